Background: an optimization exercise with open tools, aiming at small area and a short achievable clock period. Do not read the settings as production practice. At most, simulation tests tie the RTL to the original design; equivalence was not proved. Order is by start time. A run may have started before the one above it ended, and the first run may already hold edits. The series may have gaps, and a smaller design here may also do less where the tests do not look. Function not checked in runs 1 to 5, 11, 12, 14, 15, 21 to 23, 25, 27 to 29, 35, 50, 52, 55 and 56: the RTL went through the layout flow alone.

File: flow/run.sh
#!/bin/bash
# synth_recipe.tcl (not shown) runs the flow's synth.tcl, then flattens the netlist and writes it again
# the make line also repeats each setting of config.mk as NAME=value (left out here)
make -C /OpenROAD-flow-scripts/flow DESIGN_CONFIG=/design/flow/config.mk WORK_HOME=/design/flow/orfs CLKGATE_MAP_FILE= SYNTH_SCRIPT=/design/flow/synth_recipe.tcl finish
File: flow/config.mk
export PLATFORM = sky130hd
export DESIGN_NAME = grad_top
export DESIGN_NICKNAME = grad_top
export VERILOG_FILES = /design/flow/design.v
export SDC_FILE = /design/flow/constraint.sdc
export NUM_CORES = 4
export LEC_CHECK = 0
export CAP_MARGIN = 20
export CORE_MARGIN = 2
export CORE_UTILIZATION = 40
export SLEW_MARGIN = 20
File: flow/constraint.sdc
create_clock -name core_clock -period 26.0 [get_ports {clk}]
set_input_delay 5.2000 -clock core_clock [delete_from_list [all_inputs] [get_ports {clk}]]
set_output_delay 5.2000 -clock core_clock [all_outputs]
set_load 0.01 [all_outputs]
File: flow/design.v
`timescale 1ns/100ps
`default_nettype none
module grad_top (
    input  wire logic        clk,
    input  wire logic        rst,
    input  wire logic        in_valid,
    input  wire logic        sof,
    input  wire logic [7:0]  pixel,
    output logic             out_valid,
    output logic [32:0]      grad
);
    logic [7:0] sr [33];
    logic [3:0] col;
    logic [1:0] row;       
    logic [3:0] cur_col;
    logic [1:0] cur_row;
    logic       interior;
    assign cur_col  = sof ? 4'd0 : col;
    assign cur_row  = sof ? 2'd0 : row;
    assign interior = cur_row[1] && (cur_col[3:1] != 3'd0);
    always_ff @(posedge clk) begin
        if (!rst) begin
            col <= 4'd0;
            row <= 2'd0;
        end else if (in_valid) begin
            col <= cur_col + 4'd1;
            if (cur_col == 4'd15 && !cur_row[1])
                row <= cur_row + 2'd1;
            else
                row <= cur_row;
        end
    end
    always_ff @(posedge clk) begin
        if (in_valid) begin
            sr[0] <= pixel;
            for (int i = 1; i < 33; i++)
                sr[i] <= sr[i-1];
        end
    end
    logic [10:0] vld;
    always_ff @(posedge clk) begin
        if (!rst)
            vld <= '0;
        else
            vld <= {vld[9:0], in_valid & interior};
    end
    assign out_valid = vld[10];
    logic [8:0] dv, dh;
    logic [7:0] av, ah;
    assign dv = {1'b0, sr[0]}  - {1'b0, sr[32]};
    assign dh = {1'b0, sr[15]} - {1'b0, sr[17]};
    assign av = dv[8] ? 8'(-dv[7:0]) : dv[7:0];
    assign ah = dh[8] ? 8'(-dh[7:0]) : dh[7:0];
    logic [7:0] r1_av, r1_ah;
    logic       r1_neg;
    always_ff @(posedge clk) begin
        r1_av  <= av;
        r1_ah  <= ah;
        r1_neg <= dv[8] ^ dh[8];
    end
    logic        ovf0;
    logic [7:0]  dsr0;
    logic [16:0] ssq0;
    assign ovf0 = (r1_ah[7:5] == 3'd0) && (r1_av[7:3] >= r1_ah[4:0]) && (r1_av != 8'd0);
    assign dsr0 = {r1_ah[7:1], r1_ah[0] | (r1_ah == 8'd0)};
    logic sq_w1;
    logic sq_w2;
    assign sq_w1 = (r1_av[0] & r1_av[7]) ^ (r1_av[1] & r1_av[6]);
    assign sq_w2 = (r1_av[0] & r1_av[7]) & (r1_av[1] & r1_av[6]);
    logic sq_w3;
    logic sq_w4;
    assign sq_w3 = (r1_av[0] & r1_av[5]) ^ (r1_av[1] & r1_av[4]) ^ (r1_av[2] & r1_av[3]);
    assign sq_w4 = ((r1_av[0] & r1_av[5]) & (r1_av[1] & r1_av[4])) | ((r1_av[0] & r1_av[5]) & (r1_av[2] & r1_av[3])) | ((r1_av[1] & r1_av[4]) & (r1_av[2] & r1_av[3]));
    logic sq_w5;
    logic sq_w6;
    assign sq_w5 = (r1_av[0] & r1_av[6]) ^ (r1_av[1] & r1_av[5]);
    assign sq_w6 = (r1_av[0] & r1_av[6]) & (r1_av[1] & r1_av[5]);
    logic sq_w7;
    logic sq_w8;
    assign sq_w7 = sq_w1 ^ (r1_av[2] & r1_av[5]) ^ (r1_av[3] & r1_av[4]);
    assign sq_w8 = (sq_w1 & (r1_av[2] & r1_av[5])) | (sq_w1 & (r1_av[3] & r1_av[4])) | ((r1_av[2] & r1_av[5]) & (r1_av[3] & r1_av[4]));
    logic sq_w9;
    logic sq_w10;
    assign sq_w9 = r1_av[4] ^ (r1_ah[0] & r1_ah[7]) ^ (r1_ah[1] & r1_ah[6]);
    assign sq_w10 = (r1_av[4] & (r1_ah[0] & r1_ah[7])) | (r1_av[4] & (r1_ah[1] & r1_ah[6])) | ((r1_ah[0] & r1_ah[7]) & (r1_ah[1] & r1_ah[6]));
    logic sq_w11;
    logic sq_w12;
    assign sq_w11 = (r1_av[1] & r1_av[7]) ^ (r1_av[2] & r1_av[6]) ^ (r1_av[3] & r1_av[5]);
    assign sq_w12 = ((r1_av[1] & r1_av[7]) & (r1_av[2] & r1_av[6])) | ((r1_av[1] & r1_av[7]) & (r1_av[3] & r1_av[5])) | ((r1_av[2] & r1_av[6]) & (r1_av[3] & r1_av[5]));
    logic sq_w13;
    logic sq_w14;
    assign sq_w13 = (r1_ah[1] & r1_ah[7]) ^ (r1_ah[2] & r1_ah[6]);
    assign sq_w14 = (r1_ah[1] & r1_ah[7]) & (r1_ah[2] & r1_ah[6]);
    logic sq_w15;
    logic sq_w16;
    assign sq_w15 = (r1_av[2] & r1_av[7]) ^ (r1_av[3] & r1_av[6]) ^ (r1_av[4] & r1_av[5]);
    assign sq_w16 = ((r1_av[2] & r1_av[7]) & (r1_av[3] & r1_av[6])) | ((r1_av[2] & r1_av[7]) & (r1_av[4] & r1_av[5])) | ((r1_av[3] & r1_av[6]) & (r1_av[4] & r1_av[5]));
    logic sq_w17;
    logic sq_w18;
    assign sq_w17 = r1_av[5] ^ (r1_ah[2] & r1_ah[7]) ^ (r1_ah[3] & r1_ah[6]);
    assign sq_w18 = (r1_av[5] & (r1_ah[2] & r1_ah[7])) | (r1_av[5] & (r1_ah[3] & r1_ah[6])) | ((r1_ah[2] & r1_ah[7]) & (r1_ah[3] & r1_ah[6]));
    logic sq_w19;
    logic sq_w20;
    assign sq_w19 = (r1_av[0] & r1_av[3]) ^ (r1_av[1] & r1_av[2]) ^ r1_av[2];
    assign sq_w20 = ((r1_av[0] & r1_av[3]) & (r1_av[1] & r1_av[2])) | ((r1_av[0] & r1_av[3]) & r1_av[2]) | ((r1_av[1] & r1_av[2]) & r1_av[2]);
    logic sq_w21;
    logic sq_w22;
    assign sq_w21 = (r1_av[0] & r1_av[4]) ^ (r1_av[1] & r1_av[3]);
    assign sq_w22 = (r1_av[0] & r1_av[4]) & (r1_av[1] & r1_av[3]);
    logic sq_w23;
    logic sq_w24;
    assign sq_w23 = sq_w3 ^ r1_av[3] ^ (r1_ah[0] & r1_ah[5]);
    assign sq_w24 = (sq_w3 & r1_av[3]) | (sq_w3 & (r1_ah[0] & r1_ah[5])) | (r1_av[3] & (r1_ah[0] & r1_ah[5]));
    logic sq_w25;
    logic sq_w26;
    assign sq_w25 = (r1_ah[1] & r1_ah[4]) ^ (r1_ah[2] & r1_ah[3]);
    assign sq_w26 = (r1_ah[1] & r1_ah[4]) & (r1_ah[2] & r1_ah[3]);
    logic sq_w27;
    logic sq_w28;
    assign sq_w27 = sq_w5 ^ (r1_av[2] & r1_av[4]) ^ (r1_ah[0] & r1_ah[6]);
    assign sq_w28 = (sq_w5 & (r1_av[2] & r1_av[4])) | (sq_w5 & (r1_ah[0] & r1_ah[6])) | ((r1_av[2] & r1_av[4]) & (r1_ah[0] & r1_ah[6]));
    logic sq_w29;
    logic sq_w30;
    assign sq_w29 = (r1_ah[1] & r1_ah[5]) ^ (r1_ah[2] & r1_ah[4]) ^ sq_w4;
    assign sq_w30 = ((r1_ah[1] & r1_ah[5]) & (r1_ah[2] & r1_ah[4])) | ((r1_ah[1] & r1_ah[5]) & sq_w4) | ((r1_ah[2] & r1_ah[4]) & sq_w4);
    logic sq_w31;
    logic sq_w32;
    assign sq_w31 = sq_w7 ^ sq_w9 ^ (r1_ah[2] & r1_ah[5]);
    assign sq_w32 = (sq_w7 & sq_w9) | (sq_w7 & (r1_ah[2] & r1_ah[5])) | (sq_w9 & (r1_ah[2] & r1_ah[5]));
    logic sq_w33;
    logic sq_w34;
    assign sq_w33 = (r1_ah[3] & r1_ah[4]) ^ r1_ah[4] ^ sq_w6;
    assign sq_w34 = ((r1_ah[3] & r1_ah[4]) & r1_ah[4]) | ((r1_ah[3] & r1_ah[4]) & sq_w6) | (r1_ah[4] & sq_w6);
    logic sq_w35;
    logic sq_w36;
    assign sq_w35 = sq_w11 ^ sq_w13 ^ (r1_ah[3] & r1_ah[5]);
    assign sq_w36 = (sq_w11 & sq_w13) | (sq_w11 & (r1_ah[3] & r1_ah[5])) | (sq_w13 & (r1_ah[3] & r1_ah[5]));
    logic sq_w37;
    logic sq_w38;
    assign sq_w37 = sq_w2 ^ sq_w8 ^ sq_w10;
    assign sq_w38 = (sq_w2 & sq_w8) | (sq_w2 & sq_w10) | (sq_w8 & sq_w10);
    logic sq_w39;
    logic sq_w40;
    assign sq_w39 = sq_w15 ^ sq_w17 ^ (r1_ah[4] & r1_ah[5]);
    assign sq_w40 = (sq_w15 & sq_w17) | (sq_w15 & (r1_ah[4] & r1_ah[5])) | (sq_w17 & (r1_ah[4] & r1_ah[5]));
    logic sq_w41;
    logic sq_w42;
    assign sq_w41 = r1_ah[5] ^ sq_w12 ^ sq_w14;
    assign sq_w42 = (r1_ah[5] & sq_w12) | (r1_ah[5] & sq_w14) | (sq_w12 & sq_w14);
    logic sq_w43;
    logic sq_w44;
    assign sq_w43 = (r1_av[3] & r1_av[7]) ^ (r1_av[4] & r1_av[6]) ^ (r1_ah[3] & r1_ah[7]);
    assign sq_w44 = ((r1_av[3] & r1_av[7]) & (r1_av[4] & r1_av[6])) | ((r1_av[3] & r1_av[7]) & (r1_ah[3] & r1_ah[7])) | ((r1_av[4] & r1_av[6]) & (r1_ah[3] & r1_ah[7]));
    logic sq_w45;
    logic sq_w46;
    assign sq_w45 = (r1_ah[4] & r1_ah[6]) ^ sq_w16 ^ sq_w18;
    assign sq_w46 = ((r1_ah[4] & r1_ah[6]) & sq_w16) | ((r1_ah[4] & r1_ah[6]) & sq_w18) | (sq_w16 & sq_w18);
    logic sq_w47;
    logic sq_w48;
    assign sq_w47 = (r1_av[4] & r1_av[7]) ^ (r1_av[5] & r1_av[6]) ^ r1_av[6];
    assign sq_w48 = ((r1_av[4] & r1_av[7]) & (r1_av[5] & r1_av[6])) | ((r1_av[4] & r1_av[7]) & r1_av[6]) | ((r1_av[5] & r1_av[6]) & r1_av[6]);
    logic sq_w49;
    logic sq_w50;
    assign sq_w49 = (r1_ah[4] & r1_ah[7]) ^ (r1_ah[5] & r1_ah[6]) ^ r1_ah[6];
    assign sq_w50 = ((r1_ah[4] & r1_ah[7]) & (r1_ah[5] & r1_ah[6])) | ((r1_ah[4] & r1_ah[7]) & r1_ah[6]) | ((r1_ah[5] & r1_ah[6]) & r1_ah[6]);
    logic sq_w51;
    logic sq_w52;
    assign sq_w51 = (r1_av[0] & r1_av[1]) ^ r1_av[1];
    assign sq_w52 = (r1_av[0] & r1_av[1]) & r1_av[1];
    logic sq_w53;
    logic sq_w54;
    assign sq_w53 = sq_w19 ^ (r1_ah[0] & r1_ah[3]);
    assign sq_w54 = sq_w19 & (r1_ah[0] & r1_ah[3]);
    logic sq_w55;
    logic sq_w56;
    assign sq_w55 = sq_w21 ^ (r1_ah[0] & r1_ah[4]) ^ (r1_ah[1] & r1_ah[3]);
    assign sq_w56 = (sq_w21 & (r1_ah[0] & r1_ah[4])) | (sq_w21 & (r1_ah[1] & r1_ah[3])) | ((r1_ah[0] & r1_ah[4]) & (r1_ah[1] & r1_ah[3]));
    logic sq_w57;
    logic sq_w58;
    assign sq_w57 = sq_w23 ^ sq_w25 ^ r1_ah[3];
    assign sq_w58 = (sq_w23 & sq_w25) | (sq_w23 & r1_ah[3]) | (sq_w25 & r1_ah[3]);
    logic sq_w59;
    logic sq_w60;
    assign sq_w59 = sq_w27 ^ sq_w29 ^ sq_w24;
    assign sq_w60 = (sq_w27 & sq_w29) | (sq_w27 & sq_w24) | (sq_w29 & sq_w24);
    logic sq_w61;
    logic sq_w62;
    assign sq_w61 = sq_w31 ^ sq_w33 ^ sq_w28;
    assign sq_w62 = (sq_w31 & sq_w33) | (sq_w31 & sq_w28) | (sq_w33 & sq_w28);
    logic sq_w63;
    logic sq_w64;
    assign sq_w63 = sq_w35 ^ sq_w37 ^ sq_w32;
    assign sq_w64 = (sq_w35 & sq_w37) | (sq_w35 & sq_w32) | (sq_w37 & sq_w32);
    logic sq_w65;
    logic sq_w66;
    assign sq_w65 = sq_w39 ^ sq_w41 ^ sq_w36;
    assign sq_w66 = (sq_w39 & sq_w41) | (sq_w39 & sq_w36) | (sq_w41 & sq_w36);
    logic sq_w67;
    logic sq_w68;
    assign sq_w67 = sq_w43 ^ sq_w45 ^ sq_w40;
    assign sq_w68 = (sq_w43 & sq_w45) | (sq_w43 & sq_w40) | (sq_w45 & sq_w40);
    logic sq_w69;
    logic sq_w70;
    assign sq_w69 = sq_w47 ^ sq_w49 ^ sq_w44;
    assign sq_w70 = (sq_w47 & sq_w49) | (sq_w47 & sq_w44) | (sq_w49 & sq_w44);
    logic sq_w71;
    logic sq_w72;
    assign sq_w71 = (r1_av[5] & r1_av[7]) ^ (r1_ah[5] & r1_ah[7]) ^ sq_w48;
    assign sq_w72 = ((r1_av[5] & r1_av[7]) & (r1_ah[5] & r1_ah[7])) | ((r1_av[5] & r1_av[7]) & sq_w48) | ((r1_ah[5] & r1_ah[7]) & sq_w48);
    logic sq_w73;
    logic sq_w74;
    assign sq_w73 = (r1_av[6] & r1_av[7]) ^ r1_av[7] ^ (r1_ah[6] & r1_ah[7]);
    assign sq_w74 = ((r1_av[6] & r1_av[7]) & r1_av[7]) | ((r1_av[6] & r1_av[7]) & (r1_ah[6] & r1_ah[7])) | (r1_av[7] & (r1_ah[6] & r1_ah[7]));
    logic sq_w75;
    logic sq_w76;
    assign sq_w75 = sq_w51 ^ (r1_ah[0] & r1_ah[1]);
    assign sq_w76 = sq_w51 & (r1_ah[0] & r1_ah[1]);
    logic sq_w77;
    logic sq_w78;
    assign sq_w77 = (r1_av[0] & r1_av[2]) ^ (r1_ah[0] & r1_ah[2]) ^ sq_w52;
    assign sq_w78 = ((r1_av[0] & r1_av[2]) & (r1_ah[0] & r1_ah[2])) | ((r1_av[0] & r1_av[2]) & sq_w52) | ((r1_ah[0] & r1_ah[2]) & sq_w52);
    logic sq_w79;
    logic sq_w80;
    assign sq_w79 = sq_w53 ^ (r1_ah[1] & r1_ah[2]) ^ r1_ah[2];
    assign sq_w80 = (sq_w53 & (r1_ah[1] & r1_ah[2])) | (sq_w53 & r1_ah[2]) | ((r1_ah[1] & r1_ah[2]) & r1_ah[2]);
    logic sq_w81;
    logic sq_w82;
    assign sq_w81 = sq_w55 ^ sq_w20 ^ sq_w54;
    assign sq_w82 = (sq_w55 & sq_w20) | (sq_w55 & sq_w54) | (sq_w20 & sq_w54);
    logic sq_w83;
    logic sq_w84;
    assign sq_w83 = sq_w57 ^ sq_w22 ^ sq_w56;
    assign sq_w84 = (sq_w57 & sq_w22) | (sq_w57 & sq_w56) | (sq_w22 & sq_w56);
    logic sq_w85;
    logic sq_w86;
    assign sq_w85 = sq_w59 ^ sq_w26 ^ sq_w58;
    assign sq_w86 = (sq_w59 & sq_w26) | (sq_w59 & sq_w58) | (sq_w26 & sq_w58);
    logic sq_w87;
    logic sq_w88;
    assign sq_w87 = sq_w61 ^ sq_w30 ^ sq_w60;
    assign sq_w88 = (sq_w61 & sq_w30) | (sq_w61 & sq_w60) | (sq_w30 & sq_w60);
    logic sq_w89;
    logic sq_w90;
    assign sq_w89 = sq_w63 ^ sq_w34 ^ sq_w62;
    assign sq_w90 = (sq_w63 & sq_w34) | (sq_w63 & sq_w62) | (sq_w34 & sq_w62);
    logic sq_w91;
    logic sq_w92;
    assign sq_w91 = sq_w65 ^ sq_w38 ^ sq_w64;
    assign sq_w92 = (sq_w65 & sq_w38) | (sq_w65 & sq_w64) | (sq_w38 & sq_w64);
    logic sq_w93;
    logic sq_w94;
    assign sq_w93 = sq_w67 ^ sq_w42 ^ sq_w66;
    assign sq_w94 = (sq_w67 & sq_w42) | (sq_w67 & sq_w66) | (sq_w42 & sq_w66);
    logic sq_w95;
    logic sq_w96;
    assign sq_w95 = sq_w69 ^ sq_w46 ^ sq_w68;
    assign sq_w96 = (sq_w69 & sq_w46) | (sq_w69 & sq_w68) | (sq_w46 & sq_w68);
    logic sq_w97;
    logic sq_w98;
    assign sq_w97 = sq_w71 ^ sq_w50 ^ sq_w70;
    assign sq_w98 = (sq_w71 & sq_w50) | (sq_w71 & sq_w70) | (sq_w50 & sq_w70);
    logic sq_w99;
    logic sq_w100;
    assign sq_w99 = sq_w73 ^ r1_ah[7] ^ sq_w72;
    assign sq_w100 = (sq_w73 & r1_ah[7]) | (sq_w73 & sq_w72) | (r1_ah[7] & sq_w72);
    logic [16:0] sq_r0, sq_r1;
    assign sq_r0 = {1'b0, sq_w74, sq_w99, sq_w97, sq_w95, sq_w93, sq_w91, sq_w89, sq_w87, sq_w85, sq_w83, sq_w81, sq_w79, sq_w77, sq_w75, 1'b0, r1_av[0]};
    assign sq_r1 = {1'b0, sq_w100, sq_w98, sq_w96, sq_w94, sq_w92, sq_w90, sq_w88, sq_w86, sq_w84, sq_w82, sq_w80, sq_w78, sq_w76, r1_ah[1], 1'b0, r1_ah[0]};
    assign ssq0 = sq_r0 + sq_r1;
    logic [8:0] dq0_t;
    assign dq0_t = {{3'd0, r1_av[7:3]}, r1_av[2:0][2]};
    logic [8:0] dq0_d;
    logic dq0_ge;
    logic [9:0] dq0_x;
    assign dq0_x = {1'b0, dq0_t} - {1'b0, {1'b0, dsr0}};
    assign dq0_d = dq0_x[8:0];
    assign dq0_ge = !dq0_x[9];
    logic [7:0] dq0_r;
    assign dq0_r = dq0_ge ? dq0_d[7:0] : dq0_t[7:0];
    logic [0:0] dq0_q;
    assign dq0_q = {dq0_ge};
    logic [8:0] dq1_t;
    assign dq1_t = {dq0_r, r1_av[2:0][1]};
    logic [8:0] dq1_d;
    logic dq1_ge;
    logic [9:0] dq1_x;
    assign dq1_x = {1'b0, dq1_t} - {1'b0, {1'b0, dsr0}};
    assign dq1_d = dq1_x[8:0];
    assign dq1_ge = !dq1_x[9];
    logic [7:0] dq1_r;
    assign dq1_r = dq1_ge ? dq1_d[7:0] : dq1_t[7:0];
    logic [1:0] dq1_q;
    assign dq1_q = {dq0_q, dq1_ge};
    logic [7:0] p2_drem;
    logic [1:0] p2_dquo;
    logic [7:0] p2_dsr;
    logic p2_neg, p2_ovf;
    logic [2:0] p2_num;
    logic [16:0] p2_srad;
    always_ff @(posedge clk) begin
        p2_drem <= dq1_r;
        p2_dquo <= dq1_q;
        p2_dsr  <= dsr0;
        p2_neg  <= r1_neg;
        p2_ovf  <= ovf0;
        p2_num  <= r1_av[2:0];
        p2_srad <= ssq0;
    end
    logic [8:0] dq2_t;
    assign dq2_t = {p2_drem, p2_num[0]};
    logic [8:0] dq2_d;
    logic dq2_ge;
    logic [9:0] dq2_x;
    assign dq2_x = {1'b0, dq2_t} - {1'b0, {1'b0, p2_dsr}};
    assign dq2_d = dq2_x[8:0];
    assign dq2_ge = !dq2_x[9];
    logic [7:0] dq2_r;
    assign dq2_r = dq2_ge ? dq2_d[7:0] : dq2_t[7:0];
    logic [2:0] dq2_q;
    assign dq2_q = {p2_dquo, dq2_ge};
    logic [8:0] dq3_t;
    assign dq3_t = {dq2_r, 1'b0};
    logic [8:0] dq3_d;
    logic dq3_ge;
    logic [9:0] dq3_x;
    assign dq3_x = {1'b0, dq3_t} - {1'b0, {1'b0, p2_dsr}};
    assign dq3_d = dq3_x[8:0];
    assign dq3_ge = !dq3_x[9];
    logic [7:0] dq3_r;
    assign dq3_r = dq3_ge ? dq3_d[7:0] : dq3_t[7:0];
    logic [3:0] dq3_q;
    assign dq3_q = {dq2_q, dq3_ge};
    logic [2:0] sq0_c, sq0_t;
    assign sq0_c = 3'({1'b0, p2_srad[16]});
    assign sq0_t = 3'(3'b001);
    logic [2:0] sq0_d;
    logic sq0_ge;
    logic [3:0] sq0_x;
    assign sq0_x = {1'b0, sq0_c} - {1'b0, sq0_t};
    assign sq0_d = sq0_x[2:0];
    assign sq0_ge = !sq0_x[3];
    logic [1:0] sq0_r;
    logic [0:0] sq0_q;
    assign sq0_r = sq0_ge ? sq0_d[1:0] : sq0_c[1:0];
    assign sq0_q = {sq0_ge};
    logic [3:0] sq1_c, sq1_t;
    assign sq1_c = 4'({sq0_r, p2_srad[15:14]});
    assign sq1_t = 4'({sq0_q, 2'b01});
    logic [3:0] sq1_d;
    logic sq1_ge;
    logic [4:0] sq1_x;
    assign sq1_x = {1'b0, sq1_c} - {1'b0, sq1_t};
    assign sq1_d = sq1_x[3:0];
    assign sq1_ge = !sq1_x[4];
    logic [2:0] sq1_r;
    logic [1:0] sq1_q;
    assign sq1_r = sq1_ge ? sq1_d[2:0] : sq1_c[2:0];
    assign sq1_q = {sq0_q, sq1_ge};
    logic [7:0] p3_drem;
    logic [3:0] p3_dquo;
    logic [7:0] p3_dsr;
    logic p3_neg, p3_ovf;
    logic [16:0] p3_srad;
    logic [2:0] p3_srem;
    logic [1:0] p3_sroot;
    always_ff @(posedge clk) begin
        p3_drem <= dq3_r;
        p3_dquo <= dq3_q;
        p3_dsr  <= p2_dsr;
        p3_neg  <= p2_neg;
        p3_ovf  <= p2_ovf;
        p3_srad <= p2_srad;
        p3_srem  <= sq1_r;
        p3_sroot <= sq1_q;
    end
    logic [8:0] dq4_t;
    assign dq4_t = {p3_drem, 1'b0};
    logic [8:0] dq4_d;
    logic dq4_ge;
    logic [9:0] dq4_x;
    assign dq4_x = {1'b0, dq4_t} - {1'b0, {1'b0, p3_dsr}};
    assign dq4_d = dq4_x[8:0];
    assign dq4_ge = !dq4_x[9];
    logic [7:0] dq4_r;
    assign dq4_r = dq4_ge ? dq4_d[7:0] : dq4_t[7:0];
    logic [4:0] dq4_q;
    assign dq4_q = {p3_dquo, dq4_ge};
    logic [8:0] dq5_t;
    assign dq5_t = {dq4_r, 1'b0};
    logic [8:0] dq5_d;
    logic dq5_ge;
    logic [9:0] dq5_x;
    assign dq5_x = {1'b0, dq5_t} - {1'b0, {1'b0, p3_dsr}};
    assign dq5_d = dq5_x[8:0];
    assign dq5_ge = !dq5_x[9];
    logic [7:0] dq5_r;
    assign dq5_r = dq5_ge ? dq5_d[7:0] : dq5_t[7:0];
    logic [5:0] dq5_q;
    assign dq5_q = {dq4_q, dq5_ge};
    logic [4:0] sq2_c, sq2_t;
    assign sq2_c = 5'({p3_srem, p3_srad[13:12]});
    assign sq2_t = 5'({p3_sroot, 2'b01});
    logic [4:0] sq2_d;
    logic sq2_ge;
    logic [5:0] sq2_x;
    assign sq2_x = {1'b0, sq2_c} - {1'b0, sq2_t};
    assign sq2_d = sq2_x[4:0];
    assign sq2_ge = !sq2_x[5];
    logic [3:0] sq2_r;
    logic [2:0] sq2_q;
    assign sq2_r = sq2_ge ? sq2_d[3:0] : sq2_c[3:0];
    assign sq2_q = {p3_sroot, sq2_ge};
    logic [5:0] sq3_c, sq3_t;
    assign sq3_c = 6'({sq2_r, p3_srad[11:10]});
    assign sq3_t = 6'({sq2_q, 2'b01});
    logic [5:0] sq3_d;
    logic sq3_ge;
    logic [6:0] sq3_x;
    assign sq3_x = {1'b0, sq3_c} - {1'b0, sq3_t};
    assign sq3_d = sq3_x[5:0];
    assign sq3_ge = !sq3_x[6];
    logic [4:0] sq3_r;
    logic [3:0] sq3_q;
    assign sq3_r = sq3_ge ? sq3_d[4:0] : sq3_c[4:0];
    assign sq3_q = {sq2_q, sq3_ge};
    logic [7:0] p4_drem;
    logic [5:0] p4_dquo;
    logic [7:0] p4_dsr;
    logic p4_neg, p4_ovf;
    logic [16:0] p4_srad;
    logic [4:0] p4_srem;
    logic [3:0] p4_sroot;
    always_ff @(posedge clk) begin
        p4_drem <= dq5_r;
        p4_dquo <= dq5_q;
        p4_dsr  <= p3_dsr;
        p4_neg  <= p3_neg;
        p4_ovf  <= p3_ovf;
        p4_srad <= p3_srad;
        p4_srem  <= sq3_r;
        p4_sroot <= sq3_q;
    end
    logic [8:0] dq6_t;
    assign dq6_t = {p4_drem, 1'b0};
    logic [8:0] dq6_d;
    logic dq6_ge;
    logic [9:0] dq6_x;
    assign dq6_x = {1'b0, dq6_t} - {1'b0, {1'b0, p4_dsr}};
    assign dq6_d = dq6_x[8:0];
    assign dq6_ge = !dq6_x[9];
    logic [7:0] dq6_r;
    assign dq6_r = dq6_ge ? dq6_d[7:0] : dq6_t[7:0];
    logic [6:0] dq6_q;
    assign dq6_q = {p4_dquo, dq6_ge};
    logic [8:0] dq7_t;
    assign dq7_t = {dq6_r, 1'b0};
    logic [8:0] dq7_d;
    logic dq7_ge;
    logic [9:0] dq7_x;
    assign dq7_x = {1'b0, dq7_t} - {1'b0, {1'b0, p4_dsr}};
    assign dq7_d = dq7_x[8:0];
    assign dq7_ge = !dq7_x[9];
    logic [7:0] dq7_r;
    assign dq7_r = dq7_ge ? dq7_d[7:0] : dq7_t[7:0];
    logic [7:0] dq7_q;
    assign dq7_q = {dq6_q, dq7_ge};
    logic [6:0] sq4_c, sq4_t;
    assign sq4_c = 7'({p4_srem, p4_srad[9:8]});
    assign sq4_t = 7'({p4_sroot, 2'b01});
    logic [6:0] sq4_d;
    logic sq4_ge;
    logic [7:0] sq4_x;
    assign sq4_x = {1'b0, sq4_c} - {1'b0, sq4_t};
    assign sq4_d = sq4_x[6:0];
    assign sq4_ge = !sq4_x[7];
    logic [5:0] sq4_r;
    logic [4:0] sq4_q;
    assign sq4_r = sq4_ge ? sq4_d[5:0] : sq4_c[5:0];
    assign sq4_q = {p4_sroot, sq4_ge};
    logic [7:0] sq5_c, sq5_t;
    assign sq5_c = 8'({sq4_r, p4_srad[7:6]});
    assign sq5_t = 8'({sq4_q, 2'b01});
    logic [7:0] sq5_d;
    logic sq5_ge;
    logic [8:0] sq5_x;
    assign sq5_x = {1'b0, sq5_c} - {1'b0, sq5_t};
    assign sq5_d = sq5_x[7:0];
    assign sq5_ge = !sq5_x[8];
    logic [6:0] sq5_r;
    logic [5:0] sq5_q;
    assign sq5_r = sq5_ge ? sq5_d[6:0] : sq5_c[6:0];
    assign sq5_q = {sq4_q, sq5_ge};
    logic [7:0] p5_drem;
    logic [7:0] p5_dquo;
    logic [7:0] p5_dsr;
    logic p5_neg, p5_ovf;
    logic [16:0] p5_srad;
    logic [6:0] p5_srem;
    logic [5:0] p5_sroot;
    always_ff @(posedge clk) begin
        p5_drem <= dq7_r;
        p5_dquo <= dq7_q;
        p5_dsr  <= p4_dsr;
        p5_neg  <= p4_neg;
        p5_ovf  <= p4_ovf;
        p5_srad <= p4_srad;
        p5_srem  <= sq5_r;
        p5_sroot <= sq5_q;
    end
    logic [8:0] dq8_t;
    assign dq8_t = {p5_drem, 1'b0};
    logic [8:0] dq8_d;
    logic dq8_ge;
    logic [9:0] dq8_x;
    assign dq8_x = {1'b0, dq8_t} - {1'b0, {1'b0, p5_dsr}};
    assign dq8_d = dq8_x[8:0];
    assign dq8_ge = !dq8_x[9];
    logic [7:0] dq8_r;
    assign dq8_r = dq8_ge ? dq8_d[7:0] : dq8_t[7:0];
    logic [8:0] dq8_q;
    assign dq8_q = {p5_dquo, dq8_ge};
    logic [8:0] dq9_t;
    assign dq9_t = {dq8_r, 1'b0};
    logic [8:0] dq9_d;
    logic dq9_ge;
    logic [9:0] dq9_x;
    assign dq9_x = {1'b0, dq9_t} - {1'b0, {1'b0, p5_dsr}};
    assign dq9_d = dq9_x[8:0];
    assign dq9_ge = !dq9_x[9];
    logic [7:0] dq9_r;
    assign dq9_r = dq9_ge ? dq9_d[7:0] : dq9_t[7:0];
    logic [9:0] dq9_q;
    assign dq9_q = {dq8_q, dq9_ge};
    logic [8:0] sq6_c, sq6_t;
    assign sq6_c = 9'({p5_srem, p5_srad[5:4]});
    assign sq6_t = 9'({p5_sroot, 2'b01});
    logic [8:0] sq6_d;
    logic sq6_ge;
    logic [9:0] sq6_x;
    assign sq6_x = {1'b0, sq6_c} - {1'b0, sq6_t};
    assign sq6_d = sq6_x[8:0];
    assign sq6_ge = !sq6_x[9];
    logic [7:0] sq6_r;
    logic [6:0] sq6_q;
    assign sq6_r = sq6_ge ? sq6_d[7:0] : sq6_c[7:0];
    assign sq6_q = {p5_sroot, sq6_ge};
    logic [9:0] sq7_c, sq7_t;
    assign sq7_c = 10'({sq6_r, p5_srad[3:2]});
    assign sq7_t = 10'({sq6_q, 2'b01});
    logic [9:0] sq7_d;
    logic sq7_ge;
    logic [10:0] sq7_x;
    assign sq7_x = {1'b0, sq7_c} - {1'b0, sq7_t};
    assign sq7_d = sq7_x[9:0];
    assign sq7_ge = !sq7_x[10];
    logic [8:0] sq7_r;
    logic [7:0] sq7_q;
    assign sq7_r = sq7_ge ? sq7_d[8:0] : sq7_c[8:0];
    assign sq7_q = {sq6_q, sq7_ge};
    logic [7:0] p6_drem;
    logic [9:0] p6_dquo;
    logic [7:0] p6_dsr;
    logic p6_neg, p6_ovf;
    logic [16:0] p6_srad;
    logic [8:0] p6_srem;
    logic [7:0] p6_sroot;
    always_ff @(posedge clk) begin
        p6_drem <= dq9_r;
        p6_dquo <= dq9_q;
        p6_dsr  <= p5_dsr;
        p6_neg  <= p5_neg;
        p6_ovf  <= p5_ovf;
        p6_srad <= p5_srad;
        p6_srem  <= sq7_r;
        p6_sroot <= sq7_q;
    end
    logic [8:0] dq10_t;
    assign dq10_t = {p6_drem, 1'b0};
    logic [8:0] dq10_d;
    logic dq10_ge;
    logic [9:0] dq10_x;
    assign dq10_x = {1'b0, dq10_t} - {1'b0, {1'b0, p6_dsr}};
    assign dq10_d = dq10_x[8:0];
    assign dq10_ge = !dq10_x[9];
    logic [7:0] dq10_r;
    assign dq10_r = dq10_ge ? dq10_d[7:0] : dq10_t[7:0];
    logic [10:0] dq10_q;
    assign dq10_q = {p6_dquo, dq10_ge};
    logic [8:0] dq11_t;
    assign dq11_t = {dq10_r, 1'b0};
    logic [8:0] dq11_d;
    logic dq11_ge;
    logic [9:0] dq11_x;
    assign dq11_x = {1'b0, dq11_t} - {1'b0, {1'b0, p6_dsr}};
    assign dq11_d = dq11_x[8:0];
    assign dq11_ge = !dq11_x[9];
    logic [7:0] dq11_r;
    assign dq11_r = dq11_ge ? dq11_d[7:0] : dq11_t[7:0];
    logic [11:0] dq11_q;
    assign dq11_q = {dq10_q, dq11_ge};
    logic [10:0] sq8_c, sq8_t;
    assign sq8_c = 11'({p6_srem, p6_srad[1:0]});
    assign sq8_t = 11'({p6_sroot, 2'b01});
    logic [10:0] sq8_d;
    logic sq8_ge;
    logic [11:0] sq8_x;
    assign sq8_x = {1'b0, sq8_c} - {1'b0, sq8_t};
    assign sq8_d = sq8_x[10:0];
    assign sq8_ge = !sq8_x[11];
    logic [9:0] sq8_r;
    logic [8:0] sq8_q;
    assign sq8_r = sq8_ge ? sq8_d[9:0] : sq8_c[9:0];
    assign sq8_q = {p6_sroot, sq8_ge};
    logic [7:0] p7_drem;
    logic [11:0] p7_dquo;
    logic [7:0] p7_dsr;
    logic p7_neg, p7_ovf;
    logic [16:0] p7_srad;
    logic [9:0] p7_srem;
    logic [8:0] p7_sroot;
    always_ff @(posedge clk) begin
        p7_drem <= dq11_r;
        p7_dquo <= dq11_q;
        p7_dsr  <= p6_dsr;
        p7_neg  <= p6_neg;
        p7_ovf  <= p6_ovf;
        p7_srad <= p6_srad;
        p7_srem  <= sq8_r;
        p7_sroot <= sq8_q;
    end
    logic [8:0] dq12_t;
    assign dq12_t = {p7_drem, 1'b0};
    logic [8:0] dq12_d;
    logic dq12_ge;
    logic [9:0] dq12_x;
    assign dq12_x = {1'b0, dq12_t} - {1'b0, {1'b0, p7_dsr}};
    assign dq12_d = dq12_x[8:0];
    assign dq12_ge = !dq12_x[9];
    logic [7:0] dq12_r;
    assign dq12_r = dq12_ge ? dq12_d[7:0] : dq12_t[7:0];
    logic [12:0] dq12_q;
    assign dq12_q = {p7_dquo, dq12_ge};
    logic [8:0] dq13_t;
    assign dq13_t = {dq12_r, 1'b0};
    logic [8:0] dq13_d;
    logic dq13_ge;
    logic [9:0] dq13_x;
    assign dq13_x = {1'b0, dq13_t} - {1'b0, {1'b0, p7_dsr}};
    assign dq13_d = dq13_x[8:0];
    assign dq13_ge = !dq13_x[9];
    logic [7:0] dq13_r;
    assign dq13_r = dq13_ge ? dq13_d[7:0] : dq13_t[7:0];
    logic [13:0] dq13_q;
    assign dq13_q = {dq12_q, dq13_ge};
    logic [11:0] sq9_c, sq9_t;
    assign sq9_c = 12'({p7_srem, 2'b00});
    assign sq9_t = 12'({p7_sroot, 2'b01});
    logic [11:0] sq9_d;
    logic sq9_ge;
    logic [12:0] sq9_x;
    assign sq9_x = {1'b0, sq9_c} - {1'b0, sq9_t};
    assign sq9_d = sq9_x[11:0];
    assign sq9_ge = !sq9_x[12];
    logic [10:0] sq9_r;
    logic [9:0] sq9_q;
    assign sq9_r = sq9_ge ? sq9_d[10:0] : sq9_c[10:0];
    assign sq9_q = {p7_sroot, sq9_ge};
    logic [7:0] p8_drem;
    logic [13:0] p8_dquo;
    logic [7:0] p8_dsr;
    logic p8_neg, p8_ovf;
    logic [16:0] p8_srad;
    logic [10:0] p8_srem;
    logic [9:0] p8_sroot;
    always_ff @(posedge clk) begin
        p8_drem <= dq13_r;
        p8_dquo <= dq13_q;
        p8_dsr  <= p7_dsr;
        p8_neg  <= p7_neg;
        p8_ovf  <= p7_ovf;
        p8_srad <= p7_srad;
        p8_srem  <= sq9_r;
        p8_sroot <= sq9_q;
    end
    logic [8:0] dq14_t;
    assign dq14_t = {p8_drem, 1'b0};
    logic [8:0] dq14_d;
    logic dq14_ge;
    logic [9:0] dq14_x;
    assign dq14_x = {1'b0, dq14_t} - {1'b0, {1'b0, p8_dsr}};
    assign dq14_d = dq14_x[8:0];
    assign dq14_ge = !dq14_x[9];
    logic [7:0] dq14_r;
    assign dq14_r = dq14_ge ? dq14_d[7:0] : dq14_t[7:0];
    logic [14:0] dq14_q;
    assign dq14_q = {p8_dquo, dq14_ge};
    logic [8:0] dq15_t;
    assign dq15_t = {dq14_r, 1'b0};
    logic [8:0] dq15_d;
    logic dq15_ge;
    logic [9:0] dq15_x;
    assign dq15_x = {1'b0, dq15_t} - {1'b0, {1'b0, p8_dsr}};
    assign dq15_d = dq15_x[8:0];
    assign dq15_ge = !dq15_x[9];
    logic [7:0] dq15_r;
    assign dq15_r = dq15_ge ? dq15_d[7:0] : dq15_t[7:0];
    logic [15:0] dq15_q;
    assign dq15_q = {dq14_q, dq15_ge};
    logic [12:0] sq10_c, sq10_t;
    assign sq10_c = 13'({p8_srem, 2'b00});
    assign sq10_t = 13'({p8_sroot, 2'b01});
    logic [12:0] sq10_d;
    logic sq10_ge;
    logic [13:0] sq10_x;
    assign sq10_x = {1'b0, sq10_c} - {1'b0, sq10_t};
    assign sq10_d = sq10_x[12:0];
    assign sq10_ge = !sq10_x[13];
    logic [11:0] sq10_r;
    logic [10:0] sq10_q;
    assign sq10_r = sq10_ge ? sq10_d[11:0] : sq10_c[11:0];
    assign sq10_q = {p8_sroot, sq10_ge};
    logic [7:0] p9_drem;
    logic [15:0] p9_dquo;
    logic [7:0] p9_dsr;
    logic p9_neg, p9_ovf;
    logic [16:0] p9_srad;
    logic [11:0] p9_srem;
    logic [10:0] p9_sroot;
    always_ff @(posedge clk) begin
        p9_drem <= dq15_r;
        p9_dquo <= dq15_q;
        p9_dsr  <= p8_dsr;
        p9_neg  <= p8_neg;
        p9_ovf  <= p8_ovf;
        p9_srad <= p8_srad;
        p9_srem  <= sq10_r;
        p9_sroot <= sq10_q;
    end
    logic [8:0] dq16_t;
    assign dq16_t = {p9_drem, 1'b0};
    logic [8:0] dq16_d;
    logic dq16_ge;
    logic [9:0] dq16_x;
    assign dq16_x = {1'b0, dq16_t} - {1'b0, {1'b0, p9_dsr}};
    assign dq16_d = dq16_x[8:0];
    assign dq16_ge = !dq16_x[9];
    logic [7:0] dq16_r;
    assign dq16_r = dq16_ge ? dq16_d[7:0] : dq16_t[7:0];
    logic [16:0] dq16_q;
    assign dq16_q = {p9_dquo, dq16_ge};
    logic [8:0] dq17_t;
    assign dq17_t = {dq16_r, 1'b0};
    logic [8:0] dq17_d;
    logic dq17_ge;
    logic [9:0] dq17_x;
    assign dq17_x = {1'b0, dq17_t} - {1'b0, {1'b0, p9_dsr}};
    assign dq17_d = dq17_x[8:0];
    assign dq17_ge = !dq17_x[9];
    logic [7:0] dq17_r;
    assign dq17_r = dq17_ge ? dq17_d[7:0] : dq17_t[7:0];
    logic [17:0] dq17_q;
    assign dq17_q = {dq16_q, dq17_ge};
    logic [13:0] sq11_c, sq11_t;
    assign sq11_c = 14'({p9_srem, 2'b00});
    assign sq11_t = 14'({p9_sroot, 2'b01});
    logic [13:0] sq11_d;
    logic sq11_ge;
    logic [14:0] sq11_x;
    assign sq11_x = {1'b0, sq11_c} - {1'b0, sq11_t};
    assign sq11_d = sq11_x[13:0];
    assign sq11_ge = !sq11_x[14];
    logic [12:0] sq11_r;
    logic [11:0] sq11_q;
    assign sq11_r = sq11_ge ? sq11_d[12:0] : sq11_c[12:0];
    assign sq11_q = {p9_sroot, sq11_ge};
    logic [7:0] p10_drem;
    logic [17:0] p10_dquo;
    logic [7:0] p10_dsr;
    logic p10_neg, p10_ovf;
    logic [16:0] p10_srad;
    logic [12:0] p10_srem;
    logic [11:0] p10_sroot;
    always_ff @(posedge clk) begin
        p10_drem <= dq17_r;
        p10_dquo <= dq17_q;
        p10_dsr  <= p9_dsr;
        p10_neg  <= p9_neg;
        p10_ovf  <= p9_ovf;
        p10_srad <= p9_srad;
        p10_srem  <= sq11_r;
        p10_sroot <= sq11_q;
    end
    logic [8:0] dq18_t;
    assign dq18_t = {p10_drem, 1'b0};
    logic [8:0] dq18_d;
    logic dq18_ge;
    logic [9:0] dq18_x;
    assign dq18_x = {1'b0, dq18_t} - {1'b0, {1'b0, p10_dsr}};
    assign dq18_d = dq18_x[8:0];
    assign dq18_ge = !dq18_x[9];
    logic [7:0] dq18_r;
    assign dq18_r = dq18_ge ? dq18_d[7:0] : dq18_t[7:0];
    logic [18:0] dq18_q;
    assign dq18_q = {p10_dquo, dq18_ge};
    logic [14:0] sq12_c, sq12_t;
    assign sq12_c = 15'({p10_srem, 2'b00});
    assign sq12_t = 15'({p10_sroot, 2'b01});
    logic [14:0] sq12_d;
    logic sq12_ge;
    logic [15:0] sq12_x;
    assign sq12_x = {1'b0, sq12_c} - {1'b0, sq12_t};
    assign sq12_d = sq12_x[14:0];
    assign sq12_ge = !sq12_x[15];
    logic [13:0] sq12_r;
    logic [12:0] sq12_q;
    assign sq12_r = sq12_ge ? sq12_d[13:0] : sq12_c[13:0];
    assign sq12_q = {p10_sroot, sq12_ge};
    logic [18:0] q, q_low, q_neg;
    logic [19:0] tan;
    assign q = dq18_q;
    assign q_low[0] = 1'b0;
    for (genvar i = 1; i < 19; i++) begin : g_low
        assign q_low[i] = |q[i-1:0];
    end
    assign q_neg = q ^ q_low;
    assign tan = p10_ovf ? (p10_neg ? 20'h80000 : 20'h7ffff)
               : p10_neg ? {|q, q_neg} : {1'b0, q};
    always_ff @(posedge clk) begin
        grad <= {sq12_q, tan};
    end
endmodule
`default_nettype wire
==> results of run 1 <==
cells in the mapped netlist (36+ instances only):
library cell / count
dfxtp_1: 498
inv_1: 275
ha_1: 270
edfxtp_1: 264
nor2_1: 226
a21oi_1: 150
xnor2_1: 135
o21ai_0: 122
nand2_1: 113
mux2_2: 64
a21o_1: 63
xor2_1: 60
nor3_1: 54
fa_1: 53
nor2b_1: 50
nand2b_1: 41
mux2_1: 40
and2_1: 36
worst max-delay path: stages:
cell   delay [ns]
buf_8        0.62
buf_4        0.74
buf_4        0.80
sequential cells by signal (all words and copies together) (netlist names), 9 cells and up:
signal and cells:
p9_dquo 16, p3_srad 14, p4_srad 10, p8_dquo 14, p10_srem 12, sr 264
p9_srem 11, p6_dquo 10, p7_srem 10, p9_sroot 11, p10_sroot 12, p7_sroot 9
vld 11, p7_dquo 12, grad 33, p6_srem 9, p8_srem 10, p2_srad 17
p10_dquo 18, p8_sroot 10
worst paths after layout:
path | start | endpoint | slack (ns) | depth (start not counted)
worst max-delay path | in_valid | sr[32][4]$_DFFE_PP_ | 18.70 | 3
worst min-delay path | p7_dquo[11]$_DFF_P_ | p8_dquo[13]$_DFF_P_ | 0.31 | 0
worst max register to register | r1_av[6]$_DFF_P_ | p2_srad[16]$_DFF_P_ | 20.83 | 18
worst min register to register | p7_dquo[11]$_DFF_P_ | p8_dquo[13]$_DFF_P_ | 0.31 | 0
per-layer routing:
layer / GRT usage [%] / share of wire (%)
met5: 0 / 0
met4: 5.129 / 3.0
met3: 2.268 / 2.9
met2: 23.59 / 49
met1: 16.67 / 45
cells by family after synthesis:
| group | Yosys count | share of synthesized area [%] |
|---|---|---|
| flops | 762 | 54.12 |
| simple gates | 616 | 9.118 |
| fa+ha+maj | 323 | 13.42 |
| other cells | 1 | 0.01134 |
| xor+xnor | 195 | 5.165 |
| mux | 121 | 4.056 |
| buf+inv | 317 | 3.606 |
| compound gates | 549 | 10.50 |
cell type report:
| class | instances | area, µm² |
|---|---|---|
| Sequential cell | 762 | 17900 |
| Fill cell | 7509 | 44490 |
| Inverter | 281 | 1055 |
| Clock inverter | 45 | 533.0 |
| Timing Repair Buffer | 49 | 485.5 |
| Multi-Input combinational cell | 1805 | 13980 |
| Clock buffer | 102 | 2197 |
| Tap cell | 1070 | 1339 |
through the flow:
| step | cells | setup WS [ns] | area, µm² |
|---|---|---|---|
| after floorplan | 2884 | 19.89 | 33070 |
| after global placement | 3967 | 18.13 | 34760 |
| after detailed placement | 3967 | 18.04 | 34760 |
| after CTS | 4114 | 18.75 | 37490 |
| after global routing | 4114 | 18.49 | 37490 |
| final | 4114 | 18.70 | 37490 |
==> flow_metrics.tcl, run 1 <==
set metrics [dict create \
    synth_top_area_share_pct 30.15 \
    cts_setup_buffers 0 \
    synth_warnings 2 \
    clkLatencyLatePin_ns 0.62 \
    synth_area_leaders "dfxtp_1 (30%), edfxtp_1 (24%), ha_1 (10%)" \
    htree_levels 3 \
    clock-sinks 762 \
    rows 105 \
    yosysSeqAreaShare_pct 54.12 \
    viasPerCell 4.906 \
    core_um2 81980 \
    period_share_pct 28.08 \
    netlist_instances 2884 \
    hold_slack_ns 0.3147 \
    path_max_fanout 136 \
    cts_root_buf "clkbuf_16" \
    start_kind "primary input" \
    num_antenna_cells 0 \
    grt_pass1_vias 20760 \
    period_needed_ns 7.301 \
    postSynthAreaPerCell_um2 11.47 \
    async_reset_ff_share_pct 0 \
    pin_count 46 \
    io_buffers 45 \
    wl_mm 57.04 \
    drv_slew 0 \
    drc 0 \
    hold_buffers 0 \
    required_ns 26.24 \
    dieWidth_um 291.5 \
    utilization_pct 45.73 \
    cap_violations 0 \
    cts_buffer_depth 3 \
    drt-pass1-iter-count 5 \
    synth_cell_types 80 \
    die_area_um2 84990 \
    finalClockSkew_ns 0.01915 \
    clk_pin_slew_ns 0.06 \
    grt_pass1_wl_mm 97.30 \
    final_cell_mix "dfxtp_1 (497), inv_1 (275), ha_1 (270)" \
    relSlewSlack_pct 37.35 \
    status "timing/DRC/antenna clean" \
    layout-drive-gt1-share_pct 7.622 \
    syn_area_um2 33070 \
    cp_data_arrival_time_ns 7.54 \
    crit_type "primary input to flop" \
    setup_viol 0 \
    start_util_pct 40.34 \
    nets 3315 \
    fin_tns_setup_ns 0 \
    vias 20190 \
    synth_flop_cell "dfxtp_1" \
    rsz0062_at_grt "no" \
    ctsResizeCount 0 \
    overflow 0 \
    track_usage_pct 13.51 \
    gp_congestion 0.8610 \
    antenna_found_initial 0 \
    dp_hpwl_mm 40.93 \
    wl_per_cell_um 13.87 \
    yosysTopAreaCell "dfxtp_1" \
    synth_edf_count 264 \
    mostFrequentLayoutCell "dfxtp_1" \
    tightest_slew_ns 0.9357 \
    drt_iter0_drc 950 \
    syn_to_final_growth_pct 13.36 \
    cp-end-kind "flop" \
    ant_nets 0 \
    grt_start_max_net_pins 137 \
    fp.dieH_um 291.5 \
    synth_seq_cells 762 \
    cts_buffers 81 \
    cts_tree "built" \
    hold_violations 0 \
    hold_path_class "flop to flop" \
    fmax_mhz 137.0 \
]
Power of run 1 is left out: the tool's default activity adds up to more than one toggle a clock period on the data nets, which glitch-free logic cannot reach.
==> run 2: too many edits to list; what changed since run 1 <==
flow/design.v: 832 -> 3345 lines; modules unchanged: 0
  grad_top: edited, 829 -> 3342 lines, shown in part
==> module grad_top, changes in run 2, first 31 of 3544 lines <==
@@ -13,14 +13,22 @@
     logic [3:0] cur_col;
     logic [1:0] cur_row;
     logic       interior;
-    assign cur_col  = sof ? 4'd0 : col;
-    assign cur_row  = sof ? 2'd0 : row;
+    logic       in_v;
+    logic       in_sof;
+    logic [7:0] in_pix;
+    always_ff @(posedge clk) begin
+        in_v   <= in_valid;
+        in_sof <= sof;
+        in_pix <= pixel;
+    end
+    assign cur_col  = in_sof ? 4'd0 : col;
+    assign cur_row  = in_sof ? 2'd0 : row;
     assign interior = cur_row[1] && (cur_col[3:1] != 3'd0);
     always_ff @(posedge clk) begin
         if (!rst) begin
             col <= 4'd0;
             row <= 2'd0;
-        end else if (in_valid) begin
+        end else if (in_v) begin
             col <= cur_col + 4'd1;
             if (cur_col == 4'd15 && !cur_row[1])
                 row <= cur_row + 2'd1;
@@ -29,38 +37,36 @@
         end
     end
     always_ff @(posedge clk) begin
-        if (in_valid) begin
==> run 2 against run 1 <==
  * Critical path depth is 24 higher
  * Register-to-register slack worse by 2.2 ns
  * Final cell count is 12% lower
  * Clock-buffer cell count is 10 lower
==> flow_metrics.tcl, run 2 <==
set metrics [dict create \
    io_buffers 45 \
    synth_flop_cell "dfxtp_1" \
    nets 2990 \
    synth_top_area_share_pct 26.58 \
    htree_levels 3 \
    clk_pin_slew_ns 0.06 \
    grt_pass1_wl_mm 88.05 \
    cts_setup_buffers 0 \
    mostFrequentLayoutCell "dfxtp_1" \
    ant_nets 0 \
    cp-end-kind "flop" \
    synth_most_common_cell "dfxtp_1" \
    dp_hpwl_mm 37.92 \
    crit_type "flop to flop" \
    postSynthAreaPerCell_um2 11.82 \
    antenna_found_initial 0 \
    clock-sinks 627 \
    drc 0 \
    wl_per_cell_um 14.28 \
    syn_area_um2 29820 \
    period_share_pct 28.19 \
    clkLatencyLatePin_ns 0.58 \
    dieWidth_um 277.0 \
    cpMaxStageDelayCell "or3_1" \
    ctsResizeCount 0 \
    fp.dieH_um 277.0 \
    hold_path_class "flop to flop" \
    drv_slew 0 \
    relSlewSlack_pct 33.58 \
    core_um2 74070 \
    grt_pass1_vias 18300 \
    yosysSeqAreaShare_pct 50.95 \
    synth_seq_cells 627 \
    status "timing/DRC/antenna clean" \
    wl_mm 51.87 \
    largest_register_ffs 264 \
    top_regs "sr x264, grad x33, p7_dquo x18" \
    start_kind "flop" \
    start_util_pct 40.26 \
    die_area_um2 76750 \
    rows 100 \
    cts_root_buf "clkbuf_16" \
    cp_num_cells 27 \
    critPathTopFamily "compound AO/OA/AOI/OAI gates" \
    max_stage_delay_ns 0.53 \
    period_needed_ns 7.329 \
    drt_iter0_drc 873 \
    pin_count 46 \
    overflow 0 \
    n_fill_cell 6740 \
    async_reset_ff_share_pct 0 \
    num_antenna_cells 0 \
    synth_cell_types 80 \
    tightest_slew_ns 0.9963 \
    r2r_cells 27 \
    layout-drive-gt1-share_pct 7.998 \
    vias 17900 \
    stdcell_count 3632 \
    yosysTopAreaCell "edfxtp_1" \
    setup_viol 0 \
    cp_data_arrival_time_ns 7.81 \
    cap_violations 0 \
    netlist_instances 2522 \
    track_usage_pct 13.69 \
    synth_edf_count 264 \
    fin_tns_setup_ns 0 \
    gp_congestion 0.8463 \
    synth_area_leaders "edfxtp_1 (27%), dfxtp_1 (24%), ha_1 (11%)" \
    fmax_mhz 136.4 \
    viasPerCell 4.928 \
    critPathBufInv 4 \
    cts_buffer_depth 3 \
    synthTopCellsByCount "dfxtp_1 (363), inv_1 (276), edfxtp_1 (264), ha_1 (261), nor2_1 (175)" \
    drt-pass1-iter-count 5 \
    whs_path_depth 0 \
    rsz0062_at_grt "no" \
    cts_tree "built" \
    hold_buffers 0 \
    cts_buffers 68 \
    regMostFlops "sr" \
    path_max_fanout 9 \
    required_ns 26.48 \
    hold_violations 0 \
    grt_start_max_net_pins 89 \
    placedCellCount 3509 \
    synth_warnings 2 \
    final_cell_mix "dfxtp_1 (362), inv_1 (276), edfxtp_1 (264)" \
    syn_to_final_growth_pct 12.83 \
    finalClockSkew_ns 0.01918 \
]
run 2: cell families (layout without fill, tap and decap cells):
group                      count (synthesis)  count (layout)  synth area share [%]
muxes                                    133             133                 4.750
buffers and inverters                    312             453                 4.011
AOI/OAI and AO/OA                        380             380                 8.660
and+or+nand+nor                          553             553                 9.117
xor gates and xnor gates                 149             149                 4.376
adders and majority gates                368             368                 18.13
DFF                                      627             627                 50.95
run 2: metrics by stage:
stage	utilization [%]	hold WS [ns]	instance area (µm²)	worst slack [ns]
after detailed placement	42.37	0.3121	31380	18.68
final	45.42	0.3057	33650	18.67
after global placement	42.37	0.3096	31380	18.94
after global routing	45.42	0.3219	33650	18.07
after CTS	45.42	0.3081	33640	18.65
after floorplan	-	0.3096	29820	19.00
run 2: final timing paths:
check / startpoint / endpoint / slack (ns)
setup / recovery: p5_dsr[1]$_DFF_P_ / p6_drem[7]$_DFF_P_ / 18.67
hold / removal: p3_dquo[1]$_DFF_P_ / p4_dquo[4]$_DFF_P_ / 0.31
setup reg to reg: p5_dsr[1]$_DFF_P_ / p6_drem[7]$_DFF_P_ / 18.67
hold reg to reg: p3_dquo[1]$_DFF_P_ / p4_dquo[4]$_DFF_P_ / 0.31
run 2: cell type report:
cell class / count / area, µm² / area share (%)
Sequential cell: 627 / 15200 / 45.17
Multi-Input combinational cell: 1583 / 13430 / 39.92
Clock buffer: 92 / 1981 / 5.887
Tap cell: 969 / 1212 / 3.603
Inverter: 279 / 1047 / 3.113
Timing Repair Buffer: 51 / 499.2 / 1.484
Clock inverter: 31 / 277.8 / 0.8256
run 2: metal layers:
metal	routed length (µm)	track usage (%)	share of wire, %	up-vias
met5	0	0	0	-
met4	1300	4.599	2.5	0
met3	1679	2.464	3.2	90
met2	24400	23.00	47	241
met1	24500	17.80	47	8590
li1	-	-	-	8979
Power of run 2 is left out for the same reason.
--- run 3: outline of the changes from run 2 ---
flow/design.v: 3345 -> 3483 lines; modules unchanged: 0
  grad_top: edited, 3342 -> 3480 lines, not shown
==> run 3 against run 2 <==
  * Sequential cell count unchanged
  * Non-clock buffer count fell by 3
  * Global-route usage barely moved
  * Register-to-register slack worse by 0.80 ns
  * Hold slack gained 0.013 ns
  * First-iteration DRC count up 0.80%
  * Die area decreased by 2.4%
==> flow_metrics.tcl, run 3 <==
set metrics [dict create \
    fmax_mhz 123.1 \
    wl_mm 50.00 \
    drt_iter0_drc 880 \
    n_fill_cell 6491 \
    ctsResizeCount 0 \
    cp_num_cells 29 \
    stdcell_count 3584 \
    status "timing/DRC/antenna clean" \
    placedCellCount 3457 \
    cts_setup_buffers 0 \
    grt_start_max_net_pins 193 \
    rr_endpoint "p2_drem[6]$_DFF_P_" \
    async_reset_ff_share_pct 0 \
    netlist_instances 2490 \
    core_um2 71730 \
    top_regs "sr x264, grad x33, p7_dquo x18" \
    rows 98 \
    ant_nets 0 \
    viasPerCell 4.860 \
    regMostFlops "sr" \
    critPathBufInv 2 \
    synth_area_leaders "edfxtp_1 (27%), dfxtp_1 (25%), ha_1 (11%)" \
    gr-usage-met1_pct 17.83 \
    max_stage_delay_ns 0.75 \
    hold_violations 0 \
    pin_count 46 \
    postSynthAreaPerCell_um2 11.68 \
    track_usage_pct 13.71 \
    dieWidth_um 273.7 \
    grt_pass1_wl_mm 85.37 \
    start_kind "flop" \
    cpMaxStageDelayCell "a31oi_1" \
    synth_cell_types 72 \
    dp_hpwl_mm 36.18 \
    routed-wl-met3_mm 1.660 \
    drt-met1-wl_mm 23.78 \
    final_cell_mix "dfxtp_1 (362), edfxtp_1 (264), ha_1 (261)" \
    htree_levels 3 \
    fin_tns_setup_ns 0 \
    grt_pass1_vias 17940 \
    grt_use_met2_pct 22.71 \
    clkLatencyLatePin_ns 0.60 \
    cts_tree "built" \
    cpMostUsedCell "o21ai_0" \
    r2r_start "r1_dsr[1]$_DFF_P_" \
    yosysSeqAreaShare_pct 52.24 \
    drc 0 \
    gp_congestion 0.8515 \
    required_ns 26.47 \
    die_area_um2 74890 \
    setup.worst_path.start "r1_dsr[1]$_DFF_P_" \
    synth_most_common_cell "dfxtp_1" \
    cp_data_arrival_time_ns 8.60 \
    finalClockSkew_ns 0.01671 \
    use_met3_pct 2.491 \
    grt.busiest_layer "met2" \
    clock-sinks 627 \
    antenna_found_initial 0 \
    synth_edf_count 264 \
    overflow 0 \
    cts_buffer_depth 3 \
    period_needed_ns 8.125 \
    start_util_pct 40.55 \
    syn_to_final_growth_pct 13.50 \
    cap_violations 0 \
    vias 17420 \
    cts_root_buf "clkbuf_16" \
    cp-endpoint "p2_drem[6]$_DFF_P_" \
    synth_warnings 2 \
    period_share_pct 31.25 \
    num_antenna_cells 0 \
    io_buffers 45 \
    wl_per_cell_um 13.95 \
    syn_area_um2 29090 \
    synth_flop_cell "dfxtp_1" \
    critPathTopFamily "compound AO/OA/AOI/OAI gates" \
    drt-pass1-iter-count 5 \
    mostFrequentLayoutCell "dfxtp_1" \
    synth_top_area_share_pct 27.25 \
    hold_slack_ns 0.3189 \
    layout-drive-gt1-share_pct 8.238 \
    crit_type "flop to flop" \
    nets 2931 \
    r2r_cells 29 \
    synthTopCellsByCount "dfxtp_1 (363), edfxtp_1 (264), ha_1 (261), inv_1 (247), nor2_1 (210)" \
    path_max_fanout 13 \
    fp.dieH_um 273.7 \
    rrSetupSlack_ns 17.88 \
    hold_buffers 0 \
    cts_buffers 69 \
    hold_path_class "flop to flop" \
    synth_seq_cells 627 \
    setup_viol 0 \
    route.met2.wl_mm 23.17 \
    drv_slew 0 \
    clk_pin_slew_ns 0.06 \
    yosysTopAreaCell "edfxtp_1" \
    tightest_slew_ns 1.029 \
    cp-end-kind "flop" \
    relSlewSlack_pct 31.07 \
    largest_register_ffs 264 \
    maxUsedRoutingLayer "met4" \
    rsz0062_at_grt "no" \
]
-- run 3: cell count changes after synthesis, moves of 13 or more --
cell / change
a21oi_1: +48
mux2i_1: -39
nor2_1: +35
inv_1: -29
fa_1: -27
nor3_1: -27
nand3_1: -19
nor2b_1: +19
mux2_2: +16
o21ai_0: +16
xor2_1: +16
a21o_1: -13
-- run 3: worst min path at each step --
stage	from	endpoint	cells past startpoint
3_5_place_dp	p2_srad[11]$_DFF_P_	p3_srad[11]$_DFF_P_	0
5_1_grt	p2_srad[11]$_DFF_P_	p3_srad[11]$_DFF_P_	0
3_3_place_gp	p6_ovf$_DFF_P_	p7_ovf$_DFF_P_	0
6_report	p6_dquo[0]$_DFF_P_	p7_dquo[3]$_DFF_P_	0
4_1_cts	p6_dquo[0]$_DFF_P_	p7_dquo[3]$_DFF_P_	0
2_1_floorplan	r1_neg$_DFF_P_	p2_neg$_DFF_P_	0
-- run 3: logic make-up after synthesis --
logic type | Yosys count | share of synthesized area [%]
AO/OA/AOI/OAI | 423 | 9.205
XOR/XNOR | 169 | 5.089
adder cells (fa/ha/maj) | 341 | 16.73
buffers and inverters | 281 | 3.656
flip-flops | 627 | 52.24
multiplexers | 108 | 4.043
AND/OR/NAND/NOR | 541 | 9.037
-- run 3: layout make-up --
cell class	count	area [µm²]	share of cell area (%)
Sequential cell	627	15200	46.04
Tap cell	950	1189	3.600
Clock buffer	89	1936	5.863
Inverter	250	939.7	2.846
Clock inverter	38	436.7	1.323
Timing Repair Buffer	48	485.5	1.470
Multi-Input combinational cell	1582	12830	38.86
-- run 3: stage by stage --
step	area (µm²)	worst slack [ns]	util (%)
2_1_floorplan	29090	18.90	-
3_3_place_gp	30640	18.24	42.72
3_5_place_dp	30640	17.88	42.72
4_1_cts	33010	17.81	46.02
5_1_grt	33010	16.94	46.02
6_report	33010	17.88	46.02
Power of run 3 is left out for the same reason.
## Run 4: large edit since run 3, in outline
flow/design.v: 3483 -> 1825 lines; modules unchanged: 0
  grad_top: edited, 3480 -> 1822 lines, shown in part
==> module grad_top as of run 4, first 26 of 1822 lines <==
module grad_top (
    input  wire logic        clk,
    input  wire logic        rst,
    input  wire logic        in_valid,
    input  wire logic        sof,
    input  wire logic [7:0]  pixel,
    output logic             out_valid,
    output logic [32:0]      grad
);
    logic [7:0] sr [33];
    logic [3:0] col;
    logic [1:0] row;       
    logic [3:0] cur_col;
    logic [1:0] cur_row;
    logic       interior;
    logic       in_v;
    logic       in_sof;
    logic [7:0] in_pix;
    always_ff @(posedge clk) begin
        in_v   <= in_valid;
        in_sof <= sof;
        in_pix <= pixel;
    end
    assign cur_col  = in_sof ? 4'd0 : col;
    assign cur_row  = in_sof ? 2'd0 : row;
    assign interior = cur_row[1] && (cur_col[3:1] != 3'd0);
--- a/flow/config.mk
+++ b/flow/config.mk
@@ -7,5 +7,5 @@
 export LEC_CHECK = 0
 export CAP_MARGIN = 20
 export CORE_MARGIN = 2
-export CORE_UTILIZATION = 40
+export CORE_UTILIZATION = 65
 export SLEW_MARGIN = 20
==> run 4 against run 3 <==
  * Core utilization is 27 points higher
  * Register-to-register slack gained 1.2 ns
  * Die area down 36%
  * Clock skew fell by 0.0031 ns
  * Sequential cell count unchanged
  * Synthesized cell count increased by 5.8%
  * Setup slack improved by 1.2 ns
  * Non-clock buffer count is 4 higher
  * Critical path depth grew 1
  * Maximum frequency increased by 18%
==> flow_metrics.tcl, run 4 <==
set metrics [dict create \
    antenna_found_initial 0 \
    yosysTopAreaCell "edfxtp_1" \
    path_max_fanout 9 \
    hold_violations 0 \
    wl_per_cell_um 16.59 \
    start_kind "flop" \
    setup.worst_path.start "r1_av[2]$_DFF_P_" \
    hold_buffers 0 \
    dp_hpwl_mm 40.28 \
    hold_start "p3_dquo[3]$_DFF_P_" \
    synth_cell_types 82 \
    r2r_start "r1_av[2]$_DFF_P_" \
    die_area_um2 47930 \
    drv_slew 0 \
    fin_tns_setup_ns 0 \
    clock-sinks 627 \
    mostFrequentLayoutCell "dfxtp_1" \
    async_reset_ff_share_pct 0 \
    syn_area_um2 30030 \
    tightest_slew_ns 1.020 \
    gp_congestion 0.8729 \
    synthTopCellsByCount "dfxtp_1 (363), inv_1 (267), edfxtp_1 (264), ha_1 (260), nor2_1 (197)" \
    grt_start_max_net_pins 89 \
    vias 18960 \
    fp.dieH_um 218.9 \
    final_cell_mix "dfxtp_1 (361), inv_1 (267), edfxtp_1 (264)" \
    fmax_mhz 144.8 \
    final.setup.worst_slack_ns 19.09 \
    period_share_pct 26.56 \
    htree_levels 2 \
    grt_pass1_vias 18980 \
    cp-end-kind "flop" \
    setup_viol 0 \
    yosysSeqAreaShare_pct 50.60 \
    n_fill_cell 3090 \
    synth_warnings 2 \
    postSynthAreaPerCell_um2 11.40 \
    layout-drive-gt1-share_pct 7.915 \
    core_um2 45480 \
    finalClockSkew_ns 0.01360 \
    io_buffers 45 \
    drc 0 \
    clk_pin_slew_ns 0.06 \
    ant_nets 0 \
    clkLatencyLatePin_ns 0.62 \
    wl_mm 55.87 \
    synth_area_leaders "edfxtp_1 (26%), dfxtp_1 (24%), ha_1 (11%)" \
    max_stage_delay_ns 0.57 \
    dieWidth_um 218.9 \
    syn_to_final_growth_pct 10.55 \
    rows 78 \
    cpMostUsedCell "o21ai_0" \
    track_usage_pct 23.67 \
    regMostFlops "sr" \
    synth_most_common_cell "dfxtp_1" \
    required_ns 26.50 \
    pin_count 46 \
    period_needed_ns 6.906 \
    utilization_pct 72.99 \
    synth_edf_count 264 \
    drt_iter0_drc 1070 \
    relSlewSlack_pct 31.98 \
    cpMaxStageDelayCell "a211oi_2" \
    pre_cts_slack_ns 19.20 \
    top_regs "sr x264, grad x33, p7_dquo x18" \
    start_util_pct 66.03 \
    drt-pass1-iter-count 5 \
    viasPerCell 5.630 \
    cts_buffer_depth 3 \
    rsz0062_at_grt "no" \
    status "timing/DRC/antenna clean" \
    cap_violations 0 \
    largest_register_ffs 264 \
    overflow 0 \
    multi_input_area_um2 13650 \
    cts_setup_buffers 0 \
    crit_type "flop to flop" \
    num_antenna_cells 0 \
    netlist_instances 2635 \
    cts_tree "built" \
    nets 3060 \
    synth_seq_cells 627 \
    hold_path_class "flop to flop" \
    synth_flop_cell "dfxtp_1" \
    cts_root_buf "clkbuf_16" \
    ctsResizeCount 0 \
    cp_data_arrival_time_ns 7.40 \
    grt_pass1_wl_mm 91.90 \
    final-seq-area_um2 15200 \
    synth_top_area_share_pct 26.40 \
    cts_buffers 61 \
]
run 4: cell count changes after synthesis, sizes merged, moves of 15 or more:
cell / before / now
o21ai: 100 / 128
xor2: 64 / 47
mux2i: 32 / 49
a21o: 26 / 44
inv: 248 / 268
mux2: 76 / 91
run 4: path summary, 6_finish.rpt:
path	slack, ns	depth (start not counted)	endpoint
max	19.09	30	p2_drem[7]$_DFF_P_
min	0.32	0	p4_dquo[6]$_DFF_P_
max reg2reg	19.09	30	p2_drem[7]$_DFF_P_
min reg2reg	0.32	0	p4_dquo[6]$_DFF_P_
run 4: worst max-delay path: cells and delay by family (launching register included):
family | cells | cell delay, ns
AOI/OAI and AO/OA | 15 | 3.40
adders and majority gates | 4 | 0.92
buffers and inverters | 4 | 0.52
DFF | 1 | 0.44
muxes | 2 | 0.83
and+or+nand+nor | 5 | 0.69
run 4: kinds of logic (layout without fill, tap and decap cells):
logic type	count (synthesis)	count (layout)	synth area share, %
xor gates and xnor gates	159	159	4.638
DFF	627	627	50.60
buffers and inverters	301	433	3.929
other	1	1	0.01249
AOI/OAI and AO/OA	513	513	10.92
adders and majority gates	331	331	15.57
and+or+nand+nor	563	563	9.188
muxes	140	140	5.146
run 4: routing by layer:
metal  track usage, %  part of all wire, %
met2            41.96                   49
met3            2.786                  3.3
met5                0                    0
met4            7.297                  2.5
met1            30.42                   45
run 4: cell type report:
| class | instances | share of cell area, % |
|---|---|---|
| tap | 600 | 2.262 |
| clock inverter | 22 | 1.003 |
| multi-input combinational | 1707 | 41.13 |
| clock buffer | 91 | 5.273 |
| timing repair buffer | 52 | 1.515 |
| sequential | 627 | 45.79 |
| inverter | 268 | 3.030 |
run 4: metrics by stage:
stage / std cells / instance area [µm²] / hold slack (ns)
floorplan: 2635 / 30030 / 0.3096
global placement: 3253 / 31100 / 0.3099
detailed placement: 3253 / 31100 / 0.3121
CTS: 3366 / 33190 / 0.3235
global route: 3367 / 33200 / 0.3289
finish: 3367 / 33200 / 0.3157
Power of run 4 is left out for the same reason.
==> inputs of run 5 (changes only) <==
--- a/flow/config.mk
+++ b/flow/config.mk
@@ -7,5 +7,5 @@
 export LEC_CHECK = 0
 export CAP_MARGIN = 20
 export CORE_MARGIN = 2
-export CORE_UTILIZATION = 65
+export CORE_UTILIZATION = 40
 export SLEW_MARGIN = 20
==> run 5 against run 4 <==
  * Area after synthesis is the same
  * Synthesized cell count is the same
  * Sequential share of layout area shrank 1.0 points
  * Clock skew grew 0.0048 ns
  * Critical path type unchanged
==> flow_metrics.tcl, run 5 <==
set metrics [dict create \
    status "timing/DRC/antenna clean" \
    pin_count 46 \
    synth-compound-area-share_pct 10.92 \
    cpMaxStageDelayCell "a211oi_2" \
    viasPerCell 4.997 \
    grt.busiest_layer "met2" \
    fmax_mhz 141.3 \
    rsz0062_at_grt "no" \
    cts_root_buf "clkbuf_16" \
    max_stage_delay_ns 0.56 \
    die_area_um2 77280 \
    num_antenna_cells 0 \
    start_util_pct 40.40 \
    syn_to_final_growth_pct 13.02 \
    synth_cell_types 82 \
    placed_area_um2 31570 \
    yosysTopAreaCell "edfxtp_1" \
    vias 18730 \
    synth_edf_count 264 \
    yosysSeqAreaShare_pct 50.60 \
    netlist_instances 2635 \
    synth_top_area_share_pct 26.40 \
    synth_adder_area_share_pct 15.57 \
    ant_nets 0 \
    drv_slew 0 \
    fin_tns_setup_ns 0 \
    synthTopCellsByCount "dfxtp_1 (363), inv_1 (267), edfxtp_1 (264), ha_1 (260), nor2_1 (197)" \
    crit_type "flop to flop" \
    stdcell_count 3748 \
    hold_buffers 0 \
    cts_setup_buffers 0 \
    yosys-mux-area-fraction_pct 5.146 \
    synth_comb_area_leader "adder cells" \
    use_met3_pct 2.359 \
    period_share_pct 27.23 \
    antenna_found_initial 0 \
    final_cell_mix "dfxtp_1 (362), inv_1 (267), edfxtp_1 (264)" \
    cts_buffer_depth 3 \
    cp-end-kind "flop" \
    synthSimpleGateAreaFrac_pct 9.188 \
    synth_warnings 2 \
    htree_levels 3 \
    cap_violations 0 \
    wl_per_cell_um 14.64 \
    hold_path_class "flop to flop" \
    cts_tree "built" \
    placedCellCount 3623 \
    regMostFlops "sr" \
    drt_iter0_drc 795 \
    overflow 0 \
    synth_most_common_cell "dfxtp_1" \
    finalClockSkew_ns 0.01839 \
    gp_congestion 0.8605 \
    cpMostUsedCell "o21ai_0" \
    track_usage_pct 14.31 \
    gr-usage-met1_pct 17.95 \
    postSynthAreaPerCell_um2 11.40 \
    fp.dieH_um 278.0 \
    wl_mm 54.86 \
    required_ns 26.49 \
    synth_flop_cell "dfxtp_1" \
    grt_pass1_vias 19090 \
    synth-xor-area-share_pct 4.638 \
    grt_use_met2_pct 24.85 \
    cp_data_arrival_time_ns 7.57 \
    grt_start_max_net_pins 91 \
    async_reset_ff_share_pct 0 \
    top_regs "sr x264, grad x33, p7_dquo x18" \
    io_buffers 45 \
    cts_buffers 68 \
    relSlewSlack_pct 30.65 \
    dieWidth_um 278.0 \
    clk_pin_slew_ns 0.06 \
    synth_area_leaders "edfxtp_1 (26%), dfxtp_1 (24%), ha_1 (11%)" \
    ctsResizeCount 0 \
    nets 3068 \
    dp_hpwl_mm 39.65 \
    largest_register_ffs 264 \
    start_kind "flop" \
    setup_viol 0 \
    clkLatencyLatePin_ns 0.61 \
    grt_pass1_wl_mm 91.96 \
    drc 0 \
    rows 100 \
    synth_seq_cells 627 \
    core_um2 74320 \
    mostFrequentLayoutCell "dfxtp_1" \
    tightest_slew_ns 1.040 \
    final_area_um2 33940 \
    clock-sinks 627 \
    layout-drive-gt1-share_pct 8.672 \
    hold_violations 0 \
    path_max_fanout 9 \
    drt-pass1-iter-count 5 \
    period_needed_ns 7.080 \
    syn_area_um2 30030 \
]
==> run 5: worst max-delay path: cells and delay by family, from the launching register on <==
family | cells | cell delay, ns
DFF | 1 | 0.45
adders and majority gates | 4 | 1.05
and+or+nand+nor | 5 | 0.52
buffers and inverters | 3 | 0.51
AOI/OAI and AO/OA | 15 | 3.60
muxes | 2 | 0.80
==> run 5: worst paths after layout <==
check	start	to	slack (ns)	cells past startpoint
worst max-delay path	r1_av[2]$_DFF_P_	p2_drem[6]$_DFF_P_	18.92	29
worst min-delay path	p2_srad[6]$_DFF_P_	p3_srad[6]$_DFF_P_	0.32	0
worst max register to register	r1_av[2]$_DFF_P_	p2_drem[6]$_DFF_P_	18.92	29
worst min register to register	p2_srad[6]$_DFF_P_	p3_srad[6]$_DFF_P_	0.32	0
==> run 5: layer usage <==
layer | vias up | share of wire [%]
li1 | 9391 | -
met1 | 8988 | 46
met2 | 244 | 49
met3 | 105 | 2.8
met4 | 0 | 2.8
met5 | - | 0
==> run 5: kinds of logic after synthesis <==
kind of cell,count (synthesis)
AO/OA/AOI/OAI,513
XOR/XNOR,159
adder cells (fa/ha/maj),331
buffers and inverters,301
flip-flops,627
multiplexers,140
other,1
AND/OR/NAND/NOR,563
==> run 5: area by class of cell <==
cell class | instances | area [µm²]
fill | 6816 | 40380
sequential | 627 | 15200
multi-input combinational | 1707 | 13650
clock buffer | 87 | 1906
tap | 969 | 1212
inverter | 268 | 1006
timing repair buffer | 53 | 510.5
clock inverter | 37 | 451.7
==> run 5: per-stage QoR <==
step | setup WS, ns | hold slack [ns] | util, %
floorplan | 19.00 | 0.3096 | -
global placement | 19.33 | 0.3107 | 42.48
detailed placement | 18.95 | 0.3121 | 42.48
CTS | 18.90 | 0.3222 | 45.65
global route | 18.11 | 0.3250 | 45.66
finish | 18.92 | 0.3186 | 45.66
Power of run 5 is left out for the same reason.
==> inputs of run 6 (changes only) <==
--- a/flow/design.v
+++ b/flow/design.v
@@ -59,12 +59,14 @@
     assign dh = {1'b0, sr[15]} - {1'b0, sr[17]};
     assign av = dv[8] ? 8'(-dv[7:0]) : dv[7:0];
     assign ah = dh[8] ? 8'(-dh[7:0]) : dh[7:0];
-    logic [7:0] r1_av, r1_ah, r1_dsr;
-    logic       r1_neg, r1_ovf;
+    logic [7:0] r1_av, r1_ah;
+    logic       r1_hz, r1_neg, r1_ovf;
+    logic [7:0] r1_dsr;
+    assign r1_dsr = {r1_ah[7:1], r1_ah[0] | r1_hz};
     always_ff @(posedge clk) begin
         r1_av  <= av;
         r1_ah  <= ah;
-        r1_dsr <= {ah[7:1], ah[0] | (ah == 8'd0)};
+        r1_hz  <= (ah == 8'd0);
         r1_neg <= dv[8] ^ dh[8];
         r1_ovf <= (ah[7:5] == 3'd0) && (av[7:3] >= ah[4:0]) && (av != 8'd0);
     end
@@ -297,33 +299,35 @@
     assign dq1_r = dq1_ge ? dq1_d[7:0] : dq1_t[7:0];
     logic [1:0] dq1_q;
     assign dq1_q = {dq0_q, dq1_ge};
-    logic [8:0] dq2_t;
-    assign dq2_t = {dq1_r, r1_av[2:0][0]};
-    logic [8:0] dq2_d;
-    logic dq2_ge;
-    logic [9:0] dq2_x;
-    assign dq2_x = {1'b0, dq2_t} - {1'b0, {1'b0, r1_dsr}};
-    assign dq2_d = dq2_x[8:0];
-    assign dq2_ge = !dq2_x[9];
-    logic [7:0] dq2_r;
-    assign dq2_r = dq2_ge ? dq2_d[7:0] : dq2_t[7:0];
-    logic [2:0] dq2_q;
-    assign dq2_q = {dq1_q, dq2_ge};
     logic [7:0] p2_drem;
-    logic [2:0] p2_dquo;
+    logic [1:0] p2_dquo;
     logic [7:0] p2_dsr;
     logic p2_neg, p2_ovf;
+    logic [2:0] p2_num;
     logic [16:0] p2_srad;
     always_ff @(posedge clk) begin
-        p2_drem <= dq2_r;
-        p2_dquo <= dq2_q;
+        p2_drem <= dq1_r;
+        p2_dquo <= dq1_q;
         p2_dsr  <= r1_dsr;
         p2_neg  <= r1_neg;
         p2_ovf  <= r1_ovf;
+        p2_num  <= r1_av[2:0];
         p2_srad <= ssq0;
     end
+    logic [8:0] dq2_t;
+    assign dq2_t = {p2_drem, p2_num[0]};
+    logic [8:0] dq2_d;
+    logic dq2_ge;
+    logic [9:0] dq2_x;
+    assign dq2_x = {1'b0, dq2_t} - {1'b0, {1'b0, p2_dsr}};
+    assign dq2_d = dq2_x[8:0];
+    assign dq2_ge = !dq2_x[9];
+    logic [7:0] dq2_r;
+    assign dq2_r = dq2_ge ? dq2_d[7:0] : dq2_t[7:0];
+    logic [2:0] dq2_q;
+    assign dq2_q = {p2_dquo, dq2_ge};
     logic [8:0] dq3_t;
-    assign dq3_t = {p2_drem, 1'b0};
+    assign dq3_t = {dq2_r, 1'b0};
     logic [8:0] dq3_d;
     logic dq3_ge;
     logic [9:0] dq3_x;
@@ -333,7 +337,7 @@
     logic [7:0] dq3_r;
     assign dq3_r = dq3_ge ? dq3_d[7:0] : dq3_t[7:0];
     logic [3:0] dq3_q;
-    assign dq3_q = {p2_dquo, dq3_ge};
+    assign dq3_q = {dq2_q, dq3_ge};
     logic [8:0] dq4_t;
     assign dq4_t = {dq3_r, 1'b0};
     logic [8:0] dq4_d;
@@ -346,18 +350,6 @@
     assign dq4_r = dq4_ge ? dq4_d[7:0] : dq4_t[7:0];
     logic [4:0] dq4_q;
     assign dq4_q = {dq3_q, dq4_ge};
-    logic [8:0] dq5_t;
-    assign dq5_t = {dq4_r, 1'b0};
-    logic [8:0] dq5_d;
-    logic dq5_ge;
-    logic [9:0] dq5_x;
-    assign dq5_x = {1'b0, dq5_t} - {1'b0, {1'b0, p2_dsr}};
-    assign dq5_d = dq5_x[8:0];
-    assign dq5_ge = !dq5_x[9];
-    logic [7:0] dq5_r;
-    assign dq5_r = dq5_ge ? dq5_d[7:0] : dq5_t[7:0];
-    logic [5:0] dq5_q;
-    assign dq5_q = {dq4_q, dq5_ge};
     logic [2:0] sq0_c, sq0_t;
     assign sq0_c = 3'({1'b0, p2_srad[16]});
     assign sq0_t = 3'(3'b001);
@@ -500,15 +492,15 @@
     assign sq2_r = sq2_ge ? sq2_d[3:0] : sq2_c[3:0];
     assign sq2_q = {sq1_q, sq2_ge};
     logic [7:0] p3_drem;
-    logic [5:0] p3_dquo;
+    logic [4:0] p3_dquo;
     logic [7:0] p3_dsr;
     logic p3_neg, p3_ovf;
     logic [16:0] p3_srad;
     logic [3:0] p3_srem;
     logic [2:0] p3_sroot;
     always_ff @(posedge clk) begin
-        p3_drem <= dq5_r;
-        p3_dquo <= dq5_q;
+        p3_drem <= dq4_r;
+        p3_dquo <= dq4_q;
         p3_dsr  <= p2_dsr;
         p3_neg  <= p2_neg;
         p3_ovf  <= p2_ovf;
@@ -516,8 +508,20 @@
         p3_srem  <= sq2_r;
         p3_sroot <= sq2_q;
     end
+    logic [8:0] dq5_t;
+    assign dq5_t = {p3_drem, 1'b0};
+    logic [8:0] dq5_d;
+    logic dq5_ge;
+    logic [9:0] dq5_x;
+    assign dq5_x = {1'b0, dq5_t} - {1'b0, {1'b0, p3_dsr}};
+    assign dq5_d = dq5_x[8:0];
+    assign dq5_ge = !dq5_x[9];
+    logic [7:0] dq5_r;
+    assign dq5_r = dq5_ge ? dq5_d[7:0] : dq5_t[7:0];
+    logic [5:0] dq5_q;
+    assign dq5_q = {p3_dquo, dq5_ge};
     logic [8:0] dq6_t;
-    assign dq6_t = {p3_drem, 1'b0};
+    assign dq6_t = {dq5_r, 1'b0};
     logic [8:0] dq6_d;
     logic dq6_ge;
     logic [9:0] dq6_x;
@@ -527,7 +531,7 @@
     logic [7:0] dq6_r;
     assign dq6_r = dq6_ge ? dq6_d[7:0] : dq6_t[7:0];
     logic [6:0] dq6_q;
-    assign dq6_q = {p3_dquo, dq6_ge};
+    assign dq6_q = {dq5_q, dq6_ge};
     logic [8:0] dq7_t;
     assign dq7_t = {dq6_r, 1'b0};
     logic [8:0] dq7_d;
@@ -540,18 +544,6 @@
     assign dq7_r = dq7_ge ? dq7_d[7:0] : dq7_t[7:0];
     logic [7:0] dq7_q;
     assign dq7_q = {dq6_q, dq7_ge};
-    logic [8:0] dq8_t;
-    assign dq8_t = {dq7_r, 1'b0};
-    logic [8:0] dq8_d;
-    logic dq8_ge;
-    logic [9:0] dq8_x;
-    assign dq8_x = {1'b0, dq8_t} - {1'b0, {1'b0, p3_dsr}};
-    assign dq8_d = dq8_x[8:0];
-    assign dq8_ge = !dq8_x[9];
-    logic [7:0] dq8_r;
-    assign dq8_r = dq8_ge ? dq8_d[7:0] : dq8_t[7:0];
-    logic [8:0] dq8_q;
-    assign dq8_q = {dq7_q, dq8_ge};
     logic [5:0] sq3_c, sq3_t;
     assign sq3_c = 6'({p3_srem, p3_srad[11:10]});
     assign sq3_t = 6'({p3_sroot, 2'b01});
@@ -775,15 +767,15 @@
     assign sq5_r = sq5_ge ? sq5_d[6:0] : sq5_c[6:0];
     assign sq5_q = {sq4_q, sq5_ge};
     logic [7:0] p4_drem;
-    logic [8:0] p4_dquo;
+    logic [7:0] p4_dquo;
     logic [7:0] p4_dsr;
     logic p4_neg, p4_ovf;
     logic [16:0] p4_srad;
     logic [6:0] p4_srem;
     logic [5:0] p4_sroot;
     always_ff @(posedge clk) begin
-        p4_drem <= dq8_r;
-        p4_dquo <= dq8_q;
+        p4_drem <= dq7_r;
+        p4_dquo <= dq7_q;
         p4_dsr  <= p3_dsr;
         p4_neg  <= p3_neg;
         p4_ovf  <= p3_ovf;
@@ -791,8 +783,20 @@
         p4_srem  <= sq5_r;
         p4_sroot <= sq5_q;
     end
+    logic [8:0] dq8_t;
+    assign dq8_t = {p4_drem, 1'b0};
+    logic [8:0] dq8_d;
+    logic dq8_ge;
+    logic [9:0] dq8_x;
+    assign dq8_x = {1'b0, dq8_t} - {1'b0, {1'b0, p4_dsr}};
+    assign dq8_d = dq8_x[8:0];
+    assign dq8_ge = !dq8_x[9];
+    logic [7:0] dq8_r;
+    assign dq8_r = dq8_ge ? dq8_d[7:0] : dq8_t[7:0];
+    logic [8:0] dq8_q;
+    assign dq8_q = {p4_dquo, dq8_ge};
     logic [8:0] dq9_t;
-    assign dq9_t = {p4_drem, 1'b0};
+    assign dq9_t = {dq8_r, 1'b0};
     logic [8:0] dq9_d;
     logic dq9_ge;
     logic [9:0] dq9_x;
@@ -802,7 +806,7 @@
     logic [7:0] dq9_r;
     assign dq9_r = dq9_ge ? dq9_d[7:0] : dq9_t[7:0];
     logic [9:0] dq9_q;
-    assign dq9_q = {p4_dquo, dq9_ge};
+    assign dq9_q = {dq8_q, dq9_ge};
     logic [8:0] dq10_t;
     assign dq10_t = {dq9_r, 1'b0};
     logic [8:0] dq10_d;
@@ -815,18 +819,6 @@
     assign dq10_r = dq10_ge ? dq10_d[7:0] : dq10_t[7:0];
     logic [10:0] dq10_q;
     assign dq10_q = {dq9_q, dq10_ge};
-    logic [8:0] dq11_t;
-    assign dq11_t = {dq10_r, 1'b0};
-    logic [8:0] dq11_d;
-    logic dq11_ge;
-    logic [9:0] dq11_x;
-    assign dq11_x = {1'b0, dq11_t} - {1'b0, {1'b0, p4_dsr}};
-    assign dq11_d = dq11_x[8:0];
-    assign dq11_ge = !dq11_x[9];
-    logic [7:0] dq11_r;
-    assign dq11_r = dq11_ge ? dq11_d[7:0] : dq11_t[7:0];
-    logic [11:0] dq11_q;
-    assign dq11_q = {dq10_q, dq11_ge};
     logic [8:0] sq6_c, sq6_t;
     assign sq6_c = 9'({p4_srem, p4_srad[5:4]});
     assign sq6_t = 9'({p4_sroot, 2'b01});
@@ -1021,15 +1013,15 @@
     assign sq7_r = sq7_ge ? sq7_d[8:0] : sq7_c[8:0];
     assign sq7_q = {sq6_q, sq7_ge};
     logic [7:0] p5_drem;
-    logic [11:0] p5_dquo;
+    logic [10:0] p5_dquo;
     logic [7:0] p5_dsr;
     logic p5_neg, p5_ovf;
     logic [16:0] p5_srad;
     logic [8:0] p5_srem;
     logic [7:0] p5_sroot;
     always_ff @(posedge clk) begin
-        p5_drem <= dq11_r;
-        p5_dquo <= dq11_q;
+        p5_drem <= dq10_r;
+        p5_dquo <= dq10_q;
         p5_dsr  <= p4_dsr;
         p5_neg  <= p4_neg;
         p5_ovf  <= p4_ovf;
@@ -1037,8 +1029,20 @@
         p5_srem  <= sq7_r;
         p5_sroot <= sq7_q;
     end
+    logic [8:0] dq11_t;
+    assign dq11_t = {p5_drem, 1'b0};
+    logic [8:0] dq11_d;
+    logic dq11_ge;
+    logic [9:0] dq11_x;
+    assign dq11_x = {1'b0, dq11_t} - {1'b0, {1'b0, p5_dsr}};
+    assign dq11_d = dq11_x[8:0];
+    assign dq11_ge = !dq11_x[9];
+    logic [7:0] dq11_r;
+    assign dq11_r = dq11_ge ? dq11_d[7:0] : dq11_t[7:0];
+    logic [11:0] dq11_q;
+    assign dq11_q = {p5_dquo, dq11_ge};
     logic [8:0] dq12_t;
-    assign dq12_t = {p5_drem, 1'b0};
+    assign dq12_t = {dq11_r, 1'b0};
     logic [8:0] dq12_d;
     logic dq12_ge;
     logic [9:0] dq12_x;
@@ -1048,7 +1052,7 @@
     logic [7:0] dq12_r;
     assign dq12_r = dq12_ge ? dq12_d[7:0] : dq12_t[7:0];
     logic [12:0] dq12_q;
-    assign dq12_q = {p5_dquo, dq12_ge};
+    assign dq12_q = {dq11_q, dq12_ge};
     logic [8:0] dq13_t;
     assign dq13_t = {dq12_r, 1'b0};
     logic [8:0] dq13_d;
@@ -1061,18 +1065,6 @@
     assign dq13_r = dq13_ge ? dq13_d[7:0] : dq13_t[7:0];
     logic [13:0] dq13_q;
     assign dq13_q = {dq12_q, dq13_ge};
-    logic [8:0] dq14_t;
-    assign dq14_t = {dq13_r, 1'b0};
-    logic [8:0] dq14_d;
-    logic dq14_ge;
-    logic [9:0] dq14_x;
-    assign dq14_x = {1'b0, dq14_t} - {1'b0, {1'b0, p5_dsr}};
-    assign dq14_d = dq14_x[8:0];
-    assign dq14_ge = !dq14_x[9];
-    logic [7:0] dq14_r;
-    assign dq14_r = dq14_ge ? dq14_d[7:0] : dq14_t[7:0];
-    logic [14:0] dq14_q;
-    assign dq14_q = {dq13_q, dq14_ge};
     logic [10:0] sq8_c, sq8_t;
     assign sq8_c = 11'({p5_srem, p5_srad[1:0]});
     assign sq8_t = 11'({p5_sroot, 2'b01});
@@ -1307,15 +1299,15 @@
     assign sq9_r = sq9_ge ? sq9_d[10:0] : sq9_c[10:0];
     assign sq9_q = {sq8_q, sq9_ge};
     logic [7:0] p6_drem;
-    logic [14:0] p6_dquo;
+    logic [13:0] p6_dquo;
     logic [7:0] p6_dsr;
     logic p6_neg, p6_ovf;
     logic [16:0] p6_srad;
     logic [10:0] p6_srem;
     logic [9:0] p6_sroot;
     always_ff @(posedge clk) begin
-        p6_drem <= dq14_r;
-        p6_dquo <= dq14_q;
+        p6_drem <= dq13_r;
+        p6_dquo <= dq13_q;
         p6_dsr  <= p5_dsr;
         p6_neg  <= p5_neg;
         p6_ovf  <= p5_ovf;
@@ -1323,8 +1315,20 @@
         p6_srem  <= sq9_r;
         p6_sroot <= sq9_q;
     end
+    logic [8:0] dq14_t;
+    assign dq14_t = {p6_drem, 1'b0};
+    logic [8:0] dq14_d;
+    logic dq14_ge;
+    logic [9:0] dq14_x;
+    assign dq14_x = {1'b0, dq14_t} - {1'b0, {1'b0, p6_dsr}};
+    assign dq14_d = dq14_x[8:0];
+    assign dq14_ge = !dq14_x[9];
+    logic [7:0] dq14_r;
+    assign dq14_r = dq14_ge ? dq14_d[7:0] : dq14_t[7:0];
+    logic [14:0] dq14_q;
+    assign dq14_q = {p6_dquo, dq14_ge};
     logic [8:0] dq15_t;
-    assign dq15_t = {p6_drem, 1'b0};
+    assign dq15_t = {dq14_r, 1'b0};
     logic [8:0] dq15_d;
     logic dq15_ge;
     logic [9:0] dq15_x;
@@ -1334,7 +1338,7 @@
     logic [7:0] dq15_r;
     assign dq15_r = dq15_ge ? dq15_d[7:0] : dq15_t[7:0];
     logic [15:0] dq15_q;
-    assign dq15_q = {p6_dquo, dq15_ge};
+    assign dq15_q = {dq14_q, dq15_ge};
     logic [8:0] dq16_t;
     assign dq16_t = {dq15_r, 1'b0};
     logic [8:0] dq16_d;
@@ -1347,18 +1351,6 @@
     assign dq16_r = dq16_ge ? dq16_d[7:0] : dq16_t[7:0];
     logic [16:0] dq16_q;
     assign dq16_q = {dq15_q, dq16_ge};
-    logic [8:0] dq17_t;
-    assign dq17_t = {dq16_r, 1'b0};
-    logic [8:0] dq17_d;
-    logic dq17_ge;
-    logic [9:0] dq17_x;
-    assign dq17_x = {1'b0, dq17_t} - {1'b0, {1'b0, p6_dsr}};
-    assign dq17_d = dq17_x[8:0];
-    assign dq17_ge = !dq17_x[9];
-    logic [7:0] dq17_r;
-    assign dq17_r = dq17_ge ? dq17_d[7:0] : dq17_t[7:0];
-    logic [17:0] dq17_q;
-    assign dq17_q = {dq16_q, dq17_ge};
     logic [12:0] sq10_c, sq10_t;
     assign sq10_c = 13'({p6_srem, 2'b00});
     assign sq10_t = 13'({p6_sroot, 2'b01});
@@ -1627,15 +1619,15 @@
     assign sq11_r = sq11_ge ? sq11_d[12:0] : sq11_c[12:0];
     assign sq11_q = {sq10_q, sq11_ge};
     logic [7:0] p7_drem;
-    logic [17:0] p7_dquo;
+    logic [16:0] p7_dquo;
     logic [7:0] p7_dsr;
     logic p7_neg, p7_ovf;
     logic [16:0] p7_srad;
     logic [12:0] p7_srem;
     logic [11:0] p7_sroot;
     always_ff @(posedge clk) begin
-        p7_drem <= dq17_r;
-        p7_dquo <= dq17_q;
+        p7_drem <= dq16_r;
+        p7_dquo <= dq16_q;
         p7_dsr  <= p6_dsr;
         p7_neg  <= p6_neg;
         p7_ovf  <= p6_ovf;
@@ -1643,8 +1635,20 @@
         p7_srem  <= sq11_r;
         p7_sroot <= sq11_q;
     end
+    logic [8:0] dq17_t;
+    assign dq17_t = {p7_drem, 1'b0};
+    logic [8:0] dq17_d;
+    logic dq17_ge;
+    logic [9:0] dq17_x;
+    assign dq17_x = {1'b0, dq17_t} - {1'b0, {1'b0, p7_dsr}};
+    assign dq17_d = dq17_x[8:0];
+    assign dq17_ge = !dq17_x[9];
+    logic [7:0] dq17_r;
+    assign dq17_r = dq17_ge ? dq17_d[7:0] : dq17_t[7:0];
+    logic [17:0] dq17_q;
+    assign dq17_q = {p7_dquo, dq17_ge};
     logic [8:0] dq18_t;
-    assign dq18_t = {p7_drem, 1'b0};
+    assign dq18_t = {dq17_r, 1'b0};
     logic [8:0] dq18_d;
     logic dq18_ge;
     logic [9:0] dq18_x;
@@ -1654,7 +1658,7 @@
     logic [7:0] dq18_r;
     assign dq18_r = dq18_ge ? dq18_d[7:0] : dq18_t[7:0];
     logic [18:0] dq18_q;
-    assign dq18_q = {p7_dquo, dq18_ge};
+    assign dq18_q = {dq17_q, dq18_ge};
     logic [14:0] sq12_c, sq12_t;
     assign sq12_c = 15'({p7_srem, 2'b00});
     assign sq12_t = 15'({p7_sroot, 2'b01});
--- a/flow/config.mk
+++ b/flow/config.mk
@@ -7,5 +7,5 @@
 export LEC_CHECK = 0
 export CAP_MARGIN = 20
 export CORE_MARGIN = 2
-export CORE_UTILIZATION = 40
+export CORE_UTILIZATION = 65
 export SLEW_MARGIN = 20
==> run 6 against run 5 <==
  * Still clean
  * Clock-buffer cell count is 15 lower
  * Global-route usage is 10 points higher
  * Final cell count shrank 7.7%
  * Sequential share of layout area up 0.23 points
  * Non-clock buffer count is the same
  * Routed wire length grew 6.8%
  * Area after synthesis grew 1.2%
==> flow_metrics.tcl, run 6 <==
set metrics [dict create \
    relSlewSlack_pct 27.91 \
    mostFrequentLayoutCell "dfxtp_1" \
    final_cell_mix "dfxtp_1 (357), edfxtp_1 (264), ha_1 (260)" \
    pin_count 46 \
    rr_endpoint "p4_drem[5]$_DFF_P_" \
    required_ns 26.50 \
    buf_share_pct 1.522 \
    synth_top_area_share_pct 26.08 \
    num_antenna_cells 0 \
    drt-pass1-iter-count 5 \
    dieWidth_um 220.2 \
    synth_edf_count 264 \
    final-seq-area_um2 15100 \
    seq_cells 622 \
    status "timing/DRC/antenna clean" \
    syn_area_um2 30400 \
    grt_pass1_wl_mm 95.23 \
    netlist_instances 2721 \
    top_regs "sr x264, grad x33" \
    largest_cell_class "registers" \
    tightest_slew_ns 1.080 \
    sh_seq_area_pct 45.01 \
    synth_area_leaders "edfxtp_1 (26%), dfxtp_1 (24%), ha_1 (11%)" \
    antenna_found_initial 0 \
    rrSetupSlack_ns 19.25 \
    ctsResizeCount 0 \
    vias 19660 \
    synthTopCellsByCount "dfxtp_1 (358), edfxtp_1 (264), ha_1 (260), inv_1 (259), nor2_1 (212)" \
    clockBufferCount 72 \
    inv_count 260 \
    yosysSeqAreaShare_pct 49.66 \
    yosysTopAreaCell "edfxtp_1" \
    drt_iter0_drc 1037 \
    track_usage_pct 24.30 \
    clk_pin_slew_ns 0.06 \
    cts_buffer_depth 3 \
    synth_warnings 2 \
    drc 0 \
    taps 607 \
    period_needed_ns 6.755 \
    htree_levels 2 \
    n_fill_cell 3232 \
    largest_register_ffs 264 \
    synth_seq_cells 622 \
    cts_buffers 60 \
    async_reset_ff_share_pct 0 \
    nMultiInputCombCells 1806 \
    postSynthAreaPerCell_um2 11.17 \
    crit_type "flop to flop" \
    syn_to_final_growth_pct 10.35 \
    core_um2 46360 \
    path_max_fanout 8 \
    dp_hpwl_mm 41.72 \
    layout-drive-gt1-share_pct 7.226 \
    clkLatencyLatePin_ns 0.62 \
    hold_buffers 0 \
    grt_pass1_vias 19500 \
    utilization_pct 72.35 \
    whs_path_depth 0 \
    rows 79 \
    cts_tree "built" \
    cp-end-kind "flop" \
    setup.worst_path.start "p3_dsr[1]$_DFF_P_" \
    multi_input_area_share_pct 42.26 \
    synth_cell_types 93 \
    clock-sinks 622 \
    cp_data_arrival_time_ns 7.25 \
    wl_per_cell_um 16.95 \
    rsz0062_at_grt "no" \
    cp-endpoint "p4_drem[5]$_DFF_P_" \
    gp_congestion 0.8675 \
    fin_tns_setup_ns 0 \
    r2r_cells 23 \
    overflow 0 \
    viasPerCell 5.684 \
    r2r_start "p3_dsr[1]$_DFF_P_" \
    io_buffers 45 \
    grt_start_max_net_pins 92 \
    finalClockSkew_ns 0.01528 \
    setup_viol 0 \
    die_area_um2 48510 \
    period_share_pct 25.98 \
    fmax_mhz 148.0 \
    hold_start "p3_srad[0]$_DFF_P_" \
    start_util_pct 65.57 \
    nets 3147 \
    synth_most_common_cell "dfxtp_1" \
    cts_setup_buffers 0 \
    drv_slew 0 \
    fp.dieH_um 220.2 \
    regMostFlops "sr" \
    hold_path_class "flop to flop" \
    ant_nets 0 \
    multi_input_area_um2 14170 \
    cts_root_buf "clkbuf_16" \
    start_kind "flop" \
    synth_flop_cell "dfxtp_1" \
    cap_violations 0 \
    signal_buffers 53 \
    hold_violations 0 \
    wl_mm 58.61 \
    clk_share_pct 6.032 \
    hold_slack_ns 0.3223 \
]
## run 6: logic make-up (layout without fill, tap and decap cells)
family	after synthesis	after routing	synth area share [%]
simple gates	640	640	10.33
flops	622	622	49.66
compound gates	565	565	12.40
fa+ha+maj	332	332	15.44
buf+inv	293	423	3.725
xor+xnor	159	159	4.582
mux	109	109	3.845
other cells	1	1	0.01234
## run 6: critical path, cell delays in order, from the launching register on
cell,delay (ns)
dfxtp_1,0.42
inv_1,0.12
ha_1,0.30
nor2b_1,0.14
o31a_1,0.29
o31ai_2,0.33
nand2_1,0.28
a21oi_1,0.39
ha_1,0.35
a21oi_1,0.16
nor2b_1,0.08
a311oi_1,0.34
a21bo_2,0.28
nor2_1,0.46
o21ai_0,0.27
ha_1,0.38
o21a_1,0.21
o31a_1,0.13
o31a_1,0.28
o31ai_1,0.45
nand4b_1,0.18
nor3_1,0.31
nor2_2,0.18
mux2_2,0.31
## run 6: worst min path at each step
stage / endpoint / slack (ns)
6_report: p4_srad[0]$_DFF_P_ / 0.32
5_1_grt: p7_dquo[10]$_DFF_P_ / 0.33
4_1_cts: p3_dquo[3]$_DFF_P_ / 0.32
3_5_place_dp: p3_srad[3]$_DFF_P_ / 0.31
3_3_place_gp: p3_neg$_DFF_P_ / 0.31
2_1_floorplan: p2_neg$_DFF_P_ / 0.31
## run 6: metrics by stage
stage	setup WS (ns)	cells	cell area, µm²
6_report	19.25	3458	33540
5_1_grt	18.70	3458	33540
4_1_cts	19.17	3458	33540
3_5_place_dp	19.15	3348	31510
3_3_place_gp	19.48	3348	31510
2_1_floorplan	19.00	2721	30400
## run 6: per-layer routing
layer	up-vias	global-route usage, %	share of wire [%]
met1	9406	31.48	45
li1	9789	-	-
met4	0	7.002	2.1
met5	-	0	0
met2	366	42.70	50
met3	96	3.258	3.3
Power of run 6 is left out for the same reason.
==> inputs of run 7 (changes only) <==
--- a/flow/config.mk
+++ b/flow/config.mk
@@ -8,4 +8,6 @@
 export CAP_MARGIN = 20
 export CORE_MARGIN = 2
 export CORE_UTILIZATION = 65
+export CTS_BUF_LIST = sky130_fd_sc_hd__clkbuf_8
+export CTS_CLUSTER_SIZE = 30
 export SLEW_MARGIN = 20
==> run 7 against run 6 <==
  * Clock skew up 0.017 ns
  * Sequential share of layout area down 0.065 points
  * First-iteration DRC count decreased by 6.1%
  * Final cell count grew 2.0%
  * Die area is the same
  * Clock-buffer cell count increased by 45
  * Maximum frequency increased by 0.33%
  * Register-to-register slack gained 0.08 ns
  * Cell area grew 0.15%
  * Sequential cell count stayed put
  * Synthesized cell count did not move
  * Critical path depth fell by 22
  * Highest routed layer is now met5
==> flow_metrics.tcl, run 7 <==
set metrics [dict create \
    drt-pass1-iter-count 7 \
    max_stage_delay_ns 0.55 \
    viasPerCell 5.600 \
    hold_path_class "flop to flop" \
    syn_area_um2 30400 \
    clock-sinks 622 \
    yosysTopAreaCell "edfxtp_1" \
    drv_slew 0 \
    nets 3183 \
    cts_buffers 96 \
    postSynthAreaPerCell_um2 11.17 \
    mostFrequentLayoutCell "dfxtp_1" \
    antenna_found_initial 1 \
    status "timing/DRC/antenna clean" \
    final-seq-area_um2 15100 \
    grt_pass1_vias 19640 \
    drc 0 \
    grt_pass1_wl_mm 93.18 \
    cts_buffer_depth 3 \
    cap_violations 0 \
    relSlewSlack_pct 28.94 \
    dp_hpwl_mm 41.72 \
    die_area_um2 48510 \
    fin_tns_setup_ns 0 \
    critPathBufInv 1 \
    cts_setup_buffers 0 \
    yosysSeqAreaShare_pct 49.66 \
    overflow 0 \
    rows 79 \
    synth_area_leaders "edfxtp_1 (26%), dfxtp_1 (24%), ha_1 (11%)" \
    period_share_pct 25.90 \
    drt_iter0_drc 974 \
    syn_to_final_growth_pct 10.51 \
    tightest_slew_ns 1.064 \
    layout-drive-gt1-share_pct 8.767 \
    wl_per_cell_um 16.14 \
    multi_input_area_um2 14170 \
    vias 19750 \
    num_antenna_cells 0 \
    largest_register_ffs 264 \
    cpMaxStageDelayCell "clkdlybuf4s50_1" \
    cts_tree "built" \
    hold_slack_ns 0.3133 \
    htree_levels 3 \
    crit_type "flop to output port" \
    finalClockSkew_ns 0.03185 \
    async_reset_ff_share_pct 0 \
    dieWidth_um 220.2 \
    cts_root_buf "clkbuf_8" \
    rsz0062_at_grt "no" \
    top_regs "sr x264, grad x33" \
    synth_warnings 2 \
    grt_start_max_net_pins 92 \
    synthTopCellsByCount "dfxtp_1 (358), edfxtp_1 (264), ha_1 (260), inv_1 (259), nor2_1 (212)" \
    path_max_fanout 1 \
    core_um2 46360 \
    ant_nets 0 \
    track_usage_pct 23.78 \
    critPathTopFamily "buffers and inverters" \
    regMostFlops "sr" \
    clk_pin_slew_ns 0.07 \
    fmax_mhz 148.5 \
    synth_flop_cell "dfxtp_1" \
    gp_congestion 0.8675 \
    synth_seq_cells 622 \
    hold_violations 0 \
    netlist_instances 2721 \
    cp_data_arrival_time_ns 1.53 \
    period_needed_ns 6.733 \
    synth_top_area_share_pct 26.08 \
    setup_viol 0 \
    start_kind "flop" \
    synth_most_common_cell "dfxtp_1" \
    n_fill_cell 3252 \
    cp-end-kind "output port" \
    ctsResizeCount 0 \
    wl_mm 56.94 \
    final_cell_mix "dfxtp_1 (357), inv_1 (282), edfxtp_1 (264)" \
    hold_buffers 0 \
    synth_cell_types 93 \
    synth_edf_count 264 \
    start_util_pct 65.57 \
    pin_count 46 \
    clkLatencyLatePin_ns 0.70 \
    io_buffers 45 \
    fp.dieH_um 220.2 \
    required_ns 20.80 \
    critical_path.cell_chain "clkdlybuf4s50_1" \
]
## run 7: logic make-up (layout without fill, tap and decap cells)
group,after synthesis,count (layout),synth area share (%)
adder cells (fa/ha/maj),332,332,15.44
other,1,1,0.01234
AND/OR/NAND/NOR,640,640,10.33
AO/OA/AOI/OAI,565,565,12.40
buffers and inverters,293,492,3.725
XOR/XNOR,159,159,4.582
multiplexers,109,109,3.845
flip-flops,622,622,49.66
## run 7: final timing paths
check / start / to / slack, ns / cells after the start
min: p2_dquo[1]$_DFF_P_ / p3_dquo[4]$_DFF_P_ / 0.31 / 0
max: grad[13]$_DFF_P_ / grad[13] / 19.27 / 1
max reg2reg: p3_dsr[6]$_DFF_P_ / p4_drem[5]$_DFF_P_ / 19.33 / 22
min reg2reg: p2_dquo[1]$_DFF_P_ / p3_dquo[4]$_DFF_P_ / 0.31 / 0
## run 7: final cells by class
| type | instances | area share (%) |
|---|---|---|
| Clock buffer | 117 | 4.794 |
| Clock inverter | 62 | 1.374 |
| Inverter | 260 | 2.905 |
| Multi-Input combinational cell | 1806 | 42.20 |
| Sequential cell | 622 | 44.95 |
| Tap cell | 607 | 2.261 |
| Timing Repair Buffer | 53 | 1.520 |
## run 7: metal layers
metal | vias to the layer above | wire length (µm) | global-route usage, %
met2 | 355 | 27820 | 41.03
met4 | 2 | 1390 | 7.852
met1 | 9400 | 25730 | 30.31
met3 | 121 | 1995 | 4.316
met5 | - | 12 | 0
li1 | 9874 | - | -
## run 7: metrics by stage
| stage | util, % | setup WS (ns) | cell area [µm²] | cells |
|---|---|---|---|---|
| 6_report | 72.46 | 19.27 | 33590 | 3527 |
| 5_1_grt | 72.46 | 18.75 | 33590 | 3527 |
| 4_1_cts | 72.45 | 19.17 | 33580 | 3527 |
| 3_5_place_dp | 67.98 | 19.15 | 31510 | 3348 |
| 3_3_place_gp | 67.98 | 19.48 | 31510 | 3348 |
| 2_1_floorplan | - | 19.00 | 30400 | 2721 |
Power of run 7 is left out for the same reason.
==> inputs of run 8 (changes only) <==
--- a/flow/design.v
+++ b/flow/design.v
@@ -62,12 +62,12 @@
     logic [7:0] r1_av, r1_ah;
     logic       r1_hz, r1_neg, r1_ovf;
     logic [7:0] r1_dsr;
-    assign r1_dsr = {r1_ah[7:1], r1_ah[0] | r1_hz};
+    assign r1_dsr = r1_ovf ? 8'd0 : {r1_ah[7:1], r1_ah[0] | r1_hz};
     always_ff @(posedge clk) begin
         r1_av  <= av;
         r1_ah  <= ah;
         r1_hz  <= (ah == 8'd0);
-        r1_neg <= dv[8] ^ dh[8];
+        r1_neg <= (dv[8] ^ dh[8]) && (av != 8'd0);
         r1_ovf <= (ah[7:5] == 3'd0) && (av[7:3] >= ah[4:0]) && (av != 8'd0);
     end
     logic [16:0] ssq0;
@@ -302,7 +302,7 @@
     logic [7:0] p2_drem;
     logic [1:0] p2_dquo;
     logic [7:0] p2_dsr;
-    logic p2_neg, p2_ovf;
+    logic p2_neg;
     logic [2:0] p2_num;
     logic [16:0] p2_srad;
     always_ff @(posedge clk) begin
@@ -310,7 +310,6 @@
         p2_dquo <= dq1_q;
         p2_dsr  <= r1_dsr;
         p2_neg  <= r1_neg;
-        p2_ovf  <= r1_ovf;
         p2_num  <= r1_av[2:0];
         p2_srad <= ssq0;
     end
@@ -494,7 +493,7 @@
     logic [7:0] p3_drem;
     logic [4:0] p3_dquo;
     logic [7:0] p3_dsr;
-    logic p3_neg, p3_ovf;
+    logic p3_neg;
     logic [16:0] p3_srad;
     logic [3:0] p3_srem;
     logic [2:0] p3_sroot;
@@ -503,7 +502,6 @@
         p3_dquo <= dq4_q;
         p3_dsr  <= p2_dsr;
         p3_neg  <= p2_neg;
-        p3_ovf  <= p2_ovf;
         p3_srad <= p2_srad;
         p3_srem  <= sq2_r;
         p3_sroot <= sq2_q;
@@ -769,7 +767,7 @@
     logic [7:0] p4_drem;
     logic [7:0] p4_dquo;
     logic [7:0] p4_dsr;
-    logic p4_neg, p4_ovf;
+    logic p4_neg;
     logic [16:0] p4_srad;
     logic [6:0] p4_srem;
     logic [5:0] p4_sroot;
@@ -778,7 +776,6 @@
         p4_dquo <= dq7_q;
         p4_dsr  <= p3_dsr;
         p4_neg  <= p3_neg;
-        p4_ovf  <= p3_ovf;
         p4_srad <= p3_srad;
         p4_srem  <= sq5_r;
         p4_sroot <= sq5_q;
@@ -1015,7 +1012,7 @@
     logic [7:0] p5_drem;
     logic [10:0] p5_dquo;
     logic [7:0] p5_dsr;
-    logic p5_neg, p5_ovf;
+    logic p5_neg;
     logic [16:0] p5_srad;
     logic [8:0] p5_srem;
     logic [7:0] p5_sroot;
@@ -1024,7 +1021,6 @@
         p5_dquo <= dq10_q;
         p5_dsr  <= p4_dsr;
         p5_neg  <= p4_neg;
-        p5_ovf  <= p4_ovf;
         p5_srad <= p4_srad;
         p5_srem  <= sq7_r;
         p5_sroot <= sq7_q;
@@ -1301,7 +1297,7 @@
     logic [7:0] p6_drem;
     logic [13:0] p6_dquo;
     logic [7:0] p6_dsr;
-    logic p6_neg, p6_ovf;
+    logic p6_neg;
     logic [16:0] p6_srad;
     logic [10:0] p6_srem;
     logic [9:0] p6_sroot;
@@ -1310,7 +1306,6 @@
         p6_dquo <= dq13_q;
         p6_dsr  <= p5_dsr;
         p6_neg  <= p5_neg;
-        p6_ovf  <= p5_ovf;
         p6_srad <= p5_srad;
         p6_srem  <= sq9_r;
         p6_sroot <= sq9_q;
@@ -1621,7 +1616,7 @@
     logic [7:0] p7_drem;
     logic [16:0] p7_dquo;
     logic [7:0] p7_dsr;
-    logic p7_neg, p7_ovf;
+    logic p7_neg;
     logic [16:0] p7_srad;
     logic [12:0] p7_srem;
     logic [11:0] p7_sroot;
@@ -1630,7 +1625,6 @@
         p7_dquo <= dq16_q;
         p7_dsr  <= p6_dsr;
         p7_neg  <= p6_neg;
-        p7_ovf  <= p6_ovf;
         p7_srad <= p6_srad;
         p7_srem  <= sq11_r;
         p7_sroot <= sq11_q;
@@ -1820,8 +1814,7 @@
         assign q_low[i] = |q[i-1:0];
     end
     assign q_neg = q ^ q_low;
-    assign tan = p7_ovf ? (p7_neg ? 20'h80000 : 20'h7ffff)
-               : p7_neg ? {|q, q_neg} : {1'b0, q};
+    assign tan = p7_neg ? {1'b1, (&q) ? 19'd0 : q_neg} : {1'b0, q};
     always_ff @(posedge clk) begin
         grad <= {sq12_q, tan};
     end
--- a/flow/config.mk
+++ b/flow/config.mk
@@ -8,6 +8,4 @@
 export CAP_MARGIN = 20
 export CORE_MARGIN = 2
 export CORE_UTILIZATION = 65
-export CTS_BUF_LIST = sky130_fd_sc_hd__clkbuf_8
-export CTS_CLUSTER_SIZE = 30
 export SLEW_MARGIN = 20
==> run 8 against run 7 <==
  * Core utilization is 0.48 points higher
  * Routed wire length is 1.2% lower
  * Largest cell class unchanged
  * Critical path depth stayed put
  * Register-to-register slack better by 0.14 ns
  * Synthesized cell count is 2.4% lower
  * Final cell count is 3.9% lower
  * Setup slack better by 0.029 ns
  * Cell area is 1.5% lower
==> flow_metrics.tcl, run 8 <==
set metrics [dict create \
    fmax_mhz 149.2 \
    whs_path_depth 0 \
    setup.worst_path.start "grad[15]$_DFF_P_" \
    cap_violations 0 \
    cp_data_arrival_time_ns 1.50 \
    wl_mm 56.24 \
    hold_slack_ns 0.3235 \
    cp-endpoint "grad[15]" \
    cpMaxStageDelayCell "clkdlybuf4s50_1" \
    route.met2.wl_mm 27.50 \
    synth_warnings 2 \
    critPathBufInv 1 \
    required_ns 20.80 \
    max_stage_delay_ns 0.56 \
    layout-drive-gt1-share_pct 7.532 \
    yosysTopAreaCell "edfxtp_1" \
    drt_iter0_drc 1245 \
    synth_flop_cell "dfxtp_1" \
    dp_hpwl_mm 39.91 \
    cp-end-kind "output port" \
    antenna_found_initial 0 \
    die_area_um2 47750 \
    synth_adder_area_share_pct 15.70 \
    drc 0 \
    start_kind "flop" \
    synth_comb_area_leader "adder cells" \
    largest_register_ffs 264 \
    syn_to_final_growth_pct 10.67 \
    fp.dieH_um 218.5 \
    grt_start_max_net_pins 82 \
    regMostFlops "sr" \
    cts_buffer_depth 3 \
    finalClockSkew_ns 0.02247 \
    dieWidth_um 218.5 \
    cts_root_buf "clkbuf_16" \
    cts_setup_buffers 0 \
    async_reset_ff_share_pct 0 \
    synth_seq_cells 616 \
    viasPerCell 5.615 \
    synth_edf_count 264 \
    synth-compound-area-share_pct 11.49 \
    mostFrequentLayoutCell "dfxtp_1" \
    yosysSeqAreaShare_pct 50.06 \
    hold_buffers 0 \
    ant_nets 0 \
    synthTopCellsByCount "dfxtp_1 (352), inv_1 (266), edfxtp_1 (264), ha_1 (260), nor2_1 (183)" \
    period_share_pct 25.78 \
    num_antenna_cells 0 \
    grt_pass1_vias 19330 \
    top_regs "sr x264, grad x33" \
    setup_viol 0 \
    io_buffers 45 \
    r2r_cells 24 \
    overflow 0 \
    hold_violations 0 \
    clk_pin_slew_ns 0.06 \
    cts_buffers 60 \
    relSlewSlack_pct 34.81 \
    gp_congestion 0.8575 \
    rows 78 \
    drt-met1-wl_mm 25.30 \
    synth-xor-area-share_pct 4.861 \
    path_max_fanout 1 \
    clkLatencyLatePin_ns 0.62 \
    syn_area_um2 29910 \
    synth_most_common_cell "dfxtp_1" \
    final_cell_mix "dfxtp_1 (351), inv_1 (266), edfxtp_1 (264)" \
    start_util_pct 65.91 \
    wl_per_cell_um 16.60 \
    hold_path_class "flop to flop" \
    nets 3080 \
    rsz0062_at_grt "no" \
    critPathTopFamily "buffers and inverters" \
    rr_endpoint "p6_drem[7]$_DFF_P_" \
    rrSetupSlack_ns 19.47 \
    clock-sinks 616 \
    synth_top_area_share_pct 26.50 \
    critical_path.cell_chain "clkdlybuf4s50_1" \
    tightest_slew_ns 0.9758 \
    cp_num_cells 1 \
    r2r_start "p5_dsr[1]$_DFF_P_" \
    drv_slew 0 \
    drt-pass1-iter-count 5 \
    routed-wl-met3_mm 1.955 \
    n_fill_cell 3108 \
    grt_pass1_wl_mm 92.85 \
    pin_count 46 \
    track_usage_pct 23.98 \
    postSynthAreaPerCell_um2 11.26 \
    netlist_instances 2657 \
    ctsResizeCount 0 \
    core_um2 45380 \
    synth_cell_types 77 \
    period_needed_ns 6.704 \
    maxUsedRoutingLayer "met4" \
    status "timing/DRC/antenna clean" \
    synth_area_leaders "edfxtp_1 (27%), dfxtp_1 (24%), ha_1 (11%)" \
    crit_type "flop to output port" \
    fin_tns_setup_ns 0 \
    htree_levels 2 \
    synthSimpleGateAreaFrac_pct 9.621 \
    vias 19020 \
    yosys-mux-area-fraction_pct 4.405 \
    cts_tree "built" \
]
run 8: cell count changes after synthesis, sizes merged, moves of 10 or more:
cell | before | now
and2 | 41 | 56
o21ai | 142 | 152
xnor2 | 108 | 118
mux2 | 59 | 77
nor2 | 213 | 183
o31ai | 14 | 26
a21o | 55 | 43
run 8: stage by stage:
step | instances | util, % | setup slack (ns) | instance area [µm²]
2_1_floorplan | 2657 | - | 19.00 | 29910
3_3_place_gp | 3274 | 68.33 | 19.69 | 31010
3_5_place_dp | 3274 | 68.33 | 19.57 | 31010
4_1_cts | 3388 | 72.92 | 19.26 | 33090
5_1_grt | 3388 | 72.94 | 18.87 | 33100
6_report | 3388 | 72.94 | 19.30 | 33100
run 8: routing by layer:
layer  GRT usage, %  vias up
met5              0        -
met4          8.435        0
met3          3.159      102
met2          41.69      341
met1          30.80     9106
li1               -     9475
run 8: layout make-up:
type | count | area [µm²] | area share (%)
Tap cell | 600 | 750.7 | 2.268
Sequential cell | 616 | 14980 | 45.25
Multi-Input combinational cell | 1740 | 13790 | 41.67
Timing Repair Buffer | 50 | 488.0 | 1.474
Inverter | 268 | 1006 | 3.039
Clock buffer | 82 | 1685 | 5.091
Clock inverter | 32 | 399.1 | 1.206
run 8: worst min-delay path by stage:
stage | from | end | slack [ns]
after detailed placement | p4_dquo[7]$_DFF_P_ | p5_dquo[10]$_DFF_P_ | 0.31
final | p3_dquo[3]$_DFF_P_ | p4_dquo[6]$_DFF_P_ | 0.32
after CTS | p3_dquo[0]$_DFF_P_ | p4_dquo[3]$_DFF_P_ | 0.32
after global placement | p3_srad[5]$_DFF_P_ | p4_srad[5]$_DFF_P_ | 0.31
after floorplan | r1_neg$_DFF_P_ | p2_neg$_DFF_P_ | 0.31
after global routing | p3_dquo[3]$_DFF_P_ | p4_dquo[6]$_DFF_P_ | 0.33
Power of run 8 is left out for the same reason.
==> inputs of run 9 (changes only) <==
--- a/flow/config.mk
+++ b/flow/config.mk
@@ -8,4 +8,6 @@
 export CAP_MARGIN = 20
 export CORE_MARGIN = 2
 export CORE_UTILIZATION = 65
+export CTS_CLUSTER_DIAMETER = 60
+export CTS_CLUSTER_SIZE = 20
 export SLEW_MARGIN = 20
==> run 9 against run 8 <==
  * Still clean on timing, DRC and antenna
  * Core utilization fell by 1.4 points
  * Synthesized cell count did not move
  * Clock skew rose by 0.0051 ns
  * First-iteration DRC count fell by 11%
  * Area after synthesis did not move
  * Via count fell by 0.84%
  * Sequential share of layout area rose by 0.88 points
  * Critical path depth did not move
  * Maximum frequency rose by 0.23%
  * Die area did not move
  * Hold slack got worse by 0.0027 ns
  * Largest cell class unchanged
==> flow_metrics.tcl, run 9 <==
set metrics [dict create \
    netlist_instances 2657 \
    cts_root_buf "clkbuf_16" \
    synth_warnings 2 \
    synth_area_leaders "edfxtp_1 (27%), dfxtp_1 (24%), ha_1 (11%)" \
    synthSimpleGateAreaFrac_pct 9.621 \
    layout-drive-gt1-share_pct 6.502 \
    hold_start "p3_dquo[3]$_DFF_P_" \
    clockBufferCount 58 \
    io_buffers 45 \
    synth-xor-area-share_pct 4.861 \
    relSlewSlack_pct 35.22 \
    nMultiInputCombCells 1740 \
    clock-sinks 616 \
    cts_setup_buffers 0 \
    fmax_mhz 149.5 \
    rr_endpoint "p6_drem[7]$_DFF_P_" \
    critical_path.cell_chain "clkdlybuf4s50_1" \
    synth_seq_cells 616 \
    inv_count 268 \
    cpMaxStageDelayCell "clkdlybuf4s50_1" \
    cap_violations 0 \
    track_usage_pct 23.41 \
    antenna_found_initial 0 \
    n_fill_cell 3195 \
    synth_flop_cell "dfxtp_1" \
    num_antenna_cells 0 \
    clkLatencyLatePin_ns 0.59 \
    synth_comb_area_leader "adder cells" \
    synth_edf_count 264 \
    synth_cell_types 77 \
    dp_hpwl_mm 39.91 \
    grt.busiest_layer "met2" \
    cp-end-kind "output port" \
    required_ns 20.80 \
    pin_count 46 \
    hold_buffers 0 \
    drv_slew 0 \
    grt_pass1_vias 19010 \
    use_met3_pct 2.603 \
    cts_buffers 44 \
    path_max_fanout 1 \
    gp_congestion 0.8575 \
    cts_buffer_depth 3 \
    final-seq-area_um2 14980 \
    largest_cell_class "registers" \
    gr-usage-met1_pct 30.46 \
    yosysTopAreaCell "edfxtp_1" \
    synth_most_common_cell "dfxtp_1" \
    drt_iter0_drc 1102 \
    viasPerCell 5.626 \
    final_cell_mix "dfxtp_1 (351), inv_1 (266), edfxtp_1 (264)" \
    fin_tns_setup_ns 0 \
    clk_pin_slew_ns 0.08 \
    grt_pass1_wl_mm 91.08 \
    synthTopCellsByCount "dfxtp_1 (352), inv_1 (266), edfxtp_1 (264), ha_1 (260), nor2_1 (183)" \
    nets 3064 \
    async_reset_ff_share_pct 0 \
    critPathBufInv 1 \
    rrSetupSlack_ns 19.50 \
    synth_adder_area_share_pct 15.70 \
    cts_tree "built" \
    mostFrequentLayoutCell "dfxtp_1" \
    tightest_slew_ns 0.9697 \
    wl_per_cell_um 16.36 \
    die_area_um2 47750 \
    largest_register_ffs 264 \
    yosysSeqAreaShare_pct 50.06 \
    r2r_start "p5_dsr[1]$_DFF_P_" \
    fp.dieH_um 218.5 \
    ctsResizeCount 0 \
    period_share_pct 25.72 \
    rsz0062_at_grt "no" \
    max_stage_delay_ns 0.57 \
    start_kind "flop" \
    dieWidth_um 218.5 \
    top_regs "sr x264, grad x33" \
    finalClockSkew_ns 0.02762 \
    synth-compound-area-share_pct 11.49 \
    core_um2 45380 \
    sh_seq_area_pct 46.13 \
    htree_levels 2 \
    status "timing/DRC/antenna clean" \
    multi_input_area_um2 13790 \
    period_needed_ns 6.688 \
    signal_buffers 50 \
    hold_path_class "flop to flop" \
    regMostFlops "sr" \
    ant_nets 0 \
    start_util_pct 65.91 \
    critPathTopFamily "buffers and inverters" \
    taps 600 \
    syn_to_final_growth_pct 8.559 \
    drc 0 \
    buf_share_pct 1.503 \
    cp_data_arrival_time_ns 1.49 \
    drt-pass1-iter-count 5 \
    postSynthAreaPerCell_um2 11.26 \
    whs_path_depth 0 \
    yosys-mux-area-fraction_pct 4.405 \
    overflow 0 \
    grt_start_max_net_pins 82 \
    setup_viol 0 \
]
==> run 9: cell count changes in the layout (fill, tap and decap cells not counted) <==
| cell | change |
|---|---|
| clkbuf_1 | -1 |
| inv_6 | +2 |
| clkinvlp_2 | -1 |
| clkbuf_8 | -7 |
| clkinv_1 | -3 |
| bufinv_16 | -6 |
| clkinvlp_4 | -3 |
| inv_8 | +1 |
| clkinv_8 | +3 |
| inv_12 | +4 |
| clkinv_2 | -4 |
| clkbuf_16 | -16 |
| clkinv_4 | -4 |
==> run 9: metal layers <==
metal  vias up  routed length, µm
li1       9419                  -
met1      9092              24890
met2       275              27240
met3        79               1612
met4         0               1100
met5         -                  0
==> run 9: kinds of logic (layout without fill, tap and decap cells) <==
logic type,count (synthesis),after routing
other cells,1,1
buf+inv,301,397
flops,616,616
fa+ha+maj,332,332
simple gates,589,589
xor+xnor,166,166
mux,122,122
compound gates,530,530
==> run 9: through the flow <==
step	std cells	area [µm²]	util, %	hold WS, ns	worst slack [ns]
floorplan	2657	29910	-	0.3096	19.00
global route	3353	32470	71.55	0.3216	18.87
finish	3353	32470	71.55	0.3208	19.31
detailed placement	3274	31010	68.33	0.3121	19.57
global placement	3274	31010	68.33	0.3109	19.69
CTS	3353	32460	71.53	0.3250	19.29
==> run 9: worst max path at each step <==
| stage | slack (ns) | start | to | depth (start not counted) |
|---|---|---|---|---|
| 2_1_floorplan | 19.00 | in_v$_DFF_P_ | col[3]$_SDFFE_PN0P_ | 4 |
| 3_5_place_dp | 19.57 | p5_dsr[1]$_DFF_P_ | p6_drem[3]$_DFF_P_ | 24 |
| 3_3_place_gp | 19.69 | p5_dsr[1]$_DFF_P_ | p6_drem[4]$_DFF_P_ | 24 |
| 6_report | 19.31 | grad[15]$_DFF_P_ | grad[15] | 1 |
| 4_1_cts | 19.29 | grad[15]$_DFF_P_ | grad[15] | 1 |
| 5_1_grt | 18.87 | p5_dsr[1]$_DFF_P_ | p6_drem[6]$_DFF_P_ | 24 |
Power of run 9 is left out for the same reason.
==> inputs of run 10 (changes only) <==
==> flow/flow/run.sh (new file) <==
#!/bin/bash
# The standard layout, with the port buffers made from buf_4 cells instead of the
# resizer's default pick (a delay cell), so that the ports are not slowed down.
set -euo pipefail
export BUFFER_PORTS_ARGS="-buffer_cell sky130_fd_sc_hd__buf_4"
bash standard.sh > standard.log 2>&1
==> flow/standard.sh (new file) <==
#!/bin/bash
# synth_recipe.tcl (not shown) runs the flow's synth.tcl, then flattens the netlist and writes it again
# the make line also repeats each setting of config.mk as NAME=value (left out here)
make -C /OpenROAD-flow-scripts/flow DESIGN_CONFIG=/design/flow/config.mk WORK_HOME=/design/flow/orfs CLKGATE_MAP_FILE= SYNTH_SCRIPT=/design/flow/synth_recipe.tcl "${@:-finish}"
--- a/flow/config.mk
+++ b/flow/config.mk
@@ -8,6 +8,6 @@
 export CAP_MARGIN = 20
 export CORE_MARGIN = 2
 export CORE_UTILIZATION = 65
-export CTS_CLUSTER_DIAMETER = 60
-export CTS_CLUSTER_SIZE = 20
+export CTS_CLUSTER_DIAMETER = 80
+export CTS_CLUSTER_SIZE = 25
 export SLEW_MARGIN = 20
removed: flow/run.sh
==> run 10 against run 9 <==
  * Still clean
  * Register-to-register slack lost 0.22 ns
  * Final cell count shrank 0.72%
  * Clock-buffer cell count shrank 13
  * Via count shrank 1.1%
  * Critical path depth grew 23
  * Sequential cell count is the same
==> flow_metrics.tcl, run 10 <==
set metrics [dict create \
    rsz0062_at_grt "no" \
    hold_buffers 0 \
    netlist_instances 2657 \
    gp_congestion 0.8703 \
    synth_comb_area_leader "adder cells" \
    grt_start_max_net_pins 198 \
    stdcell_count 3329 \
    cp-end-kind "flop" \
    wl_per_cell_um 16.41 \
    min_to "p2_neg$_DFF_P_" \
    cts_buffers 34 \
    fp.dieH_um 218.5 \
    synth-compound-area-share_pct 11.49 \
    synth_warnings 2 \
    viasPerCell 5.603 \
    drt-pass1-iter-count 5 \
    final_cell_mix "dfxtp_1 (351), inv_1 (266), edfxtp_1 (264)" \
    n_fill_cell 3241 \
    synth-xor-area-share_pct 4.861 \
    clock-sinks 616 \
    clkLatencyLatePin_ns 0.58 \
    synth_area_leaders "edfxtp_1 (27%), dfxtp_1 (24%), ha_1 (11%)" \
    synth_most_common_cell "dfxtp_1" \
    grt_pass1_wl_mm 90.60 \
    start_kind "flop" \
    htree_levels 2 \
    drv_slew 0 \
    clk_pin_slew_ns 0.09 \
    cap_violations 0 \
    dp_hpwl_mm 40.00 \
    rrSetupSlack_ns 19.28 \
    utilization_pct 70.50 \
    layout-drive-gt1-share_pct 7.439 \
    final_area_um2 32000 \
    yosysTopAreaCell "edfxtp_1" \
    rr_endpoint "p6_drem[7]$_DFF_P_" \
    fmax_mhz 148.8 \
    cp_data_arrival_time_ns 7.19 \
    final.setup.worst_slack_ns 19.28 \
    placed_area_um2 30900 \
    start_util_pct 65.91 \
    yosys-mux-area-fraction_pct 4.405 \
    mostFrequentLayoutCell "dfxtp_1" \
    synth_cell_types 77 \
    ant_nets 0 \
    top_regs "sr x264, grad x33" \
    synth_edf_count 264 \
    die_area_um2 47750 \
    track_usage_pct 23.42 \
    grt_pass1_vias 18850 \
    antenna_found_initial 0 \
    period_share_pct 25.85 \
    num_antenna_cells 0 \
    placedCellCount 3272 \
    cts_tree "built" \
    synthSimpleGateAreaFrac_pct 9.621 \
    postSynthAreaPerCell_um2 11.26 \
    core_um2 45380 \
    nets 3052 \
    hold_path_class "flop to flop" \
    rows 78 \
    multi_input_area_um2 13790 \
    fin_tns_setup_ns 0 \
    whs_path_depth 0 \
    async_reset_ff_share_pct 0 \
    cts_setup_buffers 0 \
    relSlewSlack_pct 35.74 \
    tightest_slew_ns 0.9638 \
    dieWidth_um 218.5 \
    synth_top_area_share_pct 26.50 \
    hold_violations 0 \
    regMostFlops "sr" \
    pre_cts_slack_ns 19.32 \
    hold_start "r1_neg$_DFF_P_" \
    io_buffers 45 \
    largest_register_ffs 264 \
    period_needed_ns 6.721 \
    final-seq-area_um2 14980 \
    synthTopCellsByCount "dfxtp_1 (352), inv_1 (266), edfxtp_1 (264), ha_1 (260), nor2_1 (183)" \
    ctsResizeCount 0 \
    vias 18650 \
    finalClockSkew_ns 0.02488 \
    crit_type "flop to flop" \
    wl_mm 54.64 \
    status "timing/DRC/antenna clean" \
    path_max_fanout 8 \
    synth_seq_cells 616 \
    setup_viol 0 \
    hold_slack_ns 0.3123 \
    drt_iter0_drc 1019 \
    synth_flop_cell "dfxtp_1" \
    r2r_cells 24 \
    synth_adder_area_share_pct 15.70 \
    r2r_start "p5_dsr[1]$_DFF_P_" \
    cts_root_buf "clkbuf_16" \
    yosysSeqAreaShare_pct 50.06 \
    cts_buffer_depth 3 \
    syn_to_final_growth_pct 6.973 \
    required_ns 26.47 \
    overflow 0 \
    pin_count 46 \
    drc 0 \
    syn_area_um2 29910 \
]
==> run 10: how the worst max path moves through the flow <==
stage	start	end	slack [ns]	cells after the start
global route	p5_dsr[1]$_DFF_P_	p6_drem[7]$_DFF_P_	18.74	24
detailed placement	p5_dsr[1]$_DFF_P_	p6_drem[4]$_DFF_P_	19.32	24
global placement	p5_dsr[1]$_DFF_P_	p6_drem[1]$_DFF_P_	19.55	24
CTS	p5_dsr[1]$_DFF_P_	p6_drem[7]$_DFF_P_	19.31	24
finish	p5_dsr[1]$_DFF_P_	p6_drem[7]$_DFF_P_	19.28	24
floorplan	in_v$_DFF_P_	col[3]$_SDFFE_PN0P_	19.00	4
==> run 10: metal layers <==
layer | track usage (%) | share of wire, %
met2 | 41.19 | 49
met1 | 30.26 | 45
met3 | 2.380 | 2.8
met4 | 7.914 | 2.6
met5 | 0 | 0
==> run 10: cell type report <==
| class | count | share of cell area [%] |
|---|---|---|
| clock inverter | 12 | 0.5318 |
| multi-input combinational | 1740 | 43.11 |
| timing repair buffer | 48 | 1.165 |
| tap | 600 | 2.346 |
| inverter | 268 | 3.144 |
| clock buffer | 45 | 2.886 |
| sequential | 616 | 46.81 |
==> run 10: kinds of logic after synthesis <==
group | after synthesis
buffers and inverters | 301
and+or+nand+nor | 589
muxes | 122
xor gates and xnor gates | 166
adders and majority gates | 332
DFF | 616
AOI/OAI and AO/OA | 530
other | 1
==> run 10: critical path, cell delays in order (launching register included) <==
cell and delay, ns:
dfxtp_1 0.42, inv_1 0.13, ha_1 0.31, nor2b_1 0.14, o31a_1 0.29, o31ai_1 0.33
and2_1 0.24, clkinv_1 0.27, mux2_2 0.38, ha_1 0.22, a21oi_1 0.15, nor2b_1 0.07
a311oi_1 0.28, a21boi_0 0.40, and2_1 0.37, mux2_2 0.39, ha_1 0.32, o21a_1 0.13
o31a_1 0.19, o31a_1 0.20, o31ai_1 0.12, o2111a_1 0.16, and3_1 0.18, nor2_1 0.51
mux2_2 0.41
Power of run 10 is left out for the same reason.
==> inputs of run 11 (changes only) <==
--- a/flow/design.v
+++ b/flow/design.v
@@ -45,14 +45,14 @@
                 sr[i] <= sr[i-1];
         end
     end
-    logic [7:0] vld;
+    logic [8:0] vld;
     always_ff @(posedge clk) begin
         if (!rst)
             vld <= '0;
         else
-            vld <= {vld[6:0], in_v & interior};
+            vld <= {vld[7:0], in_v & interior};
     end
-    assign out_valid = vld[7];
+    assign out_valid = vld[8];
     logic [8:0] dv, dh;
     logic [7:0] av, ah;
     assign dv = {1'b0, sr[0]}  - {1'b0, sr[32]};
@@ -530,18 +530,6 @@
     assign dq6_r = dq6_ge ? dq6_d[7:0] : dq6_t[7:0];
     logic [6:0] dq6_q;
     assign dq6_q = {dq5_q, dq6_ge};
-    logic [8:0] dq7_t;
-    assign dq7_t = {dq6_r, 1'b0};
-    logic [8:0] dq7_d;
-    logic dq7_ge;
-    logic [9:0] dq7_x;
-    assign dq7_x = {1'b0, dq7_t} - {1'b0, {1'b0, p3_dsr}};
-    assign dq7_d = dq7_x[8:0];
-    assign dq7_ge = !dq7_x[9];
-    logic [7:0] dq7_r;
-    assign dq7_r = dq7_ge ? dq7_d[7:0] : dq7_t[7:0];
-    logic [7:0] dq7_q;
-    assign dq7_q = {dq6_q, dq7_ge};
     logic [5:0] sq3_c, sq3_t;
     assign sq3_c = 6'({p3_srem, p3_srad[11:10]});
     assign sq3_t = 6'({p3_sroot, 2'b01});
@@ -765,23 +753,35 @@
     assign sq5_r = sq5_ge ? sq5_d[6:0] : sq5_c[6:0];
     assign sq5_q = {sq4_q, sq5_ge};
     logic [7:0] p4_drem;
-    logic [7:0] p4_dquo;
+    logic [6:0] p4_dquo;
     logic [7:0] p4_dsr;
     logic p4_neg;
     logic [16:0] p4_srad;
     logic [6:0] p4_srem;
     logic [5:0] p4_sroot;
     always_ff @(posedge clk) begin
-        p4_drem <= dq7_r;
-        p4_dquo <= dq7_q;
+        p4_drem <= dq6_r;
+        p4_dquo <= dq6_q;
         p4_dsr  <= p3_dsr;
         p4_neg  <= p3_neg;
         p4_srad <= p3_srad;
         p4_srem  <= sq5_r;
         p4_sroot <= sq5_q;
     end
+    logic [8:0] dq7_t;
+    assign dq7_t = {p4_drem, 1'b0};
+    logic [8:0] dq7_d;
+    logic dq7_ge;
+    logic [9:0] dq7_x;
+    assign dq7_x = {1'b0, dq7_t} - {1'b0, {1'b0, p4_dsr}};
+    assign dq7_d = dq7_x[8:0];
+    assign dq7_ge = !dq7_x[9];
+    logic [7:0] dq7_r;
+    assign dq7_r = dq7_ge ? dq7_d[7:0] : dq7_t[7:0];
+    logic [7:0] dq7_q;
+    assign dq7_q = {p4_dquo, dq7_ge};
     logic [8:0] dq8_t;
-    assign dq8_t = {p4_drem, 1'b0};
+    assign dq8_t = {dq7_r, 1'b0};
     logic [8:0] dq8_d;
     logic dq8_ge;
     logic [9:0] dq8_x;
@@ -791,7 +791,7 @@
     logic [7:0] dq8_r;
     assign dq8_r = dq8_ge ? dq8_d[7:0] : dq8_t[7:0];
     logic [8:0] dq8_q;
-    assign dq8_q = {p4_dquo, dq8_ge};
+    assign dq8_q = {dq7_q, dq8_ge};
     logic [8:0] dq9_t;
     assign dq9_t = {dq8_r, 1'b0};
     logic [8:0] dq9_d;
@@ -804,18 +804,6 @@
     assign dq9_r = dq9_ge ? dq9_d[7:0] : dq9_t[7:0];
     logic [9:0] dq9_q;
     assign dq9_q = {dq8_q, dq9_ge};
-    logic [8:0] dq10_t;
-    assign dq10_t = {dq9_r, 1'b0};
-    logic [8:0] dq10_d;
-    logic dq10_ge;
-    logic [9:0] dq10_x;
-    assign dq10_x = {1'b0, dq10_t} - {1'b0, {1'b0, p4_dsr}};
-    assign dq10_d = dq10_x[8:0];
-    assign dq10_ge = !dq10_x[9];
-    logic [7:0] dq10_r;
-    assign dq10_r = dq10_ge ? dq10_d[7:0] : dq10_t[7:0];
-    logic [10:0] dq10_q;
-    assign dq10_q = {dq9_q, dq10_ge};
     logic [8:0] sq6_c, sq6_t;
     assign sq6_c = 9'({p4_srem, p4_srad[5:4]});
     assign sq6_t = 9'({p4_sroot, 2'b01});
@@ -1010,23 +998,35 @@
     assign sq7_r = sq7_ge ? sq7_d[8:0] : sq7_c[8:0];
     assign sq7_q = {sq6_q, sq7_ge};
     logic [7:0] p5_drem;
-    logic [10:0] p5_dquo;
+    logic [9:0] p5_dquo;
     logic [7:0] p5_dsr;
     logic p5_neg;
     logic [16:0] p5_srad;
     logic [8:0] p5_srem;
     logic [7:0] p5_sroot;
     always_ff @(posedge clk) begin
-        p5_drem <= dq10_r;
-        p5_dquo <= dq10_q;
+        p5_drem <= dq9_r;
+        p5_dquo <= dq9_q;
         p5_dsr  <= p4_dsr;
         p5_neg  <= p4_neg;
         p5_srad <= p4_srad;
         p5_srem  <= sq7_r;
         p5_sroot <= sq7_q;
     end
+    logic [8:0] dq10_t;
+    assign dq10_t = {p5_drem, 1'b0};
+    logic [8:0] dq10_d;
+    logic dq10_ge;
+    logic [9:0] dq10_x;
+    assign dq10_x = {1'b0, dq10_t} - {1'b0, {1'b0, p5_dsr}};
+    assign dq10_d = dq10_x[8:0];
+    assign dq10_ge = !dq10_x[9];
+    logic [7:0] dq10_r;
+    assign dq10_r = dq10_ge ? dq10_d[7:0] : dq10_t[7:0];
+    logic [10:0] dq10_q;
+    assign dq10_q = {p5_dquo, dq10_ge};
     logic [8:0] dq11_t;
-    assign dq11_t = {p5_drem, 1'b0};
+    assign dq11_t = {dq10_r, 1'b0};
     logic [8:0] dq11_d;
     logic dq11_ge;
     logic [9:0] dq11_x;
@@ -1036,31 +1036,7 @@
     logic [7:0] dq11_r;
     assign dq11_r = dq11_ge ? dq11_d[7:0] : dq11_t[7:0];
     logic [11:0] dq11_q;
-    assign dq11_q = {p5_dquo, dq11_ge};
-    logic [8:0] dq12_t;
-    assign dq12_t = {dq11_r, 1'b0};
-    logic [8:0] dq12_d;
-    logic dq12_ge;
-    logic [9:0] dq12_x;
-    assign dq12_x = {1'b0, dq12_t} - {1'b0, {1'b0, p5_dsr}};
-    assign dq12_d = dq12_x[8:0];
-    assign dq12_ge = !dq12_x[9];
-    logic [7:0] dq12_r;
-    assign dq12_r = dq12_ge ? dq12_d[7:0] : dq12_t[7:0];
-    logic [12:0] dq12_q;
-    assign dq12_q = {dq11_q, dq12_ge};
-    logic [8:0] dq13_t;
-    assign dq13_t = {dq12_r, 1'b0};
-    logic [8:0] dq13_d;
-    logic dq13_ge;
-    logic [9:0] dq13_x;
-    assign dq13_x = {1'b0, dq13_t} - {1'b0, {1'b0, p5_dsr}};
-    assign dq13_d = dq13_x[8:0];
-    assign dq13_ge = !dq13_x[9];
-    logic [7:0] dq13_r;
-    assign dq13_r = dq13_ge ? dq13_d[7:0] : dq13_t[7:0];
-    logic [13:0] dq13_q;
-    assign dq13_q = {dq12_q, dq13_ge};
+    assign dq11_q = {dq10_q, dq11_ge};
     logic [10:0] sq8_c, sq8_t;
     assign sq8_c = 11'({p5_srem, p5_srad[1:0]});
     assign sq8_t = 11'({p5_sroot, 2'b01});
@@ -1295,23 +1271,47 @@
     assign sq9_r = sq9_ge ? sq9_d[10:0] : sq9_c[10:0];
     assign sq9_q = {sq8_q, sq9_ge};
     logic [7:0] p6_drem;
-    logic [13:0] p6_dquo;
+    logic [11:0] p6_dquo;
     logic [7:0] p6_dsr;
     logic p6_neg;
     logic [16:0] p6_srad;
     logic [10:0] p6_srem;
     logic [9:0] p6_sroot;
     always_ff @(posedge clk) begin
-        p6_drem <= dq13_r;
-        p6_dquo <= dq13_q;
+        p6_drem <= dq11_r;
+        p6_dquo <= dq11_q;
         p6_dsr  <= p5_dsr;
         p6_neg  <= p5_neg;
         p6_srad <= p5_srad;
         p6_srem  <= sq9_r;
         p6_sroot <= sq9_q;
     end
+    logic [8:0] dq12_t;
+    assign dq12_t = {p6_drem, 1'b0};
+    logic [8:0] dq12_d;
+    logic dq12_ge;
+    logic [9:0] dq12_x;
+    assign dq12_x = {1'b0, dq12_t} - {1'b0, {1'b0, p6_dsr}};
+    assign dq12_d = dq12_x[8:0];
+    assign dq12_ge = !dq12_x[9];
+    logic [7:0] dq12_r;
+    assign dq12_r = dq12_ge ? dq12_d[7:0] : dq12_t[7:0];
+    logic [12:0] dq12_q;
+    assign dq12_q = {p6_dquo, dq12_ge};
+    logic [8:0] dq13_t;
+    assign dq13_t = {dq12_r, 1'b0};
+    logic [8:0] dq13_d;
+    logic dq13_ge;
+    logic [9:0] dq13_x;
+    assign dq13_x = {1'b0, dq13_t} - {1'b0, {1'b0, p6_dsr}};
+    assign dq13_d = dq13_x[8:0];
+    assign dq13_ge = !dq13_x[9];
+    logic [7:0] dq13_r;
+    assign dq13_r = dq13_ge ? dq13_d[7:0] : dq13_t[7:0];
+    logic [13:0] dq13_q;
+    assign dq13_q = {dq12_q, dq13_ge};
     logic [8:0] dq14_t;
-    assign dq14_t = {p6_drem, 1'b0};
+    assign dq14_t = {dq13_r, 1'b0};
     logic [8:0] dq14_d;
     logic dq14_ge;
     logic [9:0] dq14_x;
@@ -1321,31 +1321,7 @@
     logic [7:0] dq14_r;
     assign dq14_r = dq14_ge ? dq14_d[7:0] : dq14_t[7:0];
     logic [14:0] dq14_q;
-    assign dq14_q = {p6_dquo, dq14_ge};
-    logic [8:0] dq15_t;
-    assign dq15_t = {dq14_r, 1'b0};
-    logic [8:0] dq15_d;
-    logic dq15_ge;
-    logic [9:0] dq15_x;
-    assign dq15_x = {1'b0, dq15_t} - {1'b0, {1'b0, p6_dsr}};
-    assign dq15_d = dq15_x[8:0];
-    assign dq15_ge = !dq15_x[9];
-    logic [7:0] dq15_r;
-    assign dq15_r = dq15_ge ? dq15_d[7:0] : dq15_t[7:0];
-    logic [15:0] dq15_q;
-    assign dq15_q = {dq14_q, dq15_ge};
-    logic [8:0] dq16_t;
-    assign dq16_t = {dq15_r, 1'b0};
-    logic [8:0] dq16_d;
-    logic dq16_ge;
-    logic [9:0] dq16_x;
-    assign dq16_x = {1'b0, dq16_t} - {1'b0, {1'b0, p6_dsr}};
-    assign dq16_d = dq16_x[8:0];
-    assign dq16_ge = !dq16_x[9];
-    logic [7:0] dq16_r;
-    assign dq16_r = dq16_ge ? dq16_d[7:0] : dq16_t[7:0];
-    logic [16:0] dq16_q;
-    assign dq16_q = {dq15_q, dq16_ge};
+    assign dq14_q = {dq13_q, dq14_ge};
     logic [12:0] sq10_c, sq10_t;
     assign sq10_c = 13'({p6_srem, 2'b00});
     assign sq10_t = 13'({p6_sroot, 2'b01});
@@ -1476,9 +1452,49 @@
     logic [10:0] sq10_q;
     assign sq10_r = sq10_ge ? sq10_d[11:0] : sq10_c[11:0];
     assign sq10_q = {p6_sroot, sq10_ge};
+    logic [7:0] p7_drem;
+    logic [14:0] p7_dquo;
+    logic [7:0] p7_dsr;
+    logic p7_neg;
+    logic [16:0] p7_srad;
+    logic [11:0] p7_srem;
+    logic [10:0] p7_sroot;
+    always_ff @(posedge clk) begin
+        p7_drem <= dq14_r;
+        p7_dquo <= dq14_q;
+        p7_dsr  <= p6_dsr;
+        p7_neg  <= p6_neg;
+        p7_srad <= p6_srad;
+        p7_srem  <= sq10_r;
+        p7_sroot <= sq10_q;
+    end
+    logic [8:0] dq15_t;
+    assign dq15_t = {p7_drem, 1'b0};
+    logic [8:0] dq15_d;
+    logic dq15_ge;
+    logic [9:0] dq15_x;
+    assign dq15_x = {1'b0, dq15_t} - {1'b0, {1'b0, p7_dsr}};
+    assign dq15_d = dq15_x[8:0];
+    assign dq15_ge = !dq15_x[9];
+    logic [7:0] dq15_r;
+    assign dq15_r = dq15_ge ? dq15_d[7:0] : dq15_t[7:0];
+    logic [15:0] dq15_q;
+    assign dq15_q = {p7_dquo, dq15_ge};
+    logic [8:0] dq16_t;
+    assign dq16_t = {dq15_r, 1'b0};
+    logic [8:0] dq16_d;
+    logic dq16_ge;
+    logic [9:0] dq16_x;
+    assign dq16_x = {1'b0, dq16_t} - {1'b0, {1'b0, p7_dsr}};
+    assign dq16_d = dq16_x[8:0];
+    assign dq16_ge = !dq16_x[9];
+    logic [7:0] dq16_r;
+    assign dq16_r = dq16_ge ? dq16_d[7:0] : dq16_t[7:0];
+    logic [16:0] dq16_q;
+    assign dq16_q = {dq15_q, dq16_ge};
     logic [13:0] sq11_c, sq11_t;
-    assign sq11_c = 14'({sq10_r, 2'b00});
-    assign sq11_t = 14'({sq10_q, 2'b01});
+    assign sq11_c = 14'({p7_srem, 2'b00});
+    assign sq11_t = 14'({p7_sroot, 2'b01});
     logic [13:0] sq11_a, sq11_b;
     assign sq11_a = sq11_c;
     assign sq11_b = sq11_t;
@@ -1612,41 +1628,41 @@
     logic [12:0] sq11_r;
     logic [11:0] sq11_q;
     assign sq11_r = sq11_ge ? sq11_d[12:0] : sq11_c[12:0];
-    assign sq11_q = {sq10_q, sq11_ge};
-    logic [7:0] p7_drem;
-    logic [16:0] p7_dquo;
-    logic [7:0] p7_dsr;
-    logic p7_neg;
-    logic [16:0] p7_srad;
-    logic [12:0] p7_srem;
-    logic [11:0] p7_sroot;
+    assign sq11_q = {p7_sroot, sq11_ge};
+    logic [7:0] p8_drem;
+    logic [16:0] p8_dquo;
+    logic [7:0] p8_dsr;
+    logic p8_neg;
+    logic [16:0] p8_srad;
+    logic [12:0] p8_srem;
+    logic [11:0] p8_sroot;
     always_ff @(posedge clk) begin
-        p7_drem <= dq16_r;
-        p7_dquo <= dq16_q;
-        p7_dsr  <= p6_dsr;
-        p7_neg  <= p6_neg;
-        p7_srad <= p6_srad;
-        p7_srem  <= sq11_r;
-        p7_sroot <= sq11_q;
+        p8_drem <= dq16_r;
+        p8_dquo <= dq16_q;
+        p8_dsr  <= p7_dsr;
+        p8_neg  <= p7_neg;
+        p8_srad <= p7_srad;
+        p8_srem  <= sq11_r;
+        p8_sroot <= sq11_q;
     end
     logic [8:0] dq17_t;
-    assign dq17_t = {p7_drem, 1'b0};
+    assign dq17_t = {p8_drem, 1'b0};
     logic [8:0] dq17_d;
     logic dq17_ge;
     logic [9:0] dq17_x;
-    assign dq17_x = {1'b0, dq17_t} - {1'b0, {1'b0, p7_dsr}};
+    assign dq17_x = {1'b0, dq17_t} - {1'b0, {1'b0, p8_dsr}};
     assign dq17_d = dq17_x[8:0];
     assign dq17_ge = !dq17_x[9];
     logic [7:0] dq17_r;
     assign dq17_r = dq17_ge ? dq17_d[7:0] : dq17_t[7:0];
     logic [17:0] dq17_q;
-    assign dq17_q = {p7_dquo, dq17_ge};
+    assign dq17_q = {p8_dquo, dq17_ge};
     logic [8:0] dq18_t;
     assign dq18_t = {dq17_r, 1'b0};
     logic [8:0] dq18_d;
     logic dq18_ge;
     logic [9:0] dq18_x;
-    assign dq18_x = {1'b0, dq18_t} - {1'b0, {1'b0, p7_dsr}};
+    assign dq18_x = {1'b0, dq18_t} - {1'b0, {1'b0, p8_dsr}};
     assign dq18_d = dq18_x[8:0];
     assign dq18_ge = !dq18_x[9];
     logic [7:0] dq18_r;
@@ -1654,8 +1670,8 @@
     logic [18:0] dq18_q;
     assign dq18_q = {dq17_q, dq18_ge};
     logic [14:0] sq12_c, sq12_t;
-    assign sq12_c = 15'({p7_srem, 2'b00});
-    assign sq12_t = 15'({p7_sroot, 2'b01});
+    assign sq12_c = 15'({p8_srem, 2'b00});
+    assign sq12_t = 15'({p8_sroot, 2'b01});
     logic [14:0] sq12_a, sq12_b;
     assign sq12_a = sq12_c;
     assign sq12_b = sq12_t;
@@ -1805,7 +1821,7 @@
     logic [13:0] sq12_r;
     logic [12:0] sq12_q;
     assign sq12_r = sq12_ge ? sq12_d[13:0] : sq12_c[13:0];
-    assign sq12_q = {p7_sroot, sq12_ge};
+    assign sq12_q = {p8_sroot, sq12_ge};
     logic [18:0] q, q_low, q_neg;
     logic [19:0] tan;
     assign q = dq18_q;
@@ -1814,7 +1830,7 @@
         assign q_low[i] = |q[i-1:0];
     end
     assign q_neg = q ^ q_low;
-    assign tan = p7_neg ? {1'b1, (&q) ? 19'd0 : q_neg} : {1'b0, q};
+    assign tan = p8_neg ? {1'b1, (&q) ? 19'd0 : q_neg} : {1'b0, q};
     always_ff @(posedge clk) begin
         grad <= {sq12_q, tan};
     end
==> run 11 against run 10 <==
  * Non-clock buffer count increased by 4
  * Routed wire length decreased by 7.6%
  * Global-route usage decreased by 2.2 points
  * First-iteration DRC count down 16%
  * Die area rose by 1.7%
  * Maximum frequency increased by 3.2%
  * Sequential share of layout area increased by 2.0 points
  * Register-to-register slack improved by 0.21 ns
  * Highest routed layer unchanged
  * Clock skew is 0.0022 ns lower
==> flow_metrics.tcl, run 11 <==
set metrics [dict create \
    grt_start_max_net_pins 74 \
    route.met2.wl_mm 25.26 \
    routed-wl-met3_mm 1.399 \
    synth_most_common_cell "dfxtp_1" \
    dp_hpwl_mm 37.33 \
    hold_slack_ns 0.3097 \
    dieWidth_um 220.4 \
    cp-end-kind "flop" \
    rr_endpoint "p3_drem[5]$_DFF_P_" \
    pin_count 46 \
    synthTopCellsByCount "dfxtp_1 (402), inv_1 (266), edfxtp_1 (264), ha_1 (260), nor2_1 (163)" \
    fin_tns_setup_ns 0 \
    cpMaxStageDelayCell "a2111oi_4" \
    yosysTopAreaCell "dfxtp_1" \
    final-seq-area_um2 15980 \
    final.setup.worst_slack_ns 19.49 \
    ctsResizeCount 0 \
    synth_edf_count 264 \
    hold_violations 0 \
    netlist_instances 2594 \
    clock-sinks 666 \
    die_area_um2 48570 \
    status "timing/DRC/antenna clean" \
    tightest_slew_ns 0.8912 \
    rows 79 \
    cpMostUsedCell "o21ai_0" \
    antenna_found_initial 1 \
    multi_input_area_um2 13320 \
    core_um2 46360 \
    max_stage_delay_ns 0.61 \
    maxUsedRoutingLayer "met4" \
    path_max_fanout 12 \
    utilization_pct 70.61 \
    critPathTopFamily "compound AO/OA/AOI/OAI gates" \
    syn_area_um2 30440 \
    drc 0 \
    wl_per_cell_um 15.34 \
    synth_seq_cells 666 \
    stdcell_count 3291 \
    period_share_pct 25.04 \
    nets 3003 \
    gp_congestion 0.8943 \
    finalClockSkew_ns 0.02272 \
    track_usage_pct 21.19 \
    fp.dieH_um 220.4 \
    overflow 0 \
    syn_to_final_growth_pct 7.552 \
    cp-endpoint "p3_drem[5]$_DFF_P_" \
    io_buffers 45 \
    drt_iter0_drc 856 \
    pre_cts_slack_ns 19.49 \
    clkLatencyLatePin_ns 0.57 \
    final_cell_mix "dfxtp_1 (401), inv_1 (266), edfxtp_1 (264)" \
    top_regs "sr x264, grad x33" \
    regMostFlops "sr" \
    rsz0062_at_grt "no" \
    fmax_mhz 153.6 \
    viasPerCell 5.475 \
    num_antenna_cells 0 \
    grt_pass1_wl_mm 83.74 \
    htree_levels 2 \
    drt-pass1-iter-count 5 \
    setup.worst_path.start "p2_dsr[1]$_DFF_P_" \
    required_ns 26.47 \
    mostFrequentLayoutCell "dfxtp_1" \
    r2r_start "p2_dsr[1]$_DFF_P_" \
    critPathBufInv 3 \
    hold_buffers 0 \
    wl_mm 50.48 \
    synth_flop_cell "dfxtp_1" \
    drv_slew 0 \
    synth_top_area_share_pct 26.44 \
    placed_area_um2 31460 \
    cts_tree "built" \
    largest_register_ffs 264 \
    period_needed_ns 6.511 \
    rrSetupSlack_ns 19.49 \
    crit_type "flop to flop" \
    cts_root_buf "clkbuf_16" \
    vias 18020 \
    cts_buffer_depth 3 \
    synth_warnings 2 \
    setup_viol 0 \
    drt-met1-wl_mm 22.77 \
    n_fill_cell 3310 \
    cap_violations 0 \
    yosysSeqAreaShare_pct 52.49 \
    hold_path_class "flop to flop" \
    r2r_cells 27 \
    ant_nets 0 \
    placedCellCount 3224 \
    async_reset_ff_share_pct 0 \
    synth_cell_types 74 \
    final_area_um2 32730 \
    relSlewSlack_pct 40.58 \
    grt_pass1_vias 17880 \
    postSynthAreaPerCell_um2 11.73 \
    clk_pin_slew_ns 0.09 \
    cts_buffers 38 \
    cp_data_arrival_time_ns 6.98 \
    start_kind "flop" \
    cp_num_cells 27 \
    start_util_pct 65.65 \
    synth_area_leaders "dfxtp_1 (26%), edfxtp_1 (26%), ha_1 (11%)" \
    cts_setup_buffers 0 \
    layout-drive-gt1-share_pct 9.091 \
]
run 11: cell types whose count changed after synthesis, sizes merged, moves of 10 or more:
cell    before  now
mux2i       45   22
mux2        77  109
dfxtp      352  402
nor3        51   39
nand3       26   12
nor2       183  164
or3         27   10
o21a        43   33
o31ai       26   13
o21ai      152  123
a21o        43   66
o21bai       8   18
run 11: area by class of cell:
| class | count | share of cell area [%] |
|---|---|---|
| tap | 607 | 2.320 |
| sequential | 666 | 48.82 |
| timing repair buffer | 52 | 1.193 |
| multi-input combinational | 1630 | 40.70 |
| inverter | 269 | 3.085 |
| clock buffer | 51 | 3.280 |
| clock inverter | 16 | 0.6078 |
run 11: how the worst min path moves through the flow:
stage	from	end	slack, ns	cells past startpoint
after detailed placement	p4_dquo[1]$_DFF_P_	p5_dquo[4]$_DFF_P_	0.31	0
after floorplan	r1_neg$_DFF_P_	p2_neg$_DFF_P_	0.31	0
after global placement	p3_srad[5]$_DFF_P_	p4_srad[5]$_DFF_P_	0.31	0
final	p4_dquo[6]$_DFF_P_	p5_dquo[9]$_DFF_P_	0.31	0
after CTS	p4_dquo[6]$_DFF_P_	p5_dquo[9]$_DFF_P_	0.31	0
after global routing	p4_dquo[6]$_DFF_P_	p5_dquo[9]$_DFF_P_	0.31	0
run 11: layer usage:
metal  track usage [%]  vias up
met3             2.529       66
met4             6.085        0
met5                 0        -
met1             27.25     8652
met2             37.73      218
li1                  -     9083
run 11: cells by family (layout without fill, tap and decap cells):
| family | Yosys count | count (layout) | synth area share, % |
|---|---|---|---|
| multiplexers | 131 | 131 | 4.855 |
| flip-flops | 666 | 666 | 52.49 |
| adder cells (fa/ha/maj) | 334 | 334 | 15.56 |
| other | 1 | 1 | 0.01232 |
| AND/OR/NAND/NOR | 526 | 526 | 8.489 |
| XOR/XNOR | 167 | 167 | 4.806 |
| buffers and inverters | 298 | 388 | 3.749 |
| AO/OA/AOI/OAI | 471 | 471 | 10.04 |
Power of run 11 is left out for the same reason.
==> inputs of run 12 (changes only) <==
--- a/flow/config.mk
+++ b/flow/config.mk
@@ -8,6 +8,6 @@
 export CAP_MARGIN = 20
 export CORE_MARGIN = 2
 export CORE_UTILIZATION = 65
-export CTS_CLUSTER_DIAMETER = 80
-export CTS_CLUSTER_SIZE = 25
+export CTS_CLUSTER_DIAMETER = 90
+export CTS_CLUSTER_SIZE = 30
 export SLEW_MARGIN = 20
==> run 12 against run 11 <==
  * Critical path type unchanged
  * Clock skew decreased by 0.0020 ns
  * Final cell count fell by 0.49%
  * Sequential share of layout area grew 0.53 points
  * Via count shrank 0.70%
  * Setup slack worse by 0.0065 ns
  * Area after synthesis unchanged
  * Hold slack better by 0.013 ns
  * Global-route usage fell by 0.44 points
  * Register-to-register slack is essentially flat
  * Maximum frequency barely moved
  * Routed wire length down 1.6%
==> flow_metrics.tcl, run 12 <==
set metrics [dict create \
    status "timing/DRC/antenna clean" \
    period_share_pct 25.07 \
    rows 79 \
    grt_start_max_net_pins 74 \
    postSynthAreaPerCell_um2 11.73 \
    max_stage_delay_ns 0.61 \
    yosysSeqAreaShare_pct 52.49 \
    grt_pass1_wl_mm 82.81 \
    cts_buffer_depth 3 \
    synth_flop_cell "dfxtp_1" \
    drv_slew 0 \
    layout-drive-gt1-share_pct 8.546 \
    synth_most_common_cell "dfxtp_1" \
    synth_area_leaders "dfxtp_1 (26%), edfxtp_1 (26%), ha_1 (11%)" \
    clk_pin_slew_ns 0.11 \
    pin_count 46 \
    clock-sinks 666 \
    setup_viol 0 \
    synth_warnings 2 \
    async_reset_ff_share_pct 0 \
    cpMaxStageDelayCell "a2111oi_4" \
    cts_buffers 29 \
    use_met3_pct 1.966 \
    setup.worst_path.start "p2_dsr[1]$_DFF_P_" \
    synth_edf_count 264 \
    hold_path_class "flop to flop" \
    top_regs "sr x264, grad x33" \
    start_util_pct 65.65 \
    fin_tns_setup_ns 0 \
    synthTopCellsByCount "dfxtp_1 (402), inv_1 (266), edfxtp_1 (264), ha_1 (260), nor2_1 (163)" \
    final-seq-area_um2 15980 \
    synth_top_area_share_pct 26.44 \
    synth_seq_cells 666 \
    largest_register_ffs 264 \
    hold_violations 0 \
    hold_start "p7_dquo[6]$_DFF_P_" \
    vias 17890 \
    mostFrequentLayoutCell "dfxtp_1" \
    dp_hpwl_mm 37.33 \
    antenna_found_initial 0 \
    drt-pass1-iter-count 5 \
    grt_pass1_vias 17810 \
    dieWidth_um 220.4 \
    drc 0 \
    nets 2994 \
    io_buffers 45 \
    ant_nets 0 \
    r2r_start "p2_dsr[1]$_DFF_P_" \
    netlist_instances 2594 \
    grt.busiest_layer "met2" \
    hold_buffers 0 \
    cts_tree "built" \
    period_needed_ns 6.518 \
    grt_use_met2_pct 37.15 \
    core_um2 46360 \
    gp_congestion 0.8943 \
    regMostFlops "sr" \
    multi_input_area_um2 13320 \
    cpMostUsedCell "o21ai_0" \
    wl_mm 49.66 \
    fmax_mhz 153.4 \
    drt_iter0_drc 870 \
    num_antenna_cells 0 \
    die_area_um2 48570 \
    overflow 0 \
    cap_violations 0 \
    start_kind "flop" \
    critPathTopFamily "compound AO/OA/AOI/OAI gates" \
    viasPerCell 5.464 \
    clkLatencyLatePin_ns 0.61 \
    gr-usage-met1_pct 27.22 \
    path_max_fanout 12 \
    cts_root_buf "clkbuf_16" \
    yosysTopAreaCell "dfxtp_1" \
    critPathBufInv 3 \
    ctsResizeCount 0 \
    finalClockSkew_ns 0.02072 \
    cp-end-kind "flop" \
    final_cell_mix "dfxtp_1 (401), inv_1 (266), edfxtp_1 (264)" \
    syn_to_final_growth_pct 6.405 \
    required_ns 26.51 \
    wl_per_cell_um 15.16 \
    crit_type "flop to flop" \
    fp.dieH_um 220.4 \
    cp_data_arrival_time_ns 7.03 \
    cts_setup_buffers 0 \
    track_usage_pct 20.74 \
    synth_cell_types 74 \
    syn_area_um2 30440 \
    n_fill_cell 3341 \
    relSlewSlack_pct 38.63 \
    rsz0062_at_grt "no" \
    htree_levels 1 \
    tightest_slew_ns 0.9205 \
]
run 12: layout make-up:
| cell class | count | area share (%) |
|---|---|---|
| Sequential cell | 666 | 49.34 |
| Multi-Input combinational cell | 1630 | 41.14 |
| Inverter | 269 | 3.118 |
| Clock buffer | 40 | 2.430 |
| Tap cell | 607 | 2.345 |
| Timing Repair Buffer | 52 | 1.205 |
| Clock inverter | 11 | 0.4211 |
run 12: layer usage:
| layer | vias to the layer above | routed length [µm] | share of wire (%) |
|---|---|---|---|
| li1 | 9068 | - | - |
| met4 | 0 | 1023 | 2.1 |
| met5 | - | 0 | 0 |
| met1 | 8585 | 22910 | 46 |
| met3 | 61 | 1152 | 2.3 |
| met2 | 179 | 24580 | 49 |
run 12: stage by stage:
stage	util (%)	instance area [µm²]	hold slack, ns	instances	setup slack, ns
6_report	69.86	32380	0.3226	3275	19.48
5_1_grt	69.86	32380	0.3277	3275	18.76
4_1_cts	69.85	32380	0.3257	3275	19.44
3_5_place_dp	67.86	31460	0.3121	3224	19.49
3_3_place_gp	67.86	31460	0.3096	3224	19.59
2_1_floorplan	-	30440	0.3096	2594	18.90
run 12: cells by family (layout without fill, tap and decap cells):
kind of cell | after synthesis | count (layout) | share of synthesized area (%)
compound gates | 471 | 471 | 10.04
xor+xnor | 167 | 167 | 4.806
fa+ha+maj | 334 | 334 | 15.56
buf+inv | 298 | 372 | 3.749
flops | 666 | 666 | 52.49
mux | 131 | 131 | 4.855
other cells | 1 | 1 | 0.01232
simple gates | 526 | 526 | 8.489
run 12: worst paths after layout:
path,end,slack (ns),depth (start not counted)
max,p3_drem[5]$_DFF_P_,19.48,27
min,p8_dquo[8]$_DFF_P_,0.32,0
max reg2reg,p3_drem[5]$_DFF_P_,19.48,27
min reg2reg,p8_dquo[8]$_DFF_P_,0.32,0
Power of run 12 is left out for the same reason.
==> inputs of run 13 (changes only) <==
==> flow/design.v: back to that of run 8 <==
==> flow/run.sh (new file) <==
#!/bin/bash
# synth_recipe.tcl (not shown) runs the flow's synth.tcl, then flattens the netlist and writes it again
# the make line also repeats each setting of config.mk as NAME=value (left out here)
make -C /OpenROAD-flow-scripts/flow DESIGN_CONFIG=/design/flow/config.mk WORK_HOME=/design/flow/orfs CLKGATE_MAP_FILE= SYNTH_SCRIPT=/design/flow/synth_recipe.tcl finish
--- a/flow/config.mk
+++ b/flow/config.mk
@@ -8,6 +8,6 @@
 export CAP_MARGIN = 20
 export CORE_MARGIN = 2
 export CORE_UTILIZATION = 65
-export CTS_CLUSTER_DIAMETER = 90
-export CTS_CLUSTER_SIZE = 30
+export CTS_CLUSTER_DIAMETER = 80
+export CTS_CLUSTER_SIZE = 25
 export SLEW_MARGIN = 20
removed: flow/flow/run.sh
removed: flow/standard.sh
==> run 13 against run 12 <==
  * Cell area fell by 1.2%
  * Still clean on timing, DRC and antenna
  * Sequential cell count is 50 lower
  * Highest routed layer unchanged
  * Largest cell class unchanged
  * Clock skew grew 0.0035 ns
  * Sequential share of layout area shrank 2.5 points
  * Synthesized cell count up 2.4%
==> flow_metrics.tcl, run 13 <==
set metrics [dict create \
    required_ns 20.80 \
    cp_data_arrival_time_ns 1.52 \
    critical_path.cell_chain "clkdlybuf4s50_1" \
    synth_area_leaders "edfxtp_1 (27%), dfxtp_1 (24%), ha_1 (11%)" \
    max_stage_delay_ns 0.56 \
    top_regs "sr x264, grad x33" \
    fp.dieH_um 218.5 \
    htree_levels 1 \
    critPathTopFamily "buffers and inverters" \
    yosysTopAreaCell "edfxtp_1" \
    rows 78 \
    clk_pin_slew_ns 0.10 \
    overflow 0 \
    period_share_pct 25.84 \
    start_util_pct 65.91 \
    largest_register_ffs 264 \
    wl_mm 53.80 \
    cap_violations 0 \
    async_reset_ff_share_pct 0 \
    clkLatencyLatePin_ns 0.62 \
    vias 18710 \
    synth_seq_cells 616 \
    grt_start_max_net_pins 82 \
    final_cell_mix "dfxtp_1 (351), inv_1 (266), edfxtp_1 (264)" \
    cts_buffers 31 \
    start_kind "flop" \
    synth_warnings 2 \
    gp_congestion 0.8575 \
    antenna_found_initial 0 \
    yosysSeqAreaShare_pct 50.06 \
    die_area_um2 47750 \
    io_buffers 45 \
    synth_cell_types 77 \
    drt_iter0_drc 1111 \
    tightest_slew_ns 0.9738 \
    synth_flop_cell "dfxtp_1" \
    cp-end-kind "output port" \
    postSynthAreaPerCell_um2 11.26 \
    cts_root_buf "clkbuf_16" \
    rrSetupSlack_ns 19.50 \
    hold_buffers 0 \
    fmax_mhz 148.8 \
    hold_path_class "flop to flop" \
    synth_top_area_share_pct 26.50 \
    clock-sinks 616 \
    synth_most_common_cell "dfxtp_1" \
    synth_edf_count 264 \
    num_antenna_cells 0 \
    cpMaxStageDelayCell "clkdlybuf4s50_1" \
    drt-pass1-iter-count 5 \
    relSlewSlack_pct 34.95 \
    core_um2 45380 \
    grt_pass1_wl_mm 89.23 \
    pin_count 46 \
    dieWidth_um 218.5 \
    viasPerCell 5.619 \
    drc 0 \
    regMostFlops "sr" \
    multi_input_area_um2 13790 \
    syn_area_um2 29910 \
    nets 3051 \
    syn_to_final_growth_pct 6.969 \
    finalClockSkew_ns 0.02420 \
    fin_tns_setup_ns 0 \
    wl_per_cell_um 16.16 \
    layout-drive-gt1-share_pct 5.716 \
    track_usage_pct 22.80 \
    mostFrequentLayoutCell "dfxtp_1" \
    cts_buffer_depth 3 \
    setup_viol 0 \
    drv_slew 0 \
    netlist_instances 2657 \
    status "timing/DRC/antenna clean" \
    final-seq-area_um2 14980 \
    period_needed_ns 6.720 \
    n_fill_cell 3260 \
    critPathBufInv 1 \
    ctsResizeCount 0 \
    path_max_fanout 1 \
    dp_hpwl_mm 39.91 \
    hold_violations 0 \
    cts_setup_buffers 0 \
    cts_tree "built" \
    grt_pass1_vias 18730 \
    rsz0062_at_grt "no" \
    ant_nets 0 \
    synthTopCellsByCount "dfxtp_1 (352), inv_1 (266), edfxtp_1 (264), ha_1 (260), nor2_1 (183)" \
    crit_type "flop to output port" \
]
[run 13: changes by cell type after synthesis, moves of 10 or more]
cell / previous run / this run
o21ai_0: 120 / 152
nand3_1: 12 / 26
mux2i_1: 22 / 45
nor2_1: 163 / 183
or3_1: 10 / 26
o21bai_1: 18 / 8
mux2_2: 100 / 77
dfxtp_1: 402 / 352
a21oi_1: 120 / 130
o21a_1: 33 / 43
nor3_1: 38 / 49
o31ai_1: 11 / 25
a21o_1: 66 / 43
[run 13: layout make-up]
type,count,share of cell area [%]
inverter,268,3.144
clock inverter,10,0.3715
timing repair buffer,50,1.525
tap,600,2.346
multi-input combinational,1740,43.12
clock buffer,45,2.683
sequential,616,46.81
[run 13: path summary, 6_finish.rpt]
kind | start | to | cells after the start
hold / removal | p2_dquo[1]$_DFF_P_ | p3_dquo[4]$_DFF_P_ | 0
setup / recovery | grad[15]$_DFF_P_ | grad[15] | 1
hold reg to reg | p2_dquo[1]$_DFF_P_ | p3_dquo[4]$_DFF_P_ | 0
setup reg to reg | p5_dsr[1]$_DFF_P_ | p6_drem[7]$_DFF_P_ | 24
[run 13: cell families (layout without fill, tap and decap cells)]
family	after synthesis	count (layout)	share of synthesized area, %
flops	616	616	50.06
simple gates	589	589	9.621
compound gates	530	530	11.49
fa+ha+maj	332	332	15.70
buf+inv	301	373	3.849
xor+xnor	166	166	4.861
mux	122	122	4.405
other cells	1	1	0.01254
[run 13: layer usage]
layer  routed length (µm)  track usage [%]  up-vias
li1                     -                -     9376
met1                24770            30.06     8986
met2                26290            40.31      272
met3                 1647            2.408       71
met4                 1095            5.646        0
met5                    0                0        -
[run 13: through the flow]
stage               area, µm²  hold slack [ns]  setup slack (ns)  utilization (%)  instances
floorplan               29910           0.3096             19.00                -       2657
global placement        31010           0.3109             19.69            68.33       3274
detailed placement      31010           0.3121             19.57            68.33       3274
CTS                     31980           0.3155             19.24            70.48       3329
global route            31990           0.3196             18.87            70.50       3329
finish                  31990           0.3123             19.28            70.50       3329
Power of run 13 is left out for the same reason.
==> run 14: too many edits to list; what changed since run 13 <==
flow/design.v: 1822 -> 1814 lines; modules unchanged: 0
  grad_top: edited, 1819 -> 1811 lines, shown in part
==> module grad_top, changes in run 14, first 36 of 947 lines <==
@@ -7,12 +7,6 @@
     output logic             out_valid,
     output logic [32:0]      grad
 );
-    logic [7:0] sr [33];
-    logic [3:0] col;
-    logic [1:0] row;       
-    logic [3:0] cur_col;
-    logic [1:0] cur_row;
-    logic       interior;
     logic       in_v;
     logic       in_sof;
     logic [7:0] in_pix;
@@ -21,6 +15,12 @@
         in_sof <= sof;
         in_pix <= pixel;
     end
+    logic [7:0] sr [33];
+    logic [3:0] col;
+    logic [1:0] row;       
+    logic [3:0] cur_col;
+    logic [1:0] cur_row;
+    logic       interior;
     assign cur_col  = in_sof ? 4'd0 : col;
     assign cur_row  = in_sof ? 2'd0 : row;
     assign interior = cur_row[1] && (cur_col[3:1] != 3'd0);
@@ -43,148 +43,170 @@
                 sr[i] <= sr[i-1];
         end
     end
-    logic [7:0] vld;
+    logic [7-1:0] vld;
     always_ff @(posedge clk) begin
         if (!rst)
             vld <= '0;
         else
==> run 14 against run 13 <==
  * Synthesized cell count decreased by 2.7%
  * Clock skew fell by 0.0096 ns
  * Global-route usage rose by 0.21 points
  * Hold slack improved by 0.017 ns
  * Routed wire length down 1.2%
  * Clock-buffer cell count unchanged
  * Cell area fell by 2.8%
  * Critical path depth up 26
  * Register-to-register slack got worse by 0.60 ns
  * Via count decreased by 2.4%
==> flow_metrics.tcl, run 14 <==
set metrics [dict create \
    grt.busiest_layer "met2" \
    routed-wl-met3_mm 1.663 \
    vias 18250 \
    cp-end-kind "flop" \
    synth_most_common_cell "dfxtp_1" \
    fp.dieH_um 215.3 \
    yosysSeqAreaShare_pct 49.38 \
    postSynthAreaPerCell_um2 11.23 \
    start_util_pct 65.79 \
    crit_type "flop to flop" \
    track_usage_pct 23.01 \
    status "timing/DRC/antenna clean" \
    io_buffers 45 \
    grt_pass1_vias 18450 \
    drt-met1-wl_mm 23.86 \
    cpMaxStageDelayCell "a221o_1" \
    drv_slew 0 \
    antenna_found_initial 1 \
    mostFrequentLayoutCell "dfxtp_1" \
    viasPerCell 5.619 \
    hold_buffers 0 \
    ant_nets 0 \
    final_cell_mix "dfxtp_1 (319), edfxtp_1 (264), ha_1 (257)" \
    synth_warnings 2 \
    synthTopCellsByCount "dfxtp_1 (320), edfxtp_1 (264), ha_1 (257), inv_1 (242), nor2_1 (180)" \
    synth_cell_types 87 \
    cts_root_buf "clkbuf_16" \
    maxUsedRoutingLayer "met4" \
    grt_pass1_wl_mm 88.29 \
    clkLatencyLatePin_ns 0.61 \
    rows 77 \
    syn_to_final_growth_pct 7.138 \
    hold_path_class "flop to flop" \
    gr-usage-met1_pct 29.51 \
    setup_viol 0 \
    num_antenna_cells 0 \
    drt-pass1-iter-count 5 \
    cap_violations 0 \
    nets 2974 \
    drc 0 \
    synth_seq_cells 584 \
    wl_per_cell_um 16.37 \
    grt_use_met2_pct 41.06 \
    drt_iter0_drc 886 \
    top_regs "sr x264, grad x33, p2_srad x17" \
    hold_violations 0 \
    synth_edf_count 264 \
    overflow 0 \
    required_ns 26.49 \
    gp_congestion 0.9013 \
    die_area_um2 46370 \
    layout-drive-gt1-share_pct 5.648 \
    synth_area_leaders "edfxtp_1 (27%), dfxtp_1 (22%), ha_1 (11%)" \
    clock-sinks 584 \
    synth_flop_cell "dfxtp_1" \
    max_stage_delay_ns 0.54 \
    period_share_pct 27.30 \
    netlist_instances 2585 \
    route.met2.wl_mm 26.35 \
    syn_area_um2 29030 \
    grt_start_max_net_pins 90 \
    cts_buffer_depth 3 \
    tightest_slew_ns 1.039 \
    finalClockSkew_ns 0.01461 \
    cts_buffers 30 \
    synth_top_area_share_pct 27.31 \
    fmax_mhz 140.9 \
    largest_register_ffs 264 \
    yosysTopAreaCell "edfxtp_1" \
    cts_setup_buffers 0 \
    wl_mm 53.18 \
    cts_tree "built" \
    rsz0062_at_grt "no" \
    htree_levels 1 \
    async_reset_ff_share_pct 0 \
    period_needed_ns 7.097 \
    cpMostUsedCell "o21ai_0" \
    dieWidth_um 215.3 \
    cp_data_arrival_time_ns 7.59 \
    ctsResizeCount 0 \
    use_met3_pct 2.661 \
    path_max_fanout 12 \
    core_um2 44120 \
    pin_count 46 \
    dp_hpwl_mm 39.68 \
    regMostFlops "sr" \
    clk_pin_slew_ns 0.10 \
    relSlewSlack_pct 30.76 \
    fin_tns_setup_ns 0 \
    start_kind "flop" \
]
-- run 14: cell count changes after synthesis, sizes merged, moves of 13 or more --
cell    delta
a211o     +14
a21boi    -13
a21o      +13
a21oi     +21
dfxtp     -32
inv       -23
o21ai     -22
-- run 14: worst paths after layout --
kind | slack, ns | cells past startpoint | from | end
max reg2reg | 18.90 | 27 | p1_dsr[1]$_DFF_P_ | p2_drem[7]$_DFF_P_
max | 18.90 | 27 | p1_dsr[1]$_DFF_P_ | p2_drem[7]$_DFF_P_
min reg2reg | 0.33 | 0 | p2_srad[11]$_DFF_P_ | p3_srad[11]$_DFF_P_
min | 0.33 | 0 | p2_srad[11]$_DFF_P_ | p3_srad[11]$_DFF_P_
-- run 14: logic make-up (layout without fill, tap and decap cells) --
family | after synthesis | in the layout | synth area share (%)
mux | 104 | 104 | 3.922
compound gates | 532 | 532 | 11.87
xor+xnor | 170 | 170 | 5.129
flops | 584 | 584 | 49.38
buf+inv | 278 | 349 | 3.685
simple gates | 586 | 586 | 9.888
other cells | 1 | 1 | 0.01292
fa+ha+maj | 330 | 330 | 16.11
-- run 14: cell type report --
type,instances,area (µm²)
clock inverter,11,147.6
timing repair buffer,48,473.0
sequential,584,14340
multi-input combinational,1723,13630
inverter,245,922.1
fill,3243,13020
tap,592,740.7
clock buffer,45,848.3
-- run 14: worst max-delay path, delay by kind of cell (launching register included) --
family / cells / cell delay (ns)
AO/OA/AOI/OAI: 16 / 4.43
adder cells (fa/ha/maj): 3 / 0.88
AND/OR/NAND/NOR: 5 / 0.64
multiplexers: 1 / 0.39
flip-flops: 1 / 0.38
buffers and inverters: 2 / 0.26
-- run 14: through the flow --
step	utilization (%)	instance area (µm²)	hold slack, ns	std cells	setup slack, ns
after detailed placement	68.21	30100	0.3121	3192	18.97
after global placement	68.21	30100	0.3099	3192	19.15
after global routing	70.48	31100	0.3335	3248	18.18
final	70.48	31100	0.3290	3248	18.90
after floorplan	-	29030	0.3096	2585	19.00
after CTS	70.47	31090	0.3300	3248	18.93
Power of run 14 is left out for the same reason.
--- run 15: outline of the changes from run 14 ---
flow/design.v: 1814 -> 1830 lines; modules unchanged: 0
  grad_top: edited, 1811 -> 1827 lines, shown in part
==> module grad_top, changes in run 15, first 31 of 671 lines <==
@@ -43,14 +43,14 @@
                 sr[i] <= sr[i-1];
         end
     end
-    logic [7-1:0] vld;
+    logic [8-1:0] vld;
     always_ff @(posedge clk) begin
         if (!rst)
             vld <= '0;
         else
-            vld <= {vld[7-2:0], in_v & interior};
+            vld <= {vld[8-2:0], in_v & interior};
     end
-    assign out_valid = vld[7-1];
+    assign out_valid = vld[8-1];
     logic [8:0] dv, dh;
     logic [7:0] av, ah;
     logic       neg, ovf, hz;
@@ -63,30 +63,16 @@
     assign ovf = (ah[7:5] == 3'd0) && (av[7:3] >= ah[4:0]) && (av != 8'd0);
     assign hz  = (ah == 8'd0);
     assign dsr = ovf ? 8'd0 : {ah[7:1], ah[0] | hz};
-    logic [8:0] dq0_t;
-    assign dq0_t = {{3'd0, av[7:3]}, av[2:0][2]};
-    logic [8:0] dq0_d;
-    logic dq0_ge;
-    logic [9:0] dq0_x;
-    assign dq0_x = {1'b0, dq0_t} - {1'b0, {1'b0, dsr}};
-    assign dq0_d = dq0_x[8:0];
-    assign dq0_ge = !dq0_x[9];
-    logic [7:0] dq0_r;
==> run 15 against run 14 <==
  * Sequential share of layout area up 1.1 points
  * Hold slack worse by 0.0071 ns
  * Global-route usage down 1.6 points
  * Core utilization up 0.11 points
  * Die area up 2.4%
  * Critical path depth shrank 2
  * Cell area is 2.8% higher
  * First-iteration DRC count is 14% higher
  * Sequential cell count is 38 higher
  * Non-clock buffer count is 1 lower
  * Largest cell class unchanged
==> flow_metrics.tcl, run 15 <==
set metrics [dict create \
    status "timing/DRC/antenna clean" \
    num_antenna_cells 0 \
    placed_area_um2 30820 \
    vias 18220 \
    taps 600 \
    hold_path_class "flop to flop" \
    synth_warnings 2 \
    fin_tns_setup_ns 0 \
    synth_flop_cell "dfxtp_1" \
    track_usage_pct 21.42 \
    gp_congestion 0.8862 \
    drc 0 \
    drv_slew 0 \
    ant_nets 0 \
    final_area_um2 31970 \
    netlist_instances 2613 \
    inv_count 261 \
    pre_cts_slack_ns 19.00 \
    regMostFlops "sr" \
    grt_start_max_net_pins 199 \
    n_fill_cell 3341 \
    tightest_slew_ns 1.018 \
    cts_tree "built" \
    largest_cell_class "registers" \
    synth_most_common_cell "dfxtp_1" \
    multi_input_area_share_pct 42.28 \
    signal_buffers 47 \
    multi_input_area_um2 13520 \
    route.met2.wl_mm 24.83 \
    htree_levels 2 \
    yosysTopAreaCell "edfxtp_1" \
    routed-wl-met3_mm 1.461 \
    core_um2 45280 \
    syn_to_final_growth_pct 7.516 \
    drt_iter0_drc 1007 \
    cts_buffer_depth 3 \
    layout-drive-gt1-share_pct 6.506 \
    wl_mm 49.94 \
    relSlewSlack_pct 31.75 \
    clkLatencyLatePin_ns 0.57 \
    dieWidth_um 217.9 \
    clock-sinks 622 \
    largest_register_ffs 264 \
    synthTopCellsByCount "dfxtp_1 (358), edfxtp_1 (264), ha_1 (260), inv_1 (258), nor2_1 (183)" \
    fp.dieH_um 217.9 \
    sh_seq_area_pct 47.23 \
    start_util_pct 65.66 \
    final.setup.worst_slack_ns 18.99 \
    grt_pass1_wl_mm 83.85 \
    ctsResizeCount 0 \
    postSynthAreaPerCell_um2 11.38 \
    hold_buffers 0 \
    cts_root_buf "clkbuf_16" \
    synth_area_leaders "edfxtp_1 (27%), dfxtp_1 (24%), ha_1 (11%)" \
    async_reset_ff_share_pct 0 \
    cts_setup_buffers 0 \
    pin_count 46 \
    clk_share_pct 3.581 \
    final_cell_mix "dfxtp_1 (357), edfxtp_1 (264), ha_1 (260)" \
    start_kind "flop" \
    maxUsedRoutingLayer "met5" \
    fmax_mhz 142.7 \
    syn_area_um2 29730 \
    hold_slack_ns 0.3219 \
    overflow 0 \
    rows 78 \
    synth_top_area_share_pct 26.66 \
    antenna_found_initial 1 \
    crit_type "flop to flop" \
    cp_data_arrival_time_ns 7.45 \
    drt-pass1-iter-count 5 \
    top_regs "sr x264, grad x33" \
    synth_seq_cells 622 \
    nMultiInputCombCells 1699 \
    cap_violations 0 \
    required_ns 26.44 \
    cts_buffers 35 \
    finalClockSkew_ns 0.02853 \
    seq_cells 622 \
    dp_hpwl_mm 37.68 \
    die_area_um2 47470 \
    viasPerCell 5.537 \
    setup_viol 0 \
    mostFrequentLayoutCell "dfxtp_1" \
    synth_edf_count 264 \
    period_needed_ns 7.008 \
    period_share_pct 26.95 \
    io_buffers 45 \
    drt-met1-wl_mm 22.54 \
    buf_share_pct 1.495 \
    grt_pass1_vias 18240 \
    rsz0062_at_grt "no" \
    final-seq-area_um2 15100 \
    cp-end-kind "flop" \
    utilization_pct 70.59 \
    clockBufferCount 49 \
    nets 3010 \
    wl_per_cell_um 15.18 \
    path_max_fanout 12 \
    synth_cell_types 84 \
    stdcell_count 3290 \
    hold_violations 0 \
    yosysSeqAreaShare_pct 50.77 \
    placedCellCount 3229 \
    clk_pin_slew_ns 0.10 \
]
-- run 15: cell count changes in the layout (fill, tap and decap cells not counted), sizes merged, moves of 13 or more --
| cell | change |
|---|---|
| dfxtp | +38 |
| inv | +18 |
| mux2 | +18 |
| a21boi | +13 |
| nor2b | +14 |
-- run 15: critical path, stage by stage (launching register included) --
cell and delay, ns:
dfxtp_1 0.46, inv_1 0.12, ha_1 0.30, nor2b_1 0.14
o31a_1 0.30, o31ai_4 0.24, a21o_1 0.16, inv_1 0.16
o21ai_0 0.37, inv_1 0.08, ha_1 0.27, nor2b_1 0.12
o21ai_0 0.15, nand2b_1 0.10, a31oi_1 0.33, o21ai_0 0.12
a21oi_1 0.76, mux2_2 0.43, ha_1 0.31, a21boi_1 0.15
o21ai_0 0.23, a21boi_0 0.17, o21ai_0 0.23, a21boi_1 0.16
a2111oi_4 0.60, mux2_2 0.40
-- run 15: cell families after synthesis --
| logic type | count (synthesis) | synth area share (%) |
|---|---|---|
| flops | 622 | 50.77 |
| simple gates | 580 | 9.519 |
| compound gates | 503 | 10.94 |
| fa+ha+maj | 332 | 15.79 |
| buf+inv | 292 | 3.775 |
| xor+xnor | 171 | 5.037 |
| mux | 112 | 4.162 |
| other cells | 1 | 0.01261 |
-- run 15: worst paths after layout --
kind                startpoint            endpoint  slack [ns]  depth (start not counted)
max reg2reg  p2_dsr[1]$_DFF_P_  p3_drem[1]$_DFF_P_       18.99                         25
min             p2_neg$_DFF_P_      p3_neg$_DFF_P_        0.32                          0
max          p2_dsr[1]$_DFF_P_  p3_drem[1]$_DFF_P_       18.99                         25
min reg2reg     p2_neg$_DFF_P_      p3_neg$_DFF_P_        0.32                          0
-- run 15: routing by layer --
metal / track usage (%) / vias up
met3: 3.180 / 83
met5: 0 / -
met2: 38.49 / 225
li1: - / 9192
met4: 5.828 / 2
met1: 26.96 / 8716
Power of run 15 is left out for the same reason.
==> inputs of run 16 (changes only) <==
==> flow/design.v: back to that of run 8 <==
--- a/flow/config.mk
+++ b/flow/config.mk
@@ -7,7 +7,8 @@
 export LEC_CHECK = 0
 export CAP_MARGIN = 20
 export CORE_MARGIN = 2
-export CORE_UTILIZATION = 65
+export CORE_UTILIZATION = 80
 export CTS_CLUSTER_DIAMETER = 80
 export CTS_CLUSTER_SIZE = 25
+export PLACE_DENSITY = 0.85
 export SLEW_MARGIN = 20
==> run 16 against run 15 <==
  * Still clean
  * Hold slack hardly changed
  * Non-clock buffer count grew 3
  * Register-to-register slack improved by 0.09 ns
  * Routed wire length up 36%
  * Final cell count decreased by 2.7%
  * Area after synthesis up 0.60%
  * Highest routed layer is now met4
==> flow_metrics.tcl, run 16 <==
set metrics [dict create \
    fin_tns_setup_ns 0 \
    synth_warnings 2 \
    mostFrequentLayoutCell "dfxtp_1" \
    setup_viol 0 \
    final-seq-area_um2 14980 \
    start_util_pct 81.50 \
    syn_to_final_growth_pct 6.911 \
    layout-drive-gt1-share_pct 5.857 \
    stdcell_count 3200 \
    required_ns 26.47 \
    tightest_slew_ns 1.099 \
    clk_pin_slew_ns 0.10 \
    status "timing/DRC/antenna clean" \
    multi_input_area_um2 13790 \
    start_kind "flop" \
    n_fill_cell 1653 \
    final_area_um2 31980 \
    nets 3054 \
    use_met3_pct 7.256 \
    drc 0 \
    cts_root_buf "clkbuf_16" \
    hold_slack_ns 0.3221 \
    hold_buffers 0 \
    dp_hpwl_mm 45.09 \
    cts_tree "built" \
    drt_iter0_drc 2247 \
    synth_flop_cell "dfxtp_1" \
    antenna_found_initial 0 \
    path_max_fanout 9 \
    overflow 0 \
    fmax_mhz 144.5 \
    wl_mm 68.14 \
    cts_setup_buffers 0 \
    num_antenna_cells 0 \
    cts_buffers 34 \
    placed_area_um2 30840 \
    critical_path.cell_chain "inv_1 > ha_1 > a21o_1 > a21boi_0 > o21a_1 > mux2_2 > ha_1 > o21a_1 > o31a_1 > o21ai_0 > a21oi_1 > nand2_1 > and2_1 > o21ai_0 > ha_1 > o21ai_0 > a21boi_0 > o31ai_1 > a21oi_1 > a311oi_4 > mux2_2" \
    synth_cell_types 77 \
    synth_top_area_share_pct 26.50 \
    crit_type "flop to flop" \
    grt.busiest_layer "met2" \
    rows 70 \
    track_usage_pct 35.69 \
    fp.dieH_um 197.4 \
    critPathTopFamily "compound AO/OA/AOI/OAI gates" \
    synth_most_common_cell "dfxtp_1" \
    grt_start_max_net_pins 83 \
    cp_data_arrival_time_ns 7.39 \
    top_regs "sr x264, grad x33" \
    postSynthAreaPerCell_um2 11.26 \
    dieWidth_um 197.4 \
    synthTopCellsByCount "dfxtp_1 (352), inv_1 (266), edfxtp_1 (264), ha_1 (260), nor2_1 (183)" \
    vias 20910 \
    synth_seq_cells 616 \
    async_reset_ff_share_pct 0 \
    synth_area_leaders "edfxtp_1 (27%), dfxtp_1 (24%), ha_1 (11%)" \
    relSlewSlack_pct 25.83 \
    period_share_pct 26.61 \
    cts_buffer_depth 3 \
    hold_path_class "flop to flop" \
    cpMaxStageDelayCell "a311oi_4" \
    io_buffers 45 \
    max_stage_delay_ns 0.56 \
    hold_violations 0 \
    syn_area_um2 29910 \
    rsz0062_at_grt "no" \
    die_area_um2 38950 \
    ctsResizeCount 0 \
    drt-pass1-iter-count 7 \
    grt_pass1_wl_mm 108.7 \
    synth_edf_count 264 \
    clkLatencyLatePin_ns 0.59 \
    grt_pass1_vias 21180 \
    final.setup.worst_slack_ns 19.08 \
    final_cell_mix "dfxtp_1 (351), inv_1 (266), edfxtp_1 (264)" \
    viasPerCell 6.533 \
    largest_register_ffs 264 \
    period_needed_ns 6.919 \
    core_um2 36700 \
    yosysSeqAreaShare_pct 50.06 \
    clock-sinks 616 \
    grt_use_met2_pct 61.24 \
    ant_nets 0 \
    finalClockSkew_ns 0.03422 \
    drv_slew 0 \
    gr-usage-met1_pct 42.87 \
    cap_violations 0 \
    htree_levels 2 \
    pre_cts_slack_ns 19.52 \
    pin_count 46 \
    cp-end-kind "flop" \
    gp_congestion 0.9148 \
    critPathBufInv 1 \
    netlist_instances 2657 \
    placedCellCount 3142 \
    wl_per_cell_um 21.29 \
    utilization_pct 87.14 \
    regMostFlops "sr" \
    yosysTopAreaCell "edfxtp_1" \
]
[run 16: changes by cell type after synthesis, moves of 7 or more]
cell,change
nor2b_1,-15
o21ai_1,-9
clkbuf_1,+7
nand2b_1,+8
inv_1,+8
a21oi_1,-8
o21ai_0,+29
o211ai_1,+7
o31ai_1,+10
or3_1,+10
mux2_2,-8
nand3_1,+13
mux2i_1,+20
[run 16: routing by layer]
layer | wire length (µm) | part of all wire (%)
met1 | 25350 | 37
met2 | 33080 | 49
met3 | 5901 | 8.7
met4 | 3804 | 5.6
met5 | 0 | 0
[run 16: final cells by class]
class	instances	share of cell area, %
Sequential cell	616	46.84
Multi-Input combinational cell	1740	43.14
Inverter	268	3.146
Clock buffer	48	3.056
Tap cell	468	1.831
Timing Repair Buffer	50	1.526
Clock inverter	10	0.4617
[run 16: worst register-to-register path: cells and delay by family (launching register included)]
kind,cells,cell delay [ns]
AO/OA/AOI/OAI,13,3.66
adder cells (fa/ha/maj),3,1.12
multiplexers,2,0.82
AND/OR/NAND/NOR,2,0.68
flip-flops,1,0.40
buffers and inverters,1,0.14
[run 16: path summary, 6_finish.rpt]
kind                                    startpoint  depth (start not counted)  slack, ns                  to
worst max-delay path             p3_dsr[6]$_DFF_P_                         21      19.08  p4_drem[7]$_DFF_P_
worst min-delay path            p2_srad[2]$_DFF_P_                          0       0.32  p3_srad[2]$_DFF_P_
worst max register to register   p3_dsr[6]$_DFF_P_                         21      19.08  p4_drem[7]$_DFF_P_
worst min register to register  p2_srad[2]$_DFF_P_                          0       0.32  p3_srad[2]$_DFF_P_
[run 16: cell families after synthesis]
logic type      after synthesis  share of synthesized area [%]
flops                       616                          50.06
simple gates                589                          9.621
compound gates              530                          11.49
fa+ha+maj                   332                          15.70
buf+inv                     301                          3.849
xor+xnor                    166                          4.861
mux                         122                          4.405
other cells                   1                        0.01254
Power of run 16 is left out for the same reason.
==> inputs of run 17 (changes only) <==
--- a/flow/config.mk
+++ b/flow/config.mk
@@ -7,8 +7,8 @@
 export LEC_CHECK = 0
 export CAP_MARGIN = 20
 export CORE_MARGIN = 2
-export CORE_UTILIZATION = 80
+export CORE_UTILIZATION = 70
 export CTS_CLUSTER_DIAMETER = 80
 export CTS_CLUSTER_SIZE = 25
-export PLACE_DENSITY = 0.85
+export PLACE_DENSITY = 0.75
 export SLEW_MARGIN = 20
==> run 17 against run 16 <==
  * Still clean
  * Cell area fell by 0.22%
  * Sequential share of layout area rose by 0.10 points
  * Setup slack improved by 0.22 ns
  * First-iteration DRC count fell by 52%
  * Clock skew fell by 0.0067 ns
  * Non-clock buffer count did not move
  * Critical endpoint is now p6_drem[6]$_DFF_P_
  * Largest cell class unchanged
==> flow_metrics.tcl, run 17 <==
set metrics [dict create \
    status "timing/DRC/antenna clean" \
    antenna_found_initial 0 \
    cts_tree "built" \
    regMostFlops "sr" \
    min_to "p3_srad[1]$_DFF_P_" \
    vias 18850 \
    cts_buffers 31 \
    async_reset_ff_share_pct 0 \
    wl_per_cell_um 16.54 \
    cp-end-kind "flop" \
    syn_to_final_growth_pct 6.672 \
    fin_tns_setup_ns 0 \
    finalClockSkew_ns 0.02753 \
    fmax_mhz 149.3 \
    ant_nets 0 \
    start_kind "flop" \
    htree_levels 1 \
    postSynthAreaPerCell_um2 11.26 \
    drt_iter0_drc 1072 \
    yosysSeqAreaShare_pct 50.06 \
    overflow 0 \
    cap_violations 0 \
    hold_start "p2_srad[1]$_DFF_P_" \
    synth_edf_count 264 \
    setup.worst_path.start "p5_dsr[1]$_DFF_P_" \
    yosysTopAreaCell "edfxtp_1" \
    synth_warnings 2 \
    mostFrequentLayoutCell "dfxtp_1" \
    max_stage_delay_ns 0.49 \
    rsz0062_at_grt "no" \
    syn_area_um2 29910 \
    wl_mm 54.05 \
    r2r_cells 24 \
    top_regs "sr x264, grad x33" \
    hold_violations 0 \
    cts_buffer_depth 3 \
    drt-pass1-iter-count 5 \
    die_area_um2 44400 \
    tightest_slew_ns 1.031 \
    grt_pass1_wl_mm 89.69 \
    critical_path.cell_chain "inv_1 > ha_1 > nor2b_1 > o31a_1 > o31ai_1 > and2_1 > clkinv_1 > mux2_2 > ha_1 > a21oi_1 > nor2b_1 > a311oi_1 > a21boi_0 > and2_1 > mux2_2 > ha_1 > o21a_1 > o31a_1 > o31a_1 > o31ai_1 > o2111a_1 > and3_1 > nor2_1 > mux2_2" \
    io_buffers 45 \
    hold_path_class "flop to flop" \
    synth_flop_cell "dfxtp_1" \
    pin_count 46 \
    viasPerCell 5.769 \
    fp.dieH_um 210.7 \
    cts_setup_buffers 0 \
    rows 75 \
    relSlewSlack_pct 31.30 \
    clkLatencyLatePin_ns 0.61 \
    synth_most_common_cell "dfxtp_1" \
    core_um2 42040 \
    setup_viol 0 \
    cts_root_buf "clkbuf_16" \
    gp_congestion 0.9522 \
    num_antenna_cells 0 \
    drc 0 \
    rr_endpoint "p6_drem[6]$_DFF_P_" \
    ctsResizeCount 0 \
    cpMaxStageDelayCell "nor2_1" \
    synth_seq_cells 616 \
    crit_type "flop to flop" \
    synth_area_leaders "edfxtp_1 (27%), dfxtp_1 (24%), ha_1 (11%)" \
    required_ns 26.49 \
    period_share_pct 25.76 \
    drv_slew 0 \
    clock-sinks 616 \
    dieWidth_um 210.7 \
    grt_pass1_vias 18990 \
    start_util_pct 71.15 \
    synth_cell_types 77 \
    clk_pin_slew_ns 0.09 \
    dp_hpwl_mm 39.50 \
    r2r_start "p5_dsr[1]$_DFF_P_" \
    layout-drive-gt1-share_pct 5.680 \
    hold_buffers 0 \
    synth_top_area_share_pct 26.50 \
    netlist_instances 2657 \
    cp_data_arrival_time_ns 7.19 \
    largest_register_ffs 264 \
    rrSetupSlack_ns 19.30 \
    synthTopCellsByCount "dfxtp_1 (352), inv_1 (266), edfxtp_1 (264), ha_1 (260), nor2_1 (183)" \
    nets 3051 \
    track_usage_pct 24.55 \
    path_max_fanout 8 \
    period_needed_ns 6.696 \
    whs_path_depth 0 \
    final_cell_mix "dfxtp_1 (351), inv_1 (266), edfxtp_1 (264)" \
    cp-endpoint "p6_drem[6]$_DFF_P_" \
    grt_start_max_net_pins 97 \
]
## run 17: cell counts after synthesis
No cell type changed its count.
## run 17: kinds of logic (layout without fill, tap and decap cells)
logic type / count (synthesis) / in the layout / share of synthesized area (%)
DFF: 616 / 616 / 50.06
and+or+nand+nor: 589 / 589 / 9.621
AOI/OAI and AO/OA: 530 / 530 / 11.49
adders and majority gates: 332 / 332 / 15.70
buffers and inverters: 301 / 373 / 3.849
xor gates and xnor gates: 166 / 166 / 4.861
muxes: 122 / 122 / 4.405
other: 1 / 1 / 0.01254
## run 17: critical path: cells and delay by family (launching register included)
kind            cells  cell delay [ns]
buf+inv             2             0.35
simple gates        6             1.52
flops               1             0.36
fa+ha+maj           3             0.85
compound gates     10             2.33
mux                 3             1.17
## run 17: layout make-up
| class | count | area, µm² |
|---|---|---|
| well taps | 539 | 674.4 |
| clock buffers | 43 | 830.8 |
| fillers | 2813 | 10130 |
| multi-input cells | 1740 | 13790 |
| flip-flops and latches | 616 | 14980 |
| repair buffers | 50 | 491.7 |
| inverters | 268 | 1006 |
| clock inverters | 12 | 136.4 |
## run 17: metal layers
layer	global-route usage, %	routed length, µm	share of wire (%)
met1	31.43	24060	45
met5	0	0	0
met2	44.66	27150	50
met4	6.314	1148	2.1
met3	2.557	1683	3.1
## run 17: metrics by stage
| step | instances | utilization, % | instance area, µm² | hold WS (ns) | setup slack, ns |
|---|---|---|---|---|---|
| 5_1_grt | 3268 | 75.89 | 31910 | 0.3279 | 18.91 |
| 3_5_place_dp | 3213 | 73.57 | 30930 | 0.3121 | 19.42 |
| 4_1_cts | 3268 | 75.88 | 31900 | 0.3222 | 19.29 |
| 6_report | 3268 | 75.89 | 31910 | 0.3164 | 19.30 |
| 2_1_floorplan | 2657 | - | 29910 | 0.3096 | 19.00 |
| 3_3_place_gp | 3213 | 73.57 | 30930 | 0.3097 | 19.75 |
Power of run 17 is left out for the same reason.
==> inputs of run 18 (changes only) <==
==> flow/config.mk (replaced) <==
export PLATFORM = sky130hd
export DESIGN_NAME = grad_top
export DESIGN_NICKNAME = grad_top
export VERILOG_FILES = /design/flow/design.v
export SDC_FILE = /design/flow/constraint.sdc
export NUM_CORES = 4
export LEC_CHECK = 0
export CAP_MARGIN = 50
export CORE_MARGIN = 2
export CORE_UTILIZATION = 65
export CTS_CLUSTER_DIAMETER = 80
export CTS_CLUSTER_SIZE = 25
export SLEW_MARGIN = 80
==> run 18 against run 17 <==
  * Still clean on timing, DRC and antenna
  * Final cell count is 4.1% higher
  * Hold slack got worse by 0.00063 ns
  * Maximum frequency is 1.0% higher
  * Setup slack improved by 0.066 ns
  * Die area rose by 7.5%
==> flow_metrics.tcl, run 18 <==
set metrics [dict create \
    htree_levels 2 \
    wl_per_cell_um 16.91 \
    final_cell_mix "dfxtp_1 (325), inv_1 (264), edfxtp_1 (264)" \
    drt-pass1-iter-count 7 \
    yosysSeqAreaShare_pct 50.06 \
    fmax_mhz 150.8 \
    grt_pass1_wl_mm 92.90 \
    finalClockSkew_ns 0.01891 \
    wl_mm 57.54 \
    num_antenna_cells 0 \
    hold_start "p3_srad[0]$_DFF_P_" \
    multi_input_area_um2 15000 \
    pin_count 46 \
    cp-endpoint "grad[14]" \
    mostFrequentLayoutCell "dfxtp_1" \
    critPathTopFamily "buffers and inverters" \
    synth_flop_cell "dfxtp_1" \
    placedCellCount 3332 \
    synth-compound-area-share_pct 11.49 \
    drv_slew 0 \
    setup_viol 0 \
    syn_to_final_growth_pct 13.69 \
    cp_data_arrival_time_ns 1.43 \
    period_needed_ns 6.630 \
    ant_nets 0 \
    critical_path.cell_chain "clkdlybuf4s50_1" \
    netlist_instances 2657 \
    antenna_found_initial 0 \
    cts_buffer_depth 3 \
    drc 0 \
    synth_edf_count 264 \
    nets 3123 \
    required_ns 20.80 \
    n_fill_cell 3018 \
    path_max_fanout 1 \
    top_regs "sr x264, grad x33" \
    synth_top_area_share_pct 26.50 \
    rows 78 \
    hold_violations 0 \
    rrSetupSlack_ns 19.55 \
    critPathBufInv 1 \
    yosys-mux-area-fraction_pct 4.405 \
    r2r_cells 24 \
    overflow 0 \
    hold_buffers 0 \
    yosysTopAreaCell "edfxtp_1" \
    synth_most_common_cell "dfxtp_1" \
    dp_hpwl_mm 42.30 \
    synth-xor-area-share_pct 4.861 \
    largest_register_ffs 264 \
    setup.worst_path.start "grad[14]$_DFF_P_" \
    synth_warnings 2 \
    cts_root_buf "clkbuf_16" \
    stdcell_count 3402 \
    utilization_pct 74.93 \
    cap_violations 0 \
    cts_tree "built" \
    layout-drive-gt1-share_pct 13.31 \
    cpMaxStageDelayCell "clkdlybuf4s50_1" \
    hold_path_class "flop to flop" \
    synth_comb_area_leader "adder cells" \
    cp_num_cells 1 \
    io_buffers 45 \
    vias 19280 \
    placed_area_um2 32190 \
    die_area_um2 47750 \
    fp.dieH_um 218.5 \
    regMostFlops "sr" \
    clkLatencyLatePin_ns 0.57 \
    final-seq-area_um2 15010 \
    synthSimpleGateAreaFrac_pct 9.621 \
    syn_area_um2 29910 \
    cp-end-kind "output port" \
    final_area_um2 34010 \
    drt_iter0_drc 1032 \
    clk_pin_slew_ns 0.09 \
    clock-sinks 616 \
    start_util_pct 65.91 \
    synthTopCellsByCount "dfxtp_1 (352), inv_1 (266), edfxtp_1 (264), ha_1 (260), nor2_1 (183)" \
    synth_adder_area_share_pct 15.70 \
    start_kind "flop" \
    grt_start_max_net_pins 30 \
    core_um2 45380 \
    rr_endpoint "p6_srem[10]$_DFF_P_" \
    max_stage_delay_ns 0.55 \
    grt_pass1_vias 19490 \
    fin_tns_setup_ns 0 \
    dieWidth_um 218.5 \
    period_share_pct 25.50 \
    synth_seq_cells 616 \
    status "timing/DRC/antenna clean" \
    synth_cell_types 77 \
    ctsResizeCount 0 \
    track_usage_pct 23.94 \
    gp_congestion 0.8575 \
    r2r_start "p5_sroot[1]$_DFF_P_" \
    viasPerCell 5.666 \
    cts_setup_buffers 0 \
    async_reset_ff_share_pct 0 \
    cts_buffers 34 \
    rsz0062_at_grt "no" \
    postSynthAreaPerCell_um2 11.26 \
    crit_type "flop to output port" \
    synth_area_leaders "edfxtp_1 (27%), dfxtp_1 (24%), ha_1 (11%)" \
]
-- run 18: cell counts after synthesis --
No cell type changed its count.
-- run 18: how the worst min path moves through the flow --
stage	to	slack (ns)	depth (start not counted)
after detailed placement	p4_dquo[6]$_DFF_P_	0.31	0
after global routing	p4_srad[0]$_DFF_P_	0.33	0
final	p4_srad[0]$_DFF_P_	0.32	0
after global placement	p4_srad[5]$_DFF_P_	0.31	0
after floorplan	p2_neg$_DFF_P_	0.31	0
after CTS	p4_srad[0]$_DFF_P_	0.32	0
-- run 18: layer usage --
layer  up-vias  part of all wire (%)  global-route usage [%]
li1       9540                     -                       -
met1      9312                    44                   30.36
met2       320                    50                   42.81
met3       105                   3.1                   3.271
met4         0                   2.4                   6.644
met5         -                     0                       0
-- run 18: cell type report --
type | count | area share, %
Tap cell | 600 | 2.208
Sequential cell | 616 | 44.15
Timing Repair Buffer | 119 | 3.253
Clock buffer | 50 | 2.955
Multi-Input combinational cell | 1740 | 44.12
Inverter | 268 | 2.966
Clock inverter | 9 | 0.3495
-- run 18: cells by family after synthesis --
family / count (synthesis)
other cells: 1
compound gates: 530
xor+xnor: 166
simple gates: 589
buf+inv: 301
flops: 616
mux: 122
fa+ha+maj: 332
-- run 18: metrics by stage --
stage	hold slack [ns]	setup WS, ns
finish	0.3158	19.37
global route	0.3264	19.11
CTS	0.3171	19.32
detailed placement	0.3121	19.49
global placement	0.3109	19.69
floorplan	0.3096	19.00
Power of run 18 is left out for the same reason.
==> inputs of run 19 (changes only) <==
--- a/flow/config.mk
+++ b/flow/config.mk
@@ -5,9 +5,9 @@
 export SDC_FILE = /design/flow/constraint.sdc
 export NUM_CORES = 4
 export LEC_CHECK = 0
-export CAP_MARGIN = 50
+export CAP_MARGIN = 80
 export CORE_MARGIN = 2
 export CORE_UTILIZATION = 65
 export CTS_CLUSTER_DIAMETER = 80
 export CTS_CLUSTER_SIZE = 25
-export SLEW_MARGIN = 80
+export SLEW_MARGIN = 90
==> run 19 against run 18 <==
  * The flow now stops in clock tree synthesis
  * Area after synthesis is the same
  * Synthesized cell count is the same
==> flow_metrics.tcl, run 19 <==
set metrics [dict create \
    synth_cell_types 77 \
    start_util_pct 65.91 \
    synth_flop_cell "dfxtp_1" \
    hold_buffers 0 \
    rows 78 \
    clock-sinks 616 \
    yosysSeqAreaShare_pct 50.06 \
    syn_area_um2 29910 \
    postSynthAreaPerCell_um2 11.26 \
    gp_congestion 0.8575 \
    status "did not finish" \
    yosysTopAreaCell "edfxtp_1" \
    firstError "[ERROR DPL-0033] detailed placement checks failed during check placement." \
    stop_stage "clock tree synthesis" \
    pin_count 46 \
    dp_hpwl_mm 80.90 \
    synth_edf_count 264 \
    synthTopCellsByCount "dfxtp_1 (352), inv_1 (266), edfxtp_1 (264), ha_1 (260), nor2_1 (183)" \
    placedCellCount 4048 \
    ctsResizeCount 0 \
    netlist_instances 2657 \
    synth_seq_cells 616 \
    fp.dieH_um 218.5 \
    io_buffers 45 \
    synth_top_area_share_pct 26.50 \
    cts_root_buf "clkbuf_16" \
    synth_area_leaders "edfxtp_1 (27%), dfxtp_1 (24%), ha_1 (11%)" \
    synth_warnings 2 \
    cts_buffer_depth 3 \
    dieWidth_um 218.5 \
    pre_cts_slack_ns 7.026 \
    htree_levels 2 \
    synth_most_common_cell "dfxtp_1" \
    async_reset_ff_share_pct 0 \
    cts_setup_buffers 0 \
    cts_buffers 35 \
]
run 19: cell counts after synthesis:
No cell type changed its count.
run 19: worst max-delay path by stage:
stage | start | cells past startpoint | end
after floorplan | in_v$_DFF_P_ | 4 | col[3]$_SDFFE_PN0P_
after global placement | p5_dsr[1]$_DFF_P_ | 24 | p6_drem[4]$_DFF_P_
after detailed placement | p4_dsr[0]$_DFF_P_ | 50 | p5_drem[4]$_DFF_P_
run 19: cell families after synthesis:
kind of cell	count (synthesis)	share of synthesized area, %
AO/OA/AOI/OAI	530	11.49
XOR/XNOR	166	4.861
multiplexers	122	4.405
buffers and inverters	301	3.849
other	1	0.01254
adder cells (fa/ha/maj)	332	15.70
AND/OR/NAND/NOR	589	9.621
flip-flops	616	50.06
run 19: per-stage QoR:
stage          cell area [µm²]  util [%]  hold WS [ns]
3_5_place_dp             43240     95.28        0.3121
3_3_place_gp             31010     68.33        0.3109
2_1_floorplan            29910         -        0.3096
==> inputs of run 20 (changes only) <==
==> flow/config.mk (replaced) <==
export PLATFORM = sky130hd
export DESIGN_NAME = grad_top
export DESIGN_NICKNAME = grad_top
export VERILOG_FILES = /design/flow/design.v
export SDC_FILE = /design/flow/constraint.sdc
export NUM_CORES = 4
export LEC_CHECK = 0
export CAP_MARGIN = 20
export CORE_MARGIN = 2
export CORE_UTILIZATION = 65
export CTS_CLUSTER_DIAMETER = 90
export CTS_CLUSTER_SIZE = 30
export SLEW_MARGIN = 20
==> run 20 against run 19 <==
  * Now clean on timing, DRC and antenna
  * Synthesized cell count unchanged
  * Area after synthesis unchanged
==> flow_metrics.tcl, run 20 <==
set metrics [dict create \
    hold_start "p4_srad[0]$_DFF_P_" \
    synth_adder_area_share_pct 15.70 \
    synth_flop_cell "dfxtp_1" \
    hold_buffers 0 \
    synth_cell_types 77 \
    synth_seq_cells 616 \
    ctsResizeCount 0 \
    async_reset_ff_share_pct 0 \
    n_fill_cell 3273 \
    synth_warnings 2 \
    syn_area_um2 29910 \
    postSynthAreaPerCell_um2 11.26 \
    critPathTopFamily "buffers and inverters" \
    io_buffers 45 \
    gp_congestion 0.8575 \
    drt_iter0_drc 1104 \
    relSlewSlack_pct 35.77 \
    clk_pin_slew_ns 0.11 \
    synth_top_area_share_pct 26.50 \
    htree_levels 1 \
    cp_data_arrival_time_ns 1.51 \
    cts_setup_buffers 0 \
    required_ns 20.80 \
    viasPerCell 5.624 \
    grt_pass1_vias 18650 \
    tightest_slew_ns 0.9615 \
    syn_to_final_growth_pct 6.162 \
    wl_mm 53.25 \
    path_max_fanout 1 \
    max_stage_delay_ns 0.57 \
    setup_viol 0 \
    num_antenna_cells 0 \
    synth_most_common_cell "dfxtp_1" \
    ant_nets 0 \
    fmax_mhz 149.1 \
    grt_pass1_wl_mm 88.71 \
    overflow 0 \
    layout-drive-gt1-share_pct 5.263 \
    largest_register_ffs 264 \
    hold_path_class "flop to flop" \
    yosysSeqAreaShare_pct 50.06 \
    start_util_pct 65.91 \
    regMostFlops "sr" \
    fin_tns_setup_ns 0 \
    yosys-mux-area-fraction_pct 4.405 \
    cts_buffer_depth 3 \
    dp_hpwl_mm 39.91 \
    cts_buffers 25 \
    netlist_instances 2657 \
    grt_start_max_net_pins 82 \
    fp.dieH_um 218.5 \
    top_regs "sr x264, grad x33" \
    rsz0062_at_grt "no" \
    status "timing/DRC/antenna clean" \
    track_usage_pct 22.57 \
    cpMaxStageDelayCell "clkdlybuf4s50_1" \
    cts_tree "built" \
    pin_count 46 \
    synthTopCellsByCount "dfxtp_1 (352), inv_1 (266), edfxtp_1 (264), ha_1 (260), nor2_1 (183)" \
    utilization_pct 69.97 \
    period_share_pct 25.79 \
    clock-sinks 616 \
    crit_type "flop to output port" \
    yosysTopAreaCell "edfxtp_1" \
    drt-pass1-iter-count 5 \
    drv_slew 0 \
    setup.worst_path.start "grad[15]$_DFF_P_" \
    cap_violations 0 \
    vias 18650 \
    synth-xor-area-share_pct 4.861 \
    wl_per_cell_um 16.05 \
    start_kind "flop" \
    core_um2 45380 \
    critPathBufInv 1 \
    cp-end-kind "output port" \
    hold_violations 0 \
    dieWidth_um 218.5 \
    rows 78 \
    synth_edf_count 264 \
    die_area_um2 47750 \
    mostFrequentLayoutCell "dfxtp_1" \
    nets 3045 \
    final_cell_mix "dfxtp_1 (351), inv_1 (266), edfxtp_1 (264)" \
    finalClockSkew_ns 0.03114 \
    synth-compound-area-share_pct 11.49 \
    critical_path.cell_chain "clkdlybuf4s50_1" \
    synth_comb_area_leader "adder cells" \
    synthSimpleGateAreaFrac_pct 9.621 \
    synth_area_leaders "edfxtp_1 (27%), dfxtp_1 (24%), ha_1 (11%)" \
    period_needed_ns 6.706 \
    r2r_start "p5_dsr[1]$_DFF_P_" \
    antenna_found_initial 0 \
    cts_root_buf "clkbuf_16" \
    clkLatencyLatePin_ns 0.61 \
    drc 0 \
]
run 20: cell counts after synthesis:
Identical to the previous run, type by type.
run 20: final timing paths:
path	endpoint	slack (ns)	cells after the start
worst min register to register	p5_srad[0]$_DFF_P_	0.32	0
worst min-delay path	p5_srad[0]$_DFF_P_	0.32	0
worst max-delay path	grad[15]	19.29	1
worst max register to register	p6_drem[7]$_DFF_P_	19.51	24
run 20: cells by family after synthesis:
logic type	after synthesis
AOI/OAI and AO/OA	530
xor gates and xnor gates	166
adders and majority gates	332
muxes	122
and+or+nand+nor	589
DFF	616
other	1
buffers and inverters	301
run 20: metal layers:
metal | track usage (%) | routed length [µm]
met3 | 2.213 | 1408
met5 | 0 | 0
met4 | 4.921 | 1057
met1 | 29.85 | 24610
met2 | 40.24 | 26180
run 20: cell type report:
class	count	area (µm²)	share of cell area [%]
multi-input cells	1740	13790	43.44
clock inverters	6	65.06	0.2049
flip-flops and latches	616	14980	47.17
clock buffers	37	670.6	2.112
repair buffers	50	488.0	1.537
inverters	268	1006	3.168
well taps	600	750.7	2.364
run 20: metrics by stage:
step / setup WS [ns] / area [µm²] / hold WS, ns / cells
after global routing: 18.86 / 31750 / 0.3348 / 3317
final: 19.29 / 31750 / 0.3245 / 3317
after global placement: 19.69 / 31010 / 0.3109 / 3274
after CTS: 19.26 / 31740 / 0.3261 / 3317
after floorplan: 19.00 / 29910 / 0.3096 / 2657
after detailed placement: 19.57 / 31010 / 0.3121 / 3274
Power of run 20 is left out for the same reason.
## Run 21: large edit since run 20, in outline
flow/design.v: 1822 -> 1862 lines; modules unchanged: 0
  grad_top: edited, 1819 -> 1859 lines, shown in part
==> module grad_top, changes in run 21, first 5 of 1016 lines <==
@@ -7,12 +7,6 @@
     output logic             out_valid,
     output logic [32:0]      grad
 );
-    logic [7:0] sr [33];
removed: flow/run.sh
==> flow/flow/run.sh (new file) <==
#!/bin/bash
# The standard layout, with the port buffers made from buf_4 cells instead of the
# resizer's default pick (a delay cell), so that the ports are not slowed down.
set -euo pipefail
export BUFFER_PORTS_ARGS="-buffer_cell sky130_fd_sc_hd__buf_4"
bash standard.sh > standard.log 2>&1
==> flow/standard.sh (new file) <==
#!/bin/bash
# synth_recipe.tcl (not shown) runs the flow's synth.tcl, then flattens the netlist and writes it again
# the make line also repeats each setting of config.mk as NAME=value (left out here)
make -C /OpenROAD-flow-scripts/flow DESIGN_CONFIG=/design/flow/config.mk WORK_HOME=/design/flow/orfs CLKGATE_MAP_FILE= SYNTH_SCRIPT=/design/flow/synth_recipe.tcl "${@:-finish}"
--- a/flow/config.mk
+++ b/flow/config.mk
@@ -8,6 +8,6 @@
 export CAP_MARGIN = 20
 export CORE_MARGIN = 2
 export CORE_UTILIZATION = 65
-export CTS_CLUSTER_DIAMETER = 90
-export CTS_CLUSTER_SIZE = 30
+export CTS_CLUSTER_DIAMETER = 80
+export CTS_CLUSTER_SIZE = 25
 export SLEW_MARGIN = 20
==> run 21 against run 20 <==
  * Setup slack improved by 0.18 ns
  * Final cell count down 0.66%
  * Non-clock buffer count rose by 10
  * Highest routed layer unchanged
  * Critical endpoint is now p1_drem[2]$_DFF_P_
  * Maximum frequency is 2.7% higher
  * Via count fell by 4.1%
  * Core utilization is 0.38 points higher
  * Global-route usage fell by 2.4 points
==> flow_metrics.tcl, run 21 <==
set metrics [dict create \
    status "timing/DRC/antenna clean" \
    cts_buffer_depth 3 \
    tightest_slew_ns 0.9784 \
    core_um2 47450 \
    gp_congestion 0.8235 \
    netlist_instances 2591 \
    clk_pin_slew_ns 0.09 \
    clkLatencyLatePin_ns 0.58 \
    cts_tree "built" \
    final.setup.worst_slack_ns 19.47 \
    start_kind "flop" \
    stdcell_count 3295 \
    top_regs "sr x264, grad x33" \
    drv_slew 0 \
    track_usage_pct 20.19 \
    required_ns 26.47 \
    num_antenna_cells 0 \
    ctsResizeCount 0 \
    cp_data_arrival_time_ns 6.99 \
    hold_violations 0 \
    mostFrequentLayoutCell "dfxtp_1" \
    async_reset_ff_share_pct 0 \
    synth_edf_count 264 \
    period_needed_ns 6.526 \
    rows 80 \
    ant_nets 0 \
    fmax_mhz 153.2 \
    synthTopCellsByCount "dfxtp_1 (465), edfxtp_1 (264), ha_1 (259), inv_1 (233), a21oi_1 (199)" \
    grt_pass1_vias 17800 \
    synth_seq_cells 729 \
    yosysTopAreaCell "dfxtp_1" \
    drt-pass1-iter-count 5 \
    path_max_fanout 12 \
    dp_hpwl_mm 35.30 \
    drt_iter0_drc 968 \
    synth_flop_cell "dfxtp_1" \
    cpMostUsedCell "inv_1" \
    synth_cell_types 74 \
    antenna_found_initial 0 \
    postSynthAreaPerCell_um2 11.98 \
    pin_count 46 \
    final-seq-area_um2 17240 \
    regMostFlops "sr" \
    synth_most_common_cell "dfxtp_1" \
    setup_viol 0 \
    yosysSeqAreaShare_pct 55.55 \
    drc 0 \
    crit_type "flop to flop" \
    grt_pass1_wl_mm 83.05 \
    wl_per_cell_um 14.87 \
    fin_tns_setup_ns 0 \
    hold_buffers 0 \
    synth_warnings 2 \
    overflow 0 \
    grt_start_max_net_pins 184 \
    vias 17890 \
    cpMaxStageDelayCell "fa_1" \
    placedCellCount 3230 \
    multi_input_area_um2 12770 \
    r2r_cells 30 \
    synth_top_area_share_pct 30.00 \
    htree_levels 2 \
    hold_path_class "flop to flop" \
    largest_register_ffs 264 \
    fp.dieH_um 222.5 \
    cts_buffers 39 \
    dieWidth_um 222.5 \
    syn_area_um2 31030 \
    placed_area_um2 32110 \
    final_area_um2 33380 \
    io_buffers 45 \
    cts_setup_buffers 0 \
    layout-drive-gt1-share_pct 6.978 \
    relSlewSlack_pct 34.64 \
    viasPerCell 5.431 \
    max_stage_delay_ns 0.42 \
    rsz0062_at_grt "no" \
    whs_path_depth 0 \
    finalClockSkew_ns 0.02744 \
    synth_area_leaders "dfxtp_1 (30%), edfxtp_1 (26%), ha_1 (10%)" \
    cts_root_buf "clkbuf_16" \
    start_util_pct 65.40 \
    wl_mm 48.99 \
    die_area_um2 49500 \
    pre_cts_slack_ns 19.50 \
    period_share_pct 25.10 \
    syn_to_final_growth_pct 7.573 \
    cp-end-kind "flop" \
    nets 3003 \
    cap_violations 0 \
    n_fill_cell 3359 \
    final_cell_mix "dfxtp_1 (464), edfxtp_1 (264), ha_1 (259)" \
    clock-sinks 729 \
]
[run 21: cell type report]
cell class	count	share of cell area, %
Clock buffer	53	3.209
Clock inverter	11	0.4985
Inverter	235	2.643
Multi-Input combinational cell	1592	38.25
Sequential cell	729	51.65
Tap cell	615	2.305
Timing Repair Buffer	60	1.447
[run 21: kinds of logic after synthesis]
| family | synth area share, % |
|---|---|
| adders and majority gates | 15.32 |
| xor gates and xnor gates | 5.278 |
| buffers and inverters | 3.306 |
| DFF | 55.55 |
| muxes | 2.536 |
| other | 0.01209 |
| and+or+nand+nor | 7.452 |
| AOI/OAI and AO/OA | 10.55 |
[run 21: layer usage]
layer  track usage (%)  wire [µm]
met2             35.19      24170
met5                 0          0
met4             6.387       1347
met3             3.068       1359
met1             26.02      22110
[run 21: path summary, 6_finish.rpt]
check	startpoint	end	slack [ns]
setup reg to reg	sr[0][0]$_DFFE_PP_	p1_drem[2]$_DFF_P_	19.47
hold / removal	p3_srad[2]$_DFF_P_	p4_srad[2]$_DFF_P_	0.31
setup / recovery	sr[0][0]$_DFFE_PP_	p1_drem[2]$_DFF_P_	19.47
hold reg to reg	p3_srad[2]$_DFF_P_	p4_srad[2]$_DFF_P_	0.31
[run 21: critical path: cells and delay by family (launching register included)]
| family | cells | cell delay (ns) |
|---|---|---|
| flip-flops | 1 | 0.39 |
| AO/OA/AOI/OAI | 11 | 2.32 |
| buffers and inverters | 5 | 0.37 |
| adder cells (fa/ha/maj) | 6 | 1.73 |
| multiplexers | 1 | 0.36 |
| AND/OR/NAND/NOR | 6 | 0.96 |
| XOR/XNOR | 1 | 0.28 |
[run 21: per-stage QoR]
step / hold WS [ns] / utilization [%]
finish: 0.3097 / 70.35
global route: 0.3085 / 70.35
CTS: 0.3089 / 70.30
detailed placement: 0.3121 / 67.69
global placement: 0.3097 / 67.69
floorplan: 0.3096 / -
Power of run 21 is left out for the same reason.
==> inputs of run 22 (changes only) <==
--- a/flow/design.v
+++ b/flow/design.v
@@ -70,13 +70,13 @@
     logic [8:0] dq0_d;
     logic dq0_ge;
     logic [9:0] dq0_x;
-    assign dq0_x = {1'b0, dq0_t} - {1'b0, {1'b0, dsr}};
+    assign dq0_x = {1'b0, dq0_t} - {1'b0, {1'b0, ah}};
     assign dq0_d = dq0_x[8:0];
     assign dq0_ge = !dq0_x[9];
     logic [7:0] dq0_r;
     assign dq0_r = dq0_ge ? dq0_d[7:0] : dq0_t[7:0];
     logic [0:0] dq0_q;
-    assign dq0_q = {dq0_ge};
+    assign dq0_q = {(dq0_ge && av != 8'd0) || ovf};
     logic [7:0] p1_drem;
     logic [7:0] p1_ndsr;
     logic p1_neg;
==> run 22 against run 21 <==
  * Critical endpoint is now out_valid
  * Non-clock buffer count is 7 lower
  * Still clean on timing, DRC and antenna
  * Sequential cell count stayed put
  * Synthesized cell count is 3.1% higher
  * Largest cell class unchanged
  * Die area is 1.8% higher
==> flow_metrics.tcl, run 22 <==
set metrics [dict create \
    status "timing/DRC/antenna clean" \
    drt_iter0_drc 1026 \
    critPathBufInv 1 \
    placedCellCount 3307 \
    use_met3_pct 2.822 \
    overflow 0 \
    gr-usage-met1_pct 27.38 \
    critPathTopFamily "flip-flops" \
    period_share_pct 23.96 \
    grt_use_met2_pct 36.43 \
    clock-sinks 729 \
    fmax_mhz 160.5 \
    synth_area_leaders "dfxtp_1 (29%), edfxtp_1 (25%), ha_1 (10%)" \
    synth_seq_cells 729 \
    num_antenna_cells 0 \
    synth_cell_types 78 \
    start_kind "flop" \
    period_needed_ns 6.231 \
    max_stage_delay_ns 0.32 \
    largest_register_ffs 264 \
    syn_area_um2 31600 \
    grt.busiest_layer "met2" \
    synth_warnings 2 \
    synth_flop_cell "dfxtp_1" \
    required_ns 20.80 \
    clkLatencyLatePin_ns 0.58 \
    relSlewSlack_pct 29.41 \
    synth_edf_count 264 \
    mostFrequentLayoutCell "dfxtp_1" \
    top_regs "sr x264, grad x33" \
    antenna_found_initial 0 \
    grt_pass1_wl_mm 86.39 \
    grt_start_max_net_pins 216 \
    drc 0 \
    async_reset_ff_share_pct 0 \
    yosysTopAreaCell "dfxtp_1" \
    grt_pass1_vias 18370 \
    die_area_um2 50390 \
    synth_top_area_share_pct 29.46 \
    cp_data_arrival_time_ns 1.03 \
    start_util_pct 66.04 \
    postSynthAreaPerCell_um2 11.83 \
    pin_count 46 \
    ant_nets 0 \
    fp.dieH_um 224.5 \
    drv_slew 0 \
    hold_violations 0 \
    track_usage_pct 20.74 \
    hold_buffers 0 \
    yosysSeqAreaShare_pct 54.55 \
    cts_buffers 39 \
    vias 18670 \
    core_um2 47850 \
    rsz0062_at_grt "no" \
    cts_tree "built" \
    crit_type "flop to output port" \
    viasPerCell 5.536 \
    cts_root_buf "clkbuf_16" \
    cp-end-kind "output port" \
    netlist_instances 2672 \
    stdcell_count 3372 \
    io_buffers 45 \
    hold_path_class "flop to flop" \
    n_fill_cell 3343 \
    syn_to_final_growth_pct 7.298 \
    synthTopCellsByCount "dfxtp_1 (465), edfxtp_1 (264), ha_1 (261), inv_1 (204), a21oi_1 (190)" \
    final_cell_mix "dfxtp_1 (464), edfxtp_1 (264), ha_1 (261)" \
    rows 80 \
    synth_most_common_cell "dfxtp_1" \
    wl_mm 51.10 \
    critical_path.cell_chain "buf_4" \
    nets 3081 \
    path_max_fanout 1 \
    drt-pass1-iter-count 5 \
    gp_congestion 0.8393 \
    fin_tns_setup_ns 0 \
    hold_slack_ns 0.3260 \
    cts_buffer_depth 3 \
    regMostFlops "sr" \
    cpMaxStageDelayCell "dfxtp_1" \
    tightest_slew_ns 1.059 \
    utilization_pct 70.86 \
    cts_setup_buffers 0 \
    ctsResizeCount 0 \
    htree_levels 2 \
    cap_violations 0 \
    setup_viol 0 \
    wl_per_cell_um 15.15 \
    clk_pin_slew_ns 0.09 \
    dieWidth_um 224.5 \
    finalClockSkew_ns 0.02104 \
    layout-drive-gt1-share_pct 7.327 \
    dp_hpwl_mm 37.33 \
]
==> run 22: logic make-up after synthesis <==
logic type	share of synthesized area [%]
adder cells (fa/ha/maj)	15.09
XOR/XNOR	5.184
multiplexers	2.701
AND/OR/NAND/NOR	8.474
other	0.01187
flip-flops	54.55
AO/OA/AOI/OAI	11.13
buffers and inverters	2.859
==> run 22: worst paths after layout <==
check / cells past startpoint / slack, ns / from / end
worst max-delay path: 1 / 19.77 / vld[9]$_SDFF_PN0_ / out_valid
worst min-delay path: 0 / 0.33 / p2_srad[11]$_DFF_P_ / p3_srad[11]$_DFF_P_
worst max register to register: 18 / 20.74 / p6_sroot[0]$_DFF_P_ / p7_srem[10]$_DFF_P_
worst min register to register: 0 / 0.33 / p2_srad[11]$_DFF_P_ / p3_srad[11]$_DFF_P_
==> run 22: final cells by class <==
type	count	area [µm²]	share of cell area, %
multi-input cells	1705	13470	39.73
well taps	615	769.5	2.270
flip-flops and latches	729	17240	50.85
clock inverters	13	167.7	0.4945
repair buffers	53	410.4	1.211
clock buffers	52	1077	3.178
inverters	205	769.5	2.270
==> run 22: stage by stage <==
step | worst slack (ns) | cell area [µm²]
after floorplan | 18.90 | 31600
after global placement | 20.37 | 32650
after detailed placement | 20.34 | 32650
after CTS | 19.74 | 33900
after global routing | 19.73 | 33900
final | 19.77 | 33900
==> run 22: per-layer routing <==
metal  vias to the layer above  share of wire [%]  routed length (µm)
met4                         0                2.0                1039
met5                         -                  0                   0
met1                      8913                 46               23440
li1                       9466                  -                   -
met2                       220                 49               25120
met3                        70                2.9                1495
Power of run 22 is left out for the same reason.
==> run 23: too many edits to list; what changed since run 22 <==
flow/design.v: 1862 -> 2435 lines; modules unchanged: 0
  grad_top: edited, 1859 -> 2432 lines, not shown
==> run 23 against run 22 <==
  * Area after synthesis fell by 3.7%
  * Clock skew fell by 0.00080 ns
  * Critical path depth did not move
  * Sequential cell count did not move
  * Setup slack improved by 0.0076 ns
  * Non-clock buffer count fell by 4
  * Register-to-register slack got worse by 0.85 ns
  * Via count fell by 11%
  * First-iteration DRC count fell by 28%
  * Maximum frequency rose by 0.12%
  * Critical endpoint is now grad[12]
  * Highest routed layer unchanged
==> flow_metrics.tcl, run 23 <==
set metrics [dict create \
    status "timing/DRC/antenna clean" \
    max_stage_delay_ns 0.32 \
    rows 79 \
    synth_warnings 2 \
    nets 2856 \
    synth_most_common_cell "dfxtp_1" \
    utilization_pct 70.48 \
    hold_start "p7_neg$_DFF_P_" \
    clk_pin_slew_ns 0.09 \
    fp.dieH_um 220.4 \
    top_regs "sr x264, grad x33" \
    critPathTopFamily "flip-flops" \
    antenna_found_initial 0 \
    pin_count 46 \
    synthSimpleGateAreaFrac_pct 6.860 \
    dp_hpwl_mm 33.35 \
    drc 0 \
    io_buffers 45 \
    synth_top_area_share_pct 30.58 \
    mostFrequentLayoutCell "dfxtp_1" \
    synth_cell_types 73 \
    finalClockSkew_ns 0.02024 \
    synth_comb_area_leader "adder cells" \
    cts_setup_buffers 0 \
    relSlewSlack_pct 31.69 \
    vias 16610 \
    cp-end-kind "output port" \
    path_max_fanout 1 \
    grt_pass1_wl_mm 76.71 \
    critPathBufInv 1 \
    min_to "p8_neg$_DFF_P_" \
    grt_start_max_net_pins 191 \
    critical_path.cell_chain "buf_4" \
    pre_cts_slack_ns 19.92 \
    fmax_mhz 160.7 \
    wl_per_cell_um 14.49 \
    async_reset_ff_share_pct 0 \
    whs_path_depth 0 \
    final.setup.worst_slack_ns 19.78 \
    drt_iter0_drc 741 \
    overflow 0 \
    r2r_start "p1_av[1]$_DFF_P_" \
    yosysSeqAreaShare_pct 56.62 \
    htree_levels 2 \
    final-seq-area_um2 17240 \
    viasPerCell 5.279 \
    wl_mm 45.58 \
    drt-pass1-iter-count 5 \
    start_kind "flop" \
    tightest_slew_ns 1.025 \
    synth-compound-area-share_pct 8.224 \
    hold_path_class "flop to flop" \
    period_needed_ns 6.223 \
    synth_adder_area_share_pct 16.71 \
    n_fill_cell 3278 \
    cpMaxStageDelayCell "dfxtp_1" \
    synth_seq_cells 729 \
    cts_root_buf "clkbuf_16" \
    netlist_instances 2460 \
    final_cell_mix "dfxtp_1 (464), inv_1 (325), edfxtp_1 (264)" \
    r2r_cells 23 \
    ant_nets 0 \
    die_area_um2 48580 \
    cts_buffers 38 \
    rsz0062_at_grt "no" \
    hold_violations 0 \
    syn_to_final_growth_pct 7.332 \
    num_antenna_cells 0 \
    multi_input_area_um2 11860 \
    synth_area_leaders "dfxtp_1 (31%), edfxtp_1 (26%), fa_1 (8.6%)" \
    postSynthAreaPerCell_um2 12.38 \
    largest_register_ffs 264 \
    start_util_pct 65.67 \
    fin_tns_setup_ns 0 \
    ctsResizeCount 0 \
    period_share_pct 23.93 \
    cts_tree "built" \
    cp_data_arrival_time_ns 1.02 \
    synth_flop_cell "dfxtp_1" \
    synth_edf_count 264 \
    layout-drive-gt1-share_pct 7.168 \
    syn_area_um2 30440 \
    track_usage_pct 19.46 \
    regMostFlops "sr" \
    synth-xor-area-share_pct 4.024 \
    rrSetupSlack_ns 19.89 \
    clkLatencyLatePin_ns 0.58 \
    grt_pass1_vias 16490 \
    synthTopCellsByCount "dfxtp_1 (465), inv_1 (325), edfxtp_1 (264), ha_1 (197), fa_1 (131)" \
    core_um2 46360 \
    dieWidth_um 220.4 \
    clock-sinks 729 \
    required_ns 20.80 \
    cts_buffer_depth 3 \
    gp_congestion 0.8465 \
    rr_endpoint "p2_drem[5]$_DFF_P_" \
    yosysTopAreaCell "dfxtp_1" \
    setup_viol 0 \
    drv_slew 0 \
    crit_type "flop to output port" \
    yosys-mux-area-fraction_pct 3.115 \
    cap_violations 0 \
    hold_buffers 0 \
]
run 23: cell types whose count changed in the layout (fill, tap and decap cells not counted), sizes merged, moves of 51 or more:
cell,delta
inv,+120
a21oi,-65
ha,-64
fa,+56
nor3,-54
nor2,-51
o21ai,-51
run 23: worst max path at each step:
stage                     start                   to  cells after the start  slack (ns)
2_1_floorplan      in_v$_DFF_P_  col[3]$_SDFFE_PN0P_                      4       19.00
3_3_place_gp   p1_av[1]$_DFF_P_   p2_drem[6]$_DFF_P_                     23       20.21
3_5_place_dp   p1_av[1]$_DFF_P_   p2_drem[5]$_DFF_P_                     23       19.92
4_1_cts        grad[32]$_DFF_P_             grad[32]                      1       19.74
5_1_grt        p1_av[1]$_DFF_P_   p2_drem[6]$_DFF_P_                     23       19.30
6_report       grad[12]$_DFF_P_             grad[12]                      1       19.78
run 23: metal layers:
metal | vias to the layer above | global-route usage [%] | part of all wire, %
met3 | 88 | 2.419 | 2.4
met4 | 0 | 7.517 | 3.4
met1 | 8007 | 24.43 | 44
met2 | 158 | 34.45 | 50
li1 | 8354 | - | -
met5 | - | 0 | 0
run 23: cell families after synthesis:
| family | after synthesis |
|---|---|
| compound gates | 393 |
| xor+xnor | 139 |
| fa+ha+maj | 328 |
| buf+inv | 359 |
| flops | 729 |
| mux | 87 |
| other cells | 1 |
| simple gates | 424 |
run 23: cell type report:
type / instances / area share, %
sequential: 729 / 52.76
multi-input combinational: 1372 / 36.30
inverter: 326 / 3.745
clock buffer: 49 / 3.102
tap: 607 / 2.324
timing repair buffer: 49 / 1.164
clock inverter: 14 / 0.6050
run 23: through the flow:
step / std cells / instance area, µm² / hold WS (ns)
2_1_floorplan: 2460 / 30440 / 0.3096
3_3_place_gp: 3083 / 31460 / 0.3103
3_5_place_dp: 3083 / 31460 / 0.3121
4_1_cts: 3146 / 32670 / 0.3316
5_1_grt: 3146 / 32680 / 0.3333
6_report: 3146 / 32680 / 0.3282
Power of run 23 is left out for the same reason.
==> inputs of run 24 (changes only) <==
--- a/flow/design.v
+++ b/flow/design.v
@@ -505,12 +505,15 @@
     logic sq0_G0_m, sq0_P0_m;
     assign sq0_G0_m = sq0_g[0] | (sq0_p[0] & 1'b1);
     assign sq0_P0_m = sq0_p[0] & 1'b0;
+    logic sq0_G2_1, sq0_P2_1;
+    assign sq0_G2_1 = sq0_g[2] | (sq0_p[2] & sq0_g[1]);
+    assign sq0_P2_1 = sq0_p[2] & sq0_p[1];
+    logic sq0_G2_m, sq0_P2_m;
+    assign sq0_G2_m = sq0_G2_1 | (sq0_P2_1 & sq0_G0_m);
+    assign sq0_P2_m = sq0_P2_1 & sq0_P0_m;
     logic sq0_G1_m, sq0_P1_m;
     assign sq0_G1_m = sq0_g[1] | (sq0_p[1] & sq0_G0_m);
     assign sq0_P1_m = sq0_p[1] & sq0_P0_m;
-    logic sq0_G2_m, sq0_P2_m;
-    assign sq0_G2_m = sq0_g[2] | (sq0_p[2] & sq0_G1_m);
-    assign sq0_P2_m = sq0_p[2] & sq0_P1_m;
     assign sq0_cy[0] = 1'b1;
     assign sq0_cy[1] = sq0_G0_m;
     assign sq0_cy[2] = sq0_G1_m;
@@ -543,12 +546,15 @@
     logic sq1_G0_m, sq1_P0_m;
     assign sq1_G0_m = sq1_g[0] | (sq1_p[0] & 1'b1);
     assign sq1_P0_m = sq1_p[0] & 1'b0;
+    logic sq1_G2_1, sq1_P2_1;
+    assign sq1_G2_1 = sq1_g[2] | (sq1_p[2] & sq1_g[1]);
+    assign sq1_P2_1 = sq1_p[2] & sq1_p[1];
+    logic sq1_G2_m, sq1_P2_m;
+    assign sq1_G2_m = sq1_G2_1 | (sq1_P2_1 & sq1_G0_m);
+    assign sq1_P2_m = sq1_P2_1 & sq1_P0_m;
     logic sq1_G1_m, sq1_P1_m;
     assign sq1_G1_m = sq1_g[1] | (sq1_p[1] & sq1_G0_m);
     assign sq1_P1_m = sq1_p[1] & sq1_P0_m;
-    logic sq1_G2_m, sq1_P2_m;
-    assign sq1_G2_m = sq1_g[2] | (sq1_p[2] & sq1_G1_m);
-    assign sq1_P2_m = sq1_p[2] & sq1_P1_m;
     logic sq1_G3_m, sq1_P3_m;
     assign sq1_G3_m = sq1_g[3] | (sq1_p[3] & sq1_G2_m);
     assign sq1_P3_m = sq1_p[3] & sq1_P2_m;
@@ -693,18 +699,24 @@
     logic sq2_G0_m, sq2_P0_m;
     assign sq2_G0_m = sq2_g[0] | (sq2_p[0] & 1'b1);
     assign sq2_P0_m = sq2_p[0] & 1'b0;
+    logic sq2_G2_1, sq2_P2_1;
+    assign sq2_G2_1 = sq2_g[2] | (sq2_p[2] & sq2_g[1]);
+    assign sq2_P2_1 = sq2_p[2] & sq2_p[1];
+    logic sq2_G4_3, sq2_P4_3;
+    assign sq2_G4_3 = sq2_g[4] | (sq2_p[4] & sq2_g[3]);
+    assign sq2_P4_3 = sq2_p[4] & sq2_p[3];
+    logic sq2_G2_m, sq2_P2_m;
+    assign sq2_G2_m = sq2_G2_1 | (sq2_P2_1 & sq2_G0_m);
+    assign sq2_P2_m = sq2_P2_1 & sq2_P0_m;
+    logic sq2_G4_m, sq2_P4_m;
+    assign sq2_G4_m = sq2_G4_3 | (sq2_P4_3 & sq2_G2_m);
+    assign sq2_P4_m = sq2_P4_3 & sq2_P2_m;
     logic sq2_G1_m, sq2_P1_m;
     assign sq2_G1_m = sq2_g[1] | (sq2_p[1] & sq2_G0_m);
     assign sq2_P1_m = sq2_p[1] & sq2_P0_m;
-    logic sq2_G2_m, sq2_P2_m;
-    assign sq2_G2_m = sq2_g[2] | (sq2_p[2] & sq2_G1_m);
-    assign sq2_P2_m = sq2_p[2] & sq2_P1_m;
     logic sq2_G3_m, sq2_P3_m;
     assign sq2_G3_m = sq2_g[3] | (sq2_p[3] & sq2_G2_m);
     assign sq2_P3_m = sq2_p[3] & sq2_P2_m;
-    logic sq2_G4_m, sq2_P4_m;
-    assign sq2_G4_m = sq2_g[4] | (sq2_p[4] & sq2_G3_m);
-    assign sq2_P4_m = sq2_p[4] & sq2_P3_m;
     assign sq2_cy[0] = 1'b1;
     assign sq2_cy[1] = sq2_G0_m;
     assign sq2_cy[2] = sq2_G1_m;
==> run 24 against run 23 <==
  * Still clean on timing, DRC and antenna
  * Clock skew down 0.0029 ns
  * Via count decreased by 0.29%
  * Non-clock buffer count up 3
  * Routed wire length is 0.48% higher
  * Sequential share of layout area is 0.073 points lower
  * Critical path depth did not move
  * Setup slack improved by 0.0023 ns
  * Register-to-register slack better by 0.05 ns
  * Sequential cell count is the same
  * Hold slack worse by 0.0044 ns
  * Critical path type unchanged
  * Critical endpoint is now grad[0]
  * Largest cell class unchanged
  * Highest routed layer unchanged
==> flow_metrics.tcl, run 24 <==
set metrics [dict create \
    status "timing/DRC/antenna clean" \
    clockBufferCount 52 \
    cp-end-kind "output port" \
    utilization_pct 70.43 \
    clk_pin_slew_ns 0.09 \
    path_max_fanout 1 \
    htree_levels 2 \
    rsz0062_at_grt "no" \
    synth_seq_cells 729 \
    buf_share_pct 1.231 \
    stdcell_count 3139 \
    setup.worst_path.start "grad[0]$_DFF_P_" \
    rr_endpoint "p2_drem[6]$_DFF_P_" \
    cts_setup_buffers 0 \
    core_um2 46460 \
    overflow 0 \
    final.setup.worst_slack_ns 19.78 \
    period_needed_ns 6.221 \
    num_antenna_cells 0 \
    multi_input_area_share_pct 36.58 \
    ctsResizeCount 0 \
    cpMaxStageDelayCell "dfxtp_1" \
    required_ns 20.80 \
    hold_path_class "flop to flop" \
    layout-drive-gt1-share_pct 8.215 \
    cp_num_cells 1 \
    drc 0 \
    ant_nets 0 \
    critical_path.cell_chain "buf_4" \
    seq_cells 729 \
    fp.dieH_um 220.6 \
    rrSetupSlack_ns 19.94 \
    drt-pass1-iter-count 4 \
    drv_slew 0 \
    cts_buffer_depth 3 \
    wl_per_cell_um 14.59 \
    nMultiInputCombCells 1374 \
    cp-endpoint "grad[0]" \
    rows 79 \
    fmax_mhz 160.8 \
    track_usage_pct 19.46 \
    syn_area_um2 30500 \
    synth_most_common_cell "dfxtp_1" \
    synth_area_leaders "dfxtp_1 (31%), edfxtp_1 (26%), fa_1 (8.5%)" \
    largest_cell_class "registers" \
    postSynthAreaPerCell_um2 12.45 \
    synth_warnings 2 \
    placedCellCount 3077 \
    cts_buffers 37 \
    max_stage_delay_ns 0.32 \
    nets 2848 \
    tightest_slew_ns 0.9289 \
    final_area_um2 32720 \
    r2r_start "p1_av[1]$_DFF_P_" \
    synth-compound-area-share_pct 8.384 \
    r2r_cells 23 \
    viasPerCell 5.275 \
    n_fill_cell 3282 \
    cp_data_arrival_time_ns 1.02 \
    taps 607 \
    fin_tns_setup_ns 0 \
    setup_viol 0 \
    netlist_instances 2450 \
    critPathBufInv 1 \
    yosysTopAreaCell "dfxtp_1" \
    yosys-mux-area-fraction_pct 3.011 \
    sh_seq_area_pct 52.69 \
    synth-xor-area-share_pct 4.065 \
    multi_input_area_um2 11970 \
    critPathTopFamily "flip-flops" \
    final-seq-area_um2 17240 \
    placed_area_um2 31550 \
    gp_congestion 0.8330 \
    vias 16560 \
    cts_tree "built" \
    clkLatencyLatePin_ns 0.58 \
    start_kind "flop" \
    finalClockSkew_ns 0.01731 \
    dp_hpwl_mm 33.29 \
    wl_mm 45.80 \
    period_share_pct 23.93 \
    cts_root_buf "clkbuf_16" \
    clk_share_pct 3.560 \
    grt_start_max_net_pins 178 \
    syn_to_final_growth_pct 7.264 \
    whs_path_depth 0 \
    antenna_found_initial 1 \
    cap_violations 0 \
    pin_count 46 \
    synthTopCellsByCount "dfxtp_1 (465), inv_1 (315), edfxtp_1 (264), ha_1 (198), fa_1 (129)" \
    dieWidth_um 220.6 \
    pre_cts_slack_ns 19.93 \
    start_util_pct 65.66 \
    signal_buffers 52 \
    regMostFlops "sr" \
    die_area_um2 48680 \
    io_buffers 45 \
    synth_edf_count 264 \
    top_regs "sr x264, grad x33" \
    synth_top_area_share_pct 30.52 \
    mostFrequentLayoutCell "dfxtp_1" \
    relSlewSlack_pct 38.07 \
]
## run 24: cell count changes in the layout (fill, tap and decap cells not counted), moves of 4 or more
cell	before	now
xnor2_1	98	93
nand2_1	106	102
o21ai_0	87	70
or2_2	4	8
o21ai_1	0	5
inv_1	325	315
mux2i_1	28	22
## run 24: routing by layer
layer,global-route usage (%),vias to the layer above,part of all wire [%]
met4,5.422,0,2.1
met1,24.80,7964,45
li1,-,8354,-
met3,2.323,70,2.5
met2,35.10,171,50
met5,0,-,0
## run 24: worst min path at each step
stage / startpoint / endpoint
2_1_floorplan: p1_dquo$_DFF_P_ / p2_dquo[2]$_DFF_P_
3_3_place_gp: p3_dquo[0]$_DFF_P_ / p4_dquo[2]$_DFF_P_
3_5_place_dp: p2_srad[10]$_DFF_P_ / p3_srad[10]$_DFF_P_
4_1_cts: p2_srad[1]$_DFF_P_ / p3_srad[1]$_DFF_P_
5_1_grt: p8_neg$_DFF_P_ / p9_neg$_DFF_P_
6_report: p2_srad[1]$_DFF_P_ / p3_srad[1]$_DFF_P_
## run 24: logic make-up (layout without fill, tap and decap cells)
logic type               count (synthesis)  after routing
flip-flops                             729            729
AND/OR/NAND/NOR                        435            435
AO/OA/AOI/OAI                          388            388
buffers and inverters                  347            429
adder cells (fa/ha/maj)                327            327
XOR/XNOR                               139            139
multiplexers                            84             84
other                                    1              1
## run 24: worst reg2reg max path, cell delays in order (launching register included)
cell and delay [ns]:
dfxtp_1 0.43, inv_1 0.12, ha_1 0.21, fa_1 0.39
fa_1 0.40, fa_1 0.40, fa_1 0.40, fa_1 0.39
fa_1 0.37, inv_1 0.08, fa_1 0.15, or2_2 0.26
nand2_1 0.08, o21ai_0 0.18, inv_1 0.09, ha_1 0.28
nor2b_1 0.11, o21ai_0 0.09, a21boi_0 0.26, o21ai_0 0.14
a21boi_0 0.33, o211ai_1 0.13, nand2_1 0.29, mux2_2 0.39
Power of run 24 is left out for the same reason.
## Run 25: large edit since run 24, in outline
flow/design.v: 2447 -> 2443 lines; modules unchanged: 0
  grad_top: edited, 2444 -> 2440 lines, shown in part
==> module grad_top as of run 25, first 32 of 2440 lines <==
module grad_top (
    input  wire logic        clk,
    input  wire logic        rst,
    input  wire logic        in_valid,
    input  wire logic        sof,
    input  wire logic [7:0]  pixel,
    output logic             out_valid,
    output logic [32:0]      grad
);
    logic       in_v;
    logic       in_sof;
    logic [7:0] in_pix;
    always_ff @(posedge clk) begin
        in_v   <= in_valid;
        in_sof <= sof;
        in_pix <= pixel;
    end
    logic [7:0] sr [33];
    logic [3:0] col;
    logic [1:0] row;       
    logic [3:0] cur_col;
    logic [1:0] cur_row;
    logic       interior;
    assign cur_col  = in_sof ? 4'd0 : col;
    assign cur_row  = in_sof ? 2'd0 : row;
    assign interior = cur_row[1] && (cur_col[3:1] != 3'd0);
    always_ff @(posedge clk) begin
        if (!rst) begin
            col <= 4'd0;
            row <= 2'd0;
        end else if (in_v) begin
            col <= cur_col + 4'd1;
==> run 25 against run 24 <==
  * Clock skew rose by 0.0017 ns
  * Via count rose by 0.71%
  * Register-to-register slack got worse by 0.19 ns
  * Hold slack improved by 0.00059 ns
  * Clock-buffer cell count did not move
==> flow_metrics.tcl, run 25 <==
set metrics [dict create \
    status "timing/DRC/antenna clean" \
    stdcell_count 3142 \
    cts_root_buf "clkbuf_16" \
    hold_violations 0 \
    largest_register_ffs 264 \
    synth_top_area_share_pct 30.21 \
    yosysSeqAreaShare_pct 56.38 \
    netlist_instances 2442 \
    grt_start_max_net_pins 91 \
    dp_hpwl_mm 33.45 \
    die_area_um2 48340 \
    r2r_cells 23 \
    clkLatencyLatePin_ns 0.58 \
    fin_tns_setup_ns 0 \
    top_regs "sr x264, grad x33" \
    cts_tree "built" \
    synth_seq_cells 721 \
    cp-end-kind "flop" \
    hold_slack_ns 0.3244 \
    rsz0062_at_grt "no" \
    critPathTopFamily "adder cells" \
    rr_endpoint "p2_drem[2]$_DFF_P_" \
    clock-sinks 721 \
    drt_iter0_drc 698 \
    htree_levels 2 \
    drc 0 \
    critical_path.cell_chain "inv_1 > ha_1 > fa_1 > fa_1 > fa_1 > fa_1 > fa_1 > fa_1 > inv_1 > fa_1 > or2_2 > nand2_1 > o21ai_0 > inv_1 > ha_1 > nor2b_1 > o21ai_0 > a21boi_0 > o21ai_0 > a21boi_0 > o21ai_0 > a21oi_1 > mux2_2" \
    fmax_mhz 160.1 \
    ant_nets 0 \
    io_buffers 45 \
    core_um2 46260 \
    start_kind "flop" \
    critPathBufInv 3 \
    relSlewSlack_pct 30.99 \
    rrSetupSlack_ns 19.75 \
    yosysTopAreaCell "dfxtp_1" \
    regMostFlops "sr" \
    min_to "p8_dquo[13]$_DFF_P_" \
    viasPerCell 5.308 \
    postSynthAreaPerCell_um2 12.40 \
    cts_setup_buffers 0 \
    cts_buffers 37 \
    cp-endpoint "p2_drem[2]$_DFF_P_" \
    fp.dieH_um 219.9 \
    cp_data_arrival_time_ns 6.71 \
    synth_area_leaders "dfxtp_1 (30%), edfxtp_1 (26%), fa_1 (8.5%)" \
    hold_start "p7_dquo[11]$_DFF_P_" \
    drt-pass1-iter-count 5 \
    clk_pin_slew_ns 0.09 \
    r2r_start "p1_ndsr[0]$_DFF_P_" \
    placedCellCount 3077 \
    vias 16680 \
    whs_path_depth 0 \
    pin_count 46 \
    cpMaxStageDelayCell "a21oi_1" \
    cap_violations 0 \
    cts_buffer_depth 3 \
    gp_congestion 0.8722 \
    overflow 0 \
    synth_edf_count 264 \
    grt_pass1_vias 17070 \
    hold_buffers 0 \
    finalClockSkew_ns 0.01905 \
    layout-drive-gt1-share_pct 7.929 \
    tightest_slew_ns 1.035 \
    cpMostUsedCell "fa_1" \
    wl_per_cell_um 14.52 \
    crit_type "flop to flop" \
    syn_area_um2 30290 \
    setup.worst_path.start "p1_ndsr[0]$_DFF_P_" \
    track_usage_pct 19.80 \
    syn_to_final_growth_pct 7.394 \
    grt_pass1_wl_mm 78.16 \
    synth_cell_types 72 \
    final_cell_mix "dfxtp_1 (456), inv_1 (319), edfxtp_1 (264)" \
    period_share_pct 24.02 \
    hold_path_class "flop to flop" \
    setup_viol 0 \
    antenna_found_initial 0 \
    num_antenna_cells 0 \
    wl_mm 45.63 \
    start_util_pct 65.47 \
    required_ns 26.47 \
    synth_warnings 2 \
    max_stage_delay_ns 0.62 \
    rows 79 \
    synth_most_common_cell "dfxtp_1" \
    dieWidth_um 219.9 \
    path_max_fanout 17 \
    cp_num_cells 23 \
    nets 2846 \
    synthTopCellsByCount "dfxtp_1 (457), inv_1 (319), edfxtp_1 (264), ha_1 (197), fa_1 (128)" \
    synth_flop_cell "dfxtp_1" \
    drv_slew 0 \
    mostFrequentLayoutCell "dfxtp_1" \
    ctsResizeCount 0 \
    period_needed_ns 6.246 \
    async_reset_ff_share_pct 0 \
]
-- run 25: changes by cell type after synthesis, sizes merged, moves of 6 or more --
cell / previous run / this run
nand2b: 31 / 24
mux2i: 22 / 31
nand2: 103 / 85
nor2b: 33 / 39
a211oi: 12 / 21
o21ai: 77 / 101
a21o: 59 / 44
a31oi: 8 / 15
and2: 63 / 69
xor2: 46 / 40
dfxtp: 465 / 457
-- run 25: logic make-up after synthesis --
kind of cell | Yosys count | synth area share (%)
AO/OA/AOI/OAI | 398 | 8.229
AND/OR/NAND/NOR | 420 | 7.068
flip-flops | 721 | 56.38
XOR/XNOR | 137 | 3.962
adder cells (fa/ha/maj) | 325 | 16.60
buffers and inverters | 344 | 4.271
multiplexers | 96 | 3.478
other | 1 | 0.01238
-- run 25: routing by layer --
| layer | GRT usage, % | share of wire [%] |
|---|---|---|
| met4 | 5.928 | 2.6 |
| met1 | 24.12 | 44 |
| met5 | 0 | 0 |
| met3 | 2.871 | 2.3 |
| met2 | 36.31 | 51 |
-- run 25: per-stage QoR --
stage | util [%] | instance area (µm²) | setup WS, ns
after floorplan | - | 30290 | 19.00
after global placement | 67.77 | 31350 | 20.00
after detailed placement | 67.77 | 31350 | 19.74
after CTS | 70.31 | 32530 | 19.73
after global routing | 70.32 | 32530 | 19.18
final | 70.32 | 32530 | 19.75
-- run 25: area by class of cell --
cell class,count,area (µm²)
Timing Repair Buffer,52,390.4
Multi-Input combinational cell,1377,11920
Clock buffer,52,1056
Fill cell,3336,13730
Tap cell,607,759.5
Sequential cell,721,17080
Clock inverter,13,121.4
Inverter,320,1201
Power of run 25 is left out for the same reason.
==> inputs of run 26 (changes only) <==
==> flow/design.v: back to that of run 24 <==
--- a/flow/config.mk
+++ b/flow/config.mk
@@ -8,6 +8,7 @@
 export CAP_MARGIN = 20
 export CORE_MARGIN = 2
 export CORE_UTILIZATION = 65
-export CTS_CLUSTER_DIAMETER = 80
-export CTS_CLUSTER_SIZE = 25
+export CTS_BUF_LIST = sky130_fd_sc_hd__clkbuf_8
+export CTS_CLUSTER_DIAMETER = 60
+export CTS_CLUSTER_SIZE = 16
 export SLEW_MARGIN = 20
==> run 26 against run 25 <==
  * Still clean on timing, DRC and antenna
  * Cell area rose by 0.25%
  * Global-route usage down 0.20 points
  * Synthesized cell count rose by 0.33%
  * Maximum frequency decreased by 1.3%
  * Critical path depth decreased by 22
  * Register-to-register slack improved by 0.19 ns
  * Sequential cell count is 8 higher
  * Non-clock buffer count did not move
  * Clock-buffer cell count up 5
  * Hold slack worse by 0.012 ns
  * Critical endpoint is now grad[0]
  * Highest routed layer unchanged
==> flow_metrics.tcl, run 26 <==
set metrics [dict create \
    rr_endpoint "grad[18]$_DFF_P_" \
    min_to "p3_srad[8]$_DFF_P_" \
    synth_flop_cell "dfxtp_1" \
    grt_start_max_net_pins 178 \
    cts_buffer_depth 3 \
    hold_violations 0 \
    rsz0062_at_grt "no" \
    pre_cts_slack_ns 19.93 \
    syn_to_final_growth_pct 6.895 \
    netlist_instances 2450 \
    wl_mm 45.88 \
    synth_seq_cells 729 \
    hold_buffers 0 \
    num_antenna_cells 0 \
    io_buffers 45 \
    clock-sinks 729 \
    hold_slack_ns 0.3126 \
    ctsResizeCount 0 \
    n_fill_cell 3319 \
    synth_top_area_share_pct 30.52 \
    cp-end-kind "output port" \
    cts_setup_buffers 0 \
    htree_levels 2 \
    finalClockSkew_ns 0.03497 \
    synth-xor-area-share_pct 4.065 \
    drt_iter0_drc 761 \
    setup_viol 0 \
    final_cell_mix "dfxtp_1 (464), inv_1 (337), edfxtp_1 (264)" \
    grt_pass1_vias 16680 \
    critPathTopFamily "flip-flops" \
    drv_slew 0 \
    synth_most_common_cell "dfxtp_1" \
    period_share_pct 24.34 \
    overflow 0 \
    track_usage_pct 19.60 \
    period_needed_ns 6.327 \
    rrSetupSlack_ns 19.94 \
    r2r_start "p9_ndsr[1]$_DFF_P_" \
    pin_count 46 \
    drt-pass1-iter-count 5 \
    async_reset_ff_share_pct 0 \
    layout-drive-gt1-share_pct 8.711 \
    placed_area_um2 31550 \
    grt_pass1_wl_mm 77.38 \
    final_area_um2 32610 \
    synth-compound-area-share_pct 8.384 \
    drc 0 \
    postSynthAreaPerCell_um2 12.45 \
    synth_area_leaders "dfxtp_1 (31%), edfxtp_1 (26%), fa_1 (8.5%)" \
    cts_tree "built" \
    yosysSeqAreaShare_pct 56.51 \
    nets 2865 \
    start_util_pct 65.66 \
    synth_edf_count 264 \
    viasPerCell 5.249 \
    synth_adder_area_share_pct 16.59 \
    synthTopCellsByCount "dfxtp_1 (465), inv_1 (315), edfxtp_1 (264), ha_1 (198), fa_1 (129)" \
    wl_per_cell_um 14.49 \
    top_regs "sr x264, grad x33" \
    stdcell_count 3167 \
    final-seq-area_um2 17240 \
    die_area_um2 48680 \
    mostFrequentLayoutCell "dfxtp_1" \
    max_stage_delay_ns 0.32 \
    path_max_fanout 1 \
    cpMaxStageDelayCell "dfxtp_1" \
    utilization_pct 70.19 \
    rows 79 \
    whs_path_depth 0 \
    antenna_found_initial 0 \
    synth_cell_types 85 \
    required_ns 20.80 \
    ant_nets 0 \
    synth_warnings 2 \
    hold_start "p2_srad[8]$_DFF_P_" \
    largest_register_ffs 264 \
    clkLatencyLatePin_ns 0.68 \
    synth_comb_area_leader "adder cells" \
    hold_path_class "flop to flop" \
    fmax_mhz 158.0 \
    vias 16630 \
    tightest_slew_ns 0.8963 \
    gp_congestion 0.8330 \
    relSlewSlack_pct 40.25 \
    yosysTopAreaCell "dfxtp_1" \
    synthSimpleGateAreaFrac_pct 7.141 \
    cts_buffers 54 \
    critPathBufInv 1 \
    regMostFlops "sr" \
    multi_input_area_um2 11970 \
    critical_path.cell_chain "buf_4" \
    start_kind "flop" \
    r2r_cells 24 \
    dp_hpwl_mm 33.29 \
    dieWidth_um 220.6 \
    cap_violations 0 \
    yosys-mux-area-fraction_pct 3.011 \
    clk_pin_slew_ns 0.10 \
    core_um2 46460 \
    cts_root_buf "clkbuf_8" \
    syn_area_um2 30500 \
    cp_data_arrival_time_ns 1.13 \
    crit_type "flop to output port" \
    fp.dieH_um 220.6 \
    status "timing/DRC/antenna clean" \
    fin_tns_setup_ns 0 \
    final.setup.worst_slack_ns 19.67 \
    placedCellCount 3077 \
]
==> run 26: cell count changes in the layout (fill, tap and decap cells not counted), sizes merged, moves of 6 or more <==
cell and delta:
and2 -6, a31oi -7, nand2b +7, inv +16, dfxtp +8, a211oi -9
nand2 +18, nor2b -6, xor2 +6, a21o +15, mux2i -9, o21ai -24
==> run 26: cells by family (layout without fill, tap and decap cells) <==
kind of cell | count (synthesis) | in the layout
AO/OA/AOI/OAI | 388 | 388
XOR/XNOR | 139 | 139
adder cells (fa/ha/maj) | 327 | 327
buffers and inverters | 347 | 457
flip-flops | 729 | 729
multiplexers | 84 | 84
other | 1 | 1
AND/OR/NAND/NOR | 435 | 435
==> run 26: worst max-delay path by stage <==
stage / start / to / slack (ns) / cells after the start
2_1_floorplan: in_v$_DFF_P_ / col[3]$_SDFFE_PN0P_ / 19.00 / 4
3_3_place_gp: p9_ndsr[1]$_DFF_P_ / grad[18]$_DFF_P_ / 20.11 / 24
3_5_place_dp: p9_ndsr[0]$_DFF_P_ / grad[18]$_DFF_P_ / 19.93 / 24
4_1_cts: grad[0]$_DFF_P_ / grad[0] / 19.60 / 1
5_1_grt: p1_av[1]$_DFF_P_ / p2_drem[3]$_DFF_P_ / 19.36 / 23
6_report: grad[0]$_DFF_P_ / grad[0] / 19.67 / 1
==> run 26: final cells by class <==
class                           instances  area share [%]
Timing Repair Buffer                   52           1.236
Multi-Input combinational cell       1374           36.71
Sequential cell                       729           52.87
Clock buffer                           57           2.406
Tap cell                              607           2.329
Inverter                              315           3.626
Clock inverter                         33          0.8212
==> run 26: layer usage <==
metal  wire [µm]  GRT usage, %  share of wire [%]  vias to the layer above
li1            -             -                  -                     8397
met1       20580         24.74                 45                     7990
met2       23160         35.39                 50                      170
met3        1312         2.529                2.9                       68
met4         837         5.644                1.8                        0
met5           0             0                  0                        -
Power of run 26 is left out for the same reason.
--- run 27: outline of the changes from run 26 ---
flow/design.v: 2447 -> 2447 lines; modules unchanged: 0
  grad_top: edited, 2444 -> 2444 lines, not shown
--- a/flow/config.mk
+++ b/flow/config.mk
@@ -8,7 +8,6 @@
 export CAP_MARGIN = 20
 export CORE_MARGIN = 2
 export CORE_UTILIZATION = 65
-export CTS_BUF_LIST = sky130_fd_sc_hd__clkbuf_8
-export CTS_CLUSTER_DIAMETER = 60
-export CTS_CLUSTER_SIZE = 16
+export CTS_CLUSTER_DIAMETER = 80
+export CTS_CLUSTER_SIZE = 25
 export SLEW_MARGIN = 20
==> run 27 against run 26 <==
  * Synthesized cell count shrank 1.1%
  * Die area up 1.5%
  * Maximum frequency grew 1.6%
  * Area after synthesis grew 1.5%
  * Critical path type unchanged
  * Non-clock buffer count shrank 3
  * Highest routed layer unchanged
  * Clock skew shrank 0.0093 ns
  * Global-route usage up 0.14 points
  * Sequential cell count stayed put
  * Register-to-register slack improved by 0.48 ns
  * Core utilization increased by 0.70 points
  * Setup slack gained 0.098 ns
  * Hold slack gained 0.0043 ns
==> flow_metrics.tcl, run 27 <==
set metrics [dict create \
    r2r_start "p1_av[1]$_DFF_P_" \
    relSlewSlack_pct 27.16 \
    drt-pass1-iter-count 4 \
    track_usage_pct 19.74 \
    critPathTopFamily "flip-flops" \
    cts_buffer_depth 3 \
    drv_slew 0 \
    ant_nets 0 \
    wl_per_cell_um 15.11 \
    rsz0062_at_grt "no" \
    synth_cell_types 91 \
    pin_count 46 \
    cts_tree "built" \
    fp.dieH_um 222.3 \
    synth_flop_cell "dfxtp_1" \
    yosysSeqAreaShare_pct 55.67 \
    start_util_pct 66.23 \
    rr_endpoint "p2_drem[7]$_DFF_P_" \
    final_cell_mix "dfxtp_1 (464), inv_1 (266), edfxtp_1 (264)" \
    synth_edf_count 264 \
    dp_hpwl_mm 34.61 \
    viasPerCell 5.385 \
    period_needed_ns 6.229 \
    nets 2836 \
    fin_tns_setup_ns 0 \
    cp-endpoint "grad[21]" \
    hold_slack_ns 0.3168 \
    regMostFlops "sr" \
    cap_violations 0 \
    r2r_cells 18 \
    period_share_pct 23.96 \
    cts_buffers 37 \
    fmax_mhz 160.5 \
    cp_num_cells 1 \
    critical_path.cell_chain "buf_4" \
    start_kind "flop" \
    cp_data_arrival_time_ns 1.03 \
    die_area_um2 49400 \
    crit_type "flop to output port" \
    synth_seq_cells 729 \
    hold_start "p5_neg$_DFF_P_" \
    pre_cts_slack_ns 20.32 \
    ctsResizeCount 0 \
    clkLatencyLatePin_ns 0.59 \
    grt_pass1_wl_mm 80.20 \
    required_ns 20.80 \
    tightest_slew_ns 1.093 \
    final_area_um2 33140 \
    antenna_found_initial 1 \
    cts_root_buf "clkbuf_16" \
    critPathBufInv 1 \
    num_antenna_cells 0 \
    synth_most_common_cell "dfxtp_1" \
    largest_register_ffs 264 \
    syn_to_final_growth_pct 7.039 \
    max_stage_delay_ns 0.31 \
    core_um2 46750 \
    vias 16790 \
    hold_buffers 0 \
    drc 0 \
    grt_pass1_vias 17070 \
    postSynthAreaPerCell_um2 12.78 \
    dieWidth_um 222.3 \
    async_reset_ff_share_pct 0 \
    utilization_pct 70.89 \
    hold_path_class "flop to flop" \
    clk_pin_slew_ns 0.09 \
    synth_warnings 2 \
    setup_viol 0 \
    syn_area_um2 30960 \
    layout-drive-gt1-share_pct 7.726 \
    drt_iter0_drc 853 \
    top_regs "sr x264, grad x33" \
    synth_area_leaders "dfxtp_1 (30%), edfxtp_1 (26%), ha_1 (8.5%)" \
    yosysTopAreaCell "dfxtp_1" \
    cts_setup_buffers 0 \
    synthTopCellsByCount "dfxtp_1 (465), inv_1 (266), edfxtp_1 (264), ha_1 (211), fa_1 (123)" \
    hold_violations 0 \
    rows 79 \
    gp_congestion 0.8262 \
    setup.worst_path.start "grad[21]$_DFF_P_" \
    grt_start_max_net_pins 205 \
    clock-sinks 729 \
    final.setup.worst_slack_ns 19.77 \
    placed_area_um2 32020 \
    netlist_instances 2422 \
    cp-end-kind "output port" \
    overflow 0 \
    status "timing/DRC/antenna clean" \
    placedCellCount 3058 \
    synth_top_area_share_pct 30.06 \
    path_max_fanout 1 \
    rrSetupSlack_ns 20.42 \
    mostFrequentLayoutCell "dfxtp_1" \
    htree_levels 2 \
    io_buffers 45 \
    wl_mm 47.13 \
    stdcell_count 3118 \
    cpMaxStageDelayCell "dfxtp_1" \
    finalClockSkew_ns 0.02562 \
]
==> run 27: cell count changes in the layout (fill, tap and decap cells not counted), moves of 16 or more <==
cell / previous run / this run
clkbuf_16: 0 / 39
clkbuf_8: 57 / 0
inv_1: 337 / 266
mux2_1: 3 / 19
mux2_2: 59 / 26
mux2i_1: 22 / 87
nand2_1: 102 / 83
xor2_1: 43 / 62
==> run 27: worst min path at each step <==
| stage | end | slack (ns) | cells after the start |
|---|---|---|---|
| 5_1_grt | p6_neg$_DFF_P_ | 0.32 | 0 |
| 3_5_place_dp | p4_srad[9]$_DFF_P_ | 0.31 | 0 |
| 6_report | p6_neg$_DFF_P_ | 0.32 | 0 |
| 3_3_place_gp | p4_dquo[3]$_DFF_P_ | 0.31 | 0 |
| 4_1_cts | p6_neg$_DFF_P_ | 0.32 | 0 |
| 2_1_floorplan | p2_dquo[2]$_DFF_P_ | 0.31 | 0 |
==> run 27: area by class of cell <==
class	instances	area, µm²
inverters	271	1017
clock inverters	11	103.9
clock buffers	49	1015
repair buffers	49	380.4
fillers	3236	13610
multi-input cells	1402	12630
flip-flops and latches	729	17240
well taps	607	759.5
==> run 27: metal layers <==
metal / global-route usage, % / wire length, µm / up-vias
li1: - / - / 8442
met1: 25.00 / 21070 / 8088
met2: 34.69 / 23420 / 179
met3: 3.121 / 1285 / 82
met4: 6.626 / 1348 / 0
met5: 0 / 0 / -
==> run 27: kinds of logic (layout without fill, tap and decap cells) <==
family / after synthesis / count (layout) / synth area share (%)
compound gates: 400 / 400 / 8.999
xor+xnor: 147 / 147 / 4.243
buf+inv: 291 / 380 / 3.572
flops: 729 / 729 / 55.67
simple gates: 379 / 379 / 6.142
other cells: 1 / 1 / 0.01211
mux: 141 / 141 / 4.885
fa+ha+maj: 334 / 334 / 16.48
Power of run 27 is left out for the same reason.
## Run 28: large edit since run 27, in outline
flow/design.v: 2447 -> 3194 lines; modules unchanged: 0
  grad_top: edited, 2444 -> 3191 lines, not shown
==> run 28 against run 27 <==
  * Still clean
  * Core utilization decreased by 0.26 points
  * Non-clock buffer count decreased by 1
  * Global-route usage decreased by 0.60 points
  * Hold slack improved by 0.0093 ns
  * Clock-buffer cell count increased by 3
  * Routed wire length decreased by 4.6%
  * Synthesized cell count decreased by 1.2%
  * First-iteration DRC count decreased by 17%
  * Clock skew decreased by 0.0071 ns
  * Maximum frequency increased by 0.14%
  * Via count decreased by 2.2%
  * Sequential cell count unchanged
==> flow_metrics.tcl, run 28 <==
set metrics [dict create \
    status "timing/DRC/antenna clean" \
    htree_levels 2 \
    largest_register_ffs 264 \
    setup_viol 0 \
    pin_count 46 \
    yosys-mux-area-fraction_pct 4.145 \
    placedCellCount 3019 \
    path_max_fanout 1 \
    cp_data_arrival_time_ns 1.02 \
    layout-drive-gt1-share_pct 8.034 \
    wl_per_cell_um 14.58 \
    hold_path_class "flop to flop" \
    regMostFlops "sr" \
    drt_iter0_drc 706 \
    synth_adder_area_share_pct 17.26 \
    cpMaxStageDelayCell "dfxtp_1" \
    relSlewSlack_pct 28.88 \
    grt_start_max_net_pins 193 \
    utilization_pct 70.63 \
    ctsResizeCount 0 \
    drt-pass1-iter-count 4 \
    syn_area_um2 30610 \
    yosysTopAreaCell "dfxtp_1" \
    grt_pass1_vias 16980 \
    synth_warnings 2 \
    hold_buffers 0 \
    synth_flop_cell "dfxtp_1" \
    synth_top_area_share_pct 30.41 \
    vias 16410 \
    synth_seq_cells 729 \
    critical_path.cell_chain "buf_4" \
    io_buffers 45 \
    cap_violations 0 \
    max_stage_delay_ns 0.31 \
    synth-compound-area-share_pct 8.159 \
    cts_root_buf "clkbuf_16" \
    async_reset_ff_share_pct 0 \
    die_area_um2 48840 \
    fmax_mhz 160.8 \
    rows 79 \
    tightest_slew_ns 1.067 \
    clkLatencyLatePin_ns 0.58 \
    num_antenna_cells 0 \
    period_needed_ns 6.220 \
    clock-sinks 729 \
    synthSimpleGateAreaFrac_pct 6.385 \
    syn_to_final_growth_pct 7.436 \
    hold_violations 0 \
    stdcell_count 3084 \
    synth_edf_count 264 \
    core_um2 46560 \
    period_share_pct 23.92 \
    dp_hpwl_mm 32.60 \
    top_regs "sr x264, grad x33" \
    finalClockSkew_ns 0.01848 \
    netlist_instances 2392 \
    mostFrequentLayoutCell "dfxtp_1" \
    critPathBufInv 1 \
    synth_area_leaders "dfxtp_1 (30%), edfxtp_1 (26%), fa_1 (8.6%)" \
    synthTopCellsByCount "dfxtp_1 (465), inv_1 (286), edfxtp_1 (264), ha_1 (211), fa_1 (132)" \
    cts_buffers 38 \
    gp_congestion 0.8336 \
    critPathTopFamily "flip-flops" \
    final_cell_mix "dfxtp_1 (464), inv_1 (286), edfxtp_1 (264)" \
    yosysSeqAreaShare_pct 56.31 \
    synth-xor-area-share_pct 3.855 \
    clk_pin_slew_ns 0.09 \
    start_util_pct 65.74 \
    crit_type "flop to output port" \
    viasPerCell 5.322 \
    ant_nets 0 \
    cts_setup_buffers 0 \
    postSynthAreaPerCell_um2 12.80 \
    drv_slew 0 \
    synth_comb_area_leader "adder cells" \
    synth_cell_types 82 \
    cts_buffer_depth 3 \
    cts_tree "built" \
    cp-end-kind "output port" \
    antenna_found_initial 0 \
    wl_mm 44.96 \
    fp.dieH_um 221 \
    synth_most_common_cell "dfxtp_1" \
    overflow 0 \
    n_fill_cell 3248 \
    drc 0 \
    fin_tns_setup_ns 0 \
    required_ns 20.80 \
    rsz0062_at_grt "no" \
    grt_pass1_wl_mm 78.48 \
    track_usage_pct 19.14 \
    nets 2807 \
    start_kind "flop" \
    dieWidth_um 221 \
]
==> run 28: cell count changes after synthesis, sizes merged, moves of 12 or more <==
cell / delta
a21oi: -45
o21ai: +26
mux2i: -21
o21bai: -21
inv: +16
nand2: +12
==> run 28: area by class of cell <==
class	instances	area (µm²)	share of cell area (%)
Clock inverter	13	167.7	0.5099
Tap cell	607	759.5	2.310
Clock buffer	52	1067	3.246
Inverter	286	1074	3.265
Multi-Input combinational cell	1349	12200	37.11
Sequential cell	729	17240	52.43
Timing Repair Buffer	48	372.9	1.134
==> run 28: cell families after synthesis <==
logic type               after synthesis
AO/OA/AOI/OAI                        368
XOR/XNOR                             133
adder cells (fa/ha/maj)              343
buffers and inverters                314
flip-flops                           729
multiplexers                         120
other                                  1
AND/OR/NAND/NOR                      384
==> run 28: metrics by stage <==
| stage | area [µm²] | hold WS [ns] | setup WS, ns |
|---|---|---|---|
| finish | 32880 | 0.3261 | 19.78 |
| global route | 32880 | 0.3311 | 19.73 |
| CTS | 32870 | 0.3259 | 19.73 |
| detailed placement | 31640 | 0.3121 | 20.34 |
| global placement | 31630 | 0.3095 | 20.36 |
| floorplan | 30610 | 0.3096 | 19.00 |
==> run 28: final timing paths <==
check | startpoint | end | slack (ns) | cells after the start
setup / recovery | grad[16]$_DFF_P_ | grad[16] | 19.78 | 1
setup reg to reg | p1_av[1]$_DFF_P_ | p2_drem[7]$_DFF_P_ | 20.33 | 18
hold reg to reg | p4_neg$_DFF_P_ | p5_neg$_DFF_P_ | 0.33 | 0
hold / removal | p4_neg$_DFF_P_ | p5_neg$_DFF_P_ | 0.33 | 0
==> run 28: layer usage <==
layer / share of wire (%) / track usage [%]
met5: 0 / 0
met4: 2.2 / 5.564
met1: 46 / 24.77
met3: 2.8 / 2.629
met2: 49 / 33.74
Power of run 28 is left out for the same reason.
==> run 29: too many edits to list; what changed since run 28 <==
flow/design.v: 3194 -> 2587 lines; modules unchanged: 0
  grad_top: edited, 3191 -> 2584 lines, not shown
==> run 29 against run 28 <==
  * Still clean
  * Sequential share of layout area is 0.37 points higher
  * Clock-buffer cell count is 4 lower
  * First-iteration DRC count is 0.57% higher
==> flow_metrics.tcl, run 29 <==
set metrics [dict create \
    status "timing/DRC/antenna clean" \
    cts_tree "built" \
    final.setup.worst_slack_ns 19.77 \
    tightest_slew_ns 1.050 \
    top_regs "sr x264, grad x33" \
    cap_violations 0 \
    path_max_fanout 1 \
    period_share_pct 23.95 \
    clock-sinks 729 \
    required_ns 20.80 \
    postSynthAreaPerCell_um2 12.80 \
    synth_flop_cell "dfxtp_1" \
    synthTopCellsByCount "dfxtp_1 (465), edfxtp_1 (264), inv_1 (257), ha_1 (203), fa_1 (131)" \
    dieWidth_um 220.5 \
    n_fill_cell 3300 \
    start_kind "flop" \
    core_um2 46460 \
    die_area_um2 48620 \
    yosysTopAreaCell "dfxtp_1" \
    hold_path_class "flop to flop" \
    synth_most_common_cell "dfxtp_1" \
    placedCellCount 3013 \
    track_usage_pct 19.40 \
    synth_comb_area_leader "adder cells" \
    vias 16370 \
    synth_top_area_share_pct 30.55 \
    relSlewSlack_pct 29.97 \
    num_antenna_cells 0 \
    critical_path.cell_chain "buf_4" \
    synth-compound-area-share_pct 8.373 \
    pre_cts_slack_ns 20.29 \
    pin_count 46 \
    netlist_instances 2380 \
    fmax_mhz 160.6 \
    finalClockSkew_ns 0.01864 \
    utilization_pct 70.29 \
    dp_hpwl_mm 32.44 \
    clk_pin_slew_ns 0.09 \
    period_needed_ns 6.227 \
    antenna_found_initial 0 \
    synth_adder_area_share_pct 16.94 \
    nets 2791 \
    crit_type "flop to output port" \
    wl_per_cell_um 14.67 \
    critPathTopFamily "flip-flops" \
    rsz0062_at_grt "no" \
    cp-end-kind "output port" \
    wl_mm 45.06 \
    yosysSeqAreaShare_pct 56.57 \
    cts_buffers 37 \
    clkLatencyLatePin_ns 0.59 \
    mostFrequentLayoutCell "dfxtp_1" \
    fp.dieH_um 220.5 \
    cts_root_buf "clkbuf_16" \
    largest_register_ffs 264 \
    syn_to_final_growth_pct 7.166 \
    drc 0 \
    drv_slew 0 \
    cts_buffer_depth 3 \
    grt_pass1_vias 16350 \
    start_util_pct 65.59 \
    stdcell_count 3071 \
    synth_warnings 2 \
    synth_edf_count 264 \
    io_buffers 45 \
    synth_seq_cells 729 \
    synth-xor-area-share_pct 4.168 \
    syn_area_um2 30470 \
    cts_setup_buffers 0 \
    synth_cell_types 69 \
    synth_area_leaders "dfxtp_1 (31%), edfxtp_1 (26%), fa_1 (8.6%)" \
    cp_data_arrival_time_ns 1.03 \
    critPathBufInv 1 \
    htree_levels 2 \
    drt_iter0_drc 710 \
    layout-drive-gt1-share_pct 7.711 \
    rows 79 \
    synthSimpleGateAreaFrac_pct 5.901 \
    regMostFlops "sr" \
    setup_viol 0 \
    final_cell_mix "dfxtp_1 (464), edfxtp_1 (264), inv_1 (257)" \
    cpMaxStageDelayCell "dfxtp_1" \
    viasPerCell 5.329 \
    gp_congestion 0.8465 \
    grt_start_max_net_pins 192 \
    overflow 0 \
    hold_buffers 0 \
    fin_tns_setup_ns 0 \
    ctsResizeCount 0 \
    async_reset_ff_share_pct 0 \
    yosys-mux-area-fraction_pct 4.488 \
    ant_nets 0 \
    drt-pass1-iter-count 5 \
    max_stage_delay_ns 0.31 \
    hold_violations 0 \
    grt_pass1_wl_mm 76.61 \
]
## run 29: cell count changes after synthesis, moves of 9 or more
cell,before,now
a21oi_1,87,108
a31oi_1,15,6
and2_1,63,52
inv_1,286,257
mux2i_1,66,77
nor2_1,95,116
nor3_1,32,22
o21ai_1,17,0
o21bai_1,10,34
xnor2_1,73,94
## run 29: final cells by class
cell class,instances,area (µm²),share of cell area (%)
clock buffer,48,1010,3.092
clock inverter,10,101.3,0.3104
multi-input combinational,1366,12170,37.27
tap,607,759.5,2.326
timing repair buffer,51,395.4,1.211
inverter,260,975.9,2.989
sequential,729,17240,52.80
## run 29: kinds of logic after synthesis
kind of cell / count (synthesis)
buffers and inverters: 285
other: 1
muxes: 130
adders and majority gates: 334
xor gates and xnor gates: 145
AOI/OAI and AO/OA: 387
and+or+nand+nor: 369
DFF: 729
## run 29: routing by layer
metal  wire length [µm]  vias up  global-route usage, %  share of wire [%]
met4                939        0                  6.156                2.1
li1                   -     8262                      -                  -
met2              22280      167                  33.65                 49
met5                  0        -                      0                  0
met1              20680     7876                  25.54                 46
met3               1160       61                  2.474                2.6
## run 29: metrics by stage
stage | hold slack [ns] | cell area, µm²
floorplan | 0.3096 | 30470
global placement | 0.3099 | 31540
detailed placement | 0.3121 | 31540
CTS | 0.3230 | 32650
global route | 0.3332 | 32650
finish | 0.3207 | 32650
## run 29: final timing paths
kind / end / startpoint / depth (start not counted) / slack [ns]
setup reg to reg: p2_drem[7]$_DFF_P_ / p1_av[1]$_DFF_P_ / 18 / 20.43
setup / recovery: grad[23] / grad[23]$_DFF_P_ / 1 / 19.77
hold / removal: p3_srad[12]$_DFF_P_ / p2_srad[12]$_DFF_P_ / 0 / 0.32
hold reg to reg: p3_srad[12]$_DFF_P_ / p2_srad[12]$_DFF_P_ / 0 / 0.32
Power of run 29 is left out for the same reason.
--- run 30: outline of the changes from run 29 ---
flow/design.v: 2587 -> 3334 lines; modules unchanged: 0
  grad_top: edited, 2584 -> 3331 lines, not shown
--- a/flow/config.mk
+++ b/flow/config.mk
@@ -8,6 +8,6 @@
 export CAP_MARGIN = 20
 export CORE_MARGIN = 2
 export CORE_UTILIZATION = 65
-export CTS_CLUSTER_DIAMETER = 80
-export CTS_CLUSTER_SIZE = 25
+export CTS_CLUSTER_DIAMETER = 70
+export CTS_CLUSTER_SIZE = 30
 export SLEW_MARGIN = 20
==> run 30 against run 29 <==
  * Clock skew rose by 0.0054 ns
  * Setup slack got worse by 0.010 ns
  * First-iteration DRC count fell by 4.1%
  * Critical endpoint is now grad[17]
  * Register-to-register slack barely moved
  * Still clean
  * Sequential cell count did not move
==> flow_metrics.tcl, run 30 <==
set metrics [dict create \
    io_buffers 45 \
    cp-end-kind "output port" \
    critPathTopFamily "flip-flops" \
    final.setup.worst_slack_ns 19.76 \
    clock-sinks 729 \
    rows 79 \
    start_util_pct 65.67 \
    layout-drive-gt1-share_pct 7.786 \
    cts_tree "built" \
    critPathBufInv 1 \
    path_max_fanout 1 \
    pre_cts_slack_ns 20.35 \
    gr-usage-met1_pct 24.88 \
    finalClockSkew_ns 0.02408 \
    synth_top_area_share_pct 30.58 \
    regMostFlops "sr" \
    required_ns 20.80 \
    drc 0 \
    grt_pass1_wl_mm 75.51 \
    clkLatencyLatePin_ns 0.58 \
    cpMaxStageDelayCell "dfxtp_1" \
    grt_pass1_vias 16330 \
    final_cell_mix "dfxtp_1 (464), inv_1 (280), edfxtp_1 (264)" \
    viasPerCell 5.288 \
    cap_violations 0 \
    synth_seq_cells 729 \
    syn_area_um2 30440 \
    pin_count 46 \
    synth_cell_types 74 \
    relSlewSlack_pct 32.53 \
    die_area_um2 48580 \
    nets 2780 \
    grt_start_max_net_pins 188 \
    largest_register_ffs 264 \
    ant_nets 0 \
    yosysTopAreaCell "dfxtp_1" \
    cts_buffer_depth 3 \
    hold_buffers 0 \
    cp_data_arrival_time_ns 1.04 \
    drt-met1-wl_mm 20.45 \
    gp_congestion 0.8026 \
    fp.dieH_um 220.4 \
    rsz0062_at_grt "no" \
    setup_viol 0 \
    dieWidth_um 220.4 \
    synth_flop_cell "dfxtp_1" \
    fmax_mhz 160.3 \
    mostFrequentLayoutCell "dfxtp_1" \
    netlist_instances 2365 \
    start_kind "flop" \
    synth_warnings 2 \
    async_reset_ff_share_pct 0 \
    cts_root_buf "clkbuf_16" \
    synth_most_common_cell "dfxtp_1" \
    clk_pin_slew_ns 0.10 \
    use_met3_pct 2.351 \
    syn_to_final_growth_pct 7.871 \
    ctsResizeCount 0 \
    grt.busiest_layer "met2" \
    wl_mm 44.44 \
    maxUsedRoutingLayer "met4" \
    status "timing/DRC/antenna clean" \
    vias 16180 \
    drt_iter0_drc 681 \
    hold_violations 0 \
    htree_levels 2 \
    num_antenna_cells 0 \
    synthTopCellsByCount "dfxtp_1 (465), inv_1 (280), edfxtp_1 (264), ha_1 (203), fa_1 (140)" \
    tightest_slew_ns 1.012 \
    dp_hpwl_mm 32.30 \
    track_usage_pct 19.07 \
    synth_edf_count 264 \
    postSynthAreaPerCell_um2 12.87 \
    grt_use_met2_pct 33.32 \
    core_um2 46360 \
    drv_slew 0 \
    cts_buffers 38 \
    period_needed_ns 6.237 \
    overflow 0 \
    drt-pass1-iter-count 5 \
    antenna_found_initial 0 \
    route.met2.wl_mm 21.72 \
    critical_path.cell_chain "buf_4" \
    max_stage_delay_ns 0.32 \
    top_regs "sr x264, grad x33" \
    routed-wl-met3_mm 1.178 \
    hold_path_class "flop to flop" \
    fin_tns_setup_ns 0 \
    cts_setup_buffers 0 \
    period_share_pct 23.99 \
    crit_type "flop to output port" \
    wl_per_cell_um 14.52 \
    synth_area_leaders "dfxtp_1 (31%), edfxtp_1 (26%), fa_1 (9.2%)" \
    yosysSeqAreaShare_pct 56.62 \
]
run 30: cell types whose count changed after synthesis, moves of 10 or more:
| cell | before | now |
|---|---|---|
| xor2_1 | 51 | 61 |
| xnor2_1 | 94 | 72 |
| a31oi_1 | 6 | 16 |
| and2_1 | 52 | 63 |
| a21oi_1 | 108 | 90 |
| mux2i_1 | 77 | 64 |
| o21bai_1 | 34 | 10 |
| inv_1 | 257 | 280 |
run 30: cell type report:
class	instances	area, µm²
timing repair buffer	48	372.9
sequential	729	17240
clock inverter	20	301.5
clock buffer	48	1061
inverter	280	1051
multi-input combinational	1328	12050
fill	3215	13520
tap	607	759.5
run 30: path summary, 6_finish.rpt:
check                                         from            endpoint  slack (ns)  depth (start not counted)
worst max-delay path              grad[17]$_DFF_P_            grad[17]       19.76                          1
worst max register to register    p1_av[1]$_DFF_P_  p2_drem[7]$_DFF_P_       20.44                         18
worst min-delay path            p2_srad[5]$_DFF_P_  p3_srad[5]$_DFF_P_        0.32                          0
worst min register to register  p2_srad[5]$_DFF_P_  p3_srad[5]$_DFF_P_        0.32                          0
run 30: cell families after synthesis:
family                     after synthesis  share of synthesized area (%)
AOI/OAI and AO/OA                      348                          7.566
xor gates and xnor gates               133                          3.826
DFF                                    729                          56.62
and+or+nand+nor                        389                          6.580
other                                    1                        0.01232
muxes                                  114                          4.003
adders and majority gates              343                          17.55
buffers and inverters                  308                          3.843
run 30: worst reg2reg max path: cells and delay by family (launching register included):
family,cells,cell delay [ns]
simple gates,2,0.35
mux,2,0.64
compound gates,4,0.87
flops,1,0.37
fa+ha+maj,8,2.99
buf+inv,2,0.24
run 30: metrics by stage:
stage                     hold slack (ns)  cell area (µm²)  utilization, %  instances
final                              0.3219            32840           70.84       3060
after global routing               0.3253            32840           70.84       3060
after CTS                          0.3216            32830           70.82       3060
after detailed placement           0.3121            31470           67.88       2992
after global placement             0.3098            31460           67.86       2992
after floorplan                    0.3096            30440               -       2365
Power of run 30 is left out for the same reason.
==> inputs of run 31 (changes only) <==
--- a/flow/config.mk
+++ b/flow/config.mk
@@ -8,6 +8,6 @@
 export CAP_MARGIN = 20
 export CORE_MARGIN = 2
 export CORE_UTILIZATION = 65
-export CTS_CLUSTER_DIAMETER = 70
-export CTS_CLUSTER_SIZE = 30
+export CTS_CLUSTER_DIAMETER = 60
+export CTS_CLUSTER_SIZE = 35
 export SLEW_MARGIN = 20
==> run 31 against run 30 <==
  * Still clean
  * Setup slack got worse by 0.011 ns
  * Final cell count up 0.33%
  * Clock-buffer cell count decreased by 4
  * Area after synthesis unchanged
  * Critical path depth unchanged
  * Maximum frequency decreased by 0.18%
  * Sequential cell count is the same
  * Critical endpoint unchanged
  * Highest routed layer unchanged
==> flow_metrics.tcl, run 31 <==
set metrics [dict create \
    critical_path.cell_chain "buf_4" \
    drv_slew 0 \
    htree_levels 2 \
    period_share_pct 24.03 \
    clk_pin_slew_ns 0.10 \
    clkLatencyLatePin_ns 0.60 \
    start_util_pct 65.67 \
    ant_nets 0 \
    path_max_fanout 1 \
    synth_top_area_share_pct 30.58 \
    cts_buffer_depth 3 \
    synth_edf_count 264 \
    hold_violations 0 \
    critPathTopFamily "flip-flops" \
    grt_pass1_vias 16450 \
    vias 16300 \
    synth_warnings 2 \
    overflow 0 \
    fin_tns_setup_ns 0 \
    synth_seq_cells 729 \
    synth_flop_cell "dfxtp_1" \
    nets 2785 \
    utilization_pct 71.41 \
    synth_most_common_cell "dfxtp_1" \
    top_regs "sr x264, grad x33" \
    netlist_instances 2365 \
    yosysSeqAreaShare_pct 56.62 \
    die_area_um2 48580 \
    hold_slack_ns 0.3147 \
    io_buffers 45 \
    dp_hpwl_mm 32.30 \
    drt-pass1-iter-count 5 \
    wl_per_cell_um 14.61 \
    cp-end-kind "output port" \
    viasPerCell 5.311 \
    pin_count 46 \
    max_stage_delay_ns 0.32 \
    num_antenna_cells 0 \
    drt_iter0_drc 699 \
    postSynthAreaPerCell_um2 12.87 \
    cts_tree "built" \
    async_reset_ff_share_pct 0 \
    rsz0062_at_grt "no" \
    grt_pass1_wl_mm 76.49 \
    core_um2 46360 \
    antenna_found_initial 0 \
    cts_buffers 42 \
    wl_mm 44.87 \
    required_ns 20.80 \
    dieWidth_um 220.4 \
    mostFrequentLayoutCell "dfxtp_1" \
    cts_root_buf "clkbuf_16" \
    setup_viol 0 \
    finalClockSkew_ns 0.02344 \
    tightest_slew_ns 1.007 \
    synth_cell_types 74 \
    hold_buffers 0 \
    syn_to_final_growth_pct 8.746 \
    fp.dieH_um 220.4 \
    syn_area_um2 30440 \
    yosysTopAreaCell "dfxtp_1" \
    synthTopCellsByCount "dfxtp_1 (465), inv_1 (280), edfxtp_1 (264), ha_1 (203), fa_1 (140)" \
    hold_path_class "flop to flop" \
    fmax_mhz 160.0 \
    final_cell_mix "dfxtp_1 (464), inv_1 (280), edfxtp_1 (264)" \
    regMostFlops "sr" \
    status "timing/DRC/antenna clean" \
    layout-drive-gt1-share_pct 8.323 \
    grt_start_max_net_pins 188 \
    ctsResizeCount 0 \
    start_kind "flop" \
    clock-sinks 729 \
    cpMaxStageDelayCell "dfxtp_1" \
    gp_congestion 0.8026 \
    cp_data_arrival_time_ns 1.05 \
    relSlewSlack_pct 32.87 \
    largest_register_ffs 264 \
    track_usage_pct 19.35 \
    cts_setup_buffers 0 \
    cap_violations 0 \
    period_needed_ns 6.248 \
    rows 79 \
    drc 0 \
    synth_area_leaders "dfxtp_1 (31%), edfxtp_1 (26%), fa_1 (9.2%)" \
    critPathBufInv 1 \
    crit_type "flop to output port" \
]
[run 31: cell counts after synthesis]
No cell type changed its count.
[run 31: worst paths after layout]
| check | startpoint | end | slack (ns) | cells past startpoint |
|---|---|---|---|---|
| min | p2_srad[5]$_DFF_P_ | p3_srad[5]$_DFF_P_ | 0.31 | 0 |
| max reg2reg | p1_av[1]$_DFF_P_ | p2_drem[7]$_DFF_P_ | 20.44 | 18 |
| min reg2reg | p2_srad[5]$_DFF_P_ | p3_srad[5]$_DFF_P_ | 0.31 | 0 |
| max | grad[17]$_DFF_P_ | grad[17] | 19.75 | 1 |
[run 31: per-layer routing]
layer	GRT usage (%)	vias to the layer above	wire (µm)	share of wire [%]
li1	-	8176	-	-
met1	25.26	7875	20450	46
met2	33.59	172	22080	49
met3	2.777	81	1299	2.9
met4	6.063	0	1045	2.3
met5	0	-	0	0
[run 31: through the flow]
step	cell area, µm²	std cells	worst slack [ns]
after floorplan	30440	2365	18.68
after global placement	31460	2992	20.37
after detailed placement	31470	2992	20.35
after CTS	33090	3069	19.70
after global routing	33110	3070	19.69
final	33110	3070	19.75
[run 31: area by class of cell]
type / count / area, µm²
clock inverter: 33 / 531.8
fill: 3189 / 13250
multi-input combinational: 1328 / 12050
inverter: 280 / 1051
timing repair buffer: 49 / 380.4
sequential: 729 / 17240
clock buffer: 44 / 1090
tap: 607 / 759.5
[run 31: cell families after synthesis]
logic type	share of synthesized area [%]
buf+inv	3.843
flops	56.62
xor+xnor	3.826
mux	4.003
simple gates	6.580
fa+ha+maj	17.55
compound gates	7.566
other cells	0.01232
Power of run 31 is left out for the same reason.
==> inputs of run 32 (changes only) <==
==> flow/flow/run.sh (replaced) <==
#!/bin/bash
# The standard layout, with the port buffers made from buf_4 cells instead of the
# resizer's default pick (a delay cell), and a clock tree with fewer levels.
set -euo pipefail
export BUFFER_PORTS_ARGS="-buffer_cell sky130_fd_sc_hd__buf_4"
export CTS_ARGS="-sink_clustering_enable -repair_clock_nets -sink_clustering_size 25 -sink_clustering_max_diameter 80 -sink_clustering_levels 1"
bash standard.sh > standard.log 2>&1
--- a/flow/config.mk
+++ b/flow/config.mk
@@ -8,6 +8,6 @@
 export CAP_MARGIN = 20
 export CORE_MARGIN = 2
 export CORE_UTILIZATION = 65
-export CTS_CLUSTER_DIAMETER = 60
-export CTS_CLUSTER_SIZE = 35
+export CTS_CLUSTER_DIAMETER = 80
+export CTS_CLUSTER_SIZE = 25
 export SLEW_MARGIN = 20
==> run 32 against run 31 <==
  * Core utilization is 1.1 points lower
  * Synthesized cell count is the same
  * Die area stayed put
  * Sequential share of layout area increased by 0.79 points
  * Register-to-register slack better by 0.02 ns
  * Cell area is 1.5% lower
  * Routed wire length fell by 0.86%
  * Area after synthesis unchanged
  * Highest routed layer unchanged
  * Hold slack improved by 0.012 ns
  * First-iteration DRC count grew 0.14%
==> flow_metrics.tcl, run 32 <==
set metrics [dict create \
    status "timing/DRC/antenna clean" \
    clkLatencyLatePin_ns 0.58 \
    mostFrequentLayoutCell "dfxtp_1" \
    rrSetupSlack_ns 20.46 \
    grt_pass1_wl_mm 75.59 \
    critPathBufInv 1 \
    clk_pin_slew_ns 0.09 \
    nets 2779 \
    yosysTopAreaCell "dfxtp_1" \
    ant_nets 0 \
    start_util_pct 65.67 \
    cts_tree "built" \
    period_needed_ns 6.221 \
    maxUsedRoutingLayer "met4" \
    synth_most_common_cell "dfxtp_1" \
    top_regs "sr x264, grad x33" \
    largest_register_ffs 264 \
    drc 0 \
    hold_violations 0 \
    critical_path.cell_chain "buf_4" \
    synth_cell_types 74 \
    path_max_fanout 1 \
    syn_to_final_growth_pct 7.118 \
    cts_root_buf "clkbuf_16" \
    route.met2.wl_mm 21.74 \
    layout-drive-gt1-share_pct 7.312 \
    cts_buffer_depth 3 \
    dieWidth_um 220.4 \
    wl_per_cell_um 14.56 \
    drv_slew 0 \
    fin_tns_setup_ns 0 \
    regMostFlops "sr" \
    grt_start_max_net_pins 188 \
    wl_mm 44.48 \
    overflow 0 \
    grt_pass1_vias 16310 \
    tightest_slew_ns 1.011 \
    period_share_pct 23.93 \
    viasPerCell 5.298 \
    max_stage_delay_ns 0.31 \
    synth_edf_count 264 \
    synthTopCellsByCount "dfxtp_1 (465), inv_1 (280), edfxtp_1 (264), ha_1 (203), fa_1 (140)" \
    ctsResizeCount 0 \
    io_buffers 45 \
    die_area_um2 48580 \
    rsz0062_at_grt "no" \
    cts_buffers 37 \
    postSynthAreaPerCell_um2 12.87 \
    antenna_found_initial 0 \
    drt_iter0_drc 700 \
    synth_area_leaders "dfxtp_1 (31%), edfxtp_1 (26%), fa_1 (9.2%)" \
    fmax_mhz 160.8 \
    hold_path_class "flop to flop" \
    cp_data_arrival_time_ns 1.02 \
    critPathTopFamily "flip-flops" \
    cap_violations 0 \
    setup_viol 0 \
    drt-met1-wl_mm 20.49 \
    track_usage_pct 19.09 \
    rows 79 \
    synth_seq_cells 729 \
    synth_warnings 2 \
    pin_count 46 \
    finalClockSkew_ns 0.02651 \
    yosysSeqAreaShare_pct 56.62 \
    routed-wl-met3_mm 1.313 \
    synth_flop_cell "dfxtp_1" \
    num_antenna_cells 0 \
    clock-sinks 729 \
    fp.dieH_um 220.4 \
    crit_type "flop to output port" \
    gp_congestion 0.8026 \
    drt-pass1-iter-count 6 \
    hold_slack_ns 0.3262 \
    vias 16190 \
    final_cell_mix "dfxtp_1 (464), inv_1 (280), edfxtp_1 (264)" \
    cts_setup_buffers 0 \
    syn_area_um2 30440 \
    cpMaxStageDelayCell "dfxtp_1" \
    synth_top_area_share_pct 30.58 \
    hold_buffers 0 \
    netlist_instances 2365 \
    core_um2 46360 \
    dp_hpwl_mm 32.30 \
    htree_levels 2 \
    relSlewSlack_pct 32.60 \
    async_reset_ff_share_pct 0 \
    required_ns 20.80 \
    start_kind "flop" \
    cp-end-kind "output port" \
]
==> run 32: layout make-up <==
| type | count | area [µm²] |
|---|---|---|
| Inverter | 280 | 1051 |
| Tap cell | 607 | 759.5 |
| Sequential cell | 729 | 17240 |
| Clock inverter | 13 | 148.9 |
| Timing Repair Buffer | 48 | 372.9 |
| Clock buffer | 50 | 984.7 |
| Fill cell | 3241 | 13750 |
| Multi-Input combinational cell | 1328 | 12050 |
==> run 32: worst paths after layout <==
kind / startpoint / endpoint / cells past startpoint
setup reg to reg: p3_ndsr[1]$_DFF_P_ / p4_drem[1]$_DFF_P_ / 19
hold reg to reg: p6_dquo[7]$_DFF_P_ / p7_dquo[9]$_DFF_P_ / 0
setup / recovery: vld[9]$_SDFF_PN0_ / out_valid / 1
hold / removal: p6_dquo[7]$_DFF_P_ / p7_dquo[9]$_DFF_P_ / 0
==> run 32: routing by layer <==
metal	track usage, %	up-vias
met4	5.101	0
li1	-	8138
met2	33.23	175
met5	0	-
met3	2.983	71
met1	25.04	7802
==> run 32: kinds of logic (layout without fill, tap and decap cells) <==
family / Yosys count / count (layout) / synth area share (%)
XOR/XNOR: 133 / 133 / 3.826
AND/OR/NAND/NOR: 389 / 389 / 6.580
adder cells (fa/ha/maj): 343 / 343 / 17.55
multiplexers: 114 / 114 / 4.003
buffers and inverters: 308 / 391 / 3.843
flip-flops: 729 / 729 / 56.62
AO/OA/AOI/OAI: 348 / 348 / 7.566
other: 1 / 1 / 0.01232
==> run 32: per-stage QoR <==
stage / cell area, µm² / utilization, % / std cells / setup slack (ns)
after floorplan: 30440 / - / 2365 / 18.68
after global placement: 31460 / 67.86 / 2992 / 20.37
after detailed placement: 31470 / 67.88 / 2992 / 20.35
after CTS: 32600 / 70.32 / 3055 / 19.73
after global routing: 32610 / 70.34 / 3055 / 19.73
final: 32610 / 70.34 / 3055 / 19.78
Power of run 32 is left out for the same reason.
==> inputs of run 33 (changes only) <==
==> flow/flow/run.sh (replaced) <==
#!/bin/bash
# The standard layout, with the port buffers made from buf_4 cells instead of the
# resizer's default pick (a delay cell), and a clock tree with fewer levels.
set -euo pipefail
export BUFFER_PORTS_ARGS="-buffer_cell sky130_fd_sc_hd__buf_4"
export CTS_ARGS="-sink_clustering_enable -repair_clock_nets -sink_clustering_size 25 -sink_clustering_max_diameter 80 -distance_between_buffers 1000 -branching_point_buffers_distance 1000"
bash standard.sh > standard.log 2>&1
==> run 33 against run 32 <==
  * Still clean
  * Core utilization is the same
  * Synthesized cell count unchanged
  * Sequential cell count unchanged
  * Global-route usage did not move
  * Highest routed layer unchanged
  * Critical endpoint unchanged
==> flow_metrics.tcl, run 33 <==
set metrics [dict create \
    async_reset_ff_share_pct 0 \
    grt_pass1_wl_mm 75.59 \
    final_cell_mix "dfxtp_1 (464), inv_1 (280), edfxtp_1 (264)" \
    wl_per_cell_um 14.56 \
    hold_path_class "flop to flop" \
    synthTopCellsByCount "dfxtp_1 (465), inv_1 (280), edfxtp_1 (264), ha_1 (203), fa_1 (140)" \
    io_buffers 45 \
    critical_path.cell_chain "buf_4" \
    syn_area_um2 30440 \
    r2r_cells 19 \
    synth_area_leaders "dfxtp_1 (31%), edfxtp_1 (26%), fa_1 (9.2%)" \
    pin_count 46 \
    cts_tree "built" \
    htree_levels 2 \
    viasPerCell 5.298 \
    largest_register_ffs 264 \
    nets 2779 \
    mostFrequentLayoutCell "dfxtp_1" \
    start_util_pct 65.67 \
    period_share_pct 23.93 \
    cp_num_cells 1 \
    status "timing/DRC/antenna clean" \
    dieWidth_um 220.4 \
    cts_buffer_depth 3 \
    synth_edf_count 264 \
    synth_warnings 2 \
    finalClockSkew_ns 0.02651 \
    layout-drive-gt1-share_pct 7.312 \
    cap_violations 0 \
    hold_violations 0 \
    drv_slew 0 \
    start_kind "flop" \
    rr_endpoint "p4_drem[1]$_DFF_P_" \
    dp_hpwl_mm 32.30 \
    synth_cell_types 74 \
    cp-endpoint "out_valid" \
    relSlewSlack_pct 32.60 \
    cpMaxStageDelayCell "dfxtp_1" \
    required_ns 20.80 \
    cts_buffers 37 \
    setup.worst_path.start "vld[9]$_SDFF_PN0_" \
    max_stage_delay_ns 0.31 \
    yosysSeqAreaShare_pct 56.62 \
    track_usage_pct 19.09 \
    cp-end-kind "output port" \
    num_antenna_cells 0 \
    regMostFlops "sr" \
    critPathBufInv 1 \
    path_max_fanout 1 \
    die_area_um2 48580 \
    cts_root_buf "clkbuf_16" \
    hold_buffers 0 \
    fin_tns_setup_ns 0 \
    core_um2 46360 \
    period_needed_ns 6.221 \
    min_to "p7_dquo[9]$_DFF_P_" \
    clk_pin_slew_ns 0.09 \
    netlist_instances 2365 \
    drt_iter0_drc 700 \
    syn_to_final_growth_pct 7.118 \
    setup_viol 0 \
    wl_mm 44.48 \
    tightest_slew_ns 1.011 \
    fmax_mhz 160.8 \
    synth_seq_cells 729 \
    antenna_found_initial 0 \
    cp_data_arrival_time_ns 1.02 \
    rsz0062_at_grt "no" \
    clock-sinks 729 \
    top_regs "sr x264, grad x33" \
    critPathTopFamily "flip-flops" \
    r2r_start "p3_ndsr[1]$_DFF_P_" \
    grt_start_max_net_pins 188 \
    n_fill_cell 3241 \
    overflow 0 \
    gp_congestion 0.8026 \
    yosysTopAreaCell "dfxtp_1" \
    hold_start "p6_dquo[7]$_DFF_P_" \
    grt_pass1_vias 16310 \
    vias 16190 \
    drt-pass1-iter-count 6 \
    synth_most_common_cell "dfxtp_1" \
    crit_type "flop to output port" \
    synth_top_area_share_pct 30.58 \
    whs_path_depth 0 \
    rrSetupSlack_ns 20.46 \
    rows 79 \
    synth_flop_cell "dfxtp_1" \
    ant_nets 0 \
    fp.dieH_um 220.4 \
    clkLatencyLatePin_ns 0.58 \
    drc 0 \
    ctsResizeCount 0 \
    cts_setup_buffers 0 \
    postSynthAreaPerCell_um2 12.87 \
]
==> run 33: cell counts after synthesis <==
Identical to the previous run, type by type.
==> run 33: cell families (layout without fill, tap and decap cells) <==
family                   after synthesis  after routing  share of synthesized area [%]
other                                  1              1                        0.01232
buffers and inverters                308            391                          3.843
AND/OR/NAND/NOR                      389            389                          6.580
multiplexers                         114            114                          4.003
adder cells (fa/ha/maj)              343            343                          17.55
flip-flops                           729            729                          56.62
AO/OA/AOI/OAI                        348            348                          7.566
XOR/XNOR                             133            133                          3.826
==> run 33: area by class of cell <==
| type | instances | area [µm²] | area share, % |
|---|---|---|---|
| Clock buffer | 50 | 984.7 | 3.020 |
| Clock inverter | 13 | 148.9 | 0.4566 |
| Multi-Input combinational cell | 1328 | 12050 | 36.96 |
| Timing Repair Buffer | 48 | 372.9 | 1.143 |
| Tap cell | 607 | 759.5 | 2.329 |
| Inverter | 280 | 1051 | 3.223 |
| Sequential cell | 729 | 17240 | 52.87 |
==> run 33: routing by layer <==
metal,global-route usage [%],vias to the layer above,routed length [µm]
met4,5.101,0,934
met2,33.23,175,21740
met1,25.04,7802,20490
met5,0,-,0
met3,2.983,71,1313
li1,-,8138,-
==> run 33: per-stage QoR <==
step                util [%]  worst slack (ns)  cells  hold slack, ns  cell area [µm²]
floorplan                  -             18.68   2365          0.3096            30440
global placement       67.86             20.37   2992          0.3098            31460
detailed placement     67.88             20.35   2992          0.3121            31470
CTS                    70.32             19.73   3055          0.3221            32600
global route           70.34             19.73   3055          0.3335            32610
finish                 70.34             19.78   3055          0.3262            32610
==> run 33: worst reg2reg max path, delay by kind of cell (launching register included) <==
kind / cells / cell delay (ns)
flops: 1 / 0.38
fa+ha+maj: 8 / 2.78
compound gates: 9 / 1.95
buf+inv: 1 / 0.09
simple gates: 1 / 0.23
Power of run 33 is left out for the same reason.
==> inputs of run 34 (changes only) <==
==> flow/flow/run.sh (replaced) <==
#!/bin/bash
# The standard layout, with the port buffers made from buf_4 cells instead of the
# resizer's default pick (a delay cell), so that the ports are not slowed down.
set -euo pipefail
export BUFFER_PORTS_ARGS="-buffer_cell sky130_fd_sc_hd__buf_4"
bash standard.sh > standard.log 2>&1
==> run 34 against run 33 <==
  * Final cell count stayed put
  * Maximum frequency stayed put
  * Register-to-register slack hardly changed
  * Global-route usage stayed put
  * First-iteration DRC count stayed put
  * Clock skew stayed put
  * Critical path type unchanged
  * Still clean on timing, DRC and antenna
==> flow_metrics.tcl, run 34 <==
set metrics [dict create \
    status "timing/DRC/antenna clean" \
    top_regs "sr x264, grad x33" \
    track_usage_pct 19.09 \
    synth-compound-area-share_pct 7.566 \
    setup_viol 0 \
    crit_type "flop to output port" \
    tightest_slew_ns 1.011 \
    hold_path_class "flop to flop" \
    synth_adder_area_share_pct 17.55 \
    synth-xor-area-share_pct 3.826 \
    path_max_fanout 1 \
    rsz0062_at_grt "no" \
    ant_nets 0 \
    core_um2 46360 \
    htree_levels 2 \
    die_area_um2 48580 \
    cts_buffers 37 \
    synth_flop_cell "dfxtp_1" \
    synth_cell_types 74 \
    final_area_um2 32610 \
    viasPerCell 5.298 \
    grt_start_max_net_pins 188 \
    fmax_mhz 160.8 \
    drv_slew 0 \
    synth_top_area_share_pct 30.58 \
    layout-drive-gt1-share_pct 7.312 \
    synth_seq_cells 729 \
    n_fill_cell 3241 \
    drc 0 \
    drt-pass1-iter-count 6 \
    required_ns 20.80 \
    wl_per_cell_um 14.56 \
    period_share_pct 23.93 \
    cts_setup_buffers 0 \
    synthTopCellsByCount "dfxtp_1 (465), inv_1 (280), edfxtp_1 (264), ha_1 (203), fa_1 (140)" \
    hold_violations 0 \
    nets 2779 \
    start_util_pct 65.67 \
    dieWidth_um 220.4 \
    critPathTopFamily "flip-flops" \
    mostFrequentLayoutCell "dfxtp_1" \
    final_cell_mix "dfxtp_1 (464), inv_1 (280), edfxtp_1 (264)" \
    cts_tree "built" \
    cp_data_arrival_time_ns 1.02 \
    drt_iter0_drc 700 \
    clk_pin_slew_ns 0.09 \
    io_buffers 45 \
    fp.dieH_um 220.4 \
    wl_mm 44.48 \
    relSlewSlack_pct 32.60 \
    synth_area_leaders "dfxtp_1 (31%), edfxtp_1 (26%), fa_1 (9.2%)" \
    num_antenna_cells 0 \
    gp_congestion 0.8026 \
    cap_violations 0 \
    ctsResizeCount 0 \
    yosys-mux-area-fraction_pct 4.003 \
    hold_buffers 0 \
    syn_to_final_growth_pct 7.118 \
    cp-end-kind "output port" \
    cpMaxStageDelayCell "dfxtp_1" \
    grt_pass1_wl_mm 75.59 \
    regMostFlops "sr" \
    synthSimpleGateAreaFrac_pct 6.580 \
    synth_warnings 2 \
    syn_area_um2 30440 \
    grt_pass1_vias 16310 \
    period_needed_ns 6.221 \
    critical_path.cell_chain "buf_4" \
    rows 79 \
    yosysSeqAreaShare_pct 56.62 \
    finalClockSkew_ns 0.02651 \
    pin_count 46 \
    critPathBufInv 1 \
    cts_buffer_depth 3 \
    max_stage_delay_ns 0.31 \
    cts_root_buf "clkbuf_16" \
    synth_most_common_cell "dfxtp_1" \
    antenna_found_initial 0 \
    largest_register_ffs 264 \
    start_kind "flop" \
    clock-sinks 729 \
    vias 16190 \
    fin_tns_setup_ns 0 \
    async_reset_ff_share_pct 0 \
    overflow 0 \
    synth_edf_count 264 \
    clkLatencyLatePin_ns 0.58 \
    yosysTopAreaCell "dfxtp_1" \
    netlist_instances 2365 \
    placed_area_um2 31470 \
    postSynthAreaPerCell_um2 12.87 \
    dp_hpwl_mm 32.30 \
    synth_comb_area_leader "adder cells" \
]
## run 34: cell counts in the layout (fill, tap and decap cells not counted)
Identical to the previous run, type by type.
## run 34: routing by layer
metal  vias to the layer above  GRT usage (%)  wire [µm]
li1                       8138              -          -
met1                      7802          25.04      20490
met2                       175          33.23      21740
met3                        71          2.983       1313
met4                         0          5.101        934
met5                         -              0          0
## run 34: final cells by class
type | count | area [µm²] | area share (%)
Multi-Input combinational cell | 1328 | 12050 | 36.96
Inverter | 280 | 1051 | 3.223
Clock inverter | 13 | 148.9 | 0.4566
Sequential cell | 729 | 17240 | 52.87
Clock buffer | 50 | 984.7 | 3.020
Tap cell | 607 | 759.5 | 2.329
Timing Repair Buffer | 48 | 372.9 | 1.143
## run 34: path summary, 6_finish.rpt
path | startpoint | end | slack (ns) | cells past startpoint
min reg2reg | p6_dquo[7]$_DFF_P_ | p7_dquo[9]$_DFF_P_ | 0.33 | 0
max reg2reg | p3_ndsr[1]$_DFF_P_ | p4_drem[1]$_DFF_P_ | 20.46 | 19
min | p6_dquo[7]$_DFF_P_ | p7_dquo[9]$_DFF_P_ | 0.33 | 0
max | vld[9]$_SDFF_PN0_ | out_valid | 19.78 | 1
## run 34: stage by stage
step	hold WS (ns)	utilization, %	instances	worst slack, ns
floorplan	0.3096	-	2365	18.68
finish	0.3262	70.34	3055	19.78
detailed placement	0.3121	67.88	2992	20.35
CTS	0.3221	70.32	3055	19.73
global placement	0.3098	67.86	2992	20.37
global route	0.3335	70.34	3055	19.73
## run 34: cell families after synthesis
logic type                 after synthesis
and+or+nand+nor                        389
buffers and inverters                  308
xor gates and xnor gates               133
other                                    1
AOI/OAI and AO/OA                      348
muxes                                  114
DFF                                    729
adders and majority gates              343
## run 34: worst reg2reg max path: cells and delay by family (launching register included)
family / cells / cell delay [ns]
buffers and inverters: 1 / 0.09
AO/OA/AOI/OAI: 9 / 1.95
AND/OR/NAND/NOR: 1 / 0.23
flip-flops: 1 / 0.38
adder cells (fa/ha/maj): 8 / 2.78
Power of run 34 is left out for the same reason.
==> inputs of run 35 (changes only) <==
--- a/flow/design.v
+++ b/flow/design.v
@@ -78,7 +78,8 @@
     logic [0:0] dq0_q;
     assign dq0_q = {(dq0_ge && av != 8'd0) || ovf};
     logic [7:0] p1_drem;
-    logic [7:0] p1_ndsr;
+    logic p1_hz;
+    logic p1_ovf;
     logic p1_neg;
     logic p1_dquo;
     logic [2:0] p1_num;
@@ -86,7 +87,8 @@
     logic [7:0] p1_ah;
     always_ff @(posedge clk) begin
         p1_drem <= dq0_r;
-        p1_ndsr <= ~(dsr);
+        p1_hz <= hz;
+        p1_ovf <= ovf;
         p1_neg <= neg;
         p1_dquo <= dq0_q;
         p1_num <= av[2:0];
@@ -471,7 +473,7 @@
     assign dq1_t = {p1_drem, p1_num[1]};
     logic [8:0] dq1_a, dq1_b;
     assign dq1_a = dq1_t;
-    assign dq1_b = {1'b0, (~p1_ndsr)};
+    assign dq1_b = {1'b0, (p1_ovf ? 8'd0 : {p1_ah[7:1], p1_ah[0] | p1_hz})};
     logic [8:0] dq1_g, dq1_p, dq1_d;
     logic [9:0] dq1_cy;
     logic dq1_ge;
@@ -566,7 +568,7 @@
     assign dq2_t = {dq1_r, p1_num[0]};
     logic [8:0] dq2_a, dq2_b;
     assign dq2_a = dq2_t;
-    assign dq2_b = {1'b0, (~p1_ndsr)};
+    assign dq2_b = {1'b0, (p1_ovf ? 8'd0 : {p1_ah[7:1], p1_ah[0] | p1_hz})};
     logic [8:0] dq2_g, dq2_p, dq2_d;
     logic [9:0] dq2_cy;
     logic dq2_ge;
@@ -646,7 +648,7 @@
     logic [16:0] p2_srad;
     always_ff @(posedge clk) begin
         p2_drem <= dq2_r;
-        p2_ndsr <= ~((~p1_ndsr));
+        p2_ndsr <= ~((p1_ovf ? 8'd0 : {p1_ah[7:1], p1_ah[0] | p1_hz}));
         p2_neg <= p1_neg;
         p2_dquo <= dq2_q;
         p2_srad <= ssq;
==> run 35 against run 34 <==
  * Hold slack improved by 0.0038 ns
  * Via count increased by 2.9%
  * Highest routed layer unchanged
  * Synthesized cell count increased by 1.4%
  * Clock skew decreased by 0.0048 ns
  * Maximum frequency increased by 0.12%
  * Critical endpoint unchanged
  * Sequential cell count decreased by 6
  * Routed wire length increased by 4.4%
  * Critical path depth unchanged
  * Still clean on timing, DRC and antenna
  * Largest cell class unchanged
==> flow_metrics.tcl, run 35 <==
set metrics [dict create \
    status "timing/DRC/antenna clean" \
    rr_endpoint "p2_drem[2]$_DFF_P_" \
    grt_pass1_wl_mm 78.05 \
    cts_setup_buffers 0 \
    dp_hpwl_mm 34.17 \
    regMostFlops "sr" \
    largest_register_ffs 264 \
    netlist_instances 2399 \
    min_to "p9_dquo[6]$_DFF_P_" \
    cp-end-kind "output port" \
    synth_warnings 2 \
    wl_per_cell_um 15.01 \
    final.setup.worst_slack_ns 19.79 \
    setup_viol 0 \
    top_regs "sr x264, grad x33" \
    tightest_slew_ns 1.060 \
    clkLatencyLatePin_ns 0.58 \
    synth_seq_cells 723 \
    synth_cell_types 72 \
    r2r_start "p1_ah[1]$_DFF_P_" \
    ctsResizeCount 0 \
    fin_tns_setup_ns 0 \
    hold_violations 0 \
    cpMaxStageDelayCell "dfxtp_1" \
    synth_flop_cell "dfxtp_1" \
    ant_nets 0 \
    r2r_cells 18 \
    hold_start "p8_dquo[4]$_DFF_P_" \
    grt.busiest_layer "met2" \
    vias 16660 \
    fp.dieH_um 220.4 \
    layout-drive-gt1-share_pct 7.841 \
    rsz0062_at_grt "no" \
    io_buffers 45 \
    finalClockSkew_ns 0.02173 \
    cts_buffers 37 \
    async_reset_ff_share_pct 0 \
    viasPerCell 5.384 \
    drt_iter0_drc 814 \
    period_needed_ns 6.213 \
    critPathBufInv 1 \
    gr-usage-met1_pct 24.09 \
    drv_slew 0 \
    synth_edf_count 264 \
    cts_tree "built" \
    cp_data_arrival_time_ns 1.01 \
    clock-sinks 723 \
    syn_to_final_growth_pct 7.260 \
    crit_type "flop to output port" \
    whs_path_depth 0 \
    core_um2 46360 \
    postSynthAreaPerCell_um2 12.69 \
    synthTopCellsByCount "dfxtp_1 (459), inv_1 (273), edfxtp_1 (264), ha_1 (203), fa_1 (140)" \
    clk_pin_slew_ns 0.10 \
    grt_use_met2_pct 36.13 \
    path_max_fanout 1 \
    antenna_found_initial 0 \
    period_share_pct 23.90 \
    required_ns 20.80 \
    hold_buffers 0 \
    fmax_mhz 160.9 \
    pin_count 46 \
    cts_root_buf "clkbuf_16" \
    die_area_um2 48600 \
    drt-pass1-iter-count 5 \
    wl_mm 46.44 \
    max_stage_delay_ns 0.31 \
    nets 2819 \
    pre_cts_slack_ns 20.08 \
    yosysSeqAreaShare_pct 56.21 \
    rrSetupSlack_ns 20.07 \
    htree_levels 2 \
    syn_area_um2 30450 \
    gp_congestion 0.8366 \
    final_cell_mix "dfxtp_1 (458), inv_1 (273), edfxtp_1 (264)" \
    grt_pass1_vias 16790 \
    start_util_pct 65.69 \
    synth_area_leaders "dfxtp_1 (30%), edfxtp_1 (26%), fa_1 (9.2%)" \
    hold_path_class "flop to flop" \
    start_kind "flop" \
    mostFrequentLayoutCell "dfxtp_1" \
    track_usage_pct 19.83 \
    num_antenna_cells 0 \
    cap_violations 0 \
    critPathTopFamily "flip-flops" \
    dieWidth_um 220.4 \
    cts_buffer_depth 3 \
    synth_most_common_cell "dfxtp_1" \
    relSlewSlack_pct 29.36 \
    overflow 0 \
    drc 0 \
    rows 79 \
    critical_path.cell_chain "buf_4" \
    yosysTopAreaCell "dfxtp_1" \
    grt_start_max_net_pins 188 \
    use_met3_pct 2.900 \
    synth_top_area_share_pct 30.18 \
]
-- run 35: how the worst max path moves through the flow --
| stage | from | to | slack, ns | cells after the start |
|---|---|---|---|---|
| 5_1_grt | p1_ah[1]$_DFF_P_ | p2_drem[5]$_DFF_P_ | 19.66 | 18 |
| 3_5_place_dp | p1_ah[1]$_DFF_P_ | p2_drem[4]$_DFF_P_ | 20.08 | 18 |
| 3_3_place_gp | p1_ah[1]$_DFF_P_ | p2_drem[1]$_DFF_P_ | 20.31 | 18 |
| 6_report | vld[9]$_SDFF_PN0_ | out_valid | 19.79 | 1 |
| 4_1_cts | vld[9]$_SDFF_PN0_ | out_valid | 19.74 | 1 |
| 2_1_floorplan | in_v$_DFF_P_ | row[0]$_SDFFE_PN0P_ | 18.90 | 5 |
-- run 35: routing by layer --
layer / part of all wire, % / vias up
li1: - / 8331
met3: 2.8 / 84
met4: 2.9 / 0
met5: 0 / -
met1: 43 / 8029
met2: 52 / 213
-- run 35: cells by family (layout without fill, tap and decap cells) --
family | count (synthesis) | count (layout) | share of synthesized area (%)
adders and majority gates | 343 | 343 | 17.54
AOI/OAI and AO/OA | 349 | 349 | 7.918
DFF | 723 | 723 | 56.21
buffers and inverters | 298 | 386 | 3.681
and+or+nand+nor | 459 | 459 | 7.511
muxes | 105 | 105 | 3.645
other | 1 | 1 | 0.01231
xor gates and xnor gates | 121 | 121 | 3.480
-- run 35: area by class of cell --
class | count | area, µm²
flip-flops and latches | 723 | 17120
fillers | 3305 | 13700
multi-input cells | 1378 | 12210
clock buffers | 52 | 1046
inverters | 273 | 1025
well taps | 607 | 759.5
repair buffers | 51 | 395.4
clock inverters | 10 | 102.6
-- run 35: per-stage QoR --
stage	utilization (%)	cell area, µm²	hold slack (ns)	instances
floorplan	-	30450	0.3096	2399
global placement	67.96	31510	0.3110	3031
detailed placement	67.96	31510	0.3121	3031
CTS	70.44	32660	0.3277	3093
global route	70.46	32660	0.3369	3094
finish	70.46	32660	0.3300	3094
Power of run 35 is left out for the same reason.
==> inputs of run 36 (changes only) <==
--- a/flow/design.v
+++ b/flow/design.v
@@ -78,8 +78,7 @@
     logic [0:0] dq0_q;
     assign dq0_q = {(dq0_ge && av != 8'd0) || ovf};
     logic [7:0] p1_drem;
-    logic p1_hz;
-    logic p1_ovf;
+    logic [7:0] p1_ndsr;
     logic p1_neg;
     logic p1_dquo;
     logic [2:0] p1_num;
@@ -87,8 +86,7 @@
     logic [7:0] p1_ah;
     always_ff @(posedge clk) begin
         p1_drem <= dq0_r;
-        p1_hz <= hz;
-        p1_ovf <= ovf;
+        p1_ndsr <= ~(dsr);
         p1_neg <= neg;
         p1_dquo <= dq0_q;
         p1_num <= av[2:0];
@@ -473,7 +471,7 @@
     assign dq1_t = {p1_drem, p1_num[1]};
     logic [8:0] dq1_a, dq1_b;
     assign dq1_a = dq1_t;
-    assign dq1_b = {1'b0, (p1_ovf ? 8'd0 : {p1_ah[7:1], p1_ah[0] | p1_hz})};
+    assign dq1_b = {1'b0, (~p1_ndsr)};
     logic [8:0] dq1_g, dq1_p, dq1_d;
     logic [9:0] dq1_cy;
     logic dq1_ge;
@@ -568,7 +566,7 @@
     assign dq2_t = {dq1_r, p1_num[0]};
     logic [8:0] dq2_a, dq2_b;
     assign dq2_a = dq2_t;
-    assign dq2_b = {1'b0, (p1_ovf ? 8'd0 : {p1_ah[7:1], p1_ah[0] | p1_hz})};
+    assign dq2_b = {1'b0, (~p1_ndsr)};
     logic [8:0] dq2_g, dq2_p, dq2_d;
     logic [9:0] dq2_cy;
     logic dq2_ge;
@@ -648,7 +646,7 @@
     logic [16:0] p2_srad;
     always_ff @(posedge clk) begin
         p2_drem <= dq2_r;
-        p2_ndsr <= ~((p1_ovf ? 8'd0 : {p1_ah[7:1], p1_ah[0] | p1_hz}));
+        p2_ndsr <= ~((~p1_ndsr));
         p2_neg <= p1_neg;
         p2_dquo <= dq2_q;
         p2_srad <= ssq;
--- a/flow/config.mk
+++ b/flow/config.mk
@@ -7,7 +7,7 @@
 export LEC_CHECK = 0
 export CAP_MARGIN = 20
 export CORE_MARGIN = 2
-export CORE_UTILIZATION = 65
+export CORE_UTILIZATION = 55
 export CTS_CLUSTER_DIAMETER = 80
 export CTS_CLUSTER_SIZE = 25
 export SLEW_MARGIN = 20
==> run 36 against run 35 <==
  * Sequential share of layout area increased by 0.18 points
  * Highest routed layer unchanged
  * Sequential cell count increased by 6
  * Cell area increased by 0.35%
  * Hold slack got worse by 0.0025 ns
  * Global-route usage decreased by 3.2 points
  * Final cell count increased by 1.9%
  * Die area increased by 18%
  * Routed wire length decreased by 2.7%
  * Non-clock buffer count increased by 1
==> flow_metrics.tcl, run 36 <==
set metrics [dict create \
    status "timing/DRC/antenna clean" \
    whs_path_depth 0 \
    num_antenna_cells 0 \
    hold_violations 0 \
    critical_path.cell_chain "buf_4" \
    yosysTopAreaCell "dfxtp_1" \
    syn_to_final_growth_pct 7.669 \
    setup_viol 0 \
    synth_top_area_share_pct 30.58 \
    die_area_um2 57250 \
    syn_area_um2 30440 \
    grt_start_max_net_pins 201 \
    cts_buffer_depth 3 \
    fp.dieH_um 239.3 \
    utilization_pct 59.73 \
    io_buffers 45 \
    gp_congestion 0.8033 \
    final_area_um2 32780 \
    async_reset_ff_share_pct 0 \
    postSynthAreaPerCell_um2 12.87 \
    period_share_pct 23.92 \
    clock-sinks 729 \
    grt_pass1_vias 16580 \
    pin_count 46 \
    antenna_found_initial 1 \
    grt_pass1_wl_mm 78.29 \
    finalClockSkew_ns 0.02191 \
    layout-drive-gt1-share_pct 7.429 \
    hold_start "p8_dquo[5]$_DFF_P_" \
    placed_area_um2 31610 \
    drc 0 \
    period_needed_ns 6.220 \
    synth_cell_types 74 \
    top_regs "sr x264, grad x33" \
    drt_iter0_drc 748 \
    rows 86 \
    overflow 0 \
    synth_seq_cells 729 \
    core_um2 54880 \
    rrSetupSlack_ns 20.41 \
    cap_violations 0 \
    hold_path_class "flop to flop" \
    synthTopCellsByCount "dfxtp_1 (465), inv_1 (280), edfxtp_1 (264), ha_1 (203), fa_1 (140)" \
    critPathTopFamily "flip-flops" \
    drv_slew 0 \
    pre_cts_slack_ns 20.35 \
    largest_register_ffs 264 \
    cp-end-kind "output port" \
    setup.worst_path.start "grad[20]$_DFF_P_" \
    rsz0062_at_grt "no" \
    cts_tree "built" \
    mostFrequentLayoutCell "dfxtp_1" \
    min_to "p9_dquo[7]$_DFF_P_" \
    htree_levels 2 \
    track_usage_pct 16.63 \
    vias 16140 \
    max_stage_delay_ns 0.31 \
    drt-pass1-iter-count 4 \
    synth_edf_count 264 \
    regMostFlops "sr" \
    dieWidth_um 239.3 \
    cpMaxStageDelayCell "dfxtp_1" \
    r2r_start "p1_av[1]$_DFF_P_" \
    fin_tns_setup_ns 0 \
    path_max_fanout 1 \
    hold_buffers 0 \
    cts_root_buf "clkbuf_16" \
    crit_type "flop to output port" \
    cts_buffers 37 \
    synth_most_common_cell "dfxtp_1" \
    final.setup.worst_slack_ns 19.78 \
    cts_setup_buffers 0 \
    clk_pin_slew_ns 0.09 \
    nets 2783 \
    required_ns 20.80 \
    cp_data_arrival_time_ns 1.02 \
    rr_endpoint "p2_drem[7]$_DFF_P_" \
    wl_mm 45.16 \
    start_kind "flop" \
    synth_area_leaders "dfxtp_1 (31%), edfxtp_1 (26%), fa_1 (9.2%)" \
    tightest_slew_ns 1.095 \
    yosysSeqAreaShare_pct 56.62 \
    synth_warnings 2 \
    ctsResizeCount 0 \
    fmax_mhz 160.8 \
    critPathBufInv 1 \
    synth_flop_cell "dfxtp_1" \
    relSlewSlack_pct 27.03 \
    start_util_pct 55.47 \
    netlist_instances 2365 \
    wl_per_cell_um 14.32 \
    viasPerCell 5.117 \
    r2r_cells 19 \
    clkLatencyLatePin_ns 0.59 \
    ant_nets 0 \
    final_cell_mix "dfxtp_1 (464), inv_1 (280), edfxtp_1 (264)" \
    dp_hpwl_mm 32.81 \
]
==> run 36: worst max-delay path by stage <==
| stage | end | cells after the start |
|---|---|---|
| after CTS | grad[20] | 1 |
| after global placement | vld[0]$_SDFF_PN0_ | 3 |
| after detailed placement | vld[0]$_SDFF_PN0_ | 3 |
| after global routing | grad[29] | 1 |
| after floorplan | row[0]$_SDFFE_PN0P_ | 5 |
| final | grad[20] | 1 |
==> run 36: routing by layer <==
| metal | routed length, µm | vias to the layer above | global-route usage (%) | share of wire (%) |
|---|---|---|---|---|
| met2 | 21930 | 141 | 28.90 | 49 |
| met4 | 1120 | 0 | 5.133 | 2.5 |
| met5 | 0 | - | 0 | 0 |
| met3 | 989 | 72 | 1.948 | 2.2 |
| li1 | - | 8154 | - | - |
| met1 | 21120 | 7771 | 21.90 | 47 |
==> run 36: metrics by stage <==
| stage | hold slack, ns | std cells |
|---|---|---|
| 2_1_floorplan | 0.3096 | 2365 |
| 3_3_place_gp | 0.3096 | 3093 |
| 3_5_place_dp | 0.3121 | 3093 |
| 4_1_cts | 0.3322 | 3154 |
| 5_1_grt | 0.3354 | 3154 |
| 6_report | 0.3276 | 3154 |
==> run 36: kinds of logic after synthesis <==
group	Yosys count	share of synthesized area [%]
other	1	0.01232
AND/OR/NAND/NOR	389	6.580
AO/OA/AOI/OAI	348	7.566
XOR/XNOR	133	3.826
adder cells (fa/ha/maj)	343	17.55
flip-flops	729	56.62
buffers and inverters	308	3.843
multiplexers	114	4.003
==> run 36: layout make-up <==
cell class	instances	area, µm²
multi-input combinational	1328	12040
fill	4420	22100
clock buffer	49	1033
timing repair buffer	52	402.9
sequential	729	17240
inverter	280	1051
tap	704	880.8
clock inverter	12	126.4
Power of run 36 is left out for the same reason.
==> inputs of run 37 (changes only) <==
--- a/flow/config.mk
+++ b/flow/config.mk
@@ -7,7 +7,7 @@
 export LEC_CHECK = 0
 export CAP_MARGIN = 20
 export CORE_MARGIN = 2
-export CORE_UTILIZATION = 55
+export CORE_UTILIZATION = 85
 export CTS_CLUSTER_DIAMETER = 80
 export CTS_CLUSTER_SIZE = 25
 export SLEW_MARGIN = 20
==> run 37 against run 36 <==
  * Routed wire length grew 43%
  * Clock skew rose by 0.0046 ns
  * First-iteration DRC count rose to 2.7 times the previous value
  * Synthesized cell count unchanged
  * Register-to-register slack worse by 0.69 ns
  * Final cell count decreased by 8.0%
  * Still clean
  * Area after synthesis stayed put
  * Sequential share of layout area up 0.75 points
  * Via count grew 14%
  * Global-route usage rose by 18 points
  * Cell area shrank 1.4%
==> flow_metrics.tcl, run 37 <==
set metrics [dict create \
    status "timing/DRC/antenna clean" \
    hold_violations 0 \
    track_usage_pct 35.13 \
    grt_pass1_wl_mm 103.1 \
    vias 18380 \
    netlist_instances 2365 \
    htree_levels 2 \
    period_share_pct 24.14 \
    cts_root_buf "clkbuf_16" \
    period_needed_ns 6.277 \
    use_met3_pct 6.172 \
    synth_warnings 2 \
    synth_most_common_cell "dfxtp_1" \
    syn_area_um2 30440 \
    drt_iter0_drc 1997 \
    num_antenna_cells 0 \
    required_ns 26.47 \
    route.met2.wl_mm 33.34 \
    n_fill_cell 1212 \
    cpMaxStageDelayCell "nand2_1" \
    clock-sinks 729 \
    overflow 0 \
    grt_start_max_net_pins 94 \
    grt.busiest_layer "met2" \
    synth_top_area_share_pct 30.58 \
    synthTopCellsByCount "dfxtp_1 (465), inv_1 (280), edfxtp_1 (264), ha_1 (203), fa_1 (140)" \
    ctsResizeCount 0 \
    fmax_mhz 159.3 \
    regMostFlops "sr" \
    synth_cell_types 74 \
    setup_viol 0 \
    critical_path.cell_chain "inv_1 > ha_1 > nor2b_1 > o21a_1 > o21a_1 > o211a_1 > o21ai_0 > nand2_1 > mux2_2 > fa_1 > fa_1 > fa_1 > fa_1 > fa_1 > fa_1 > inv_1 > fa_1 > a31oi_2 > mux2_2" \
    syn_to_final_growth_pct 6.148 \
    core_um2 35400 \
    dieWidth_um 193.3 \
    hold_buffers 0 \
    die_area_um2 37350 \
    fp.dieH_um 193.3 \
    final_cell_mix "dfxtp_1 (464), inv_1 (280), edfxtp_1 (264)" \
    postSynthAreaPerCell_um2 12.87 \
    dp_hpwl_mm 40.64 \
    yosysSeqAreaShare_pct 56.62 \
    max_stage_delay_ns 0.43 \
    cts_setup_buffers 0 \
    viasPerCell 6.337 \
    routed-wl-met3_mm 4.901 \
    synth_area_leaders "dfxtp_1 (31%), edfxtp_1 (26%), fa_1 (9.2%)" \
    gr-usage-met1_pct 40.23 \
    crit_type "flop to flop" \
    path_max_fanout 9 \
    clk_pin_slew_ns 0.11 \
    rows 69 \
    cts_buffer_depth 3 \
    top_regs "sr x264, grad x33" \
    wl_per_cell_um 22.24 \
    antenna_found_initial 2 \
    gp_congestion 0.8452 \
    start_util_pct 86.01 \
    wl_mm 64.52 \
    drt-pass1-iter-count 6 \
    layout-drive-gt1-share_pct 7.090 \
    pin_count 46 \
    yosysTopAreaCell "dfxtp_1" \
    grt_pass1_vias 19810 \
    clkLatencyLatePin_ns 0.57 \
    tightest_slew_ns 1.060 \
    maxUsedRoutingLayer "met5" \
    rsz0062_at_grt "no" \
    async_reset_ff_share_pct 0 \
    cp-end-kind "flop" \
    drv_slew 0 \
    finalClockSkew_ns 0.02655 \
    synth_flop_cell "dfxtp_1" \
    io_buffers 45 \
    cap_violations 0 \
    cts_buffers 35 \
    drt-met1-wl_mm 22.48 \
    synth_seq_cells 729 \
    cpMostUsedCell "fa_1" \
    ant_nets 0 \
    largest_register_ffs 264 \
    hold_path_class "flop to flop" \
    relSlewSlack_pct 29.34 \
    grt_use_met2_pct 63.21 \
    synth_edf_count 264 \
    start_kind "flop" \
    nets 2780 \
    cts_tree "built" \
    fin_tns_setup_ns 0 \
    mostFrequentLayoutCell "dfxtp_1" \
    cp_data_arrival_time_ns 6.75 \
    drc 0 \
]
## run 37: cell counts after synthesis
No cell type changed its count.
## run 37: stage by stage
step                      area, µm²  instances  worst slack (ns)  utilization (%)  hold slack, ns
after global routing          32310       2901             19.64            91.29          0.3305
after floorplan               30440       2365             18.68                -          0.3096
after detailed placement      31280       2848             20.14            88.37          0.3121
final                         32310       2901             19.72            91.29          0.3223
after global placement        31280       2848             20.37            88.37          0.3096
after CTS                     32290       2900             19.75            91.21          0.3294
## run 37: layout make-up
| class | count | area, µm² | area share [%] |
|---|---|---|---|
| multi-input combinational | 1328 | 12060 | 37.31 |
| tap | 461 | 576.8 | 1.785 |
| sequential | 729 | 17240 | 53.35 |
| clock buffer | 49 | 980.9 | 3.036 |
| clock inverter | 3 | 25.02 | 0.07744 |
| inverter | 280 | 1051 | 3.252 |
| timing repair buffer | 51 | 384.1 | 1.189 |
## run 37: path summary, 6_finish.rpt
kind | startpoint | to | slack [ns] | cells after the start
hold reg to reg | p3_srad[7]$_DFF_P_ | p4_srad[7]$_DFF_P_ | 0.32 | 0
hold / removal | p3_srad[7]$_DFF_P_ | p4_srad[7]$_DFF_P_ | 0.32 | 0
setup reg to reg | p1_av[1]$_DFF_P_ | p2_drem[7]$_DFF_P_ | 19.72 | 19
setup / recovery | p1_av[1]$_DFF_P_ | p2_drem[7]$_DFF_P_ | 19.72 | 19
## run 37: cells by family after synthesis
logic type,Yosys count,synth area share [%]
AO/OA/AOI/OAI,348,7.566
XOR/XNOR,133,3.826
adder cells (fa/ha/maj),343,17.55
buffers and inverters,308,3.843
flip-flops,729,56.62
multiplexers,114,4.003
other,1,0.01232
AND/OR/NAND/NOR,389,6.580
## run 37: critical path, delay by kind of cell, from the launching register on
family	cells	cell delay, ns
adders and majority gates	8	2.89
AOI/OAI and AO/OA	5	1.24
muxes	2	0.81
and+or+nand+nor	2	0.50
DFF	1	0.41
buffers and inverters	2	0.31
Power of run 37 is left out for the same reason.
==> inputs of run 38 (changes only) <==
--- a/flow/config.mk
+++ b/flow/config.mk
@@ -7,7 +7,7 @@
 export LEC_CHECK = 0
 export CAP_MARGIN = 20
 export CORE_MARGIN = 2
-export CORE_UTILIZATION = 85
+export CORE_UTILIZATION = 75
 export CTS_CLUSTER_DIAMETER = 80
 export CTS_CLUSTER_SIZE = 25
 export SLEW_MARGIN = 20
==> run 38 against run 37 <==
  * Routed wire length decreased by 24%
  * Hold slack improved by 0.0066 ns
  * Die area increased by 13%
  * Area after synthesis unchanged
  * Via count decreased by 9.0%
  * Critical path depth decreased by 18
  * Critical endpoint is now out_valid
  * First-iteration DRC count decreased by 62%
==> flow_metrics.tcl, run 38 <==
set metrics [dict create \
    syn_area_um2 30440 \
    grt.busiest_layer "met2" \
    period_share_pct 23.89 \
    cts_buffer_depth 3 \
    die_area_um2 42220 \
    final_area_um2 32420 \
    cp-end-kind "output port" \
    ctsResizeCount 0 \
    cts_buffers 35 \
    largest_register_ffs 264 \
    dp_hpwl_mm 34.46 \
    htree_levels 2 \
    grt_pass1_vias 17230 \
    fp.dieH_um 205.5 \
    start_util_pct 76.27 \
    io_buffers 45 \
    synth_edf_count 264 \
    synth_flop_cell "dfxtp_1" \
    synth_seq_cells 729 \
    fmax_mhz 161.0 \
    rsz0062_at_grt "no" \
    start_kind "flop" \
    fin_tns_setup_ns 0 \
    routed-wl-met3_mm 1.539 \
    ant_nets 0 \
    grt_use_met2_pct 43.83 \
    synth_top_area_share_pct 30.58 \
    yosysSeqAreaShare_pct 56.62 \
    grt_pass1_wl_mm 81.84 \
    drt-pass1-iter-count 5 \
    hold_path_class "flop to flop" \
    synth_area_leaders "dfxtp_1 (31%), edfxtp_1 (26%), fa_1 (9.2%)" \
    tightest_slew_ns 1.065 \
    cpMaxStageDelayCell "dfxtp_1" \
    max_stage_delay_ns 0.31 \
    core_um2 39910 \
    clkLatencyLatePin_ns 0.58 \
    vias 16730 \
    clock-sinks 729 \
    netlist_instances 2365 \
    drt-met1-wl_mm 20.65 \
    cts_setup_buffers 0 \
    syn_to_final_growth_pct 6.494 \
    synth_most_common_cell "dfxtp_1" \
    gp_congestion 0.8209 \
    yosysTopAreaCell "dfxtp_1" \
    grt_start_max_net_pins 207 \
    synthTopCellsByCount "dfxtp_1 (465), inv_1 (280), edfxtp_1 (264), ha_1 (203), fa_1 (140)" \
    hold_buffers 0 \
    postSynthAreaPerCell_um2 12.87 \
    synth_warnings 2 \
    layout-drive-gt1-share_pct 7.043 \
    top_regs "sr x264, grad x33" \
    maxUsedRoutingLayer "met4" \
    num_antenna_cells 0 \
    clk_pin_slew_ns 0.09 \
    path_max_fanout 1 \
    nets 2777 \
    overflow 0 \
    required_ns 20.80 \
    relSlewSlack_pct 29.00 \
    cts_root_buf "clkbuf_16" \
    synth_cell_types 74 \
    critical_path.cell_chain "buf_4" \
    setup_viol 0 \
    async_reset_ff_share_pct 0 \
    n_fill_cell 2199 \
    period_needed_ns 6.212 \
    placed_area_um2 31360 \
    hold_violations 0 \
    finalClockSkew_ns 0.02255 \
    track_usage_pct 24.25 \
    cp_data_arrival_time_ns 1.01 \
    gr-usage-met1_pct 30.10 \
    utilization_pct 81.22 \
    use_met3_pct 2.882 \
    critPathTopFamily "flip-flops" \
    drt_iter0_drc 762 \
    viasPerCell 5.639 \
    dieWidth_um 205.5 \
    wl_mm 48.76 \
    critPathBufInv 1 \
    pin_count 46 \
    drv_slew 0 \
    final_cell_mix "dfxtp_1 (464), inv_1 (280), edfxtp_1 (264)" \
    cap_violations 0 \
    wl_per_cell_um 16.44 \
    status "timing/DRC/antenna clean" \
    crit_type "flop to output port" \
    route.met2.wl_mm 25.18 \
    drc 0 \
    mostFrequentLayoutCell "dfxtp_1" \
    antenna_found_initial 0 \
    cts_tree "built" \
    regMostFlops "sr" \
    rows 73 \
]
run 38: changes by cell type in the layout (fill, tap and decap cells not counted), sizes merged:
cell      before  now
clkinv         1    2
buf           51   48
clkbuf        49   51
bufinv         0    1
clkinvlp       0    2
inv          282  281
run 38: cell families (layout without fill, tap and decap cells):
group	count (synthesis)	after routing	synth area share, %
AND/OR/NAND/NOR	389	389	6.580
buffers and inverters	308	385	3.843
AO/OA/AOI/OAI	348	348	7.566
other	1	1	0.01232
flip-flops	729	729	56.62
multiplexers	114	114	4.003
adder cells (fa/ha/maj)	343	343	17.55
XOR/XNOR	133	133	3.826
run 38: final timing paths:
check | from | end | slack (ns) | depth (start not counted)
worst min-delay path | p2_neg$_DFF_P_ | p3_neg$_DFF_P_ | 0.33 | 0
worst max-delay path | vld[9]$_SDFF_PN0_ | out_valid | 19.79 | 1
worst max register to register | p1_av[1]$_DFF_P_ | p2_drem[7]$_DFF_P_ | 20.38 | 18
worst min register to register | p2_neg$_DFF_P_ | p3_neg$_DFF_P_ | 0.33 | 0
run 38: per-stage QoR:
| step | worst slack, ns | instances | hold slack [ns] |
|---|---|---|---|
| after floorplan | 18.68 | 2365 | 0.3096 |
| after global placement | 20.38 | 2910 | 0.3099 |
| after detailed placement | 20.29 | 2910 | 0.3121 |
| after CTS | 19.76 | 2967 | 0.3300 |
| after global routing | 19.75 | 2967 | 0.3360 |
| final | 19.79 | 2967 | 0.3289 |
run 38: layout make-up:
class / instances / area [µm²] / share of cell area (%)
Multi-Input combinational cell: 1328 / 12060 / 37.19
Timing Repair Buffer: 48 / 372.9 / 1.150
Tap cell: 525 / 656.9 / 2.026
Clock buffer: 51 / 967.2 / 2.983
Clock inverter: 6 / 75.07 / 0.2316
Inverter: 280 / 1051 / 3.242
Sequential cell: 729 / 17240 / 53.18
Power of run 38 is left out for the same reason.
## Run 39: large edit since run 38, in outline
flow/design.v: 3334 -> 3348 lines; modules unchanged: 0
  grad_top: edited, 3331 -> 3345 lines, shown in part
==> module grad_top as of run 39, first 32 of 3345 lines <==
module grad_top (
    input  wire logic        clk,
    input  wire logic        rst,
    input  wire logic        in_valid,
    input  wire logic        sof,
    input  wire logic [7:0]  pixel,
    output logic             out_valid,
    output logic [32:0]      grad
);
    logic       in_v;
    logic       in_sof;
    logic [7:0] in_pix;
    always_ff @(posedge clk) begin
        in_v   <= in_valid;
        in_sof <= sof;
        in_pix <= pixel;
    end
    logic [7:0] sr [33];
    logic [3:0] col;
    logic [1:0] row;       
    logic [3:0] cur_col;
    logic [1:0] cur_row;
    logic       interior;
    assign cur_col  = in_sof ? 4'd0 : col;
    assign cur_row  = in_sof ? 2'd0 : row;
    assign interior = cur_row[1] && (cur_col[3:1] != 3'd0);
    always_ff @(posedge clk) begin
        if (!rst) begin
            col <= 4'd0;
            row <= 2'd0;
        end else if (in_v) begin
            col <= cur_col + 4'd1;
==> run 39 against run 38 <==
  * Via count increased by 2.3%
  * Cell area decreased by 0.20%
  * Critical path type unchanged
  * Final cell count increased by 1.1%
  * Clock skew decreased by 0.0035 ns
  * Global-route usage increased by 0.71 points
  * Maximum frequency about the same
  * Largest cell class unchanged
  * Setup slack got worse by 0.0035 ns
  * Critical path depth unchanged
  * Hold slack got worse by 0.0014 ns
==> flow_metrics.tcl, run 39 <==
set metrics [dict create \
    synth_seq_cells 721 \
    status "timing/DRC/antenna clean" \
    cts_setup_buffers 0 \
    synth_area_leaders "dfxtp_1 (30%), edfxtp_1 (26%), fa_1 (8.8%)" \
    largest_register_ffs 264 \
    drv_slew 0 \
    hold_path_class "flop to flop" \
    synth_adder_area_share_pct 17.47 \
    async_reset_ff_share_pct 0 \
    io_buffers 45 \
    cp_data_arrival_time_ns 1.02 \
    stdcell_count 2999 \
    regMostFlops "sr" \
    cts_buffers 37 \
    grt_pass1_vias 17550 \
    multi_input_area_um2 12110 \
    synth_edf_count 264 \
    drt_iter0_drc 805 \
    yosys-mux-area-fraction_pct 3.746 \
    critical_path.cell_chain "buf_4" \
    synth_flop_cell "dfxtp_1" \
    fin_tns_setup_ns 0 \
    cpMaxStageDelayCell "dfxtp_1" \
    critPathTopFamily "flip-flops" \
    period_share_pct 23.91 \
    clk_pin_slew_ns 0.09 \
    htree_levels 2 \
    cts_root_buf "clkbuf_16" \
    synth_warnings 2 \
    pin_count 46 \
    synthTopCellsByCount "dfxtp_1 (457), inv_1 (274), edfxtp_1 (264), ha_1 (209), fa_1 (134)" \
    drt-pass1-iter-count 5 \
    cp-end-kind "output port" \
    placedCellCount 2941 \
    num_antenna_cells 0 \
    top_regs "sr x264, grad x33" \
    antenna_found_initial 1 \
    track_usage_pct 24.96 \
    clkLatencyLatePin_ns 0.57 \
    ctsResizeCount 0 \
    viasPerCell 5.709 \
    netlist_instances 2396 \
    hold_buffers 0 \
    required_ns 20.80 \
    drc 0 \
    synth_comb_area_leader "adder cells" \
    mostFrequentLayoutCell "dfxtp_1" \
    period_needed_ns 6.215 \
    yosysSeqAreaShare_pct 56.30 \
    die_area_um2 42070 \
    syn_area_um2 30330 \
    grt_pass1_wl_mm 83.52 \
    utilization_pct 81.24 \
    crit_type "flop to output port" \
    final_cell_mix "dfxtp_1 (456), inv_1 (274), edfxtp_1 (264)" \
    gp_congestion 0.8507 \
    start_util_pct 76.16 \
    start_kind "flop" \
    tightest_slew_ns 1.087 \
    wl_per_cell_um 16.95 \
    synth_top_area_share_pct 30.16 \
    rsz0062_at_grt "no" \
    finalClockSkew_ns 0.01908 \
    dieWidth_um 205.1 \
    clock-sinks 721 \
    core_um2 39820 \
    wl_mm 50.82 \
    syn_to_final_growth_pct 6.670 \
    cts_tree "built" \
    cts_buffer_depth 3 \
    synth_most_common_cell "dfxtp_1" \
    rows 73 \
    vias 17120 \
    layout-drive-gt1-share_pct 7.033 \
    nets 2810 \
    dp_hpwl_mm 35.77 \
    hold_violations 0 \
    hold_slack_ns 0.3275 \
    grt_start_max_net_pins 200 \
    yosysTopAreaCell "dfxtp_1" \
    critPathBufInv 1 \
    synth_cell_types 77 \
    overflow 0 \
    final-seq-area_um2 17080 \
    synth-compound-area-share_pct 8.180 \
    fmax_mhz 160.9 \
    setup_viol 0 \
    ant_nets 0 \
    relSlewSlack_pct 27.53 \
    cap_violations 0 \
    synthSimpleGateAreaFrac_pct 6.687 \
    n_fill_cell 2256 \
    synth-xor-area-share_pct 3.812 \
    path_max_fanout 1 \
    postSynthAreaPerCell_um2 12.66 \
    max_stage_delay_ns 0.32 \
    fp.dieH_um 205.1 \
]
==> run 39: cell count changes after synthesis, sizes merged, moves of 8 or more <==
cell and delta:
nand2 +14, mux2 -14, mux2i +9, a21o -14
dfxtp -8, o21ai +17
==> run 39: worst paths after layout <==
path	start	depth (start not counted)	slack, ns	end
max	grad[6]$_DFF_P_	1	19.78	grad[6]
min	p5_dquo[6]$_DFF_P_	0	0.33	p6_dquo[8]$_DFF_P_
max reg2reg	p3_ndsr[1]$_DFF_P_	18	20.38	p4_drem[1]$_DFF_P_
min reg2reg	p5_dquo[6]$_DFF_P_	0	0.33	p6_dquo[8]$_DFF_P_
==> run 39: kinds of logic after synthesis <==
group                    count (synthesis)
adder cells (fa/ha/maj)                343
multiplexers                           109
buffers and inverters                  305
flip-flops                             721
other                                    1
AND/OR/NAND/NOR                        409
XOR/XNOR                               132
AO/OA/AOI/OAI                          376
==> run 39: per-stage QoR <==
step,area [µm²],worst slack (ns)
2_1_floorplan,30330,18.90
3_3_place_gp,31260,20.38
3_5_place_dp,31260,20.35
4_1_cts,32340,19.74
5_1_grt,32350,19.74
6_report,32350,19.78
==> run 39: area by class of cell <==
type,count,share of cell area (%)
multi-input cells,1370,37.44
inverters,275,3.191
well taps,525,2.030
flip-flops and latches,721,52.79
clock inverters,9,0.2823
clock buffers,49,3.067
repair buffers,50,1.199
==> run 39: routing by layer <==
layer  GRT usage (%)  vias up  routed length [µm]
li1                -     8296                   -
met1           28.98     8406               20730
met2           46.50      302               26640
met3           3.166      118                1584
met4           10.30        0                1865
met5               0        -                   0
Power of run 39 is left out for the same reason.
==> inputs of run 40 (changes only) <==
--- a/flow/config.mk
+++ b/flow/config.mk
@@ -9,5 +9,5 @@
 export CORE_MARGIN = 2
 export CORE_UTILIZATION = 75
 export CTS_CLUSTER_DIAMETER = 80
-export CTS_CLUSTER_SIZE = 25
+export CTS_CLUSTER_SIZE = 20
 export SLEW_MARGIN = 20
==> run 40 against run 39 <==
  * First-iteration DRC count up 23%
  * Clock-buffer cell count up 12
  * Critical path type unchanged
  * Sequential share of layout area down 0.15 points
  * Non-clock buffer count unchanged
  * Still clean
  * Final cell count up 0.20%
  * Area after synthesis unchanged
  * Global-route usage up 0.49 points
  * Highest routed layer unchanged
==> flow_metrics.tcl, run 40 <==
set metrics [dict create \
    status "timing/DRC/antenna clean" \
    cp_data_arrival_time_ns 1.01 \
    postSynthAreaPerCell_um2 12.66 \
    utilization_pct 81.48 \
    cpMaxStageDelayCell "dfxtp_1" \
    hold_buffers 0 \
    final.setup.worst_slack_ns 19.79 \
    period_needed_ns 6.206 \
    fin_tns_setup_ns 0 \
    largest_register_ffs 264 \
    overflow 0 \
    netlist_instances 2396 \
    synth_edf_count 264 \
    regMostFlops "sr" \
    whs_path_depth 0 \
    cts_setup_buffers 0 \
    ant_nets 0 \
    antenna_found_initial 0 \
    required_ns 20.80 \
    synth_most_common_cell "dfxtp_1" \
    fmax_mhz 161.1 \
    drt-pass1-iter-count 6 \
    drt_iter0_drc 992 \
    finalClockSkew_ns 0.02943 \
    ctsResizeCount 0 \
    route.met2.wl_mm 26.88 \
    crit_type "flop to output port" \
    pin_count 46 \
    top_regs "sr x264, grad x33" \
    path_max_fanout 1 \
    setup_viol 0 \
    die_area_um2 42070 \
    grt_use_met2_pct 46.94 \
    r2r_cells 16 \
    drc 0 \
    pre_cts_slack_ns 20.35 \
    hold_start "p6_dquo[5]$_DFF_P_" \
    track_usage_pct 25.45 \
    clock-sinks 721 \
    dieWidth_um 205.1 \
    cp-end-kind "output port" \
    n_fill_cell 2205 \
    yosysSeqAreaShare_pct 56.30 \
    gr-usage-met1_pct 29.65 \
    synth_flop_cell "dfxtp_1" \
    rr_endpoint "p3_drem[7]$_DFF_P_" \
    cts_buffers 42 \
    yosysTopAreaCell "dfxtp_1" \
    hold_path_class "flop to flop" \
    htree_levels 2 \
    cap_violations 0 \
    synth_top_area_share_pct 30.16 \
    grt.busiest_layer "met2" \
    hold_violations 0 \
    max_stage_delay_ns 0.31 \
    viasPerCell 5.737 \
    cts_buffer_depth 3 \
    synth_seq_cells 721 \
    mostFrequentLayoutCell "dfxtp_1" \
    async_reset_ff_share_pct 0 \
    routed-wl-met3_mm 2.049 \
    num_antenna_cells 0 \
    tightest_slew_ns 1.053 \
    wl_mm 51.54 \
    rows 73 \
    rsz0062_at_grt "no" \
    nets 2815 \
    grt_pass1_vias 17870 \
    clkLatencyLatePin_ns 0.58 \
    min_to "p7_dquo[7]$_DFF_P_" \
    synth_warnings 2 \
    gp_congestion 0.8507 \
    drv_slew 0 \
    grt_pass1_wl_mm 85.42 \
    synth_cell_types 77 \
    start_util_pct 76.16 \
    period_share_pct 23.87 \
    rrSetupSlack_ns 20.50 \
    core_um2 39820 \
    wl_per_cell_um 17.15 \
    cts_root_buf "clkbuf_16" \
    relSlewSlack_pct 29.79 \
    grt_start_max_net_pins 200 \
    clk_pin_slew_ns 0.08 \
    synth_area_leaders "dfxtp_1 (30%), edfxtp_1 (26%), fa_1 (8.8%)" \
    dp_hpwl_mm 35.77 \
    synthTopCellsByCount "dfxtp_1 (457), inv_1 (274), edfxtp_1 (264), ha_1 (209), fa_1 (134)" \
    io_buffers 45 \
    maxUsedRoutingLayer "met4" \
    critPathTopFamily "flip-flops" \
    start_kind "flop" \
    syn_area_um2 30330 \
    fp.dieH_um 205.1 \
    r2r_start "p2_ndsr[1]$_DFF_P_" \
    critical_path.cell_chain "buf_4" \
    use_met3_pct 3.659 \
    vias 17240 \
    cts_tree "built" \
    syn_to_final_growth_pct 6.976 \
    critPathBufInv 1 \
    drt-met1-wl_mm 20.73 \
    final_cell_mix "dfxtp_1 (456), inv_1 (274), edfxtp_1 (264)" \
    layout-drive-gt1-share_pct 7.016 \
    hold_slack_ns 0.3219 \
]
run 40: cell count changes in the layout (fill, tap and decap cells not counted), sizes merged:
| cell | before | now |
|---|---|---|
| inv | 279 | 277 |
| clkbuf | 49 | 61 |
| clkinv | 5 | 1 |
run 40: worst max-delay path by stage:
stage,startpoint,to,slack (ns),depth (start not counted)
6_report,grad[24]$_DFF_P_,grad[24],19.79,1
5_1_grt,grad[27]$_DFF_P_,grad[27],19.75,1
4_1_cts,grad[6]$_DFF_P_,grad[6],19.75,1
3_5_place_dp,rst,vld[0]$_SDFF_PN0_,20.35,3
3_3_place_gp,rst,vld[0]$_SDFF_PN0_,20.38,3
2_1_floorplan,in_v$_DFF_P_,row[0]$_SDFFE_PN0P_,18.90,5
run 40: final cells by class:
class / count / area, µm² / area share, %
flip-flops and latches: 721 / 17080 / 52.64
clock inverters: 3 / 28.78 / 0.08869
multi-input cells: 1370 / 12120 / 37.34
well taps: 525 / 656.9 / 2.025
repair buffers: 50 / 387.9 / 1.195
inverters: 275 / 1032 / 3.181
clock buffers: 61 / 1144 / 3.525
run 40: kinds of logic (layout without fill, tap and decap cells):
family                     Yosys count  count (layout)  share of synthesized area, %
AOI/OAI and AO/OA                  376             376                         8.180
xor gates and xnor gates           132             132                         3.812
adders and majority gates          343             343                         17.47
buffers and inverters              305             389                         3.795
DFF                                721             721                         56.30
muxes                              109             109                         3.746
other                                1               1                       0.01236
and+or+nand+nor                    409             409                         6.687
run 40: stage by stage:
| step | cell area (µm²) | instances |
|---|---|---|
| after floorplan | 30330 | 2396 |
| after global placement | 31260 | 2941 |
| after detailed placement | 31260 | 2941 |
| after CTS | 32430 | 3005 |
| after global routing | 32450 | 3005 |
| final | 32450 | 3005 |
Power of run 40 is left out for the same reason.
==> inputs of run 41 (changes only) <==
--- a/flow/config.mk
+++ b/flow/config.mk
@@ -8,6 +8,6 @@
 export CAP_MARGIN = 20
 export CORE_MARGIN = 2
 export CORE_UTILIZATION = 75
-export CTS_CLUSTER_DIAMETER = 80
-export CTS_CLUSTER_SIZE = 20
+export CTS_CLUSTER_DIAMETER = 90
+export CTS_CLUSTER_SIZE = 30
 export SLEW_MARGIN = 20
==> run 41 against run 40 <==
  * Still clean on timing, DRC and antenna
  * Maximum frequency decreased by 0.78%
  * Cell area decreased by 1.1%
  * First-iteration DRC count decreased by 15%
  * Routed wire length decreased by 3.2%
  * Synthesized cell count unchanged
  * Critical endpoint is now grad[25]
  * Largest cell class unchanged
==> flow_metrics.tcl, run 41 <==
set metrics [dict create \
    status "timing/DRC/antenna clean" \
    track_usage_pct 24.48 \
    drt_iter0_drc 844 \
    placedCellCount 2941 \
    antenna_found_initial 0 \
    wl_per_cell_um 16.70 \
    tightest_slew_ns 1.051 \
    synth_cell_types 77 \
    netlist_instances 2396 \
    drt-pass1-iter-count 5 \
    r2r_start "p8_ndsr[1]$_DFF_P_" \
    vias 16990 \
    grt_pass1_wl_mm 83.21 \
    cts_buffers 28 \
    viasPerCell 5.690 \
    largest_register_ffs 264 \
    path_max_fanout 1 \
    pin_count 46 \
    fp.dieH_um 205.1 \
    cpMaxStageDelayCell "dfxtp_1" \
    synth_top_area_share_pct 30.16 \
    rsz0062_at_grt "no" \
    mostFrequentLayoutCell "dfxtp_1" \
    top_regs "sr x264, grad x33" \
    wl_mm 49.87 \
    critical_path.cell_chain "buf_4" \
    gp_congestion 0.8507 \
    postSynthAreaPerCell_um2 12.66 \
    dieWidth_um 205.1 \
    clkLatencyLatePin_ns 0.60 \
    cts_root_buf "clkbuf_16" \
    cp_data_arrival_time_ns 1.05 \
    cts_buffer_depth 3 \
    clk_pin_slew_ns 0.11 \
    ctsResizeCount 0 \
    grt_pass1_vias 17520 \
    whs_path_depth 0 \
    max_stage_delay_ns 0.32 \
    hold_path_class "flop to flop" \
    rrSetupSlack_ns 20.48 \
    cts_setup_buffers 0 \
    synthTopCellsByCount "dfxtp_1 (457), inv_1 (274), edfxtp_1 (264), ha_1 (209), fa_1 (134)" \
    synth_warnings 2 \
    start_kind "flop" \
    die_area_um2 42070 \
    htree_levels 1 \
    period_share_pct 24.06 \
    nets 2801 \
    synth_area_leaders "dfxtp_1 (30%), edfxtp_1 (26%), fa_1 (8.8%)" \
    hold_buffers 0 \
    io_buffers 45 \
    final_cell_mix "dfxtp_1 (456), inv_1 (274), edfxtp_1 (264)" \
    cp-end-kind "output port" \
    rr_endpoint "p9_drem[1]$_DFF_P_" \
    cts_tree "built" \
    required_ns 20.80 \
    cap_violations 0 \
    overflow 0 \
    period_needed_ns 6.255 \
    fmax_mhz 159.9 \
    drv_slew 0 \
    yosysTopAreaCell "dfxtp_1" \
    dp_hpwl_mm 35.77 \
    ant_nets 0 \
    stdcell_count 2986 \
    placed_area_um2 31260 \
    regMostFlops "sr" \
    clock-sinks 721 \
    synth_most_common_cell "dfxtp_1" \
    fin_tns_setup_ns 0 \
    async_reset_ff_share_pct 0 \
    grt_start_max_net_pins 200 \
    num_antenna_cells 0 \
    hold_violations 0 \
    final_area_um2 32080 \
    crit_type "flop to output port" \
    finalClockSkew_ns 0.02003 \
    critPathBufInv 1 \
    layout-drive-gt1-share_pct 6.501 \
    relSlewSlack_pct 29.92 \
    synth_seq_cells 721 \
    syn_area_um2 30330 \
    drc 0 \
    start_util_pct 76.16 \
    rows 73 \
    syn_to_final_growth_pct 5.775 \
    r2r_cells 19 \
    yosysSeqAreaShare_pct 56.30 \
    min_to "p9_dquo[5]$_DFF_P_" \
    synth_edf_count 264 \
    hold_start "p8_dquo[3]$_DFF_P_" \
    core_um2 39820 \
    critPathTopFamily "flip-flops" \
    synth_flop_cell "dfxtp_1" \
    setup_viol 0 \
]
## run 41: cell count changes in the layout (fill, tap and decap cells not counted), sizes merged
cell,change
clkbuf,-19
## run 41: cells by family after synthesis
group	after synthesis	synth area share [%]
AOI/OAI and AO/OA	376	8.180
muxes	109	3.746
adders and majority gates	343	17.47
and+or+nand+nor	409	6.687
other	1	0.01236
buffers and inverters	305	3.795
DFF	721	56.30
xor gates and xnor gates	132	3.812
## run 41: cell type report
class	instances	area (µm²)
repair buffers	50	387.9
flip-flops and latches	721	17080
clock inverters	3	33.78
multi-input cells	1370	12120
fillers	2298	7741
inverters	275	1032
well taps	525	656.9
clock buffers	42	774.5
## run 41: routing by layer
| metal | GRT usage (%) | wire (µm) | vias to the layer above |
|---|---|---|---|
| met4 | 8.813 | 1585 | 0 |
| met1 | 29.40 | 20770 | 8294 |
| met2 | 45.61 | 25990 | 306 |
| met3 | 2.482 | 1519 | 108 |
| li1 | - | - | 8281 |
| met5 | 0 | 0 | - |
## run 41: how the worst max path moves through the flow
stage                     start                   to  slack (ns)  cells after the start
2_1_floorplan      in_v$_DFF_P_  row[0]$_SDFFE_PN0P_       18.90                      5
3_3_place_gp                rst    vld[0]$_SDFF_PN0_       20.38                      3
3_5_place_dp                rst    vld[0]$_SDFF_PN0_       20.35                      3
4_1_cts         grad[6]$_DFF_P_              grad[6]       19.72                      1
5_1_grt        grad[27]$_DFF_P_             grad[27]       19.70                      1
6_report       grad[25]$_DFF_P_             grad[25]       19.75                      1
## run 41: through the flow
stage          utilization, %  hold WS (ns)  worst slack [ns]
2_1_floorplan               -        0.3096             18.90
3_3_place_gp            78.50        0.3097             20.38
3_5_place_dp            78.50        0.3121             20.35
4_1_cts                 80.53        0.3309             19.72
5_1_grt                 80.56        0.3366             19.70
6_report                80.56        0.3254             19.75
Power of run 41 is left out for the same reason.
==> inputs of run 42 (changes only) <==
--- a/flow/config.mk
+++ b/flow/config.mk
@@ -8,6 +8,7 @@
 export CAP_MARGIN = 20
 export CORE_MARGIN = 2
 export CORE_UTILIZATION = 75
-export CTS_CLUSTER_DIAMETER = 90
-export CTS_CLUSTER_SIZE = 30
+export CTS_BUF_LIST = sky130_fd_sc_hd__clkbuf_8 sky130_fd_sc_hd__clkbuf_16
+export CTS_CLUSTER_DIAMETER = 80
+export CTS_CLUSTER_SIZE = 25
 export SLEW_MARGIN = 20
==> run 42 against run 41 <==
  * Register-to-register slack got worse by 0.09 ns
  * Hold slack better by 0.0047 ns
  * Synthesized cell count did not move
  * Area after synthesis unchanged
  * Critical path depth stayed put
  * Cell area increased by 0.85%
  * Sequential cell count is the same
  * Clock skew barely moved
  * Non-clock buffer count stayed put
  * Largest cell class unchanged
  * Core utilization grew 0.68 points
  * Final cell count up 0.44%
==> flow_metrics.tcl, run 42 <==
set metrics [dict create \
    cts_buffers 37 \
    nets 2810 \
    path_max_fanout 1 \
    cp-end-kind "output port" \
    hold_path_class "flop to flop" \
    synth_top_area_share_pct 30.16 \
    stdcell_count 2999 \
    num_antenna_cells 0 \
    setup_viol 0 \
    synth_cell_types 77 \
    synth_flop_cell "dfxtp_1" \
    fp.dieH_um 205.1 \
    synth_most_common_cell "dfxtp_1" \
    cts_root_buf "clkbuf_16" \
    drv_slew 0 \
    cts_tree "built" \
    tightest_slew_ns 1.038 \
    yosysSeqAreaShare_pct 56.30 \
    relSlewSlack_pct 30.77 \
    rr_endpoint "p4_drem[1]$_DFF_P_" \
    postSynthAreaPerCell_um2 12.66 \
    clk_pin_slew_ns 0.09 \
    drt-met1-wl_mm 20.68 \
    ctsResizeCount 0 \
    finalClockSkew_ns 0.01970 \
    rows 73 \
    cap_violations 0 \
    track_usage_pct 24.96 \
    drc 0 \
    placedCellCount 2941 \
    rsz0062_at_grt "no" \
    grt_pass1_wl_mm 83.52 \
    viasPerCell 5.713 \
    antenna_found_initial 1 \
    ant_nets 0 \
    period_needed_ns 6.215 \
    cp-endpoint "grad[6]" \
    syn_area_um2 30330 \
    fmax_mhz 160.9 \
    dp_hpwl_mm 35.77 \
    required_ns 20.80 \
    gp_congestion 0.8507 \
    yosysTopAreaCell "dfxtp_1" \
    mostFrequentLayoutCell "dfxtp_1" \
    grt_start_max_net_pins 200 \
    setup.worst_path.start "grad[6]$_DFF_P_" \
    final-seq-area_um2 17080 \
    wl_per_cell_um 16.94 \
    hold_slack_ns 0.3301 \
    final_cell_mix "dfxtp_1 (456), inv_1 (285), edfxtp_1 (264)" \
    vias 17130 \
    dieWidth_um 205.1 \
    cts_setup_buffers 0 \
    max_stage_delay_ns 0.32 \
    regMostFlops "sr" \
    synth_seq_cells 721 \
    pre_cts_slack_ns 20.35 \
    route.met2.wl_mm 26.59 \
    wl_mm 50.79 \
    synth_edf_count 264 \
    drt_iter0_drc 845 \
    hold_buffers 0 \
    start_util_pct 76.16 \
    clock-sinks 721 \
    hold_violations 0 \
    routed-wl-met3_mm 1.663 \
    overflow 0 \
    n_fill_cell 2256 \
    cp_data_arrival_time_ns 1.02 \
    top_regs "sr x264, grad x33" \
    cpMaxStageDelayCell "dfxtp_1" \
    clkLatencyLatePin_ns 0.57 \
    fin_tns_setup_ns 0 \
    synth_area_leaders "dfxtp_1 (30%), edfxtp_1 (26%), fa_1 (8.8%)" \
    die_area_um2 42070 \
    multi_input_area_um2 12110 \
    start_kind "flop" \
    final.setup.worst_slack_ns 19.78 \
    netlist_instances 2396 \
    period_share_pct 23.90 \
    largest_register_ffs 264 \
    status "timing/DRC/antenna clean" \
    crit_type "flop to output port" \
    grt_pass1_vias 17550 \
    cp_num_cells 1 \
    cts_buffer_depth 3 \
    synth_warnings 2 \
    syn_to_final_growth_pct 6.670 \
    layout-drive-gt1-share_pct 7.033 \
    core_um2 39820 \
    htree_levels 2 \
    io_buffers 45 \
    critPathTopFamily "flip-flops" \
    async_reset_ff_share_pct 0 \
    rrSetupSlack_ns 20.39 \
    drt-pass1-iter-count 6 \
    critical_path.cell_chain "buf_4" \
    r2r_start "p3_ndsr[1]$_DFF_P_" \
    r2r_cells 18 \
    synthTopCellsByCount "dfxtp_1 (457), inv_1 (274), edfxtp_1 (264), ha_1 (209), fa_1 (134)" \
    maxUsedRoutingLayer "met4" \
    critPathBufInv 1 \
    pin_count 46 \
]
-- run 42: cell counts after synthesis --
Identical to the previous run, type by type.
-- run 42: layer usage --
layer	global-route usage, %	vias up
met3	3.166	116
met4	10.30	0
met1	28.98	8381
met2	46.50	341
li1	-	8295
met5	0	-
-- run 42: worst min path at each step --
stage / from / depth (start not counted) / slack (ns) / endpoint
floorplan: p1_ah[0]$_DFF_P_ / 0 / 0.31 / p2_ah[0]$_DFF_P_
detailed placement: p1_dquo$_DFF_P_ / 0 / 0.31 / p2_dquo[2]$_DFF_P_
CTS: p2_av[2]$_DFF_P_ / 0 / 0.32 / p3_av[2]$_DFF_P_
finish: p5_dquo[6]$_DFF_P_ / 0 / 0.33 / p6_dquo[8]$_DFF_P_
global route: p2_ah[0]$_DFF_P_ / 0 / 0.33 / p3_ah[0]$_DFF_P_
global placement: p5_srad[1]$_DFF_P_ / 0 / 0.31 / p6_srad[1]$_DFF_P_
-- run 42: through the flow --
stage / util, % / instance area (µm²)
2_1_floorplan: - / 30330
3_3_place_gp: 78.50 / 31260
3_5_place_dp: 78.50 / 31260
4_1_cts: 81.22 / 32340
5_1_grt: 81.24 / 32350
6_report: 81.24 / 32350
-- run 42: logic make-up (layout without fill, tap and decap cells) --
| kind of cell | count (synthesis) | in the layout | share of synthesized area, % |
|---|---|---|---|
| AO/OA/AOI/OAI | 376 | 376 | 8.180 |
| XOR/XNOR | 132 | 132 | 3.812 |
| adder cells (fa/ha/maj) | 343 | 343 | 17.47 |
| buffers and inverters | 305 | 383 | 3.795 |
| flip-flops | 721 | 721 | 56.30 |
| multiplexers | 109 | 109 | 3.746 |
| other | 1 | 1 | 0.01236 |
| AND/OR/NAND/NOR | 409 | 409 | 6.687 |
-- run 42: final cells by class --
class / count / area share, %
flip-flops and latches: 721 / 52.79
multi-input cells: 1370 / 37.44
inverters: 275 / 3.191
clock buffers: 38 / 2.939
well taps: 525 / 2.030
repair buffers: 50 / 1.199
clock inverters: 20 / 0.4099
Power of run 42 is left out for the same reason.
==> inputs of run 43 (changes only) <==
==> flow/flow/run.sh (replaced) <==
#!/bin/bash
# The standard layout, with the port buffers made from buf_4 cells instead of the
# resizer's default pick (a delay cell), and clkbuf_8 cells at the clock tree's leaves.
set -euo pipefail
export BUFFER_PORTS_ARGS="-buffer_cell sky130_fd_sc_hd__buf_4"
export CTS_ARGS="-sink_clustering_enable -repair_clock_nets -sink_clustering_size 20 -sink_clustering_max_diameter 80 -buf_list {sky130_fd_sc_hd__clkbuf_8 sky130_fd_sc_hd__clkbuf_16} -root_buf sky130_fd_sc_hd__clkbuf_16 -sink_clustering_buffer sky130_fd_sc_hd__clkbuf_8"
bash standard.sh > standard.log 2>&1
--- a/flow/config.mk
+++ b/flow/config.mk
@@ -8,7 +8,6 @@
 export CAP_MARGIN = 20
 export CORE_MARGIN = 2
 export CORE_UTILIZATION = 75
-export CTS_BUF_LIST = sky130_fd_sc_hd__clkbuf_8 sky130_fd_sc_hd__clkbuf_16
 export CTS_CLUSTER_DIAMETER = 80
 export CTS_CLUSTER_SIZE = 25
 export SLEW_MARGIN = 20
==> run 43 against run 42 <==
  * Sequential cell count stayed put
  * Sequential share of layout area grew 0.53 points
  * Routed wire length is 4.0% lower
  * Critical path depth stayed put
  * Area after synthesis is the same
  * First-iteration DRC count rose by 1.3%
==> flow_metrics.tcl, run 43 <==
set metrics [dict create \
    critical_path.cell_chain "buf_4" \
    top_regs "sr x264, grad x33" \
    period_needed_ns 6.202 \
    rrSetupSlack_ns 20.51 \
    final-seq-area_um2 17080 \
    rr_endpoint "p2_drem[7]$_DFF_P_" \
    drt-pass1-iter-count 5 \
    setup_viol 0 \
    wl_mm 48.75 \
    fp.dieH_um 205.1 \
    grt_pass1_vias 17360 \
    overflow 0 \
    drc 0 \
    cts_setup_buffers 0 \
    synth_area_leaders "dfxtp_1 (30%), edfxtp_1 (26%), fa_1 (8.8%)" \
    fmax_mhz 161.2 \
    route.met2.wl_mm 25.06 \
    n_fill_cell 2314 \
    hold_violations 0 \
    tightest_slew_ns 1.062 \
    placedCellCount 2941 \
    start_util_pct 76.16 \
    rows 73 \
    antenna_found_initial 1 \
    required_ns 20.80 \
    dieWidth_um 205.1 \
    setup.worst_path.start "grad[12]$_DFF_P_" \
    cts_buffer_depth 3 \
    yosysSeqAreaShare_pct 56.30 \
    syn_to_final_growth_pct 5.619 \
    routed-wl-met3_mm 1.420 \
    htree_levels 2 \
    rsz0062_at_grt "no" \
    pin_count 46 \
    track_usage_pct 24.10 \
    placed_area_um2 31260 \
    clkLatencyLatePin_ns 0.56 \
    synth_top_area_share_pct 30.16 \
    cp-end-kind "output port" \
    synth_most_common_cell "dfxtp_1" \
    synth_flop_cell "dfxtp_1" \
    final_area_um2 32030 \
    critPathBufInv 1 \
    gp_congestion 0.8507 \
    grt_start_max_net_pins 200 \
    path_max_fanout 1 \
    cp_data_arrival_time_ns 1.00 \
    largest_register_ffs 264 \
    viasPerCell 5.650 \
    multi_input_area_um2 12120 \
    drv_slew 0 \
    regMostFlops "sr" \
    max_stage_delay_ns 0.32 \
    syn_area_um2 30330 \
    cpMaxStageDelayCell "dfxtp_1" \
    r2r_start "p1_ndsr[1]$_DFF_P_" \
    postSynthAreaPerCell_um2 12.66 \
    yosysTopAreaCell "dfxtp_1" \
    io_buffers 45 \
    cap_violations 0 \
    status "timing/DRC/antenna clean" \
    netlist_instances 2396 \
    crit_type "flop to output port" \
    clk_pin_slew_ns 0.12 \
    synth_warnings 2 \
    die_area_um2 42070 \
    relSlewSlack_pct 29.20 \
    drt-met1-wl_mm 20.64 \
    synth_cell_types 77 \
    num_antenna_cells 0 \
    start_kind "flop" \
    cp-endpoint "grad[12]" \
    clock-sinks 721 \
    stdcell_count 3005 \
    final_cell_mix "dfxtp_1 (456), inv_1 (292), edfxtp_1 (264)" \
    drt_iter0_drc 856 \
    vias 16980 \
    cts_root_buf "clkbuf_16" \
    async_reset_ff_share_pct 0 \
    mostFrequentLayoutCell "dfxtp_1" \
    hold_path_class "flop to flop" \
    finalClockSkew_ns 0.03154 \
    core_um2 39820 \
    maxUsedRoutingLayer "met4" \
    ant_nets 0 \
    hold_buffers 0 \
    synthTopCellsByCount "dfxtp_1 (457), inv_1 (274), edfxtp_1 (264), ha_1 (209), fa_1 (134)" \
    layout-drive-gt1-share_pct 7.016 \
    wl_per_cell_um 16.22 \
    synth_edf_count 264 \
    synth_seq_cells 721 \
    critPathTopFamily "flip-flops" \
    ctsResizeCount 0 \
    cts_tree "built" \
    grt_pass1_wl_mm 81.47 \
    cp_num_cells 1 \
    r2r_cells 18 \
    period_share_pct 23.85 \
    fin_tns_setup_ns 0 \
    dp_hpwl_mm 35.77 \
    cts_buffers 42 \
    nets 2815 \
]
[run 43: layout make-up]
type | instances | share of cell area, %
multi-input combinational | 1370 | 37.82
sequential | 721 | 53.32
timing repair buffer | 50 | 1.211
inverter | 275 | 3.222
clock buffer | 44 | 2.101
clock inverter | 20 | 0.2734
tap | 525 | 2.051
[run 43: logic make-up after synthesis]
kind of cell | synth area share, %
AND/OR/NAND/NOR | 6.687
adder cells (fa/ha/maj) | 17.47
multiplexers | 3.746
other | 0.01236
XOR/XNOR | 3.812
AO/OA/AOI/OAI | 8.180
buffers and inverters | 3.795
flip-flops | 56.30
[run 43: through the flow]
| step | worst slack (ns) | hold WS (ns) | util, % |
|---|---|---|---|
| after floorplan | 18.90 | 0.3096 | - |
| after global placement | 20.38 | 0.3097 | 78.50 |
| after detailed placement | 20.35 | 0.3121 | 78.50 |
| after CTS | 19.75 | 0.3193 | 80.41 |
| after global routing | 19.73 | 0.3309 | 80.44 |
| final | 19.80 | 0.3238 | 80.44 |
[run 43: worst min-delay path by stage]
stage          depth (start not counted)  slack (ns)            endpoint               start
5_1_grt                                0        0.33    p3_ah[1]$_DFF_P_    p2_ah[1]$_DFF_P_
3_5_place_dp                           0        0.31  p2_dquo[2]$_DFF_P_     p1_dquo$_DFF_P_
4_1_cts                                0        0.32    p3_ah[1]$_DFF_P_    p2_ah[1]$_DFF_P_
3_3_place_gp                           0        0.31  p6_srad[1]$_DFF_P_  p5_srad[1]$_DFF_P_
6_report                               0        0.32    p3_ah[1]$_DFF_P_    p2_ah[1]$_DFF_P_
2_1_floorplan                          0        0.31    p2_ah[0]$_DFF_P_    p1_ah[0]$_DFF_P_
[run 43: per-layer routing]
layer	global-route usage, %	up-vias
li1	-	8298
met4	9.430	0
met5	0	-
met2	44.04	274
met3	3.277	103
met1	28.83	8304
Power of run 43 is left out for the same reason.
==> inputs of run 44 (changes only) <==
==> flow/flow/run.sh (replaced) <==
#!/bin/bash
# The standard layout, with the port buffers made from buf_4 cells instead of the
# resizer's default pick (a delay cell), and clkbuf_8 cells at the clock tree's leaves.
set -euo pipefail
export BUFFER_PORTS_ARGS="-buffer_cell sky130_fd_sc_hd__buf_4"
export CTS_ARGS="-sink_clustering_enable -repair_clock_nets -sink_clustering_size 18 -sink_clustering_max_diameter 60 -buf_list {sky130_fd_sc_hd__clkbuf_8 sky130_fd_sc_hd__clkbuf_16} -root_buf sky130_fd_sc_hd__clkbuf_16 -sink_clustering_buffer sky130_fd_sc_hd__clkbuf_8"
bash standard.sh > standard.log 2>&1
==> run 44 against run 43 <==
  * Clock skew shrank 0.0010 ns
  * Area after synthesis is the same
  * Hold slack lost 0.0088 ns
  * Global-route usage grew 0.44 points
  * Largest cell class unchanged
  * Critical path type unchanged
  * Setup slack lost 0.021 ns
  * Final cell count grew 0.77%
  * Die area is the same
==> flow_metrics.tcl, run 44 <==
set metrics [dict create \
    status "timing/DRC/antenna clean" \
    routed-wl-met3_mm 1.565 \
    yosysSeqAreaShare_pct 56.30 \
    hold_buffers 0 \
    rows 73 \
    htree_levels 2 \
    placedCellCount 2941 \
    period_share_pct 23.93 \
    final-seq-area_um2 17080 \
    layout-drive-gt1-share_pct 7.990 \
    multi_input_area_um2 12120 \
    rrSetupSlack_ns 20.48 \
    largest_register_ffs 264 \
    fp.dieH_um 205.1 \
    cts_buffer_depth 3 \
    dieWidth_um 205.1 \
    drt-pass1-iter-count 5 \
    drv_slew 0 \
    whs_path_depth 0 \
    hold_start "p2_ah[1]$_DFF_P_" \
    synthTopCellsByCount "dfxtp_1 (457), inv_1 (274), edfxtp_1 (264), ha_1 (209), fa_1 (134)" \
    die_area_um2 42070 \
    crit_type "flop to output port" \
    synth_edf_count 264 \
    synth_top_area_share_pct 30.16 \
    dp_hpwl_mm 35.77 \
    ctsResizeCount 0 \
    hold_path_class "flop to flop" \
    wl_mm 49.65 \
    top_regs "sr x264, grad x33" \
    cpMaxStageDelayCell "dfxtp_1" \
    relSlewSlack_pct 31.20 \
    finalClockSkew_ns 0.03051 \
    overflow 0 \
    r2r_start "p6_ndsr[1]$_DFF_P_" \
    rsz0062_at_grt "no" \
    io_buffers 45 \
    regMostFlops "sr" \
    fmax_mhz 160.7 \
    pin_count 46 \
    postSynthAreaPerCell_um2 12.66 \
    start_util_pct 76.16 \
    clk_pin_slew_ns 0.11 \
    utilization_pct 81.17 \
    drt-met1-wl_mm 20.68 \
    required_ns 20.80 \
    cts_root_buf "clkbuf_16" \
    path_max_fanout 1 \
    drc 0 \
    start_kind "flop" \
    num_antenna_cells 0 \
    cts_buffers 51 \
    cts_setup_buffers 0 \
    vias 17100 \
    ant_nets 0 \
    maxUsedRoutingLayer "met4" \
    grt_start_max_net_pins 200 \
    nets 2824 \
    synth_cell_types 77 \
    r2r_cells 19 \
    setup_viol 0 \
    drt_iter0_drc 822 \
    critPathBufInv 1 \
    yosysTopAreaCell "dfxtp_1" \
    hold_violations 0 \
    gp_congestion 0.8507 \
    fin_tns_setup_ns 0 \
    synth_area_leaders "dfxtp_1 (30%), edfxtp_1 (26%), fa_1 (8.8%)" \
    grt_pass1_vias 17600 \
    synth_seq_cells 721 \
    track_usage_pct 24.54 \
    synth_warnings 2 \
    stdcell_count 3028 \
    clkLatencyLatePin_ns 0.57 \
    clock-sinks 721 \
    grt_pass1_wl_mm 82.86 \
    antenna_found_initial 0 \
    critical_path.cell_chain "buf_4" \
    mostFrequentLayoutCell "dfxtp_1" \
    syn_area_um2 30330 \
    period_needed_ns 6.223 \
    cp_num_cells 1 \
    async_reset_ff_share_pct 0 \
    wl_per_cell_um 16.40 \
    synth_most_common_cell "dfxtp_1" \
    netlist_instances 2396 \
    route.met2.wl_mm 25.78 \
    cts_tree "built" \
    cp-end-kind "output port" \
    syn_to_final_growth_pct 6.580 \
    cp_data_arrival_time_ns 1.02 \
    setup.worst_path.start "grad[25]$_DFF_P_" \
    n_fill_cell 2275 \
    max_stage_delay_ns 0.32 \
    tightest_slew_ns 1.032 \
    final_cell_mix "dfxtp_1 (456), inv_1 (289), edfxtp_1 (264)" \
    synth_flop_cell "dfxtp_1" \
    critPathTopFamily "flip-flops" \
    viasPerCell 5.648 \
    core_um2 39820 \
    cap_violations 0 \
]
## run 44: cell types whose count changed in the layout (fill, tap and decap cells not counted)
| cell | before | now |
|---|---|---|
| clkbuf_8 | 38 | 49 |
| inv_6 | 1 | 5 |
| clkinv_2 | 0 | 3 |
| inv_1 | 292 | 289 |
| clkinv_4 | 0 | 2 |
| clkinv_8 | 0 | 2 |
| clkinvlp_4 | 0 | 2 |
| bufinv_16 | 0 | 1 |
| inv_4 | 0 | 1 |
## run 44: per-stage QoR
step	setup WS, ns	instance area [µm²]	hold slack, ns
2_1_floorplan	18.90	30330	0.3096
3_3_place_gp	20.38	31260	0.3097
3_5_place_dp	20.35	31260	0.3121
4_1_cts	19.74	32310	0.3148
5_1_grt	19.73	32330	0.3327
6_report	19.78	32330	0.3150
## run 44: worst paths after layout
path | end
max | grad[25]
min | p3_ah[1]$_DFF_P_
max reg2reg | p7_drem[1]$_DFF_P_
min reg2reg | p3_ah[1]$_DFF_P_
## run 44: cells by family after synthesis
group	synth area share, %
compound gates	8.180
xor+xnor	3.812
fa+ha+maj	17.47
buf+inv	3.795
flops	56.30
mux	3.746
other cells	0.01236
simple gates	6.687
## run 44: final cells by class
type,instances,share of cell area (%)
Sequential cell,721,52.84
Tap cell,525,2.032
Inverter,275,3.193
Clock inverter,32,0.7044
Timing Repair Buffer,50,1.200
Clock buffer,55,2.551
Multi-Input combinational cell,1370,37.48
## run 44: routing by layer
metal,vias to the layer above,GRT usage (%)
met5,-,0
met4,0,9.995
met3,115,3.198
met2,320,44.84
met1,8332,29.30
li1,8334,-
Power of run 44 is left out for the same reason.
==> inputs of run 45 (changes only) <==
==> flow/flow/run.sh (replaced) <==
#!/bin/bash
# The standard layout, with the port buffers made from buf_4 cells instead of the
# resizer's default pick (a delay cell), and clkbuf_8 cells at the clock tree's leaves.
set -euo pipefail
export BUFFER_PORTS_ARGS="-buffer_cell sky130_fd_sc_hd__buf_4"
export CTS_ARGS="-sink_clustering_enable -repair_clock_nets -sink_clustering_size 16 -sink_clustering_max_diameter 80 -buf_list {sky130_fd_sc_hd__clkbuf_8 sky130_fd_sc_hd__clkbuf_16} -root_buf sky130_fd_sc_hd__clkbuf_16 -sink_clustering_buffer sky130_fd_sc_hd__clkbuf_8"
bash standard.sh > standard.log 2>&1
==> run 45 against run 44 <==
  * Maximum frequency grew 0.15%
  * Final cell count shrank 0.33%
  * Die area is the same
  * Setup slack gained 0.0095 ns
  * Clock-buffer cell count shrank 1
  * Register-to-register slack gained 0.02 ns
  * Clock skew grew 0.0014 ns
  * Routed wire length grew 0.25%
  * Synthesized cell count is the same
  * Sequential cell count is the same
  * Sequential share of layout area grew 0.23 points
  * Critical path type unchanged
  * Largest cell class unchanged
  * Highest routed layer unchanged
==> flow_metrics.tcl, run 45 <==
set metrics [dict create \
    grt_pass1_vias 17530 \
    final_cell_mix "dfxtp_1 (456), inv_1 (294), edfxtp_1 (264)" \
    hold_violations 0 \
    setup_viol 0 \
    cts_buffers 51 \
    path_max_fanout 1 \
    vias 17080 \
    status "timing/DRC/antenna clean" \
    hold_path_class "flop to flop" \
    finalClockSkew_ns 0.03187 \
    clock-sinks 721 \
    max_stage_delay_ns 0.31 \
    antenna_found_initial 1 \
    synth_comb_area_leader "adder cells" \
    fp.dieH_um 205.1 \
    rsz0062_at_grt "no" \
    synth_edf_count 264 \
    synth_top_area_share_pct 30.16 \
    syn_to_final_growth_pct 6.110 \
    start_util_pct 76.16 \
    ant_nets 0 \
    grt_start_max_net_pins 200 \
    synth-compound-area-share_pct 8.180 \
    drc 0 \
    placed_area_um2 31260 \
    critical_path.cell_chain "buf_4" \
    die_area_um2 42070 \
    synthSimpleGateAreaFrac_pct 6.687 \
    synth_cell_types 77 \
    cts_root_buf "clkbuf_16" \
    viasPerCell 5.658 \
    overflow 0 \
    n_fill_cell 2294 \
    async_reset_ff_share_pct 0 \
    netlist_instances 2396 \
    htree_levels 2 \
    crit_type "flop to output port" \
    drt_iter0_drc 878 \
    top_regs "sr x264, grad x33" \
    hold_slack_ns 0.3250 \
    synth_most_common_cell "dfxtp_1" \
    hold_buffers 0 \
    syn_area_um2 30330 \
    final.setup.worst_slack_ns 19.79 \
    clk_pin_slew_ns 0.09 \
    yosysSeqAreaShare_pct 56.30 \
    nets 2824 \
    io_buffers 45 \
    wl_mm 49.78 \
    track_usage_pct 24.54 \
    yosysTopAreaCell "dfxtp_1" \
    cap_violations 0 \
    yosys-mux-area-fraction_pct 3.746 \
    tightest_slew_ns 1.025 \
    critPathBufInv 1 \
    synth_warnings 2 \
    cts_tree "built" \
    period_share_pct 23.90 \
    synth_area_leaders "dfxtp_1 (30%), edfxtp_1 (26%), fa_1 (8.8%)" \
    clkLatencyLatePin_ns 0.59 \
    synth-xor-area-share_pct 3.812 \
    cts_setup_buffers 0 \
    drt-pass1-iter-count 5 \
    gp_congestion 0.8507 \
    synth_adder_area_share_pct 17.47 \
    fmax_mhz 160.9 \
    mostFrequentLayoutCell "dfxtp_1" \
    dp_hpwl_mm 35.77 \
    period_needed_ns 6.213 \
    final_area_um2 32180 \
    cts_buffer_depth 3 \
    pre_cts_slack_ns 20.35 \
    postSynthAreaPerCell_um2 12.66 \
    core_um2 39820 \
    synthTopCellsByCount "dfxtp_1 (457), inv_1 (274), edfxtp_1 (264), ha_1 (209), fa_1 (134)" \
    critPathTopFamily "flip-flops" \
    regMostFlops "sr" \
    cp_data_arrival_time_ns 1.01 \
    layout-drive-gt1-share_pct 7.421 \
    start_kind "flop" \
    cp-end-kind "output port" \
    ctsResizeCount 0 \
    required_ns 20.80 \
    pin_count 46 \
    drv_slew 0 \
    dieWidth_um 205.1 \
    synth_flop_cell "dfxtp_1" \
    grt_pass1_wl_mm 82.46 \
    wl_per_cell_um 16.49 \
    synth_seq_cells 721 \
    largest_register_ffs 264 \
    fin_tns_setup_ns 0 \
    cpMaxStageDelayCell "dfxtp_1" \
    num_antenna_cells 0 \
    relSlewSlack_pct 31.69 \
    rows 73 \
]
[run 45: kinds of logic after synthesis]
group,Yosys count
xor+xnor,132
fa+ha+maj,343
compound gates,376
simple gates,409
mux,109
buf+inv,305
flops,721
other cells,1
[run 45: layout make-up]
| type | instances | area, µm² | share of cell area [%] |
|---|---|---|---|
| flip-flops and latches | 721 | 17080 | 53.07 |
| multi-input cells | 1370 | 12120 | 37.65 |
| inverters | 275 | 1032 | 3.207 |
| clock buffers | 54 | 810.8 | 2.519 |
| well taps | 525 | 656.9 | 2.041 |
| repair buffers | 50 | 387.9 | 1.205 |
| clock inverters | 23 | 98.84 | 0.3071 |
[run 45: stage by stage]
stage / std cells / util (%)
3_5_place_dp: 2941 / 78.50
6_report: 3018 / 80.82
5_1_grt: 3018 / 80.82
4_1_cts: 3018 / 80.78
3_3_place_gp: 2941 / 78.50
2_1_floorplan: 2396 / -
[run 45: final timing paths]
path	startpoint	to	slack, ns	cells past startpoint
max reg2reg	p8_ndsr[1]$_DFF_P_	p9_drem[1]$_DFF_P_	20.50	19
min	p5_srad[4]$_DFF_P_	p6_srad[4]$_DFF_P_	0.32	0
max	grad[25]$_DFF_P_	grad[25]	19.79	1
min reg2reg	p5_srad[4]$_DFF_P_	p6_srad[4]$_DFF_P_	0.32	0
[run 45: per-layer routing]
metal  part of all wire [%]  vias up  track usage, %
li1                       -     8315               -
met1                     42     8343           28.93
met2                     51      291           44.49
met3                    3.3      128           4.232
met4                    3.7        0           9.969
met5                      0        -               0
Power of run 45 is left out for the same reason.
==> inputs of run 46 (changes only) <==
==> flow/flow/run.sh (replaced) <==
#!/bin/bash
# The standard layout, with the port buffers made from buf_2 cells instead of the
# resizer's default pick (a delay cell), and clkbuf_8 cells at the clock tree's leaves.
set -euo pipefail
export BUFFER_PORTS_ARGS="-buffer_cell sky130_fd_sc_hd__buf_2"
export CTS_ARGS="-sink_clustering_enable -repair_clock_nets -sink_clustering_size 16 -sink_clustering_max_diameter 80 -buf_list {sky130_fd_sc_hd__clkbuf_8 sky130_fd_sc_hd__clkbuf_16} -root_buf sky130_fd_sc_hd__clkbuf_16 -sink_clustering_buffer sky130_fd_sc_hd__clkbuf_8"
bash standard.sh > standard.log 2>&1
==> run 46 against run 45 <==
  * Routed wire length shrank 1.9%
  * Core utilization shrank 0.28 points
  * Still clean
  * Critical endpoint is now grad[6]
  * Clock skew shrank 0.0066 ns
  * Final cell count is the same
  * Global-route usage shrank 0.35 points
  * Critical path type unchanged
  * Area after synthesis is the same
  * Synthesized cell count is the same
  * Cell area shrank 0.35%
  * Maximum frequency is essentially flat
  * Register-to-register slack lost 0.03 ns
==> flow_metrics.tcl, run 46 <==
set metrics [dict create \
    status "timing/DRC/antenna clean" \
    clock-sinks 721 \
    clkLatencyLatePin_ns 0.57 \
    finalClockSkew_ns 0.02524 \
    grt_use_met2_pct 43.99 \
    fp.dieH_um 205.1 \
    rows 73 \
    gr-usage-met1_pct 29.01 \
    top_regs "sr x264, grad x33" \
    path_max_fanout 1 \
    tightest_slew_ns 1.025 \
    drv_slew 0 \
    clk_pin_slew_ns 0.10 \
    relSlewSlack_pct 31.22 \
    grt_start_max_net_pins 194 \
    synth_edf_count 264 \
    grt_pass1_wl_mm 81.66 \
    gp_congestion 0.8351 \
    required_ns 20.80 \
    synth_cell_types 77 \
    period_needed_ns 6.207 \
    fmax_mhz 161.1 \
    crit_type "flop to output port" \
    hold_buffers 0 \
    dp_hpwl_mm 35.89 \
    cts_buffer_depth 3 \
    num_antenna_cells 0 \
    setup_viol 0 \
    pin_count 46 \
    syn_to_final_growth_pct 5.738 \
    critPathTopFamily "flip-flops" \
    grt_pass1_vias 17620 \
    postSynthAreaPerCell_um2 12.66 \
    cap_violations 0 \
    viasPerCell 5.618 \
    final.setup.worst_slack_ns 19.79 \
    drc 0 \
    ctsResizeCount 0 \
    vias 16960 \
    hold_path_class "flop to flop" \
    synth_area_leaders "dfxtp_1 (30%), edfxtp_1 (26%), fa_1 (8.8%)" \
    synth_top_area_share_pct 30.16 \
    cts_tree "built" \
    cp_data_arrival_time_ns 1.01 \
    synthTopCellsByCount "dfxtp_1 (457), inv_1 (274), edfxtp_1 (264), ha_1 (209), fa_1 (134)" \
    period_share_pct 23.87 \
    mostFrequentLayoutCell "dfxtp_1" \
    largest_register_ffs 264 \
    htree_levels 2 \
    yosysSeqAreaShare_pct 56.30 \
    synth_warnings 2 \
    max_stage_delay_ns 0.33 \
    track_usage_pct 24.19 \
    ant_nets 0 \
    synth_most_common_cell "dfxtp_1" \
    core_um2 39820 \
    synth_flop_cell "dfxtp_1" \
    synth_seq_cells 721 \
    io_buffers 45 \
    wl_mm 48.85 \
    async_reset_ff_share_pct 0 \
    cts_root_buf "clkbuf_16" \
    fin_tns_setup_ns 0 \
    cpMaxStageDelayCell "dfxtp_1" \
    regMostFlops "sr" \
    netlist_instances 2396 \
    overflow 0 \
    nets 2825 \
    antenna_found_initial 0 \
    final_cell_mix "dfxtp_1 (456), inv_1 (295), edfxtp_1 (264)" \
    use_met3_pct 3.038 \
    grt.busiest_layer "met2" \
    syn_area_um2 30330 \
    utilization_pct 80.53 \
    cts_setup_buffers 0 \
    start_kind "flop" \
    cts_buffers 51 \
    hold_violations 0 \
    layout-drive-gt1-share_pct 7.341 \
    yosysTopAreaCell "dfxtp_1" \
    rsz0062_at_grt "no" \
    critical_path.cell_chain "buf_2" \
    drt-pass1-iter-count 6 \
    dieWidth_um 205.1 \
    critPathBufInv 1 \
    start_util_pct 76.16 \
    drt_iter0_drc 824 \
    cp-end-kind "output port" \
    die_area_um2 42070 \
    pre_cts_slack_ns 20.26 \
    wl_per_cell_um 16.19 \
]
[run 46: cell counts after synthesis]
Identical to the previous run, type by type.
[run 46: layer usage]
metal	up-vias	wire (µm)	part of all wire (%)
met5	-	0	0
met3	118	1476	3.0
met4	0	1680	3.4
li1	8333	-	-
met2	284	25140	51
met1	8221	20550	42
[run 46: cells by family (layout without fill, tap and decap cells)]
family                     after synthesis  count (layout)  share of synthesized area [%]
AOI/OAI and AO/OA                      376             376                          8.180
xor gates and xnor gates               132             132                          3.812
adders and majority gates              343             343                          17.47
buffers and inverters                  305             402                          3.795
DFF                                    721             721                          56.30
muxes                                  109             109                          3.746
other                                    1               1                        0.01236
and+or+nand+nor                        409             409                          6.687
[run 46: worst paths after layout]
path	depth (start not counted)	to	slack, ns	from
max	1	grad[6]	19.79	grad[6]$_DFF_P_
min	0	p3_ah[0]$_DFF_P_	0.32	p2_ah[0]$_DFF_P_
max reg2reg	18	p2_drem[7]$_DFF_P_	20.47	p1_ndsr[1]$_DFF_P_
min reg2reg	0	p3_ah[0]$_DFF_P_	0.32	p2_ah[0]$_DFF_P_
[run 46: cell type report]
type	count	area (µm²)
Clock buffer	52	783.3
Clock inverter	24	122.6
Fill cell	2284	7752
Inverter	275	1032
Multi-Input combinational cell	1370	12110
Sequential cell	721	17080
Tap cell	525	656.9
Timing Repair Buffer	51	282.8
[run 46: stage by stage]
stage / hold WS [ns] / area [µm²] / cells
3_3_place_gp: 0.3096 / 31150 / 2942
3_5_place_dp: 0.3121 / 31150 / 2942
6_report: 0.3171 / 32070 / 3018
5_1_grt: 0.3313 / 32070 / 3018
4_1_cts: 0.3177 / 32060 / 3018
2_1_floorplan: 0.3096 / 30330 / 2396
Power of run 46 is left out for the same reason.
==> inputs of run 47 (changes only) <==
==> flow/flow/run.sh (replaced) <==
#!/bin/bash
# The standard layout, with the port buffers made from buf_1 cells instead of the
# resizer's default pick (a delay cell), and clkbuf_8 cells at the clock tree's leaves.
set -euo pipefail
export BUFFER_PORTS_ARGS="-buffer_cell sky130_fd_sc_hd__buf_1"
export CTS_ARGS="-sink_clustering_enable -repair_clock_nets -sink_clustering_size 16 -sink_clustering_max_diameter 80 -buf_list {sky130_fd_sc_hd__clkbuf_8 sky130_fd_sc_hd__clkbuf_16} -root_buf sky130_fd_sc_hd__clkbuf_16 -sink_clustering_buffer sky130_fd_sc_hd__clkbuf_8"
bash standard.sh > standard.log 2>&1
==> run 47 against run 46 <==
  * Hold slack better by 0.0016 ns
  * Clock skew up 0.011 ns
  * Register-to-register slack lost 0.04 ns
==> flow_metrics.tcl, run 47 <==
set metrics [dict create \
    wl_per_cell_um 16.07 \
    top_regs "sr x264, grad x33" \
    drt-met1-wl_mm 20.29 \
    multi_input_area_um2 12110 \
    core_um2 39820 \
    fmax_mhz 160.4 \
    route.met2.wl_mm 25.01 \
    hold_violations 0 \
    setup_viol 0 \
    gp_congestion 0.8565 \
    cts_root_buf "clkbuf_16" \
    viasPerCell 5.627 \
    grt_pass1_wl_mm 81.53 \
    critPathTopFamily "flip-flops" \
    rows 73 \
    grt_start_max_net_pins 186 \
    io_buffers 45 \
    drv_slew 0 \
    cts_tree "built" \
    cts_buffers 51 \
    clock-sinks 721 \
    max_stage_delay_ns 0.33 \
    clk_pin_slew_ns 0.10 \
    synth_area_leaders "dfxtp_1 (30%), edfxtp_1 (26%), fa_1 (8.8%)" \
    period_share_pct 23.97 \
    yosysTopAreaCell "dfxtp_1" \
    layout-drive-gt1-share_pct 5.647 \
    postSynthAreaPerCell_um2 12.66 \
    routed-wl-met3_mm 1.545 \
    ant_nets 0 \
    syn_area_um2 30330 \
    overflow 0 \
    synth_cell_types 77 \
    drc 0 \
    synth_top_area_share_pct 30.16 \
    required_ns 20.80 \
    synth_flop_cell "dfxtp_1" \
    cap_violations 0 \
    mostFrequentLayoutCell "dfxtp_1" \
    critPathBufInv 1 \
    start_util_pct 76.16 \
    hold_buffers 0 \
    finalClockSkew_ns 0.03642 \
    htree_levels 2 \
    grt_pass1_vias 17500 \
    track_usage_pct 24.05 \
    fp.dieH_um 205.1 \
    critical_path.cell_chain "buf_1" \
    hold_path_class "flop to flop" \
    async_reset_ff_share_pct 0 \
    synth_seq_cells 721 \
    drt_iter0_drc 873 \
    drt-pass1-iter-count 5 \
    dieWidth_um 205.1 \
    ctsResizeCount 0 \
    vias 17010 \
    maxUsedRoutingLayer "met4" \
    final_cell_mix "dfxtp_1 (456), inv_1 (296), edfxtp_1 (264)" \
    wl_mm 48.57 \
    dp_hpwl_mm 35.22 \
    pin_count 46 \
    status "timing/DRC/antenna clean" \
    path_max_fanout 1 \
    syn_to_final_growth_pct 5.668 \
    cp_data_arrival_time_ns 1.03 \
    synth_warnings 2 \
    rsz0062_at_grt "no" \
    cts_setup_buffers 0 \
    antenna_found_initial 0 \
    regMostFlops "sr" \
    relSlewSlack_pct 31.66 \
    start_kind "flop" \
    die_area_um2 42070 \
    netlist_instances 2396 \
    clkLatencyLatePin_ns 0.57 \
    tightest_slew_ns 1.025 \
    cpMaxStageDelayCell "dfxtp_1" \
    synth_edf_count 264 \
    nets 2828 \
    synthTopCellsByCount "dfxtp_1 (457), inv_1 (274), edfxtp_1 (264), ha_1 (209), fa_1 (134)" \
    synth_most_common_cell "dfxtp_1" \
    fin_tns_setup_ns 0 \
    largest_register_ffs 264 \
    n_fill_cell 2349 \
    period_needed_ns 6.233 \
    final-seq-area_um2 17080 \
    yosysSeqAreaShare_pct 56.30 \
    cts_buffer_depth 3 \
    cp-end-kind "output port" \
    num_antenna_cells 0 \
    crit_type "flop to output port" \
]
run 47: per-stage QoR:
stage	setup slack (ns)	hold WS (ns)	cell area, µm²	utilization, %	instances
after detailed placement	20.05	0.3121	31110	78.11	2943
after global routing	19.69	0.3250	32050	80.48	3022
after floorplan	18.90	0.3096	30330	-	2396
final	19.77	0.3187	32050	80.48	3022
after global placement	20.13	0.3098	31110	78.11	2943
after CTS	19.73	0.3225	32000	80.37	3020
run 47: path summary, 6_finish.rpt:
kind                 startpoint            endpoint  slack [ns]  depth (start not counted)
max            grad[10]$_DFF_P_            grad[10]       19.77                          1
min            p2_ah[2]$_DFF_P_    p3_ah[2]$_DFF_P_        0.32                          0
max reg2reg  p1_ndsr[1]$_DFF_P_  p2_drem[7]$_DFF_P_       20.43                         18
min reg2reg    p2_ah[2]$_DFF_P_    p3_ah[2]$_DFF_P_        0.32                          0
run 47: metal layers:
| layer | vias to the layer above | track usage (%) |
|---|---|---|
| met5 | - | 0 |
| met2 | 294 | 43.64 |
| met4 | 0 | 9.789 |
| met1 | 8280 | 28.88 |
| met3 | 116 | 3.293 |
| li1 | 8316 | - |
run 47: cells by family (layout without fill, tap and decap cells):
group / after synthesis / after routing / share of synthesized area [%]
mux: 109 / 109 / 3.746
fa+ha+maj: 343 / 343 / 17.47
xor+xnor: 132 / 132 / 3.812
flops: 721 / 721 / 56.30
other cells: 1 / 1 / 0.01236
compound gates: 376 / 376 / 8.180
simple gates: 409 / 409 / 6.687
buf+inv: 305 / 406 / 3.795
run 47: cell type report:
cell class / count / share of cell area, %
well taps: 525 / 2.050
flip-flops and latches: 721 / 53.29
inverters: 275 / 3.221
multi-input cells: 1370 / 37.79
clock buffers: 54 / 2.495
clock inverters: 23 / 0.3084
repair buffers: 54 / 0.8394
Power of run 47 is left out for the same reason.
==> inputs of run 48 (changes only) <==
==> flow/flow/run.sh (replaced) <==
#!/bin/bash
# The standard layout, with the port buffers made from buf_2 cells instead of the
# resizer's default pick (a delay cell), and clkbuf_8 cells at the clock tree's leaves.
set -euo pipefail
export BUFFER_PORTS_ARGS="-buffer_cell sky130_fd_sc_hd__buf_2"
export CTS_ARGS="-sink_clustering_enable -repair_clock_nets -sink_clustering_size 18 -sink_clustering_max_diameter 80 -buf_list {sky130_fd_sc_hd__clkbuf_8 sky130_fd_sc_hd__clkbuf_16} -root_buf sky130_fd_sc_hd__clkbuf_16 -sink_clustering_buffer sky130_fd_sc_hd__clkbuf_8"
bash standard.sh > standard.log 2>&1
==> run 48 against run 47 <==
  * Clock-buffer cell count down 5
  * Critical path depth stayed put
  * Maximum frequency increased by 0.37%
  * Sequential cell count unchanged
  * Critical path type unchanged
  * Non-clock buffer count down 3
  * Final cell count decreased by 0.40%
  * Setup slack improved by 0.023 ns
  * Still clean on timing, DRC and antenna
  * Via count shrank 0.20%
==> flow_metrics.tcl, run 48 <==
set metrics [dict create \
    netlist_instances 2396 \
    cp-end-kind "output port" \
    period_share_pct 23.89 \
    largest_register_ffs 264 \
    synth_edf_count 264 \
    hold_path_class "flop to flop" \
    synth_seq_cells 721 \
    synth_warnings 2 \
    period_needed_ns 6.210 \
    ctsResizeCount 0 \
    cts_buffers 46 \
    final_cell_mix "dfxtp_1 (456), inv_1 (290), edfxtp_1 (264)" \
    syn_to_final_growth_pct 5.466 \
    cts_setup_buffers 0 \
    rows 73 \
    synthTopCellsByCount "dfxtp_1 (457), inv_1 (274), edfxtp_1 (264), ha_1 (209), fa_1 (134)" \
    synth_area_leaders "dfxtp_1 (30%), edfxtp_1 (26%), fa_1 (8.8%)" \
    yosysTopAreaCell "dfxtp_1" \
    setup_viol 0 \
    status "timing/DRC/antenna clean" \
    track_usage_pct 24.30 \
    hold_buffers 0 \
    cts_root_buf "clkbuf_16" \
    critical_path.cell_chain "buf_2" \
    regMostFlops "sr" \
    cts_tree "built" \
    ant_nets 0 \
    clkLatencyLatePin_ns 0.57 \
    fp.dieH_um 205.1 \
    cpMaxStageDelayCell "dfxtp_1" \
    layout-drive-gt1-share_pct 7.243 \
    viasPerCell 5.639 \
    dieWidth_um 205.1 \
    cap_violations 0 \
    vias 16970 \
    grt_pass1_vias 17630 \
    core_um2 39820 \
    drv_slew 0 \
    antenna_found_initial 0 \
    pin_count 46 \
    mostFrequentLayoutCell "dfxtp_1" \
    start_kind "flop" \
    dp_hpwl_mm 35.89 \
    yosysSeqAreaShare_pct 56.30 \
    nets 2820 \
    overflow 0 \
    async_reset_ff_share_pct 0 \
    fin_tns_setup_ns 0 \
    critPathBufInv 1 \
    drt-pass1-iter-count 6 \
    cp_data_arrival_time_ns 1.01 \
    wl_per_cell_um 16.27 \
    critPathTopFamily "flip-flops" \
    finalClockSkew_ns 0.03220 \
    max_stage_delay_ns 0.33 \
    final.setup.worst_slack_ns 19.79 \
    start_util_pct 76.16 \
    htree_levels 2 \
    rsz0062_at_grt "no" \
    io_buffers 45 \
    synth_top_area_share_pct 30.16 \
    relSlewSlack_pct 31.31 \
    grt_pass1_wl_mm 82.00 \
    die_area_um2 42070 \
    fmax_mhz 161.0 \
    wl_mm 48.96 \
    drc 0 \
    hold_violations 0 \
    pre_cts_slack_ns 20.26 \
    drt_iter0_drc 991 \
    synth_most_common_cell "dfxtp_1" \
    synth_flop_cell "dfxtp_1" \
    tightest_slew_ns 1.023 \
    num_antenna_cells 0 \
    gp_congestion 0.8351 \
    postSynthAreaPerCell_um2 12.66 \
    grt_start_max_net_pins 194 \
    crit_type "flop to output port" \
    clk_pin_slew_ns 0.11 \
    synth_cell_types 77 \
    path_max_fanout 1 \
    clock-sinks 721 \
    required_ns 20.80 \
    top_regs "sr x264, grad x33" \
    cts_buffer_depth 3 \
    syn_area_um2 30330 \
]
==> run 48: cell counts after synthesis <==
Identical to the previous run, type by type.
==> run 48: cell type report <==
cell class	instances	area (µm²)
sequential	721	17080
fill	2286	7835
multi-input combinational	1370	12110
timing repair buffer	51	282.8
inverter	275	1032
tap	525	656.9
clock buffer	49	742.0
clock inverter	19	81.33
==> run 48: cell families after synthesis <==
| group | after synthesis | share of synthesized area, % |
|---|---|---|
| flops | 721 | 56.30 |
| other cells | 1 | 0.01236 |
| fa+ha+maj | 343 | 17.47 |
| xor+xnor | 132 | 3.812 |
| compound gates | 376 | 8.180 |
| mux | 109 | 3.746 |
| buf+inv | 305 | 3.795 |
| simple gates | 409 | 6.687 |
==> run 48: per-layer routing <==
layer	wire length [µm]	part of all wire [%]	GRT usage [%]	up-vias
li1	-	-	-	8307
met1	20360	42	28.99	8230
met2	25370	52	44.40	322
met3	1639	3.3	3.261	113
met4	1587	3.2	9.815	0
met5	0	0	0	-
==> run 48: final timing paths <==
| path | cells past startpoint | slack [ns] | start | to |
|---|---|---|---|---|
| setup reg to reg | 18 | 20.49 | p1_ndsr[1]$_DFF_P_ | p2_drem[7]$_DFF_P_ |
| setup / recovery | 1 | 19.79 | grad[24]$_DFF_P_ | grad[24] |
| hold reg to reg | 0 | 0.32 | p2_ah[0]$_DFF_P_ | p3_ah[0]$_DFF_P_ |
| hold / removal | 0 | 0.32 | p2_ah[0]$_DFF_P_ | p3_ah[0]$_DFF_P_ |
==> run 48: stage by stage <==
| step | area [µm²] | utilization, % | hold slack, ns | instances |
|---|---|---|---|---|
| 2_1_floorplan | 30330 | - | 0.3096 | 2396 |
| 3_3_place_gp | 31150 | 78.23 | 0.3096 | 2942 |
| 3_5_place_dp | 31150 | 78.23 | 0.3121 | 2942 |
| 4_1_cts | 31980 | 80.30 | 0.3194 | 3010 |
| 5_1_grt | 31990 | 80.33 | 0.3334 | 3010 |
| 6_report | 31990 | 80.33 | 0.3178 | 3010 |
Power of run 48 is left out for the same reason.
==> inputs of run 49 (changes only) <==
==> flow/flow/run.sh (replaced) <==
#!/bin/bash
# The standard layout, with the port buffers made from buf_2 cells instead of the
# resizer's default pick (a delay cell), and clkbuf_8 cells at the clock tree's leaves.
set -euo pipefail
export BUFFER_PORTS_ARGS="-buffer_cell sky130_fd_sc_hd__buf_2"
export CTS_ARGS="-sink_clustering_enable -repair_clock_nets -sink_clustering_size 20 -sink_clustering_max_diameter 60 -buf_list {sky130_fd_sc_hd__clkbuf_8 sky130_fd_sc_hd__clkbuf_16} -root_buf sky130_fd_sc_hd__clkbuf_16 -sink_clustering_buffer sky130_fd_sc_hd__clkbuf_8"
bash standard.sh > standard.log 2>&1
==> run 49 against run 48 <==
  * Sequential share of layout area decreased by 0.30 points
  * Still clean
  * Global-route usage increased by 0.054 points
  * Core utilization increased by 0.45 points
  * Synthesized cell count unchanged
  * Clock skew decreased by 0.0024 ns
  * Sequential cell count unchanged
  * Maximum frequency decreased by 0.17%
  * Critical endpoint is now grad[6]
==> flow_metrics.tcl, run 49 <==
set metrics [dict create \
    grt_start_max_net_pins 194 \
    synth_most_common_cell "dfxtp_1" \
    postSynthAreaPerCell_um2 12.66 \
    num_antenna_cells 0 \
    cts_buffer_depth 3 \
    syn_area_um2 30330 \
    path_max_fanout 1 \
    cap_violations 0 \
    largest_register_ffs 264 \
    placedCellCount 2942 \
    synth_seq_cells 721 \
    nets 2821 \
    synth_top_area_share_pct 30.16 \
    antenna_found_initial 0 \
    drt-pass1-iter-count 5 \
    max_stage_delay_ns 0.33 \
    cpMaxStageDelayCell "dfxtp_1" \
    drt_iter0_drc 922 \
    critPathTopFamily "flip-flops" \
    status "timing/DRC/antenna clean" \
    yosysSeqAreaShare_pct 56.30 \
    start_kind "flop" \
    fmax_mhz 160.7 \
    track_usage_pct 24.35 \
    synth_area_leaders "dfxtp_1 (30%), edfxtp_1 (26%), fa_1 (8.8%)" \
    die_area_um2 42070 \
    critical_path.cell_chain "buf_2" \
    pin_count 46 \
    period_share_pct 23.93 \
    io_buffers 45 \
    hold_buffers 0 \
    vias 16980 \
    gp_congestion 0.8351 \
    cts_tree "built" \
    core_um2 39820 \
    regMostFlops "sr" \
    netlist_instances 2396 \
    rsz0062_at_grt "no" \
    ctsResizeCount 0 \
    critPathBufInv 1 \
    wl_mm 49.17 \
    dp_hpwl_mm 35.89 \
    wl_per_cell_um 16.27 \
    mostFrequentLayoutCell "dfxtp_1" \
    hold_path_class "flop to flop" \
    drc 0 \
    drv_slew 0 \
    cts_root_buf "clkbuf_16" \
    synth_warnings 2 \
    cts_buffers 47 \
    synth_cell_types 77 \
    relSlewSlack_pct 29.74 \
    cp_data_arrival_time_ns 1.02 \
    crit_type "flop to output port" \
    fin_tns_setup_ns 0 \
    cp-end-kind "output port" \
    fp.dieH_um 205.1 \
    period_needed_ns 6.221 \
    clk_pin_slew_ns 0.12 \
    hold_violations 0 \
    required_ns 20.80 \
    grt_pass1_vias 17570 \
    final_cell_mix "dfxtp_1 (456), inv_1 (287), edfxtp_1 (264)" \
    ant_nets 0 \
    dieWidth_um 205.1 \
    start_util_pct 76.16 \
    stdcell_count 3021 \
    yosysTopAreaCell "dfxtp_1" \
    clkLatencyLatePin_ns 0.58 \
    clock-sinks 721 \
    setup_viol 0 \
    grt_pass1_wl_mm 82.06 \
    top_regs "sr x264, grad x33" \
    rows 73 \
    synth_flop_cell "dfxtp_1" \
    async_reset_ff_share_pct 0 \
    finalClockSkew_ns 0.02977 \
    syn_to_final_growth_pct 6.060 \
    tightest_slew_ns 1.054 \
    viasPerCell 5.620 \
    layout-drive-gt1-share_pct 7.772 \
    cts_setup_buffers 0 \
    hold_slack_ns 0.3189 \
    htree_levels 2 \
    synthTopCellsByCount "dfxtp_1 (457), inv_1 (274), edfxtp_1 (264), ha_1 (209), fa_1 (134)" \
    synth_edf_count 264 \
    overflow 0 \
]
==> run 49: cell counts after synthesis <==
Identical to the previous run, type by type.
==> run 49: per-layer routing <==
layer,GRT usage [%],wire [µm],vias to the layer above
met5,0,0,-
met2,44.38,25210,307
met4,8.916,1633,0
met3,3.707,1638,119
li1,-,-,8330
met1,29.25,20680,8223
==> run 49: per-stage QoR <==
stage                     utilization (%)  area (µm²)  setup WS [ns]
after floorplan                         -       30330          18.90
after global placement              78.23       31150          20.32
after detailed placement            78.23       31150          20.26
after CTS                           80.75       32160          19.73
after global routing                80.78       32170          19.71
final                               80.78       32170          19.78
==> run 49: cell type report <==
type / count / area, µm²
clock buffer: 50 / 755.7
clock inverter: 29 / 247.7
fill: 2267 / 7655
inverter: 275 / 1032
multi-input combinational: 1370 / 12110
sequential: 721 / 17080
tap: 525 / 656.9
timing repair buffer: 51 / 282.8
==> run 49: worst paths after layout <==
kind	startpoint	end	slack, ns	cells past startpoint
setup / recovery	grad[6]$_DFF_P_	grad[6]	19.78	1
hold / removal	p2_ah[1]$_DFF_P_	p3_ah[1]$_DFF_P_	0.32	0
setup reg to reg	p1_ndsr[1]$_DFF_P_	p2_drem[7]$_DFF_P_	20.44	18
hold reg to reg	p2_ah[1]$_DFF_P_	p3_ah[1]$_DFF_P_	0.32	0
==> run 49: logic make-up after synthesis <==
family	share of synthesized area [%]
fa+ha+maj	17.47
mux	3.746
flops	56.30
buf+inv	3.795
simple gates	6.687
other cells	0.01236
compound gates	8.180
xor+xnor	3.812
Power of run 49 is left out for the same reason.
## Run 50: large edit since run 49, in outline
flow/design.v: 3348 -> 3267 lines; modules unchanged: 0
  grad_top: edited, 3345 -> 3264 lines, not shown
==> flow/flow/run.sh (replaced) <==
#!/bin/bash
# The standard layout, with the port buffers made from buf_2 cells instead of the
# resizer's default pick (a delay cell), and clkbuf_8 cells at the clock tree's leaves.
set -euo pipefail
export BUFFER_PORTS_ARGS="-buffer_cell sky130_fd_sc_hd__buf_2"
export CTS_ARGS="-sink_clustering_enable -repair_clock_nets -sink_clustering_size 16 -sink_clustering_max_diameter 80 -buf_list {sky130_fd_sc_hd__clkbuf_8 sky130_fd_sc_hd__clkbuf_16} -root_buf sky130_fd_sc_hd__clkbuf_16 -sink_clustering_buffer sky130_fd_sc_hd__clkbuf_8"
bash standard.sh > standard.log 2>&1
==> run 50 against run 49 <==
  * Critical path type is now flop to flop
  * Core utilization is 0.083 points higher
  * Still clean on timing, DRC and antenna
  * Routed wire length is 1.7% lower
  * First-iteration DRC count is 0.76% lower
  * Clock-buffer cell count is 2 higher
==> flow_metrics.tcl, run 50 <==
set metrics [dict create \
    status "timing/DRC/antenna clean" \
    required_ns 26.47 \
    setup.worst_path.start "p8_ndsr[1]$_DFF_P_" \
    cpMostUsedCell "fa_1" \
    largest_register_ffs 264 \
    crit_type "flop to flop" \
    synth_area_leaders "dfxtp_1 (31%), edfxtp_1 (27%), fa_1 (11%)" \
    cpMaxStageDelayCell "nand2b_1" \
    fmax_mhz 154.4 \
    relSlewSlack_pct 31.55 \
    ctsResizeCount 0 \
    yosysSeqAreaShare_pct 57.40 \
    core_um2 38920 \
    track_usage_pct 24.44 \
    hold_start "p2_ah[6]$_DFF_P_" \
    cp-end-kind "flop" \
    htree_levels 2 \
    setup_viol 0 \
    cts_root_buf "clkbuf_16" \
    ant_nets 0 \
    regMostFlops "sr" \
    clock-sinks 721 \
    clk_pin_slew_ns 0.11 \
    fin_tns_setup_ns 0 \
    rrSetupSlack_ns 19.52 \
    synth_flop_cell "dfxtp_1" \
    drv_slew 0 \
    synth_top_area_share_pct 30.75 \
    fp.dieH_um 203.2 \
    drc 0 \
    gp_congestion 0.8871 \
    rr_endpoint "p9_drem[7]$_DFF_P_" \
    critPathTopFamily "adder cells" \
    antenna_found_initial 0 \
    top_regs "sr x264, grad x33" \
    syn_to_final_growth_pct 5.783 \
    hold_path_class "flop to flop" \
    grt_pass1_vias 17070 \
    finalClockSkew_ns 0.03575 \
    rsz0062_at_grt "no" \
    cp-endpoint "p9_drem[7]$_DFF_P_" \
    die_area_um2 41270 \
    grt_start_max_net_pins 83 \
    cts_setup_buffers 0 \
    synth_cell_types 82 \
    grt_pass1_wl_mm 80.86 \
    period_needed_ns 6.477 \
    nets 2722 \
    r2r_start "p8_ndsr[1]$_DFF_P_" \
    cp_num_cells 25 \
    tightest_slew_ns 1.027 \
    overflow 0 \
    hold_buffers 0 \
    synthTopCellsByCount "dfxtp_1 (457), inv_1 (303), edfxtp_1 (264), ha_1 (173), fa_1 (161)" \
    critPathBufInv 5 \
    max_stage_delay_ns 0.50 \
    multi_input_area_um2 11420 \
    final-seq-area_um2 17080 \
    synth_warnings 2 \
    wl_mm 48.31 \
    dieWidth_um 203.2 \
    netlist_instances 2300 \
    yosysTopAreaCell "dfxtp_1" \
    cap_violations 0 \
    whs_path_depth 0 \
    postSynthAreaPerCell_um2 12.93 \
    async_reset_ff_share_pct 0 \
    wl_per_cell_um 16.56 \
    drt_iter0_drc 915 \
    rows 72 \
    cp_data_arrival_time_ns 6.94 \
    cts_buffer_depth 3 \
    path_max_fanout 14 \
    pin_count 46 \
    vias 16270 \
    synth_seq_cells 721 \
    period_share_pct 24.91 \
    start_kind "flop" \
    final_cell_mix "dfxtp_1 (456), inv_1 (324), edfxtp_1 (264)" \
    cts_tree "built" \
    min_to "p3_ah[6]$_DFF_P_" \
    num_antenna_cells 0 \
    r2r_cells 25 \
    n_fill_cell 2236 \
    synth_edf_count 264 \
    io_buffers 45 \
    viasPerCell 5.576 \
    layout-drive-gt1-share_pct 6.625 \
    mostFrequentLayoutCell "dfxtp_1" \
    drt-pass1-iter-count 5 \
    start_util_pct 76.44 \
    clkLatencyLatePin_ns 0.59 \
    hold_violations 0 \
    synth_most_common_cell "dfxtp_1" \
    cts_buffers 51 \
    dp_hpwl_mm 35.03 \
    syn_area_um2 29750 \
]
## run 50: changes by cell type after synthesis, moves of 9 or more
cell	delta
inv_1	+29
ha_1	-36
a31oi_1	-9
mux2i_1	+13
fa_1	+27
nand2_1	-26
o21ai_0	-33
xor2_1	-22
mux2_2	-13
nor2b_1	+14
## run 50: area by class of cell
cell class,count,share of cell area (%)
Tap cell,518,2.060
Timing Repair Buffer,51,0.8588
Inverter,304,3.626
Multi-Input combinational cell,1247,36.29
Clock buffer,52,2.489
Clock inverter,25,0.3976
Sequential cell,721,54.28
## run 50: kinds of logic (layout without fill, tap and decap cells)
| family | Yosys count | after routing | share of synthesized area [%] |
|---|---|---|---|
| other cells | 1 | 1 | 0.01261 |
| fa+ha+maj | 334 | 334 | 18.11 |
| buf+inv | 332 | 432 | 4.219 |
| flops | 721 | 721 | 57.40 |
| xor+xnor | 111 | 111 | 3.268 |
| mux | 111 | 111 | 3.840 |
| simple gates | 386 | 386 | 6.603 |
| compound gates | 304 | 304 | 6.545 |
## run 50: stage by stage
step	setup slack, ns	instance area, µm²	util, %	std cells	hold slack, ns
global placement	19.93	30560	78.52	2841	0.3097
detailed placement	19.55	30560	78.53	2841	0.3121
floorplan	18.90	29750	-	2300	0.3096
global route	19.15	31470	80.86	2918	0.3215
finish	19.52	31470	80.86	2918	0.3096
CTS	19.52	31470	80.86	2918	0.3146
## run 50: per-layer routing
metal	up-vias	GRT usage, %	share of wire [%]
met4	0	9.854	3.4
met2	315	44.08	52
met1	7977	29.84	41
li1	7875	-	-
met5	-	0	0
met3	105	3.244	3.5
Power of run 50 is left out for the same reason.
==> run 51: too many edits to list; what changed since run 50 <==
flow/design.v: 3267 -> 3267 lines; modules unchanged: 0
  grad_top: edited, 3264 -> 3264 lines, not shown
==> run 51 against run 50 <==
  * Via count grew 0.36%
  * Still clean on timing, DRC and antenna
  * Sequential cell count did not move
  * Critical endpoint is now out_valid
  * Hold slack better by 0.0093 ns
  * Routed wire length down 2.5%
  * Cell area increased by 0.52%
  * Maximum frequency rose by 4.4%
  * Highest routed layer unchanged
  * Die area rose by 0.45%
  * Synthesized cell count up 1.0%
  * Global-route usage is 0.86 points lower
==> flow_metrics.tcl, run 51 <==
set metrics [dict create \
    status "timing/DRC/antenna clean" \
    grt_pass1_vias 16860 \
    synthSimpleGateAreaFrac_pct 6.833 \
    cts_buffer_depth 3 \
    antenna_found_initial 0 \
    synth-compound-area-share_pct 6.716 \
    stdcell_count 2948 \
    viasPerCell 5.539 \
    r2r_cells 22 \
    dp_hpwl_mm 34.32 \
    cts_buffers 51 \
    synth_most_common_cell "dfxtp_1" \
    ant_nets 0 \
    wl_per_cell_um 15.98 \
    wl_mm 47.10 \
    io_buffers 45 \
    critPathTopFamily "flip-flops" \
    cts_setup_buffers 0 \
    synth_seq_cells 721 \
    die_area_um2 41460 \
    postSynthAreaPerCell_um2 12.86 \
    clk_pin_slew_ns 0.10 \
    cp-end-kind "output port" \
    cts_tree "built" \
    async_reset_ff_share_pct 0 \
    dieWidth_um 203.6 \
    gp_congestion 0.8220 \
    clkLatencyLatePin_ns 0.57 \
    clock-sinks 721 \
    rr_endpoint "p2_drem[7]$_DFF_P_" \
    critPathBufInv 1 \
    fmax_mhz 161.2 \
    overflow 0 \
    drv_slew 0 \
    hold_buffers 0 \
    layout-drive-gt1-share_pct 7.057 \
    path_max_fanout 1 \
    largest_register_ffs 264 \
    track_usage_pct 23.58 \
    yosysSeqAreaShare_pct 57.14 \
    yosysTopAreaCell "dfxtp_1" \
    synth_warnings 2 \
    nets 2744 \
    synth_top_area_share_pct 30.61 \
    crit_type "flop to output port" \
    fp.dieH_um 203.6 \
    regMostFlops "sr" \
    start_kind "flop" \
    syn_area_um2 29880 \
    rows 73 \
    critical_path.cell_chain "buf_2" \
    core_um2 39550 \
    whs_path_depth 0 \
    setup_viol 0 \
    start_util_pct 75.56 \
    tightest_slew_ns 0.9689 \
    synth_cell_types 79 \
    hold_path_class "flop to flop" \
    cap_violations 0 \
    top_regs "sr x264, grad x33" \
    hold_start "p4_dquo[6]$_DFF_P_" \
    vias 16330 \
    cpMaxStageDelayCell "dfxtp_1" \
    period_needed_ns 6.204 \
    rrSetupSlack_ns 19.91 \
    mostFrequentLayoutCell "dfxtp_1" \
    r2r_start "p1_ndsr[0]$_DFF_P_" \
    required_ns 20.80 \
    drc 0 \
    netlist_instances 2323 \
    pin_count 46 \
    final_cell_mix "dfxtp_1 (456), inv_1 (306), edfxtp_1 (264)" \
    synth_comb_area_leader "adder cells" \
    synthTopCellsByCount "dfxtp_1 (457), inv_1 (284), edfxtp_1 (264), ha_1 (182), fa_1 (152)" \
    hold_violations 0 \
    num_antenna_cells 0 \
    period_share_pct 23.86 \
    fin_tns_setup_ns 0 \
    cts_root_buf "clkbuf_16" \
    synth_area_leaders "dfxtp_1 (31%), edfxtp_1 (27%), fa_1 (10%)" \
    synth_adder_area_share_pct 17.80 \
    synth-xor-area-share_pct 3.663 \
    syn_to_final_growth_pct 5.853 \
    grt_pass1_wl_mm 78.76 \
    placedCellCount 2870 \
    rsz0062_at_grt "no" \
    htree_levels 2 \
    max_stage_delay_ns 0.31 \
    yosys-mux-area-fraction_pct 3.785 \
    grt_start_max_net_pins 195 \
    utilization_pct 79.99 \
    relSlewSlack_pct 35.41 \
    drt-pass1-iter-count 5 \
    ctsResizeCount 0 \
    finalClockSkew_ns 0.02707 \
    cp_data_arrival_time_ns 1.00 \
    min_to "p5_dquo[8]$_DFF_P_" \
    synth_flop_cell "dfxtp_1" \
    drt_iter0_drc 693 \
    synth_edf_count 264 \
]
==> run 51: cells by family (layout without fill, tap and decap cells) <==
kind of cell               after synthesis  count (layout)
and+or+nand+nor                        406             406
adders and majority gates              334             334
other                                    1               1
AOI/OAI and AO/OA                      307             307
buffers and inverters                  319             419
DFF                                    721             721
muxes                                  110             110
xor gates and xnor gates               125             125
==> run 51: through the flow <==
step           hold slack [ns]  instance area, µm²  setup slack [ns]
2_1_floorplan           0.3096               29880             18.90
3_5_place_dp            0.3121               30730             19.90
6_report                0.3189               31630             19.80
3_3_place_gp            0.3095               30730             20.16
4_1_cts                 0.3210               31630             19.76
5_1_grt                 0.3300               31630             19.53
==> run 51: cell type report <==
| cell class | instances | area [µm²] |
|---|---|---|
| fill | 2310 | 7915 |
| multi-input combinational | 1283 | 11610 |
| timing repair buffer | 56 | 320.3 |
| clock buffer | 53 | 785.8 |
| clock inverter | 25 | 111.4 |
| tap | 525 | 656.9 |
| inverter | 285 | 1071 |
| sequential | 721 | 17080 |
==> run 51: worst max-delay path by stage <==
stage                       startpoint                   to  slack [ns]  cells after the start
floorplan                 in_v$_DFF_P_  row[0]$_SDFFE_PN0P_       18.90                      5
global placement    p1_ndsr[0]$_DFF_P_   p2_drem[7]$_DFF_P_       20.16                     22
detailed placement  p1_ndsr[0]$_DFF_P_   p2_drem[7]$_DFF_P_       19.90                     22
CTS                  vld[9]$_SDFF_PN0_            out_valid       19.76                      1
global route        p1_ndsr[0]$_DFF_P_   p2_drem[7]$_DFF_P_       19.53                     22
finish               vld[9]$_SDFF_PN0_            out_valid       19.80                      1
==> run 51: layer usage <==
metal  wire [µm]  track usage, %  vias to the layer above
met2       24960           43.11                      287
met3        1359           2.972                       97
met5           0               0                        -
met4        1240           8.655                        0
met1       19540           28.70                     7993
li1            -               -                     7953
Power of run 51 is left out for the same reason.
## Run 52: large edit since run 51, in outline
flow/design.v: 3267 -> 3294 lines; modules unchanged: 0
  grad_top: edited, 3264 -> 3291 lines, not shown
==> run 52 against run 51 <==
  * Synthesized cell count rose by 0.39%
  * Hold slack better by 0.0012 ns
  * First-iteration DRC count up 12%
  * Non-clock buffer count fell by 9
  * Sequential share of layout area about the same
==> flow_metrics.tcl, run 52 <==
set metrics [dict create \
    syn_area_um2 29920 \
    netlist_instances 2332 \
    ctsResizeCount 0 \
    hold_violations 0 \
    whs_path_depth 0 \
    synth_warnings 2 \
    hold_slack_ns 0.3201 \
    status "timing/DRC/antenna clean" \
    rsz0062_at_grt "no" \
    cp-end-kind "output port" \
    final.setup.worst_slack_ns 19.77 \
    clk_pin_slew_ns 0.11 \
    cpMaxStageDelayCell "dfxtp_1" \
    io_buffers 45 \
    synth_cell_types 73 \
    clock-sinks 721 \
    utilization_pct 79.92 \
    synth_seq_cells 721 \
    critPathTopFamily "flip-flops" \
    start_util_pct 75.65 \
    regMostFlops "sr" \
    cts_tree "built" \
    num_antenna_cells 0 \
    finalClockSkew_ns 0.02626 \
    placedCellCount 2876 \
    yosysTopAreaCell "dfxtp_1" \
    final_area_um2 31610 \
    r2r_start "p1_ndsr[0]$_DFF_P_" \
    grt_start_max_net_pins 222 \
    synth_area_leaders "dfxtp_1 (31%), edfxtp_1 (26%), fa_1 (10%)" \
    pre_cts_slack_ns 20.18 \
    pin_count 46 \
    r2r_cells 20 \
    min_to "p9_dquo[13]$_DFF_P_" \
    dieWidth_um 203.7 \
    cts_setup_buffers 0 \
    vias 16470 \
    cts_buffer_depth 3 \
    hold_start "p8_dquo[11]$_DFF_P_" \
    period_needed_ns 6.228 \
    track_usage_pct 24.52 \
    yosysSeqAreaShare_pct 57.08 \
    nets 2759 \
    fin_tns_setup_ns 0 \
    dp_hpwl_mm 35.50 \
    synth_edf_count 264 \
    hold_path_class "flop to flop" \
    fmax_mhz 160.6 \
    core_um2 39550 \
    path_max_fanout 1 \
    ant_nets 0 \
    final_cell_mix "dfxtp_1 (456), inv_1 (300), edfxtp_1 (264)" \
    largest_register_ffs 264 \
    synth_top_area_share_pct 30.58 \
    overflow 0 \
    synthTopCellsByCount "dfxtp_1 (457), inv_1 (279), edfxtp_1 (264), ha_1 (191), fa_1 (152)" \
    max_stage_delay_ns 0.33 \
    cts_root_buf "clkbuf_16" \
    crit_type "flop to output port" \
    critical_path.cell_chain "buf_2" \
    rows 73 \
    drt-pass1-iter-count 5 \
    placed_area_um2 30720 \
    postSynthAreaPerCell_um2 12.83 \
    wl_mm 48.52 \
    viasPerCell 5.580 \
    syn_to_final_growth_pct 5.642 \
    stdcell_count 2952 \
    cts_buffers 51 \
    layout-drive-gt1-share_pct 7.128 \
    htree_levels 2 \
    gp_congestion 0.8809 \
    rrSetupSlack_ns 20.20 \
    drt_iter0_drc 778 \
    async_reset_ff_share_pct 0 \
    setup.worst_path.start "grad[23]$_DFF_P_" \
    period_share_pct 23.96 \
    wl_per_cell_um 16.44 \
    grt_pass1_vias 17260 \
    grt_pass1_wl_mm 81.75 \
    clkLatencyLatePin_ns 0.58 \
    mostFrequentLayoutCell "dfxtp_1" \
    die_area_um2 41510 \
    start_kind "flop" \
    relSlewSlack_pct 24.35 \
    rr_endpoint "p2_drem[7]$_DFF_P_" \
    synth_most_common_cell "dfxtp_1" \
    drv_slew 0 \
    top_regs "sr x264, grad x33" \
    antenna_found_initial 0 \
    hold_buffers 0 \
    fp.dieH_um 203.7 \
    synth_flop_cell "dfxtp_1" \
    required_ns 20.80 \
    tightest_slew_ns 1.135 \
    setup_viol 0 \
    critPathBufInv 1 \
    cp_data_arrival_time_ns 1.03 \
    drc 0 \
    cap_violations 0 \
]
## run 52: cell count changes after synthesis, sizes merged, moves of 14 or more
cell / before / now
a21o: 39 / 23
a21oi: 116 / 79
mux2: 24 / 39
mux2i: 86 / 70
nand2: 76 / 113
nor2: 131 / 109
o21ai: 52 / 82
or3: 10 / 24
xnor2: 92 / 71
xor2: 33 / 47
## run 52: cell families after synthesis
group	Yosys count	share of synthesized area, %
other	1	0.01253
AOI/OAI and AO/OA	296	6.273
xor gates and xnor gates	118	3.454
and+or+nand+nor	435	7.306
DFF	721	57.08
adders and majority gates	343	18.16
buffers and inverters	309	3.910
muxes	109	3.810
## run 52: worst reg2reg max path, cell delays in order (launching register included)
cell      delay (ns)
dfxtp_1         0.33
inv_1           0.06
ha_1            0.20
fa_1            0.38
fa_1            0.42
nor2b_1         0.13
o21a_1          0.12
o21ai_0         0.10
nand2b_1        0.14
a21o_1          0.13
a211o_1         0.37
o21ai_0         0.21
fa_1            0.43
fa_1            0.39
fa_1            0.40
fa_1            0.39
fa_1            0.38
fa_1            0.38
inv_1           0.08
fa_1            0.41
mux2_2          0.27
## run 52: worst max-delay path by stage
stage / to / slack (ns) / depth (start not counted)
3_5_place_dp: p2_drem[7]$_DFF_P_ / 20.18 / 20
3_3_place_gp: vld[0]$_SDFF_PN0_ / 20.31 / 3
4_1_cts: grad[23] / 19.72 / 1
2_1_floorplan: row[0]$_SDFFE_PN0P_ / 18.90 / 5
5_1_grt: grad[23] / 19.72 / 1
6_report: grad[23] / 19.77 / 1
## run 52: per-layer routing
metal  GRT usage (%)  wire, µm
met1           30.62     20320
met2           43.76     25150
met4           8.994      1333
met5               0         0
met3           3.308      1722
## run 52: area by class of cell
type	instances	area, µm²
clock inverters	25	123.9
fillers	2384	7943
clock buffers	51	758.2
flip-flops and latches	721	17080
inverters	281	1055
well taps	525	656.9
repair buffers	47	252.7
multi-input cells	1302	11680
Power of run 52 is left out for the same reason.
## Run 53: large edit since run 52, in outline
flow/design.v: 3294 -> 3219 lines; modules unchanged: 0
  grad_top: edited, 3291 -> 3216 lines, not shown
==> run 53 against run 52 <==
  * Hold slack worse by 0.0049 ns
  * Non-clock buffer count is 9 higher
  * Maximum frequency barely moved
  * Clock-buffer cell count grew 3
  * First-iteration DRC count up 3.2%
  * Clock skew fell by 0.0014 ns
  * Sequential cell count did not move
  * Routed wire length shrank 5.4%
  * Synthesized cell count is 2.2% lower
  * Via count fell by 3.1%
  * Die area decreased by 1.5%
==> flow_metrics.tcl, run 53 <==
set metrics [dict create \
    critical_path.cell_chain "buf_2" \
    viasPerCell 5.503 \
    postSynthAreaPerCell_um2 12.91 \
    grt_start_max_net_pins 198 \
    cpMaxStageDelayCell "dfxtp_1" \
    drt_iter0_drc 803 \
    io_buffers 45 \
    synth_edf_count 264 \
    overflow 0 \
    dieWidth_um 202.2 \
    drc 0 \
    start_util_pct 76.02 \
    cp-end-kind "output port" \
    synth_warnings 2 \
    ant_nets 0 \
    synth_area_leaders "dfxtp_1 (31%), edfxtp_1 (27%), fa_1 (10%)" \
    ctsResizeCount 0 \
    multi_input_area_um2 11190 \
    cp_data_arrival_time_ns 1.03 \
    fin_tns_setup_ns 0 \
    critPathBufInv 1 \
    crit_type "flop to output port" \
    synth_seq_cells 721 \
    period_share_pct 23.95 \
    rsz0062_at_grt "no" \
    synth_top_area_share_pct 31.07 \
    drt-pass1-iter-count 7 \
    nets 2694 \
    yosysSeqAreaShare_pct 57.99 \
    synth_flop_cell "dfxtp_1" \
    cts_setup_buffers 0 \
    syn_to_final_growth_pct 6.072 \
    layout-drive-gt1-share_pct 7.050 \
    start_kind "flop" \
    placed_area_um2 30300 \
    top_regs "sr x264, grad x33" \
    vias 15960 \
    htree_levels 2 \
    mostFrequentLayoutCell "dfxtp_1" \
    path_max_fanout 1 \
    regMostFlops "sr" \
    tightest_slew_ns 1.039 \
    num_antenna_cells 0 \
    finalClockSkew_ns 0.02482 \
    grt_pass1_wl_mm 78.73 \
    cts_buffer_depth 3 \
    syn_area_um2 29450 \
    rows 72 \
    dp_hpwl_mm 33.22 \
    track_usage_pct 23.80 \
    hold_path_class "flop to flop" \
    pin_count 46 \
    cap_violations 0 \
    fmax_mhz 160.6 \
    final_cell_mix "dfxtp_1 (456), inv_1 (306), edfxtp_1 (264)" \
    cts_root_buf "clkbuf_16" \
    drv_slew 0 \
    final-seq-area_um2 17080 \
    cts_buffers 51 \
    wl_mm 45.89 \
    clkLatencyLatePin_ns 0.57 \
    clk_pin_slew_ns 0.09 \
    final_area_um2 31240 \
    gp_congestion 0.8362 \
    netlist_instances 2281 \
    period_needed_ns 6.226 \
    synth_most_common_cell "dfxtp_1" \
    fp.dieH_um 202.2 \
    max_stage_delay_ns 0.34 \
    n_fill_cell 2261 \
    hold_violations 0 \
    cts_tree "built" \
    antenna_found_initial 0 \
    required_ns 20.80 \
    relSlewSlack_pct 29.89 \
    synth_cell_types 68 \
    clock-sinks 721 \
    setup_viol 0 \
    largest_register_ffs 264 \
    hold_buffers 0 \
    grt_pass1_vias 17000 \
    critPathTopFamily "flip-flops" \
    core_um2 38740 \
    status "timing/DRC/antenna clean" \
    die_area_um2 40860 \
    synthTopCellsByCount "dfxtp_1 (457), inv_1 (284), edfxtp_1 (264), ha_1 (175), fa_1 (149)" \
    wl_per_cell_um 15.82 \
    yosysTopAreaCell "dfxtp_1" \
    async_reset_ff_share_pct 0 \
]
run 53: changes by cell type after synthesis, sizes merged, moves of 12 or more:
cell and delta:
o21ai -31, a21oi +38, a21o +18, xnor2 +15, xor2 -12, nor2 +28, nand2b -14, o21a -12
nand2 -44, ha -16
run 53: path summary, 6_finish.rpt:
path | start | to | slack [ns] | depth (start not counted)
worst max-delay path | grad[7]$_DFF_P_ | grad[7] | 19.77 | 1
worst min-delay path | p2_ah[0]$_DFF_P_ | p3_ah[0]$_DFF_P_ | 0.32 | 0
worst max register to register | p1_ndsr[0]$_DFF_P_ | p2_drem[7]$_DFF_P_ | 19.92 | 22
worst min register to register | p2_ah[0]$_DFF_P_ | p3_ah[0]$_DFF_P_ | 0.32 | 0
run 53: per-layer routing:
layer  track usage (%)  part of all wire (%)
met4             10.19                   3.6
met1             27.09                    40
met2             44.93                    54
met3             3.015                   2.9
met5                 0                     0
run 53: logic make-up after synthesis:
group	Yosys count	share of synthesized area, %
muxes	109	3.850
DFF	721	57.99
adders and majority gates	324	17.57
other	1	0.01273
and+or+nand+nor	395	6.658
AOI/OAI and AO/OA	294	6.246
buffers and inverters	316	4.054
xor gates and xnor gates	121	3.624
run 53: final cells by class:
cell class | count | area share (%)
clock buffer | 54 | 2.668
clock inverter | 24 | 0.3205
inverter | 284 | 3.413
multi-input combinational | 1244 | 35.82
sequential | 721 | 54.68
tap | 518 | 2.075
timing repair buffer | 56 | 1.025
run 53: per-stage QoR:
stage / hold WS, ns / instances / utilization (%) / worst slack [ns]
finish: 0.3152 / 2901 / 80.63 / 19.77
global route: 0.3044 / 2901 / 80.63 / 19.63
CTS: 0.3108 / 2901 / 80.62 / 19.74
detailed placement: 0.3121 / 2823 / 78.21 / 19.87
global placement: 0.3096 / 2823 / 78.21 / 20.17
floorplan: 0.3096 / 2281 / - / 19.00
Power of run 53 is left out for the same reason.
## Run 54: large edit since run 53, in outline
flow/design.v: 3219 -> 3204 lines; modules unchanged: 0
  grad_top: edited, 3216 -> 3201 lines, not shown
==> run 54 against run 53 <==
  * Still clean on timing, DRC and antenna
  * Area after synthesis decreased by 0.32%
  * Clock skew rose by 0.0033 ns
  * Sequential share of layout area is 0.36 points higher
  * Die area is 0.32% lower
  * Setup slack gained 0.014 ns
  * Register-to-register slack worse by 0.02 ns
  * Non-clock buffer count is 5 lower
==> flow_metrics.tcl, run 54 <==
set metrics [dict create \
    rsz0062_at_grt "no" \
    postSynthAreaPerCell_um2 13.02 \
    num_antenna_cells 0 \
    setup_viol 0 \
    cpMaxStageDelayCell "dfxtp_1" \
    critical_path.cell_chain "buf_2" \
    drc 0 \
    whs_path_depth 0 \
    start_kind "flop" \
    ctsResizeCount 0 \
    wl_per_cell_um 15.82 \
    ant_nets 0 \
    use_met3_pct 2.838 \
    hold_start "p8_dquo[9]$_DFF_P_" \
    yosysSeqAreaShare_pct 58.18 \
    rows 72 \
    path_max_fanout 1 \
    antenna_found_initial 0 \
    syn_to_final_growth_pct 5.708 \
    start_util_pct 75.95 \
    final_cell_mix "dfxtp_1 (456), inv_1 (294), edfxtp_1 (264)" \
    hold_slack_ns 0.3231 \
    mostFrequentLayoutCell "dfxtp_1" \
    min_to "p9_dquo[11]$_DFF_P_" \
    top_regs "sr x264, grad x33" \
    clk_pin_slew_ns 0.10 \
    drv_slew 0 \
    tightest_slew_ns 1.071 \
    relSlewSlack_pct 28.62 \
    die_area_um2 40740 \
    cts_setup_buffers 0 \
    synth_top_area_share_pct 31.17 \
    period_needed_ns 6.212 \
    synth_area_leaders "dfxtp_1 (31%), edfxtp_1 (27%), fa_1 (11%)" \
    grt_pass1_wl_mm 77.06 \
    layout-drive-gt1-share_pct 6.948 \
    fmax_mhz 161.0 \
    rr_endpoint "p3_drem[7]$_DFF_P_" \
    drt_iter0_drc 756 \
    vias 15620 \
    hold_path_class "flop to flop" \
    largest_register_ffs 264 \
    period_share_pct 23.89 \
    yosysTopAreaCell "dfxtp_1" \
    cp-end-kind "output port" \
    r2r_cells 23 \
    gr-usage-met1_pct 28.58 \
    stdcell_count 2864 \
    dieWidth_um 201.8 \
    synth_seq_cells 721 \
    gp_congestion 0.8523 \
    regMostFlops "sr" \
    grt_start_max_net_pins 94 \
    synth_cell_types 71 \
    cp_data_arrival_time_ns 1.01 \
    crit_type "flop to output port" \
    finalClockSkew_ns 0.02813 \
    max_stage_delay_ns 0.33 \
    cts_root_buf "clkbuf_16" \
    grt.busiest_layer "met2" \
    hold_buffers 0 \
    dp_hpwl_mm 32.58 \
    core_um2 38650 \
    synth_most_common_cell "dfxtp_1" \
    fp.dieH_um 201.8 \
    wl_mm 45.31 \
    overflow 0 \
    synth_flop_cell "dfxtp_1" \
    grt_use_met2_pct 42.51 \
    syn_area_um2 29350 \
    clock-sinks 721 \
    n_fill_cell 2167 \
    io_buffers 45 \
    critPathTopFamily "flip-flops" \
    fin_tns_setup_ns 0 \
    cap_violations 0 \
    synthTopCellsByCount "dfxtp_1 (457), inv_1 (275), edfxtp_1 (264), ha_1 (165), fa_1 (155)" \
    netlist_instances 2255 \
    synth_warnings 2 \
    track_usage_pct 23.29 \
    utilization_pct 80.29 \
    r2r_start "p2_ndsr[0]$_DFF_P_" \
    synth_edf_count 264 \
    rrSetupSlack_ns 19.90 \
    nets 2657 \
    hold_violations 0 \
    status "timing/DRC/antenna clean" \
    async_reset_ff_share_pct 0 \
    grt_pass1_vias 16360 \
    htree_levels 2 \
    placedCellCount 2790 \
    pin_count 46 \
    drt-pass1-iter-count 5 \
    required_ns 20.80 \
    cts_buffers 51 \
    cts_tree "built" \
    clkLatencyLatePin_ns 0.56 \
    critPathBufInv 1 \
    cts_buffer_depth 3 \
    viasPerCell 5.453 \
]
-- run 54: cell families (layout without fill, tap and decap cells) --
kind of cell / count (synthesis) / after routing / synth area share [%]
multiplexers: 120 / 120 / 4.267
AO/OA/AOI/OAI: 290 / 290 / 6.164
XOR/XNOR: 107 / 107 / 3.193
adder cells (fa/ha/maj): 320 / 320 / 17.60
other: 1 / 1 / 0.01278
AND/OR/NAND/NOR: 379 / 379 / 6.505
buffers and inverters: 317 / 408 / 4.079
flip-flops: 721 / 721 / 58.18
-- run 54: worst max-delay path by stage --
stage / slack, ns / end / depth (start not counted) / startpoint
after floorplan: 19.00 / col[3]$_SDFFE_PN0P_ / 4 / in_v$_DFF_P_
after global placement: 20.10 / p3_drem[7]$_DFF_P_ / 23 / p2_ndsr[0]$_DFF_P_
after detailed placement: 19.96 / p4_drem[7]$_DFF_P_ / 23 / p3_ndsr[0]$_DFF_P_
after CTS: 19.75 / out_valid / 1 / vld[9]$_SDFF_PN0_
after global routing: 19.50 / p3_drem[7]$_DFF_P_ / 23 / p2_ndsr[0]$_DFF_P_
final: 19.79 / grad[27] / 1 / grad[27]$_DFF_P_
-- run 54: final cells by class --
cell class / instances / area, µm² / share of cell area, %
clock buffers: 53 / 785.8 / 2.532
inverters: 283 / 1062 / 3.424
multi-input cells: 1217 / 11080 / 35.71
flip-flops and latches: 721 / 17080 / 55.05
repair buffers: 51 / 274.0 / 0.8831
clock inverters: 21 / 98.84 / 0.3186
well taps: 518 / 648.1 / 2.089
-- run 54: routing by layer --
| metal | vias to the layer above | part of all wire [%] |
|---|---|---|
| li1 | 7664 | - |
| met1 | 7642 | 42 |
| met4 | 0 | 3.1 |
| met5 | - | 0 |
| met3 | 97 | 2.7 |
| met2 | 214 | 52 |
-- run 54: per-stage QoR --
stage | setup WS (ns) | cell area (µm²)
detailed placement | 19.96 | 30140
CTS | 19.75 | 31020
floorplan | 19.00 | 29350
global route | 19.50 | 31030
finish | 19.79 | 31030
global placement | 20.10 | 30140
Power of run 54 is left out for the same reason.
==> inputs of run 55 (changes only) <==
--- a/flow/design.v
+++ b/flow/design.v
@@ -67,12 +67,86 @@
     assign dsr = ovf ? 8'd0 : {ah[7:1], ah[0] | hz};
     logic [8:0] dq0_t;
     assign dq0_t = {{3'd0, av[7:3]}, av[2:0][2]};
-    logic [8:0] dq0_d;
+    logic [8:0] dq0_a, dq0_b;
+    assign dq0_a = dq0_t;
+    assign dq0_b = {1'b0, ah};
+    logic [8:0] dq0_g, dq0_p, dq0_d;
+    logic [9:0] dq0_cy;
     logic dq0_ge;
-    logic [9:0] dq0_x;
-    assign dq0_x = {1'b0, dq0_t} - {1'b0, {1'b0, ah}};
-    assign dq0_d = dq0_x[8:0];
-    assign dq0_ge = !dq0_x[9];
+    assign dq0_g[0] = dq0_a[0] & !dq0_b[0];
+    assign dq0_p[0] = !(dq0_a[0] ^ dq0_b[0]);
+    assign dq0_g[1] = dq0_a[1] & !dq0_b[1];
+    assign dq0_p[1] = !(dq0_a[1] ^ dq0_b[1]);
+    assign dq0_g[2] = dq0_a[2] & !dq0_b[2];
+    assign dq0_p[2] = !(dq0_a[2] ^ dq0_b[2]);
+    assign dq0_g[3] = dq0_a[3] & !dq0_b[3];
+    assign dq0_p[3] = !(dq0_a[3] ^ dq0_b[3]);
+    assign dq0_g[4] = dq0_a[4] & !dq0_b[4];
+    assign dq0_p[4] = !(dq0_a[4] ^ dq0_b[4]);
+    assign dq0_g[5] = dq0_a[5] & !dq0_b[5];
+    assign dq0_p[5] = !(dq0_a[5] ^ dq0_b[5]);
+    assign dq0_g[6] = dq0_a[6] & !dq0_b[6];
+    assign dq0_p[6] = !(dq0_a[6] ^ dq0_b[6]);
+    assign dq0_g[7] = dq0_a[7] & !dq0_b[7];
+    assign dq0_p[7] = !(dq0_a[7] ^ dq0_b[7]);
+    assign dq0_g[8] = dq0_a[8] & !dq0_b[8];
+    assign dq0_p[8] = !(dq0_a[8] ^ dq0_b[8]);
+    logic dq0_G0_m, dq0_P0_m;
+    assign dq0_G0_m = dq0_g[0] | (dq0_p[0] & 1'b1);
+    assign dq0_P0_m = dq0_p[0] & 1'b0;
+    logic dq0_G1_m, dq0_P1_m;
+    assign dq0_G1_m = dq0_g[1] | (dq0_p[1] & dq0_G0_m);
+    assign dq0_P1_m = dq0_p[1] & dq0_P0_m;
+    logic dq0_G2_m, dq0_P2_m;
+    assign dq0_G2_m = dq0_g[2] | (dq0_p[2] & dq0_G1_m);
+    assign dq0_P2_m = dq0_p[2] & dq0_P1_m;
+    logic dq0_G3_m, dq0_P3_m;
+    assign dq0_G3_m = dq0_g[3] | (dq0_p[3] & dq0_G2_m);
+    assign dq0_P3_m = dq0_p[3] & dq0_P2_m;
+    logic dq0_G4_m, dq0_P4_m;
+    assign dq0_G4_m = dq0_g[4] | (dq0_p[4] & dq0_G3_m);
+    assign dq0_P4_m = dq0_p[4] & dq0_P3_m;
+    logic dq0_G5_4, dq0_P5_4;
+    assign dq0_G5_4 = dq0_g[5] | (dq0_p[5] & dq0_g[4]);
+    assign dq0_P5_4 = dq0_p[5] & dq0_p[4];
+    logic dq0_G5_m, dq0_P5_m;
+    assign dq0_G5_m = dq0_G5_4 | (dq0_P5_4 & dq0_G3_m);
+    assign dq0_P5_m = dq0_P5_4 & dq0_P3_m;
+    logic dq0_G6_4, dq0_P6_4;
+    assign dq0_G6_4 = dq0_g[6] | (dq0_p[6] & dq0_G5_4);
+    assign dq0_P6_4 = dq0_p[6] & dq0_P5_4;
+    logic dq0_G6_m, dq0_P6_m;
+    assign dq0_G6_m = dq0_G6_4 | (dq0_P6_4 & dq0_G3_m);
+    assign dq0_P6_m = dq0_P6_4 & dq0_P3_m;
+    logic dq0_G7_4, dq0_P7_4;
+    assign dq0_G7_4 = dq0_g[7] | (dq0_p[7] & dq0_G6_4);
+    assign dq0_P7_4 = dq0_p[7] & dq0_P6_4;
+    logic dq0_G7_m, dq0_P7_m;
+    assign dq0_G7_m = dq0_G7_4 | (dq0_P7_4 & dq0_G3_m);
+    assign dq0_P7_m = dq0_P7_4 & dq0_P3_m;
+    logic dq0_G8_m, dq0_P8_m;
+    assign dq0_G8_m = dq0_g[8] | (dq0_p[8] & dq0_G7_m);
+    assign dq0_P8_m = dq0_p[8] & dq0_P7_m;
+    assign dq0_cy[0] = 1'b1;
+    assign dq0_cy[1] = dq0_G0_m;
+    assign dq0_cy[2] = dq0_G1_m;
+    assign dq0_cy[3] = dq0_G2_m;
+    assign dq0_cy[4] = dq0_G3_m;
+    assign dq0_cy[5] = dq0_G4_m;
+    assign dq0_cy[6] = dq0_G5_m;
+    assign dq0_cy[7] = dq0_G6_m;
+    assign dq0_cy[8] = dq0_G7_m;
+    assign dq0_cy[9] = dq0_G8_m;
+    assign dq0_d[0] = dq0_p[0] ^ dq0_cy[0];
+    assign dq0_d[1] = dq0_p[1] ^ dq0_cy[1];
+    assign dq0_d[2] = dq0_p[2] ^ dq0_cy[2];
+    assign dq0_d[3] = dq0_p[3] ^ dq0_cy[3];
+    assign dq0_d[4] = dq0_p[4] ^ dq0_cy[4];
+    assign dq0_d[5] = dq0_p[5] ^ dq0_cy[5];
+    assign dq0_d[6] = dq0_p[6] ^ dq0_cy[6];
+    assign dq0_d[7] = dq0_p[7] ^ dq0_cy[7];
+    assign dq0_d[8] = dq0_p[8] ^ dq0_cy[8];
+    assign dq0_ge = dq0_cy[9];
     logic [7:0] dq0_r;
     assign dq0_r = dq0_ge ? dq0_d[7:0] : dq0_t[7:0];
     logic [0:0] dq0_q;
@@ -1565,12 +1639,9 @@
     logic sq4_G5_m, sq4_P5_m;
     assign sq4_G5_m = sq4_g[5] | (sq4_p[5] & sq4_G4_m);
     assign sq4_P5_m = sq4_p[5] & sq4_P4_m;
-    logic sq4_G6_5, sq4_P6_5;
-    assign sq4_G6_5 = sq4_g[6] | (sq4_p[6] & sq4_g[5]);
-    assign sq4_P6_5 = sq4_p[6] & sq4_p[5];
     logic sq4_G6_m, sq4_P6_m;
-    assign sq4_G6_m = sq4_G6_5 | (sq4_P6_5 & sq4_G4_m);
-    assign sq4_P6_m = sq4_P6_5 & sq4_P4_m;
+    assign sq4_G6_m = sq4_g[6] | (sq4_p[6] & sq4_G5_m);
+    assign sq4_P6_m = sq4_p[6] & sq4_P5_m;
     assign sq4_cy[0] = 1'b1;
     assign sq4_cy[1] = sq4_G0_m;
     assign sq4_cy[2] = sq4_G1_m;
==> run 55 against run 54 <==
  * Non-clock buffer count is 6 higher
  * Sequential cell count stayed put
  * First-iteration DRC count is 3.2% lower
  * Global-route usage is 0.34 points higher
  * Area after synthesis is 0.20% lower
  * Cell area is 0.15% higher
  * Register-to-register slack worse by 0.04 ns
  * Core utilization is 0.12 points higher
  * Clock-buffer cell count stayed put
  * Critical path type unchanged
==> flow_metrics.tcl, run 55 <==
set metrics [dict create \
    hold_violations 0 \
    dieWidth_um 201.6 \
    htree_levels 2 \
    mostFrequentLayoutCell "dfxtp_1" \
    critical_path.cell_chain "buf_2" \
    ant_nets 0 \
    placedCellCount 2801 \
    postSynthAreaPerCell_um2 13.03 \
    ctsResizeCount 0 \
    layout-drive-gt1-share_pct 7.037 \
    placed_area_um2 30190 \
    final_cell_mix "dfxtp_1 (456), inv_1 (313), edfxtp_1 (264)" \
    rr_endpoint "p6_drem[7]$_DFF_P_" \
    setup_viol 0 \
    hold_buffers 0 \
    yosysSeqAreaShare_pct 58.29 \
    r2r_start "p5_ndsr[0]$_DFF_P_" \
    fmax_mhz 161.0 \
    cts_buffer_depth 3 \
    start_kind "flop" \
    synth_warnings 2 \
    status "timing/DRC/antenna clean" \
    r2r_cells 23 \
    drv_slew 0 \
    top_regs "sr x264, grad x33" \
    drt_iter0_drc 732 \
    syn_area_um2 29300 \
    drc 0 \
    max_stage_delay_ns 0.33 \
    critPathTopFamily "flip-flops" \
    rrSetupSlack_ns 19.86 \
    cpMaxStageDelayCell "dfxtp_1" \
    rows 72 \
    syn_to_final_growth_pct 6.078 \
    netlist_instances 2248 \
    synth_edf_count 264 \
    start_util_pct 75.80 \
    num_antenna_cells 0 \
    grt_pass1_vias 16430 \
    regMostFlops "sr" \
    track_usage_pct 23.63 \
    relSlewSlack_pct 31.22 \
    synth_cell_types 71 \
    clock-sinks 721 \
    setup.worst_path.start "grad[9]$_DFF_P_" \
    antenna_found_initial 0 \
    tightest_slew_ns 1.032 \
    die_area_um2 40660 \
    viasPerCell 5.472 \
    cp_data_arrival_time_ns 1.01 \
    n_fill_cell 2237 \
    vias 15740 \
    synthSimpleGateAreaFrac_pct 6.590 \
    nets 2668 \
    cap_violations 0 \
    synth_adder_area_share_pct 17.74 \
    wl_per_cell_um 15.87 \
    io_buffers 45 \
    wl_mm 45.66 \
    cp_num_cells 1 \
    path_max_fanout 1 \
    fp.dieH_um 201.6 \
    synth_flop_cell "dfxtp_1" \
    overflow 0 \
    fin_tns_setup_ns 0 \
    synth-xor-area-share_pct 3.259 \
    period_share_pct 23.89 \
    pin_count 46 \
    stdcell_count 2877 \
    rsz0062_at_grt "no" \
    clkLatencyLatePin_ns 0.57 \
    period_needed_ns 6.211 \
    yosysTopAreaCell "dfxtp_1" \
    synthTopCellsByCount "dfxtp_1 (457), inv_1 (293), edfxtp_1 (264), ha_1 (161), fa_1 (159)" \
    utilization_pct 80.41 \
    grt.busiest_layer "met2" \
    cts_buffers 51 \
    cp-endpoint "grad[9]" \
    gp_congestion 0.8128 \
    hold_path_class "flop to flop" \
    cts_root_buf "clkbuf_16" \
    synth-compound-area-share_pct 5.967 \
    dp_hpwl_mm 33.52 \
    synth_top_area_share_pct 31.23 \
    final_area_um2 31080 \
    gr-usage-met1_pct 28.45 \
    crit_type "flop to output port" \
    grt_pass1_wl_mm 77.43 \
    synth_area_leaders "dfxtp_1 (31%), edfxtp_1 (27%), fa_1 (11%)" \
    required_ns 20.80 \
    yosys-mux-area-fraction_pct 4.079 \
    drt-pass1-iter-count 5 \
    grt_start_max_net_pins 85 \
    synth_comb_area_leader "adder cells" \
    cp-end-kind "output port" \
    largest_register_ffs 264 \
    synth_most_common_cell "dfxtp_1" \
    use_met3_pct 3.984 \
    clk_pin_slew_ns 0.10 \
    cts_tree "built" \
    async_reset_ff_share_pct 0 \
    critPathBufInv 1 \
    cts_setup_buffers 0 \
    finalClockSkew_ns 0.02184 \
    synth_seq_cells 721 \
    core_um2 38650 \
    grt_use_met2_pct 42.70 \
]
## run 55: changes by cell type in the layout (fill, tap and decap cells not counted), moves of 8 or more
cell and change:
a21boi_1 -10, a21oi_1 -11, inv_1 +19, mux2_1 -13
nand2_1 +22, nand2b_1 -8, nor2b_1 -9, nor3_1 +18
nor4_1 -8, o21ai_0 +24, o21ai_1 -30, o21bai_1 +14
## run 55: cell type report
class / count / area (µm²) / area share [%]
clock inverter: 23 / 105.1 / 0.3382
clock buffer: 53 / 785.8 / 2.528
multi-input combinational: 1211 / 11040 / 35.52
inverter: 294 / 1104 / 3.551
sequential: 721 / 17080 / 54.96
timing repair buffer: 57 / 315.3 / 1.015
tap: 518 / 648.1 / 2.086
## run 55: cells by family after synthesis
group,count (synthesis)
adder cells (fa/ha/maj),320
flip-flops,721
XOR/XNOR,109
buffers and inverters,317
AND/OR/NAND/NOR,391
AO/OA/AOI/OAI,274
multiplexers,115
other,1
## run 55: worst min-delay path by stage
stage	start	to	slack (ns)	depth (start not counted)
final	p1_av[2]$_DFF_P_	p2_av[2]$_DFF_P_	0.32	0
after CTS	p1_av[2]$_DFF_P_	p2_av[2]$_DFF_P_	0.32	0
after detailed placement	p1_av[4]$_DFF_P_	p2_av[4]$_DFF_P_	0.31	0
after global placement	p2_ah[4]$_DFF_P_	p3_ah[4]$_DFF_P_	0.31	0
after floorplan	p1_ah[0]$_DFF_P_	p2_ah[0]$_DFF_P_	0.31	0
after global routing	p4_neg$_DFF_P_	p5_neg$_DFF_P_	0.33	0
## run 55: through the flow
stage / hold WS [ns] / worst slack, ns
finish: 0.3247 / 19.79
global placement: 0.3097 / 20.14
global route: 0.3286 / 19.44
detailed placement: 0.3121 / 19.89
CTS: 0.3210 / 19.75
floorplan: 0.3096 / 18.90
## run 55: layer usage
layer / up-vias / share of wire (%)
met3: 99 / 3.5
li1: 7676 / -
met2: 288 / 52
met4: 0 / 3.2
met5: - / 0
met1: 7679 / 41
Power of run 55 is left out for the same reason.
==> run 56: too many edits to list; what changed since run 55 <==
flow/design.v: 3275 -> 3231 lines; modules unchanged: 0
  grad_top: edited, 3272 -> 3228 lines, not shown
==> run 56 against run 55 <==
  * Still clean
  * Clock skew is 0.013 ns higher
  * Synthesized cell count is 3.1% higher
  * First-iteration DRC count is 20% higher
  * Via count is 1.5% higher
  * Critical path depth stayed put
==> flow_metrics.tcl, run 56 <==
set metrics [dict create \
    status "timing/DRC/antenna clean" \
    drt-pass1-iter-count 5 \
    drt_iter0_drc 876 \
    netlist_instances 2317 \
    start_util_pct 76.34 \
    r2r_cells 26 \
    syn_area_um2 29640 \
    yosysSeqAreaShare_pct 57.61 \
    wl_per_cell_um 15.70 \
    antenna_found_initial 0 \
    synth_seq_cells 721 \
    period_share_pct 23.88 \
    synthTopCellsByCount "dfxtp_1 (457), inv_1 (287), edfxtp_1 (264), ha_1 (174), fa_1 (155)" \
    ctsResizeCount 0 \
    cts_buffers 51 \
    postSynthAreaPerCell_um2 12.79 \
    cts_setup_buffers 0 \
    dp_hpwl_mm 33.41 \
    synth_flop_cell "dfxtp_1" \
    clkLatencyLatePin_ns 0.57 \
    stdcell_count 2929 \
    hold_buffers 0 \
    fp.dieH_um 202.8 \
    grt_start_max_net_pins 201 \
    overflow 0 \
    num_antenna_cells 0 \
    clock-sinks 721 \
    rsz0062_at_grt "no" \
    track_usage_pct 23.46 \
    grt_pass1_wl_mm 78.17 \
    cp_data_arrival_time_ns 1.01 \
    synth_area_leaders "dfxtp_1 (31%), edfxtp_1 (27%), fa_1 (10%)" \
    yosysTopAreaCell "dfxtp_1" \
    critPathBufInv 1 \
    period_needed_ns 6.208 \
    hold_violations 0 \
    drc 0 \
    start_kind "flop" \
    nets 2730 \
    cpMaxStageDelayCell "dfxtp_1" \
    final_cell_mix "dfxtp_1 (456), inv_1 (307), edfxtp_1 (264)" \
    mostFrequentLayoutCell "dfxtp_1" \
    io_buffers 45 \
    htree_levels 2 \
    critPathTopFamily "flip-flops" \
    setup_viol 0 \
    hold_path_class "flop to flop" \
    critical_path.cell_chain "buf_2" \
    layout-drive-gt1-share_pct 7.258 \
    finalClockSkew_ns 0.03504 \
    synth_cell_types 69 \
    ant_nets 0 \
    cts_tree "built" \
    core_um2 38830 \
    async_reset_ff_share_pct 0 \
    relSlewSlack_pct 27.96 \
    synth_most_common_cell "dfxtp_1" \
    syn_to_final_growth_pct 5.757 \
    cap_violations 0 \
    cp_num_cells 1 \
    die_area_um2 41130 \
    path_max_fanout 1 \
    max_stage_delay_ns 0.32 \
    top_regs "sr x264, grad x33" \
    cts_buffer_depth 3 \
    viasPerCell 5.456 \
    whs_path_depth 0 \
    fin_tns_setup_ns 0 \
    pin_count 46 \
    rows 72 \
    dieWidth_um 202.8 \
    fmax_mhz 161.1 \
    tightest_slew_ns 1.081 \
    cts_root_buf "clkbuf_16" \
    synth_top_area_share_pct 30.86 \
    cp-end-kind "output port" \
    wl_mm 45.97 \
    synth_warnings 2 \
    synth_edf_count 264 \
    regMostFlops "sr" \
    largest_register_ffs 264 \
    vias 15980 \
    required_ns 20.80 \
    clk_pin_slew_ns 0.10 \
    crit_type "flop to output port" \
    drv_slew 0 \
    gp_congestion 0.8570 \
    placedCellCount 2854 \
    grt_pass1_vias 16800 \
]
## run 56: area by class of cell
class                   count  area (µm²)
multi-input cells        1279       11390
clock buffers              52       783.3
clock inverters            23       105.1
flip-flops and latches    721       17080
repair buffers             48       260.3
fillers                  2238        7478
inverters                 288        1081
well taps                 518       648.1
## run 56: layer usage
layer  GRT usage [%]  vias up  routed length, µm
met4           8.186        0               1360
li1                -     7881                  -
met5               0        -                  0
met2           42.28      249              23590
met1           28.78     7754              19520
met3           3.772       96               1504
## run 56: cell families after synthesis
group,count (synthesis),synth area share (%)
DFF,721,57.61
and+or+nand+nor,441,7.404
adders and majority gates,329,17.81
buffers and inverters,317,4.023
AOI/OAI and AO/OA,297,6.277
xor gates and xnor gates,109,3.221
muxes,102,3.643
other,1,0.01265
## run 56: metrics by stage
stage	hold WS (ns)	util, %	instance area, µm²	setup slack, ns
after global placement	0.3099	78.41	30440	20.31
final	0.3169	80.74	31350	19.79
after floorplan	0.3096	-	29640	19.00
after detailed placement	0.3121	78.42	30450	20.10
after global routing	0.3294	80.74	31350	19.56
after CTS	0.3114	80.71	31340	19.74
## run 56: worst paths after layout
check,end,slack (ns),startpoint
max reg2reg,p8_srem[6]$_DFF_P_,20.02,p7_srad[1]$_DFF_P_
min,p6_srad[3]$_DFF_P_,0.32,p5_srad[3]$_DFF_P_
max,grad[1],19.79,grad[1]$_DFF_P_
min reg2reg,p6_srad[3]$_DFF_P_,0.32,p5_srad[3]$_DFF_P_
Power of run 56 is left out for the same reason.
==> inputs of run 57 (changes only) <==
==> flow/design.v: back to that of run 54 <==
--- a/flow/config.mk
+++ b/flow/config.mk
@@ -7,7 +7,5 @@
 export LEC_CHECK = 0
 export CAP_MARGIN = 20
 export CORE_MARGIN = 2
-export CORE_UTILIZATION = 75
-export CTS_CLUSTER_DIAMETER = 80
-export CTS_CLUSTER_SIZE = 25
+export CORE_UTILIZATION = 80
 export SLEW_MARGIN = 20
==> run 57 against run 56 <==
  * Die area is 7.0% lower
  * Cell area is 1.2% lower
  * Critical path depth stayed put
  * Sequential share of layout area is 0.64 points higher
  * Clock skew is 0.0049 ns lower
  * Routed wire length is 6.6% higher
  * Hold slack better by 0.0083 ns
  * Final cell count is 3.9% lower
  * Sequential cell count stayed put
  * Non-clock buffer count is 1 higher
  * Setup slack worse by 0.014 ns
  * Highest routed layer unchanged
==> flow_metrics.tcl, run 57 <==
set metrics [dict create \
    status "timing/DRC/antenna clean" \
    dieWidth_um 195.6 \
    overflow 0 \
    required_ns 20.80 \
    fin_tns_setup_ns 0 \
    syn_area_um2 29350 \
    start_util_pct 80.76 \
    num_antenna_cells 0 \
    synth_edf_count 264 \
    drv_slew 0 \
    mostFrequentLayoutCell "dfxtp_1" \
    use_met3_pct 3.765 \
    synthTopCellsByCount "dfxtp_1 (457), inv_1 (275), edfxtp_1 (264), ha_1 (165), fa_1 (155)" \
    htree_levels 2 \
    layout-drive-gt1-share_pct 6.945 \
    final.setup.worst_slack_ns 19.78 \
    syn_to_final_growth_pct 5.558 \
    pre_cts_slack_ns 19.84 \
    clkLatencyLatePin_ns 0.58 \
    finalClockSkew_ns 0.03011 \
    cts_setup_buffers 0 \
    core_um2 36350 \
    hold_violations 0 \
    route.met2.wl_mm 26.12 \
    viasPerCell 5.727 \
    utilization_pct 85.25 \
    rows 70 \
    hold_slack_ns 0.3252 \
    synth_seq_cells 721 \
    drt-met1-wl_mm 19.04 \
    cpMaxStageDelayCell "dfxtp_1" \
    period_share_pct 23.93 \
    async_reset_ff_share_pct 0 \
    ant_nets 0 \
    wl_mm 48.99 \
    grt.busiest_layer "met2" \
    gr-usage-met1_pct 30.29 \
    netlist_instances 2255 \
    io_buffers 45 \
    critPathBufInv 1 \
    fmax_mhz 160.7 \
    yosysSeqAreaShare_pct 58.18 \
    drt_iter0_drc 854 \
    wl_per_cell_um 17.40 \
    placedCellCount 2738 \
    critPathTopFamily "flip-flops" \
    cts_root_buf "clkbuf_16" \
    relSlewSlack_pct 25.58 \
    synth_area_leaders "dfxtp_1 (31%), edfxtp_1 (27%), fa_1 (11%)" \
    start_kind "flop" \
    cp_data_arrival_time_ns 1.02 \
    grt_pass1_wl_mm 80.50 \
    placed_area_um2 30080 \
    critical_path.cell_chain "buf_2" \
    synth_top_area_share_pct 31.17 \
    rsz0062_at_grt "no" \
    period_needed_ns 6.222 \
    clock-sinks 721 \
    routed-wl-met3_mm 1.880 \
    synth_cell_types 71 \
    hold_buffers 0 \
    dp_hpwl_mm 34.38 \
    clk_pin_slew_ns 0.12 \
    synth_most_common_cell "dfxtp_1" \
    pin_count 46 \
    crit_type "flop to output port" \
    grt_start_max_net_pins 217 \
    hold_path_class "flop to flop" \
    final_cell_mix "dfxtp_1 (456), inv_1 (296), edfxtp_1 (264)" \
    cts_buffers 51 \
    synth_warnings 2 \
    tightest_slew_ns 1.116 \
    grt_use_met2_pct 49.48 \
    final_area_um2 30980 \
    synth_flop_cell "dfxtp_1" \
    largest_register_ffs 264 \
    top_regs "sr x264, grad x33" \
    vias 16120 \
    die_area_um2 38240 \
    drt-pass1-iter-count 5 \
    nets 2655 \
    postSynthAreaPerCell_um2 13.02 \
    path_max_fanout 1 \
    cts_tree "built" \
    stdcell_count 2815 \
    setup_viol 0 \
    yosysTopAreaCell "dfxtp_1" \
    max_stage_delay_ns 0.33 \
    cts_buffer_depth 3 \
    regMostFlops "sr" \
    cap_violations 0 \
    grt_pass1_vias 17050 \
    track_usage_pct 26.55 \
    gp_congestion 0.8768 \
    ctsResizeCount 0 \
    antenna_found_initial 0 \
    maxUsedRoutingLayer "met4" \
    fp.dieH_um 195.6 \
    cp-end-kind "output port" \
    drc 0 \
]
run 57: cell types whose count changed after synthesis, moves of 19 or more:
| cell | previous run | this run |
|---|---|---|
| nand2_1 | 116 | 71 |
| mux2i_1 | 55 | 79 |
| mux2_2 | 47 | 28 |
| xnor2_1 | 62 | 81 |
| a21oi_1 | 73 | 101 |
| o21ai_0 | 90 | 35 |
| o21ai_1 | 1 | 31 |
| xor2_1 | 47 | 26 |
run 57: final timing paths:
check / start / endpoint / slack, ns / cells past startpoint
worst min register to register: p1_ah[4]$_DFF_P_ / p2_ah[4]$_DFF_P_ / 0.33 / 0
worst max-delay path: vld[9]$_SDFF_PN0_ / out_valid / 19.78 / 1
worst min-delay path: p1_ah[4]$_DFF_P_ / p2_ah[4]$_DFF_P_ / 0.33 / 0
worst max register to register: p2_ndsr[0]$_DFF_P_ / p3_drem[7]$_DFF_P_ / 19.79 / 23
run 57: cell families after synthesis:
group	Yosys count	share of synthesized area, %
DFF	721	58.18
and+or+nand+nor	379	6.505
adders and majority gates	320	17.60
buffers and inverters	317	4.079
AOI/OAI and AO/OA	290	6.164
muxes	120	4.267
xor gates and xnor gates	107	3.193
other	1	0.01278
run 57: worst reg2reg max path, stage by stage (launching register included):
cell and delay [ns]:
dfxtp_1 0.37, inv_1 0.14, fa_1 0.21, fa_1 0.17, inv_1 0.05, fa_1 0.39, a21o_1 0.20, a21o_1 0.20
a21oi_1 0.26, nor2b_1 0.10, nor2_1 0.61, nor2_1 0.14, ha_1 0.22, a21oi_1 0.16, fa_1 0.21, fa_1 0.20
fa_1 0.19, fa_1 0.18, fa_1 0.16, inv_1 0.05, fa_1 0.38, a21oi_1 0.23, a21boi_1 0.85, mux2_2 0.43
run 57: layout make-up:
type	instances	area, µm²
inverters	283	1062
fillers	1795	5363
clock buffers	54	799.5
well taps	468	585.6
multi-input cells	1217	11080
repair buffers	49	267.8
clock inverters	23	106.4
flip-flops and latches	721	17080
Power of run 57 is left out for the same reason.
==> inputs of run 58 (changes only) <==
--- a/flow/config.mk
+++ b/flow/config.mk
@@ -7,5 +7,5 @@
 export LEC_CHECK = 0
 export CAP_MARGIN = 20
 export CORE_MARGIN = 2
-export CORE_UTILIZATION = 80
+export CORE_UTILIZATION = 70
 export SLEW_MARGIN = 20
==> run 58 against run 57 <==
  * Via count down 4.3%
  * Clock skew down 0.012 ns
  * Core utilization down 11 points
  * Sequential share of layout area down 0.22 points
  * Synthesized cell count unchanged
  * Setup slack better by 0.0092 ns
  * Non-clock buffer count up 1
  * Clock-buffer cell count down 2
==> flow_metrics.tcl, run 58 <==
set metrics [dict create \
    status "timing/DRC/antenna clean" \
    cpMaxStageDelayCell "dfxtp_1" \
    relSlewSlack_pct 36.08 \
    ctsResizeCount 0 \
    yosys-mux-area-fraction_pct 4.267 \
    path_max_fanout 1 \
    grt_pass1_vias 15700 \
    critical_path.cell_chain "buf_2" \
    synth_area_leaders "dfxtp_1 (31%), edfxtp_1 (27%), fa_1 (11%)" \
    cts_buffers 51 \
    fmax_mhz 161.0 \
    hold_path_class "flop to flop" \
    synth_seq_cells 721 \
    critPathBufInv 1 \
    regMostFlops "sr" \
    dieWidth_um 208.8 \
    grt_start_max_net_pins 219 \
    track_usage_pct 20.52 \
    htree_levels 2 \
    synth_most_common_cell "dfxtp_1" \
    n_fill_cell 2692 \
    dp_hpwl_mm 31.53 \
    synthSimpleGateAreaFrac_pct 6.505 \
    synth_top_area_share_pct 31.17 \
    syn_to_final_growth_pct 5.985 \
    cts_tree "built" \
    max_stage_delay_ns 0.32 \
    wl_mm 43.28 \
    rrSetupSlack_ns 19.95 \
    top_regs "sr x264, grad x33" \
    rsz0062_at_grt "no" \
    start_util_pct 70.45 \
    tightest_slew_ns 0.9568 \
    pin_count 46 \
    ant_nets 0 \
    drt-pass1-iter-count 4 \
    synth_warnings 2 \
    mostFrequentLayoutCell "dfxtp_1" \
    fp.dieH_um 208.8 \
    synth_adder_area_share_pct 17.60 \
    final_cell_mix "dfxtp_1 (456), inv_1 (296), edfxtp_1 (264)" \
    wl_per_cell_um 14.99 \
    vias 15430 \
    hold_violations 0 \
    postSynthAreaPerCell_um2 13.02 \
    setup_viol 0 \
    critPathTopFamily "flip-flops" \
    cap_violations 0 \
    drt_iter0_drc 763 \
    yosysTopAreaCell "dfxtp_1" \
    cp-end-kind "output port" \
    clk_pin_slew_ns 0.09 \
    rows 75 \
    drv_slew 0 \
    cts_setup_buffers 0 \
    clock-sinks 721 \
    gp_congestion 0.8577 \
    overflow 0 \
    antenna_found_initial 0 \
    clkLatencyLatePin_ns 0.58 \
    period_needed_ns 6.212 \
    drc 0 \
    synth_edf_count 264 \
    viasPerCell 5.346 \
    netlist_instances 2255 \
    synth-compound-area-share_pct 6.164 \
    yosysSeqAreaShare_pct 58.18 \
    synthTopCellsByCount "dfxtp_1 (457), inv_1 (275), edfxtp_1 (264), ha_1 (165), fa_1 (155)" \
    cts_root_buf "clkbuf_16" \
    async_reset_ff_share_pct 0 \
    core_um2 41670 \
    synth-xor-area-share_pct 3.193 \
    grt_pass1_wl_mm 73.13 \
    cp_data_arrival_time_ns 1.01 \
    layout-drive-gt1-share_pct 6.942 \
    num_antenna_cells 0 \
    hold_buffers 0 \
    cts_buffer_depth 3 \
    start_kind "flop" \
    crit_type "flop to output port" \
    synth_comb_area_leader "adder cells" \
    nets 2656 \
    synth_flop_cell "dfxtp_1" \
    finalClockSkew_ns 0.01802 \
    largest_register_ffs 264 \
    fin_tns_setup_ns 0 \
    die_area_um2 43590 \
    period_share_pct 23.89 \
    synth_cell_types 71 \
    required_ns 20.80 \
    io_buffers 45 \
    syn_area_um2 29350 \
]
==> run 58: worst reg2reg max path, cell delays in order, from the launching register on <==
cell and delay [ns]:
dfxtp_1 0.35, inv_1 0.11, fa_1 0.19, fa_1 0.16
inv_1 0.05, fa_1 0.40, a21o_1 0.19, a21o_1 0.20
a21oi_1 0.23, nor2b_1 0.10, nor2_1 0.59, nor2_1 0.11
ha_1 0.21, a21oi_1 0.14, fa_1 0.21, fa_1 0.20
fa_1 0.20, fa_1 0.22, fa_1 0.18, inv_1 0.05
fa_1 0.42, a21oi_1 0.23, a21boi_1 0.80, mux2_2 0.41
==> run 58: through the flow <==
stage          std cells  utilization (%)  cell area, µm²  setup slack [ns]  hold WS [ns]
3_3_place_gp        2809            72.40           30160             20.05        0.3100
3_5_place_dp        2809            72.40           30160             19.93        0.3121
4_1_cts             2886            74.60           31080             19.74        0.3176
2_1_floorplan       2255                -           29350             19.00        0.3096
6_report            2887            74.67           31110             19.79        0.3229
5_1_grt             2887            74.67           31110             19.43        0.3313
==> run 58: path summary, 6_finish.rpt <==
kind         depth (start not counted)               start                  to
min reg2reg                          0  p2_dquo[2]$_DFF_P_  p3_dquo[4]$_DFF_P_
max                                  1    grad[21]$_DFF_P_            grad[21]
max reg2reg                         23  p3_ndsr[0]$_DFF_P_  p4_drem[7]$_DFF_P_
min                                  0  p2_dquo[2]$_DFF_P_  p3_dquo[4]$_DFF_P_
==> run 58: final cells by class <==
class	instances	area, µm²	share of cell area, %
clock inverters	25	135.1	0.4344
clock buffers	52	783.3	2.518
inverters	283	1062	3.415
flip-flops and latches	721	17080	54.90
well taps	539	674.4	2.168
repair buffers	50	295.3	0.9492
multi-input cells	1217	11080	35.61
==> run 58: layer usage <==
metal / vias up / GRT usage (%) / share of wire, %
li1: 7649 / - / -
met1: 7556 / 25.95 / 44
met2: 160 / 36.64 / 52
met3: 68 / 2.780 / 2.5
met4: 0 / 6.847 / 2.2
met5: - / 0 / 0
Power of run 58 is left out for the same reason.

what the ideal ports hide:
How much do the figures lean on ideal ports? The routed layouts below were timed once more, with nothing changed but the port constraints. Step 1 (the two cells are an assumption about what drives the block):
set clk [get_ports {clk}]
set_driving_cell -lib_cell sky130_fd_sc_hd__clkbuf_16 $clk
set_driving_cell -lib_cell sky130_fd_sc_hd__buf_2 [delete_from_list [all_inputs] $clk]
Step 2, shift: input delay + t, output delay - t, t = (earliest + latest rising clock arrival at the registers) / 2. This alone moves slack from input paths to output paths. Slacks: no drivers / after step 1 / after step 2; pairs: no drivers / after step 1.
run	t (ns)	slack for setup (ns)	worst hold slack (ns)	worst register clock-pin slew, ns	worst slew at a driven data input, ns
run 1	0.668	18.699 / 18.714 / 18.046	0.315 / 0.315 / 0.315	0.06 / 0.06	0.05
run 2	0.643	18.671 / 18.671 / 18.671	0.306 / 0.306 / 0.306	0.07 / 0.07	0.03
run 3	0.647	17.875 / 17.875 / 17.875	0.319 / 0.319 / 0.319	0.07 / 0.07	0.03
run 4	0.671	19.094 / 19.094 / 19.094	0.316 / 0.316 / 0.316	0.07 / 0.07	0.05
run 5	0.661	18.920 / 18.920 / 18.920	0.319 / 0.319 / 0.319	0.07 / 0.07	0.03
run 6	0.669	19.245 / 19.245 / 19.245	0.322 / 0.322 / 0.322	0.07 / 0.07	0.04
run 7	0.736	19.267 / 19.210 / 19.333	0.313 / 0.313 / 0.313	0.07 / 0.07	0.03
run 8	0.675	19.296 / 19.237 / 19.473	0.323 / 0.323 / 0.323	0.07 / 0.07	0.04
run 9	0.641	19.312 / 19.251 / 19.505	0.321 / 0.321 / 0.321	0.09 / 0.09	0.04
run 10	0.627	19.279 / 19.279 / 19.279	0.312 / 0.312 / 0.312	0.09 / 0.09	0.04
run 11	0.623	19.489 / 19.489 / 19.489	0.310 / 0.310 / 0.310	0.09 / 0.09	0.04
run 12	0.655	19.482 / 19.482 / 19.482	0.323 / 0.323 / 0.323	0.11 / 0.11	0.04
run 13	0.663	19.280 / 19.221 / 19.503	0.312 / 0.312 / 0.312	0.10 / 0.10	0.04
run 14	0.657	18.903 / 18.903 / 18.903	0.329 / 0.329 / 0.329	0.10 / 0.10	0.04
run 15	0.615	18.992 / 18.992 / 18.992	0.322 / 0.322 / 0.322	0.10 / 0.10	0.03
run 16	0.629	19.081 / 19.081 / 19.081	0.322 / 0.322 / 0.322	0.11 / 0.11	0.05
run 17	0.657	19.304 / 19.266 / 19.304	0.316 / 0.316 / 0.316	0.10 / 0.10	0.05
run 18	0.623	19.370 / 19.308 / 19.551	0.316 / 0.316 / 0.316	0.10 / 0.10	0.04
run 20	0.651	19.294 / 19.237 / 19.514	0.325 / 0.325 / 0.325	0.12 / 0.12	0.04
run 21	0.621	19.474 / 19.474 / 19.474	0.310 / 0.310 / 0.310	0.10 / 0.10	0.04
run 22	0.629	19.769 / 19.711 / 20.306	0.326 / 0.326 / 0.326	0.09 / 0.09	0.03
run 23	0.631	19.777 / 19.719 / 19.889	0.328 / 0.328 / 0.328	0.09 / 0.09	0.03
run 24	0.627	19.779 / 19.721 / 19.936	0.324 / 0.324 / 0.324	0.10 / 0.10	0.03
run 25	0.626	19.754 / 19.723 / 19.754	0.324 / 0.324 / 0.324	0.10 / 0.10	0.03
run 26	0.714	19.673 / 19.619 / 19.938	0.313 / 0.313 / 0.313	0.10 / 0.10	0.03
run 27	0.632	19.771 / 19.712 / 20.323	0.317 / 0.317 / 0.317	0.10 / 0.10	0.04
run 28	0.628	19.780 / 19.723 / 20.328	0.326 / 0.326 / 0.326	0.09 / 0.09	0.03
run 29	0.636	19.773 / 19.715 / 20.272	0.321 / 0.321 / 0.321	0.10 / 0.10	0.03
run 30	0.627	19.763 / 19.708 / 20.332	0.322 / 0.322 / 0.322	0.10 / 0.10	0.04
run 31	0.645	19.752 / 19.696 / 20.322	0.315 / 0.315 / 0.315	0.10 / 0.10	0.04
run 32	0.623	19.779 / 19.725 / 20.329	0.326 / 0.326 / 0.326	0.10 / 0.10	0.04
run 33	0.623	19.779 / 19.725 / 20.329	0.326 / 0.326 / 0.326	0.10 / 0.10	0.04
run 34	0.623	19.779 / 19.725 / 20.329	0.326 / 0.326 / 0.326	0.10 / 0.10	0.04
run 35	0.624	19.787 / 19.727 / 20.070	0.330 / 0.330 / 0.330	0.10 / 0.10	0.04
run 36	0.640	19.780 / 19.718 / 20.329	0.328 / 0.328 / 0.328	0.10 / 0.10	0.03
run 37	0.612	19.723 / 19.723 / 19.723	0.322 / 0.322 / 0.322	0.11 / 0.11	0.05
run 38	0.625	19.788 / 19.730 / 20.296	0.329 / 0.329 / 0.329	0.10 / 0.10	0.04
run 39	0.621	19.785 / 19.726 / 20.331	0.327 / 0.327 / 0.327	0.10 / 0.10	0.03
run 40	0.625	19.794 / 19.736 / 20.337	0.322 / 0.322 / 0.322	0.09 / 0.09	0.04
run 41	0.650	19.745 / 19.687 / 20.337	0.325 / 0.325 / 0.325	0.12 / 0.12	0.03
run 42	0.621	19.785 / 19.726 / 20.330	0.330 / 0.330 / 0.330	0.10 / 0.10	0.03
run 43	0.599	19.798 / 19.742 / 20.341	0.324 / 0.324 / 0.324	0.12 / 0.12	0.03
run 44	0.621	19.777 / 19.719 / 20.340	0.315 / 0.315 / 0.315	0.11 / 0.11	0.03
run 45	0.630	19.787 / 19.727 / 20.345	0.325 / 0.325 / 0.325	0.11 / 0.11	0.03
run 46	0.611	19.793 / 19.736 / 20.269	0.317 / 0.317 / 0.317	0.11 / 0.11	0.03
run 47	0.609	19.767 / 19.709 / 20.042	0.319 / 0.319 / 0.319	0.11 / 0.11	0.04
run 48	0.613	19.790 / 19.732 / 20.277	0.318 / 0.318 / 0.318	0.12 / 0.12	0.03
run 49	0.615	19.779 / 19.725 / 20.270	0.319 / 0.319 / 0.319	0.12 / 0.12	0.03
run 50	0.632	19.523 / 19.523 / 19.523	0.310 / 0.310 / 0.310	0.11 / 0.11	0.04
run 51	0.617	19.796 / 19.739 / 19.908	0.319 / 0.319 / 0.319	0.11 / 0.11	0.04
run 52	0.623	19.772 / 19.717 / 20.201	0.320 / 0.320 / 0.320	0.11 / 0.11	0.03
run 53	0.609	19.774 / 19.720 / 19.924	0.315 / 0.315 / 0.315	0.10 / 0.10	0.03
run 54	0.606	19.788 / 19.731 / 19.905	0.323 / 0.323 / 0.323	0.11 / 0.11	0.03
run 55	0.617	19.789 / 19.732 / 19.863	0.325 / 0.325 / 0.325	0.11 / 0.11	0.03
run 56	0.611	19.792 / 19.738 / 20.024	0.317 / 0.317 / 0.317	0.11 / 0.11	0.03
run 57	0.621	19.778 / 19.723 / 19.791	0.325 / 0.325 / 0.325	0.12 / 0.12	0.03
run 58	0.623	19.788 / 19.734 / 19.954	0.323 / 0.323 / 0.323	0.11 / 0.11	0.03
After both steps every run listed still meets setup and hold. The setup slack of run 1, which loses most, moves by +0.015 ns with the drivers and by -0.653 ns with both steps.
